This is an optimization exercise on Yosys and OpenROAD, whose aim is small area and a short achievable clock period, not a production implementation.
Where RTL was checked, it was by simulation tests only, not by an equivalence proof against the original.
Runs are listed by start time; runs that overlapped did not see each other's results, and the first one shown may already differ from the original design.
The series may have gaps, and a smaller design here may also do less where the tests do not look.
No functional check of the RTL was part of runs 5 to 11, 14 to 17 and 20 to 25.
Power and IR drop assume default switching activity.

==> design.v <==
package mc_fifo_pkg;
    localparam int DEF_WIDTH     = 8;
    localparam int DEF_DEPTH     = 32;
    localparam int DEF_CHANNELS  = 4;
    localparam int DEF_AF_MARGIN = 2;
    localparam int DEF_AE_MARGIN = 2;
    function automatic int width_of(input int n);
        width_of = (n <= 1) ? 1 : $clog2(n);
    endfunction
endpackage
module mc_fifo_ctrl
#(
    parameter int DEPTH     = mc_fifo_pkg::DEF_DEPTH,
    parameter int AF_MARGIN = mc_fifo_pkg::DEF_AF_MARGIN,
    parameter int AE_MARGIN = mc_fifo_pkg::DEF_AE_MARGIN
) (
    input  logic                       clk,
    input  logic                       reset,
    input  logic                       wr_req,
    input  logic                       rd_req,
    input  logic                       clear_err,
    output logic                       wr_acc,
    output logic                       rd_acc,
    output logic [mc_fifo_pkg::width_of(DEPTH)-1:0] wr_ptr,
    output logic [mc_fifo_pkg::width_of(DEPTH)-1:0] rd_ptr,
    output logic [mc_fifo_pkg::width_of(DEPTH):0]   count,
    output logic                       full,
    output logic                       empty,
    output logic                       almost_full,
    output logic                       almost_empty,
    output logic                       overflow,
    output logic                       underflow
);
    localparam int AW    = mc_fifo_pkg::width_of(DEPTH);
    localparam int CNT_W = AW + 1;
    logic [AW-1:0]    wr_ptr_q, wr_ptr_d;
    logic [AW-1:0]    rd_ptr_q, rd_ptr_d;
    logic [CNT_W-1:0] count_q, count_d;
    assign full         = (count_q == CNT_W'(DEPTH));
    assign empty        = (count_q == '0);
    assign almost_full  = (count_q >= CNT_W'(DEPTH - AF_MARGIN));
    assign almost_empty = (count_q <= CNT_W'(AE_MARGIN));
    assign wr_acc = wr_req && !full;
    assign rd_acc = rd_req && !empty;
    assign wr_ptr = wr_ptr_q;
    assign rd_ptr = rd_ptr_q;
    assign count  = count_q;
    always_comb begin
        wr_ptr_d = wr_ptr_q;
        rd_ptr_d = rd_ptr_q;
        count_d  = count_q;
        if (wr_acc) begin
            wr_ptr_d = wr_ptr_q + 1'b1;
        end
        if (rd_acc) begin
            rd_ptr_d = rd_ptr_q + 1'b1;
        end
        case ({wr_acc, rd_acc})
            2'b10:   count_d = count_q + 1'b1;
            2'b01:   count_d = count_q - 1'b1;
            default: count_d = count_q;
        endcase
    end
    always_ff @(posedge clk or posedge reset) begin
        if (reset) begin
            wr_ptr_q <= '0;
            rd_ptr_q <= '0;
            count_q  <= '0;
        end else begin
            wr_ptr_q <= wr_ptr_d;
            rd_ptr_q <= rd_ptr_d;
            count_q  <= count_d;
        end
    end
    logic overflow_q, overflow_d;
    logic underflow_q, underflow_d;
    always_comb begin
        overflow_d  = clear_err ? 1'b0 : overflow_q;
        underflow_d = clear_err ? 1'b0 : underflow_q;
        if (wr_req && full) begin
            overflow_d = 1'b1;
        end
        if (rd_req && empty) begin
            underflow_d = 1'b1;
        end
    end
    always_ff @(posedge clk or posedge reset) begin
        if (reset) begin
            overflow_q  <= 1'b0;
            underflow_q <= 1'b0;
        end else begin
            overflow_q  <= overflow_d;
            underflow_q <= underflow_d;
        end
    end
    assign overflow  = overflow_q;
    assign underflow = underflow_q;
endmodule
module mc_fifo
#(
    parameter int WIDTH     = mc_fifo_pkg::DEF_WIDTH,
    parameter int DEPTH     = mc_fifo_pkg::DEF_DEPTH,
    parameter int CHANNELS  = mc_fifo_pkg::DEF_CHANNELS,
    parameter int AF_MARGIN = mc_fifo_pkg::DEF_AF_MARGIN,
    parameter int AE_MARGIN = mc_fifo_pkg::DEF_AE_MARGIN
) (
    input  logic                          clk,
    input  logic                          reset,
    input  logic                          write_en,
    input  logic [mc_fifo_pkg::width_of(CHANNELS)-1:0] wr_ch,
    input  logic [WIDTH-1:0]              data_in,
    input  logic                          read_en,
    input  logic [mc_fifo_pkg::width_of(CHANNELS)-1:0] rd_ch,
    input  logic                          clear_err,
    output logic [WIDTH-1:0]              data_out,
    output logic                          data_valid,
    output logic [CHANNELS-1:0]           full,
    output logic [CHANNELS-1:0]           empty,
    output logic [CHANNELS-1:0]           almost_full,
    output logic [CHANNELS-1:0]           almost_empty,
    output logic [mc_fifo_pkg::width_of(DEPTH):0]      rd_count,
    output logic [CHANNELS-1:0]           overflow,
    output logic [CHANNELS-1:0]           underflow
);
    localparam int CW    = mc_fifo_pkg::width_of(CHANNELS);
    localparam int AW    = mc_fifo_pkg::width_of(DEPTH);
    localparam int MEM_N = CHANNELS * DEPTH;
    if ((DEPTH < 4) || ((DEPTH & (DEPTH - 1)) != 0)) begin : g_bad_depth
        $error("mc_fifo: DEPTH must be a power of two and at least 4");
    end
    if (CHANNELS < 1) begin : g_bad_channels
        $error("mc_fifo: CHANNELS must be at least 1");
    end
    if ((AF_MARGIN < 1) || (AF_MARGIN > DEPTH - 1)) begin : g_bad_af
        $error("mc_fifo: AF_MARGIN must be in 1..DEPTH-1");
    end
    if ((AE_MARGIN < 1) || (AE_MARGIN > DEPTH - 1)) begin : g_bad_ae
        $error("mc_fifo: AE_MARGIN must be in 1..DEPTH-1");
    end
    logic [CHANNELS-1:0] wr_req, rd_req, wr_acc, rd_acc;
    logic [AW-1:0]       wr_ptr_a [CHANNELS];
    logic [AW-1:0]       rd_ptr_a [CHANNELS];
    logic [AW:0]         count_a  [CHANNELS];
    for (genvar g = 0; g < CHANNELS; g++) begin : g_ch
        assign wr_req[g] = write_en && (wr_ch == CW'(g));
        assign rd_req[g] = read_en && (rd_ch == CW'(g));
        mc_fifo_ctrl #(
            .DEPTH     (DEPTH),
            .AF_MARGIN (AF_MARGIN),
            .AE_MARGIN (AE_MARGIN)
        ) u_ctrl (
            .clk          (clk),
            .reset        (reset),
            .wr_req       (wr_req[g]),
            .rd_req       (rd_req[g]),
            .clear_err    (clear_err),
            .wr_acc       (wr_acc[g]),
            .rd_acc       (rd_acc[g]),
            .wr_ptr       (wr_ptr_a[g]),
            .rd_ptr       (rd_ptr_a[g]),
            .count        (count_a[g]),
            .full         (full[g]),
            .empty        (empty[g]),
            .almost_full  (almost_full[g]),
            .almost_empty (almost_empty[g]),
            .overflow     (overflow[g]),
            .underflow    (underflow[g])
        );
    end
    logic [AW-1:0]      wr_ptr_sel, rd_ptr_sel;
    logic [AW:0]        rd_count_sel;
    logic [CW+AW-1:0]   wr_addr, rd_addr;
    logic [WIDTH-1:0]   mem_q [MEM_N];
    logic [WIDTH-1:0]   data_out_q, data_out_d;
    logic               data_valid_q, data_valid_d;
    always_comb begin
        wr_ptr_sel   = '0;
        rd_ptr_sel   = '0;
        rd_count_sel = '0;
        for (int i = 0; i < CHANNELS; i++) begin
            if (wr_ch == CW'(i)) begin
                wr_ptr_sel = wr_ptr_a[i];
            end
            if (rd_ch == CW'(i)) begin
                rd_ptr_sel   = rd_ptr_a[i];
                rd_count_sel = count_a[i];
            end
        end
    end
    assign wr_addr  = {wr_ch, wr_ptr_sel};
    assign rd_addr  = {rd_ch, rd_ptr_sel};
    assign rd_count = rd_count_sel;
    always_ff @(posedge clk) begin
        if (|wr_acc) begin
            mem_q[wr_addr] <= data_in;
        end
    end
    always_comb begin
        data_valid_d = |rd_acc;
        data_out_d   = data_out_q;
        if (|rd_acc) begin
            data_out_d = mem_q[rd_addr];
        end
    end
    always_ff @(posedge clk or posedge reset) begin
        if (reset) begin
            data_out_q   <= '0;
            data_valid_q <= 1'b0;
        end else begin
            data_out_q   <= data_out_d;
            data_valid_q <= data_valid_d;
        end
    end
    assign data_out   = data_out_q;
    assign data_valid = data_valid_q;
endmodule
==> run.sh <==
#!/bin/bash
# synth_recipe.tcl (not shown) runs the flow's synth.tcl, then flattens the netlist and writes it again
# the make line also repeats each setting of config.mk as NAME=value (left out here)
make -C /OpenROAD-flow-scripts/flow DESIGN_CONFIG=/design/flow/config.mk WORK_HOME=/design/flow/orfs CLKGATE_MAP_FILE= SYNTH_SCRIPT=/design/flow/synth_recipe.tcl finish
==> config.mk <==
export PLATFORM = sky130hd
export DESIGN_NAME = mc_fifo
export DESIGN_NICKNAME = mc_fifo
export VERILOG_FILES = /design/flow/design.v
export SDC_FILE = /design/flow/constraint.sdc
export NUM_CORES = 4
export LEC_CHECK = 0
export CAP_MARGIN = 20
export CORE_MARGIN = 2
export CORE_UTILIZATION = 40
export SLEW_MARGIN = 20
==> constraint.sdc <==
create_clock -name core_clock -period 4.0 [get_ports {clk}]
set_input_delay 0.8000 -clock core_clock [delete_from_list [all_inputs] [get_ports {clk}]]
set_output_delay 0.8000 -clock core_clock [all_outputs]
set_load 0.01 [all_outputs]
==> results.yml, run 1 <==
setup_path:
  crit_family: "multiplexers"
  critPathMaxFanout: 16
  cp-end-kind: "register"
  r2r-start: "g_ch[2].u_ctrl.rd_ptr_q[1]$_DFFE_PP0P_"
  r2r_slack_ns: 0.29
  crit_chain: "mux4_4, buf_4, buf_4, mux2i_1, mux2i_1, a32o_1, o21ai_0, buf_4, a31oi_1, o31a_1"
  cp_data_required_time_ns: 4.63
  slowest_delay_ns: 0.79
  cp_slowest_cell: "mux4_4"
  start_kind: "register"
  path_common_cell: "buf_4"
  reg2reg_depth: 10
  r2r-end: "data_out_q[5]$_DFFE_PP0P_"
  crit_cells: 10
  cp-endpoint: "data_out_q[5]$_DFFE_PP0P_"
  crit_start: "g_ch[2].u_ctrl.rd_ptr_q[1]$_DFFE_PP0P_"
  crit_type: "reg -> reg"
  worstPathArrival_ns: 4.34
  cp_num_buf_inv: 3
layout:
  stdcell_count: 4829
  nets: 3257
  area_delta_synth_final_pct: 17.4
  final_common_cell: "edfxtp_1"
  final_cell_mix: "edfxtp_1, buf_4, mux2i_1"
  final_core_util_pct: 47.3
  multi_input_area_um2: 12000
  drive_gt1_share_pct: 18.9
  regArea_um2: 32800
  fillers: 9705
floorplanning:
  die_area_um2: 118000
  initial_core_util_pct: 40.3
  num_rows: 124
  core_um2: 114000
  die_w_um: 343
  fp.dieH_um: 343
  io_pins: 56
synth:
  ys.flop_type: "edfxtp_1"
  postSynthAreaPerCell_um2: 15.7
  synthesis.instances: 2928
  seq_area_frac_synth_pct: 71.3
  synth_top_area_share_pct: 66.9
  ys_seq_elements: 1105
  syn-cell-area_um2: 46000
  async_reset_ff_share_pct: 7.33
  synth_edf_count: 1024
  synth_top_area_cell: "edfxtp_1"
  synth_cell_type_count: 72
  yosys-top-cells-area: "edfxtp_1, mux2i_1, dfrtp_1, mux4_2, nand2_1"
  synth_warnings: 5
drt:
  wl_per_cell_um: 25.9
  dr.first_iter.drc_count: 2858
  ant_nets: 0
  totalWireLength_mm: 125
  dr.pass1.iters: 5
  drc: 0
  avgViaCountPerCell: 5.62
  num_vias: 27100
worst_hold_path:
  hold_depth: 1
  hold_start: "g_ch[0].u_ctrl.wr_ptr_q[4]$_DFFE_PP0P_"
  hold_class: "reg -> reg"
grt:
  grt_pass1_vias: 26900
  grt_pass1_wl_mm: 182
  grt_remaining_overflow: 0
  gr-max-usage-layer: "met2"
  gr-usage-all-layers_pct: 21.2
  grt_use_met3_pct: 4.26
  use_met1_pct: 28.9
  antenna_found_initial: 6
  use_met2_pct: 34.0
  grt_max_degree: 99
power:
  irDropWorstVdd_uv: 384
  powerDensity_nw_per_um2: 667
  p_leak_nw: 18.6
flow_run:
  cap_violations: 0
sta:
  finClkSkew_ns: 0.0353
  fmax_ghz: 0.270
  hold_viol: 0
  maxSlewViolCount: 0
  finalCriticalPeriod_ns: 3.71
  relSlewSlack_pct: 26.3
  rsz0062_at_grt: "no"
  fin_crit_sh_pct: 92.6
  finalSetupViolations: 0
  worstMarginPinSlew_ns: 1.10
placed_design:
  finalWeightedCongestion: 0.923
  dp_hpwl_mm: 83.0
  port_buffers: 55
  dp_cells: 4622
cts:
  clockRootBuffer: "clkbuf_16"
  cts_buffers: 108
  clk_latency_ns: 0.70
  cts_resized: 0
  cts_tree: "built"
  path_clk_slew_ns: 0.06
  clockBufferDepth: 3
  cts_max_level: 3
  clkSinkCount: 1105
  postCtsHoldBufs: 0
  cts_setup_buffers: 0
status:
  status: "complete, no violations"
==> final cells by class <==
cell class              instances  share of cell area (%)
flip-flops and latches       1105                    60.7
inverters                      15                   0.109
clock buffers                 124                    5.29
well taps                    1512                    3.50
repair buffers                384                    6.26
multi-input cells            1606                    22.3
diodes                          3                  0.0139
clock inverters                80                    1.88
==> cells by family after synthesis <==
family                   Yosys count  synth area share, %
AO/OA/AOI/OAI                    389                 6.09
XOR/XNOR                          67                 1.28
flip-flops                      1105                 71.3
adder cells (fa/ha/maj)           20                0.544
buffers and inverters            217                 2.64
multiplexers                     383                 10.6
AND/OR/NAND/NOR                  747                 7.57
==> worst min-delay path by stage <==
stage,endpoint,slack (ns)
after floorplan,g_ch[2].u_ctrl.wr_ptr_q[4]$_DFFE_PP0P_,0.44
after global placement,g_ch[0].u_ctrl.wr_ptr_q[4]$_DFFE_PP0P_,0.46
after detailed placement,g_ch[1].u_ctrl.wr_ptr_q[4]$_DFFE_PP0P_,0.47
after CTS,g_ch[0].u_ctrl.wr_ptr_q[4]$_DFFE_PP0P_,0.48
after global routing,g_ch[1].u_ctrl.wr_ptr_q[4]$_DFFE_PP0P_,0.49
final,g_ch[0].u_ctrl.wr_ptr_q[4]$_DFFE_PP0P_,0.47
==> where the power goes <==
part | leakage, nW | switching, W | internal [W]
Combinational | 6.53 | 0.00678 | 0.00454
Sequential | 10.2 | 0.000664 | 0.0131
Clock | 1.85 | 0.00443 | 0.00650
Total | 18.6 | 0.0119 | 0.0241
==> metal layers <==
layer  wire, um  share of wire, %  vias to the layer above
met5         26             0.021                        -
met4       3730               3.0                        4
met3       9880               7.9                      188
met2      59300                47                     1130
met1      52000                42                    13900
li1           -                 -                    11900
==> registers in the layout, indices dropped and copies added (netlist names) <==
signal	count
g_ch.u_ctrl.underflow_q	4
data_valid_q	1
g_ch.u_ctrl.overflow_q	4
g_ch.u_ctrl.count_q	24
mem_q	1024
data_out_q	8
g_ch.u_ctrl.wr_ptr_q	20
g_ch.u_ctrl.rd_ptr_q	20
==> metrics by stage <==
step	power (W)	area [um2]	TNS [ns]	hold slack (ns)	setup WS, ns
after floorplan	0.0208	46000	0	0.440	0.468
after global placement	0.0250	50100	-0.689	0.460	-0.150
after detailed placement	0.0252	50100	-0.710	0.466	-0.169
after CTS	0.0361	54000	0	0.476	0.312
after global routing	0.0373	54000	0	0.491	0.100
final	0.0360	54000	0	0.472	0.294
==> Yosys cell counts, drive strengths merged, types with 7 or more instances <==
| cell type | number |
|---|---|
| nand2 | 276 |
| xor2 | 31 |
| o22ai | 29 |
| a22o | 12 |
| a32oi | 15 |
| a211oi | 117 |
| nor2b | 88 |
| edfxtp | 1024 |
| xnor2 | 36 |
| mux4 | 78 |
| or3 | 7 |
| a21oi | 38 |
| mux2 | 27 |
| a32o | 17 |
| mux2i | 278 |
| nand4 | 30 |
| ha | 20 |
| nor2 | 196 |
| inv | 15 |
| nor4 | 18 |
| o32ai | 8 |
| and2 | 16 |
| a2111oi | 7 |
| nand2b | 20 |
| dfrtp | 81 |
| and3 | 15 |
| a22oi | 10 |
| nand3 | 53 |
| clkbuf | 69 |
| buf | 133 |
| o21ai | 42 |
| a31oi | 37 |
| nor3 | 8 |
==> inputs of run 2 (changes only) <==
--- a/design.v
+++ b/design.v
@@ -21,8 +21,6 @@
     input  logic                       clear_err,
     output logic                       wr_acc,
     output logic                       rd_acc,
-    output logic [mc_fifo_pkg::width_of(DEPTH)-1:0] wr_ptr,
-    output logic [mc_fifo_pkg::width_of(DEPTH)-1:0] rd_ptr,
     output logic [mc_fifo_pkg::width_of(DEPTH):0]   count,
     output logic                       full,
     output logic                       empty,
@@ -33,43 +31,28 @@
 );
     localparam int AW    = mc_fifo_pkg::width_of(DEPTH);
     localparam int CNT_W = AW + 1;
-    logic [AW-1:0]    wr_ptr_q, wr_ptr_d;
-    logic [AW-1:0]    rd_ptr_q, rd_ptr_d;
-    logic [CNT_W-1:0] count_q, count_d;
-    assign full         = (count_q == CNT_W'(DEPTH));
+    logic [CNT_W-1:0] count_q, count_d, count_inc, count_dec;
+    assign full         = count_q[AW];
     assign empty        = (count_q == '0);
     assign almost_full  = (count_q >= CNT_W'(DEPTH - AF_MARGIN));
     assign almost_empty = (count_q <= CNT_W'(AE_MARGIN));
     assign wr_acc = wr_req && !full;
     assign rd_acc = rd_req && !empty;
-    assign wr_ptr = wr_ptr_q;
-    assign rd_ptr = rd_ptr_q;
-    assign count  = count_q;
+    assign count = count_q;
+    assign count_inc = count_q + 1'b1;
+    assign count_dec = count_q - 1'b1;
     always_comb begin
-        wr_ptr_d = wr_ptr_q;
-        rd_ptr_d = rd_ptr_q;
-        count_d  = count_q;
-        if (wr_acc) begin
-            wr_ptr_d = wr_ptr_q + 1'b1;
-        end
-        if (rd_acc) begin
-            rd_ptr_d = rd_ptr_q + 1'b1;
-        end
         case ({wr_acc, rd_acc})
-            2'b10:   count_d = count_q + 1'b1;
-            2'b01:   count_d = count_q - 1'b1;
+            2'b10:   count_d = count_inc;
+            2'b01:   count_d = count_dec;
             default: count_d = count_q;
         endcase
     end
     always_ff @(posedge clk or posedge reset) begin
         if (reset) begin
-            wr_ptr_q <= '0;
-            rd_ptr_q <= '0;
-            count_q  <= '0;
+            count_q <= '0;
         end else begin
-            wr_ptr_q <= wr_ptr_d;
-            rd_ptr_q <= rd_ptr_d;
-            count_q  <= count_d;
+            count_q <= count_d;
         end
     end
     logic overflow_q, overflow_d;
@@ -122,9 +105,8 @@
     output logic [CHANNELS-1:0]           overflow,
     output logic [CHANNELS-1:0]           underflow
 );
-    localparam int CW    = mc_fifo_pkg::width_of(CHANNELS);
-    localparam int AW    = mc_fifo_pkg::width_of(DEPTH);
-    localparam int MEM_N = CHANNELS * DEPTH;
+    localparam int CW = mc_fifo_pkg::width_of(CHANNELS);
+    localparam int AW = mc_fifo_pkg::width_of(DEPTH);
     if ((DEPTH < 4) || ((DEPTH & (DEPTH - 1)) != 0)) begin : g_bad_depth
         $error("mc_fifo: DEPTH must be a power of two and at least 4");
     end
@@ -138,9 +120,8 @@
         $error("mc_fifo: AE_MARGIN must be in 1..DEPTH-1");
     end
     logic [CHANNELS-1:0] wr_req, rd_req, wr_acc, rd_acc;
-    logic [AW-1:0]       wr_ptr_a [CHANNELS];
-    logic [AW-1:0]       rd_ptr_a [CHANNELS];
-    logic [AW:0]         count_a  [CHANNELS];
+    logic [AW:0]         count_a [CHANNELS];
+    logic [WIDTH-1:0]    head_a  [CHANNELS];
     for (genvar g = 0; g < CHANNELS; g++) begin : g_ch
         assign wr_req[g] = write_en && (wr_ch == CW'(g));
         assign rd_req[g] = read_en && (rd_ch == CW'(g));
@@ -156,8 +137,6 @@
             .clear_err    (clear_err),
             .wr_acc       (wr_acc[g]),
             .rd_acc       (rd_acc[g]),
-            .wr_ptr       (wr_ptr_a[g]),
-            .rd_ptr       (rd_ptr_a[g]),
             .count        (count_a[g]),
             .full         (full[g]),
             .empty        (empty[g]),
@@ -166,49 +145,47 @@
             .overflow     (overflow[g]),
             .underflow    (underflow[g])
         );
+        logic [WIDTH-1:0] sr_q [DEPTH];
+        logic [WIDTH-1:0] rot  [DEPTH];
+        always_ff @(posedge clk) begin
+            if (wr_acc[g]) begin
+                sr_q[0] <= data_in;
+                for (int i = 1; i < DEPTH; i++) begin
+                    sr_q[i] <= sr_q[i-1];
+                end
+            end
+        end
+        for (genvar s = 0; s < DEPTH; s++) begin : g_rot
+            assign rot[s] = sr_q[(s + DEPTH - 1) % DEPTH];
+        end
+        assign head_a[g] = rot[count_a[g][AW-1:0]];
     end
-    logic [AW-1:0]      wr_ptr_sel, rd_ptr_sel;
     logic [AW:0]        rd_count_sel;
-    logic [CW+AW-1:0]   wr_addr, rd_addr;
-    logic [WIDTH-1:0]   mem_q [MEM_N];
-    logic [WIDTH-1:0]   data_out_q, data_out_d;
-    logic               data_valid_q, data_valid_d;
+    logic [WIDTH-1:0]   head_sel;
+    logic               rd_any;
+    logic [WIDTH-1:0]   data_out_q;
+    logic               data_valid_q;
     always_comb begin
-        wr_ptr_sel   = '0;
-        rd_ptr_sel   = '0;
         rd_count_sel = '0;
+        head_sel     = '0;
         for (int i = 0; i < CHANNELS; i++) begin
-            if (wr_ch == CW'(i)) begin
-                wr_ptr_sel = wr_ptr_a[i];
-            end
             if (rd_ch == CW'(i)) begin
-                rd_ptr_sel   = rd_ptr_a[i];
                 rd_count_sel = count_a[i];
+                head_sel     = head_a[i];
             end
         end
     end
-    assign wr_addr  = {wr_ch, wr_ptr_sel};
-    assign rd_addr  = {rd_ch, rd_ptr_sel};
     assign rd_count = rd_count_sel;
-    always_ff @(posedge clk) begin
-        if (|wr_acc) begin
-            mem_q[wr_addr] <= data_in;
-        end
-    end
-    always_comb begin
-        data_valid_d = |rd_acc;
-        data_out_d   = data_out_q;
-        if (|rd_acc) begin
-            data_out_d = mem_q[rd_addr];
-        end
-    end
+    assign rd_any   = |rd_acc;
     always_ff @(posedge clk or posedge reset) begin
         if (reset) begin
             data_out_q   <= '0;
             data_valid_q <= 1'b0;
         end else begin
-            data_out_q   <= data_out_d;
-            data_valid_q <= data_valid_d;
+            data_valid_q <= rd_any;
+            if (rd_any) begin
+                data_out_q <= head_sel;
+            end
         end
     end
     assign data_out   = data_out_q;
==> run 2 against run 1 <==
Maximum frequency down 4.6%. Area after synthesis down 5.7%. Routed wire length down 0.66%. Register-to-register slack better by 0.34 ns. Die area down 5.6%. Sequential share of layout area up 3.2 points. Combinational power down 6%. Sequential power about the same. Clock skew down 0.0087 ns. Setup slack worse by 0.18 ns. Highest routed layer unchanged.
==> results.yml, run 2 <==
sta:
  relSlewSlack_pct: 23.9
  fin_crit_sh_pct: 97.1
  worstMarginPinSlew_ns: 1.14
  finalSetupViolations: 0
  fmax_ghz: 0.257
  rsz0062_at_grt: "no"
  finClkSkew_ns: 0.0266
  holdWs_ns: 0.437
  hold_viol: 0
  finalCriticalPeriod_ns: 3.89
  maxSlewViolCount: 0
setup_path:
  r2r_slack_ns: 0.63
  start_kind: "register"
  critPathMaxFanout: 20
  cp-end-kind: "primary output"
  reg2reg_depth: 13
  worstPathArrival_ns: 3.09
  cp_data_required_time_ns: 3.20
  r2r-end: "g_ch[0].u_ctrl.count_q[5]$_DFFE_PP0P_"
  r2r-start: "g_ch[0].u_ctrl.count_q[1]$_DFFE_PP0P_"
  crit_start: "g_ch[3].u_ctrl.count_q[2]$_DFFE_PP0P_"
  crit_type: "reg -> out"
synth:
  postSynthAreaPerCell_um2: 15.6
  yosys-top-cells-area: "edfxtp_1, dfrtp_1, mux2i_1, nand3_1, a22oi_1"
  synth.most_common_cell: "edfxtp_1"
  ys.flop_type: "edfxtp_1"
  synth_cell_type_count: 91
  synth_top_area_share_pct: 70.9
  syn-cell-area_um2: 43400
  synth_top_area_cell: "edfxtp_1"
  synth_warnings: 21
  async_reset_ff_share_pct: 3.85
  synth_edf_count: 1024
  netlist_top_cells_count: "edfxtp_1, nand3_1, nand2_1"
  ys_seq_elements: 1065
  seq_area_frac_synth_pct: 73.3
  synthesis.instances: 2776
cts:
  path_clk_slew_ns: 0.07
  cts_buffers: 108
  clockRootBuffer: "clkbuf_16"
  clkSinkCount: 1065
  clockBufferDepth: 3
  cts_tree: "built"
  cts_setup_buffers: 0
  clk_latency_ns: 0.68
  cts_max_level: 3
  postCtsHoldBufs: 0
worst_hold_path:
  worstHoldEndpoint: "g_ch[3].sr_q[8][2]$_DFFE_PP_"
  hold_depth: 0
  hold_start: "g_ch[3].sr_q[7][2]$_DFFE_PP_"
  hold_class: "reg -> reg"
grt:
  grt_pass1_wl_mm: 182
  grt_max_degree: 107
  grt_pass1_vias: 26700
  grt_remaining_overflow: 0
  antenna_found_initial: 8
  gr-usage-all-layers_pct: 21.8
floorplanning:
  die_w_um: 333
  core_um2: 107000
  initial_core_util_pct: 40.4
  num_rows: 120
  io_pins: 56
  fp.dieH_um: 333
  die_area_um2: 111000
layout:
  stdcell_count: 4375
  top_regs: "g_ch.sr_q x1024, g_ch.u_ctrl.count_q x24, data_out_q x8"
  final_common_cell: "edfxtp_1"
  final_cell_mix: "edfxtp_1, nand3_1, buf_4"
  drive_gt1_share_pct: 14.7
  area_delta_synth_final_pct: 14.7
  largest_reg_flops: 1024
  top_register: "g_ch.sr_q"
  nets: 2929
drt:
  ant_nets: 0
  num_vias: 27300
  totalWireLength_mm: 124
  avgViaCountPerCell: 6.23
  wl_per_cell_um: 28.4
  dr.pass1.iters: 7
  dr.first_iter.drc_count: 4066
  drc: 0
power:
  irDropWorstVdd_uv: 400
  p_leak_nw: 16.3
  powerDensity_nw_per_um2: 702
placed_design:
  dp_cells: 4181
  finalWeightedCongestion: 0.902
  dp_hpwl_mm: 81.1
  port_buffers: 55
flow_run:
  cap_violations: 0
status:
  status: "complete, no violations"
## run 2: cells by family (layout without fill, tap and decap cells)
logic type / count (synthesis) / after routing / share of synthesized area (%)
DFF: 1065 / 1065 / 73.3
adders and majority gates: 24 / 24 / 0.762
other: 0 / 1 / 0
buffers and inverters: 254 / 449 / 2.90
muxes: 161 / 161 / 4.26
AOI/OAI and AO/OA: 616 / 616 / 10.4
xor gates and xnor gates: 24 / 24 / 0.485
and+or+nand+nor: 632 / 632 / 7.92
## run 2: worst max-delay path by stage
stage                                                       end  cells after the start  slack (ns)
final                                            almost_full[3]                      3        0.11
after global routing                             almost_full[2]                      5        0.03
after CTS                                       almost_empty[2]                      5        0.10
after detailed placement  g_ch[2].u_ctrl.count_q[5]$_DFFE_PP0P_                     12        0.21
after global placement    g_ch[2].u_ctrl.count_q[5]$_DFFE_PP0P_                     12        0.23
after floorplan                    g_ch[1].sr_q[0][0]$_DFFE_PP_                      3       -1.25
## run 2: routing by layer
| metal | global-route usage [%] | vias to the layer above | wire length (um) |
|---|---|---|---|
| met4 | 7.35 | 2 | 3810 |
| met2 | 32.0 | 1769 | 54400 |
| met5 | 0 | - | 12 |
| met3 | 5.35 | 237 | 14200 |
| met1 | 31.7 | 13900 | 51700 |
| li1 | - | 11400 | - |
## run 2: critical path: stages, from the launching register on
cell	delay [ns]
dfrtp_1	0.98
nand3_1	0.37
o21ai_0	0.44
clkdlybuf4s50_1	0.62
## run 2: final cells by class
class                      instances  area, um2
antenna                            1       2.50
sequential                      1065      31800
fill                            9178      57600
clock buffer                     131       2910
timing repair buffer             209       2000
tap                             1403       1760
clock inverter                    62        671
multi-input combinational       1457      10400
inverter                          47        191
## run 2: report_power, final
group          internal [W]  switching [W]
Combinational       0.00371        0.00691
Sequential           0.0130       0.000956
Clock               0.00605        0.00430
Total                0.0228         0.0122
## run 2: stage by stage
| step | setup TNS [ns] | power [W] | utilization (%) | instance area [um2] | setup slack [ns] |
|---|---|---|---|---|---|
| floorplan | -1247.25 | 0.0200 | - | 43400 | -1.25 |
| global placement | 0 | 0.0244 | 43.0 | 46100 | 0.230 |
| detailed placement | 0 | 0.0245 | 43.0 | 46100 | 0.205 |
| CTS | 0 | 0.0348 | 46.3 | 49700 | 0.101 |
| global route | 0 | 0.0361 | 46.3 | 49700 | 0.0289 |
| finish | 0 | 0.0349 | 46.3 | 49700 | 0.114 |
## run 2: what timing repair did
item                       in CTS  in global routing
setup endpoints to repair       1                  1
gates resized for setup         2                  1
hold endpoints to repair        0                  0
==> inputs of run 3 (changes only) <==
--- a/config.mk
+++ b/config.mk
@@ -8,4 +8,5 @@
 export CAP_MARGIN = 20
 export CORE_MARGIN = 2
 export CORE_UTILIZATION = 40
+export SETUP_SLACK_MARGIN = 1.7
 export SLEW_MARGIN = 20
==> run 3 against run 2 <==
Cell area grew 8.5%. Via count grew 6.3%. Still clean on timing, DRC and antenna. Global-route usage up 1.7 points. Synthesized cell count unchanged. Maximum frequency up 33%. Critical path type unchanged. Register-to-register slack better by 0.48 ns. Routed wire length is 8.5% higher.
==> results.yml, run 3 <==
sta:
  hold_viol: 0
  maxSlewViolCount: 0
  holdWs_ns: 0.423
  fin_tns_setup_ns: 0
  rsz0062_at_grt: "yes"
  fmax_ghz: 0.342
  finalCriticalPeriod_ns: 2.93
  relSlewSlack_pct: 38.2
  finClkSkew_ns: 0.0308
  worstMarginPinSlew_ns: 0.927
  finalSetupViolations: 0
  fin_crit_sh_pct: 73.2
grt:
  grt_remaining_overflow: 0
  gr-usage-all-layers_pct: 23.5
  antenna_found_initial: 8
  grt_pass1_wl_mm: 195
  grt_max_degree: 107
  grt_pass1_vias: 28500
synth:
  ys.flop_type: "edfxtp_1"
  synth_edf_count: 1024
  netlist_top_cells_count: "edfxtp_1, nand3_1, nand2_1"
  syn-cell-area_um2: 43400
  synth_warnings: 21
  synth_cell_type_count: 91
  synth_top_area_cell: "edfxtp_1"
  synthesis.instances: 2776
  ys_seq_elements: 1065
  async_reset_ff_share_pct: 3.85
  seq_area_frac_synth_pct: 73.3
  postSynthAreaPerCell_um2: 15.6
  synth_top_area_share_pct: 70.9
  synth.most_common_cell: "edfxtp_1"
  yosys-top-cells-area: "edfxtp_1, dfrtp_1, mux2i_1, nand3_1, a22oi_1"
layout:
  stdcell_count: 4612
  top_register: "g_ch.sr_q"
  drive_gt1_share_pct: 28.5
  final_common_cell: "edfxtp_1"
  largest_reg_flops: 1024
  final_cell_mix: "edfxtp_1, buf_4, nand3_1"
  nets: 3166
  area_delta_synth_final_pct: 24.5
  fin_area_um2: 54000
  top_regs: "g_ch.sr_q x1024, g_ch.u_ctrl.count_q x24, data_out_q x8"
drt:
  dr.first_iter.drc_count: 4259
  totalWireLength_mm: 135
  ant_nets: 0
  avgViaCountPerCell: 6.29
  drc: 0
  num_vias: 29000
  dr.pass1.iters: 6
  wl_per_cell_um: 29.2
cts:
  clk_latency_ns: 0.69
  clockRootBuffer: "clkbuf_16"
  clockBufferDepth: 3
  path_clk_slew_ns: 0.06
  cts_max_level: 3
  cts_tree: "built"
  clkSinkCount: 1065
  cts_buffers: 108
placed_design:
  dp_hpwl_mm: 81.1
  finalWeightedCongestion: 0.902
  place_area_um2: 46100
  port_buffers: 55
  dp_cells: 4181
setup_path:
  cp-end-kind: "primary output"
  crit_family: "simple AND/OR/NAND/NOR gates"
  cp_slowest_cell: "dfrtp_2"
  r2r-end: "g_ch[2].u_ctrl.count_q[5]$_DFFE_PP0P_"
  cp_num_buf_inv: 3
  start_kind: "register"
  cp_data_required_time_ns: 3.20
  r2r-start: "g_ch[2].u_ctrl.count_q[3]$_DFFE_PP0P_"
  crit_type: "reg -> out"
  path_common_cell: "buf_6"
  r2r_slack_ns: 1.11
  worstPathArrival_ns: 2.13
  critPathMaxFanout: 8
  crit_chain: "buf_6, nor3_4, nand2_2, nor2_4, buf_4, buf_6"
  slowest_delay_ns: 0.47
  reg2reg_depth: 14
floorplanning:
  die_area_um2: 111000
  initial_core_util_pct: 40.4
  fp.dieH_um: 333
  core_um2: 107000
  io_pins: 56
  die_w_um: 333
  num_rows: 120
worst_hold_path:
  hold_class: "reg -> reg"
  hold_depth: 0
  worstHoldEndpoint: "g_ch[3].sr_q[8][2]$_DFFE_PP_"
  hold_start: "g_ch[3].sr_q[7][2]$_DFFE_PP_"
flow_run:
  cap_violations: 0
power:
  p_leak_nw: 18.2
  irDropWorstVdd_uv: 410
  powerDensity_nw_per_um2: 733
status:
  status: "complete, no violations"
-- run 3: cell counts after synthesis --
Identical to the previous run, type by type.
-- run 3: worst max-delay path by stage --
stage / start / end / slack, ns / cells after the start
after floorplan: wr_ch[1] / g_ch[1].sr_q[0][0]$_DFFE_PP_ / -1.25 / 3
after global placement: write_en / g_ch[2].u_ctrl.count_q[5]$_DFFE_PP0P_ / 0.23 / 12
after detailed placement: write_en / g_ch[2].u_ctrl.count_q[5]$_DFFE_PP0P_ / 0.21 / 12
after CTS: g_ch[2].u_ctrl.count_q[4]$_DFFE_PP0P_ / almost_empty[2] / 1.08 / 5
after global routing: g_ch[2].u_ctrl.count_q[3]$_DFFE_PP0P_ / almost_empty[2] / 1.03 / 5
final: g_ch[2].u_ctrl.count_q[3]$_DFFE_PP0P_ / empty[2] / 1.07 / 6
-- run 3: power breakdown --
part	leakage [nW]	internal (W)	total, W	switching [W]
combinational	6.67	0.00658	0.0155	0.00895
clock	1.76	0.00605	0.0104	0.00433
sequential	9.78	0.0131	0.0137	0.000613
-- run 3: per-layer routing --
| layer | global-route usage [%] | up-vias | wire (um) |
|---|---|---|---|
| li1 | - | 11900 | - |
| met1 | 33.8 | 14800 | 55100 |
| met2 | 34.9 | 1937 | 59300 |
| met3 | 4.99 | 354 | 15100 |
| met4 | 9.15 | 6 | 5170 |
| met5 | 0 | - | 40 |
-- run 3: repair_timing --
item / in CTS / in global routing
gates resized for setup: 461 / 146
pin swaps: 80 / 85
setup buffers: 165 / 53
gates cloned: 18 / 1
hold buffers: 0 / 0
endpoints found under the setup margin: 749 / 298
-- run 3: through the flow --
stage                     utilization (%)  setup WS, ns  total power [W]
after floorplan                         -         -1.25           0.0200
after global routing                 50.3          1.03           0.0407
final                                50.3          1.07           0.0396
after CTS                            49.3          1.08           0.0383
after global placement               43.0         0.230           0.0244
after detailed placement             43.0         0.205           0.0245
-- run 3: logic make-up (layout without fill, tap and decap cells) --
family | count (synthesis) | count (layout) | share of synthesized area [%]
xor gates and xnor gates | 24 | 24 | 0.485
other | 0 | 1 | 0
and+or+nand+nor | 632 | 632 | 7.92
DFF | 1065 | 1065 | 73.3
AOI/OAI and AO/OA | 616 | 616 | 10.4
adders and majority gates | 24 | 24 | 0.762
buffers and inverters | 254 | 686 | 2.90
muxes | 161 | 161 | 4.26
-- run 3: area by class of cell --
cell class,instances,area (um2)
fillers,8746,53400
flip-flops and latches,1065,31800
multi-input cells,1457,11700
repair buffers,444,4850
clock buffers,131,2910
well taps,1403,1760
clock inverters,62,671
inverters,47,234
repair inverters,2,10.0
diodes,1,2.50
==> inputs of run 4 (changes only) <==
--- a/config.mk
+++ b/config.mk
@@ -7,6 +7,6 @@
 export LEC_CHECK = 0
 export CAP_MARGIN = 20
 export CORE_MARGIN = 2
-export CORE_UTILIZATION = 40
+export CORE_UTILIZATION = 65
 export SETUP_SLACK_MARGIN = 1.7
 export SLEW_MARGIN = 20
==> run 4 against run 3 <==
Via count up 2.0%. Worst hold slack better by 0.0077 ns. Global-route usage up 13 points. Synthesized cell count unchanged. Clock power about the same. Clock skew up 0.00094 ns. Die area down 38%. Clock-buffer cell count up 2. Utilization up 31 points. Area after synthesis unchanged. Critical path type is now reg -> reg.
==> results.yml, run 4 <==
placed_design:
  finalWeightedCongestion: 0.940
  place_area_um2: 45300
  port_buffers: 55
  dp_cells: 3630
  dp_hpwl_mm: 76.3
  dp_slack_ns: 0.133
setup_path:
  path_common_cell: "buf_6"
  r2r_slack_ns: 1.09
  r2r-end: "data_out_q[4]$_DFFE_PP0P_"
  reg2reg_depth: 11
  cp_data_required_time_ns: 4.53
  critPathMaxFanout: 6
  start_kind: "register"
  worstPathArrival_ns: 3.44
  r2r-start: "g_ch[2].u_ctrl.count_q[4]$_DFFE_PP0P_"
  cp-end-kind: "register"
  crit_chain: "buf_6, buf_6, nor3b_4, buf_12, buf_4, and3_1, a2111oi_4, nand4_1, nor4_4, o22a_4, a41oi_2"
  cp_slowest_cell: "dfrtp_4"
  cp-endpoint: "data_out_q[4]$_DFFE_PP0P_"
  crit_start: "g_ch[2].u_ctrl.count_q[4]$_DFFE_PP0P_"
  slowest_delay_ns: 0.53
  crit_type: "reg -> reg"
grt:
  grt_pass1_vias: 28300
  grt_remaining_overflow: 0
  grt_pass1_wl_mm: 185
  gr-usage-all-layers_pct: 36.1
  grt_max_degree: 105
  antenna_found_initial: 9
worst_hold_path:
  hold_class: "reg -> reg"
  hold_depth: 0
synth:
  ys_seq_elements: 1065
  ys.flop_type: "edfxtp_1"
  synth_top_area_share_pct: 70.9
  synth_warnings: 21
  postSynthAreaPerCell_um2: 15.6
  netlist_top_cells_count: "edfxtp_1, nand3_1, nand2_1"
  synthesis.instances: 2776
  synth_cell_type_count: 91
  seq_area_frac_synth_pct: 73.3
  syn-cell-area_um2: 43400
  synth_edf_count: 1024
  synth.most_common_cell: "edfxtp_1"
  async_reset_ff_share_pct: 3.85
  synth_top_area_cell: "edfxtp_1"
  yosys-top-cells-area: "edfxtp_1, dfrtp_1, mux2i_1, nand3_1, a22oi_1"
cts:
  path_clk_slew_ns: 0.07
  cts_buffers: 105
  clockRootBuffer: "clkbuf_16"
  postCtsHoldBufs: 0
  cts_tree: "built"
  clk_latency_ns: 0.68
  clockBufferDepth: 3
  cts_max_level: 3
  clkSinkCount: 1065
sta:
  finClkSkew_ns: 0.0318
  fin_tns_setup_ns: 0
  rsz0062_at_grt: "yes"
  setup_ws_ns: 1.09
  maxSlewViolCount: 0
  relSlewSlack_pct: 32.6
  fin_crit_sh_pct: 72.9
  hold_viol: 0
  finalSetupViolations: 0
  worstMarginPinSlew_ns: 1.01
  finalCriticalPeriod_ns: 2.91
  holdWs_ns: 0.431
  fmax_ghz: 0.343
layout:
  stdcell_count: 4114
  final_common_cell: "edfxtp_1"
  nets: 3191
  drive_gt1_share_pct: 29.1
  final_cell_mix: "edfxtp_1, buf_4, nand3_1"
  top_regs: "g_ch.sr_q x1024, g_ch.u_ctrl.count_q x24, data_out_q x8"
  fin_area_um2: 53400
  largest_reg_flops: 1024
  top_register: "g_ch.sr_q"
  area_delta_synth_final_pct: 23.1
floorplanning:
  die_area_um2: 68800
  die_w_um: 262
  core_um2: 65900
  io_pins: 56
  initial_core_util_pct: 65.8
  fp.dieH_um: 262
  num_rows: 94
power:
  p_leak_nw: 18.2
  irDropWorstVdd_uv: 440
  powerDensity_nw_per_um2: 737
drt:
  wl_per_cell_um: 31.3
  num_vias: 29600
  ant_nets: 0
  dr.first_iter.drc_count: 5052
  dr.pass1.iters: 8
  drc: 0
  totalWireLength_mm: 129
  avgViaCountPerCell: 7.19
status:
  status: "complete, no violations"
flow_run:
  cap_violations: 0
==> run 4: final cells by class <==
class / count / area (um2)
Inverter: 47 / 221
Antenna cell: 9 / 22.5
Multi-Input combinational cell: 1458 / 11800
Tap cell: 864 / 1080
Clock inverter: 65 / 677
Timing Repair Buffer: 473 / 4830
Sequential cell: 1065 / 31800
Fill cell: 3374 / 12500
Clock buffer: 133 / 2880
==> run 4: worst max-delay path: cells and delay by family, from the launching register on <==
family	cells	cell delay, ns
simple gates	4	0.95
compound gates	3	0.75
flops	1	0.53
buf+inv	4	0.53
==> run 4: where the power goes <==
part / leakage (nW) / switching [W] / internal, W
clock network: 1.73 / 0.00430 / 0.00594
registers: 9.78 / 0.000623 / 0.0131
logic: 6.70 / 0.00888 / 0.00652
total: 18.2 / 0.0138 / 0.0255
==> run 4: per-stage QoR <==
stage / util [%] / total power (W)
6_report: 81.1 / 0.0393
4_1_cts: 79.3 / 0.0377
3_5_place_dp: 68.7 / 0.0242
5_1_grt: 81.0 / 0.0402
2_1_floorplan: - / 0.0200
3_3_place_gp: 68.7 / 0.0241
==> run 4: kinds of logic (layout without fill, tap and decap cells) <==
logic type,after synthesis,count (layout),synth area share [%]
fa+ha+maj,24,24,0.762
flops,1065,1065,73.3
simple gates,632,633,7.92
other cells,0,9,0
xor+xnor,24,24,0.485
buf+inv,254,718,2.90
mux,161,161,4.26
compound gates,616,616,10.4
==> run 4: repair_timing <==
action / 4_1_cts / 5_1_grt
setup endpoints to repair: 601 / 92
gates cloned: 10 / 1
gates resized for setup: 529 / 112
setup buffers: 186 / 80
pin swaps: 111 / 103
==> run 4: worst min path at each step <==
stage | start | endpoint | slack [ns]
floorplan | g_ch[3].sr_q[0][4]$_DFFE_PP_ | g_ch[3].sr_q[1][4]$_DFFE_PP_ | 0.42
global route | g_ch[3].sr_q[4][0]$_DFFE_PP_ | g_ch[3].sr_q[5][0]$_DFFE_PP_ | 0.44
global placement | g_ch[1].sr_q[20][7]$_DFFE_PP_ | g_ch[1].sr_q[21][7]$_DFFE_PP_ | 0.42
detailed placement | g_ch[1].sr_q[18][5]$_DFFE_PP_ | g_ch[1].sr_q[19][5]$_DFFE_PP_ | 0.43
CTS | g_ch[0].sr_q[1][7]$_DFFE_PP_ | g_ch[0].sr_q[2][7]$_DFFE_PP_ | 0.44
finish | g_ch[0].sr_q[1][7]$_DFFE_PP_ | g_ch[0].sr_q[2][7]$_DFFE_PP_ | 0.43
==> run 4: routing by layer <==
layer | global-route usage (%) | part of all wire [%]
met2 | 51.5 | 44
met4 | 15.8 | 5.0
met5 | 0 | 0.023
met1 | 53.3 | 37
met3 | 9.45 | 14
==> inputs of run 5 (changes only) <==
--- a/design.v
+++ b/design.v
@@ -31,28 +31,55 @@
 );
     localparam int AW    = mc_fifo_pkg::width_of(DEPTH);
     localparam int CNT_W = AW + 1;
-    logic [CNT_W-1:0] count_q, count_d, count_inc, count_dec;
-    assign full         = count_q[AW];
-    assign empty        = (count_q == '0);
-    assign almost_full  = (count_q >= CNT_W'(DEPTH - AF_MARGIN));
-    assign almost_empty = (count_q <= CNT_W'(AE_MARGIN));
-    assign wr_acc = wr_req && !full;
-    assign rd_acc = rd_req && !empty;
+    if (AF_MARGIN + 1 > DEPTH - 1) begin : g_bad_af
+        $error("mc_fifo_ctrl: AF_MARGIN must leave room for the look-ahead compare");
+    end
+    logic [CNT_W-1:0] count_q, count_d;
+    logic             full_q, empty_q, af_q, ae_q;
+    logic             full_d, empty_d, af_d, ae_d;
+    logic             inc, dec;
+    assign full         = full_q;
+    assign empty        = empty_q;
+    assign almost_full  = af_q;
+    assign almost_empty = ae_q;
+    assign wr_acc = wr_req && !full_q;
+    assign rd_acc = rd_req && !empty_q;
     assign count = count_q;
-    assign count_inc = count_q + 1'b1;
-    assign count_dec = count_q - 1'b1;
+    assign inc = wr_acc && !rd_acc;
+    assign dec = rd_acc && !wr_acc;
     always_comb begin
-        case ({wr_acc, rd_acc})
-            2'b10:   count_d = count_inc;
-            2'b01:   count_d = count_dec;
-            default: count_d = count_q;
-        endcase
+        count_d = count_q;
+        full_d  = full_q;
+        empty_d = empty_q;
+        af_d    = af_q;
+        ae_d    = ae_q;
+        if (inc) begin
+            count_d = count_q + 1'b1;
+            full_d  = (count_q == CNT_W'(DEPTH - 1));
+            empty_d = 1'b0;
+            af_d    = (count_q >= CNT_W'(DEPTH - AF_MARGIN - 1));
+            ae_d    = (count_q <= CNT_W'(AE_MARGIN - 1));
+        end else if (dec) begin
+            count_d = count_q - 1'b1;
+            full_d  = 1'b0;
+            empty_d = (count_q == CNT_W'(1));
+            af_d    = (count_q >= CNT_W'(DEPTH - AF_MARGIN + 1));
+            ae_d    = (count_q <= CNT_W'(AE_MARGIN + 1));
+        end
     end
     always_ff @(posedge clk or posedge reset) begin
         if (reset) begin
             count_q <= '0;
+            full_q  <= 1'b0;
+            empty_q <= 1'b1;
+            af_q    <= 1'b0;
+            ae_q    <= 1'b1;
         end else begin
             count_q <= count_d;
+            full_q  <= full_d;
+            empty_q <= empty_d;
+            af_q    <= af_d;
+            ae_q    <= ae_d;
         end
     end
     logic overflow_q, overflow_d;
@@ -60,10 +87,10 @@
     always_comb begin
         overflow_d  = clear_err ? 1'b0 : overflow_q;
         underflow_d = clear_err ? 1'b0 : underflow_q;
-        if (wr_req && full) begin
+        if (wr_req && full_q) begin
             overflow_d = 1'b1;
         end
-        if (rd_req && empty) begin
+        if (rd_req && empty_q) begin
             underflow_d = 1'b1;
         end
     end
@@ -158,7 +185,16 @@
         for (genvar s = 0; s < DEPTH; s++) begin : g_rot
             assign rot[s] = sr_q[(s + DEPTH - 1) % DEPTH];
         end
-        assign head_a[g] = rot[count_a[g][AW-1:0]];
+        logic [DEPTH-1:0] rsel;
+        for (genvar s = 0; s < DEPTH; s++) begin : g_sel
+            assign rsel[s] = (count_a[g][AW-1:0] == AW'(s));
+        end
+        always_comb begin
+            head_a[g] = '0;
+            for (int s = 0; s < DEPTH; s++) begin
+                head_a[g] = head_a[g] | ({WIDTH{rsel[s]}} & rot[s]);
+            end
+        end
     end
     logic [AW:0]        rd_count_sel;
     logic [WIDTH-1:0]   head_sel;
--- a/config.mk
+++ b/config.mk
@@ -7,6 +7,6 @@
 export LEC_CHECK = 0
 export CAP_MARGIN = 20
 export CORE_MARGIN = 2
-export CORE_UTILIZATION = 65
-export SETUP_SLACK_MARGIN = 1.7
+export CORE_UTILIZATION = 50
+export SETUP_SLACK_MARGIN = 1.8
 export SLEW_MARGIN = 20
==> run 5 against run 4 <==
Global-route usage down 5.8 points. Cell count up 1.0%. Largest cell class unchanged. Routed wire length up 4.6%. Critical path type is now reg -> out. Highest routed layer is now met4. Combinational power down 23%. Clock-buffer cell count up 7. Still clean on timing, DRC and antenna.
==> results.yml, run 5 <==
setup_path:
  crit_type: "reg -> out"
  start_kind: "register"
  slowest_delay_ns: 0.53
  worstPathArrival_ns: 2.03
  cp_num_buf_inv: 2
  cp-end-kind: "primary output"
  crit_chain: "buf_12, mux4_2, buf_6"
  cp_slowest_cell: "mux4_2"
  cp_data_required_time_ns: 3.20
  crit_family: "multiplexers"
  critPathMaxFanout: 2
sta:
  worstMarginPinSlew_ns: 0.926
  rsz0062_at_grt: "yes"
  relSlewSlack_pct: 38.0
  hold_viol: 0
  fin_crit_sh_pct: 70.7
  maxSlewViolCount: 0
  fin_tns_setup_ns: 0
  finalSetupViolations: 0
  fmax_ghz: 0.354
  finClkSkew_ns: 0.0308
  finalCriticalPeriod_ns: 2.83
  holdWs_ns: 0.438
drt:
  avgViaCountPerCell: 6.83
  wl_per_cell_um: 32.4
  dr.pass1.iters: 7
  ant_nets: 0
  totalWireLength_mm: 135
  num_vias: 28400
  dr.first_iter.drc_count: 4935
  drc: 0
layout:
  fin_area_um2: 52100
  top_register: "g_ch.sr_q"
  final_common_cell: "edfxtp_1"
  area_delta_synth_final_pct: 21.9
  final_cell_mix: "edfxtp_1, buf_4, a22oi_1"
  largest_reg_flops: 1024
  stdcell_count: 4157
  drive_gt1_share_pct: 28.5
  nets: 2965
  top_regs: "g_ch.sr_q x1024, g_ch.u_ctrl.count_q x24, data_out_q x8"
power:
  irDropWorstVdd_uv: 402
  sw_frac_of_total_pct: 34.2
  power.total_w: 0.0359
  clock_power_share_pct: 29.6
  p_seq_share_pct: 37.5
  p_leak_nw: 17.2
  p_int_w: 0.0236
  p_comb_share_pct: 32.9
  powerDensity_nw_per_um2: 689
  switchingPower_w: 0.0123
synth:
  netlist_top_cells_count: "edfxtp_1, a22oi_1, nand2_1"
  synthesis.instances: 2619
  yosys-top-cells-area: "edfxtp_1, a22oi_1, dfrtp_1, a32oi_1, a32o_1"
  ys.flop_type: "edfxtp_1"
  ys_seq_elements: 1081
  synth.most_common_cell: "edfxtp_1"
  seq_area_frac_synth_pct: 75.3
  syn-cell-area_um2: 42700
  synth_warnings: 21
  async_reset_ff_share_pct: 5.27
  synth_top_area_share_pct: 71.9
  synth_edf_count: 1024
  synth_top_area_cell: "edfxtp_1"
  synth_cell_type_count: 90
  postSynthAreaPerCell_um2: 16.3
cts:
  clockBufferDepth: 3
  clkSinkCount: 1081
  postCtsHoldBufs: 0
  cts_max_level: 3
  path_clk_slew_ns: 0.07
  cts_tree: "built"
  clockRootBuffer: "clkbuf_16"
  clk_latency_ns: 0.69
  cts_buffers: 110
grt:
  grt_pass1_wl_mm: 192
  grt_max_degree: 163
  grt_remaining_overflow: 0
  antenna_found_initial: 4
  grt_pass1_vias: 27100
  gr-usage-all-layers_pct: 30.3
placed_design:
  dp_cells: 3794
  port_buffers: 55
  dp_hpwl_mm: 84.8
  place_area_um2: 45200
  finalWeightedCongestion: 0.945
status:
  status: "complete, no violations"
floorplanning:
  die_w_um: 296
  core_um2: 85000
  initial_core_util_pct: 50.3
  fp.dieH_um: 296
  num_rows: 107
  die_area_um2: 87900
  io_pins: 56
flow_run:
  cap_violations: 0
worst_hold_path:
  hold_class: "reg -> reg"
run 5: what timing repair did:
item                                   4_1_cts  5_1_grt
setup endpoints to repair                  965      418
setup buffers                              120       29
gates cloned                                 5        0
gates resized for setup                    537       98
endpoints found under the hold margin        0        0
pin swaps                                   83       62
run 5: stage by stage:
stage | worst slack (ns) | utilization (%)
6_report | 1.17 | 61.3
4_1_cts | 1.16 | 60.6
2_1_floorplan | -6.95 | -
3_5_place_dp | 0.194 | 53.2
5_1_grt | 1.14 | 61.3
3_3_place_gp | 0.210 | 53.2
run 5: cells by family after synthesis:
group,synth area share (%)
flops,75.3
compound gates,12.2
simple gates,6.40
buf+inv,2.76
mux,2.05
fa+ha+maj,0.937
xor+xnor,0.410
run 5: path summary, 6_finish.rpt:
path                                                         end  slack (ns)                                   from  cells past startpoint
setup / recovery                                     rd_count[4]        1.17  g_ch[2].u_ctrl.count_q[4]$_DFFE_PP0P_                      3
min in group asynchronous  g_ch[3].u_ctrl.count_q[5]$_DFFE_PP0P_        0.58                                  reset                      2
setup reg to reg                       data_out_q[0]$_DFFE_PP0P_        1.21  g_ch[3].u_ctrl.count_q[0]$_DFFE_PP0P_                     10
hold / removal                      g_ch[3].sr_q[3][1]$_DFFE_PP_        0.44           g_ch[3].sr_q[2][1]$_DFFE_PP_                      0
max in group asynchronous     g_ch[0].u_ctrl.empty_q$_DFFE_PP1P_        2.65                                  reset                      3
hold reg to reg                     g_ch[3].sr_q[3][1]$_DFFE_PP_        0.44           g_ch[3].sr_q[2][1]$_DFFE_PP_                      0
run 5: area by class of cell:
class	instances	area, um2
Antenna cell	5	12.5
Clock buffer	140	2990
Clock inverter	64	699
Fill cell	6211	32900
Inverter	47	206
Multi-Input combinational cell	1303	10900
Sequential cell	1081	32200
Tap cell	1144	1430
Timing Repair Buffer	373	3580
run 5: per-layer routing:
| metal | GRT usage [%] | wire (um) | up-vias |
|---|---|---|---|
| met5 | 0 | 0 | - |
| met4 | 11.6 | 5610 | 0 |
| met3 | 7.72 | 17600 | 425 |
| met2 | 43.4 | 58000 | 2252 |
| met1 | 44.7 | 53400 | 14300 |
| li1 | - | - | 11400 |
run 5: worst register-to-register path: cells and delay by family, from the launching register on:
| family | cells | cell delay [ns] |
|---|---|---|
| simple gates | 3 | 0.88 |
| compound gates | 4 | 0.75 |
| flops | 1 | 0.46 |
| buf+inv | 2 | 0.36 |
| fa+ha+maj | 1 | 0.20 |
run 5: power groups by stage:
stage                     logic [W]  registers (W)  clock network [W]
after floorplan             0.00510         0.0134                  0
after global placement      0.00877         0.0137                  0
after detailed placement    0.00875         0.0137                  0
after CTS                    0.0110         0.0134             0.0107
after global routing         0.0121         0.0135             0.0111
final                        0.0118         0.0134             0.0106
==> inputs of run 6 (changes only) <==
--- a/design.v
+++ b/design.v
@@ -185,16 +185,20 @@
         for (genvar s = 0; s < DEPTH; s++) begin : g_rot
             assign rot[s] = sr_q[(s + DEPTH - 1) % DEPTH];
         end
-        logic [DEPTH-1:0] rsel;
-        for (genvar s = 0; s < DEPTH; s++) begin : g_sel
-            assign rsel[s] = (count_a[g][AW-1:0] == AW'(s));
-        end
-        always_comb begin
-            head_a[g] = '0;
-            for (int s = 0; s < DEPTH; s++) begin
-                head_a[g] = head_a[g] | ({WIDTH{rsel[s]}} & rot[s]);
-            end
-        end
+        logic [DEPTH-1:0]       rsel;
+        logic [DEPTH*WIDTH-1:0] rot_flat;
+        for (genvar s = 0; s < DEPTH; s++) begin : g_flat
+            assign rot_flat[s*WIDTH +: WIDTH] = rot[s];
+        end
+        mc_fifo_dec #(.AW(AW)) u_dec (
+            .idx (count_a[g][AW-1:0]),
+            .sel (rsel)
+        );
+        mc_fifo_aomux #(.N(DEPTH), .W(WIDTH)) u_mux (
+            .sel (rsel),
+            .d   (rot_flat),
+            .q   (head_a[g])
+        );
     end
     logic [AW:0]        rd_count_sel;
     logic [WIDTH-1:0]   head_sel;
@@ -227,3 +231,28 @@
     assign data_out   = data_out_q;
     assign data_valid = data_valid_q;
 endmodule
+module mc_fifo_dec #(
+    parameter int AW = 5
+) (
+    input  logic [AW-1:0]      idx,
+    output logic [(1<<AW)-1:0] sel
+);
+    for (genvar s = 0; s < (1 << AW); s++) begin : g_sel
+        assign sel[s] = (idx == AW'(s));
+    end
+endmodule
+module mc_fifo_aomux #(
+    parameter int N = 32,
+    parameter int W = 8
+) (
+    input  logic [N-1:0]   sel,
+    input  logic [N*W-1:0] d,
+    output logic [W-1:0]   q
+);
+    always_comb begin
+        q = '0;
+        for (int s = 0; s < N; s++) begin
+            q = q | ({W{sel[s]}} & d[s*W +: W]);
+        end
+    end
+endmodule
--- a/config.mk
+++ b/config.mk
@@ -10,3 +10,5 @@
 export CORE_UTILIZATION = 50
 export SETUP_SLACK_MARGIN = 1.8
 export SLEW_MARGIN = 20
+export SYNTH_HIERARCHICAL = 1
+export SYNTH_MINIMUM_KEEP_SIZE = 0
==> run 6 against run 5 <==
Setup slack got worse by 0.057 ns. Largest power group unchanged. Flip-flop and latch count did not move. Cell area fell by 6.8%. Global-route usage fell by 3.2 points.
==> results.yml, run 6 <==
status:
  status: "complete, no violations"
drt:
  dr.pass1.iters: 6
  num_vias: 24600
  drc: 0
  dr.first_iter.drc_count: 3762
  ant_nets: 0
  avgViaCountPerCell: 6.60
  wl_per_cell_um: 31.5
  totalWireLength_mm: 117
setup_path:
  crit_chain: "buf_4, nand3b_1, buf_4, nor2_4, a22oi_1, nand4_1, or4_4, mux4_2, mux2_2"
  start_kind: "register"
  cp_data_required_time_ns: 4.55
  path_common_cell: "buf_4"
  slowest_delay_ns: 0.63
  cp_slowest_cell: "or4_4"
  critPathMaxFanout: 8
  cp-end-kind: "register"
  worstPathArrival_ns: 3.43
  crit_type: "reg -> reg"
synth:
  synth_edf_count: 1024
  synth_top_area_cell: "edfxtp_1"
  async_reset_ff_share_pct: 5.27
  netlist_top_cells_count: "edfxtp_1, a22oi_1, nor2_1"
  synth_cell_type_count: 42
  ys.flop_type: "edfxtp_1"
  synthesis.instances: 2320
  yosys-top-cells-area: "edfxtp_1, a22oi_1, dfrtp_1, nand4_1, nor2_1"
  seq_area_frac_synth_pct: 78.7
  synth_top_area_share_pct: 75.2
  postSynthAreaPerCell_um2: 17.6
  synth.most_common_cell: "edfxtp_1"
  syn-cell-area_um2: 40900
  synth_warnings: 27
  ys_seq_elements: 1081
floorplanning:
  die_area_um2: 84000
  fp.dieH_um: 290
  initial_core_util_pct: 50.7
  num_rows: 104
  io_pins: 56
  die_w_um: 290
  core_um2: 80700
layout:
  top_register: "g_ch.sr_q"
  final_common_cell: "edfxtp_1"
  final_cell_mix: "edfxtp_1, a22oi_1, buf_4"
  largest_reg_flops: 1024
  final_core_util_pct: 60.2
  drive_gt1_share_pct: 28.3
  nets: 2607
  fillers: 5872
  top_regs: "g_ch.sr_q x1024, g_ch.u_ctrl.count_q x24, data_out_q x8"
  area_delta_synth_final_pct: 18.7
cts:
  cts_tree: "built"
  clockBufferDepth: 3
  cts_max_level: 3
  clkSinkCount: 1081
  path_clk_slew_ns: 0.06
  clockRootBuffer: "clkbuf_16"
  cts_buffers: 110
  postCtsHoldBufs: 0
  clk_latency_ns: 0.67
worst_hold_path:
  hold_class: "reg -> reg"
grt:
  grt_pass1_vias: 23900
  grt_pass1_wl_mm: 165
  gr-usage-all-layers_pct: 27.2
  grt_max_degree: 189
  antenna_found_initial: 7
  grt_remaining_overflow: 0
power:
  powerDensity_nw_per_um2: 647
  irDropWorstVdd_uv: 386
  power.total_w: 0.0314
  p_leak_nw: 15.7
placed_design:
  port_buffers: 55
  dp_slack_ns: 0.552
  dp_hpwl_mm: 70.4
  finalWeightedCongestion: 0.868
sta:
  fin_crit_sh_pct: 72.1
  rsz0062_at_grt: "yes"
  fin_tns_setup_ns: 0
  finalCriticalPeriod_ns: 2.88
  relSlewSlack_pct: 29.7
  hold_viol: 0
  maxSlewViolCount: 0
  finClkSkew_ns: 0.0169
  finalSetupViolations: 0
  holdWs_ns: 0.441
  setup_ws_ns: 1.12
  fmax_ghz: 0.347
  worstMarginPinSlew_ns: 1.05
flow_run:
  cap_violations: 0
-- run 6: power by group --
group          leakage (nW)  switching [W]  total [W]  internal [W]
Sequential             10.1       0.000580     0.0135        0.0129
Clock                  1.65        0.00427    0.00968       0.00541
Combinational          4.00        0.00474    0.00824       0.00351
Total                  15.7        0.00959     0.0314        0.0218
-- run 6: worst max-delay path: cells and delay by family (launching register included) --
kind	cells	cell delay [ns]
multiplexers	2	0.75
AND/OR/NAND/NOR	4	1.04
buffers and inverters	2	0.33
flip-flops	1	0.40
AO/OA/AOI/OAI	1	0.23
-- run 6: worst paths after layout --
| kind | start | to | slack, ns | cells past startpoint |
|---|---|---|---|---|
| worst max-delay path | g_ch[3].u_ctrl.count_q[0]$_DFFE_PP0P_ | data_out_q[6]$_DFFE_PP0P_ | 1.12 | 9 |
| worst min-delay path | g_ch[3].sr_q[14][5]$_DFFE_PP_ | g_ch[3].sr_q[15][5]$_DFFE_PP_ | 0.44 | 0 |
| worst max register to register | g_ch[3].u_ctrl.count_q[0]$_DFFE_PP0P_ | data_out_q[6]$_DFFE_PP0P_ | 1.12 | 9 |
| worst min register to register | g_ch[3].sr_q[14][5]$_DFFE_PP_ | g_ch[3].sr_q[15][5]$_DFFE_PP_ | 0.44 | 0 |
| max in group asynchronous | reset | g_ch[1].u_ctrl.count_q[0]$_DFFE_PP0P_ | 2.74 | 2 |
| min in group asynchronous | reset | data_out_q[3]$_DFFE_PP0P_ | 0.82 | 2 |
-- run 6: cell families after synthesis --
| logic type | Yosys count | share of synthesized area (%) |
|---|---|---|
| mux | 22 | 0.992 |
| fa+ha+maj | 20 | 0.612 |
| simple gates | 423 | 5.91 |
| buf+inv | 190 | 2.70 |
| flops | 1081 | 78.7 |
| compound gates | 560 | 10.5 |
| xor+xnor | 24 | 0.514 |
-- run 6: metal layers --
layer	up-vias	track usage (%)	share of wire, %
met5	-	0	0.039
met1	12600	39.1	40
met4	6	11.4	4.2
met2	1594	39.6	44
li1	10100	-	-
met3	294	6.93	12
-- run 6: timing repair --
item | 4_1_cts | 5_1_grt
pin swaps | 41 | 56
gates resized for setup | 392 | 124
endpoints found under the setup margin | 909 | 354
cloned | 3 | 0
setup buffers | 84 | 41
-- run 6: area by class of cell --
| cell class | instances | area, um2 | share of cell area, % |
|---|---|---|---|
| flip-flops and latches | 1081 | 32200 | 66.4 |
| multi-input cells | 1049 | 8680 | 17.9 |
| clock buffers | 131 | 2830 | 5.83 |
| repair buffers | 290 | 2810 | 5.80 |
| well taps | 1060 | 1330 | 2.73 |
| clock inverters | 69 | 493 | 1.02 |
| inverters | 38 | 143 | 0.294 |
| diodes | 3 | 7.51 | 0.0155 |
-- run 6: stage by stage --
step           std cells  instance area, um2
4_1_cts             3677               47700
5_1_grt             3718               48500
6_report            3721               48500
3_5_place_dp        3390               42800
3_3_place_gp        3382               42700
2_1_floorplan       2320               41000
==> inputs of run 7 (changes only) <==
--- a/design.v
+++ b/design.v
@@ -149,9 +149,14 @@
     logic [CHANNELS-1:0] wr_req, rd_req, wr_acc, rd_acc;
     logic [AW:0]         count_a [CHANNELS];
     logic [WIDTH-1:0]    head_a  [CHANNELS];
+    logic [(1<<CW)-1:0]  rd_oh;
+    mc_fifo_dec #(.AW(CW)) u_rd_dec (
+        .idx (rd_ch),
+        .sel (rd_oh)
+    );
     for (genvar g = 0; g < CHANNELS; g++) begin : g_ch
         assign wr_req[g] = write_en && (wr_ch == CW'(g));
-        assign rd_req[g] = read_en && (rd_ch == CW'(g));
+        assign rd_req[g] = read_en && rd_oh[g];
         mc_fifo_ctrl #(
             .DEPTH     (DEPTH),
             .AF_MARGIN (AF_MARGIN),
@@ -200,32 +205,34 @@
             .q   (head_a[g])
         );
     end
-    logic [AW:0]        rd_count_sel;
-    logic [WIDTH-1:0]   head_sel;
-    logic               rd_any;
-    logic [WIDTH-1:0]   data_out_q;
-    logic               data_valid_q;
-    always_comb begin
-        rd_count_sel = '0;
-        head_sel     = '0;
-        for (int i = 0; i < CHANNELS; i++) begin
-            if (rd_ch == CW'(i)) begin
-                rd_count_sel = count_a[i];
-                head_sel     = head_a[i];
-            end
-        end
-    end
-    assign rd_count = rd_count_sel;
-    assign rd_any   = |rd_acc;
+    logic [CHANNELS*(AW+1)-1:0]   count_flat;
+    logic [(CHANNELS+1)*WIDTH-1:0] dsel_flat;
+    logic [WIDTH-1:0]              data_out_q, data_out_d;
+    logic                          data_valid_q;
+    logic                          rd_any;
+    for (genvar g = 0; g < CHANNELS; g++) begin : g_flat
+        assign count_flat[g*(AW+1) +: AW+1] = count_a[g];
+        assign dsel_flat[g*WIDTH +: WIDTH]  = head_a[g];
+    end
+    assign dsel_flat[CHANNELS*WIDTH +: WIDTH] = data_out_q;
+    assign rd_any = |rd_acc;
+    mc_fifo_aomux #(.N(CHANNELS), .W(AW+1)) u_cnt_mux (
+        .sel (rd_oh[CHANNELS-1:0]),
+        .d   (count_flat),
+        .q   (rd_count)
+    );
+    mc_fifo_aomux #(.N(CHANNELS+1), .W(WIDTH)) u_dout_mux (
+        .sel ({!rd_any, rd_acc}),
+        .d   (dsel_flat),
+        .q   (data_out_d)
+    );
     always_ff @(posedge clk or posedge reset) begin
         if (reset) begin
             data_out_q   <= '0;
             data_valid_q <= 1'b0;
         end else begin
             data_valid_q <= rd_any;
-            if (rd_any) begin
-                data_out_q <= head_sel;
-            end
+            data_out_q   <= data_out_d;
         end
     end
     assign data_out   = data_out_q;
==> run 7 against run 6 <==
Flip-flop and latch count did not move. Clock skew rose by 0.0042 ns. Via count fell by 0.91%. Global-route usage rose by 0.25 points. Highest routed layer unchanged. Largest power group unchanged. Utilization fell by 0.26 points. Worst hold slack barely moved.
==> results.yml, run 7 <==
status:
  status: "complete, no violations"
synth:
  synth_compound_area_share_pct: 11.1
  synth_cell_type_count: 44
  synth_comb_area_leader: "compound AO/OA/AOI/OAI gates"
  synth_warnings: 29
  async_reset_ff_share_pct: 5.27
  synth.most_common_cell: "edfxtp_1"
  synthesis.instances: 2342
  synth_fa_ha_area_share_pct: 0.614
  yosys.area_share.simple_pct: 6.09
  syn-cell-area_um2: 40800
  netlist_top_cells_count: "edfxtp_1, a22oi_1, nor2_1"
  synth_edf_count: 1024
  synth_top_area_share_pct: 75.5
  ys_seq_elements: 1081
  seq_area_frac_synth_pct: 79.0
  synth_mux_area_share_pct: 0
  yosys-top-cells-area: "edfxtp_1, a22oi_1, dfrtp_1, nand4_1, nor2_1"
  synth-xor-area-share_pct: 0.516
  synth_top_area_cell: "edfxtp_1"
  ys.flop_type: "edfxtp_1"
  postSynthAreaPerCell_um2: 17.4
grt:
  grt_pass1_wl_mm: 164
  antenna_found_initial: 5
  grt_pass1_vias: 24000
  grt_remaining_overflow: 0
  grt_max_degree: 202
  gr-usage-all-layers_pct: 27.4
power:
  powerDensity_nw_per_um2: 635
  p_leak_nw: 15.5
  power.total_w: 0.0307
  irDropWorstVdd_uv: 423
drt:
  dr.first_iter.drc_count: 3487
  wl_per_cell_um: 31.3
  totalWireLength_mm: 117
  num_vias: 24400
  ant_nets: 0
  dr.pass1.iters: 6
  avgViaCountPerCell: 6.54
  drc: 0
sta:
  hold_viol: 0
  finClkSkew_ns: 0.0210
  worstMarginPinSlew_ns: 1.09
  finalSetupViolations: 0
  rsz0062_at_grt: "yes"
  fmax_ghz: 0.379
  fin_crit_sh_pct: 66.0
  finalCriticalPeriod_ns: 2.64
  fin_tns_setup_ns: 0
  maxSlewViolCount: 0
  relSlewSlack_pct: 27.4
layout:
  fillers: 5860
  drive_gt1_share_pct: 27.1
  final_cell_mix: "edfxtp_1, a22oi_1, buf_4"
  final_common_cell: "edfxtp_1"
  final_core_util_pct: 59.9
  top_register: "g_ch.sr_q"
  fin_area_um2: 48200
  largest_reg_flops: 1024
  stdcell_count: 3725
  nets: 2616
  area_delta_synth_final_pct: 18.4
  top_regs: "g_ch.sr_q x1024, g_ch.u_ctrl.count_q x24, data_out_q x8"
cts:
  clockBufferDepth: 3
  path_clk_slew_ns: 0.06
  clkSinkCount: 1081
  postCtsHoldBufs: 0
  cts_max_level: 3
  cts_tree: "built"
  clockRootBuffer: "clkbuf_16"
  clk_latency_ns: 0.67
  cts_buffers: 109
worst_hold_path:
  hold_class: "reg -> reg"
placed_design:
  place_area_um2: 42700
  dp_cells: 3413
  port_buffers: 55
  finalWeightedCongestion: 0.891
  dp_hpwl_mm: 70.3
setup_path:
  crit_type: "reg -> out"
  slowest_delay_ns: 0.50
  crit_chain: "buf_4, buf_12, a22oi_2, nand2_1, buf_2"
  crit_family: "flip-flops"
  worstPathArrival_ns: 1.84
  cp_slowest_cell: "dfrtp_4"
  cp_data_required_time_ns: 3.20
  start_kind: "register"
  cp_num_buf_inv: 3
  critPathMaxFanout: 4
  cp-end-kind: "primary output"
floorplanning:
  io_pins: 56
  die_w_um: 289
  die_area_um2: 83800
  core_um2: 80500
  fp.dieH_um: 289
  initial_core_util_pct: 50.6
  num_rows: 104
flow_run:
  cap_violations: 0
==> run 7: logic make-up after synthesis <==
kind of cell,count (synthesis)
buffers and inverters,189
and+or+nand+nor,440
AOI/OAI and AO/OA,588
adders and majority gates,20
DFF,1081
xor gates and xnor gates,24
==> run 7: stage by stage <==
step	hold WS [ns]	worst slack [ns]
after floorplan	0.427	-2.37
after global placement	0.429	0.652
after detailed placement	0.433	0.446
after CTS	0.446	1.41
after global routing	0.451	1.31
final	0.440	1.36
==> run 7: cell type report <==
type | instances | area (um2) | share of cell area, %
antenna | 3 | 7.51 | 0.0156
tap | 1060 | 1330 | 2.75
inverter | 37 | 139 | 0.288
multi-input combinational | 1072 | 8620 | 17.9
clock buffer | 139 | 2930 | 6.06
timing repair buffer | 278 | 2630 | 5.46
clock inverter | 55 | 357 | 0.739
sequential | 1081 | 32200 | 66.8
==> run 7: where the power goes <==
part           switching [W]  total, W  internal, W
logic                0.00445   0.00764      0.00319
registers           0.000544    0.0134       0.0129
clock network        0.00420   0.00958      0.00538
total                0.00920    0.0307       0.0215
==> run 7: final timing paths <==
path	slack, ns	cells past startpoint	startpoint	to
hold reg to reg	0.44	0	g_ch[1].sr_q[22][6]$_DFFE_PP_	g_ch[1].sr_q[23][6]$_DFFE_PP_
min in group asynchronous	0.75	2	reset	data_out_q[6]$_DFF_PP0_
max in group asynchronous	2.75	2	reset	g_ch[2].u_ctrl.count_q[3]$_DFFE_PP0P_
setup / recovery	1.36	5	g_ch[0].u_ctrl.count_q[0]$_DFFE_PP0P_	rd_count[0]
hold / removal	0.44	0	g_ch[1].sr_q[22][6]$_DFFE_PP_	g_ch[1].sr_q[23][6]$_DFFE_PP_
setup reg to reg	1.42	10	g_ch[0].u_ctrl.count_q[0]$_DFFE_PP0P_	data_out_q[3]$_DFF_PP0_
==> run 7: layer usage <==
layer / share of wire, % / vias to the layer above / global-route usage (%) / wire [um]
met5: 0.067 / - / 0.625 / 78
met4: 3.7 / 6 / 9.73 / 4360
met3: 11 / 288 / 6.90 / 12900
met2: 45 / 1464 / 41.1 / 52200
met1: 40 / 12500 / 39.2 / 46900
li1: - / 10100 / - / -
==> run 7: worst register-to-register path, delay by kind of cell (launching register included) <==
family	cells	cell delay (ns)
buffers and inverters	3	0.45
and+or+nand+nor	5	0.97
DFF	1	0.50
AOI/OAI and AO/OA	2	0.52
==> run 7: what timing repair did <==
item	CTS	global route
setup buffers	93	20
gates cloned	1	1
pin swaps	83	30
gates resized for setup	463	74
endpoints found under the setup margin	840	523
==> inputs of run 8 (changes only) <==
--- a/config.mk
+++ b/config.mk
@@ -8,6 +8,8 @@
 export CAP_MARGIN = 20
 export CORE_MARGIN = 2
 export CORE_UTILIZATION = 50
+export CTS_CLUSTER_DIAMETER = 50
+export CTS_CLUSTER_SIZE = 24
 export SETUP_SLACK_MARGIN = 1.8
 export SLEW_MARGIN = 20
 export SYNTH_HIERARCHICAL = 1
==> run 8 against run 7 <==
Still clean on timing, DRC and antenna. Power grew 3.2%. Critical path depth is the same. Clock skew rose by 0.0059 ns. Clock power is 9.6% higher. Routed wire length up 0.11%. Combinational power rose by 2%. Flip-flop and latch count is the same. Setup slack got worse by 0.0022 ns. Synthesized cell count stayed put. Sequential power about the same. Cell area is 1.4% higher. Sequential share of layout area fell by 0.91 points. Critical path type unchanged. Highest routed layer unchanged.
==> results.yml, run 8 <==
floorplanning:
  die_w_um: 289
  die_area_um2: 83800
  num_rows: 104
  core_um2: 80500
  initial_core_util_pct: 50.6
  io_pins: 56
  fp.dieH_um: 289
placed_design:
  dp_slack_ns: 0.446
  port_buffers: 55
  place_area_um2: 42700
  dp_cells: 3413
  finalWeightedCongestion: 0.891
  dp_hpwl_mm: 70.3
sta:
  setup_ws_ns: 1.36
  finalSetupViolations: 0
  maxSlewViolCount: 0
  finClkSkew_ns: 0.0269
  hold_viol: 0
  holdWs_ns: 0.434
  finalCriticalPeriod_ns: 2.64
  rsz0062_at_grt: "yes"
  worstMarginPinSlew_ns: 1.01
  fmax_ghz: 0.379
  relSlewSlack_pct: 32.4
  fin_crit_sh_pct: 66.0
drt:
  dr.first_iter.drc_count: 3662
  dr.pass1.iters: 5
  num_vias: 24500
  avgViaCountPerCell: 6.54
  wl_per_cell_um: 31.1
  drc: 0
  totalWireLength_mm: 117
  ant_nets: 0
layout:
  final_cell_mix: "edfxtp_1, a22oi_1, buf_4"
  stdcell_count: 3747
  fin_area_um2: 48900
  nets: 2637
  final_common_cell: "edfxtp_1"
  fillers: 5737
  largest_reg_flops: 1024
  drive_gt1_share_pct: 29.9
  top_regs: "g_ch.sr_q x1024, g_ch.u_ctrl.count_q x24, data_out_q x8"
  area_delta_synth_final_pct: 20.0
  top_register: "g_ch.sr_q"
setup_path:
  worstPathArrival_ns: 1.84
  cp_data_required_time_ns: 3.20
  r2r-end: "data_out_q[6]$_DFF_PP0_"
  cp-end-kind: "primary output"
  crit_type: "reg -> out"
  start_kind: "register"
  critPathMaxFanout: 4
  reg2reg_depth: 10
  r2r-start: "g_ch[1].u_ctrl.count_q[0]$_DFFE_PP0P_"
  r2r_slack_ns: 1.38
grt:
  gr-usage-all-layers_pct: 27.2
  grt_pass1_wl_mm: 162
  antenna_found_initial: 6
  grt_max_degree: 202
  grt_remaining_overflow: 0
  grt_pass1_vias: 23700
worst_hold_path:
  hold_start: "g_ch[1].sr_q[22][5]$_DFFE_PP_"
  hold_class: "reg -> reg"
  hold_depth: 0
  worstHoldEndpoint: "g_ch[1].sr_q[23][5]$_DFFE_PP_"
flow_run:
  cap_violations: 0
synth:
  ys_seq_elements: 1081
  synth_top_area_share_pct: 75.5
  seq_area_frac_synth_pct: 79.0
  yosys-top-cells-area: "edfxtp_1, a22oi_1, dfrtp_1, nand4_1, nor2_1"
  async_reset_ff_share_pct: 5.27
  synth.most_common_cell: "edfxtp_1"
  postSynthAreaPerCell_um2: 17.4
  synth_top_area_cell: "edfxtp_1"
  synth_warnings: 29
  synth_edf_count: 1024
  synthesis.instances: 2342
  netlist_top_cells_count: "edfxtp_1, a22oi_1, nor2_1"
  ys.flop_type: "edfxtp_1"
  syn-cell-area_um2: 40800
  synth_cell_type_count: 44
cts:
  clockBufferDepth: 3
  clockRootBuffer: "clkbuf_16"
  clk_latency_ns: 0.66
  path_clk_slew_ns: 0.09
  cts_max_level: 3
  cts_tree: "built"
  clkSinkCount: 1081
  cts_buffers: 101
power:
  irDropWorstVdd_uv: 378
  power.total_w: 0.0316
  p_leak_nw: 15.8
  powerDensity_nw_per_um2: 647
status:
  status: "complete, no violations"
-- run 8: worst max path at each step --
stage	to	depth (start not counted)	startpoint
final	rd_count[0]	5	g_ch[0].u_ctrl.count_q[0]$_DFFE_PP0P_
after global placement	g_ch[0].u_ctrl.count_q[3]$_DFFE_PP0P_	8	rd_ch[0]
after floorplan	g_ch[0].u_ctrl.count_q[3]$_DFFE_PP0P_	6	wr_ch[1]
after detailed placement	data_out_q[1]$_DFF_PP0_	8	rd_ch[1]
after CTS	rd_count[3]	4	g_ch[1].u_ctrl.count_q[3]$_DFFE_PP0P_
after global routing	rd_count[0]	5	g_ch[0].u_ctrl.count_q[0]$_DFFE_PP0P_
-- run 8: report_power, final --
part,total (W),switching (W),leakage (nW),internal [W]
Combinational,0.00777,0.00450,4.02,0.00327
Sequential,0.0134,0.000534,10.0,0.0129
Clock,0.0105,0.00490,1.78,0.00556
Total,0.0316,0.00994,15.8,0.0217
-- run 8: area by class of cell --
class	instances	area [um2]	area share, %
Antenna cell	3	7.51	0.0153
Clock buffer	111	2640	5.39
Clock inverter	76	1030	2.11
Inverter	37	139	0.284
Multi-Input combinational cell	1072	8670	17.7
Sequential cell	1081	32200	65.9
Tap cell	1060	1330	2.71
Timing Repair Buffer	307	2860	5.84
-- run 8: per-layer routing --
metal	track usage (%)	vias to the layer above	share of wire (%)
met5	0	-	0.021
met4	10.1	4	3.9
met3	7.55	298	12
met2	40.6	1609	45
met1	38.4	12400	39
li1	-	10200	-
-- run 8: worst max-delay path: stages (launching register included) --
cell     delay (ns)
dfrtp_4        0.51
buf_4          0.15
buf_12         0.13
a22oi_2        0.16
nand2_1        0.09
buf_2          0.15
-- run 8: what timing repair did --
action	CTS	global route
endpoints found under the hold margin	0	0
hold buffers	0	0
setup buffers	75	67
gates resized for setup	366	169
gates cloned	1	1
pin swaps	38	73
endpoints found under the setup margin	858	318
-- run 8: cell families (layout without fill, tap and decap cells) --
kind of cell / after synthesis / in the layout / synth area share, %
flip-flops: 1081 / 1081 / 79.0
AO/OA/AOI/OAI: 588 / 588 / 11.1
AND/OR/NAND/NOR: 440 / 440 / 6.09
buffers and inverters: 189 / 531 / 2.68
XOR/XNOR: 24 / 24 / 0.516
adder cells (fa/ha/maj): 20 / 20 / 0.614
other: 0 / 3 / 0
-- run 8: through the flow --
step	utilization, %	TNS, ns
5_1_grt	60.7	0
3_3_place_gp	52.9	0
3_5_place_dp	53.0	0
6_report	60.7	0
4_1_cts	59.2	0
2_1_floorplan	-	-1410.84
==> inputs of run 9 (changes only) <==
--- a/config.mk
+++ b/config.mk
@@ -8,8 +8,8 @@
 export CAP_MARGIN = 20
 export CORE_MARGIN = 2
 export CORE_UTILIZATION = 50
-export CTS_CLUSTER_DIAMETER = 50
-export CTS_CLUSTER_SIZE = 24
+export CTS_CLUSTER_DIAMETER = 70
+export CTS_CLUSTER_SIZE = 30
 export SETUP_SLACK_MARGIN = 1.8
 export SLEW_MARGIN = 20
 export SYNTH_HIERARCHICAL = 1
==> run 9 against run 8 <==
Cell count is 3.9% lower. Sequential power hardly changed. Critical path depth is 4 higher. Register-to-register slack worse by 0.04 ns. Clock-buffer cell count is 46 lower. Power is 14% lower. Critical path type is now reg -> reg. Highest routed layer unchanged.
==> results.yml, run 9 <==
setup_path:
  r2r-start: "g_ch[0].u_ctrl.count_q[3]$_DFFE_PP0P_"
  crit_chain: "buf_6, or3b_4, nor2_2, buf_6, a22oi_2, nand4_1, or4_4, a222oi_1, nand2_1"
  critPathMaxFanout: 8
  crit_family: "simple AND/OR/NAND/NOR gates"
  cp-end-kind: "register"
  start_kind: "register"
  cp_slowest_cell: "or4_4"
  slowest_delay_ns: 0.61
  crit_start: "g_ch[0].u_ctrl.count_q[3]$_DFFE_PP0P_"
  crit_type: "reg -> reg"
  cp_data_required_time_ns: 4.52
  worstPathArrival_ns: 3.19
  cp_num_buf_inv: 2
  path_common_cell: "buf_6"
drt:
  route.met3.wl_mm: 12.5
  totalWireLength_mm: 114
  wl_per_cell_um: 31.6
  drc: 0
  met2_length_mm: 51.3
  ant_nets: 0
  num_vias: 23800
  dr.pass1.iters: 6
  avgViaCountPerCell: 6.60
  wl_met1_mm: 45.8
  dr.first_iter.drc_count: 3288
  highest_layer: "met5"
sta:
  maxSlewViolCount: 0
  fin_tns_setup_ns: 0
  worstMarginPinSlew_ns: 1.16
  finalCriticalPeriod_ns: 2.66
  finClkSkew_ns: 0.0360
  fmax_ghz: 0.375
  hold_viol: 0
  relSlewSlack_pct: 22.8
  finalSetupViolations: 0
  rsz0062_at_grt: "yes"
  fin_crit_sh_pct: 66.6
grt:
  grt_pass1_vias: 23000
  grt_max_degree: 202
  grt_pass1_wl_mm: 158
  grt_remaining_overflow: 0
  antenna_found_initial: 6
  gr-usage-all-layers_pct: 26.6
cts:
  postCtsHoldBufs: 0
  clk_latency_ns: 0.67
  cts_max_level: 2
  path_clk_slew_ns: 0.12
  cts_buffers: 51
  clockRootBuffer: "clkbuf_16"
  clockBufferDepth: 3
  cts_tree: "built"
  clkSinkCount: 1081
flow_run:
  cap_violations: 0
synth:
  synth_mux_area_share_pct: 0
  postSynthAreaPerCell_um2: 17.4
  synth_edf_count: 1024
  netlist_top_cells_count: "edfxtp_1, a22oi_1, nor2_1"
  yosys.area_share.simple_pct: 6.09
  yosys-top-cells-area: "edfxtp_1, a22oi_1, dfrtp_1, nand4_1, nor2_1"
  synth_warnings: 29
  synth_compound_area_share_pct: 11.1
  ys_seq_elements: 1081
  ys.flop_type: "edfxtp_1"
  synth.most_common_cell: "edfxtp_1"
  seq_area_frac_synth_pct: 79.0
  synth_comb_area_leader: "compound AO/OA/AOI/OAI gates"
  syn-cell-area_um2: 40800
  synth_top_area_cell: "edfxtp_1"
  async_reset_ff_share_pct: 5.27
  synth_fa_ha_area_share_pct: 0.614
  synth-xor-area-share_pct: 0.516
  synth_cell_type_count: 44
  synth_top_area_share_pct: 75.5
  synthesis.instances: 2342
floorplanning:
  fp.dieH_um: 289
  core_um2: 80500
  initial_core_util_pct: 50.6
  die_area_um2: 83800
  io_pins: 56
  num_rows: 104
  die_w_um: 289
power:
  power.total_w: 0.0271
  p_leak_nw: 14.6
  irDropWorstVdd_uv: 340
  powerDensity_nw_per_um2: 587
layout:
  final_common_cell: "edfxtp_1"
  final_cell_mix: "edfxtp_1, a22oi_1, buf_4"
  top_register: "g_ch.sr_q"
  top_regs: "g_ch.sr_q x1024, g_ch.u_ctrl.count_q x24, data_out_q x8"
  largest_reg_flops: 1024
  area_delta_synth_final_pct: 13.4
  nets: 2533
  drive_gt1_share_pct: 24.1
placed_design:
  port_buffers: 55
  finalWeightedCongestion: 0.891
  dp_hpwl_mm: 70.3
worst_hold_path:
  hold_class: "reg -> reg"
  hold_start: "g_ch[0].sr_q[18][2]$_DFFE_PP_"
status:
  status: "complete, no violations"
==> run 9: cell counts after synthesis <==
No cell type changed its count.
==> run 9: layout make-up <==
class	instances	area (um2)
fill	6065	34300
tap	1060	1330
multi-input combinational	1072	8410
clock inverter	28	357
antenna	6	15.0
inverter	37	139
timing repair buffer	253	2280
clock buffer	65	1430
sequential	1081	32200
==> run 9: repair_timing <==
item                       4_1_cts  5_1_grt
cloned                           1        1
setup endpoints to repair      835      504
gates resized for setup        321      130
setup buffers                   60       28
pin swaps                       22       57
==> run 9: report_power, final <==
| group | internal (W) | total, W | switching [W] |
|---|---|---|---|
| Combinational | 0.00291 | 0.00715 | 0.00424 |
| Clock | 0.00273 | 0.00655 | 0.00382 |
| Sequential | 0.0129 | 0.0134 | 0.000543 |
==> run 9: layer usage <==
layer  global-route usage [%]  up-vias
li1                         -     9891
met2                     40.3     1459
met1                     38.2    12200
met3                     6.15      224
met5                        0        -
met4                     9.23        2
==> run 9: path summary, 6_finish.rpt <==
| kind | slack (ns) | depth (start not counted) | end |
|---|---|---|---|
| max | 1.34 | 9 | data_out_q[1]$_DFF_PP0_ |
| min | 0.44 | 0 | g_ch[0].sr_q[19][2]$_DFFE_PP_ |
| max reg2reg | 1.34 | 9 | data_out_q[1]$_DFF_PP0_ |
| min reg2reg | 0.44 | 0 | g_ch[0].sr_q[19][2]$_DFFE_PP_ |
| max in group asynchronous | 2.70 | 2 | g_ch[2].u_ctrl.count_q[1]$_DFFE_PP0P_ |
| min in group asynchronous | 0.81 | 2 | data_out_q[0]$_DFF_PP0_ |
==> run 9: cells by family after synthesis <==
logic type	Yosys count
adders and majority gates	20
buffers and inverters	189
xor gates and xnor gates	24
AOI/OAI and AO/OA	588
and+or+nand+nor	440
DFF	1081
==> run 9: stage by stage <==
| stage | cells | util, % | hold WS, ns | setup WS (ns) | area, um2 |
|---|---|---|---|---|---|
| 6_report | 3602 | 57.4 | 0.436 | 1.34 | 46200 |
| 5_1_grt | 3596 | 57.3 | 0.445 | 1.28 | 46200 |
| 4_1_cts | 3567 | 56.4 | 0.436 | 1.41 | 45400 |
| 3_5_place_dp | 3413 | 53.0 | 0.433 | 0.446 | 42700 |
| 3_3_place_gp | 3410 | 52.9 | 0.429 | 0.652 | 42600 |
| 2_1_floorplan | 2342 | - | 0.427 | -2.37 | 40900 |
==> inputs of run 10 (changes only) <==
--- a/design.v
+++ b/design.v
@@ -22,6 +22,7 @@
     output logic                       wr_acc,
     output logic                       rd_acc,
     output logic [mc_fifo_pkg::width_of(DEPTH):0]   count,
+    output logic [mc_fifo_pkg::width_of(DEPTH):0]   count_n,
     output logic                       full,
     output logic                       empty,
     output logic                       almost_full,
@@ -35,6 +36,7 @@
         $error("mc_fifo_ctrl: AF_MARGIN must leave room for the look-ahead compare");
     end
     logic [CNT_W-1:0] count_q, count_d;
+    logic [CNT_W-1:0] count_n_q;
     logic             full_q, empty_q, af_q, ae_q;
     logic             full_d, empty_d, af_d, ae_d;
     logic             inc, dec;
@@ -44,7 +46,8 @@
     assign almost_empty = ae_q;
     assign wr_acc = wr_req && !full_q;
     assign rd_acc = rd_req && !empty_q;
-    assign count = count_q;
+    assign count   = count_q;
+    assign count_n = count_n_q;
     assign inc = wr_acc && !rd_acc;
     assign dec = rd_acc && !wr_acc;
     always_comb begin
@@ -70,12 +73,14 @@
     always_ff @(posedge clk or posedge reset) begin
         if (reset) begin
             count_q <= '0;
+            count_n_q <= '1;
             full_q  <= 1'b0;
             empty_q <= 1'b1;
             af_q    <= 1'b0;
             ae_q    <= 1'b1;
         end else begin
             count_q <= count_d;
+            count_n_q <= ~count_d;
             full_q  <= full_d;
             empty_q <= empty_d;
             af_q    <= af_d;
@@ -148,6 +153,7 @@
     end
     logic [CHANNELS-1:0] wr_req, rd_req, wr_acc, rd_acc;
     logic [AW:0]         count_a [CHANNELS];
+    logic [AW:0]         count_n_a [CHANNELS];
     logic [WIDTH-1:0]    head_a  [CHANNELS];
     logic [(1<<CW)-1:0]  rd_oh;
     mc_fifo_dec #(.AW(CW)) u_rd_dec (
@@ -170,6 +176,7 @@
             .wr_acc       (wr_acc[g]),
             .rd_acc       (rd_acc[g]),
             .count        (count_a[g]),
+            .count_n      (count_n_a[g]),
             .full         (full[g]),
             .empty        (empty[g]),
             .almost_full  (almost_full[g]),
@@ -199,11 +206,19 @@
             .idx (count_a[g][AW-1:0]),
             .sel (rsel)
         );
-        mc_fifo_aomux #(.N(DEPTH), .W(WIDTH)) u_mux (
-            .sel (rsel),
-            .d   (rot_flat),
-            .q   (head_a[g])
-        );
+        if (DEPTH == 32) begin : g_tree
+            mc_fifo_aotree32 #(.W(WIDTH)) u_mux (
+                .sel (rsel),
+                .d   (rot_flat),
+                .q   (head_a[g])
+            );
+        end else begin : g_flat_mux
+            mc_fifo_aomux #(.N(DEPTH), .W(WIDTH)) u_mux (
+                .sel (rsel),
+                .d   (rot_flat),
+                .q   (head_a[g])
+            );
+        end
     end
     logic [CHANNELS*(AW+1)-1:0]   count_flat;
     logic [(CHANNELS+1)*WIDTH-1:0] dsel_flat;
@@ -211,14 +226,14 @@
     logic                          data_valid_q;
     logic                          rd_any;
     for (genvar g = 0; g < CHANNELS; g++) begin : g_flat
-        assign count_flat[g*(AW+1) +: AW+1] = count_a[g];
+        assign count_flat[g*(AW+1) +: AW+1] = count_n_a[g];
         assign dsel_flat[g*WIDTH +: WIDTH]  = head_a[g];
     end
     assign dsel_flat[CHANNELS*WIDTH +: WIDTH] = data_out_q;
     assign rd_any = |rd_acc;
-    mc_fifo_aomux #(.N(CHANNELS), .W(AW+1)) u_cnt_mux (
+    mc_fifo_aomux_n #(.N(CHANNELS), .W(AW+1)) u_cnt_mux (
         .sel (rd_oh[CHANNELS-1:0]),
-        .d   (count_flat),
+        .d_n (count_flat),
         .q   (rd_count)
     );
     mc_fifo_aomux #(.N(CHANNELS+1), .W(WIDTH)) u_dout_mux (
@@ -263,3 +278,63 @@
         end
     end
 endmodule
+module mc_fifo_aotree32 #(
+    parameter int W = 8
+) (
+    input  logic [31:0]   sel,
+    input  logic [32*W-1:0] d,
+    output logic [W-1:0]  q
+);
+    for (genvar b = 0; b < W; b++) begin : g_bit
+        logic [3:0]  grp;
+        logic [1:0]  half_n;
+        for (genvar k = 0; k < 4; k++) begin : g_grp
+            logic [7:0] dk;
+            for (genvar j = 0; j < 8; j++) begin : g_d
+                assign dk[j] = d[(8*k+j)*W + b];
+            end
+            mc_fifo_ao8 u_ao (
+                .sel (sel[8*k +: 8]),
+                .d   (dk),
+                .y   (grp[k])
+            );
+        end
+        mc_fifo_nor2 u_nor0 (.a (grp[0]), .b (grp[1]), .y (half_n[0]));
+        mc_fifo_nor2 u_nor1 (.a (grp[2]), .b (grp[3]), .y (half_n[1]));
+        mc_fifo_nand2 u_out (.a (half_n[0]), .b (half_n[1]), .y (q[b]));
+    end
+endmodule
+module mc_fifo_ao8 (
+    input  logic [7:0] sel,
+    input  logic [7:0] d,
+    output logic       y
+);
+    assign y = |(sel & d);
+endmodule
+module mc_fifo_nor2 (
+    input  logic a, b,
+    output logic y
+);
+    assign y = !(a || b);
+endmodule
+module mc_fifo_nand2 (
+    input  logic a, b,
+    output logic y
+);
+    assign y = !(a && b);
+endmodule
+module mc_fifo_aomux_n #(
+    parameter int N = 4,
+    parameter int W = 6
+) (
+    input  logic [N-1:0]   sel,
+    input  logic [N*W-1:0] d_n,
+    output logic [W-1:0]   q
+);
+    always_comb begin
+        q = '0;
+        for (int s = 0; s < N; s++) begin
+            q = q | ({W{sel[s]}} & ~d_n[s*W +: W]);
+        end
+    end
+endmodule
--- a/config.mk
+++ b/config.mk
@@ -8,8 +8,6 @@
 export CAP_MARGIN = 20
 export CORE_MARGIN = 2
 export CORE_UTILIZATION = 50
-export CTS_CLUSTER_DIAMETER = 70
-export CTS_CLUSTER_SIZE = 30
 export SETUP_SLACK_MARGIN = 1.8
 export SLEW_MARGIN = 20
 export SYNTH_HIERARCHICAL = 1
==> run 10 against run 9 <==
First-iteration DRC count decreased by 10%. Clock-buffer cell count increased by 85. Die area increased by 0.36%. Critical endpoint is now rd_count[1]. Power increased by 15%. Combinational power about the same. Critical path depth decreased by 4. Utilization increased by 3.3 points. Register-to-register slack improved by 0.37 ns. Clock skew decreased by 0.0045 ns. Sequential share of layout area decreased by 2.7 points. Flip-flop and latch count increased by 24. Maximum frequency increased by 6.9%.
==> results.yml, run 10 <==
status:
  status: "complete, no violations"
placed_design:
  port_buffers: 55
  finalWeightedCongestion: 0.875
  place_area_um2: 42900
  dp_hpwl_mm: 61.3
synth:
  ys_seq_elements: 1105
  synth_warnings: 29
  synth_mux_area_share_pct: 0.0979
  synth_comb_area_leader: "compound AO/OA/AOI/OAI gates"
  syn-cell-area_um2: 40900
  postSynthAreaPerCell_um2: 17.3
  netlist_top_cells_count: "edfxtp_1, a22oi_1, nor2_1"
  synth_compound_area_share_pct: 10.9
  synth-xor-area-share_pct: 0.600
  synth_cell_type_count: 44
  ys.flop_type: "edfxtp_1"
  synth_top_area_cell: "edfxtp_1"
  seq_area_frac_synth_pct: 80.2
  synthesis.instances: 2369
  async_reset_ff_share_pct: 7.33
  yosys.area_share.simple_pct: 6.76
  synth_edf_count: 1024
  yosys-top-cells-area: "edfxtp_1, a22oi_1, dfrtp_1, dfstp_2, nand4_1"
  synth_top_area_share_pct: 75.2
  synth_fa_ha_area_share_pct: 0.612
  synth.most_common_cell: "edfxtp_1"
floorplanning:
  core_um2: 80800
  die_area_um2: 84100
  fp.dieH_um: 290
  die_w_um: 290
  num_rows: 104
  initial_core_util_pct: 50.6
  io_pins: 56
sta:
  finalSetupViolations: 0
  finClkSkew_ns: 0.0315
  fin_tns_setup_ns: 0
  finalCriticalPeriod_ns: 2.49
  maxSlewViolCount: 0
  hold_viol: 0
  fin_crit_sh_pct: 62.3
  holdWs_ns: 0.445
  relSlewSlack_pct: 36.2
  rsz0062_at_grt: "yes"
  worstMarginPinSlew_ns: 0.957
  fmax_ghz: 0.401
setup_path:
  start_kind: "input port"
  cp-end-kind: "primary output"
  worstPathArrival_ns: 1.69
  cp_data_required_time_ns: 3.20
  slowest_delay_ns: 0.39
  cp_slowest_cell: "and2b_4"
  crit_chain: "buf_4, and2b_4, nand2b_4, o2111ai_4, buf_2"
  critPathMaxFanout: 7
  crit_type: "in -> out"
drt:
  wl_per_cell_um: 26.6
  avgViaCountPerCell: 6.26
  dr.pass1.iters: 8
  num_vias: 23700
  ant_nets: 0
  drc: 0
  totalWireLength_mm: 101
  dr.first_iter.drc_count: 2944
grt:
  grt_pass1_wl_mm: 147
  grt_max_degree: 218
  grt_remaining_overflow: 0
  antenna_found_initial: 6
  gr-usage-all-layers_pct: 23.1
  grt_pass1_vias: 23000
cts:
  postCtsHoldBufs: 0
  clockBufferDepth: 3
  cts_max_level: 3
  cts_buffers: 110
  clkSinkCount: 1105
  clockRootBuffer: "clkbuf_16"
  clk_latency_ns: 0.69
  path_clk_slew_ns: 0.06
  cts_tree: "built"
layout:
  largest_reg_flops: 1024
  fillers: 5855
  top_register: "g_ch.sr_q"
  area_delta_synth_final_pct: 19.8
  nets: 2666
  final_common_cell: "edfxtp_1"
  regArea_um2: 32900
  top_regs: "g_ch.sr_q x1024, g_ch.u_ctrl.count_n_q x24, g_ch.u_ctrl.count_q x20"
  drive_gt1_share_pct: 26.1
  multi_input_area_um2: 9430
  fin_area_um2: 49000
  final_core_util_pct: 60.6
  final_cell_mix: "edfxtp_1, a22oi_1, nand4_1"
power:
  power.total_w: 0.0312
  powerDensity_nw_per_um2: 637
  irDropWorstVdd_uv: 395
  p_leak_nw: 15.7
worst_hold_path:
  hold_class: "reg -> reg"
flow_run:
  cap_violations: 0
[run 10: changes by cell type after synthesis, sizes merged, moves of 9 or more]
| cell | before | now |
|---|---|---|
| nand2b | 20 | 34 |
| or4 | 41 | 1 |
| dfstp | 8 | 32 |
| clkbuf | 35 | 23 |
| nand2 | 38 | 84 |
| buf | 117 | 9 |
| inv | 37 | 46 |
| nor2 | 137 | 209 |
| xnor2 | 8 | 20 |
| a22oi | 532 | 520 |
[run 10: path summary, 6_finish.rpt]
check                                                    start                             endpoint  slack, ns  cells after the start
max                                                   rd_ch[0]                          rd_count[1]       1.51                      5
min                              g_ch[2].sr_q[21][4]$_DFFE_PP_        g_ch[2].sr_q[22][4]$_DFFE_PP_       0.45                      0
max reg2reg                g_ch[2].u_ctrl.count_q[0]$_DFF_PP0_              data_out_q[0]$_DFF_PP0_       1.71                     10
min reg2reg                      g_ch[2].sr_q[21][4]$_DFFE_PP_        g_ch[2].sr_q[22][4]$_DFFE_PP_       0.45                      0
max in group asynchronous                                reset  g_ch[3].u_ctrl.count_q[2]$_DFF_PP0_       2.62                      2
min in group asynchronous                                reset              data_out_q[3]$_DFF_PP0_       0.73                      2
[run 10: kinds of logic after synthesis]
| kind of cell | Yosys count |
|---|---|
| buffers and inverters | 78 |
| muxes | 4 |
| DFF | 1105 |
| xor gates and xnor gates | 28 |
| and+or+nand+nor | 540 |
| AOI/OAI and AO/OA | 594 |
| adders and majority gates | 20 |
[run 10: area by class of cell]
| type | instances | share of cell area (%) |
|---|---|---|
| multi-input combinational | 1186 | 19.2 |
| tap | 1060 | 2.71 |
| antenna | 1 | 0.00511 |
| sequential | 1105 | 67.0 |
| clock buffer | 150 | 6.13 |
| clock inverter | 54 | 1.07 |
| timing repair buffer | 180 | 3.40 |
| inverter | 46 | 0.408 |
[run 10: where the power goes]
group	total, W	switching, W	leakage, nW	internal (W)
clock network	0.0101	0.00431	1.73	0.00578
logic	0.00714	0.00449	3.68	0.00265
registers	0.0140	0.000652	10.3	0.0133
[run 10: what timing repair did]
item,in CTS,in global routing
gates resized for setup,480,122
gates cloned,0,1
setup buffers,74,36
pin swaps,59,97
setup endpoints to repair,620,336
[run 10: per-module statistics from Yosys, one instance, submodules excluded, excerpt]
module	cells	flops+latches	area [um2]	times used
mc_fifo_ao8	5	0	36.3	128
mc_fifo	1044	1033	31000	1
mc_fifo_nor2	1	0	3.75	64
mc_fifo_nand2	1	0	3.75	32
[run 10: layer usage]
layer  track usage, %  vias to the layer above  share of wire, %
met5                0                        -             0.049
met4             5.98                        8               2.4
met3             4.83                      151               8.0
met2             35.6                     1010                47
met1             33.9                    12200                42
li1                 -                    10300                 -
[run 10: worst max-delay path, delay by kind of cell]
kind	cells	cell delay [ns]
and+or+nand+nor	2	0.47
buffers and inverters	2	0.32
AOI/OAI and AO/OA	1	0.10
[run 10: per-stage QoR]
stage | setup slack (ns) | cells
3_3_place_gp | 0.472 | 3466
6_report | 1.51 | 3782
3_5_place_dp | 0.483 | 3466
2_1_floorplan | -2.37 | 2369
5_1_grt | 1.45 | 3782
4_1_cts | 1.48 | 3744
==> inputs of run 11 (changes only) <==
--- a/config.mk
+++ b/config.mk
@@ -8,6 +8,8 @@
 export CAP_MARGIN = 20
 export CORE_MARGIN = 2
 export CORE_UTILIZATION = 50
+export CTS_CLUSTER_DIAMETER = 70
+export CTS_CLUSTER_SIZE = 30
 export SETUP_SLACK_MARGIN = 1.8
 export SLEW_MARGIN = 20
 export SYNTH_HIERARCHICAL = 1
==> run 11 against run 10 <==
Critical endpoint unchanged. Via count down 2.0%. Still clean on timing, DRC and antenna. Maximum frequency down 1.0%. Largest power group unchanged. Setup slack worse by 0.026 ns. Area after synthesis unchanged. Clock power down 36%.
==> results.yml, run 11 <==
synth:
  synth_cell_type_count: 44
  synthesis.instances: 2369
  netlist_top_cells_count: "edfxtp_1, a22oi_1, nor2_1"
  synth_warnings: 29
  syn-cell-area_um2: 40900
  seq_area_frac_synth_pct: 80.2
  synth_edf_count: 1024
  synth_top_area_cell: "edfxtp_1"
  yosys-top-cells-area: "edfxtp_1, a22oi_1, dfrtp_1, dfstp_2, nand4_1"
  synth.most_common_cell: "edfxtp_1"
  async_reset_ff_share_pct: 7.33
  synth_top_area_share_pct: 75.2
  ys.flop_type: "edfxtp_1"
  postSynthAreaPerCell_um2: 17.3
  ys_seq_elements: 1105
layout:
  top_register: "g_ch.sr_q"
  nets: 2617
  final_common_cell: "edfxtp_1"
  final_cell_mix: "edfxtp_1, a22oi_1, nand4_1"
  largest_reg_flops: 1024
  fin_area_um2: 47200
  drive_gt1_share_pct: 23.9
  final_core_util_pct: 58.4
  top_regs: "g_ch.sr_q x1024, g_ch.u_ctrl.count_n_q x24, g_ch.u_ctrl.count_q x20"
  area_delta_synth_final_pct: 15.3
setup_path:
  crit_family: "flip-flops"
  worstPathArrival_ns: 1.72
  r2r_slack_ns: 1.57
  crit_chain: "nand2b_4, o2111ai_4, buf_2"
  cp_num_buf_inv: 1
  critPathMaxFanout: 1
  cp-end-kind: "primary output"
  cp_data_required_time_ns: 3.20
  crit_type: "reg -> out"
  start_kind: "register"
  cp_slowest_cell: "dfstp_2"
  slowest_delay_ns: 0.56
drt:
  totalWireLength_mm: 98.8
  dr.pass1.iters: 10
  drc: 0
  dr.first_iter.drc_count: 2956
  num_vias: 23200
  wl_per_cell_um: 26.8
  avgViaCountPerCell: 6.30
  ant_nets: 0
sta:
  rsz0062_at_grt: "yes"
  maxSlewViolCount: 0
  finalSetupViolations: 0
  finClkSkew_ns: 0.0384
  relSlewSlack_pct: 32.0
  worstMarginPinSlew_ns: 1.02
  hold_viol: 0
  finalCriticalPeriod_ns: 2.52
  fmax_ghz: 0.397
  fin_tns_setup_ns: 0
  fin_crit_sh_pct: 63.0
power:
  power.total_w: 0.0276
  irDropWorstVdd_uv: 443
  clock_power_share_pct: 23.4
  p_int_w: 0.0187
  p_comb_share_pct: 26.0
  switchingPower_w: 0.00892
  powerDensity_nw_per_um2: 585
  p_seq_share_pct: 50.6
  sw_frac_of_total_pct: 32.3
  p_leak_nw: 14.9
floorplanning:
  die_area_um2: 84100
  initial_core_util_pct: 50.6
  die_w_um: 290
  fp.dieH_um: 290
  num_rows: 104
  io_pins: 56
  core_um2: 80800
cts:
  cts_buffers: 51
  path_clk_slew_ns: 0.12
  cts_max_level: 2
  clockRootBuffer: "clkbuf_16"
  clockBufferDepth: 3
  clkSinkCount: 1105
  clk_latency_ns: 0.68
  cts_tree: "built"
  postCtsHoldBufs: 0
status:
  status: "complete, no violations"
grt:
  grt_pass1_wl_mm: 145
  grt_max_degree: 177
  gr-usage-all-layers_pct: 22.8
  antenna_found_initial: 6
  grt_remaining_overflow: 0
  grt_pass1_vias: 22400
placed_design:
  place_area_um2: 42900
  finalWeightedCongestion: 0.875
  port_buffers: 55
  dp_hpwl_mm: 61.3
worst_hold_path:
  hold_class: "reg -> reg"
flow_run:
  cap_violations: 0
-- run 11: cell count changes in the layout (fill, tap and decap cells not counted), moves of 9 or more --
cell       change
clkbuf_16     -61
clkbuf_1      -27
clkinv_2      -19
a22oi_1       +18
a22oi_2       -18
clkinv_1      -17
inv_6         +10
nor2_1         +9
-- run 11: worst reg2reg max path: stages, from the launching register on --
cell and delay, ns:
dfrtp_2 0.51, buf_6 0.15, buf_6 0.11, nand3b_1 0.14
buf_6 0.15, nor2_4 0.07, a22oi_1 0.20, nand4_1 0.26
nor2_1 0.21, nand2_2 0.10, a22oi_2 0.30, nand2_1 0.09
-- run 11: layout make-up --
cell class | count | area [um2]
Multi-Input combinational cell | 1186 | 9300
Timing Repair Buffer | 190 | 1770
Fill cell | 6026 | 33600
Inverter | 46 | 199
Antenna cell | 1 | 2.50
Clock buffer | 57 | 1320
Sequential cell | 1105 | 32900
Tap cell | 1060 | 1330
Clock inverter | 35 | 402
-- run 11: logic make-up (layout without fill, tap and decap cells) --
| logic type | after synthesis | after routing | synth area share [%] |
|---|---|---|---|
| XOR/XNOR | 28 | 28 | 0.600 |
| adder cells (fa/ha/maj) | 20 | 20 | 0.612 |
| flip-flops | 1105 | 1105 | 80.2 |
| AND/OR/NAND/NOR | 540 | 540 | 6.76 |
| AO/OA/AOI/OAI | 594 | 594 | 10.9 |
| multiplexers | 4 | 4 | 0.0979 |
| other | 0 | 1 | 0 |
| buffers and inverters | 78 | 328 | 0.759 |
-- run 11: power groups by stage --
| stage | clock network (W) | registers, W | logic (W) |
|---|---|---|---|
| 6_report | 0.00646 | 0.0140 | 0.00716 |
| 5_1_grt | 0.00699 | 0.0140 | 0.00756 |
| 4_1_cts | 0.00663 | 0.0140 | 0.00667 |
| 3_5_place_dp | 0 | 0.0144 | 0.00496 |
| 3_3_place_gp | 0 | 0.0143 | 0.00489 |
| 2_1_floorplan | 0 | 0.0140 | 0.00309 |
-- run 11: final timing paths --
kind | from | to | depth (start not counted)
worst max-delay path | g_ch[2].u_ctrl.count_n_q[1]$_DFF_PP1_ | rd_count[1] | 3
worst min-delay path | g_ch[1].sr_q[25][0]$_DFFE_PP_ | g_ch[1].sr_q[26][0]$_DFFE_PP_ | 0
worst max register to register | g_ch[2].u_ctrl.count_q[3]$_DFF_PP0_ | data_out_q[4]$_DFF_PP0_ | 11
worst min register to register | g_ch[1].sr_q[25][0]$_DFFE_PP_ | g_ch[1].sr_q[26][0]$_DFFE_PP_ | 0
max in group asynchronous | reset | g_ch[3].u_ctrl.count_q[2]$_DFF_PP0_ | 2
min in group asynchronous | reset | data_out_q[6]$_DFF_PP0_ | 2
-- run 11: metrics by stage --
stage	setup WS (ns)	hold WS, ns	cells
3_5_place_dp	0.483	0.434	3466
6_report	1.48	0.444	3680
2_1_floorplan	-2.37	0.427	2369
4_1_cts	1.47	0.449	3650
3_3_place_gp	0.472	0.428	3466
5_1_grt	1.41	0.463	3679
-- run 11: what timing repair did --
item | CTS | global route
setup buffers | 91 | 29
pin swaps | 77 | 70
endpoints found under the setup margin | 611 | 46
resized for setup | 493 | 86
cloned | 1 | 0
-- run 11: Yosys stat by module (local to each module, per instance), a selection --
module,flip-flops and latches,cell area [um2]
mc_fifo_nand2,0,3.75
mc_fifo_nor2,0,3.75
mc_fifo,1033,31000
mc_fifo_ao8,0,36.3
-- run 11: layer usage --
metal  up-vias  GRT usage (%)  share of wire (%)
met5         -              0              0.057
met4        10           6.05                2.5
met3       144           3.96                7.9
met2      1003           35.0                 47
met1     11900           34.0                 43
li1      10200              -                  -
==> inputs of run 12 (changes only) <==
==> design.v (replaced) <==
package mc_fifo_pkg;
    localparam int DEF_WIDTH     = 8;
    localparam int DEF_DEPTH     = 32;
    localparam int DEF_CHANNELS  = 4;
    localparam int DEF_AF_MARGIN = 2;
    localparam int DEF_AE_MARGIN = 2;
    function automatic int width_of(input int n);
        width_of = (n <= 1) ? 1 : $clog2(n);
    endfunction
endpackage
module mc_fifo_ctrl
#(
    parameter int DEPTH     = mc_fifo_pkg::DEF_DEPTH,
    parameter int AF_MARGIN = mc_fifo_pkg::DEF_AF_MARGIN,
    parameter int AE_MARGIN = mc_fifo_pkg::DEF_AE_MARGIN
) (
    input  logic                                    wr_req,
    input  logic                                    rd_req,
    input  logic                                    clear_err,
    input  logic [mc_fifo_pkg::width_of(DEPTH):0]   count_q,
    input  logic                                    empty_q,
    input  logic                                    af_q,
    input  logic                                    ae_q,
    input  logic                                    overflow_q,
    input  logic                                    underflow_q,
    output logic                                    wr_acc,
    output logic                                    rd_acc,
    output logic [mc_fifo_pkg::width_of(DEPTH):0]   count_d,
    output logic                                    empty_d,
    output logic                                    af_d,
    output logic                                    ae_d,
    output logic                                    overflow_d,
    output logic                                    underflow_d
);
    localparam int AW    = mc_fifo_pkg::width_of(DEPTH);
    localparam int CNT_W = AW + 1;
    if (AF_MARGIN + 1 > DEPTH - 1) begin : g_bad_af
        $error("mc_fifo_ctrl: AF_MARGIN must leave room for the look-ahead compare");
    end
    logic full, inc, dec;
    assign full = count_q[AW];
    assign wr_acc = wr_req && !full;
    assign rd_acc = rd_req && !empty_q;
    assign inc = wr_acc && !rd_acc;
    assign dec = rd_acc && !wr_acc;
    always_comb begin
        count_d = count_q;
        empty_d = empty_q;
        af_d    = af_q;
        ae_d    = ae_q;
        if (inc) begin
            count_d = count_q + 1'b1;
            empty_d = 1'b0;
            af_d    = (count_q >= CNT_W'(DEPTH - AF_MARGIN - 1));
            ae_d    = (count_q <= CNT_W'(AE_MARGIN - 1));
        end else if (dec) begin
            count_d = count_q - 1'b1;
            empty_d = (count_q == CNT_W'(1));
            af_d    = (count_q >= CNT_W'(DEPTH - AF_MARGIN + 1));
            ae_d    = (count_q <= CNT_W'(AE_MARGIN + 1));
        end
    end
    always_comb begin
        overflow_d  = clear_err ? 1'b0 : overflow_q;
        underflow_d = clear_err ? 1'b0 : underflow_q;
        if (wr_req && full) begin
            overflow_d = 1'b1;
        end
        if (rd_req && empty_q) begin
            underflow_d = 1'b1;
        end
    end
endmodule
module mc_fifo_dec #(
    parameter int AW = 5
) (
    input  logic [AW-1:0]      idx,
    output logic [(1<<AW)-1:0] sel
);
    for (genvar s = 0; s < (1 << AW); s++) begin : g_sel
        assign sel[s] = (idx == AW'(s));
    end
endmodule
module mc_fifo_aomux #(
    parameter int N = 32,
    parameter int W = 8
) (
    input  logic [N-1:0]   sel,
    input  logic [N*W-1:0] d,
    output logic [W-1:0]   q
);
    always_comb begin
        q = '0;
        for (int s = 0; s < N; s++) begin
            q = q | ({W{sel[s]}} & d[s*W +: W]);
        end
    end
endmodule
module mc_fifo_aotree32 #(
    parameter int W = 8
) (
    input  logic [31:0]   sel,
    input  logic [32*W-1:0] d,
    output logic [W-1:0]  q
);
    for (genvar b = 0; b < W; b++) begin : g_bit
        logic [3:0]  grp;
        logic [1:0]  half_n;
        for (genvar k = 0; k < 4; k++) begin : g_grp
            logic [7:0] dk;
            for (genvar j = 0; j < 8; j++) begin : g_d
                assign dk[j] = d[(8*k+j)*W + b];
            end
            mc_fifo_ao8 u_ao (
                .sel (sel[8*k +: 8]),
                .d   (dk),
                .y   (grp[k])
            );
        end
        mc_fifo_nor2 u_nor0 (.a (grp[0]), .b (grp[1]), .y (half_n[0]));
        mc_fifo_nor2 u_nor1 (.a (grp[2]), .b (grp[3]), .y (half_n[1]));
        mc_fifo_nand2 u_out (.a (half_n[0]), .b (half_n[1]), .y (q[b]));
    end
endmodule
module mc_fifo_ao8 (
    input  logic [7:0] sel,
    input  logic [7:0] d,
    output logic       y
);
    assign y = |(sel & d);
endmodule
module mc_fifo_nor2 (
    input  logic a, b,
    output logic y
);
    assign y = !(a || b);
endmodule
module mc_fifo_nand2 (
    input  logic a, b,
    output logic y
);
    assign y = !(a && b);
endmodule
module mc_fifo_aomux_n #(
    parameter int N = 4,
    parameter int W = 6
) (
    input  logic [N-1:0]   sel,
    input  logic [N*W-1:0] d_n,
    output logic [W-1:0]   q
);
    always_comb begin
        q = '0;
        for (int s = 0; s < N; s++) begin
            q = q | ({W{sel[s]}} & ~d_n[s*W +: W]);
        end
    end
endmodule
module mc_fifo
#(
    parameter int WIDTH     = mc_fifo_pkg::DEF_WIDTH,
    parameter int DEPTH     = mc_fifo_pkg::DEF_DEPTH,
    parameter int CHANNELS  = mc_fifo_pkg::DEF_CHANNELS,
    parameter int AF_MARGIN = mc_fifo_pkg::DEF_AF_MARGIN,
    parameter int AE_MARGIN = mc_fifo_pkg::DEF_AE_MARGIN
) (
    input  logic                          clk,
    input  logic                          reset,
    input  logic                          write_en,
    input  logic [mc_fifo_pkg::width_of(CHANNELS)-1:0] wr_ch,
    input  logic [WIDTH-1:0]              data_in,
    input  logic                          read_en,
    input  logic [mc_fifo_pkg::width_of(CHANNELS)-1:0] rd_ch,
    input  logic                          clear_err,
    output logic [WIDTH-1:0]              data_out,
    output logic                          data_valid,
    output logic [CHANNELS-1:0]           full,
    output logic [CHANNELS-1:0]           empty,
    output logic [CHANNELS-1:0]           almost_full,
    output logic [CHANNELS-1:0]           almost_empty,
    output logic [mc_fifo_pkg::width_of(DEPTH):0]      rd_count,
    output logic [CHANNELS-1:0]           overflow,
    output logic [CHANNELS-1:0]           underflow
);
    localparam int CW = mc_fifo_pkg::width_of(CHANNELS);
    localparam int AW = mc_fifo_pkg::width_of(DEPTH);
    if ((DEPTH < 4) || ((DEPTH & (DEPTH - 1)) != 0)) begin : g_bad_depth
        $error("mc_fifo: DEPTH must be a power of two and at least 4");
    end
    if (CHANNELS < 1) begin : g_bad_channels
        $error("mc_fifo: CHANNELS must be at least 1");
    end
    if ((AF_MARGIN < 1) || (AF_MARGIN > DEPTH - 1)) begin : g_bad_af
        $error("mc_fifo: AF_MARGIN must be in 1..DEPTH-1");
    end
    if ((AE_MARGIN < 1) || (AE_MARGIN > DEPTH - 1)) begin : g_bad_ae
        $error("mc_fifo: AE_MARGIN must be in 1..DEPTH-1");
    end
    logic [CHANNELS-1:0] wr_req, rd_req, wr_acc, rd_acc;
    logic [AW-1:0]       count_lo_a [CHANNELS];
    logic [AW:0]         count_n_a [CHANNELS];
    logic [WIDTH-1:0]    head_a  [CHANNELS];
    logic [(1<<CW)-1:0]  rd_oh;
    mc_fifo_dec #(.AW(CW)) u_rd_dec (
        .idx (rd_ch),
        .sel (rd_oh)
    );
    for (genvar g = 0; g < CHANNELS; g++) begin : g_ch
        assign wr_req[g] = write_en && (wr_ch == CW'(g));
        assign rd_req[g] = read_en && rd_oh[g];
        logic [AW-1:0] count_lo_q;
        logic          full_q, empty_q, af_q, ae_q, overflow_q, underflow_q;
        logic [AW:0]   count_n_q;
        logic [AW:0]   count_d;
        logic          empty_d, af_d, ae_d, overflow_d, underflow_d;
        mc_fifo_ctrl #(
            .DEPTH     (DEPTH),
            .AF_MARGIN (AF_MARGIN),
            .AE_MARGIN (AE_MARGIN)
        ) u_ctrl (
            .wr_req      (wr_req[g]),
            .rd_req      (rd_req[g]),
            .clear_err   (clear_err),
            .count_q     ({full_q, count_lo_q}),
            .empty_q     (empty_q),
            .af_q        (af_q),
            .ae_q        (ae_q),
            .overflow_q  (overflow_q),
            .underflow_q (underflow_q),
            .wr_acc      (wr_acc[g]),
            .rd_acc      (rd_acc[g]),
            .count_d     (count_d),
            .empty_d     (empty_d),
            .af_d        (af_d),
            .ae_d        (ae_d),
            .overflow_d  (overflow_d),
            .underflow_d (underflow_d)
        );
        always_ff @(posedge clk or posedge reset) begin
            if (reset) begin
                count_lo_q  <= '0;
                full_q      <= 1'b0;
                count_n_q   <= '1;
                empty_q     <= 1'b1;
                af_q        <= 1'b0;
                ae_q        <= 1'b1;
                overflow_q  <= 1'b0;
                underflow_q <= 1'b0;
            end else begin
                count_lo_q  <= count_d[AW-1:0];
                full_q      <= count_d[AW];
                count_n_q   <= ~count_d;
                empty_q     <= empty_d;
                af_q        <= af_d;
                ae_q        <= ae_d;
                overflow_q  <= overflow_d;
                underflow_q <= underflow_d;
            end
        end
        assign full[g]         = full_q;
        assign empty[g]        = empty_q;
        assign almost_full[g]  = af_q;
        assign almost_empty[g] = ae_q;
        assign overflow[g]     = overflow_q;
        assign underflow[g]    = underflow_q;
        assign count_lo_a[g]   = count_lo_q;
        assign count_n_a[g]    = count_n_q;
        logic [WIDTH-1:0] sr_q [DEPTH];
        logic [WIDTH-1:0] rot  [DEPTH];
        always_ff @(posedge clk) begin
            if (wr_acc[g]) begin
                sr_q[0] <= data_in;
                for (int i = 1; i < DEPTH; i++) begin
                    sr_q[i] <= sr_q[i-1];
                end
            end
        end
        for (genvar s = 0; s < DEPTH; s++) begin : g_rot
            assign rot[s] = sr_q[(s + DEPTH - 1) % DEPTH];
        end
        logic [DEPTH-1:0]       rsel;
        logic [DEPTH*WIDTH-1:0] rot_flat;
        for (genvar s = 0; s < DEPTH; s++) begin : g_flat
            assign rot_flat[s*WIDTH +: WIDTH] = rot[s];
        end
        mc_fifo_dec #(.AW(AW)) u_dec (
            .idx (count_lo_a[g]),
            .sel (rsel)
        );
        if (DEPTH == 32) begin : g_tree
            mc_fifo_aotree32 #(.W(WIDTH)) u_mux (
                .sel (rsel),
                .d   (rot_flat),
                .q   (head_a[g])
            );
        end else begin : g_flat_mux
            mc_fifo_aomux #(.N(DEPTH), .W(WIDTH)) u_mux (
                .sel (rsel),
                .d   (rot_flat),
                .q   (head_a[g])
            );
        end
    end
    logic [CHANNELS*(AW+1)-1:0]   count_flat;
    logic [(CHANNELS+1)*WIDTH-1:0] dsel_flat;
    logic [WIDTH-1:0]              data_out_q, data_out_d;
    logic                          data_valid_q;
    logic                          rd_any;
    for (genvar g = 0; g < CHANNELS; g++) begin : g_flat
        assign count_flat[g*(AW+1) +: AW+1] = count_n_a[g];
        assign dsel_flat[g*WIDTH +: WIDTH]  = head_a[g];
    end
    assign dsel_flat[CHANNELS*WIDTH +: WIDTH] = data_out_q;
    assign rd_any = |rd_acc;
    mc_fifo_aomux_n #(.N(CHANNELS), .W(AW+1)) u_cnt_mux (
        .sel (rd_oh[CHANNELS-1:0]),
        .d_n (count_flat),
        .q   (rd_count)
    );
    mc_fifo_aomux #(.N(CHANNELS+1), .W(WIDTH)) u_dout_mux (
        .sel ({!rd_any, rd_acc}),
        .d   (dsel_flat),
        .q   (data_out_d)
    );
    always_ff @(posedge clk or posedge reset) begin
        if (reset) begin
            data_out_q   <= '0;
            data_valid_q <= 1'b0;
        end else begin
            data_valid_q <= rd_any;
            data_out_q   <= data_out_d;
        end
    end
    assign data_out   = data_out_q;
    assign data_valid = data_valid_q;
endmodule
==> run 12 against run 11 <==
Sequential share of layout area is 0.22 points lower. Combinational power up 13%. First-iteration DRC count is 0.20% higher. Critical path depth grew 2. Flip-flop and latch count down 4. Worst hold slack got worse by 0.0018 ns. Largest power group unchanged. Routed wire length is 1.3% higher. Clock skew fell by 0.016 ns. Maximum frequency grew 4.1%.
==> results.yml, run 12 <==
synth:
  synth_comb_area_leader: "compound AO/OA/AOI/OAI gates"
  ys_seq_elements: 1101
  postSynthAreaPerCell_um2: 17.3
  syn-cell-area_um2: 40800
  ys.flop_type: "edfxtp_1"
  synth_warnings: 31
  synth_mux_area_share_pct: 0.0981
  yosys-top-cells-area: "edfxtp_1, a22oi_1, dfrtp_1, nor2_1, dfstp_2"
  synth_top_area_share_pct: 75.3
  netlist_top_cells_count: "edfxtp_1, a22oi_1, nor2_1"
  synth_cell_type_count: 50
  synthesis.instances: 2365
  yosys.area_share.simple_pct: 6.74
  synth_compound_area_share_pct: 11.1
  synth-xor-area-share_pct: 0.429
  synth.most_common_cell: "edfxtp_1"
  synth_top_area_cell: "edfxtp_1"
  synth_edf_count: 1024
  seq_area_frac_synth_pct: 80.1
  async_reset_ff_share_pct: 6.99
  synth_fa_ha_area_share_pct: 0.368
drt:
  num_vias: 23200
  avgViaCountPerCell: 6.32
  ant_nets: 0
  wl_per_cell_um: 27.3
  totalWireLength_mm: 100
  dr.first_iter.drc_count: 2962
  drc: 0
  dr.pass1.iters: 6
setup_path:
  r2r-end: "data_out_q[6]$_DFF_PP0_"
  crit_type: "in -> out"
  worstPathArrival_ns: 1.62
  critPathMaxFanout: 7
  cp-end-kind: "primary output"
  reg2reg_depth: 10
  cp_data_required_time_ns: 3.20
  start_kind: "input port"
  r2r_slack_ns: 1.71
  r2r-start: "g_ch[0].count_lo_q[1]$_DFF_PP0_"
layout:
  area_delta_synth_final_pct: 15.5
  fillers: 5959
  final_cell_mix: "edfxtp_1, a22oi_1, nand4_1"
  drive_gt1_share_pct: 23.9
  stdcell_count: 3671
  top_register: "g_ch.sr_q"
  final_common_cell: "edfxtp_1"
  largest_reg_flops: 1024
  top_regs: "g_ch.sr_q x1024, g_ch.count_n_q x24, g_ch.count_lo_q x20"
  diodes: 0
  nets: 2599
power:
  irDropWorstVdd_uv: 378
  powerDensity_nw_per_um2: 618
  p_leak_nw: 14.8
grt:
  grt_use_met3_pct: 4.72
  grt_remaining_overflow: 0
  gr-max-usage-layer: "met1"
  grt_pass1_vias: 22300
  use_met1_pct: 34.9
  grt_max_degree: 72
  grt_pass1_wl_mm: 145
  use_met2_pct: 34.4
  antenna_found_initial: 1
  gr-usage-all-layers_pct: 23.1
worst_hold_path:
  hold_start: "g_ch[2].sr_q[16][6]$_DFFE_PP_"
  worstHoldEndpoint: "g_ch[2].sr_q[17][6]$_DFFE_PP_"
  hold_class: "reg -> reg"
  hold_depth: 0
sta:
  fin_crit_sh_pct: 60.5
  worstMarginPinSlew_ns: 0.812
  fin_tns_setup_ns: 0
  relSlewSlack_pct: 45.7
  finalCriticalPeriod_ns: 2.42
  finClkSkew_ns: 0.0220
  rsz0062_at_grt: "yes"
  fmax_ghz: 0.413
  maxSlewViolCount: 0
  finalSetupViolations: 0
  holdWs_ns: 0.442
  hold_viol: 0
floorplanning:
  num_rows: 104
  die_w_um: 290
  io_pins: 56
  initial_core_util_pct: 50.6
  die_area_um2: 84000
  core_um2: 80700
  fp.dieH_um: 290
status:
  status: "complete, no violations"
cts:
  cts_buffers: 51
  clockBufferDepth: 3
  cts_tree: "built"
  postCtsHoldBufs: 0
  path_clk_slew_ns: 0.10
  clk_latency_ns: 0.65
  clockRootBuffer: "clkbuf_16"
  clkSinkCount: 1101
  cts_max_level: 2
flow_run:
  cap_violations: 0
placed_design:
  finalWeightedCongestion: 0.880
  dp_cells: 3459
  port_buffers: 55
  dp_hpwl_mm: 61.7
[run 12: report_power, final]
part / switching, W / leakage (nW) / internal (W)
combinational: 0.00517 / 3.64 / 0.00289
sequential: 0.000748 / 10.2 / 0.0136
clock: 0.00381 / 0.882 / 0.00290
[run 12: routing by layer]
metal / share of wire [%] / wire length, um
met5: 0 / 0
met4: 2.6 / 2590
met3: 8.9 / 8930
met2: 45 / 45400
met1: 43 / 43200
[run 12: per-stage QoR]
step | worst slack, ns | power [W] | util, % | cell area (um2)
after global placement | 0.823 | 0.0204 | 53.1 | 42800
after CTS | 1.57 | 0.0285 | 57.4 | 46300
after global routing | 1.55 | 0.0302 | 58.5 | 47200
after detailed placement | 0.671 | 0.0205 | 53.1 | 42800
after floorplan | 1.62 | 0.0178 | - | 41000
final | 1.58 | 0.0292 | 58.5 | 47200
[run 12: critical path, cell delays in order]
cell	delay, ns
buf_2	0.13
and2b_4	0.35
nand2b_1	0.08
o2111ai_1	0.08
buf_2	0.17
[run 12: final cells by class]
class                           instances  area (um2)  share of cell area (%)
Sequential cell                      1101       32700                    69.4
Timing Repair Buffer                  189        1780                    3.77
Clock inverter                         31         409                   0.868
Timing Repair inverter                  7        76.3                   0.162
Multi-Input combinational cell       1166        9100                    19.3
Inverter                               54         312                   0.661
Clock buffer                           63        1420                    3.00
Tap cell                             1060        1330                    2.81
[run 12: per-module statistics from Yosys (local to each module, per instance), a selection]
module / times used / cell area (um2) / cells inside / flip-flops and latches
mc_fifo: 1 / 33100 / 1160 / 1101
mc_fifo_ao8: 128 / 36.3 / 5 / 0
mc_fifo_nand2: 32 / 3.75 / 1 / 0
mc_fifo_nor2: 64 / 3.75 / 1 / 0
[run 12: logic make-up after synthesis]
logic type	Yosys count
XOR/XNOR	20
AND/OR/NAND/NOR	532
buffers and inverters	98
adder cells (fa/ha/maj)	12
AO/OA/AOI/OAI	598
multiplexers	4
flip-flops	1101
[run 12: what timing repair did]
item	CTS	global route
setup endpoints to repair	492	501
pin swaps	37	109
cloned	4	3
resized for setup	423	118
setup buffers	72	39
[run 12: worst max path at each step]
stage / startpoint / to / slack, ns
global route: rd_ch[0] / rd_count[0] / 1.55
floorplan: wr_ch[0] / g_ch[0].count_n_q[4]$_DFF_PP1_ / 1.62
finish: rd_ch[0] / rd_count[5] / 1.58
global placement: rd_ch[0] / rd_count[0] / 0.82
CTS: g_ch[2].count_n_q[3]$_DFF_PP1_ / rd_count[3] / 1.57
detailed placement: rd_ch[0] / data_out_q[0]$_DFF_PP0_ / 0.67
==> inputs of run 13 (changes only) <==
--- a/config.mk
+++ b/config.mk
@@ -8,9 +8,9 @@
 export CAP_MARGIN = 20
 export CORE_MARGIN = 2
 export CORE_UTILIZATION = 50
-export CTS_CLUSTER_DIAMETER = 70
+export CTS_CLUSTER_DIAMETER = 60
 export CTS_CLUSTER_SIZE = 30
-export SETUP_SLACK_MARGIN = 1.8
+export SETUP_SLACK_MARGIN = 2.0
 export SLEW_MARGIN = 20
 export SYNTH_HIERARCHICAL = 1
 export SYNTH_MINIMUM_KEEP_SIZE = 0
==> run 13 against run 12 <==
Maximum frequency increased by 1.4%. Combinational power increased by 2.5%. Non-clock buffer count increased by 29. Cell count increased by 1.9%. Flip-flop and latch count unchanged. Critical path depth decreased by 2. Global-route usage increased by 0.70 points. Register-to-register slack got worse by 0.04 ns.
==> results.yml, run 13 <==
sta:
  fin_crit_sh_pct: 59.7
  fmax_ghz: 0.419
  fin_tns_setup_ns: 0
  relSlewSlack_pct: 53.9
  finClkSkew_ns: 0.0258
  hold_viol: 0
  finalCriticalPeriod_ns: 2.39
  rsz0062_at_grt: "yes"
  finalSetupViolations: 0
  maxSlewViolCount: 0
  worstMarginPinSlew_ns: 0.685
power:
  power.total_w: 0.0311
  powerDensity_nw_per_um2: 646
  p_leak_nw: 15.3
  irDropWorstVdd_uv: 342
synth:
  ys_seq_elements: 1101
  syn-cell-area_um2: 40800
  synth_mux_area_share_pct: 0.0981
  synth_compound_area_share_pct: 11.1
  netlist_top_cells_count: "edfxtp_1, a22oi_1, nor2_1"
  yosys.area_share.simple_pct: 6.74
  synth_warnings: 31
  synth.most_common_cell: "edfxtp_1"
  synth_comb_area_leader: "compound AO/OA/AOI/OAI gates"
  synthesis.instances: 2365
  synth_edf_count: 1024
  yosys-top-cells-area: "edfxtp_1, a22oi_1, dfrtp_1, nor2_1, dfstp_2"
  ys.flop_type: "edfxtp_1"
  synth_cell_type_count: 50
  synth-xor-area-share_pct: 0.429
  seq_area_frac_synth_pct: 80.1
  async_reset_ff_share_pct: 6.99
  postSynthAreaPerCell_um2: 17.3
  synth_top_area_cell: "edfxtp_1"
  synth_top_area_share_pct: 75.3
  synth_fa_ha_area_share_pct: 0.368
layout:
  top_register: "g_ch.sr_q"
  area_delta_synth_final_pct: 18.0
  stdcell_count: 3739
  final_common_cell: "edfxtp_1"
  nets: 2652
  largest_reg_flops: 1024
  multi_input_area_um2: 9060
  diodes: 0
  regArea_um2: 32800
  drive_gt1_share_pct: 26.6
  top_regs: "g_ch.sr_q x1024, g_ch.count_n_q x24, g_ch.count_lo_q x20"
  final_cell_mix: "edfxtp_1, a22oi_1, nand4_1"
  fillers: 5941
grt:
  grt_remaining_overflow: 0
  grt_pass1_vias: 22600
  gr-usage-all-layers_pct: 23.8
  antenna_found_initial: 4
  grt_pass1_wl_mm: 147
  grt_max_degree: 69
drt:
  dr.first_iter.drc_count: 3348
  drc: 0
  dr.pass1.iters: 5
  wl_per_cell_um: 27.3
  num_vias: 23800
  totalWireLength_mm: 102
  ant_nets: 0
  avgViaCountPerCell: 6.36
floorplanning:
  die_w_um: 290
  io_pins: 56
  initial_core_util_pct: 50.6
  fp.dieH_um: 290
  num_rows: 104
  die_area_um2: 84000
  core_um2: 80700
setup_path:
  critPathMaxFanout: 1
  crit_type: "reg -> out"
  worstPathArrival_ns: 1.59
  start_kind: "register"
  reg2reg_depth: 10
  cp-end-kind: "primary output"
  cp_data_required_time_ns: 3.20
  r2r-end: "data_out_q[1]$_DFF_PP0_"
  r2r_slack_ns: 1.67
  r2r-start: "g_ch[3].count_lo_q[3]$_DFF_PP0_"
cts:
  clockBufferDepth: 3
  clockRootBuffer: "clkbuf_16"
  clkSinkCount: 1101
  postCtsHoldBufs: 0
  cts_tree: "built"
  path_clk_slew_ns: 0.09
  cts_max_level: 3
  clk_latency_ns: 0.65
  cts_buffers: 70
placed_design:
  dp_hpwl_mm: 61.3
  port_buffers: 55
  dp_cells: 3456
  finalWeightedCongestion: 0.900
flow_run:
  cap_violations: 0
status:
  status: "complete, no violations"
worst_hold_path:
  hold_class: "in -> async"
==> run 13: cells by family after synthesis <==
logic type / Yosys count
muxes: 4
DFF: 1101
adders and majority gates: 12
xor gates and xnor gates: 20
AOI/OAI and AO/OA: 598
buffers and inverters: 98
and+or+nand+nor: 532
==> run 13: worst max-delay path by stage <==
stage	startpoint	to	slack, ns
2_1_floorplan	wr_ch[0]	g_ch[0].count_n_q[4]$_DFF_PP1_	1.62
3_3_place_gp	rd_ch[0]	rd_count[3]	0.79
3_5_place_dp	rd_ch[0]	data_out_q[6]$_DFF_PP0_	0.70
4_1_cts	g_ch[2].count_n_q[1]$_DFF_PP1_	rd_count[1]	1.59
5_1_grt	g_ch[3].count_n_q[3]$_DFF_PP1_	rd_count[3]	1.57
6_report	g_ch[3].count_n_q[3]$_DFF_PP1_	rd_count[3]	1.61
==> run 13: critical path, cell delays in order, from the launching register on <==
cell and delay (ns):
dfstp_2 0.56, nand2b_1 0.11, o2111ai_1 0.12, buf_2 0.17
==> run 13: what timing repair did <==
item / CTS / global route
pin swaps: 71 / 79
gates cloned: 12 / 1
setup endpoints to repair: 817 / 595
setup buffers: 91 / 51
gates resized for setup: 550 / 85
==> run 13: layer usage <==
metal | share of wire [%] | up-vias | wire length (um) | track usage [%]
met5 | 0.013 | - | 13 | 0
met4 | 2.6 | 2 | 2630 | 6.64
met3 | 9.8 | 149 | 9990 | 4.87
met2 | 45 | 1196 | 45700 | 34.9
met1 | 43 | 12200 | 43700 | 36.3
li1 | - | 10200 | - | -
==> run 13: report_power, final <==
| part | switching, W | internal (W) |
|---|---|---|
| Combinational | 0.00524 | 0.00302 |
| Clock | 0.00419 | 0.00420 |
| Sequential | 0.000799 | 0.0137 |
==> run 13: modules after synthesis (local to each module, per instance), excerpt <==
| module | flops+latches | copies in the design | cell area (um2) | cells |
|---|---|---|---|---|
| mc_fifo | 1101 | 1 | 33100 | 1160 |
| mc_fifo_nand2 | 0 | 32 | 3.75 | 1 |
| mc_fifo_nor2 | 0 | 64 | 3.75 | 1 |
| mc_fifo_ao8 | 0 | 128 | 36.3 | 5 |
==> run 13: layout make-up <==
class                   instances  area share (%)
clock inverters                53            1.61
repair inverters               12           0.229
repair buffers                218            4.19
flip-flops and latches       1101            68.0
well taps                    1060            2.75
inverters                      54           0.616
multi-input cells            1166            18.8
clock buffers                  75            3.81
==> run 13: metrics by stage <==
stage	setup slack, ns	hold slack (ns)	util [%]	cell area (um2)
finish	1.61	0.432	59.7	48200
global route	1.57	0.448	59.7	48200
CTS	1.59	0.419	58.7	47400
detailed placement	0.698	0.433	53.1	42800
global placement	0.794	0.427	53.1	42800
floorplan	1.62	0.427	-	41000
==> inputs of run 14 (changes only) <==
--- a/design.v
+++ b/design.v
@@ -75,10 +75,11 @@
     parameter int AW = 5
 ) (
     input  logic [AW-1:0]      idx,
+    input  logic               en,
     output logic [(1<<AW)-1:0] sel
 );
     for (genvar s = 0; s < (1 << AW); s++) begin : g_sel
-        assign sel[s] = (idx == AW'(s));
+        assign sel[s] = en && (idx == AW'(s));
     end
 endmodule
 module mc_fifo_aomux #(
@@ -96,39 +97,70 @@
         end
     end
 endmodule
-module mc_fifo_aotree32 #(
+module mc_fifo_rdtree128 #(
     parameter int W = 8
 ) (
-    input  logic [31:0]   sel,
-    input  logic [32*W-1:0] d,
-    output logic [W-1:0]  q
+    input  logic [127:0]     sel,
+    input  logic [128*W-1:0] d,
+    input  logic             hold,
+    input  logic [W-1:0]     q_hold,
+    output logic [W-1:0]     q
 );
     for (genvar b = 0; b < W; b++) begin : g_bit
-        logic [3:0]  grp;
-        logic [1:0]  half_n;
-        for (genvar k = 0; k < 4; k++) begin : g_grp
+        logic [15:0] grp;
+        logic [3:0]  quad_n;
+        for (genvar k = 0; k < 16; k++) begin : g_grp
             logic [7:0] dk;
             for (genvar j = 0; j < 8; j++) begin : g_d
                 assign dk[j] = d[(8*k+j)*W + b];
             end
-            mc_fifo_ao8 u_ao (
-                .sel (sel[8*k +: 8]),
-                .d   (dk),
-                .y   (grp[k])
+            if (k < 15) begin : g_ao8
+                mc_fifo_ao8 u_ao (
+                    .sel (sel[8*k +: 8]),
+                    .d   (dk),
+                    .y   (grp[k])
+                );
+            end else begin : g_ao9
+                mc_fifo_ao8 #(.N(9)) u_ao (
+                    .sel ({hold, sel[8*k +: 8]}),
+                    .d   ({q_hold[b], dk}),
+                    .y   (grp[k])
+                );
+            end
+        end
+        for (genvar c = 0; c < 4; c++) begin : g_quad
+            mc_fifo_nor4 u_nor (
+                .a (grp[4*c]), .b (grp[4*c+1]), .c (grp[4*c+2]), .d (grp[4*c+3]),
+                .y (quad_n[c])
             );
         end
-        mc_fifo_nor2 u_nor0 (.a (grp[0]), .b (grp[1]), .y (half_n[0]));
-        mc_fifo_nor2 u_nor1 (.a (grp[2]), .b (grp[3]), .y (half_n[1]));
-        mc_fifo_nand2 u_out (.a (half_n[0]), .b (half_n[1]), .y (q[b]));
+        mc_fifo_nand4 u_out (
+            .a (quad_n[0]), .b (quad_n[1]), .c (quad_n[2]), .d (quad_n[3]),
+            .y (q[b])
+        );
     end
 endmodule
-module mc_fifo_ao8 (
-    input  logic [7:0] sel,
-    input  logic [7:0] d,
-    output logic       y
+module mc_fifo_ao8 #(
+    parameter int N = 8
+) (
+    input  logic [N-1:0] sel,
+    input  logic [N-1:0] d,
+    output logic         y
 );
     assign y = |(sel & d);
 endmodule
+module mc_fifo_nor4 (
+    input  logic a, b, c, d,
+    output logic y
+);
+    assign y = !(a || b || c || d);
+endmodule
+module mc_fifo_nand4 (
+    input  logic a, b, c, d,
+    output logic y
+);
+    assign y = !(a && b && c && d);
+endmodule
 module mc_fifo_nor2 (
     input  logic a, b,
     output logic y
@@ -156,6 +188,18 @@
         end
     end
 endmodule
+module mc_fifo_mux2i (
+    input  logic s, a, b,
+    output logic y
+);
+    assign y = !(s ? b : a);
+endmodule
+module mc_fifo_inv (
+    input  logic a,
+    output logic y
+);
+    assign y = !a;
+endmodule
 module mc_fifo
 #(
     parameter int WIDTH     = mc_fifo_pkg::DEF_WIDTH,
@@ -199,10 +243,12 @@
     logic [CHANNELS-1:0] wr_req, rd_req, wr_acc, rd_acc;
     logic [AW-1:0]       count_lo_a [CHANNELS];
     logic [AW:0]         count_n_a [CHANNELS];
-    logic [WIDTH-1:0]    head_a  [CHANNELS];
+    logic [CHANNELS*DEPTH-1:0]       all_sel;
+    logic [CHANNELS*DEPTH*WIDTH-1:0] all_d;
     logic [(1<<CW)-1:0]  rd_oh;
     mc_fifo_dec #(.AW(CW)) u_rd_dec (
         .idx (rd_ch),
+        .en  (1'b1),
         .sel (rd_oh)
     );
     for (genvar g = 0; g < CHANNELS; g++) begin : g_ch
@@ -278,50 +324,55 @@
         for (genvar s = 0; s < DEPTH; s++) begin : g_rot
             assign rot[s] = sr_q[(s + DEPTH - 1) % DEPTH];
         end
-        logic [DEPTH-1:0]       rsel;
-        logic [DEPTH*WIDTH-1:0] rot_flat;
-        for (genvar s = 0; s < DEPTH; s++) begin : g_flat
-            assign rot_flat[s*WIDTH +: WIDTH] = rot[s];
-        end
+        logic [DEPTH-1:0] rsel;
         mc_fifo_dec #(.AW(AW)) u_dec (
             .idx (count_lo_a[g]),
+            .en  (rd_acc[g]),
             .sel (rsel)
         );
-        if (DEPTH == 32) begin : g_tree
-            mc_fifo_aotree32 #(.W(WIDTH)) u_mux (
-                .sel (rsel),
-                .d   (rot_flat),
-                .q   (head_a[g])
-            );
-        end else begin : g_flat_mux
-            mc_fifo_aomux #(.N(DEPTH), .W(WIDTH)) u_mux (
-                .sel (rsel),
-                .d   (rot_flat),
-                .q   (head_a[g])
-            );
+        for (genvar s = 0; s < DEPTH; s++) begin : g_flat
+            assign all_sel[g*DEPTH + s]                = rsel[s];
+            assign all_d[(g*DEPTH + s)*WIDTH +: WIDTH] = rot[s];
         end
     end
     logic [CHANNELS*(AW+1)-1:0]   count_flat;
-    logic [(CHANNELS+1)*WIDTH-1:0] dsel_flat;
     logic [WIDTH-1:0]              data_out_q, data_out_d;
     logic                          data_valid_q;
     logic                          rd_any;
     for (genvar g = 0; g < CHANNELS; g++) begin : g_flat
         assign count_flat[g*(AW+1) +: AW+1] = count_n_a[g];
-        assign dsel_flat[g*WIDTH +: WIDTH]  = head_a[g];
     end
-    assign dsel_flat[CHANNELS*WIDTH +: WIDTH] = data_out_q;
     assign rd_any = |rd_acc;
-    mc_fifo_aomux_n #(.N(CHANNELS), .W(AW+1)) u_cnt_mux (
-        .sel (rd_oh[CHANNELS-1:0]),
-        .d_n (count_flat),
-        .q   (rd_count)
-    );
-    mc_fifo_aomux #(.N(CHANNELS+1), .W(WIDTH)) u_dout_mux (
-        .sel ({!rd_any, rd_acc}),
-        .d   (dsel_flat),
-        .q   (data_out_d)
-    );
+    if (CHANNELS == 4) begin : g_cnt_tree
+        for (genvar b = 0; b <= AW; b++) begin : g_bit
+            logic m01, m23, mq_n;
+            mc_fifo_mux2i u_m01 (.s (rd_ch[0]), .a (count_flat[0*(AW+1)+b]), .b (count_flat[1*(AW+1)+b]), .y (m01));
+            mc_fifo_mux2i u_m23 (.s (rd_ch[0]), .a (count_flat[2*(AW+1)+b]), .b (count_flat[3*(AW+1)+b]), .y (m23));
+            mc_fifo_mux2i u_mq  (.s (rd_ch[1]), .a (m01), .b (m23), .y (mq_n));
+            mc_fifo_inv   u_inv (.a (mq_n), .y (rd_count[b]));
+        end
+    end else begin : g_cnt_mux
+        mc_fifo_aomux_n #(.N(CHANNELS), .W(AW+1)) u_cnt_mux (
+            .sel (rd_oh[CHANNELS-1:0]),
+            .d_n (count_flat),
+            .q   (rd_count)
+        );
+    end
+    if ((CHANNELS == 4) && (DEPTH == 32)) begin : g_rd_tree
+        mc_fifo_rdtree128 #(.W(WIDTH)) u_rd_mux (
+            .sel    (all_sel),
+            .d      (all_d),
+            .hold   (!rd_any),
+            .q_hold (data_out_q),
+            .q      (data_out_d)
+        );
+    end else begin : g_rd_mux
+        mc_fifo_aomux #(.N(CHANNELS*DEPTH+1), .W(WIDTH)) u_rd_mux (
+            .sel ({!rd_any, all_sel}),
+            .d   ({data_out_q, all_d}),
+            .q   (data_out_d)
+        );
+    end
     always_ff @(posedge clk or posedge reset) begin
         if (reset) begin
             data_out_q   <= '0;
--- a/config.mk
+++ b/config.mk
@@ -8,9 +8,9 @@
 export CAP_MARGIN = 20
 export CORE_MARGIN = 2
 export CORE_UTILIZATION = 50
-export CTS_CLUSTER_DIAMETER = 60
+export CTS_CLUSTER_DIAMETER = 70
 export CTS_CLUSTER_SIZE = 30
-export SETUP_SLACK_MARGIN = 2.0
+export SETUP_SLACK_MARGIN = 2.1
 export SLEW_MARGIN = 20
 export SYNTH_HIERARCHICAL = 1
 export SYNTH_MINIMUM_KEEP_SIZE = 0
==> run 14 against run 13 <==
Still clean on timing, DRC and antenna. Cell count decreased by 3.3%. Flip-flop and latch count unchanged. Non-clock buffer count down 8. First-iteration DRC count shrank 5.0%.
==> results.yml, run 14 <==
status:
  status: "complete, no violations"
grt:
  gr-usage-all-layers_pct: 23.5
  grt_pass1_wl_mm: 149
  antenna_found_initial: 7
  grt_pass1_vias: 22200
  grt_remaining_overflow: 0
  grt_max_degree: 78
drt:
  totalWireLength_mm: 101
  avgViaCountPerCell: 6.41
  num_vias: 23200
  drc: 0
  dr.pass1.iters: 5
  ant_nets: 0
  wl_per_cell_um: 28.0
  dr.first_iter.drc_count: 3180
worst_hold_path:
  hold_depth: 0
  hold_class: "reg -> reg"
sta:
  holdWs_ns: 0.443
  relSlewSlack_pct: 49.2
  fmax_ghz: 0.379
  finalSetupViolations: 0
  finClkSkew_ns: 0.0301
  fin_crit_sh_pct: 65.9
  setup_ws_ns: 1.36
  rsz0062_at_grt: "yes"
  worstMarginPinSlew_ns: 0.760
  hold_viol: 0
  finalCriticalPeriod_ns: 2.64
  maxSlewViolCount: 0
floorplanning:
  core_um2: 80800
  die_w_um: 290
  fp.dieH_um: 290
  io_pins: 56
  num_rows: 104
  die_area_um2: 84300
  initial_core_util_pct: 50.7
power:
  clock_power_share_pct: 26.7
  p_seq_share_pct: 60.5
  power.total_w: 0.0242
  sw_frac_of_total_pct: 27.8
  irDropWorstVdd_uv: 333
  p_comb_share_pct: 12.7
  powerDensity_nw_per_um2: 515
  p_leak_nw: 14.8
  p_int_w: 0.0175
  switchingPower_w: 0.00673
cts:
  clk_latency_ns: 0.66
  cts_buffers: 51
  clockBufferDepth: 3
  path_clk_slew_ns: 0.11
  cts_tree: "built"
  cts_max_level: 2
  postCtsHoldBufs: 0
  clkSinkCount: 1101
  clockRootBuffer: "clkbuf_16"
setup_path:
  crit_chain: "buf_8, buf_8, and3_4, and2_4, nand2b_4, inv_8, nand4b_1, nor2_1, a22oi_1, nand4_1, nor4_4, nand4_1"
  crit_cells: 12
  critPathMaxFanout: 8
  slowest_delay_ns: 0.63
  crit_type: "in -> reg"
  worstPathArrival_ns: 3.15
  cp_data_required_time_ns: 4.52
  cp-end-kind: "register"
  start_kind: "input port"
  cp_num_buf_inv: 3
  reg2reg_depth: 10
  crit_family: "simple AND/OR/NAND/NOR gates"
  cp_slowest_cell: "nor4_4"
synth:
  ys_seq_elements: 1101
  synth_warnings: 28
  synth_cell_type_count: 50
  syn-cell-area_um2: 41000
  synth_top_area_cell: "edfxtp_1"
  ys.flop_type: "edfxtp_1"
  yosys-top-cells-area: "edfxtp_1, a22oi_1, dfrtp_1, nand4_1, dfstp_2"
  postSynthAreaPerCell_um2: 18.0
  synth_edf_count: 1024
  synthesis.instances: 2281
  synth_top_area_share_pct: 75.0
  synth.most_common_cell: "edfxtp_1"
  async_reset_ff_share_pct: 6.99
  seq_area_frac_synth_pct: 79.8
  netlist_top_cells_count: "edfxtp_1, a22oi_1, nor2_1"
placed_design:
  port_buffers: 55
  finalWeightedCongestion: 0.899
  dp_slack_ns: -0.277
  dp_hpwl_mm: 66.5
  place_area_um2: 43600
layout:
  final_common_cell: "edfxtp_1"
  top_regs: "g_ch.sr_q x1024, g_ch.count_n_q x24, g_ch.count_lo_q x20"
  top_register: "g_ch.sr_q"
  drive_gt1_share_pct: 22.9
  fin_area_um2: 47000
  largest_reg_flops: 1024
  diodes: 0
  final_core_util_pct: 58.2
  final_cell_mix: "edfxtp_1, a22oi_1, nand4_1"
  area_delta_synth_final_pct: 14.8
  nets: 2544
flow_run:
  cap_violations: 0
-- run 14: cell count changes after synthesis, sizes merged, moves of 18 or more --
cell,before,now
a22oi,524,492
mux2i,4,22
nor4,5,37
nor2,229,164
nand2b,34,16
nand2,64,24
-- run 14: final timing paths --
check | slack, ns | startpoint | endpoint
max in group asynchronous | 2.95 | reset | data_out_q[1]$_DFF_PP0_
min in group asynchronous | 0.59 | reset | data_out_q[7]$_DFF_PP0_
worst min-delay path | 0.44 | g_ch[0].sr_q[9][0]$_DFFE_PP_ | g_ch[0].sr_q[10][0]$_DFFE_PP_
worst max register to register | 1.42 | g_ch[0].empty_q$_DFF_PP1_ | data_out_q[1]$_DFF_PP0_
worst max-delay path | 1.36 | rd_ch[0] | data_out_q[3]$_DFF_PP0_
worst min register to register | 0.44 | g_ch[0].sr_q[9][0]$_DFFE_PP_ | g_ch[0].sr_q[10][0]$_DFFE_PP_
-- run 14: power by group through the flow --
stage	Clock (W)	Sequential (W)	Combinational, W
final	0.00648	0.0147	0.00309
after global routing	0.00698	0.0148	0.00329
after CTS	0.00662	0.0146	0.00299
after detailed placement	0	0.0148	0.00254
after global placement	0	0.0148	0.00250
after floorplan	0	0.0143	0.00165
-- run 14: Yosys stat by module (local to each module, per instance), a selection --
module         cells  area, um2  times used  flops+latches
mc_fifo_nor4       1       12.5          32              0
mc_fifo_inv        1       3.75           6              0
mc_fifo_ao8        5       36.3         120              0
mc_fifo         1161      33100           1           1101
mc_fifo_mux2i      1       10.0          18              0
mc_fifo_nand4      1       6.26           8              0
-- run 14: cell type report --
class | instances | area, um2
fillers | 5937 | 33800
flip-flops and latches | 1101 | 32800
multi-input cells | 1084 | 8750
repair buffers | 210 | 2060
well taps | 1060 | 1330
clock buffers | 58 | 1310
clock inverters | 34 | 432
inverters | 59 | 325
repair inverters | 8 | 75.1
-- run 14: cell families (layout without fill, tap and decap cells) --
group                      after synthesis  in the layout  share of synthesized area [%]
AOI/OAI and AO/OA                      576            576                           10.8
buffers and inverters                   99            369                           1.21
and+or+nand+nor                        450            450                           6.84
DFF                                   1101           1101                           79.8
xor gates and xnor gates                20             20                          0.427
muxes                                   22             22                          0.537
other                                    1              4                        0.00915
adders and majority gates               12             12                          0.366
-- run 14: through the flow --
step                setup TNS, ns  cells
global placement           -0.541   3434
CTS                             0   3599
floorplan                       0   2284
finish                          0   3614
global route                    0   3614
detailed placement         -0.764   3434
-- run 14: metal layers --
metal / global-route usage [%] / routed length [um] / part of all wire, % / vias to the layer above
met1: 36.1 / 44200 / 44 / 11900
met2: 34.8 / 45600 / 45 / 1104
met5: 0 / 49 / 0.048 / -
met3: 4.70 / 9120 / 9.0 / 153
met4: 5.37 / 2300 / 2.3 / 6
li1: - / - / - / 10000
-- run 14: repair_timing --
item,in CTS,in global routing
resized for setup,407,46
pin swaps,77,42
setup buffers,63,13
endpoints found under the setup margin,1087,261
cloned,10,2
-- run 14: worst reg2reg max path, stage by stage, from the launching register on --
cell      delay (ns)
dfstp_2         0.56
nand2b_4        0.15
inv_6           0.06
nand4b_1        0.11
buf_6           0.15
nor2_4          0.06
buf_4           0.16
a22oi_2         0.18
nand4_1         0.22
nor4_4          0.61
nand4_1         0.17
==> inputs of run 15 (changes only) <==
--- a/config.mk
+++ b/config.mk
@@ -10,7 +10,7 @@
 export CORE_UTILIZATION = 50
 export CTS_CLUSTER_DIAMETER = 70
 export CTS_CLUSTER_SIZE = 30
-export SETUP_SLACK_MARGIN = 2.1
+export SETUP_SLACK_MARGIN = 1.8
 export SLEW_MARGIN = 20
 export SYNTH_HIERARCHICAL = 1
 export SYNTH_MINIMUM_KEEP_SIZE = 0
==> run 15 against run 14 <==
Still clean. Sequential power about the same. Global-route usage down 0.070 points. Cell area rose by 0.78%. Clock-buffer cell count increased by 4. Non-clock buffer count is 25 higher. First-iteration DRC count is 0.44% lower. Via count up 1.1%. Setup slack worse by 0.043 ns. Combinational power shrank 3%. Sequential share of layout area shrank 0.56 points. Power is 0.35% higher.
==> results.yml, run 15 <==
status:
  status: "complete, no violations"
setup_path:
  cp_data_required_time_ns: 4.50
  start_kind: "input port"
  critPathMaxFanout: 8
  slowest_delay_ns: 0.53
  cp_slowest_cell: "nor4_4"
  crit_type: "in -> reg"
  worstPathArrival_ns: 3.18
  path_common_cell: "nand4_1"
  r2r-start: "g_ch[1].count_lo_q[3]$_DFF_PP0_"
  crit_start: "rd_ch[0]"
  cp-end-kind: "register"
  reg2reg_depth: 8
  crit_chain: "buf_12, buf_16, and3b_1, and2_4, nand2b_4, inv_4, nand4b_1, nor2_1, a22oi_1, nand4_1, nor4_4, buf_4, nand4_1"
  r2r_slack_ns: 1.40
cts:
  path_clk_slew_ns: 0.11
  postCtsHoldBufs: 0
  cts_buffers: 52
  cts_max_level: 2
  clk_latency_ns: 0.65
  clockRootBuffer: "clkbuf_16"
  cts_tree: "built"
  clkSinkCount: 1101
  clockBufferDepth: 3
layout:
  nets: 2570
  top_regs: "g_ch.sr_q x1024, g_ch.count_n_q x24, g_ch.count_lo_q x20"
  top_register: "g_ch.sr_q"
  final_cell_mix: "edfxtp_1, a22oi_1, nand4_1"
  fillers: 5933
  largest_reg_flops: 1024
  fin_area_um2: 47400
  area_delta_synth_final_pct: 15.7
  drive_gt1_share_pct: 23.2
  final_common_cell: "edfxtp_1"
power:
  irDropWorstVdd_uv: 309
  p_leak_nw: 15.0
  powerDensity_nw_per_um2: 513
sta:
  finalCriticalPeriod_ns: 2.68
  maxSlewViolCount: 0
  fmax_ghz: 0.373
  fin_crit_sh_pct: 67.0
  relSlewSlack_pct: 50.5
  fin_tns_setup_ns: 0
  worstMarginPinSlew_ns: 0.742
  hold_viol: 0
  finalSetupViolations: 0
  holdWs_ns: 0.446
  finClkSkew_ns: 0.0332
  setup_ws_ns: 1.32
  rsz0062_at_grt: "yes"
synth:
  syn-cell-area_um2: 41000
  ys_seq_elements: 1101
  synth_top_area_cell: "edfxtp_1"
  synth_cell_type_count: 50
  synthesis.instances: 2281
  synth_top_area_share_pct: 75.0
  ys.flop_type: "edfxtp_1"
  yosys-top-cells-area: "edfxtp_1, a22oi_1, dfrtp_1, nand4_1, dfstp_2"
  synth.most_common_cell: "edfxtp_1"
  synth_warnings: 28
  async_reset_ff_share_pct: 6.99
  seq_area_frac_synth_pct: 79.8
  netlist_top_cells_count: "edfxtp_1, a22oi_1, nor2_1"
  synth_edf_count: 1024
  postSynthAreaPerCell_um2: 18.0
drt:
  avgViaCountPerCell: 6.43
  totalWireLength_mm: 101
  num_vias: 23400
  dr.pass1.iters: 5
  dr.first_iter.drc_count: 3166
  drc: 0
  wl_per_cell_um: 27.7
  ant_nets: 0
floorplanning:
  fp.dieH_um: 290
  die_area_um2: 84300
  die_w_um: 290
  initial_core_util_pct: 50.7
  core_um2: 80800
  num_rows: 104
  io_pins: 56
placed_design:
  place_area_um2: 43700
  finalWeightedCongestion: 0.899
  dp_hpwl_mm: 66.4
  port_buffers: 55
  dp_slack_ns: -0.199
grt:
  grt_remaining_overflow: 0
  antenna_found_initial: 1
  grt_max_degree: 65
  grt_pass1_wl_mm: 149
  gr-usage-all-layers_pct: 23.4
  grt_pass1_vias: 22400
worst_hold_path:
  hold_class: "reg -> reg"
  hold_depth: 0
  hold_start: "g_ch[2].sr_q[29][0]$_DFFE_PP_"
flow_run:
  cap_violations: 0
-- run 15: cell counts after synthesis --
No cell type changed its count.
-- run 15: layout make-up --
cell class	instances	area [um2]	area share [%]
Timing Repair inverter	8	75.1	0.158
Sequential cell	1101	32700	69.1
Multi-Input combinational cell	1084	8880	18.7
Inverter	59	333	0.702
Timing Repair Buffer	235	2220	4.69
Tap cell	1060	1330	2.80
Antenna cell	2	5.00	0.0106
Clock buffer	62	1400	2.96
Clock inverter	32	414	0.874
-- run 15: final timing paths --
check | endpoint
setup / recovery | data_out_q[2]$_DFF_PP0_
hold / removal | g_ch[2].sr_q[30][0]$_DFFE_PP_
setup reg to reg | data_out_q[2]$_DFF_PP0_
hold reg to reg | g_ch[2].sr_q[30][0]$_DFFE_PP_
max in group asynchronous | g_ch[3].ae_q$_DFF_PP1_
min in group asynchronous | data_out_q[1]$_DFF_PP0_
-- run 15: worst max-delay path, delay by kind of cell --
family / cells / cell delay (ns)
simple gates: 8 / 1.60
buf+inv: 4 / 0.52
compound gates: 1 / 0.24
-- run 15: logic make-up (layout without fill, tap and decap cells) --
kind of cell | count (synthesis) | count (layout) | synth area share [%]
flops | 1101 | 1101 | 79.8
other cells | 1 | 6 | 0.00915
mux | 22 | 22 | 0.537
compound gates | 576 | 576 | 10.8
simple gates | 450 | 450 | 6.84
xor+xnor | 20 | 20 | 0.427
buf+inv | 99 | 396 | 1.21
fa+ha+maj | 12 | 12 | 0.366
-- run 15: through the flow --
| step | utilization (%) | total power [W] | cells |
|---|---|---|---|
| floorplan | - | 0.0159 | 2284 |
| global placement | 54.1 | 0.0172 | 3461 |
| detailed placement | 54.1 | 0.0173 | 3461 |
| CTS | 58.0 | 0.0243 | 3616 |
| global route | 58.7 | 0.0252 | 3641 |
| finish | 58.7 | 0.0243 | 3643 |
-- run 15: per-layer routing --
layer  track usage (%)  up-vias  wire length, um
met4              4.80        2             1930
li1                  -    10100                -
met2              35.0     1119            46000
met1              36.7    12100            44600
met3              3.65      137             8320
met5                 0        -               14
-- run 15: power breakdown --
group          internal [W]  leakage (nW)  switching (W)
combinational       0.00118          3.89        0.00182
sequential           0.0136          10.2        0.00107
clock               0.00283         0.876        0.00380
-- run 15: Yosys stat by module (local to each module, per instance), a selection --
module | area [um2] | copies in the design | flip-flops and latches | cells
mc_fifo_ao8 | 36.3 | 120 | 0 | 5
mc_fifo | 33100 | 1 | 1101 | 1161
mc_fifo_nand4 | 6.26 | 8 | 0 | 1
mc_fifo_mux2i | 10.0 | 18 | 0 | 1
mc_fifo_nor4 | 12.5 | 32 | 0 | 1
mc_fifo_inv | 3.75 | 6 | 0 | 1
-- run 15: repair_timing --
item | CTS | global route
gates resized for setup | 335 | 68
setup endpoints to repair | 584 | 434
pin swaps | 46 | 36
setup buffers | 52 | 22
gates cloned | 9 | 3
==> inputs of run 16 (changes only) <==
--- a/design.v
+++ b/design.v
@@ -75,11 +75,10 @@
     parameter int AW = 5
 ) (
     input  logic [AW-1:0]      idx,
-    input  logic               en,
     output logic [(1<<AW)-1:0] sel
 );
     for (genvar s = 0; s < (1 << AW); s++) begin : g_sel
-        assign sel[s] = en && (idx == AW'(s));
+        assign sel[s] = (idx == AW'(s));
     end
 endmodule
 module mc_fifo_aomux #(
@@ -97,70 +96,39 @@
         end
     end
 endmodule
-module mc_fifo_rdtree128 #(
+module mc_fifo_aotree32 #(
     parameter int W = 8
 ) (
-    input  logic [127:0]     sel,
-    input  logic [128*W-1:0] d,
-    input  logic             hold,
-    input  logic [W-1:0]     q_hold,
-    output logic [W-1:0]     q
+    input  logic [31:0]   sel,
+    input  logic [32*W-1:0] d,
+    output logic [W-1:0]  q
 );
     for (genvar b = 0; b < W; b++) begin : g_bit
-        logic [15:0] grp;
-        logic [3:0]  quad_n;
-        for (genvar k = 0; k < 16; k++) begin : g_grp
+        logic [3:0]  grp;
+        logic [1:0]  half_n;
+        for (genvar k = 0; k < 4; k++) begin : g_grp
             logic [7:0] dk;
             for (genvar j = 0; j < 8; j++) begin : g_d
                 assign dk[j] = d[(8*k+j)*W + b];
             end
-            if (k < 15) begin : g_ao8
-                mc_fifo_ao8 u_ao (
-                    .sel (sel[8*k +: 8]),
-                    .d   (dk),
-                    .y   (grp[k])
-                );
-            end else begin : g_ao9
-                mc_fifo_ao8 #(.N(9)) u_ao (
-                    .sel ({hold, sel[8*k +: 8]}),
-                    .d   ({q_hold[b], dk}),
-                    .y   (grp[k])
-                );
-            end
-        end
-        for (genvar c = 0; c < 4; c++) begin : g_quad
-            mc_fifo_nor4 u_nor (
-                .a (grp[4*c]), .b (grp[4*c+1]), .c (grp[4*c+2]), .d (grp[4*c+3]),
-                .y (quad_n[c])
+            mc_fifo_ao8 u_ao (
+                .sel (sel[8*k +: 8]),
+                .d   (dk),
+                .y   (grp[k])
             );
         end
-        mc_fifo_nand4 u_out (
-            .a (quad_n[0]), .b (quad_n[1]), .c (quad_n[2]), .d (quad_n[3]),
-            .y (q[b])
-        );
+        mc_fifo_nor2 u_nor0 (.a (grp[0]), .b (grp[1]), .y (half_n[0]));
+        mc_fifo_nor2 u_nor1 (.a (grp[2]), .b (grp[3]), .y (half_n[1]));
+        mc_fifo_nand2 u_out (.a (half_n[0]), .b (half_n[1]), .y (q[b]));
     end
 endmodule
-module mc_fifo_ao8 #(
-    parameter int N = 8
-) (
-    input  logic [N-1:0] sel,
-    input  logic [N-1:0] d,
-    output logic         y
+module mc_fifo_ao8 (
+    input  logic [7:0] sel,
+    input  logic [7:0] d,
+    output logic       y
 );
     assign y = |(sel & d);
 endmodule
-module mc_fifo_nor4 (
-    input  logic a, b, c, d,
-    output logic y
-);
-    assign y = !(a || b || c || d);
-endmodule
-module mc_fifo_nand4 (
-    input  logic a, b, c, d,
-    output logic y
-);
-    assign y = !(a && b && c && d);
-endmodule
 module mc_fifo_nor2 (
     input  logic a, b,
     output logic y
@@ -243,12 +211,10 @@
     logic [CHANNELS-1:0] wr_req, rd_req, wr_acc, rd_acc;
     logic [AW-1:0]       count_lo_a [CHANNELS];
     logic [AW:0]         count_n_a [CHANNELS];
-    logic [CHANNELS*DEPTH-1:0]       all_sel;
-    logic [CHANNELS*DEPTH*WIDTH-1:0] all_d;
+    logic [WIDTH-1:0]    head_a  [CHANNELS];
     logic [(1<<CW)-1:0]  rd_oh;
     mc_fifo_dec #(.AW(CW)) u_rd_dec (
         .idx (rd_ch),
-        .en  (1'b1),
         .sel (rd_oh)
     );
     for (genvar g = 0; g < CHANNELS; g++) begin : g_ch
@@ -324,24 +290,39 @@
         for (genvar s = 0; s < DEPTH; s++) begin : g_rot
             assign rot[s] = sr_q[(s + DEPTH - 1) % DEPTH];
         end
-        logic [DEPTH-1:0] rsel;
+        logic [DEPTH-1:0]       rsel;
+        logic [DEPTH*WIDTH-1:0] rot_flat;
+        for (genvar s = 0; s < DEPTH; s++) begin : g_flat
+            assign rot_flat[s*WIDTH +: WIDTH] = rot[s];
+        end
         mc_fifo_dec #(.AW(AW)) u_dec (
             .idx (count_lo_a[g]),
-            .en  (rd_acc[g]),
             .sel (rsel)
         );
-        for (genvar s = 0; s < DEPTH; s++) begin : g_flat
-            assign all_sel[g*DEPTH + s]                = rsel[s];
-            assign all_d[(g*DEPTH + s)*WIDTH +: WIDTH] = rot[s];
+        if (DEPTH == 32) begin : g_tree
+            mc_fifo_aotree32 #(.W(WIDTH)) u_mux (
+                .sel (rsel),
+                .d   (rot_flat),
+                .q   (head_a[g])
+            );
+        end else begin : g_flat_mux
+            mc_fifo_aomux #(.N(DEPTH), .W(WIDTH)) u_mux (
+                .sel (rsel),
+                .d   (rot_flat),
+                .q   (head_a[g])
+            );
         end
     end
     logic [CHANNELS*(AW+1)-1:0]   count_flat;
+    logic [(CHANNELS+1)*WIDTH-1:0] dsel_flat;
     logic [WIDTH-1:0]              data_out_q, data_out_d;
     logic                          data_valid_q;
     logic                          rd_any;
     for (genvar g = 0; g < CHANNELS; g++) begin : g_flat
         assign count_flat[g*(AW+1) +: AW+1] = count_n_a[g];
+        assign dsel_flat[g*WIDTH +: WIDTH]  = head_a[g];
     end
+    assign dsel_flat[CHANNELS*WIDTH +: WIDTH] = data_out_q;
     assign rd_any = |rd_acc;
     if (CHANNELS == 4) begin : g_cnt_tree
         for (genvar b = 0; b <= AW; b++) begin : g_bit
@@ -358,21 +339,11 @@
             .q   (rd_count)
         );
     end
-    if ((CHANNELS == 4) && (DEPTH == 32)) begin : g_rd_tree
-        mc_fifo_rdtree128 #(.W(WIDTH)) u_rd_mux (
-            .sel    (all_sel),
-            .d      (all_d),
-            .hold   (!rd_any),
-            .q_hold (data_out_q),
-            .q      (data_out_d)
-        );
-    end else begin : g_rd_mux
-        mc_fifo_aomux #(.N(CHANNELS*DEPTH+1), .W(WIDTH)) u_rd_mux (
-            .sel ({!rd_any, all_sel}),
-            .d   ({data_out_q, all_d}),
-            .q   (data_out_d)
-        );
-    end
+    mc_fifo_aomux #(.N(CHANNELS+1), .W(WIDTH)) u_dout_mux (
+        .sel ({!rd_any, rd_acc}),
+        .d   (dsel_flat),
+        .q   (data_out_d)
+    );
     always_ff @(posedge clk or posedge reset) begin
         if (reset) begin
             data_out_q   <= '0;
==> run 16 against run 15 <==
Clock-buffer cell count increased by 3. Die area decreased by 0.28%. Via count decreased by 0.36%. Flip-flop and latch count unchanged. Routed wire length decreased by 1.1%. Setup slack improved by 0.19 ns. Highest routed layer is now met4.
==> results.yml, run 16 <==
status:
  status: "complete, no violations"
setup_path:
  cp-end-kind: "primary output"
  path_common_cell: "mux2i_1"
  critPathMaxFanout: 1
  start_kind: "register"
  cp_data_required_time_ns: 3.20
  worstPathArrival_ns: 1.68
  crit_family: "flip-flops"
  crit_type: "reg -> out"
  cp_slowest_cell: "dfstp_2"
  cp_num_buf_inv: 2
  slowest_delay_ns: 0.60
  crit_chain: "mux2i_1, mux2i_1, inv_1, buf_2"
sta:
  maxSlewViolCount: 0
  worstMarginPinSlew_ns: 0.976
  relSlewSlack_pct: 35.0
  finalSetupViolations: 0
  fin_tns_setup_ns: 0
  hold_viol: 0
  holdWs_ns: 0.448
  fin_crit_sh_pct: 62.1
  rsz0062_at_grt: "yes"
  finClkSkew_ns: 0.0294
  finalCriticalPeriod_ns: 2.48
  fmax_ghz: 0.403
drt:
  ant_nets: 0
  dr.pass1.iters: 6
  dr.first_iter.drc_count: 3123
  wl_per_cell_um: 27.2
  num_vias: 23300
  drc: 0
  totalWireLength_mm: 99.8
  avgViaCountPerCell: 6.37
grt:
  grt_remaining_overflow: 0
  grt_pass1_wl_mm: 145
  grt_max_degree: 78
  antenna_found_initial: 6
  grt_pass1_vias: 22100
  gr-usage-all-layers_pct: 22.9
placed_design:
  port_buffers: 55
  dp_hpwl_mm: 62.2
  place_area_um2: 42900
  finalWeightedCongestion: 0.852
flow_run:
  cap_violations: 0
power:
  sw_frac_of_total_pct: 33.3
  switchingPower_w: 0.00957
  p_leak_nw: 14.7
  p_comb_share_pct: 27.6
  irDropWorstVdd_uv: 369
  p_seq_share_pct: 50.3
  p_int_w: 0.0192
  clock_power_share_pct: 22.1
  powerDensity_nw_per_um2: 614
  power.total_w: 0.0288
layout:
  fin_area_um2: 46900
  top_regs: "g_ch.sr_q x1024, g_ch.count_n_q x24, g_ch.count_lo_q x20"
  final_common_cell: "edfxtp_1"
  drive_gt1_share_pct: 23.5
  final_cell_mix: "edfxtp_1, a22oi_1, nand4_1"
  fillers: 6074
  final_core_util_pct: 58.1
  multi_input_area_um2: 8950
  regArea_um2: 32800
  nets: 2591
  largest_reg_flops: 1024
  top_register: "g_ch.sr_q"
  area_delta_synth_final_pct: 14.7
cts:
  cts_tree: "built"
  cts_buffers: 50
  cts_max_level: 2
  clockRootBuffer: "clkbuf_16"
  clkSinkCount: 1101
  clockBufferDepth: 3
  clk_latency_ns: 0.64
  path_clk_slew_ns: 0.11
floorplanning:
  fp.dieH_um: 290
  die_area_um2: 84000
  initial_core_util_pct: 50.7
  core_um2: 80700
  die_w_um: 290
  num_rows: 104
  io_pins: 56
synth:
  postSynthAreaPerCell_um2: 17.3
  synth_compound_area_share_pct: 10.9
  synth_edf_count: 1024
  synth_comb_area_leader: "compound AO/OA/AOI/OAI gates"
  async_reset_ff_share_pct: 6.99
  ys.flop_type: "edfxtp_1"
  synthesis.instances: 2364
  synth_cell_type_count: 49
  synth_fa_ha_area_share_pct: 0.367
  seq_area_frac_synth_pct: 80.1
  synth-xor-area-share_pct: 0.429
  synth_top_area_cell: "edfxtp_1"
  netlist_top_cells_count: "edfxtp_1, a22oi_1, nor2_1"
  ys_seq_elements: 1101
  synth_top_area_share_pct: 75.2
  syn-cell-area_um2: 40900
  yosys-top-cells-area: "edfxtp_1, a22oi_1, dfrtp_1, nor2_1, dfstp_2"
  synth_warnings: 30
  synth.most_common_cell: "edfxtp_1"
  synth_mux_area_share_pct: 0.539
  yosys.area_share.simple_pct: 6.46
worst_hold_path:
  hold_class: "reg -> reg"
[run 16: cell count changes in the layout (fill, tap and decap cells not counted), moves of 18 or more]
cell and delta:
buf_4 -40, nand2_1 +18, nand2_2 +18, nor2_2 +36, nor2_4 +42, nor4_4 -20
[run 16: path summary, 6_finish.rpt]
path / from / endpoint / slack [ns] / cells after the start
setup / recovery: g_ch[1].count_n_q[2]$_DFF_PP1_ / rd_count[2] / 1.52 / 4
hold / removal: g_ch[1].sr_q[17][6]$_DFFE_PP_ / g_ch[1].sr_q[18][6]$_DFFE_PP_ / 0.45 / 0
setup reg to reg: g_ch[1].count_lo_q[0]$_DFF_PP0_ / data_out_q[6]$_DFF_PP0_ / 1.71 / 8
hold reg to reg: g_ch[1].sr_q[17][6]$_DFFE_PP_ / g_ch[1].sr_q[18][6]$_DFFE_PP_ / 0.45 / 0
max in group asynchronous: reset / g_ch[0].count_lo_q[0]$_DFF_PP0_ / 2.31 / 3
min in group asynchronous: reset / g_ch[1].count_lo_q[0]$_DFF_PP0_ / 0.95 / 3
[run 16: routing by layer]
layer	vias up	global-route usage (%)	part of all wire, %	routed length (um)
li1	10100	-	-	-
met1	12000	35.8	43	42800
met2	1131	34.2	46	45800
met3	135	3.26	8.8	8800
met4	0	5.69	2.4	2420
met5	-	0	0	0
[run 16: cell type report]
cell class              count  share of cell area, %
repair inverters            4                 0.0748
repair buffers            186                   3.80
diodes                      2                 0.0107
clock buffers              65                   2.93
flip-flops and latches   1101                   69.9
clock inverters            28                  0.702
inverters                  59                  0.662
multi-input cells        1160                   19.1
well taps                1060                   2.83
[run 16: power by group through the flow]
stage	logic, W	registers [W]	clock network (W)
floorplan	0.00346	0.0144	0
global placement	0.00550	0.0149	0
detailed placement	0.00556	0.0149	0
CTS	0.00718	0.0145	0.00653
global route	0.00838	0.0146	0.00690
finish	0.00794	0.0145	0.00635
[run 16: stage by stage]
| stage | worst slack, ns | std cells |
|---|---|---|
| floorplan | 1.62 | 2364 |
| finish | 1.52 | 3665 |
| CTS | 1.50 | 3630 |
| global placement | 0.667 | 3457 |
| global route | 1.43 | 3664 |
| detailed placement | 0.449 | 3457 |
[run 16: cells by family after synthesis]
logic type      after synthesis
flops                      1101
fa+ha+maj                    12
simple gates                514
buf+inv                     103
xor+xnor                     20
mux                          22
compound gates              592
[run 16: repair_timing]
| item | CTS | global route |
|---|---|---|
| pin swaps | 44 | 112 |
| setup endpoints to repair | 326 | 121 |
| gates resized for setup | 433 | 98 |
| gates cloned | 5 | 0 |
| setup buffers | 75 | 33 |
| hold buffers | 0 | 0 |
[run 16: per-module statistics from Yosys, one instance, submodules excluded, excerpt]
| module | flops+latches | copies in the design |
|---|---|---|
| mc_fifo_ao8 | 0 | 128 |
| mc_fifo | 1101 | 1 |
| mc_fifo_inv | 0 | 6 |
| mc_fifo_nor2 | 0 | 64 |
| mc_fifo_nand2 | 0 | 32 |
| mc_fifo_mux2i | 0 | 18 |
[run 16: worst reg2reg max path, stage by stage, from the launching register on]
cell and delay (ns):
dfrtp_2 0.52, or3b_4 0.36, nor2_4 0.10, a22oi_1 0.19, nand4_1 0.17, nor2_1 0.24, nand2_1 0.19, a22oi_2 0.29
nand2_1 0.09
==> inputs of run 17 (changes only) <==
--- a/config.mk
+++ b/config.mk
@@ -10,7 +10,7 @@
 export CORE_UTILIZATION = 50
 export CTS_CLUSTER_DIAMETER = 70
 export CTS_CLUSTER_SIZE = 30
-export SETUP_SLACK_MARGIN = 1.8
+export SETUP_SLACK_MARGIN = 2.1
 export SLEW_MARGIN = 20
 export SYNTH_HIERARCHICAL = 1
 export SYNTH_MINIMUM_KEEP_SIZE = 0
==> run 17 against run 16 <==
Still clean on timing, DRC and antenna. Highest routed layer unchanged. Critical endpoint unchanged. Flip-flop and latch count unchanged. Maximum frequency down 0.65%. Critical path type unchanged. Cell area up 1.2%. Utilization up 0.70 points.
==> results.yml, run 17 <==
status:
  status: "complete, no violations"
drt:
  drc: 0
  totalWireLength_mm: 101
  dr.first_iter.drc_count: 2944
  dr.pass1.iters: 7
  avgViaCountPerCell: 6.35
  ant_nets: 0
  num_vias: 23400
  wl_per_cell_um: 27.4
sta:
  setup_ws_ns: 1.50
  fin_crit_sh_pct: 62.5
  maxSlewViolCount: 0
  fmax_ghz: 0.400
  hold_viol: 0
  finalCriticalPeriod_ns: 2.50
  relSlewSlack_pct: 54.0
  rsz0062_at_grt: "yes"
  worstMarginPinSlew_ns: 0.688
  finalSetupViolations: 0
  finClkSkew_ns: 0.0387
  fin_tns_setup_ns: 0
setup_path:
  path_common_cell: "mux2i_1"
  worstPathArrival_ns: 1.70
  cp_slowest_cell: "dfstp_2"
  crit_chain: "mux2i_1, mux2i_1, inv_1, buf_2"
  critPathMaxFanout: 1
  cp_data_required_time_ns: 3.20
  cp_num_buf_inv: 2
  start_kind: "register"
  crit_family: "flip-flops"
  cp-end-kind: "primary output"
  slowest_delay_ns: 0.60
  crit_type: "reg -> out"
layout:
  top_regs: "g_ch.sr_q x1024, g_ch.count_n_q x24, g_ch.count_lo_q x20"
  fin_area_um2: 47400
  drive_gt1_share_pct: 25.3
  final_core_util_pct: 58.8
  nets: 2618
  area_delta_synth_final_pct: 16.1
  fillers: 6071
  top_register: "g_ch.sr_q"
  final_common_cell: "edfxtp_1"
  stdcell_count: 3691
  final_cell_mix: "edfxtp_1, a22oi_1, nand4_1"
  largest_reg_flops: 1024
floorplanning:
  die_area_um2: 84000
  io_pins: 56
  initial_core_util_pct: 50.7
  die_w_um: 290
  num_rows: 104
  fp.dieH_um: 290
  core_um2: 80700
placed_design:
  place_area_um2: 42900
  finalWeightedCongestion: 0.851
  port_buffers: 55
  dp_cells: 3457
  dp_hpwl_mm: 61.5
  dp_slack_ns: 0.408
cts:
  cts_max_level: 2
  clkSinkCount: 1101
  clockBufferDepth: 3
  clk_latency_ns: 0.67
  clockRootBuffer: "clkbuf_16"
  cts_buffers: 52
  path_clk_slew_ns: 0.11
  postCtsHoldBufs: 0
  cts_tree: "built"
synth:
  postSynthAreaPerCell_um2: 17.3
  synth_compound_area_share_pct: 10.9
  synth_comb_area_leader: "compound AO/OA/AOI/OAI gates"
  synth_warnings: 30
  netlist_top_cells_count: "edfxtp_1, a22oi_1, nor2_1"
  ys_seq_elements: 1101
  synth-xor-area-share_pct: 0.429
  synth_top_area_cell: "edfxtp_1"
  synthesis.instances: 2364
  yosys-top-cells-area: "edfxtp_1, a22oi_1, dfrtp_1, nor2_1, dfstp_2"
  syn-cell-area_um2: 40900
  ys.flop_type: "edfxtp_1"
  synth_cell_type_count: 49
  synth_mux_area_share_pct: 0.539
  async_reset_ff_share_pct: 6.99
  synth.most_common_cell: "edfxtp_1"
  synth_edf_count: 1024
  synth_fa_ha_area_share_pct: 0.367
  seq_area_frac_synth_pct: 80.1
  synth_top_area_share_pct: 75.2
  yosys.area_share.simple_pct: 6.46
grt:
  gr-usage-all-layers_pct: 23.3
  grt_max_degree: 75
  grt_pass1_vias: 22700
  grt_pass1_wl_mm: 148
  antenna_found_initial: 2
  grt_remaining_overflow: 0
power:
  irDropWorstVdd_uv: 421
  powerDensity_nw_per_um2: 615
  p_leak_nw: 14.9
flow_run:
  cap_violations: 0
worst_hold_path:
  hold_class: "reg -> reg"
## run 17: cell count changes in the layout (fill, tap and decap cells not counted), moves of 5 or more
cell,previous run,this run
inv_8,3,9
clkbuf_1,12,7
buf_6,17,44
buf_16,2,7
buf_12,19,14
buf_4,94,100
dfrtp_2,31,26
clkdlybuf4s15_1,7,0
buf_8,1,6
inv_6,10,20
## run 17: timing repair
| action | 4_1_cts | 5_1_grt |
|---|---|---|
| endpoints found under the setup margin | 1128 | 84 |
| pin swaps | 109 | 70 |
| setup buffers | 104 | 18 |
| hold endpoints to repair | 0 | 0 |
| resized for setup | 573 | 68 |
| cloned | 16 | 0 |
## run 17: path summary, 6_finish.rpt
path	end	start	slack [ns]	cells after the start
max	rd_count[2]	g_ch[1].count_n_q[2]$_DFF_PP1_	1.50	4
min reg2reg	g_ch[1].sr_q[1][2]$_DFFE_PP_	g_ch[1].sr_q[0][2]$_DFFE_PP_	0.44	0
max reg2reg	data_out_q[6]$_DFF_PP0_	g_ch[2].count_lo_q[4]$_DFF_PP0_	1.67	8
min in group asynchronous	g_ch[1].count_lo_q[2]$_DFF_PP0_	reset	0.79	2
max in group asynchronous	g_ch[0].ae_q$_DFF_PP1_	reset	2.37	3
min	g_ch[1].sr_q[1][2]$_DFFE_PP_	g_ch[1].sr_q[0][2]$_DFFE_PP_	0.44	0
## run 17: cells by family (layout without fill, tap and decap cells)
logic type,Yosys count,in the layout
AOI/OAI and AO/OA,592,592
xor gates and xnor gates,20,20
adders and majority gates,12,12
buffers and inverters,103,369
DFF,1101,1101
muxes,22,22
other,0,1
and+or+nand+nor,514,514
## run 17: routing by layer
metal / global-route usage [%] / share of wire, % / vias up
met2: 34.6 / 45 / 1081
met1: 35.7 / 43 / 12100
met5: 0 / 0 / -
li1: - / - / 10200
met4: 5.93 / 2.3 / 0
met3: 4.56 / 9.3 / 128
## run 17: layout make-up
class                   instances  area [um2]  area share [%]
inverters                      59         318           0.670
flip-flops and latches       1101       32800            69.0
well taps                    1060        1330            2.80
repair inverters               12         105           0.222
diodes                          1        2.50         0.00528
clock inverters                32         407           0.857
repair buffers                203        2070            4.37
multi-input cells            1160        9020            19.0
clock buffers                  63        1430            3.01
## run 17: metrics by stage
stage	power (W)	hold slack, ns
after global placement	0.0204	0.427
after CTS	0.0289	0.437
after global routing	0.0302	0.436
after detailed placement	0.0205	0.434
final	0.0292	0.437
after floorplan	0.0178	0.427
## run 17: report_power, final
part	total (W)	leakage [nW]	switching [W]	internal [W]
Combinational	0.00801	3.82	0.00510	0.00291
Sequential	0.0145	10.2	0.000833	0.0137
Clock	0.00667	0.887	0.00385	0.00282
Total	0.0292	14.9	0.00978	0.0194
## run 17: Yosys stat by module, one instance, submodules excluded, excerpt
module | flip-flops and latches | cells | times used | cell area (um2)
mc_fifo_nor2 | 0 | 1 | 64 | 3.75
mc_fifo_mux2i | 0 | 1 | 18 | 10.0
mc_fifo_inv | 0 | 1 | 6 | 3.75
mc_fifo_ao8 | 0 | 5 | 128 | 36.3
mc_fifo | 1101 | 1160 | 1 | 33100
mc_fifo_nand2 | 0 | 1 | 32 | 3.75
==> inputs of run 18 (changes only) <==
--- a/design.v
+++ b/design.v
@@ -26,6 +26,7 @@
     output logic                                    wr_acc,
     output logic                                    rd_acc,
     output logic [mc_fifo_pkg::width_of(DEPTH):0]   count_d,
+    output logic [mc_fifo_pkg::width_of(DEPTH):0]   count_d_rd,
     output logic                                    empty_d,
     output logic                                    af_d,
     output logic                                    ae_d,
@@ -43,6 +44,7 @@
     assign rd_acc = rd_req && !empty_q;
     assign inc = wr_acc && !rd_acc;
     assign dec = rd_acc && !wr_acc;
+    assign count_d_rd = count_d;
     always_comb begin
         count_d = count_q;
         empty_d = empty_q;
@@ -141,21 +143,6 @@
 );
     assign y = !(a && b);
 endmodule
-module mc_fifo_aomux_n #(
-    parameter int N = 4,
-    parameter int W = 6
-) (
-    input  logic [N-1:0]   sel,
-    input  logic [N*W-1:0] d_n,
-    output logic [W-1:0]   q
-);
-    always_comb begin
-        q = '0;
-        for (int s = 0; s < N; s++) begin
-            q = q | ({W{sel[s]}} & ~d_n[s*W +: W]);
-        end
-    end
-endmodule
 module mc_fifo_mux2i (
     input  logic s, a, b,
     output logic y
@@ -168,6 +155,18 @@
 );
     assign y = !a;
 endmodule
+module mc_fifo_aoi22 (
+    input  logic a0, b0, a1, b1,
+    output logic y
+);
+    assign y = !((a0 && b0) || (a1 && b1));
+endmodule
+module mc_fifo_nand3 (
+    input  logic a, b, c,
+    output logic y
+);
+    assign y = !(a && b && c);
+endmodule
 module mc_fifo
 #(
     parameter int WIDTH     = mc_fifo_pkg::DEF_WIDTH,
@@ -210,7 +209,7 @@
     end
     logic [CHANNELS-1:0] wr_req, rd_req, wr_acc, rd_acc;
     logic [AW-1:0]       count_lo_a [CHANNELS];
-    logic [AW:0]         count_n_a [CHANNELS];
+    logic [AW:0]         count_rd_a [CHANNELS];
     logic [WIDTH-1:0]    head_a  [CHANNELS];
     logic [(1<<CW)-1:0]  rd_oh;
     mc_fifo_dec #(.AW(CW)) u_rd_dec (
@@ -222,8 +221,8 @@
         assign rd_req[g] = read_en && rd_oh[g];
         logic [AW-1:0] count_lo_q;
         logic          full_q, empty_q, af_q, ae_q, overflow_q, underflow_q;
-        logic [AW:0]   count_n_q;
-        logic [AW:0]   count_d;
+        logic [AW:0]   count_rd_q;
+        logic [AW:0]   count_d, count_d_rd;
         logic          empty_d, af_d, ae_d, overflow_d, underflow_d;
         mc_fifo_ctrl #(
             .DEPTH     (DEPTH),
@@ -242,6 +241,7 @@
             .wr_acc      (wr_acc[g]),
             .rd_acc      (rd_acc[g]),
             .count_d     (count_d),
+            .count_d_rd  (count_d_rd),
             .empty_d     (empty_d),
             .af_d        (af_d),
             .ae_d        (ae_d),
@@ -252,7 +252,7 @@
             if (reset) begin
                 count_lo_q  <= '0;
                 full_q      <= 1'b0;
-                count_n_q   <= '1;
+                count_rd_q  <= '0;
                 empty_q     <= 1'b1;
                 af_q        <= 1'b0;
                 ae_q        <= 1'b1;
@@ -261,7 +261,7 @@
             end else begin
                 count_lo_q  <= count_d[AW-1:0];
                 full_q      <= count_d[AW];
-                count_n_q   <= ~count_d;
+                count_rd_q  <= count_d_rd;
                 empty_q     <= empty_d;
                 af_q        <= af_d;
                 ae_q        <= ae_d;
@@ -276,7 +276,7 @@
         assign overflow[g]     = overflow_q;
         assign underflow[g]    = underflow_q;
         assign count_lo_a[g]   = count_lo_q;
-        assign count_n_a[g]    = count_n_q;
+        assign count_rd_a[g]   = count_rd_q;
         logic [WIDTH-1:0] sr_q [DEPTH];
         logic [WIDTH-1:0] rot  [DEPTH];
         always_ff @(posedge clk) begin
@@ -319,31 +319,40 @@
     logic                          data_valid_q;
     logic                          rd_any;
     for (genvar g = 0; g < CHANNELS; g++) begin : g_flat
-        assign count_flat[g*(AW+1) +: AW+1] = count_n_a[g];
+        assign count_flat[g*(AW+1) +: AW+1] = count_rd_a[g];
         assign dsel_flat[g*WIDTH +: WIDTH]  = head_a[g];
     end
     assign dsel_flat[CHANNELS*WIDTH +: WIDTH] = data_out_q;
     assign rd_any = |rd_acc;
     if (CHANNELS == 4) begin : g_cnt_tree
         for (genvar b = 0; b <= AW; b++) begin : g_bit
-            logic m01, m23, mq_n;
-            mc_fifo_mux2i u_m01 (.s (rd_ch[0]), .a (count_flat[0*(AW+1)+b]), .b (count_flat[1*(AW+1)+b]), .y (m01));
-            mc_fifo_mux2i u_m23 (.s (rd_ch[0]), .a (count_flat[2*(AW+1)+b]), .b (count_flat[3*(AW+1)+b]), .y (m23));
-            mc_fifo_mux2i u_mq  (.s (rd_ch[1]), .a (m01), .b (m23), .y (mq_n));
-            mc_fifo_inv   u_inv (.a (mq_n), .y (rd_count[b]));
+            logic m01_n, m23_n;
+            mc_fifo_mux2i u_m01 (.s (rd_ch[0]), .a (count_flat[0*(AW+1)+b]), .b (count_flat[1*(AW+1)+b]), .y (m01_n));
+            mc_fifo_mux2i u_m23 (.s (rd_ch[0]), .a (count_flat[2*(AW+1)+b]), .b (count_flat[3*(AW+1)+b]), .y (m23_n));
+            mc_fifo_mux2i u_mq  (.s (rd_ch[1]), .a (m01_n), .b (m23_n), .y (rd_count[b]));
         end
     end else begin : g_cnt_mux
-        mc_fifo_aomux_n #(.N(CHANNELS), .W(AW+1)) u_cnt_mux (
+        mc_fifo_aomux #(.N(CHANNELS), .W(AW+1)) u_cnt_mux (
             .sel (rd_oh[CHANNELS-1:0]),
-            .d_n (count_flat),
+            .d   (count_flat),
             .q   (rd_count)
         );
     end
-    mc_fifo_aomux #(.N(CHANNELS+1), .W(WIDTH)) u_dout_mux (
-        .sel ({!rd_any, rd_acc}),
-        .d   (dsel_flat),
-        .q   (data_out_d)
-    );
+    if (CHANNELS == 4) begin : g_dout_tree
+        for (genvar b = 0; b < WIDTH; b++) begin : g_bit
+            logic x01_n, x23_n, xh_n;
+            mc_fifo_aoi22 u_x01 (.a0 (rd_acc[0]), .b0 (head_a[0][b]), .a1 (rd_acc[1]), .b1 (head_a[1][b]), .y (x01_n));
+            mc_fifo_aoi22 u_x23 (.a0 (rd_acc[2]), .b0 (head_a[2][b]), .a1 (rd_acc[3]), .b1 (head_a[3][b]), .y (x23_n));
+            mc_fifo_nand2 u_xh  (.a (!rd_any), .b (data_out_q[b]), .y (xh_n));
+            mc_fifo_nand3 u_out (.a (x01_n), .b (x23_n), .c (xh_n), .y (data_out_d[b]));
+        end
+    end else begin : g_dout_mux
+        mc_fifo_aomux #(.N(CHANNELS+1), .W(WIDTH)) u_dout_mux (
+            .sel ({!rd_any, rd_acc}),
+            .d   (dsel_flat),
+            .q   (data_out_d)
+        );
+    end
     always_ff @(posedge clk or posedge reset) begin
         if (reset) begin
             data_out_q   <= '0;
--- a/config.mk
+++ b/config.mk
@@ -10,7 +10,7 @@
 export CORE_UTILIZATION = 50
 export CTS_CLUSTER_DIAMETER = 70
 export CTS_CLUSTER_SIZE = 30
-export SETUP_SLACK_MARGIN = 2.1
+export SETUP_SLACK_MARGIN = 1.8
 export SLEW_MARGIN = 20
 export SYNTH_HIERARCHICAL = 1
 export SYNTH_MINIMUM_KEEP_SIZE = 0
==> run 18 against run 17 <==
Clock power is 5.8% lower. Setup slack better by 0.066 ns. Combinational power is 6.0% lower. Sequential share of layout area is 1.0 points higher. Sequential power hardly changed. Non-clock buffer count is 26 lower. Clock skew hardly changed. Power is 2.9% lower. Critical endpoint is now rd_count[3]. Largest cell class unchanged. Highest routed layer unchanged.
==> results.yml, run 18 <==
synth:
  synth_top_area_cell: "edfxtp_1"
  seq_area_frac_synth_pct: 79.6
  syn-cell-area_um2: 41100
  ys_seq_elements: 1101
  synth_edf_count: 1024
  async_reset_ff_share_pct: 6.99
  synth_top_area_share_pct: 74.9
  synth_warnings: 29
  synth.most_common_cell: "edfxtp_1"
  synthesis.instances: 2362
  ys.flop_type: "edfxtp_1"
  postSynthAreaPerCell_um2: 17.4
  netlist_top_cells_count: "edfxtp_1, a22oi_1, nor2_1"
  yosys-top-cells-area: "edfxtp_1, a22oi_1, dfrtp_1, nand4_1, nor2_1"
  synth_cell_type_count: 48
power:
  p_int_w: 0.0188
  irDropWorstVdd_uv: 339
  p_leak_nw: 14.5
  clock_power_share_pct: 22.2
  sw_frac_of_total_pct: 33.5
  p_seq_share_pct: 51.2
  switchingPower_w: 0.00950
  p_comb_share_pct: 26.6
  powerDensity_nw_per_um2: 606
  power.total_w: 0.0283
placed_design:
  dp_hpwl_mm: 61.8
  port_buffers: 55
  place_area_um2: 42900
  finalWeightedCongestion: 0.823
cts:
  clockRootBuffer: "clkbuf_16"
  cts_buffers: 50
  cts_max_level: 2
  clockBufferDepth: 3
  postCtsHoldBufs: 0
  clk_latency_ns: 0.66
  cts_tree: "built"
  clkSinkCount: 1101
  path_clk_slew_ns: 0.11
setup_path:
  r2r-end: "data_out_q[7]$_DFF_PP0_"
  reg2reg_depth: 9
  cp_slowest_cell: "mux2i_1"
  r2r-start: "g_ch[1].count_lo_q[1]$_DFF_PP0_"
  cp_num_buf_inv: 4
  cp-end-kind: "primary output"
  crit_cells: 6
  crit_start: "rd_ch[0]"
  crit_family: "buffers and inverters"
  start_kind: "input port"
  crit_type: "in -> out"
  r2r_slack_ns: 1.75
  critPathMaxFanout: 4
  cp_data_required_time_ns: 3.20
  worstPathArrival_ns: 1.63
  crit_chain: "buf_6, buf_8, buf_6, mux2i_1, mux2i_1, buf_2"
  slowest_delay_ns: 0.22
  cp-endpoint: "rd_count[3]"
layout:
  final_common_cell: "edfxtp_1"
  top_regs: "g_ch.sr_q x1024, g_ch.count_rd_q x24, g_ch.count_lo_q x20"
  final_cell_mix: "edfxtp_1, a22oi_1, nand4_1"
  nets: 2559
  top_register: "g_ch.sr_q"
  fin_area_um2: 46700
  area_delta_synth_final_pct: 13.8
  diodes: 0
  drive_gt1_share_pct: 22.4
  largest_reg_flops: 1024
  final_core_util_pct: 57.2
sta:
  relSlewSlack_pct: 35.0
  finalSetupViolations: 0
  fin_crit_sh_pct: 60.9
  hold_viol: 0
  fmax_ghz: 0.411
  rsz0062_at_grt: "yes"
  finClkSkew_ns: 0.0391
  worstMarginPinSlew_ns: 0.976
  maxSlewViolCount: 0
  finalCriticalPeriod_ns: 2.43
  fin_tns_setup_ns: 0
drt:
  num_vias: 23100
  dr.pass1.iters: 7
  wl_per_cell_um: 27.3
  dr.first_iter.drc_count: 2994
  avgViaCountPerCell: 6.37
  drc: 0
  ant_nets: 0
  totalWireLength_mm: 99.1
floorplanning:
  io_pins: 56
  initial_core_util_pct: 50.2
  fp.dieH_um: 291
  die_area_um2: 84400
  core_um2: 81700
  die_w_um: 291
  num_rows: 105
grt:
  antenna_found_initial: 3
  gr-usage-all-layers_pct: 22.6
  grt_remaining_overflow: 0
  grt_max_degree: 78
  grt_pass1_wl_mm: 144
  grt_pass1_vias: 22100
flow_run:
  cap_violations: 0
worst_hold_path:
  hold_class: "reg -> reg"
status:
  status: "complete, no violations"
## run 18: per-layer routing
layer  GRT usage, %  routed length [um]  part of all wire [%]  vias up
met5              0                   0                     0        -
met4           4.63                2010                   2.0        0
met3           4.14                8970                   9.0      116
met2           33.5               45100                    45     1051
met1           35.1               43000                    43    11900
li1               -                   -                     -    10000
## run 18: area by class of cell
class	instances	area, um2
Clock buffer	56	1340
Timing Repair Buffer	177	1690
Fill cell	6187	35000
Clock inverter	29	297
Timing Repair inverter	3	26.3
Tap cell	1070	1340
Multi-Input combinational cell	1168	9120
Sequential cell	1101	32700
Inverter	29	188
## run 18: modules after synthesis, one instance, submodules excluded, a selection
module         times used  flops+latches
mc_fifo_nand2          40              0
mc_fifo_nand3           8              0
mc_fifo_aoi22          16              0
mc_fifo                 1           1101
mc_fifo_mux2i          18              0
mc_fifo_ao8           128              0
mc_fifo_nor2           64              0
## run 18: cell families (layout without fill, tap and decap cells)
logic type               count (synthesis)  after routing  synth area share (%)
AO/OA/AOI/OAI                          592            592                  11.0
XOR/XNOR                                20             20                 0.427
adder cells (fa/ha/maj)                 12             12                 0.366
buffers and inverters                   93            294                  1.37
flip-flops                            1101           1101                  79.6
multiplexers                            22             22                 0.536
AND/OR/NAND/NOR                        522            522                  6.66
## run 18: worst reg2reg max path: stages (launching register included)
cell	delay (ns)
dfrtp_2	0.53
nand3b_1	0.31
buf_4	0.21
nor2_2	0.45
a22oi_1	0.18
nand4_1	0.17
nor2_4	0.07
nand2_2	0.12
a22oi_2	0.08
nand3_1	0.10
## run 18: power by group through the flow
stage / Clock, W / Combinational [W] / Sequential [W]
3_3_place_gp: 0 / 0.00549 / 0.0148
6_report: 0.00628 / 0.00753 / 0.0145
3_5_place_dp: 0 / 0.00556 / 0.0148
4_1_cts: 0.00644 / 0.00658 / 0.0145
2_1_floorplan: 0 / 0.00375 / 0.0143
5_1_grt: 0.00682 / 0.00797 / 0.0146
## run 18: how the worst min path moves through the flow
stage | start | end | slack (ns) | depth (start not counted)
after CTS | g_ch[3].sr_q[21][7]$_DFFE_PP_ | g_ch[3].sr_q[22][7]$_DFFE_PP_ | 0.44 | 0
final | g_ch[3].sr_q[21][7]$_DFFE_PP_ | g_ch[3].sr_q[22][7]$_DFFE_PP_ | 0.44 | 0
after detailed placement | g_ch[2].sr_q[1][6]$_DFFE_PP_ | g_ch[2].sr_q[2][6]$_DFFE_PP_ | 0.43 | 0
after global placement | g_ch[3].sr_q[20][0]$_DFFE_PP_ | g_ch[3].sr_q[21][0]$_DFFE_PP_ | 0.43 | 0
after floorplan | g_ch[0].sr_q[9][0]$_DFFE_PP_ | g_ch[0].sr_q[10][0]$_DFFE_PP_ | 0.43 | 0
after global routing | g_ch[3].sr_q[21][7]$_DFFE_PP_ | g_ch[3].sr_q[22][7]$_DFFE_PP_ | 0.44 | 0
## run 18: per-stage QoR
stage / std cells / worst slack [ns] / hold slack (ns)
after floorplan: 2362 / 1.54 / 0.427
after global placement: 3444 / 0.761 / 0.428
after detailed placement: 3444 / 0.746 / 0.434
after CTS: 3580 / 1.57 / 0.442
after global routing: 3633 / 1.50 / 0.443
final: 3633 / 1.57 / 0.441
## run 18: timing repair
item / in CTS / in global routing
pin swaps: 16 / 95
gates cloned: 3 / 2
endpoints found under the hold margin: 0 / 0
setup buffers: 48 / 51
gates resized for setup: 411 / 111
endpoints found under the setup margin: 514 / 238
==> inputs of run 19 (changes only) <==
--- a/config.mk
+++ b/config.mk
@@ -10,7 +10,7 @@
 export CORE_UTILIZATION = 50
 export CTS_CLUSTER_DIAMETER = 70
 export CTS_CLUSTER_SIZE = 30
-export SETUP_SLACK_MARGIN = 1.8
+export SETUP_SLACK_MARGIN = 1.65
 export SLEW_MARGIN = 20
 export SYNTH_HIERARCHICAL = 1
 export SYNTH_MINIMUM_KEEP_SIZE = 0
==> run 19 against run 18 <==
Non-clock buffer count decreased by 77. Synthesized cell count stayed put. Critical path depth rose by 2. Sequential power about the same. Cell area is 2.5% lower. Critical endpoint is now data_out_q[4]$_DFF_PP0_. Cell count decreased by 1.8%. Largest power group unchanged. Setup slack better by 0.082 ns.
==> results.yml, run 19 <==
status:
  status: "complete, no violations"
sta:
  maxSlewViolCount: 0
  finalCriticalPeriod_ns: 2.35
  hold_viol: 0
  fin_tns_setup_ns: 0
  finClkSkew_ns: 0.0320
  relSlewSlack_pct: 45.8
  worstMarginPinSlew_ns: 0.810
  fmax_ghz: 0.425
  fin_crit_sh_pct: 58.8
  holdWs_ns: 0.438
  rsz0062_at_grt: "yes"
  finalSetupViolations: 0
setup_path:
  cp_slowest_cell: "dfrtp_2"
  crit_chain: "nand2b_4, nor2_2, a22oi_1, nand4_1, nor2_1, nand2_1, a22oi_2, nand3_1"
  cp_data_required_time_ns: 4.55
  slowest_delay_ns: 0.60
  start_kind: "register"
  critPathMaxFanout: 12
  reg2reg_depth: 8
  r2r-start: "g_ch[3].count_lo_q[2]$_DFF_PP0_"
  cp-end-kind: "register"
  crit_type: "reg -> reg"
  r2r-end: "data_out_q[4]$_DFF_PP0_"
  worstPathArrival_ns: 2.90
  r2r_slack_ns: 1.65
synth:
  synth_top_area_share_pct: 74.9
  ys.flop_type: "edfxtp_1"
  synth.most_common_cell: "edfxtp_1"
  synth_warnings: 29
  async_reset_ff_share_pct: 6.99
  yosys-top-cells-area: "edfxtp_1, a22oi_1, dfrtp_1, nand4_1, nor2_1"
  synth_edf_count: 1024
  netlist_top_cells_count: "edfxtp_1, a22oi_1, nor2_1"
  synth_top_area_cell: "edfxtp_1"
  synth_cell_type_count: 48
  synthesis.instances: 2362
  postSynthAreaPerCell_um2: 17.4
  syn-cell-area_um2: 41100
  seq_area_frac_synth_pct: 79.6
  ys_seq_elements: 1101
cts:
  cts_max_level: 2
  cts_buffers: 53
  cts_tree: "built"
  clockRootBuffer: "clkbuf_16"
  clockBufferDepth: 3
  path_clk_slew_ns: 0.11
  clkSinkCount: 1101
  clk_latency_ns: 0.67
power:
  irDropWorstVdd_uv: 465
  powerDensity_nw_per_um2: 602
  p_leak_nw: 14.1
layout:
  area_delta_synth_final_pct: 11.0
  final_cell_mix: "edfxtp_1, a22oi_1, nand4_1"
  final_common_cell: "edfxtp_1"
  largest_reg_flops: 1024
  top_register: "g_ch.sr_q"
  drive_gt1_share_pct: 16.7
  top_regs: "g_ch.sr_q x1024, g_ch.count_rd_q x24, g_ch.count_lo_q x20"
  nets: 2482
grt:
  grt_pass1_wl_mm: 140
  gr-usage-all-layers_pct: 22.0
  antenna_found_initial: 5
  grt_remaining_overflow: 0
  grt_max_degree: 130
  grt_pass1_vias: 21700
worst_hold_path:
  hold_depth: 0
  hold_start: "g_ch[2].sr_q[1][4]$_DFFE_PP_"
  hold_class: "reg -> reg"
  worstHoldEndpoint: "g_ch[2].sr_q[2][4]$_DFFE_PP_"
floorplanning:
  die_area_um2: 84400
  core_um2: 81700
  io_pins: 56
  num_rows: 105
  fp.dieH_um: 291
  initial_core_util_pct: 50.2
  die_w_um: 291
drt:
  dr.first_iter.drc_count: 2984
  ant_nets: 0
  avgViaCountPerCell: 6.32
  drc: 0
  totalWireLength_mm: 94.8
  wl_per_cell_um: 26.6
  dr.pass1.iters: 5
  num_vias: 22500
placed_design:
  dp_hpwl_mm: 61.4
  finalWeightedCongestion: 0.835
  port_buffers: 55
flow_run:
  cap_violations: 0
## run 19: cell type report
class | count | area [um2]
well taps | 1070 | 1340
diodes | 1 | 2.50
fillers | 6310 | 36100
clock buffers | 64 | 1430
repair buffers | 100 | 997
clock inverters | 35 | 405
flip-flops and latches | 1101 | 32700
inverters | 29 | 198
multi-input cells | 1168 | 8460
## run 19: stage by stage
stage / worst slack (ns) / power [W] / utilization [%] / instance area (um2) / cells
final: 1.65 / 0.0275 / 55.8 / 45600 / 3568
after global routing: 1.58 / 0.0286 / 55.8 / 45600 / 3567
after CTS: 1.65 / 0.0273 / 55.3 / 45200 / 3551
after detailed placement: 0.771 / 0.0204 / 52.5 / 42900 / 3444
after global placement: 0.757 / 0.0203 / 52.5 / 42900 / 3444
after floorplan: 1.54 / 0.0180 / - / 41200 / 2362
## run 19: cells by family after synthesis
| group | after synthesis | share of synthesized area, % |
|---|---|---|
| mux | 22 | 0.536 |
| simple gates | 522 | 6.66 |
| xor+xnor | 20 | 0.427 |
| buf+inv | 93 | 1.37 |
| compound gates | 592 | 11.0 |
| fa+ha+maj | 12 | 0.366 |
| flops | 1101 | 79.6 |
## run 19: per-module statistics from Yosys (local to each module, per instance), a selection
module / flops+latches / cells inside
mc_fifo_nor2: 0 / 1
mc_fifo_ao8: 0 / 5
mc_fifo_nand2: 0 / 1
mc_fifo: 1101 / 1136
mc_fifo_mux2i: 0 / 1
mc_fifo_aoi22: 0 / 1
mc_fifo_nand3: 0 / 1
## run 19: timing repair
item / CTS / global route
resized for setup: 255 / 66
pin swaps: 0 / 3
setup buffers: 7 / 16
endpoints found under the setup margin: 49 / 164
endpoints found under the hold margin: 0 / 0
hold buffers: 0 / 0
gates cloned: 1 / 0
## run 19: how the worst max path moves through the flow
| stage | cells after the start | to | from |
|---|---|---|---|
| after global placement | 3 | rd_count[3] | rd_ch[1] |
| after global routing | 8 | data_out_q[4]$_DFF_PP0_ | g_ch[3].count_lo_q[2]$_DFF_PP0_ |
| after detailed placement | 5 | rd_count[0] | rd_ch[0] |
| after CTS | 3 | rd_count[4] | g_ch[3].count_rd_q[4]$_DFF_PP0_ |
| after floorplan | 7 | g_ch[0].count_rd_q[3]$_DFF_PP0_ | wr_ch[0] |
| final | 8 | data_out_q[4]$_DFF_PP0_ | g_ch[3].count_lo_q[2]$_DFF_PP0_ |
## run 19: report_power, final
group,internal (W),switching [W]
Clock,0.00278,0.00387
Sequential,0.0136,0.00105
Combinational,0.00205,0.00412
## run 19: routing by layer
metal	GRT usage (%)	wire length, um	up-vias
met3	5.74	8360	140
met4	6.26	2640	4
li1	-	-	9865
met1	32.9	41600	11600
met5	0	22	-
met2	31.9	42200	952
## run 19: critical path: cells and delay by family (launching register included)
kind,cells,cell delay (ns)
AOI/OAI and AO/OA,2,0.41
DFF,1,0.60
and+or+nand+nor,6,1.22
==> inputs of run 20 (changes only) <==
--- a/design.v
+++ b/design.v
@@ -27,6 +27,7 @@
     output logic                                    rd_acc,
     output logic [mc_fifo_pkg::width_of(DEPTH):0]   count_d,
     output logic [mc_fifo_pkg::width_of(DEPTH):0]   count_d_rd,
+    output logic [mc_fifo_pkg::width_of(DEPTH)-1:0] count_d_pos,
     output logic                                    empty_d,
     output logic                                    af_d,
     output logic                                    ae_d,
@@ -44,7 +45,8 @@
     assign rd_acc = rd_req && !empty_q;
     assign inc = wr_acc && !rd_acc;
     assign dec = rd_acc && !wr_acc;
-    assign count_d_rd = count_d;
+    assign count_d_rd  = count_d;
+    assign count_d_pos = count_d[AW-1:0];
     always_comb begin
         count_d = count_q;
         empty_d = empty_q;
@@ -219,10 +221,12 @@
     for (genvar g = 0; g < CHANNELS; g++) begin : g_ch
         assign wr_req[g] = write_en && (wr_ch == CW'(g));
         assign rd_req[g] = read_en && rd_oh[g];
-        logic [AW-1:0] count_lo_q;
+        logic [AW-1:0] count_lo_q, count_pos_q;
         logic          full_q, empty_q, af_q, ae_q, overflow_q, underflow_q;
+        logic          not_empty_q, not_ae_q;
         logic [AW:0]   count_rd_q;
         logic [AW:0]   count_d, count_d_rd;
+        logic [AW-1:0] count_d_pos;
         logic          empty_d, af_d, ae_d, overflow_d, underflow_d;
         mc_fifo_ctrl #(
             .DEPTH     (DEPTH),
@@ -242,6 +246,7 @@
             .rd_acc      (rd_acc[g]),
             .count_d     (count_d),
             .count_d_rd  (count_d_rd),
+            .count_d_pos (count_d_pos),
             .empty_d     (empty_d),
             .af_d        (af_d),
             .ae_d        (ae_d),
@@ -253,29 +258,33 @@
                 count_lo_q  <= '0;
                 full_q      <= 1'b0;
                 count_rd_q  <= '0;
-                empty_q     <= 1'b1;
+                count_pos_q <= '0;
+                not_empty_q <= 1'b0;
                 af_q        <= 1'b0;
-                ae_q        <= 1'b1;
+                not_ae_q    <= 1'b0;
                 overflow_q  <= 1'b0;
                 underflow_q <= 1'b0;
             end else begin
                 count_lo_q  <= count_d[AW-1:0];
                 full_q      <= count_d[AW];
                 count_rd_q  <= count_d_rd;
-                empty_q     <= empty_d;
+                count_pos_q <= count_d_pos;
+                not_empty_q <= !empty_d;
                 af_q        <= af_d;
-                ae_q        <= ae_d;
+                not_ae_q    <= !ae_d;
                 overflow_q  <= overflow_d;
                 underflow_q <= underflow_d;
             end
         end
+        assign empty_q         = !not_empty_q;
+        assign ae_q            = !not_ae_q;
         assign full[g]         = full_q;
         assign empty[g]        = empty_q;
         assign almost_full[g]  = af_q;
         assign almost_empty[g] = ae_q;
         assign overflow[g]     = overflow_q;
         assign underflow[g]    = underflow_q;
-        assign count_lo_a[g]   = count_lo_q;
+        assign count_lo_a[g]   = count_pos_q;
         assign count_rd_a[g]   = count_rd_q;
         logic [WIDTH-1:0] sr_q [DEPTH];
         logic [WIDTH-1:0] rot  [DEPTH];
==> run 20 against run 19 <==
Worst hold slack gained 0.0046 ns. Critical path depth shrank 5. Critical path type is now reg -> out. First-iteration DRC count shrank 3.0%. Cell area grew 0.42%. Utilization shrank 0.21 points. Power grew 0.31%. Register-to-register slack gained 0.04 ns. Sequential power is essentially flat. Critical endpoint is now rd_count[2]. Via count grew 1.4%. Global-route usage grew 0.10 points. Clock skew grew 0.014 ns. Still clean. Cell count grew 0.34%.
==> results.yml, run 20 <==
status:
  status: "complete, no violations"
power:
  clock_power_share_pct: 23.9
  p_int_w: 0.0185
  p_comb_share_pct: 22.1
  sw_frac_of_total_pct: 32.8
  powerDensity_nw_per_um2: 602
  p_seq_share_pct: 54.0
  switchingPower_w: 0.00903
  p_leak_nw: 14.3
  irDropWorstVdd_uv: 380
drt:
  wl_per_cell_um: 26.9
  ant_nets: 0
  wl_met1_mm: 43.4
  drc: 0
  route.met3.wl_mm: 8.42
  avgViaCountPerCell: 6.38
  met2_length_mm: 43.1
  totalWireLength_mm: 96.2
  dr.first_iter.drc_count: 2894
  num_vias: 22800
  highest_layer: "met5"
  dr.pass1.iters: 5
cts:
  path_clk_slew_ns: 0.11
  cts_tree: "built"
  clockRootBuffer: "clkbuf_16"
  cts_max_level: 2
  clockBufferDepth: 3
  clk_latency_ns: 0.66
  cts_buffers: 52
  postCtsHoldBufs: 0
  clkSinkCount: 1121
setup_path:
  r2r_slack_ns: 1.69
  cp_data_required_time_ns: 3.20
  start_kind: "register"
  cp_slowest_cell: "dfrtp_1"
  cp-end-kind: "primary output"
  crit_chain: "mux2i_1, mux2i_1, buf_2"
  crit_start: "g_ch[0].count_rd_q[2]$_DFF_PP0_"
  path_common_cell: "mux2i_1"
  r2r-end: "data_out_q[3]$_DFF_PP0_"
  r2r-start: "g_ch[0].count_pos_q[4]$_DFF_PP0_"
  reg2reg_depth: 8
  worstPathArrival_ns: 1.56
  crit_type: "reg -> out"
  slowest_delay_ns: 0.48
  critPathMaxFanout: 1
synth:
  syn-cell-area_um2: 41800
  async_reset_ff_share_pct: 8.65
  synth.most_common_cell: "edfxtp_1"
  netlist_top_cells_count: "edfxtp_1, a22oi_1, nor2_1"
  synthesis.instances: 2418
  ys_seq_elements: 1121
  yosys-top-cells-area: "edfxtp_1, a22oi_1, dfrtp_1, nand4_1, nor2_1"
  synth_edf_count: 1024
  synth_top_area_share_pct: 73.6
  synth_cell_type_count: 47
  postSynthAreaPerCell_um2: 17.3
  synth_top_area_cell: "edfxtp_1"
  synth_warnings: 29
  ys.flop_type: "edfxtp_1"
  seq_area_frac_synth_pct: 79.5
worst_hold_path:
  hold_depth: 0
  hold_start: "g_ch[3].sr_q[20][1]$_DFFE_PP_"
  worstHoldEndpoint: "g_ch[3].sr_q[21][1]$_DFFE_PP_"
  hold_class: "reg -> reg"
placed_design:
  port_buffers: 55
  dp_hpwl_mm: 62.2
  place_area_um2: 43500
  finalWeightedCongestion: 0.841
layout:
  final_common_cell: "edfxtp_1"
  top_regs: "g_ch.sr_q x1024, g_ch.count_rd_q x24"
  top_register: "g_ch.sr_q"
  nets: 2500
  fin_area_um2: 45800
  drive_gt1_share_pct: 14.7
  area_delta_synth_final_pct: 9.62
  regArea_um2: 33200
  final_cell_mix: "edfxtp_1, a22oi_1, nand4_1"
  fillers: 6333
  diodes: 0
  multi_input_area_um2: 8330
  largest_reg_flops: 1024
sta:
  fin_crit_sh_pct: 59.0
  relSlewSlack_pct: 45.2
  finalCriticalPeriod_ns: 2.36
  hold_viol: 0
  finalSetupViolations: 0
  maxSlewViolCount: 0
  fin_tns_setup_ns: 0
  fmax_ghz: 0.424
  finClkSkew_ns: 0.0457
  worstMarginPinSlew_ns: 0.819
  rsz0062_at_grt: "yes"
floorplanning:
  initial_core_util_pct: 50.7
  core_um2: 82400
  num_rows: 105
  fp.dieH_um: 293
  die_w_um: 293
  io_pins: 56
  die_area_um2: 85800
grt:
  grt_pass1_wl_mm: 143
  grt_remaining_overflow: 0
  grt_max_degree: 127
  grt_pass1_vias: 22000
  antenna_found_initial: 4
  gr-usage-all-layers_pct: 22.1
flow_run:
  cap_violations: 0
## run 20: cell count changes after synthesis, sizes merged
cell,previous run,this run
dfstp,8,0
inv,29,45
buf,52,72
dfrtp,69,97
## run 20: power groups by stage
| stage | sequential (W) | clock (W) | combinational, W |
|---|---|---|---|
| after detailed placement | 0.0151 | 0 | 0.00572 |
| after global placement | 0.0151 | 0 | 0.00564 |
| after CTS | 0.0148 | 0.00678 | 0.00587 |
| after global routing | 0.0150 | 0.00715 | 0.00651 |
| after floorplan | 0.0146 | 0 | 0.00399 |
| final | 0.0149 | 0.00658 | 0.00608 |
## run 20: kinds of logic (layout without fill, tap and decap cells)
group | count (synthesis) | after routing | synth area share (%)
AND/OR/NAND/NOR | 522 | 522 | 6.55
AO/OA/AOI/OAI | 592 | 592 | 10.8
multiplexers | 22 | 22 | 0.527
flip-flops | 1121 | 1121 | 79.5
buffers and inverters | 129 | 221 | 1.85
adder cells (fa/ha/maj) | 12 | 12 | 0.360
XOR/XNOR | 20 | 20 | 0.419
## run 20: layout make-up
type                       instances  share of cell area, %
sequential                      1121                   72.5
tap                             1070                   2.92
timing repair buffer              83                   1.84
multi-input combinational       1168                   18.2
clock inverter                    30                  0.861
clock buffer                      63                   3.05
inverter                          45                  0.585
## run 20: metrics by stage
| step | setup slack [ns] | hold slack (ns) | std cells | total power [W] | utilization, % |
|---|---|---|---|---|---|
| 2_1_floorplan | 1.51 | 0.427 | 2418 | 0.0185 | - |
| 3_3_place_gp | 0.845 | 0.427 | 3478 | 0.0207 | 52.8 |
| 3_5_place_dp | 0.803 | 0.434 | 3478 | 0.0208 | 52.8 |
| 4_1_cts | 1.58 | 0.442 | 3577 | 0.0275 | 55.2 |
| 5_1_grt | 1.52 | 0.450 | 3580 | 0.0287 | 55.6 |
| 6_report | 1.64 | 0.442 | 3580 | 0.0275 | 55.6 |
## run 20: worst max-delay path by stage
stage / end / slack [ns]
2_1_floorplan: g_ch[0].count_pos_q[3]$_DFF_PP0_ / 1.51
3_3_place_gp: rd_count[4] / 0.85
3_5_place_dp: rd_count[2] / 0.80
4_1_cts: rd_count[2] / 1.58
5_1_grt: rd_count[2] / 1.52
6_report: rd_count[2] / 1.64
## run 20: repair_timing
action                                  4_1_cts  5_1_grt
endpoints found under the hold margin         0        0
setup buffers                                 5        3
endpoints found under the setup margin       47      239
gates cloned                                  1        0
resized for setup                           168       87
## run 20: metal layers
layer	vias to the layer above	track usage [%]
met5	-	0
met2	1018	31.9
met4	6	3.78
met1	11800	35.4
met3	93	4.11
li1	9917	-
## run 20: critical path, delay by kind of cell, from the launching register on
kind	cells	cell delay, ns
buf+inv	1	0.16
mux	2	0.25
flops	1	0.48
## run 20: modules after synthesis, one instance, submodules excluded, excerpt
module         cell area [um2]  flops+latches
mc_fifo                  33500           1121
mc_fifo_ao8               36.3              0
mc_fifo_aoi22             12.5              0
mc_fifo_mux2i             10.0              0
mc_fifo_nand2             3.75              0
mc_fifo_nand3             5.00              0
mc_fifo_nor2              3.75              0
==> inputs of run 21 (changes only) <==
--- a/config.mk
+++ b/config.mk
@@ -10,7 +10,7 @@
 export CORE_UTILIZATION = 50
 export CTS_CLUSTER_DIAMETER = 70
 export CTS_CLUSTER_SIZE = 30
-export SETUP_SLACK_MARGIN = 1.65
+export SETUP_SLACK_MARGIN = 1.75
 export SLEW_MARGIN = 20
 export SYNTH_HIERARCHICAL = 1
 export SYNTH_MINIMUM_KEEP_SIZE = 0
==> run 21 against run 20 <==
Combinational power increased by about 10%. First-iteration DRC count rose by 12%. Clock power grew 3.6%. Area after synthesis is the same. Global-route usage increased by 0.49 points. Register-to-register slack better by 0.05 ns. Synthesized cell count did not move. Die area unchanged. Sequential share of layout area shrank 1.4 points. Sequential power about the same. Utilization increased by 1.1 points. Critical path type is now in -> out.
==> results.yml, run 21 <==
grt:
  grt_pass1_vias: 22300
  gr-usage-all-layers_pct: 22.5
  grt_remaining_overflow: 0
  grt_max_degree: 105
  grt_pass1_wl_mm: 146
  antenna_found_initial: 6
floorplanning:
  die_area_um2: 85800
  num_rows: 105
  die_w_um: 293
  initial_core_util_pct: 50.7
  core_um2: 82400
  fp.dieH_um: 293
  io_pins: 56
synth:
  synth_cell_type_count: 47
  synthesis.instances: 2418
  synth_warnings: 29
  ys.flop_type: "edfxtp_1"
  synth_top_area_cell: "edfxtp_1"
  netlist_top_cells_count: "edfxtp_1, a22oi_1, nor2_1"
  ys_seq_elements: 1121
  async_reset_ff_share_pct: 8.65
  synth_top_area_share_pct: 73.6
  synth.most_common_cell: "edfxtp_1"
  yosys-top-cells-area: "edfxtp_1, a22oi_1, dfrtp_1, nand4_1, nor2_1"
  synth_edf_count: 1024
  syn-cell-area_um2: 41800
  postSynthAreaPerCell_um2: 17.3
  seq_area_frac_synth_pct: 79.5
cts:
  postCtsHoldBufs: 0
  cts_buffers: 53
  cts_tree: "built"
  clockBufferDepth: 3
  clk_latency_ns: 0.66
  clockRootBuffer: "clkbuf_16"
  clkSinkCount: 1121
  path_clk_slew_ns: 0.10
  cts_max_level: 2
drt:
  wl_per_cell_um: 27.2
  dr.first_iter.drc_count: 3241
  totalWireLength_mm: 98.5
  dr.pass1.iters: 5
  num_vias: 23300
  drc: 0
  avgViaCountPerCell: 6.43
  ant_nets: 0
setup_path:
  crit_chain: "buf_12, buf_12, buf_6, mux2i_2, mux2i_1, buf_2"
  cp_data_required_time_ns: 3.20
  crit_type: "in -> out"
  r2r-start: "g_ch[0].count_pos_q[0]$_DFF_PP0_"
  r2r-end: "data_out_q[6]$_DFF_PP0_"
  cp-end-kind: "primary output"
  worstPathArrival_ns: 1.63
  path_common_cell: "buf_12"
  cp_slowest_cell: "mux2i_1"
  start_kind: "input port"
  slowest_delay_ns: 0.16
  critPathMaxFanout: 8
  r2r_slack_ns: 1.74
  reg2reg_depth: 10
layout:
  top_register: "g_ch.sr_q"
  fillers: 6215
  regArea_um2: 33200
  largest_reg_flops: 1024
  final_cell_mix: "edfxtp_1, a22oi_1, nand4_1"
  top_regs: "g_ch.sr_q x1024, g_ch.count_rd_q x24"
  final_common_cell: "edfxtp_1"
  fin_area_um2: 46700
  drive_gt1_share_pct: 18.3
  nets: 2534
  area_delta_synth_final_pct: 11.8
  multi_input_area_um2: 8870
placed_design:
  port_buffers: 55
  finalWeightedCongestion: 0.848
  dp_hpwl_mm: 62.8
  place_area_um2: 43600
power:
  irDropWorstVdd_uv: 404
  power.total_w: 0.0284
  sw_frac_of_total_pct: 33.3
  p_comb_share_pct: 23.5
  p_seq_share_pct: 52.5
  switchingPower_w: 0.00946
  clock_power_share_pct: 24.0
  powerDensity_nw_per_um2: 609
  p_leak_nw: 14.6
  p_int_w: 0.0190
sta:
  hold_viol: 0
  fmax_ghz: 0.412
  maxSlewViolCount: 0
  fin_crit_sh_pct: 60.7
  fin_tns_setup_ns: 0
  finalSetupViolations: 0
  relSlewSlack_pct: 48.1
  worstMarginPinSlew_ns: 0.776
  finalCriticalPeriod_ns: 2.43
  rsz0062_at_grt: "yes"
  finClkSkew_ns: 0.0261
worst_hold_path:
  hold_depth: 0
  hold_class: "reg -> reg"
  hold_start: "g_ch[3].sr_q[20][5]$_DFFE_PP_"
  worstHoldEndpoint: "g_ch[3].sr_q[21][5]$_DFFE_PP_"
status:
  status: "complete, no violations"
flow_run:
  cap_violations: 0
[run 21: how the worst max path moves through the flow]
stage,cells after the start,slack (ns),to,from
finish,6,1.57,rd_count[1],rd_ch[0]
global route,6,1.56,rd_count[1],rd_ch[0]
CTS,6,1.59,rd_count[1],rd_ch[0]
detailed placement,3,0.79,rd_count[1],rd_ch[1]
global placement,3,0.82,rd_count[0],rd_ch[1]
floorplan,7,1.51,g_ch[0].count_pos_q[3]$_DFF_PP0_,wr_ch[0]
[run 21: what timing repair did]
item | CTS | global route
pin swaps | 1 | 24
endpoints found under the hold margin | 0 | 0
setup buffers | 10 | 25
setup endpoints to repair | 277 | 424
gates resized for setup | 305 | 110
cloned | 3 | 1
[run 21: critical path, delay by kind of cell]
kind / cells / cell delay, ns
buffers and inverters: 4 / 0.51
muxes: 2 / 0.31
[run 21: final cells by class]
type | count | share of cell area, %
Sequential cell | 1121 | 71.1
Antenna cell | 1 | 0.00536
Tap cell | 1070 | 2.87
Timing Repair inverter | 2 | 0.0375
Clock inverter | 35 | 1.04
Timing Repair Buffer | 114 | 2.35
Multi-Input combinational cell | 1168 | 19.0
Clock buffer | 61 | 3.00
Inverter | 45 | 0.574
[run 21: modules after synthesis, one instance, submodules excluded, excerpt]
module         cells  times used  area [um2]  flip-flops and latches
mc_fifo_aoi22      1          16        12.5                       0
mc_fifo_nor2       1          64        3.75                       0
mc_fifo_nand2      1          40        3.75                       0
mc_fifo         1172           1       33500                    1121
mc_fifo_ao8        5         128        36.3                       0
mc_fifo_mux2i      1          18        10.0                       0
mc_fifo_nand3      1           8        5.00                       0
[run 21: cells by family after synthesis]
logic type | after synthesis | synth area share (%)
simple gates | 522 | 6.55
xor+xnor | 20 | 0.419
compound gates | 592 | 10.8
flops | 1121 | 79.5
mux | 22 | 0.527
fa+ha+maj | 12 | 0.360
buf+inv | 129 | 1.85
[run 21: layer usage]
| metal | up-vias | share of wire (%) | global-route usage, % |
|---|---|---|---|
| met5 | - | 0.016 | 0 |
| met4 | 2 | 2.0 | 4.90 |
| met3 | 122 | 8.6 | 3.98 |
| met2 | 1071 | 44 | 32.0 |
| met1 | 12100 | 45 | 36.4 |
| li1 | 9993 | - | - |
[run 21: power by group through the flow]
| stage | sequential, W | clock [W] | combinational, W |
|---|---|---|---|
| 2_1_floorplan | 0.0146 | 0 | 0.00403 |
| 3_3_place_gp | 0.0151 | 0 | 0.00566 |
| 3_5_place_dp | 0.0151 | 0 | 0.00575 |
| 4_1_cts | 0.0149 | 0.00701 | 0.00620 |
| 5_1_grt | 0.0150 | 0.00739 | 0.00713 |
| 6_report | 0.0149 | 0.00682 | 0.00669 |
[run 21: metrics by stage]
step	util, %	cells	setup slack [ns]	hold slack [ns]
floorplan	-	2418	1.51	0.427
global placement	52.9	3481	0.817	0.428
detailed placement	52.9	3481	0.791	0.434
CTS	56.0	3590	1.59	0.447
global route	56.7	3616	1.56	0.450
finish	56.7	3617	1.57	0.443
==> inputs of run 22 (changes only) <==
--- a/config.mk
+++ b/config.mk
@@ -10,7 +10,7 @@
 export CORE_UTILIZATION = 50
 export CTS_CLUSTER_DIAMETER = 70
 export CTS_CLUSTER_SIZE = 30
-export SETUP_SLACK_MARGIN = 1.75
+export SETUP_SLACK_MARGIN = 1.55
 export SLEW_MARGIN = 20
 export SYNTH_HIERARCHICAL = 1
 export SYNTH_MINIMUM_KEEP_SIZE = 0
==> run 22 against run 21 <==
Still clean. Register-to-register slack worse by 0.12 ns. Clock skew up 0.017 ns. Critical path type is now reg -> out. Maximum frequency up 1.1%. Power down 3.3%. Clock-buffer cell count down 2. Largest cell class unchanged. Critical path depth down 5. Routed wire length down 2.3%. Setup slack better by 0.027 ns. Utilization down 1.2 points. Non-clock buffer count down 26. Synthesized cell count unchanged.
==> results.yml, run 22 <==
status:
  status: "complete, no violations"
setup_path:
  crit_type: "reg -> out"
  reg2reg_depth: 8
  cp-end-kind: "primary output"
  slowest_delay_ns: 0.55
  crit_family: "buffers and inverters"
  r2r_slack_ns: 1.62
  cp_num_buf_inv: 1
  crit_chain: "clkdlybuf4s50_1"
  r2r-end: "data_out_q[4]$_DFF_PP0_"
  r2r-start: "g_ch[2].count_pos_q[3]$_DFF_PP0_"
  start_kind: "register"
  critPathMaxFanout: 2
  cp_slowest_cell: "clkdlybuf4s50_1"
  cp_data_required_time_ns: 3.20
  worstPathArrival_ns: 1.60
floorplanning:
  num_rows: 105
  initial_core_util_pct: 50.7
  io_pins: 56
  core_um2: 82400
  die_area_um2: 85800
  fp.dieH_um: 293
  die_w_um: 293
sta:
  worstMarginPinSlew_ns: 0.848
  finalSetupViolations: 0
  rsz0062_at_grt: "yes"
  fin_crit_sh_pct: 60.0
  fin_tns_setup_ns: 0
  relSlewSlack_pct: 43.2
  hold_viol: 0
  finalCriticalPeriod_ns: 2.40
  finClkSkew_ns: 0.0434
  fmax_ghz: 0.417
  maxSlewViolCount: 0
layout:
  fin_area_um2: 45700
  drive_gt1_share_pct: 13.3
  area_delta_synth_final_pct: 9.40
  final_common_cell: "edfxtp_1"
  nets: 2505
  largest_reg_flops: 1024
  diodes: 0
  top_register: "g_ch.sr_q"
  final_cell_mix: "edfxtp_1, a22oi_1, nand4_1"
  top_regs: "g_ch.sr_q x1024, g_ch.count_rd_q x24"
power:
  p_leak_nw: 14.3
  powerDensity_nw_per_um2: 602
  irDropWorstVdd_uv: 413
placed_design:
  finalWeightedCongestion: 0.857
  place_area_um2: 43500
  port_buffers: 55
  dp_hpwl_mm: 62.8
cts:
  cts_max_level: 2
  clockBufferDepth: 3
  postCtsHoldBufs: 0
  path_clk_slew_ns: 0.11
  cts_tree: "built"
  clockRootBuffer: "clkbuf_16"
  clk_latency_ns: 0.67
  clkSinkCount: 1121
  cts_buffers: 52
synth:
  yosys-top-cells-area: "edfxtp_1, a22oi_1, dfrtp_1, nand4_1, nor2_1"
  synth_edf_count: 1024
  synth_warnings: 29
  synth_top_area_cell: "edfxtp_1"
  synth_cell_type_count: 47
  postSynthAreaPerCell_um2: 17.3
  async_reset_ff_share_pct: 8.65
  ys_seq_elements: 1121
  seq_area_frac_synth_pct: 79.5
  synth.most_common_cell: "edfxtp_1"
  synth_top_area_share_pct: 73.6
  netlist_top_cells_count: "edfxtp_1, a22oi_1, nor2_1"
  synthesis.instances: 2418
  ys.flop_type: "edfxtp_1"
  syn-cell-area_um2: 41800
grt:
  grt_pass1_vias: 21900
  grt_max_degree: 138
  grt_remaining_overflow: 0
  gr-usage-all-layers_pct: 22.1
  grt_pass1_wl_mm: 143
  antenna_found_initial: 6
worst_hold_path:
  hold_depth: 0
  hold_start: "g_ch[1].sr_q[21][0]$_DFFE_PP_"
  worstHoldEndpoint: "g_ch[1].sr_q[22][0]$_DFFE_PP_"
  hold_class: "reg -> reg"
drt:
  drc: 0
  num_vias: 22700
  dr.first_iter.drc_count: 2875
  ant_nets: 0
  wl_per_cell_um: 26.8
  avgViaCountPerCell: 6.34
  totalWireLength_mm: 96.3
  dr.pass1.iters: 6
flow_run:
  cap_violations: 0
run 22: cell count changes in the layout (fill, tap and decap cells not counted), sizes merged, moves of 2 or more:
cell / change
buf: -31
clkbuf: -7
clkdlybuf4s15: -10
clkdlybuf4s50: +7
clkinv: +2
dlygate4sd2: +11
dlymetal6s2s: +2
inv: -4
run 22: through the flow:
step	worst slack (ns)	util (%)	hold WS, ns	cells	power (W)
floorplan	1.51	-	0.427	2418	0.0185
global placement	0.539	52.8	0.428	3484	0.0208
detailed placement	0.459	52.8	0.435	3484	0.0208
CTS	1.47	55.2	0.430	3586	0.0275
global route	1.52	55.5	0.457	3586	0.0286
finish	1.60	55.5	0.436	3586	0.0275
run 22: how the worst max path moves through the flow:
stage	startpoint	endpoint	slack [ns]	cells after the start
2_1_floorplan	wr_ch[0]	g_ch[0].count_pos_q[3]$_DFF_PP0_	1.51	7
3_3_place_gp	rd_ch[1]	data_out_q[1]$_DFF_PP0_	0.54	9
3_5_place_dp	rd_ch[1]	data_out_q[4]$_DFF_PP0_	0.46	9
4_1_cts	rd_ch[1]	rd_count[4]	1.47	3
5_1_grt	g_ch[3].count_pos_q[0]$_DFF_PP0_	data_out_q[5]$_DFF_PP0_	1.52	8
6_report	g_ch[3].full_q$_DFF_PP0_	full[3]	1.60	1
run 22: routing by layer:
metal	up-vias	GRT usage (%)	part of all wire, %
li1	9932	-	-
met1	11700	35.3	45
met2	988	31.5	44
met3	103	4.58	9.0
met4	4	4.59	1.8
met5	-	0	0.029
run 22: final cells by class:
cell class,count,area (um2)
inverter,45,258
clock inverter,35,470
sequential,1121,33200
clock buffer,59,1330
timing repair buffer,88,886
fill,6354,36700
multi-input combinational,1168,8200
tap,1070,1340
run 22: report_power, final:
group / leakage, nW / internal [W] / switching (W)
clock network: 0.861 / 0.00272 / 0.00388
logic: 2.96 / 0.00192 / 0.00414
registers: 10.5 / 0.0138 / 0.00101
total: 14.3 / 0.0185 / 0.00903
run 22: what timing repair did:
| action | CTS | global route |
|---|---|---|
| resized for setup | 114 | 85 |
| setup buffers | 7 | 0 |
| cloned | 1 | 0 |
| endpoints found under the setup margin | 41 | 34 |
| pin swaps | 0 | 0 |
| hold endpoints to repair | 0 | 0 |
run 22: kinds of logic after synthesis:
group / Yosys count / share of synthesized area, %
AOI/OAI and AO/OA: 592 / 10.8
DFF: 1121 / 79.5
muxes: 22 / 0.527
buffers and inverters: 129 / 1.85
and+or+nand+nor: 522 / 6.55
adders and majority gates: 12 / 0.360
xor gates and xnor gates: 20 / 0.419
run 22: per-module statistics from Yosys (local to each module, per instance), excerpt:
module / flip-flops and latches / cell area (um2) / cells inside / copies in the design
mc_fifo: 1121 / 33500 / 1172 / 1
mc_fifo_ao8: 0 / 36.3 / 5 / 128
mc_fifo_aoi22: 0 / 12.5 / 1 / 16
mc_fifo_mux2i: 0 / 10.0 / 1 / 18
mc_fifo_nand3: 0 / 5.00 / 1 / 8
mc_fifo_nor2: 0 / 3.75 / 1 / 64
==> inputs of run 23 (changes only) <==
--- a/design.v
+++ b/design.v
@@ -169,6 +169,35 @@
 );
     assign y = !(a && b && c);
 endmodule
+module mc_fifo_dec32 (
+    input  logic [4:0]  idx,
+    output logic [31:0] sel
+);
+    logic [4:0] idx_n;
+    logic [3:0] lo_n;
+    logic [7:0] hi_n;
+    for (genvar i = 0; i < 5; i++) begin : g_inv
+        mc_fifo_inv u_inv (.a (idx[i]), .y (idx_n[i]));
+    end
+    for (genvar i = 0; i < 4; i++) begin : g_lo
+        mc_fifo_nand2 u_lo (
+            .a (i[0] ? idx[0] : idx_n[0]),
+            .b (i[1] ? idx[1] : idx_n[1]),
+            .y (lo_n[i])
+        );
+    end
+    for (genvar j = 0; j < 8; j++) begin : g_hi
+        mc_fifo_nand3 u_hi (
+            .a (j[0] ? idx[2] : idx_n[2]),
+            .b (j[1] ? idx[3] : idx_n[3]),
+            .c (j[2] ? idx[4] : idx_n[4]),
+            .y (hi_n[j])
+        );
+    end
+    for (genvar s = 0; s < 32; s++) begin : g_sel
+        mc_fifo_nor2 u_sel (.a (lo_n[s % 4]), .b (hi_n[s / 4]), .y (sel[s]));
+    end
+endmodule
 module mc_fifo
 #(
     parameter int WIDTH     = mc_fifo_pkg::DEF_WIDTH,
@@ -304,10 +333,17 @@
         for (genvar s = 0; s < DEPTH; s++) begin : g_flat
             assign rot_flat[s*WIDTH +: WIDTH] = rot[s];
         end
-        mc_fifo_dec #(.AW(AW)) u_dec (
-            .idx (count_lo_a[g]),
-            .sel (rsel)
-        );
+        if (DEPTH == 32) begin : g_pos_dec
+            mc_fifo_dec32 u_dec (
+                .idx (count_lo_a[g]),
+                .sel (rsel)
+            );
+        end else begin : g_dec
+            mc_fifo_dec #(.AW(AW)) u_dec (
+                .idx (count_lo_a[g]),
+                .sel (rsel)
+            );
+        end
         if (DEPTH == 32) begin : g_tree
             mc_fifo_aotree32 #(.W(WIDTH)) u_mux (
                 .sel (rsel),
--- a/config.mk
+++ b/config.mk
@@ -10,7 +10,7 @@
 export CORE_UTILIZATION = 50
 export CTS_CLUSTER_DIAMETER = 70
 export CTS_CLUSTER_SIZE = 30
-export SETUP_SLACK_MARGIN = 1.55
+export SETUP_SLACK_MARGIN = 1.85
 export SLEW_MARGIN = 20
 export SYNTH_HIERARCHICAL = 1
 export SYNTH_MINIMUM_KEEP_SIZE = 0
==> run 23 against run 22 <==
Clock-buffer cell count shrank 1. Combinational power grew 19%. Worst hold slack gained 0.0059 ns. Flip-flop and latch count is the same. Cell area grew 3.2%. Maximum frequency grew 0.75%. Global-route usage grew 0.33 points. Via count grew 3.7%. Cell count grew 1.7%. Clock skew shrank 0.0098 ns. Non-clock buffer count grew 38. Critical path type is now in -> out. Highest routed layer unchanged.
==> results.yml, run 23 <==
status:
  status: "complete, no violations"
grt:
  grt_pass1_vias: 22500
  grt_pass1_wl_mm: 145
  antenna_found_initial: 5
  grt_remaining_overflow: 0
  grt_max_degree: 58
  gr-usage-all-layers_pct: 22.4
cts:
  cts_buffers: 52
  cts_max_level: 2
  cts_tree: "built"
  clk_latency_ns: 0.65
  clockBufferDepth: 3
  clockRootBuffer: "clkbuf_16"
  postCtsHoldBufs: 0
  clkSinkCount: 1121
  path_clk_slew_ns: 0.11
layout:
  nets: 2569
  diodes: 0
  drive_gt1_share_pct: 21.1
  final_cell_mix: "edfxtp_1, a22oi_1, nand4_1"
  fillers: 6201
  top_regs: "g_ch.sr_q x1024, g_ch.count_rd_q x24"
  area_delta_synth_final_pct: 13.2
  final_common_cell: "edfxtp_1"
  top_register: "g_ch.sr_q"
  stdcell_count: 3646
  largest_reg_flops: 1024
sta:
  finClkSkew_ns: 0.0337
  worstMarginPinSlew_ns: 0.554
  fin_crit_sh_pct: 59.5
  maxSlewViolCount: 0
  fmax_ghz: 0.420
  setup_ws_ns: 1.62
  finalCriticalPeriod_ns: 2.38
  finalSetupViolations: 0
  fin_tns_setup_ns: 0
  relSlewSlack_pct: 63.1
  holdWs_ns: 0.442
  hold_viol: 0
  rsz0062_at_grt: "yes"
drt:
  wl_met1_mm: 44.5
  route.met3.wl_mm: 9.26
  highest_layer: "met5"
  num_vias: 23600
  avgViaCountPerCell: 6.47
  wl_per_cell_um: 27.1
  met2_length_mm: 43.1
  dr.first_iter.drc_count: 3288
  ant_nets: 0
  dr.pass1.iters: 6
  totalWireLength_mm: 98.8
  drc: 0
synth:
  postSynthAreaPerCell_um2: 17.2
  async_reset_ff_share_pct: 8.65
  synth.most_common_cell: "edfxtp_1"
  synthesis.instances: 2426
  seq_area_frac_synth_pct: 79.7
  synth_cell_type_count: 41
  synth_edf_count: 1024
  netlist_top_cells_count: "edfxtp_1, a22oi_1, nor2_1"
  yosys-top-cells-area: "edfxtp_1, a22oi_1, dfrtp_1, nand4_1, nor2_1"
  ys.flop_type: "edfxtp_1"
  synth_top_area_share_pct: 73.8
  syn-cell-area_um2: 41600
  synth_top_area_cell: "edfxtp_1"
  ys_seq_elements: 1121
  synth_warnings: 29
power:
  p_leak_nw: 14.7
  irDropWorstVdd_uv: 465
  powerDensity_nw_per_um2: 608
placed_design:
  port_buffers: 55
  finalWeightedCongestion: 0.851
  dp_cells: 3498
  dp_hpwl_mm: 61.7
  dp_slack_ns: 0.796
setup_path:
  cp_data_required_time_ns: 3.20
  r2r-start: "g_ch[0].count_pos_q[4]$_DFF_PP0_"
  critPathMaxFanout: 7
  r2r_slack_ns: 1.75
  r2r-end: "data_out_q[6]$_DFF_PP0_"
  start_kind: "input port"
  crit_type: "in -> out"
  reg2reg_depth: 10
  worstPathArrival_ns: 1.58
  cp-end-kind: "primary output"
floorplanning:
  io_pins: 56
  die_w_um: 293
  initial_core_util_pct: 50.6
  fp.dieH_um: 293
  num_rows: 105
  die_area_um2: 85600
  core_um2: 82200
worst_hold_path:
  worstHoldEndpoint: "g_ch[0].sr_q[22][0]$_DFFE_PP_"
  hold_start: "g_ch[0].sr_q[21][0]$_DFFE_PP_"
  hold_class: "reg -> reg"
  hold_depth: 0
flow_run:
  cap_violations: 0
==> run 23: layer usage <==
metal,up-vias,track usage [%]
met4,6,4.95
li1,10100,-
met2,1129,31.8
met3,111,3.35
met5,-,0
met1,12300,36.8
==> run 23: final cells by class <==
type,instances,area [um2],area share (%)
multi-input combinational,1168,9140,19.4
tap,1070,1340,2.84
timing repair buffer,126,1310,2.77
inverter,65,358,0.759
clock buffer,58,1360,2.87
clock inverter,32,392,0.830
sequential,1121,33200,70.4
timing repair inverter,6,57.6,0.122
==> run 23: cell families (layout without fill, tap and decap cells) <==
logic type      count (synthesis)  count (layout)  synth area share (%)
xor+xnor                       20              20                 0.421
mux                            22              22                 0.529
fa+ha+maj                      12              12                 0.361
simple gates                  522             522                  6.23
flops                        1121            1121                  79.7
buf+inv                       137             287                  1.93
compound gates                592             592                  10.9
==> run 23: Yosys stat by module, one instance, submodules excluded, a selection <==
module | copies in the design | cells | flip-flops and latches
mc_fifo_nand3 | 40 | 1 | 0
mc_fifo_nand2 | 56 | 1 | 0
mc_fifo_aoi22 | 16 | 1 | 0
mc_fifo_mux2i | 18 | 1 | 0
mc_fifo_inv | 20 | 1 | 0
mc_fifo_ao8 | 128 | 5 | 0
mc_fifo | 1 | 1172 | 1121
==> run 23: stage by stage <==
| stage | cell area (um2) | power, W | utilization [%] |
|---|---|---|---|
| 2_1_floorplan | 41900 | 0.0185 | - |
| 3_3_place_gp | 43500 | 0.0207 | 52.9 |
| 3_5_place_dp | 43500 | 0.0208 | 52.9 |
| 4_1_cts | 46000 | 0.0278 | 56.0 |
| 5_1_grt | 47200 | 0.0298 | 57.3 |
| 6_report | 47200 | 0.0287 | 57.3 |
==> run 23: how the worst max path moves through the flow <==
stage / from / to / slack (ns) / cells past startpoint
detailed placement: rd_ch[1] / rd_count[3] / 0.80 / 3
global placement: rd_ch[1] / rd_count[5] / 0.84 / 3
floorplan: wr_ch[0] / g_ch[0].count_pos_q[3]$_DFF_PP0_ / 1.51 / 7
global route: rd_ch[0] / rd_count[3] / 1.54 / 6
CTS: rd_ch[0] / rd_count[3] / 1.62 / 6
finish: rd_ch[0] / rd_count[3] / 1.62 / 6
==> run 23: timing repair <==
action	CTS	global route
pin swaps	6	53
gates resized for setup	375	179
endpoints found under the setup margin	613	265
setup buffers	20	27
gates cloned	7	3
==> run 23: where the power goes <==
group          leakage [nW]  internal [W]  switching, W
logic                  3.39       0.00238       0.00486
registers              10.5        0.0138       0.00105
clock network         0.842       0.00269       0.00385
==> run 23: critical path, stage by stage <==
cell,delay [ns]
buf_8,0.11
buf_8,0.13
buf_6,0.12
mux2i_1,0.11
mux2i_1,0.15
buf_2,0.16
==> inputs of run 24 (changes only) <==
--- a/config.mk
+++ b/config.mk
@@ -10,7 +10,7 @@
 export CORE_UTILIZATION = 50
 export CTS_CLUSTER_DIAMETER = 70
 export CTS_CLUSTER_SIZE = 30
-export SETUP_SLACK_MARGIN = 1.85
+export SETUP_SLACK_MARGIN = 1.65
 export SLEW_MARGIN = 20
 export SYNTH_HIERARCHICAL = 1
 export SYNTH_MINIMUM_KEEP_SIZE = 0
==> run 24 against run 23 <==
Still clean on timing, DRC and antenna. Combinational power down 17%. Clock power grew 2%. Die area did not move. Power is 3.9% lower. Routed wire length down 3.3%. Critical path type is now reg -> out. Largest cell class unchanged. Largest power group unchanged.
==> results.yml, run 24 <==
floorplanning:
  fp.dieH_um: 293
  initial_core_util_pct: 50.6
  io_pins: 56
  num_rows: 105
  die_w_um: 293
  core_um2: 82200
  die_area_um2: 85600
drt:
  wl_per_cell_um: 26.5
  dr.first_iter.drc_count: 3240
  drc: 0
  totalWireLength_mm: 95.5
  dr.pass1.iters: 6
  avgViaCountPerCell: 6.34
  ant_nets: 0
  num_vias: 22900
layout:
  final_common_cell: "edfxtp_1"
  nets: 2527
  diodes: 0
  top_regs: "g_ch.sr_q x1024, g_ch.count_rd_q x24"
  top_register: "g_ch.sr_q"
  drive_gt1_share_pct: 14.4
  final_cell_mix: "edfxtp_1, a22oi_1, nand4_1"
  final_core_util_pct: 55.7
  area_delta_synth_final_pct: 9.99
  largest_reg_flops: 1024
cts:
  clkSinkCount: 1121
  clockBufferDepth: 3
  cts_max_level: 2
  cts_buffers: 52
  path_clk_slew_ns: 0.11
  postCtsHoldBufs: 0
  clk_latency_ns: 0.66
  cts_tree: "built"
  clockRootBuffer: "clkbuf_16"
setup_path:
  cp-end-kind: "primary output"
  crit_chain: "mux2i_1, mux2i_1, buf_2"
  cp-endpoint: "rd_count[4]"
  path_common_cell: "mux2i_1"
  start_kind: "register"
  cp_slowest_cell: "dfrtp_1"
  critPathMaxFanout: 1
  slowest_delay_ns: 0.46
  cp_data_required_time_ns: 3.20
  worstPathArrival_ns: 1.59
  r2r-start: "g_ch[3].count_pos_q[4]$_DFF_PP0_"
  crit_start: "g_ch[2].count_rd_q[4]$_DFF_PP0_"
  r2r-end: "data_out_q[2]$_DFF_PP0_"
  crit_type: "reg -> out"
  reg2reg_depth: 8
  r2r_slack_ns: 1.72
sta:
  finalCriticalPeriod_ns: 2.39
  hold_viol: 0
  finalSetupViolations: 0
  fin_crit_sh_pct: 59.6
  fmax_ghz: 0.419
  worstMarginPinSlew_ns: 0.815
  fin_tns_setup_ns: 0
  rsz0062_at_grt: "yes"
  relSlewSlack_pct: 45.4
  finClkSkew_ns: 0.0314
  maxSlewViolCount: 0
placed_design:
  dp_hpwl_mm: 61.6
  finalWeightedCongestion: 0.852
  port_buffers: 55
power:
  powerDensity_nw_per_um2: 602
  irDropWorstVdd_uv: 431
  p_leak_nw: 14.4
synth:
  ys_seq_elements: 1121
  yosys-top-cells-area: "edfxtp_1, a22oi_1, dfrtp_1, nand4_1, nor2_1"
  async_reset_ff_share_pct: 8.65
  synth_top_area_cell: "edfxtp_1"
  synth_top_area_share_pct: 73.8
  ys.flop_type: "edfxtp_1"
  synthesis.instances: 2426
  syn-cell-area_um2: 41600
  netlist_top_cells_count: "edfxtp_1, a22oi_1, nor2_1"
  seq_area_frac_synth_pct: 79.7
  synth_edf_count: 1024
  synth_cell_type_count: 41
  synth_warnings: 29
  postSynthAreaPerCell_um2: 17.2
  synth.most_common_cell: "edfxtp_1"
grt:
  grt_max_degree: 119
  grt_pass1_vias: 22000
  grt_pass1_wl_mm: 142
  grt_remaining_overflow: 0
  antenna_found_initial: 5
  gr-usage-all-layers_pct: 22.0
status:
  status: "complete, no violations"
worst_hold_path:
  hold_class: "reg -> reg"
flow_run:
  cap_violations: 0
run 24: cell counts after synthesis:
No cell type changed its count.
run 24: where the power goes:
part	switching, W	internal, W	leakage (nW)	total, W
combinational	0.00418	0.00185	3.03	0.00603
clock	0.00385	0.00283	0.900	0.00668
sequential	0.00101	0.0138	10.5	0.0149
run 24: kinds of logic (layout without fill, tap and decap cells):
logic type,count (synthesis),after routing,synth area share [%]
DFF,1121,1121,79.7
muxes,22,22,0.529
adders and majority gates,12,12,0.361
buffers and inverters,137,252,1.93
xor gates and xnor gates,20,20,0.421
and+or+nand+nor,522,522,6.23
AOI/OAI and AO/OA,592,592,10.9
run 24: worst min path at each step:
stage,startpoint,endpoint,depth (start not counted)
6_report,g_ch[2].sr_q[1][1]$_DFFE_PP_,g_ch[2].sr_q[2][1]$_DFFE_PP_,0
5_1_grt,g_ch[1].sr_q[20][0]$_DFFE_PP_,g_ch[1].sr_q[21][0]$_DFFE_PP_,0
4_1_cts,g_ch[2].sr_q[1][1]$_DFFE_PP_,g_ch[2].sr_q[2][1]$_DFFE_PP_,0
3_5_place_dp,g_ch[0].sr_q[4][1]$_DFFE_PP_,g_ch[0].sr_q[5][1]$_DFFE_PP_,0
3_3_place_gp,g_ch[0].sr_q[9][0]$_DFFE_PP_,g_ch[0].sr_q[10][0]$_DFFE_PP_,0
2_1_floorplan,g_ch[0].sr_q[9][0]$_DFFE_PP_,g_ch[0].sr_q[10][0]$_DFFE_PP_,0
run 24: timing repair:
item | in CTS | in global routing
setup buffers | 10 | 2
resized for setup | 132 | 125
cloned | 1 | 0
setup endpoints to repair | 50 | 159
run 24: layout make-up:
type / count / area [um2]
fillers: 6382 / 36400
flip-flops and latches: 1121 / 33200
multi-input cells: 1168 / 8180
clock buffers: 64 / 1430
well taps: 1070 / 1340
repair buffers: 90 / 887
clock inverters: 33 / 417
inverters: 65 / 343
run 24: critical path: cells and delay by family, from the launching register on:
kind                   cells  cell delay [ns]
buffers and inverters      1             0.17
DFF                        1             0.46
muxes                      2             0.31
run 24: Yosys stat by module, one instance, submodules excluded, a selection:
module | cells | flops+latches | cell area, um2
mc_fifo_aoi22 | 1 | 0 | 12.5
mc_fifo_ao8 | 5 | 0 | 36.3
mc_fifo_nand2 | 1 | 0 | 3.75
mc_fifo | 1172 | 1121 | 33500
mc_fifo_nor2 | 1 | 0 | 3.75
mc_fifo_mux2i | 1 | 0 | 10.0
mc_fifo_inv | 1 | 0 | 3.75
mc_fifo_nand3 | 1 | 0 | 5.00
run 24: metal layers:
layer | up-vias | wire, um | global-route usage [%]
met5 | - | 12 | 0
met4 | 2 | 1970 | 4.90
met3 | 105 | 8250 | 4.44
met2 | 1063 | 41400 | 30.7
met1 | 11800 | 43900 | 35.7
li1 | 9971 | - | -
run 24: per-stage QoR:
step                      std cells  hold WS (ns)  total power (W)  setup slack [ns]  instance area, um2
after floorplan                2426         0.427           0.0184              1.51               41800
after global placement         3501         0.428           0.0206             0.827               43400
after detailed placement       3501         0.434           0.0207             0.768               43400
after CTS                      3609         0.434           0.0274              1.48               45400
after global routing           3611         0.448           0.0287              1.56               45800
final                          3611         0.444           0.0276              1.61               45800
==> inputs of run 25 (changes only) <==
--- a/config.mk
+++ b/config.mk
@@ -7,7 +7,7 @@
 export LEC_CHECK = 0
 export CAP_MARGIN = 20
 export CORE_MARGIN = 2
-export CORE_UTILIZATION = 50
+export CORE_UTILIZATION = 60
 export CTS_CLUSTER_DIAMETER = 70
 export CTS_CLUSTER_SIZE = 30
 export SETUP_SLACK_MARGIN = 1.65
==> run 25 against run 24 <==
Cell area fell by 0.63%. Flip-flop and latch count did not move. Utilization rose by 11 points. Clock skew fell by 0.0062 ns. First-iteration DRC count rose by 5.9%. Area after synthesis did not move. Setup slack got worse by 0.0012 ns. Via count rose by 0.18%. Sequential share of layout area rose by 0.47 points. Non-clock buffer count fell by 2. Cell count fell by 4.0%. Routed wire length fell by 0.43%.
==> results.yml, run 25 <==
status:
  status: "complete, no violations"
drt:
  dr.first_iter.drc_count: 3431
  totalWireLength_mm: 95.1
  dr.pass1.iters: 7
  wl_per_cell_um: 27.4
  drc: 0
  ant_nets: 0
  avgViaCountPerCell: 6.61
  num_vias: 22900
floorplanning:
  num_rows: 96
  core_um2: 68700
  io_pins: 56
  initial_core_util_pct: 60.6
  die_w_um: 267
  die_area_um2: 71500
  fp.dieH_um: 267
cts:
  clockRootBuffer: "clkbuf_16"
  postCtsHoldBufs: 0
  clockBufferDepth: 3
  cts_tree: "built"
  clk_latency_ns: 0.65
  path_clk_slew_ns: 0.10
  clkSinkCount: 1121
  cts_max_level: 2
  cts_buffers: 51
setup_path:
  cp-end-kind: "primary output"
  slowest_delay_ns: 0.17
  critPathMaxFanout: 7
  cp_data_required_time_ns: 3.20
  crit_chain: "buf_8, buf_6, buf_16, mux2i_1, mux2i_1, buf_2"
  crit_type: "in -> out"
  path_common_cell: "mux2i_1"
  start_kind: "input port"
  cp_slowest_cell: "mux2i_1"
  worstPathArrival_ns: 1.59
synth:
  yosys-top-cells-area: "edfxtp_1, a22oi_1, dfrtp_1, nand4_1, nor2_1"
  netlist_top_cells_count: "edfxtp_1, a22oi_1, nor2_1"
  synth_warnings: 29
  postSynthAreaPerCell_um2: 17.2
  synth_top_area_cell: "edfxtp_1"
  synth_top_area_share_pct: 73.8
  syn-cell-area_um2: 41600
  synth.most_common_cell: "edfxtp_1"
  synthesis.instances: 2426
  ys_seq_elements: 1121
  seq_area_frac_synth_pct: 79.7
  ys.flop_type: "edfxtp_1"
  async_reset_ff_share_pct: 8.65
  synth_cell_type_count: 41
  synth_edf_count: 1024
grt:
  grt_pass1_wl_mm: 141
  grt_remaining_overflow: 0
  grt_max_degree: 128
  grt_pass1_vias: 22100
  gr-usage-all-layers_pct: 26.5
  antenna_found_initial: 3
sta:
  maxSlewViolCount: 0
  fin_tns_setup_ns: 0
  finalCriticalPeriod_ns: 2.39
  rsz0062_at_grt: "yes"
  fin_crit_sh_pct: 59.7
  relSlewSlack_pct: 44.8
  finalSetupViolations: 0
  worstMarginPinSlew_ns: 0.825
  fmax_ghz: 0.419
  hold_viol: 0
  finClkSkew_ns: 0.0252
power:
  irDropWorstVdd_uv: 413
  powerDensity_nw_per_um2: 602
  p_leak_nw: 14.4
layout:
  drive_gt1_share_pct: 13.9
  fillers: 4765
  area_delta_synth_final_pct: 9.30
  final_core_util_pct: 66.2
  top_register: "g_ch.sr_q"
  diodes: 0
  largest_reg_flops: 1024
  top_regs: "g_ch.sr_q x1024, g_ch.count_rd_q x24"
  final_cell_mix: "edfxtp_1, a22oi_1, nand4_1"
  nets: 2524
  final_common_cell: "edfxtp_1"
flow_run:
  cap_violations: 0
placed_design:
  dp_hpwl_mm: 61.3
  finalWeightedCongestion: 0.870
  port_buffers: 55
worst_hold_path:
  hold_class: "reg -> reg"
## run 25: cell counts after synthesis
Identical to the previous run, type by type.
## run 25: layout make-up
class	count	area (um2)	share of cell area, %
well taps	931	1160	2.56
clock inverters	27	340	0.748
inverters	65	343	0.753
repair buffers	88	880	1.93
multi-input cells	1168	8140	17.9
flip-flops and latches	1121	33200	73.0
clock buffers	68	1450	3.18
## run 25: power breakdown
part | total, W | leakage [nW] | internal [W] | switching [W]
logic | 0.00595 | 3.01 | 0.00183 | 0.00412
clock network | 0.00658 | 0.872 | 0.00279 | 0.00378
registers | 0.0149 | 10.5 | 0.0138 | 0.00101
## run 25: worst max-delay path, delay by kind of cell
kind / cells / cell delay, ns
buffers and inverters: 4 / 0.51
muxes: 2 / 0.28
## run 25: metrics by stage
step	worst slack (ns)	power [W]	area, um2	hold WS, ns	instances
after global routing	1.58	0.0284	45500	0.454	3468
after global placement	0.807	0.0206	43200	0.428	3360
after detailed placement	0.791	0.0207	43200	0.433	3360
final	1.61	0.0274	45500	0.446	3468
after floorplan	1.51	0.0184	41800	0.427	2426
after CTS	1.52	0.0272	45200	0.451	3465
## run 25: cell families (layout without fill, tap and decap cells)
family / Yosys count / count (layout) / share of synthesized area [%]
adder cells (fa/ha/maj): 12 / 12 / 0.361
XOR/XNOR: 20 / 20 / 0.421
buffers and inverters: 137 / 248 / 1.93
flip-flops: 1121 / 1121 / 79.7
multiplexers: 22 / 22 / 0.529
AND/OR/NAND/NOR: 522 / 522 / 6.23
AO/OA/AOI/OAI: 592 / 592 / 10.9
## run 25: what timing repair did
action                     4_1_cts  5_1_grt
gates resized for setup        131      116
setup endpoints to repair       53      375
pin swaps                        0        0
gates cloned                     1        0
setup buffers                    9        3
## run 25: metal layers
| layer | vias to the layer above | global-route usage, % | wire, um |
|---|---|---|---|
| li1 | 9968 | - | - |
| met1 | 11800 | 43.2 | 42800 |
| met2 | 1089 | 38.0 | 42200 |
| met3 | 120 | 3.54 | 7840 |
| met4 | 2 | 6.66 | 2280 |
| met5 | - | 0 | 12 |
## run 25: final timing paths
check | startpoint | endpoint | slack (ns) | depth (start not counted)
min in group asynchronous | reset | data_out_q[0]$_DFF_PP0_ | 0.68 | 2
max reg2reg | g_ch[0].count_pos_q[2]$_DFF_PP0_ | data_out_q[0]$_DFF_PP0_ | 1.72 | 9
max in group asynchronous | reset | g_ch[1].full_q$_DFF_PP0_ | 2.54 | 3
min | g_ch[0].sr_q[16][5]$_DFFE_PP_ | g_ch[0].sr_q[17][5]$_DFFE_PP_ | 0.45 | 0
min reg2reg | g_ch[0].sr_q[16][5]$_DFFE_PP_ | g_ch[0].sr_q[17][5]$_DFFE_PP_ | 0.45 | 0
max | rd_ch[0] | rd_count[4] | 1.61 | 6
## run 25: Yosys stat by module, one instance, submodules excluded, a selection
module	flops+latches	cell area, um2	times used	cells
mc_fifo	1121	33500	1	1172
mc_fifo_nand3	0	5.00	40	1
mc_fifo_inv	0	3.75	20	1
mc_fifo_nor2	0	3.75	192	1
mc_fifo_nand2	0	3.75	56	1
mc_fifo_ao8	0	36.3	128	5
mc_fifo_mux2i	0	10.0	18	1
mc_fifo_aoi22	0	12.5	16	1
==> inputs of run 26 (changes only) <==
--- a/design.v
+++ b/design.v
@@ -198,6 +198,12 @@
         mc_fifo_nor2 u_sel (.a (lo_n[s % 4]), .b (hi_n[s / 4]), .y (sel[s]));
     end
 endmodule
+module mc_fifo_andn (
+    input  logic a, b_n,
+    output logic y
+);
+    assign y = a && !b_n;
+endmodule
 module mc_fifo
 #(
     parameter int WIDTH     = mc_fifo_pkg::DEF_WIDTH,
@@ -226,6 +232,7 @@
 );
     localparam int CW = mc_fifo_pkg::width_of(CHANNELS);
     localparam int AW = mc_fifo_pkg::width_of(DEPTH);
+    localparam int NEN = (WIDTH >= 4) ? 4 : WIDTH;
     if ((DEPTH < 4) || ((DEPTH & (DEPTH - 1)) != 0)) begin : g_bad_depth
         $error("mc_fifo: DEPTH must be a power of two and at least 4");
     end
@@ -317,11 +324,17 @@
         assign count_rd_a[g]   = count_rd_q;
         logic [WIDTH-1:0] sr_q [DEPTH];
         logic [WIDTH-1:0] rot  [DEPTH];
+        logic [NEN-1:0] wr_en;
+        for (genvar k = 0; k < NEN; k++) begin : g_wen
+            mc_fifo_andn u_wen (.a (wr_req[g]), .b_n (full_q), .y (wr_en[k]));
+        end
         always_ff @(posedge clk) begin
-            if (wr_acc[g]) begin
-                sr_q[0] <= data_in;
-                for (int i = 1; i < DEPTH; i++) begin
-                    sr_q[i] <= sr_q[i-1];
+            for (int b = 0; b < WIDTH; b++) begin
+                if (wr_en[b * NEN / WIDTH]) begin
+                    sr_q[0][b] <= data_in[b];
+                    for (int i = 1; i < DEPTH; i++) begin
+                        sr_q[i][b] <= sr_q[i-1][b];
+                    end
                 end
             end
         end
@@ -371,10 +384,16 @@
     assign rd_any = |rd_acc;
     if (CHANNELS == 4) begin : g_cnt_tree
         for (genvar b = 0; b <= AW; b++) begin : g_bit
-            logic m01_n, m23_n;
-            mc_fifo_mux2i u_m01 (.s (rd_ch[0]), .a (count_flat[0*(AW+1)+b]), .b (count_flat[1*(AW+1)+b]), .y (m01_n));
-            mc_fifo_mux2i u_m23 (.s (rd_ch[0]), .a (count_flat[2*(AW+1)+b]), .b (count_flat[3*(AW+1)+b]), .y (m23_n));
-            mc_fifo_mux2i u_mq  (.s (rd_ch[1]), .a (m01_n), .b (m23_n), .y (rd_count[b]));
+            logic m0_n, m1_n;
+            if (b < (AW + 1) / 2) begin : g_lo_first
+                mc_fifo_mux2i u_m0 (.s (rd_ch[0]), .a (count_flat[0*(AW+1)+b]), .b (count_flat[1*(AW+1)+b]), .y (m0_n));
+                mc_fifo_mux2i u_m1 (.s (rd_ch[0]), .a (count_flat[2*(AW+1)+b]), .b (count_flat[3*(AW+1)+b]), .y (m1_n));
+                mc_fifo_mux2i u_mq (.s (rd_ch[1]), .a (m0_n), .b (m1_n), .y (rd_count[b]));
+            end else begin : g_hi_first
+                mc_fifo_mux2i u_m0 (.s (rd_ch[1]), .a (count_flat[0*(AW+1)+b]), .b (count_flat[2*(AW+1)+b]), .y (m0_n));
+                mc_fifo_mux2i u_m1 (.s (rd_ch[1]), .a (count_flat[1*(AW+1)+b]), .b (count_flat[3*(AW+1)+b]), .y (m1_n));
+                mc_fifo_mux2i u_mq (.s (rd_ch[0]), .a (m0_n), .b (m1_n), .y (rd_count[b]));
+            end
         end
     end else begin : g_cnt_mux
         mc_fifo_aomux #(.N(CHANNELS), .W(AW+1)) u_cnt_mux (
--- a/config.mk
+++ b/config.mk
@@ -7,7 +7,7 @@
 export LEC_CHECK = 0
 export CAP_MARGIN = 20
 export CORE_MARGIN = 2
-export CORE_UTILIZATION = 60
+export CORE_UTILIZATION = 50
 export CTS_CLUSTER_DIAMETER = 70
 export CTS_CLUSTER_SIZE = 30
 export SETUP_SLACK_MARGIN = 1.65
==> run 26 against run 25 <==
Still clean. First-iteration DRC count fell by 0.76%. Routed wire length rose by 3.6%. Combinational power rose by 3%. Clock skew rose by 0.00081 ns. Critical endpoint is now data_out_q[7]$_DFF_PP0_.
==> results.yml, run 26 <==
status:
  status: "complete, no violations"
synth:
  synth_warnings: 29
  synth_cell_type_count: 37
  synthesis.instances: 2434
  async_reset_ff_share_pct: 8.65
  ys_seq_elements: 1121
  ys.flop_type: "edfxtp_1"
  synth_top_area_share_pct: 73.8
  synth.most_common_cell: "edfxtp_1"
  yosys-top-cells-area: "edfxtp_1, a22oi_1, dfrtp_1, nand4_1, nor2_1"
  synth_top_area_cell: "edfxtp_1"
  syn-cell-area_um2: 41700
  seq_area_frac_synth_pct: 79.6
  postSynthAreaPerCell_um2: 17.1
  netlist_top_cells_count: "edfxtp_1, a22oi_1, nor2_1"
  synth_edf_count: 1024
layout:
  nets: 2544
  drive_gt1_share_pct: 14.2
  fin_area_um2: 46000
  top_register: "g_ch.sr_q"
  area_delta_synth_final_pct: 10.3
  diodes: 0
  largest_reg_flops: 1024
  top_regs: "g_ch.sr_q x1024, g_ch.count_rd_q x24"
  final_common_cell: "edfxtp_1"
  final_core_util_pct: 55.8
  final_cell_mix: "edfxtp_1, a22oi_1, nand4_1"
  fillers: 6367
drt:
  totalWireLength_mm: 98.5
  dr.pass1.iters: 5
  num_vias: 23100
  avgViaCountPerCell: 6.36
  wl_per_cell_um: 27.2
  dr.first_iter.drc_count: 3405
  ant_nets: 0
  drc: 0
setup_path:
  worstPathArrival_ns: 2.86
  cp_data_required_time_ns: 4.54
  cp_num_buf_inv: 0
  crit_type: "reg -> reg"
  slowest_delay_ns: 0.49
  cp_slowest_cell: "dfrtp_2"
  critPathMaxFanout: 8
  path_common_cell: "nor2_1"
  cp-end-kind: "register"
  crit_family: "simple AND/OR/NAND/NOR gates"
  start_kind: "register"
  crit_chain: "nand2_2, nor2_1, a22oi_1, nand4_1, nor2_1, nand2_1, a22oi_2, nand3_1"
power:
  irDropWorstVdd_uv: 321
  p_leak_nw: 14.5
  powerDensity_nw_per_um2: 613
grt:
  antenna_found_initial: 2
  gr-usage-all-layers_pct: 22.6
  grt_max_degree: 65
  grt_remaining_overflow: 0
  grt_pass1_vias: 21900
  grt_pass1_wl_mm: 145
cts:
  clockBufferDepth: 3
  cts_max_level: 2
  cts_buffers: 53
  clk_latency_ns: 0.65
  clkSinkCount: 1121
  postCtsHoldBufs: 0
  path_clk_slew_ns: 0.11
  clockRootBuffer: "clkbuf_16"
  cts_tree: "built"
placed_design:
  dp_hpwl_mm: 63.8
  port_buffers: 55
  place_area_um2: 43400
  finalWeightedCongestion: 0.869
sta:
  finalSetupViolations: 0
  fin_tns_setup_ns: 0
  finalCriticalPeriod_ns: 2.33
  relSlewSlack_pct: 42.3
  worstMarginPinSlew_ns: 0.862
  maxSlewViolCount: 0
  fin_crit_sh_pct: 58.1
  fmax_ghz: 0.430
  rsz0062_at_grt: "yes"
  hold_viol: 0
  holdWs_ns: 0.439
  finClkSkew_ns: 0.0260
flow_run:
  cap_violations: 0
floorplanning:
  initial_core_util_pct: 50.6
  fp.dieH_um: 293
  core_um2: 82400
  die_area_um2: 85700
  io_pins: 56
  num_rows: 105
  die_w_um: 293
worst_hold_path:
  hold_class: "reg -> reg"
run 26: cell type report:
class | instances | area, um2 | share of cell area (%)
sequential | 1121 | 33200 | 72.2
multi-input combinational | 1176 | 8220 | 17.9
clock buffer | 65 | 1460 | 3.16
tap | 1070 | 1340 | 2.91
timing repair buffer | 98 | 1030 | 2.23
clock inverter | 34 | 484 | 1.05
inverter | 65 | 255 | 0.555
run 26: cell families after synthesis:
kind of cell	after synthesis	synth area share (%)
AO/OA/AOI/OAI	584	10.5
XOR/XNOR	16	0.336
adder cells (fa/ha/maj)	12	0.360
buffers and inverters	137	1.86
flip-flops	1121	79.6
multiplexers	22	0.528
AND/OR/NAND/NOR	542	6.80
run 26: where the power goes:
group | switching (W) | internal [W] | total (W)
clock network | 0.00392 | 0.00305 | 0.00697
logic | 0.00431 | 0.00182 | 0.00613
registers | 0.00109 | 0.0140 | 0.0151
run 26: modules after synthesis, one instance, submodules excluded, excerpt:
module	copies in the design	cells	flip-flops and latches
mc_fifo_nand3	40	1	0
mc_fifo_inv	20	1	0
mc_fifo_aoi22	16	1	0
mc_fifo_ao8	128	5	0
mc_fifo_mux2i	18	1	0
mc_fifo_nor2	192	1	0
mc_fifo_andn	16	1	0
mc_fifo	1	1172	1121
mc_fifo_nand2	56	1	0
run 26: repair_timing:
action / 4_1_cts / 5_1_grt
endpoints found under the setup margin: 120 / 39
resized for setup: 136 / 123
pin swaps: 0 / 5
setup buffers: 4 / 16
run 26: path summary, 6_finish.rpt:
kind | startpoint | end | slack, ns | depth (start not counted)
max | g_ch[0].count_pos_q[0]$_DFF_PP0_ | data_out_q[7]$_DFF_PP0_ | 1.67 | 8
min | g_ch[3].sr_q[15][4]$_DFFE_PP_ | g_ch[3].sr_q[16][4]$_DFFE_PP_ | 0.44 | 0
max reg2reg | g_ch[0].count_pos_q[0]$_DFF_PP0_ | data_out_q[7]$_DFF_PP0_ | 1.67 | 8
min reg2reg | g_ch[3].sr_q[15][4]$_DFFE_PP_ | g_ch[3].sr_q[16][4]$_DFFE_PP_ | 0.44 | 0
max in group asynchronous | reset | data_out_q[2]$_DFF_PP0_ | 2.66 | 4
min in group asynchronous | reset | g_ch[3].count_rd_q[0]$_DFF_PP0_ | 0.49 | 2
run 26: per-stage QoR:
step / instances / worst slack [ns] / total power, W
3_5_place_dp: 3509 / 0.505 / 0.0210
6_report: 3629 / 1.67 / 0.0282
5_1_grt: 3629 / 1.56 / 0.0292
2_1_floorplan: 2434 / 1.45 / 0.0185
3_3_place_gp: 3509 / 0.601 / 0.0209
4_1_cts: 3612 / 1.51 / 0.0279
run 26: per-layer routing:
layer / part of all wire (%) / track usage (%) / vias up
met5: 0 / 0 / -
met4: 1.8 / 4.53 / 0
met3: 9.2 / 3.84 / 105
met2: 44 / 32.6 / 1045
met1: 45 / 36.2 / 11900
li1: - / - / 10000
==> inputs of run 27 (changes only) <==
--- a/config.mk
+++ b/config.mk
@@ -10,7 +10,7 @@
 export CORE_UTILIZATION = 50
 export CTS_CLUSTER_DIAMETER = 70
 export CTS_CLUSTER_SIZE = 30
-export SETUP_SLACK_MARGIN = 1.65
+export SETUP_SLACK_MARGIN = 1.85
 export SLEW_MARGIN = 20
 export SYNTH_HIERARCHICAL = 1
 export SYNTH_MINIMUM_KEEP_SIZE = 0
==> run 27 against run 26 <==
Maximum frequency down 0.25%. Synthesized cell count unchanged. Flip-flop and latch count unchanged. Combinational power grew 23%. First-iteration DRC count fell by 3.9%.
==> results.yml, run 27 <==
status:
  status: "complete, no violations"
setup_path:
  path_common_cell: "mux2i_1"
  start_kind: "register"
  worstPathArrival_ns: 1.53
  critPathMaxFanout: 1
  cp_slowest_cell: "dfrtp_2"
  slowest_delay_ns: 0.47
  crit_type: "reg -> out"
  cp-end-kind: "primary output"
  reg2reg_depth: 9
  crit_chain: "mux2i_1, mux2i_1, buf_2"
  cp_data_required_time_ns: 3.20
synth:
  synth_cell_type_count: 37
  yosys-top-cells-area: "edfxtp_1, a22oi_1, dfrtp_1, nand4_1, nor2_1"
  async_reset_ff_share_pct: 8.65
  netlist_top_cells_count: "edfxtp_1, a22oi_1, nor2_1"
  synth_warnings: 29
  synth.most_common_cell: "edfxtp_1"
  ys_seq_elements: 1121
  ys.flop_type: "edfxtp_1"
  syn-cell-area_um2: 41700
  synth_top_area_cell: "edfxtp_1"
  postSynthAreaPerCell_um2: 17.1
  synthesis.instances: 2434
  synth_edf_count: 1024
  synth_top_area_share_pct: 73.8
  seq_area_frac_synth_pct: 79.6
drt:
  avgViaCountPerCell: 6.41
  drc: 0
  dr.pass1.iters: 5
  ant_nets: 0
  num_vias: 23700
  wl_per_cell_um: 27.4
  totalWireLength_mm: 101
  dr.first_iter.drc_count: 3271
layout:
  largest_reg_flops: 1024
  final_cell_mix: "edfxtp_1, a22oi_1, nand4_1"
  drive_gt1_share_pct: 24.5
  top_register: "g_ch.sr_q"
  final_common_cell: "edfxtp_1"
  nets: 2611
  fillers: 6102
  stdcell_count: 3692
  area_delta_synth_final_pct: 14.7
  top_regs: "g_ch.sr_q x1024, g_ch.count_rd_q x24"
floorplanning:
  initial_core_util_pct: 50.6
  die_w_um: 293
  fp.dieH_um: 293
  core_um2: 82400
  io_pins: 56
  num_rows: 105
  die_area_um2: 85700
flow_run:
  cap_violations: 0
sta:
  relSlewSlack_pct: 55.8
  finClkSkew_ns: 0.0479
  finalSetupViolations: 0
  finalCriticalPeriod_ns: 2.33
  worstMarginPinSlew_ns: 0.662
  rsz0062_at_grt: "yes"
  fin_tns_setup_ns: 0
  fmax_ghz: 0.429
  maxSlewViolCount: 0
  holdWs_ns: 0.436
  fin_crit_sh_pct: 58.3
  hold_viol: 0
cts:
  cts_max_level: 2
  cts_buffers: 52
  clockBufferDepth: 3
  clk_latency_ns: 0.65
  clkSinkCount: 1121
  clockRootBuffer: "clkbuf_16"
  cts_tree: "built"
  path_clk_slew_ns: 0.11
grt:
  grt_pass1_wl_mm: 147
  grt_remaining_overflow: 0
  grt_max_degree: 71
  antenna_found_initial: 7
  grt_pass1_vias: 22600
  gr-usage-all-layers_pct: 22.9
placed_design:
  finalWeightedCongestion: 0.854
  dp_cells: 3513
  port_buffers: 55
  dp_hpwl_mm: 64.4
worst_hold_path:
  hold_class: "reg -> reg"
  hold_depth: 0
power:
  power.total_w: 0.0293
  powerDensity_nw_per_um2: 612
  irDropWorstVdd_uv: 437
  p_leak_nw: 14.8
run 27: modules after synthesis, one instance, submodules excluded, a selection:
module,times used,area [um2]
mc_fifo,1,33500
mc_fifo_andn,16,13.8
mc_fifo_ao8,128,36.3
mc_fifo_aoi22,16,12.5
mc_fifo_inv,20,3.75
mc_fifo_mux2i,18,10.0
mc_fifo_nand2,56,3.75
mc_fifo_nand3,40,5.00
mc_fifo_nor2,192,3.75
run 27: cells by family after synthesis:
group / after synthesis / share of synthesized area (%)
flops: 1121 / 79.6
compound gates: 584 / 10.5
simple gates: 542 / 6.80
buf+inv: 137 / 1.86
mux: 22 / 0.528
xor+xnor: 16 / 0.336
fa+ha+maj: 12 / 0.360
run 27: cell type report:
class | count | area [um2] | area share, %
Clock buffer | 62 | 1380 | 2.89
Inverter | 65 | 270 | 0.565
Tap cell | 1070 | 1340 | 2.80
Clock inverter | 30 | 404 | 0.845
Timing Repair Buffer | 166 | 1550 | 3.24
Multi-Input combinational cell | 1176 | 9630 | 20.1
Antenna cell | 2 | 5.00 | 0.0105
Sequential cell | 1121 | 33200 | 69.5
run 27: metal layers:
metal / global-route usage, % / part of all wire (%) / vias up
li1: - / - / 10100
met1: 36.1 / 44 / 12300
met2: 33.8 / 45 / 1110
met3: 4.15 / 9.3 / 97
met4: 4.15 / 1.4 / 4
met5: 0 / 0.025 / -
run 27: path summary, 6_finish.rpt:
| check | startpoint | to | slack (ns) |
|---|---|---|---|
| min | g_ch[0].sr_q[9][1]$_DFFE_PP_ | g_ch[0].sr_q[10][1]$_DFFE_PP_ | 0.44 |
| min in group asynchronous | reset | g_ch[3].underflow_q$_DFF_PP0_ | 0.58 |
| max | g_ch[0].count_rd_q[3]$_DFF_PP0_ | rd_count[3] | 1.67 |
| min reg2reg | g_ch[0].sr_q[9][1]$_DFFE_PP_ | g_ch[0].sr_q[10][1]$_DFFE_PP_ | 0.44 |
| max in group asynchronous | reset | g_ch[2].count_pos_q[0]$_DFF_PP0_ | 2.61 |
| max reg2reg | g_ch[3].count_pos_q[3]$_DFF_PP0_ | data_out_q[4]$_DFF_PP0_ | 1.75 |
run 27: where the power goes:
| group | internal [W] | leakage, nW | switching, W | total (W) |
|---|---|---|---|---|
| clock network | 0.00271 | 0.844 | 0.00386 | 0.00657 |
| logic | 0.00246 | 3.51 | 0.00508 | 0.00754 |
| registers | 0.0140 | 10.5 | 0.00117 | 0.0152 |
| total | 0.0192 | 14.8 | 0.0101 | 0.0293 |
run 27: critical path, delay by kind of cell, from the launching register on:
kind | cells | cell delay, ns
buffers and inverters | 1 | 0.15
DFF | 1 | 0.47
muxes | 2 | 0.26
run 27: stage by stage:
stage | instance area [um2] | utilization [%] | worst slack, ns
floorplan | 41900 | - | 1.45
global placement | 43600 | 53.0 | 0.663
detailed placement | 43600 | 53.0 | 0.592
CTS | 46400 | 56.4 | 1.62
global route | 47800 | 58.0 | 1.60
finish | 47800 | 58.0 | 1.67
run 27: what timing repair did:
item | 4_1_cts | 5_1_grt
setup endpoints to repair | 377 | 78
cloned | 0 | 0
pin swaps | 8 | 112
resized for setup | 448 | 201
endpoints found under the hold margin | 0 | 0
hold buffers | 0 | 0
setup buffers | 25 | 60
==> inputs of run 28 (changes only) <==
--- a/config.mk
+++ b/config.mk
@@ -10,7 +10,8 @@
 export CORE_UTILIZATION = 50
 export CTS_CLUSTER_DIAMETER = 70
 export CTS_CLUSTER_SIZE = 30
-export SETUP_SLACK_MARGIN = 1.85
+export GPL_TIMING_DRIVEN = 0
+export SETUP_SLACK_MARGIN = 1.65
 export SLEW_MARGIN = 20
 export SYNTH_HIERARCHICAL = 1
 export SYNTH_MINIMUM_KEEP_SIZE = 0
==> run 28 against run 27 <==
Maximum frequency down 0.40%. Die area unchanged. Non-clock buffer count up 36. Clock power up 2%. Combinational power down 9.5%. Area after synthesis unchanged. Global-route usage down 0.44 points. Cell area down 1.2%. First-iteration DRC count down 1.3%. Still clean.
==> results.yml, run 28 <==
cts:
  cts_max_level: 2
  clockBufferDepth: 3
  path_clk_slew_ns: 0.11
  cts_buffers: 53
  clkSinkCount: 1121
  cts_tree: "built"
  clk_latency_ns: 0.65
  clockRootBuffer: "clkbuf_16"
  postCtsHoldBufs: 0
setup_path:
  crit_chain: "buf_8, mux2i_4, mux2i_1, buf_2"
  worstPathArrival_ns: 1.54
  cp_slowest_cell: "mux2i_4"
  slowest_delay_ns: 0.29
  cp-end-kind: "primary output"
  crit_type: "in -> out"
  cp_data_required_time_ns: 3.20
  start_kind: "input port"
  r2r-start: "g_ch[2].count_pos_q[1]$_DFF_PP0_"
  crit_start: "rd_ch[1]"
  critPathMaxFanout: 13
synth:
  synthesis.instances: 2434
  async_reset_ff_share_pct: 8.65
  ys.flop_type: "edfxtp_1"
  synth_top_area_share_pct: 73.8
  synth_cell_type_count: 37
  synth_top_area_cell: "edfxtp_1"
  netlist_top_cells_count: "edfxtp_1, a22oi_1, nor2_1"
  seq_area_frac_synth_pct: 79.6
  ys_seq_elements: 1121
  synth.most_common_cell: "edfxtp_1"
  syn-cell-area_um2: 41700
  synth_edf_count: 1024
  yosys-top-cells-area: "edfxtp_1, a22oi_1, dfrtp_1, nand4_1, nor2_1"
  synth_warnings: 29
  postSynthAreaPerCell_um2: 17.1
layout:
  fin_area_um2: 47200
  regArea_um2: 33200
  final_cell_mix: "edfxtp_1, a22oi_1, nand4_1"
  largest_reg_flops: 1024
  area_delta_synth_final_pct: 13.3
  nets: 2651
  top_register: "g_ch.sr_q"
  final_common_cell: "edfxtp_1"
  fillers: 6269
  drive_gt1_share_pct: 18.2
  multi_input_area_um2: 8270
  top_regs: "g_ch.sr_q x1024, g_ch.count_rd_q x24"
  diodes: 0
sta:
  rsz0062_at_grt: "yes"
  finClkSkew_ns: 0.0265
  hold_viol: 0
  finalCriticalPeriod_ns: 2.34
  fin_crit_sh_pct: 58.5
  fmax_ghz: 0.427
  finalSetupViolations: 0
  relSlewSlack_pct: 42.3
  worstMarginPinSlew_ns: 0.862
  fin_tns_setup_ns: 0
  maxSlewViolCount: 0
drt:
  route.met3.wl_mm: 8.74
  dr.first_iter.drc_count: 3230
  num_vias: 23600
  wl_met1_mm: 44.5
  dr.pass1.iters: 7
  wl_per_cell_um: 26.3
  met2_length_mm: 42.9
  highest_layer: "met4"
  drc: 0
  ant_nets: 0
  avgViaCountPerCell: 6.31
  totalWireLength_mm: 98.2
floorplanning:
  fp.dieH_um: 293
  die_area_um2: 85700
  die_w_um: 293
  core_um2: 82400
  initial_core_util_pct: 50.6
  io_pins: 56
  num_rows: 105
grt:
  grt_pass1_wl_mm: 145
  grt_remaining_overflow: 0
  grt_pass1_vias: 22500
  gr-usage-all-layers_pct: 22.5
  antenna_found_initial: 1
  grt_max_degree: 36
flow_run:
  cap_violations: 0
placed_design:
  finalWeightedCongestion: 0.833
  place_area_um2: 44600
  port_buffers: 55
  dp_hpwl_mm: 64.3
power:
  powerDensity_nw_per_um2: 601
  p_comb_share_pct: 24.0
  clock_power_share_pct: 23.6
  p_seq_share_pct: 52.4
  p_leak_nw: 15.1
  sw_frac_of_total_pct: 32.4
  switchingPower_w: 0.00922
  irDropWorstVdd_uv: 378
  p_int_w: 0.0192
worst_hold_path:
  hold_class: "reg -> reg"
  hold_start: "g_ch[1].sr_q[16][2]$_DFFE_PP_"
status:
  status: "complete, no violations"
## run 28: per-layer routing
metal,vias up,global-route usage (%)
met5,-,0
met4,0,5.12
met3,116,3.56
met2,1104,31.9
met1,12100,36.5
li1,10300,-
## run 28: per-stage QoR
stage / util, % / instances / power [W] / setup WS (ns) / hold slack, ns
after floorplan: - / 2434 / 0.0185 / 1.45 / 0.427
after global placement: 52.9 / 3559 / 0.0211 / 0.214 / 0.428
after detailed placement: 54.1 / 3597 / 0.0214 / 0.182 / 0.434
after CTS: 56.7 / 3722 / 0.0282 / 1.50 / 0.438
after global routing: 57.4 / 3737 / 0.0296 / 1.60 / 0.439
final: 57.4 / 3737 / 0.0284 / 1.66 / 0.438
## run 28: final timing paths
kind,slack (ns),depth (start not counted),endpoint
setup / recovery,1.66,4,rd_count[3]
hold / removal,0.44,0,g_ch[1].sr_q[17][2]$_DFFE_PP_
setup reg to reg,1.71,9,data_out_q[4]$_DFF_PP0_
hold reg to reg,0.44,0,g_ch[1].sr_q[17][2]$_DFFE_PP_
max in group asynchronous,2.76,4,g_ch[2].count_pos_q[3]$_DFF_PP0_
min in group asynchronous,0.51,2,g_ch[3].count_lo_q[3]$_DFF_PP0_
## run 28: kinds of logic (layout without fill, tap and decap cells)
kind of cell             after synthesis  after routing  share of synthesized area [%]
AO/OA/AOI/OAI                        584            584                           10.5
XOR/XNOR                              16             16                          0.336
adder cells (fa/ha/maj)               12             12                          0.360
buffers and inverters                137            367                           1.86
flip-flops                          1121           1121                           79.6
multiplexers                          22             22                          0.528
AND/OR/NAND/NOR                      542            545                           6.80
## run 28: repair_timing
action | in CTS | in global routing
resized for setup | 134 | 146
setup buffers | 23 | 14
cloned | 2 | 1
endpoints found under the setup margin | 344 | 165
pin swaps | 0 | 0
## run 28: critical path: cells and delay by family
kind                   cells  cell delay, ns
buffers and inverters      2            0.34
muxes                      2            0.39
## run 28: cell type report
type                       count  share of cell area [%]
timing repair buffer         130                    3.75
multi-input combinational   1179                    17.5
sequential                  1121                    70.3
inverter                      65                   0.556
tap                         1070                    2.83
clock inverter                34                   0.895
clock buffer                  66                    3.02
buffer                        72                    1.13
## run 28: Yosys stat by module (local to each module, per instance), a selection
module | copies in the design | area [um2] | cells
mc_fifo_inv | 20 | 3.75 | 1
mc_fifo_nand2 | 56 | 3.75 | 1
mc_fifo_mux2i | 18 | 10.0 | 1
mc_fifo_ao8 | 128 | 36.3 | 5
mc_fifo_nand3 | 40 | 5.00 | 1
mc_fifo_nor2 | 192 | 3.75 | 1
mc_fifo_andn | 16 | 13.8 | 1
mc_fifo | 1 | 33500 | 1172
mc_fifo_aoi22 | 16 | 12.5 | 1
## run 28: power by group through the flow
stage	Sequential (W)	Combinational, W	Clock [W]
2_1_floorplan	0.0147	0.00381	0
3_3_place_gp	0.0151	0.00598	0
3_5_place_dp	0.0151	0.00627	0
4_1_cts	0.0148	0.00645	0.00691
5_1_grt	0.0150	0.00735	0.00730
6_report	0.0149	0.00682	0.00672
==> inputs of run 29 (changes only) <==
==> config.mk (replaced) <==
export PLATFORM = sky130hd
export DESIGN_NAME = mc_fifo
export DESIGN_NICKNAME = mc_fifo
export VERILOG_FILES = /design/flow/design.v
export SDC_FILE = /design/flow/constraint.sdc
export NUM_CORES = 4
export LEC_CHECK = 0
export CAP_MARGIN = 0
export CORE_MARGIN = 2
export CORE_UTILIZATION = 50
export CTS_CLUSTER_DIAMETER = 70
export CTS_CLUSTER_SIZE = 30
export SETUP_SLACK_MARGIN = 1.65
export SLEW_MARGIN = 0
export SYNTH_HIERARCHICAL = 1
export SYNTH_MINIMUM_KEEP_SIZE = 0
==> run 29 against run 28 <==
Critical path depth shrank 1. Worst hold slack improved by 0.00087 ns. Utilization shrank 1.5 points. Global-route usage grew 0.11 points. Clock-buffer cell count shrank 1. Routed wire length up 0.38%. Setup slack better by 0.020 ns.
==> results.yml, run 29 <==
status:
  status: "complete, no violations"
synth:
  synth_top_area_share_pct: 73.8
  synth_cell_type_count: 37
  synth_compound_area_share_pct: 10.5
  seq_area_frac_synth_pct: 79.6
  synth_mux_area_share_pct: 0.528
  async_reset_ff_share_pct: 8.65
  synth_comb_area_leader: "compound AO/OA/AOI/OAI gates"
  yosys-top-cells-area: "edfxtp_1, a22oi_1, dfrtp_1, nand4_1, nor2_1"
  synth-xor-area-share_pct: 0.336
  synth_edf_count: 1024
  yosys.area_share.simple_pct: 6.80
  synth_top_area_cell: "edfxtp_1"
  syn-cell-area_um2: 41700
  postSynthAreaPerCell_um2: 17.1
  synth_fa_ha_area_share_pct: 0.360
  synth.most_common_cell: "edfxtp_1"
  synth_warnings: 29
  netlist_top_cells_count: "edfxtp_1, a22oi_1, nor2_1"
  ys_seq_elements: 1121
  synthesis.instances: 2434
  ys.flop_type: "edfxtp_1"
drt:
  totalWireLength_mm: 98.6
  avgViaCountPerCell: 6.38
  dr.first_iter.drc_count: 3364
  drc: 0
  num_vias: 23100
  ant_nets: 0
  dr.pass1.iters: 6
  wl_per_cell_um: 27.2
setup_path:
  start_kind: "register"
  critPathMaxFanout: 1
  reg2reg_depth: 8
  worstPathArrival_ns: 1.52
  crit_chain: "mux2i_1, mux2i_1, buf_2"
  r2r_slack_ns: 1.69
  cp-end-kind: "primary output"
  path_common_cell: "mux2i_1"
  cp_data_required_time_ns: 3.20
  slowest_delay_ns: 0.47
  cp_slowest_cell: "dfrtp_2"
  crit_type: "reg -> out"
cts:
  cts_buffers: 53
  clk_latency_ns: 0.65
  clockBufferDepth: 3
  cts_max_level: 2
  postCtsHoldBufs: 0
  clkSinkCount: 1121
  clockRootBuffer: "clkbuf_16"
  path_clk_slew_ns: 0.11
  cts_tree: "built"
placed_design:
  finalWeightedCongestion: 0.869
  dp_hpwl_mm: 63.8
  port_buffers: 55
  dp_cells: 3509
  place_area_um2: 43400
power:
  powerDensity_nw_per_um2: 613
  p_leak_nw: 14.5
  power.total_w: 0.0282
  irDropWorstVdd_uv: 336
sta:
  hold_viol: 0
  finalSetupViolations: 0
  finalCriticalPeriod_ns: 2.32
  relSlewSlack_pct: 35.8
  rsz0062_at_grt: "yes"
  worstMarginPinSlew_ns: 0.960
  maxSlewViolCount: 0
  finClkSkew_ns: 0.0278
  fin_tns_setup_ns: 0
  fmax_ghz: 0.431
  fin_crit_sh_pct: 58.0
floorplanning:
  initial_core_util_pct: 50.6
  core_um2: 82400
  io_pins: 56
  die_w_um: 293
  die_area_um2: 85700
  num_rows: 105
  fp.dieH_um: 293
layout:
  top_regs: "g_ch.sr_q x1024, g_ch.count_rd_q x24"
  final_cell_mix: "edfxtp_1, a22oi_1, nand4_1"
  final_core_util_pct: 55.8
  area_delta_synth_final_pct: 10.3
  diodes: 0
  stdcell_count: 3628
  top_register: "g_ch.sr_q"
  nets: 2543
  final_common_cell: "edfxtp_1"
  largest_reg_flops: 1024
  drive_gt1_share_pct: 14.2
  fin_area_um2: 46000
worst_hold_path:
  hold_class: "reg -> reg"
  hold_depth: 0
grt:
  grt_pass1_wl_mm: 145
  antenna_found_initial: 2
  grt_remaining_overflow: 0
  gr-usage-all-layers_pct: 22.6
  grt_max_degree: 65
  grt_pass1_vias: 21900
flow_run:
  cap_violations: 0
==> run 29: cell counts after synthesis <==
No cell type changed its count.
==> run 29: worst max-delay path: cells and delay by family (launching register included) <==
| family | cells | cell delay, ns |
|---|---|---|
| buf+inv | 1 | 0.15 |
| flops | 1 | 0.47 |
| mux | 2 | 0.25 |
==> run 29: repair_timing <==
action,in CTS,in global routing
endpoints found under the setup margin,120,39
resized for setup,136,123
pin swaps,0,5
endpoints found under the hold margin,0,0
setup buffers,4,16
gates cloned,0,0
==> run 29: path summary, 6_finish.rpt <==
check | start | to
max in group asynchronous | reset | data_out_q[2]$_DFF_PP0_
worst min register to register | g_ch[3].sr_q[15][4]$_DFFE_PP_ | g_ch[3].sr_q[16][4]$_DFFE_PP_
min in group asynchronous | reset | g_ch[1].overflow_q$_DFF_PP0_
worst max register to register | g_ch[0].count_pos_q[0]$_DFF_PP0_ | data_out_q[7]$_DFF_PP0_
worst max-delay path | g_ch[0].count_rd_q[3]$_DFF_PP0_ | rd_count[3]
worst min-delay path | g_ch[3].sr_q[15][4]$_DFFE_PP_ | g_ch[3].sr_q[16][4]$_DFFE_PP_
==> run 29: area by class of cell <==
type                    count  area, um2
fillers                  6369      36400
multi-input cells        1176       8220
flip-flops and latches   1121      33200
clock buffers              65       1460
inverters                  65        255
clock inverters            34        484
repair buffers             97       1010
well taps                1070       1340
==> run 29: through the flow <==
stage / hold WS, ns / setup WS, ns
finish: 0.438 / 1.68
global route: 0.449 / 1.56
CTS: 0.445 / 1.51
detailed placement: 0.434 / 0.505
global placement: 0.428 / 0.601
floorplan: 0.427 / 1.45
==> run 29: kinds of logic (layout without fill, tap and decap cells) <==
kind of cell             count (synthesis)  in the layout
AND/OR/NAND/NOR                        542            542
adder cells (fa/ha/maj)                 12             12
XOR/XNOR                                16             16
multiplexers                            22             22
flip-flops                            1121           1121
AO/OA/AOI/OAI                          584            584
buffers and inverters                  137            261
==> run 29: per-layer routing <==
| layer | track usage (%) | vias to the layer above | routed length, um |
|---|---|---|---|
| met5 | 0 | - | 0 |
| met1 | 36.2 | 12000 | 44400 |
| met2 | 32.6 | 1058 | 43700 |
| met4 | 4.53 | 0 | 1830 |
| li1 | - | 9993 | - |
| met3 | 3.84 | 106 | 8640 |
==> run 29: where the power goes <==
group / switching [W] / internal [W] / total, W
registers: 0.00109 / 0.0140 / 0.0151
clock network: 0.00392 / 0.00305 / 0.00697
logic: 0.00430 / 0.00182 / 0.00612
total: 0.00932 / 0.0188 / 0.0282
==> run 29: Yosys stat by module, one instance, submodules excluded, a selection <==
module         cells inside  cell area, um2  flip-flops and latches
mc_fifo                1172           33500                    1121
mc_fifo_mux2i             1            10.0                       0
mc_fifo_nor2              1            3.75                       0
mc_fifo_inv               1            3.75                       0
mc_fifo_nand2             1            3.75                       0
mc_fifo_nand3             1            5.00                       0
==> inputs of run 30 (changes only) <==
--- a/config.mk
+++ b/config.mk
@@ -7,7 +7,7 @@
 export LEC_CHECK = 0
 export CAP_MARGIN = 0
 export CORE_MARGIN = 2
-export CORE_UTILIZATION = 50
+export CORE_UTILIZATION = 60
 export CTS_CLUSTER_DIAMETER = 70
 export CTS_CLUSTER_SIZE = 30
 export SETUP_SLACK_MARGIN = 1.65
==> run 30 against run 29 <==
Cell area decreased by 0.90%. Area after synthesis unchanged. Worst hold slack improved by 0.0097 ns. Non-clock buffer count increased by 1. Largest power group unchanged. Setup slack got worse by 0.0050 ns. Synthesized cell count unchanged. Global-route usage increased by 4.0 points. Cell count decreased by 3.9%. Still clean on timing, DRC and antenna. Critical path depth unchanged. Sequential share of layout area increased by 0.66 points. Utilization increased by 11 points.
==> results.yml, run 30 <==
status:
  status: "complete, no violations"
layout:
  area_delta_synth_final_pct: 9.29
  diodes: 0
  fillers: 4840
  drive_gt1_share_pct: 13.7
  fin_area_um2: 45600
  final_cell_mix: "edfxtp_1, a22oi_1, nand4_1"
  top_register: "g_ch.sr_q"
  top_regs: "g_ch.sr_q x1024, g_ch.count_rd_q x24"
  final_common_cell: "edfxtp_1"
  nets: 2543
  largest_reg_flops: 1024
synth:
  synth_fa_ha_area_share_pct: 0.360
  synth-xor-area-share_pct: 0.336
  yosys.area_share.simple_pct: 6.80
  synth_edf_count: 1024
  synth_top_area_share_pct: 73.8
  async_reset_ff_share_pct: 8.65
  synth_comb_area_leader: "compound AO/OA/AOI/OAI gates"
  synth.most_common_cell: "edfxtp_1"
  synth_compound_area_share_pct: 10.5
  synth_cell_type_count: 37
  postSynthAreaPerCell_um2: 17.1
  synthesis.instances: 2434
  yosys-top-cells-area: "edfxtp_1, a22oi_1, dfrtp_1, nand4_1, nor2_1"
  synth_warnings: 29
  ys_seq_elements: 1121
  seq_area_frac_synth_pct: 79.6
  synth_mux_area_share_pct: 0.528
  ys.flop_type: "edfxtp_1"
  synth_top_area_cell: "edfxtp_1"
  syn-cell-area_um2: 41700
  netlist_top_cells_count: "edfxtp_1, a22oi_1, nor2_1"
floorplanning:
  initial_core_util_pct: 60.7
  io_pins: 56
  core_um2: 68700
  die_w_um: 268
  die_area_um2: 71600
  num_rows: 96
  fp.dieH_um: 268
drt:
  totalWireLength_mm: 96.0
  drc: 0
  dr.first_iter.drc_count: 3108
  wl_per_cell_um: 27.5
  num_vias: 23000
  dr.pass1.iters: 6
  ant_nets: 0
  avgViaCountPerCell: 6.61
cts:
  cts_buffers: 51
  path_clk_slew_ns: 0.11
  clockBufferDepth: 3
  cts_tree: "built"
  clkSinkCount: 1121
  cts_max_level: 2
  clk_latency_ns: 0.64
  clockRootBuffer: "clkbuf_16"
setup_path:
  start_kind: "register"
  r2r-end: "data_out_q[2]$_DFF_PP0_"
  crit_chain: "mux2i_1, mux2i_1, buf_2"
  cp-end-kind: "primary output"
  slowest_delay_ns: 0.47
  crit_type: "reg -> out"
  cp_data_required_time_ns: 3.20
  r2r_slack_ns: 1.67
  critPathMaxFanout: 1
  reg2reg_depth: 8
  cp_slowest_cell: "dfrtp_2"
  cp_num_buf_inv: 1
  r2r-start: "g_ch[1].count_pos_q[0]$_DFF_PP0_"
  worstPathArrival_ns: 1.53
  path_common_cell: "mux2i_1"
  crit_family: "flip-flops"
sta:
  fin_tns_setup_ns: 0
  finalSetupViolations: 0
  holdWs_ns: 0.448
  fin_crit_sh_pct: 58.1
  relSlewSlack_pct: 39.3
  rsz0062_at_grt: "yes"
  finalCriticalPeriod_ns: 2.33
  worstMarginPinSlew_ns: 0.909
  hold_viol: 0
  finClkSkew_ns: 0.0261
  fmax_ghz: 0.430
  maxSlewViolCount: 0
placed_design:
  finalWeightedCongestion: 0.896
  port_buffers: 55
  dp_hpwl_mm: 62.9
  place_area_um2: 43300
power:
  powerDensity_nw_per_um2: 607
  p_leak_nw: 14.4
  irDropWorstVdd_uv: 436
flow_run:
  cap_violations: 0
grt:
  gr-usage-all-layers_pct: 26.6
  grt_max_degree: 65
  grt_remaining_overflow: 0
  grt_pass1_wl_mm: 141
  antenna_found_initial: 3
  grt_pass1_vias: 22000
worst_hold_path:
  hold_start: "g_ch[1].sr_q[30][2]$_DFFE_PP_"
  hold_class: "reg -> reg"
  hold_depth: 0
  worstHoldEndpoint: "g_ch[1].sr_q[31][2]$_DFFE_PP_"
-- run 30: area by class of cell --
type                            instances  area (um2)  area share, %
Sequential cell                      1121       33200           72.9
Multi-Input combinational cell       1177        8130           17.9
Clock buffer                           66        1480           3.25
Tap cell                              931        1160           2.56
Timing Repair Buffer                   98        1000           2.20
Clock inverter                         29         313          0.687
Inverter                               65         255          0.560
-- run 30: routing by layer --
metal / routed length, um / track usage [%] / share of wire (%) / up-vias
met1: 42900 / 43.5 / 45 / 11800
met4: 2460 / 7.05 / 2.6 / 0
met2: 42200 / 37.9 / 44 / 1076
li1: - / - / - / 10000
met3: 8380 / 3.64 / 8.7 / 109
met5: 0 / 0 / 0 / -
-- run 30: power breakdown --
group / leakage [nW] / internal, W / switching (W) / total, W
Sequential: 10.5 / 0.0140 / 0.00106 / 0.0150
Clock: 0.885 / 0.00285 / 0.00376 / 0.00660
Combinational: 3.06 / 0.00178 / 0.00425 / 0.00603
Total: 14.4 / 0.0186 / 0.00906 / 0.0277
-- run 30: modules after synthesis, one instance, submodules excluded, a selection --
| module | flops+latches | cells inside | times used | area (um2) |
|---|---|---|---|---|
| mc_fifo_ao8 | 0 | 5 | 128 | 36.3 |
| mc_fifo_aoi22 | 0 | 1 | 16 | 12.5 |
| mc_fifo_mux2i | 0 | 1 | 18 | 10.0 |
| mc_fifo_nand2 | 0 | 1 | 56 | 3.75 |
| mc_fifo_nand3 | 0 | 1 | 40 | 5.00 |
| mc_fifo_nor2 | 0 | 1 | 192 | 3.75 |
-- run 30: cell families after synthesis --
| group | after synthesis |
|---|---|
| xor gates and xnor gates | 16 |
| DFF | 1121 |
| adders and majority gates | 12 |
| muxes | 22 |
| and+or+nand+nor | 542 |
| AOI/OAI and AO/OA | 584 |
| buffers and inverters | 137 |
-- run 30: worst max path at each step --
stage | from | end | slack, ns | cells past startpoint
global route | g_ch[0].count_rd_q[2]$_DFF_PP0_ | rd_count[2] | 1.59 | 3
global placement | rd_ch[0] | data_out_q[0]$_DFF_PP0_ | 0.64 | 8
detailed placement | rd_ch[0] | data_out_q[1]$_DFF_PP0_ | 0.54 | 8
CTS | g_ch[2].count_rd_q[4]$_DFF_PP0_ | rd_count[4] | 1.54 | 3
finish | g_ch[0].count_rd_q[0]$_DFF_PP0_ | rd_count[0] | 1.67 | 3
floorplan | wr_ch[1] | g_ch[0].sr_q[0][0]$_DFFE_PP_ | 1.45 | 2
-- run 30: metrics by stage --
stage / std cells / setup WS, ns / power [W] / utilization [%]
after global placement: 3371 / 0.635 / 0.0208 / 63.0
after CTS: 3473 / 1.54 / 0.0275 / 65.8
final: 3487 / 1.67 / 0.0277 / 66.3
after floorplan: 2434 / 1.45 / 0.0185 / -
after global routing: 3487 / 1.59 / 0.0287 / 66.3
after detailed placement: 3371 / 0.544 / 0.0209 / 63.0
-- run 30: timing repair --
item / in CTS / in global routing
resized for setup: 139 / 98
hold buffers: 0 / 0
pin swaps: 0 / 3
setup buffers: 7 / 13
setup endpoints to repair: 155 / 115
cloned: 0 / 1
==> inputs of run 31 (changes only) <==
--- a/config.mk
+++ b/config.mk
@@ -7,7 +7,7 @@
 export LEC_CHECK = 0
 export CAP_MARGIN = 0
 export CORE_MARGIN = 2
-export CORE_UTILIZATION = 60
+export CORE_UTILIZATION = 70
 export CTS_CLUSTER_DIAMETER = 70
 export CTS_CLUSTER_SIZE = 30
 export SETUP_SLACK_MARGIN = 1.65
==> run 31 against run 30 <==
Flip-flop and latch count unchanged. Cell count shrank 4.6%. Die area is 14% lower. Clock-buffer cell count decreased by 5. Combinational power decreased by 3%.
==> results.yml, run 31 <==
cts:
  clockBufferDepth: 3
  clockRootBuffer: "clkbuf_16"
  clkSinkCount: 1121
  cts_tree: "built"
  cts_max_level: 2
  clk_latency_ns: 0.63
  path_clk_slew_ns: 0.11
  cts_buffers: 49
floorplanning:
  core_um2: 58900
  initial_core_util_pct: 70.8
  die_w_um: 248
  num_rows: 89
  die_area_um2: 61500
  io_pins: 56
  fp.dieH_um: 248
synth:
  yosys.area_share.simple_pct: 6.80
  syn-cell-area_um2: 41700
  synth_cell_type_count: 37
  synth.most_common_cell: "edfxtp_1"
  synth_top_area_cell: "edfxtp_1"
  synth_top_area_share_pct: 73.8
  ys_seq_elements: 1121
  seq_area_frac_synth_pct: 79.6
  synth_fa_ha_area_share_pct: 0.360
  async_reset_ff_share_pct: 8.65
  netlist_top_cells_count: "edfxtp_1, a22oi_1, nor2_1"
  synth_comb_area_leader: "compound AO/OA/AOI/OAI gates"
  synth_mux_area_share_pct: 0.528
  synthesis.instances: 2434
  synth_warnings: 29
  synth-xor-area-share_pct: 0.336
  ys.flop_type: "edfxtp_1"
  postSynthAreaPerCell_um2: 17.1
  yosys-top-cells-area: "edfxtp_1, a22oi_1, dfrtp_1, nand4_1, nor2_1"
  synth_edf_count: 1024
  synth_compound_area_share_pct: 10.5
sta:
  hold_viol: 0
  fin_crit_sh_pct: 59.0
  worstMarginPinSlew_ns: 0.869
  maxSlewViolCount: 0
  finalCriticalPeriod_ns: 2.36
  fmax_ghz: 0.423
  relSlewSlack_pct: 42.1
  rsz0062_at_grt: "yes"
  finClkSkew_ns: 0.0310
  finalSetupViolations: 0
  fin_tns_setup_ns: 0
setup_path:
  worstPathArrival_ns: 2.87
  cp_data_required_time_ns: 4.51
  cp_slowest_cell: "dfrtp_2"
  critPathMaxFanout: 8
  slowest_delay_ns: 0.50
  start_kind: "register"
  crit_chain: "inv_1, nand3_1, nor2_2, a22oi_1, nand4_1, nor2_1, nand2_1, a22oi_2, nand3_1"
  reg2reg_depth: 9
  path_common_cell: "nand3_1"
  crit_type: "reg -> reg"
  cp-end-kind: "register"
power:
  sw_frac_of_total_pct: 32.5
  switchingPower_w: 0.00877
  p_leak_nw: 14.3
  power.total_w: 0.0270
  p_seq_share_pct: 55.7
  p_comb_share_pct: 21.7
  clock_power_share_pct: 22.6
  powerDensity_nw_per_um2: 599
  p_int_w: 0.0182
  irDropWorstVdd_uv: 419
layout:
  final_common_cell: "edfxtp_1"
  nets: 2548
  drive_gt1_share_pct: 12.6
  area_delta_synth_final_pct: 8.01
  final_cell_mix: "edfxtp_1, a22oi_1, nand4_1"
  diodes: 0
  largest_reg_flops: 1024
  top_regs: "g_ch.sr_q x1024, g_ch.count_rd_q x24"
  top_register: "g_ch.sr_q"
drt:
  drc: 0
  num_vias: 23500
  dr.pass1.iters: 5
  dr.first_iter.drc_count: 3058
  wl_per_cell_um: 28.5
  avgViaCountPerCell: 7.07
  totalWireLength_mm: 94.7
  ant_nets: 0
grt:
  grt_pass1_wl_mm: 140
  grt_pass1_vias: 22100
  gr-usage-all-layers_pct: 30.8
  antenna_found_initial: 5
  grt_remaining_overflow: 0
  grt_max_degree: 81
worst_hold_path:
  hold_depth: 0
  hold_class: "reg -> reg"
placed_design:
  port_buffers: 55
  dp_hpwl_mm: 62.2
  finalWeightedCongestion: 0.878
status:
  status: "complete, no violations"
flow_run:
  cap_violations: 0
run 31: cell counts after synthesis:
No cell type changed its count.
run 31: power by group through the flow:
stage / clock network (W) / registers [W] / logic [W]
finish: 0.00609 / 0.0150 / 0.00586
global route: 0.00657 / 0.0151 / 0.00627
CTS: 0.00619 / 0.0150 / 0.00559
detailed placement: 0 / 0.0153 / 0.00549
global placement: 0 / 0.0153 / 0.00534
floorplan: 0 / 0.0147 / 0.00381
run 31: logic make-up after synthesis:
logic type | count (synthesis)
flops | 1121
buf+inv | 137
simple gates | 542
fa+ha+maj | 12
mux | 22
compound gates | 584
xor+xnor | 16
run 31: metal layers:
| metal | wire length, um | vias up | track usage, % |
|---|---|---|---|
| li1 | - | 9994 | - |
| met1 | 38800 | 12000 | 49.6 |
| met2 | 42800 | 1403 | 44.8 |
| met3 | 10800 | 137 | 5.59 |
| met4 | 2280 | 4 | 7.31 |
| met5 | 25 | - | 0 |
run 31: cell type report:
| cell class | instances | area (um2) |
|---|---|---|
| Sequential cell | 1121 | 33200 |
| Fill cell | 3315 | 13900 |
| Multi-Input combinational cell | 1179 | 8070 |
| Clock buffer | 61 | 1290 |
| Timing Repair Buffer | 103 | 968 |
| Tap cell | 773 | 967 |
| Clock inverter | 25 | 277 |
| Inverter | 65 | 251 |
run 31: modules after synthesis, one instance, submodules excluded, excerpt:
module         flops+latches  times used  cell area, um2
mc_fifo                 1121           1           33500
mc_fifo_ao8                0         128            36.3
mc_fifo_nor2               0         192            3.75
mc_fifo_andn               0          16            13.8
mc_fifo_mux2i              0          18            10.0
mc_fifo_inv                0          20            3.75
mc_fifo_nand2              0          56            3.75
run 31: final timing paths:
| kind | startpoint | to | slack, ns |
|---|---|---|---|
| min in group asynchronous | reset | g_ch[3].not_empty_q$_DFF_PP0_ | 0.51 |
| worst max-delay path | g_ch[2].count_pos_q[3]$_DFF_PP0_ | data_out_q[4]$_DFF_PP0_ | 1.64 |
| worst max register to register | g_ch[2].count_pos_q[3]$_DFF_PP0_ | data_out_q[4]$_DFF_PP0_ | 1.64 |
| worst min register to register | g_ch[3].sr_q[23][7]$_DFFE_PP_ | g_ch[3].sr_q[24][7]$_DFFE_PP_ | 0.45 |
| max in group asynchronous | reset | g_ch[0].count_pos_q[0]$_DFF_PP0_ | 2.74 |
| worst min-delay path | g_ch[3].sr_q[23][7]$_DFFE_PP_ | g_ch[3].sr_q[24][7]$_DFFE_PP_ | 0.45 |
run 31: critical path: cells and delay by family (launching register included):
kind	cells	cell delay (ns)
AOI/OAI and AO/OA	2	0.44
buffers and inverters	1	0.12
DFF	1	0.50
and+or+nand+nor	6	1.18
run 31: metrics by stage:
stage          utilization [%]  setup WS (ns)  hold WS (ns)  instance area, um2  cells
2_1_floorplan                -           1.45         0.427               41700   2434
3_3_place_gp              73.1          0.636         0.428               43000   3217
5_1_grt                   76.4           1.56         0.460               45000   3327
6_report                  76.4           1.64         0.451               45000   3327
3_5_place_dp              73.1          0.532         0.434               43000   3217
4_1_cts                   75.9           1.55         0.453               44700   3316
run 31: repair_timing:
action / CTS / global route
gates cloned: 2 / 1
setup buffers: 11 / 10
gates resized for setup: 107 / 97
endpoints found under the setup margin: 257 / 86
hold buffers: 0 / 0
==> inputs of run 32 (changes only) <==
--- a/config.mk
+++ b/config.mk
@@ -7,10 +7,11 @@
 export LEC_CHECK = 0
 export CAP_MARGIN = 0
 export CORE_MARGIN = 2
-export CORE_UTILIZATION = 70
+export CORE_UTILIZATION = 50
 export CTS_CLUSTER_DIAMETER = 70
 export CTS_CLUSTER_SIZE = 30
 export SETUP_SLACK_MARGIN = 1.65
 export SLEW_MARGIN = 0
 export SYNTH_HIERARCHICAL = 1
 export SYNTH_MINIMUM_KEEP_SIZE = 0
+export TNS_END_PERCENT = 10
==> run 32 against run 31 <==
Still clean on timing, DRC and antenna. Sequential power barely moved. Via count down 1.9%. Setup slack lost 0.18 ns. Register-to-register slack worse by 0.05 ns. Sequential share of layout area decreased by 1.2 points. Cell count grew 8.7%. Clock power grew 9.9%. Synthesized cell count unchanged. Maximum frequency down 7.1%. Power increased by 3.6%.
==> results.yml, run 32 <==
setup_path:
  crit_family: "buffers and inverters"
  reg2reg_depth: 9
  cp-end-kind: "primary output"
  crit_cells: 1
  cp_data_required_time_ns: 3.20
  slowest_delay_ns: 0.59
  worstPathArrival_ns: 1.74
  start_kind: "register"
  cp_slowest_cell: "clkdlybuf4s50_1"
  critPathMaxFanout: 2
  crit_chain: "clkdlybuf4s50_1"
  cp_num_buf_inv: 1
  crit_type: "reg -> out"
worst_hold_path:
  hold_depth: 0
  hold_class: "reg -> reg"
layout:
  largest_reg_flops: 1024
  drive_gt1_share_pct: 12.1
  fin_area_um2: 45800
  top_register: "g_ch.sr_q"
  final_cell_mix: "edfxtp_1, a22oi_1, nor2_1"
  nets: 2535
  final_common_cell: "edfxtp_1"
  top_regs: "g_ch.sr_q x1024, g_ch.count_rd_q x24"
  area_delta_synth_final_pct: 9.88
power:
  irDropWorstVdd_uv: 367
  p_leak_nw: 14.4
  powerDensity_nw_per_um2: 610
synth:
  yosys-top-cells-area: "edfxtp_1, a22oi_1, dfrtp_1, nand4_1, nor2_1"
  synthesis.instances: 2434
  ys.flop_type: "edfxtp_1"
  synth_warnings: 29
  ys_seq_elements: 1121
  syn-cell-area_um2: 41700
  synth_mux_area_share_pct: 0.528
  postSynthAreaPerCell_um2: 17.1
  synth_compound_area_share_pct: 10.5
  synth_top_area_cell: "edfxtp_1"
  synth-xor-area-share_pct: 0.336
  netlist_top_cells_count: "edfxtp_1, a22oi_1, nor2_1"
  synth_fa_ha_area_share_pct: 0.360
  synth.most_common_cell: "edfxtp_1"
  synth_top_area_share_pct: 73.8
  synth_comb_area_leader: "compound AO/OA/AOI/OAI gates"
  synth_edf_count: 1024
  synth_cell_type_count: 37
  async_reset_ff_share_pct: 8.65
  seq_area_frac_synth_pct: 79.6
  yosys.area_share.simple_pct: 6.80
grt:
  grt_pass1_vias: 22000
  grt_remaining_overflow: 0
  grt_pass1_wl_mm: 145
  grt_max_degree: 65
  antenna_found_initial: 4
  gr-usage-all-layers_pct: 22.5
cts:
  clkSinkCount: 1121
  clockBufferDepth: 3
  clk_latency_ns: 0.66
  cts_max_level: 2
  path_clk_slew_ns: 0.11
  clockRootBuffer: "clkbuf_16"
  cts_tree: "built"
  cts_buffers: 52
flow_run:
  cap_violations: 0
sta:
  finClkSkew_ns: 0.0325
  finalCriticalPeriod_ns: 2.54
  maxSlewViolCount: 0
  relSlewSlack_pct: 38.0
  fin_tns_setup_ns: 0
  fmax_ghz: 0.393
  fin_crit_sh_pct: 63.5
  rsz0062_at_grt: "yes"
  holdWs_ns: 0.437
  worstMarginPinSlew_ns: 0.927
  hold_viol: 0
  finalSetupViolations: 0
placed_design:
  place_area_um2: 43400
  finalWeightedCongestion: 0.879
  port_buffers: 55
  dp_hpwl_mm: 63.4
floorplanning:
  die_area_um2: 85700
  initial_core_util_pct: 50.6
  num_rows: 105
  io_pins: 56
  core_um2: 82400
  die_w_um: 293
  fp.dieH_um: 293
drt:
  totalWireLength_mm: 98.1
  avgViaCountPerCell: 6.38
  num_vias: 23100
  ant_nets: 0
  dr.first_iter.drc_count: 3233
  dr.pass1.iters: 5
  drc: 0
  wl_per_cell_um: 27.1
status:
  status: "complete, no violations"
run 32: changes by cell type in the layout (fill, tap and decap cells not counted), moves of 7 or more:
cell             delta
buf_4              -17
nand3_1             -7
clkdlybuf4s50_1    +25
dlygate4sd2_1      -28
nor2_2             -46
nor2_4             +28
nor2_1             +18
run 32: modules after synthesis (local to each module, per instance), excerpt:
module	times used	cells inside	area, um2
mc_fifo	1	1172	33500
mc_fifo_andn	16	1	13.8
mc_fifo_ao8	128	5	36.3
mc_fifo_aoi22	16	1	12.5
mc_fifo_inv	20	1	3.75
mc_fifo_mux2i	18	1	10.0
mc_fifo_nand2	56	1	3.75
mc_fifo_nand3	40	1	5.00
mc_fifo_nor2	192	1	3.75
run 32: cell type report:
| type | instances | area, um2 |
|---|---|---|
| tap | 1070 | 1340 |
| antenna | 1 | 2.50 |
| multi-input combinational | 1176 | 8210 |
| inverter | 65 | 248 |
| timing repair buffer | 90 | 978 |
| fill | 6340 | 36600 |
| clock buffer | 60 | 1370 |
| sequential | 1121 | 33200 |
| clock inverter | 34 | 447 |
run 32: layer usage:
layer	share of wire, %	track usage [%]	wire length [um]	up-vias
met2	44	32.2	42900	1108
met1	45	36.4	44300	11900
li1	-	-	-	9993
met4	1.9	4.59	1850	2
met3	9.2	3.78	8990	123
met5	0.016	0	16	-
run 32: power by group:
group | switching [W] | internal [W]
logic | 0.00430 | 0.00188
clock network | 0.00387 | 0.00282
registers | 0.00109 | 0.0140
total | 0.00927 | 0.0187
run 32: repair_timing:
action                                  4_1_cts  5_1_grt
pin swaps                                     0        1
hold buffers                                  0        0
setup buffers                                 2        7
gates resized for setup                      89      115
endpoints found under the setup margin      112       63
run 32: cell families (layout without fill, tap and decap cells):
logic type / after synthesis / in the layout
AO/OA/AOI/OAI: 584 / 584
XOR/XNOR: 16 / 16
adder cells (fa/ha/maj): 12 / 12
buffers and inverters: 137 / 249
flip-flops: 1121 / 1121
multiplexers: 22 / 22
other: 0 / 1
AND/OR/NAND/NOR: 542 / 542
run 32: worst paths after layout:
| check | from | end | slack [ns] |
|---|---|---|---|
| min in group asynchronous | reset | g_ch[3].count_lo_q[3]$_DFF_PP0_ | 0.68 |
| max reg2reg | g_ch[2].count_pos_q[2]$_DFF_PP0_ | data_out_q[7]$_DFF_PP0_ | 1.59 |
| min | g_ch[3].sr_q[16][7]$_DFFE_PP_ | g_ch[3].sr_q[17][7]$_DFFE_PP_ | 0.44 |
| min reg2reg | g_ch[3].sr_q[16][7]$_DFFE_PP_ | g_ch[3].sr_q[17][7]$_DFFE_PP_ | 0.44 |
| max in group asynchronous | reset | g_ch[2].count_pos_q[3]$_DFF_PP0_ | 2.55 |
| max | g_ch[0].af_q$_DFF_PP0_ | almost_full[0] | 1.46 |
run 32: stage by stage:
stage	setup WS (ns)	total power (W)	instances	utilization, %
3_5_place_dp	0.190	0.0209	3513	52.7
3_3_place_gp	0.339	0.0209	3513	52.7
5_1_grt	1.41	0.0291	3616	55.6
6_report	1.46	0.0279	3617	55.6
4_1_cts	1.38	0.0277	3609	55.1
2_1_floorplan	1.45	0.0185	2434	-

-- static timing again, ports no longer ideal --
Ports are ideal in the flow. The routed layouts listed here were re-timed in OpenROAD.
Step 1: set_driving_cell puts a clkbuf_16 on clk and a buf_2 on each other input, an assumption about the parent block.
Step 2 also shifts input and output timing later by t, the mid clock arrival at the registers, as if the neighbouring blocks saw the same clock.
Slacks: ideal / step 1 / step 2; pairs: ideal / step 1.
run | shift t [ns] | slack for setup (ns) | hold slack, ns | worst slew at a driven data input, ns
run 1 | 0.757 | 0.294 / 0.259 / -0.358 | 0.472 / 0.472 / 0.472 | 0.10
run 2 | 0.737 | 0.114 / 0.044 / 0.147 | 0.437 / 0.437 / 0.437 | 0.22
run 3 | 0.746 | 1.072 / 0.999 / 0.590 | 0.423 / 0.423 / 0.423 | 0.24
run 4 | 0.729 | 1.085 / 1.039 / 0.561 | 0.431 / 0.431 / 0.431 | 0.04
run 5 | 0.744 | 1.172 / 1.105 / 0.884 | 0.438 / 0.438 / 0.438 | 0.05
run 6 | 0.725 | 1.116 / 1.053 / 1.110 | 0.441 / 0.441 / 0.441 | 0.04
run 7 | 0.725 | 1.362 / 1.293 / 1.020 | 0.440 / 0.440 / 0.440 | 0.12
run 8 | 0.720 | 1.360 / 1.292 / 1.033 | 0.434 / 0.434 / 0.434 | 0.13
run 9 | 0.718 | 1.335 / 1.335 / 1.016 | 0.436 / 0.436 / 0.436 | 0.13
run 10 | 0.740 | 1.507 / 1.419 / 0.962 | 0.445 / 0.445 / 0.445 | 0.12
run 11 | 0.722 | 1.480 / 1.342 / 1.070 | 0.444 / 0.444 / 0.444 | 0.14
run 12 | 0.700 | 1.578 / 1.554 / 1.083 | 0.442 / 0.442 / 0.442 | 0.04
run 13 | 0.701 | 1.612 / 1.549 / 1.186 | 0.432 / 0.395 / 0.436 | 0.04
run 14 | 0.707 | 1.364 / 1.357 / 0.670 | 0.443 / 0.443 / 0.443 | 0.06
run 15 | 0.698 | 1.321 / 1.321 / 0.634 | 0.446 / 0.446 / 0.446 | 0.07
run 16 | 0.694 | 1.516 / 1.454 / 1.111 | 0.448 / 0.448 / 0.448 | 0.11
run 17 | 0.715 | 1.499 / 1.433 / 1.350 | 0.437 / 0.437 / 0.437 | 0.03
run 18 | 0.707 | 1.565 / 1.533 / 1.131 | 0.441 / 0.441 / 0.441 | 0.04
run 19 | 0.713 | 1.647 / 1.624 / 0.977 | 0.438 / 0.438 / 0.438 | 0.06
run 20 | 0.711 | 1.642 / 1.574 / 1.034 | 0.442 / 0.442 / 0.442 | 0.09
run 21 | 0.715 | 1.574 / 1.525 / 1.052 | 0.443 / 0.443 / 0.443 | 0.09
run 22 | 0.720 | 1.601 / 1.536 / 0.943 | 0.436 / 0.419 / 0.436 | 0.09
run 23 | 0.707 | 1.619 / 1.576 / 1.191 | 0.442 / 0.431 / 0.442 | 0.10
run 24 | 0.716 | 1.615 / 1.545 / 0.985 | 0.444 / 0.444 / 0.444 | 0.06
run 25 | 0.704 | 1.613 / 1.573 / 1.009 | 0.446 / 0.446 / 0.446 | 0.10
run 26 | 0.708 | 1.675 / 1.610 / 1.057 | 0.439 / 0.439 / 0.439 | 0.04
run 27 | 0.698 | 1.669 / 1.603 / 1.273 | 0.436 / 0.436 / 0.436 | 0.10
run 28 | 0.708 | 1.660 / 1.598 / 1.015 | 0.438 / 0.438 / 0.438 | 0.06
run 29 | 0.709 | 1.680 / 1.612 / 1.053 | 0.438 / 0.438 / 0.438 | 0.04
run 30 | 0.697 | 1.675 / 1.608 / 1.068 | 0.448 / 0.448 / 0.448 | 0.05
run 31 | 0.686 | 1.638 / 1.618 / 1.044 | 0.451 / 0.451 / 0.451 | 0.04
run 32 | 0.717 | 1.458 / 1.392 / 0.932 | 0.437 / 0.437 / 0.437 | 0.09
With both steps, setup timing fails in run 1, where it was met with ideal ports. For run 14, which loses most, drivers alone change the setup slack by -0.007 ns; drivers and shift together by -0.694 ns.
